This is an optimization exercise on Yosys and OpenROAD, whose aim is small area, a short achievable clock period and few clock cycles per item, not a production implementation. At most, simulation tests tie the RTL to the original design; equivalence was not proved. Runs are listed by start time; runs that overlapped did not see each other's results, and the first one shown may already differ from the original design. Not every run is shown, and edits may drop behaviour that the tests do not exercise. No functional check of the RTL was part of runs 7, 10, 18, 20, 22 and 25.

`constraint.sdc`:
```
create_clock -name core_clock -period 14.0 [get_ports {clk}]
set_input_delay 2.8000 -clock core_clock [delete_from_list [all_inputs] [get_ports {clk}]]
set_output_delay 2.8000 -clock core_clock [all_outputs]
set_load 0.01 [all_outputs]
```
`design.v`:
```
module mod_add #(
  parameter int DWIDTH = 12,
  parameter int Q      = 3329
) (
  input  logic [DWIDTH-1:0] x,
  input  logic [DWIDTH-1:0] y,
  output logic [DWIDTH-1:0] z
);
  localparam logic [DWIDTH:0] Q_EXT = Q;
  logic [DWIDTH:0] sum;
  logic [DWIDTH:0] red;
  always_comb begin
    sum = {1'b0, x} + {1'b0, y};
    red = sum - Q_EXT;
    z   = (sum >= Q_EXT) ? red[DWIDTH-1:0] : sum[DWIDTH-1:0];
  end
endmodule
module mod_sub #(
  parameter int DWIDTH = 12,
  parameter int Q      = 3329
) (
  input  logic [DWIDTH-1:0] x,
  input  logic [DWIDTH-1:0] y,
  output logic [DWIDTH-1:0] z
);
  localparam logic [DWIDTH:0] Q_EXT = Q;
  logic [DWIDTH:0] diff;
  logic [DWIDTH:0] wrap;
  always_comb begin
    diff = {1'b0, x} - {1'b0, y};
    wrap = diff + Q_EXT;
    z    = diff[DWIDTH] ? wrap[DWIDTH-1:0] : diff[DWIDTH-1:0];
  end
endmodule
module montgomery_mult #(
  parameter int DWIDTH      = 12,
  parameter int Q           = 3329,
  parameter int MONT_R_BITS = 16
) (
  input  logic [DWIDTH-1:0] x,
  input  logic [DWIDTH-1:0] y,
  output logic [DWIDTH-1:0] z
);
  localparam int PW = 2 * DWIDTH;
  localparam logic [MONT_R_BITS-1:0] MONT_QINV_NEG = 16'd3327;
  localparam logic [MONT_R_BITS-1:0] Q_R           = Q;
  localparam logic [31:0]            Q_32          = Q;
  logic [PW-1:0]          prod;
  logic [MONT_R_BITS-1:0] m;
  logic [31:0]            acc;
  logic [MONT_R_BITS-1:0] t;
  logic [MONT_R_BITS-1:0] t_red;
  always_comb begin
    prod  = {{DWIDTH{1'b0}}, x} * {{DWIDTH{1'b0}}, y};
    m     = prod[MONT_R_BITS-1:0] * MONT_QINV_NEG;
    acc   = {{(32-PW){1'b0}}, prod} + ({16'b0, m} * Q_32);
    t     = acc[31:MONT_R_BITS];
    t_red = t - Q_R;
    z     = (t >= Q_R) ? t_red[DWIDTH-1:0] : t[DWIDTH-1:0];
  end
endmodule
module bfly_pipe_stage #(
  parameter int W = 8
) (
  input  logic         clk,
  input  logic         rst,
  input  logic         in_valid,
  input  logic [W-1:0] in_data,
  output logic         in_ready,
  output logic         out_valid,
  output logic [W-1:0] out_data,
  input  logic         out_ready
);
  logic         valid_q, valid_d;
  logic [W-1:0] data_q,  data_d;
  always_comb begin
    in_ready = !valid_q || out_ready;
    valid_d  = valid_q;
    data_d   = data_q;
    if (in_ready) begin
      valid_d = in_valid;
      if (in_valid) data_d = in_data;
    end
  end
  always_ff @(posedge clk) begin
    if (rst) begin
      valid_q <= 1'b0;
      data_q  <= '0;
    end else begin
      valid_q <= valid_d;
      data_q  <= data_d;
    end
  end
  assign out_valid = valid_q;
  assign out_data  = data_q;
endmodule
module ntt_butterfly (
  input  logic        clk,
  input  logic        rst,
  input  logic        in_valid,
  output logic        in_ready,
  input  logic        in_mode,
  input  logic [11:0] in_a,
  input  logic [11:0] in_b,
  input  logic [11:0] in_zeta,
  input  logic [7:0]  in_idx,
  output logic        out_valid,
  input  logic        out_ready,
  output logic [11:0] out_a,
  output logic [11:0] out_b,
  output logic [7:0]  out_idx,
  output logic        busy
);
  localparam int DWIDTH = 12;
  localparam int IDX_W  = 8;
  localparam logic MODE_GS = 1'b1;
  localparam int S1_W = 1 + 3 * DWIDTH + IDX_W;
  localparam int S2_W = 1 + 3 * DWIDTH + IDX_W;
  localparam int S3_W = 2 * DWIDTH + IDX_W;
  logic [S1_W-1:0] s1_in, s1_q;
  logic [S2_W-1:0] s2_in, s2_q;
  logic [S3_W-1:0] s3_in, s3_q;
  logic            s1_ready, s2_ready, s3_ready;
  logic            s1_valid, s2_valid, s3_valid;
  logic              s1_mode;
  logic [DWIDTH-1:0] s1_a, s1_b, s1_zeta;
  logic [IDX_W-1:0]  s1_idx;
  logic              s2_mode;
  logic [DWIDTH-1:0] s2_x, s2_y, s2_zeta;
  logic [IDX_W-1:0]  s2_idx;
  logic [DWIDTH-1:0] t_ct, sum_ab, diff_ab;
  logic [DWIDTH-1:0] sum_xy, diff_xy, t_gs;
  assign s1_in = {in_mode, in_a, in_b, in_zeta, in_idx};
  bfly_pipe_stage #(.W(S1_W)) u_s1 (
    .clk       (clk),
    .rst       (rst),
    .in_valid  (in_valid),
    .in_data   (s1_in),
    .in_ready  (s1_ready),
    .out_valid (s1_valid),
    .out_data  (s1_q),
    .out_ready (s2_ready)
  );
  assign {s1_mode, s1_a, s1_b, s1_zeta, s1_idx} = s1_q;
  montgomery_mult u_mont_ct (.x(s1_b), .y(s1_zeta), .z(t_ct));
  mod_add         u_add_ab  (.x(s1_a), .y(s1_b),    .z(sum_ab));
  mod_sub         u_sub_ab  (.x(s1_a), .y(s1_b),    .z(diff_ab));
  always_comb begin
    if (s1_mode == MODE_GS) s2_in = {s1_mode, sum_ab, diff_ab, s1_zeta, s1_idx};
    else                    s2_in = {s1_mode, s1_a,   t_ct,    s1_zeta, s1_idx};
  end
  bfly_pipe_stage #(.W(S2_W)) u_s2 (
    .clk       (clk),
    .rst       (rst),
    .in_valid  (s1_valid),
    .in_data   (s2_in),
    .in_ready  (s2_ready),
    .out_valid (s2_valid),
    .out_data  (s2_q),
    .out_ready (s3_ready)
  );
  assign {s2_mode, s2_x, s2_y, s2_zeta, s2_idx} = s2_q;
  mod_add         u_add_xy  (.x(s2_x), .y(s2_y),    .z(sum_xy));
  mod_sub         u_sub_xy  (.x(s2_x), .y(s2_y),    .z(diff_xy));
  montgomery_mult u_mont_gs (.x(s2_y), .y(s2_zeta), .z(t_gs));
  always_comb begin
    if (s2_mode == MODE_GS) s3_in = {s2_x,   t_gs,    s2_idx};
    else                    s3_in = {sum_xy, diff_xy, s2_idx};
  end
  bfly_pipe_stage #(.W(S3_W)) u_s3 (
    .clk       (clk),
    .rst       (rst),
    .in_valid  (s2_valid),
    .in_data   (s3_in),
    .in_ready  (s3_ready),
    .out_valid (s3_valid),
    .out_data  (s3_q),
    .out_ready (out_ready)
  );
  assign in_ready  = s1_ready && !rst;
  assign out_valid = s3_valid;
  assign {out_a, out_b, out_idx} = s3_q;
  assign busy      = s1_valid || s2_valid || s3_valid;
endmodule
```
`run.sh`:
```
#!/bin/bash
# synth_recipe.tcl (not shown) runs the flow's synth.tcl, then flattens the netlist and writes it again
# the make line also repeats each setting of config.mk as NAME=value (left out here)
make -C /OpenROAD-flow-scripts/flow DESIGN_CONFIG=/design/flow/config.mk WORK_HOME=/design/flow/orfs CLKGATE_MAP_FILE= SYNTH_SCRIPT=/design/flow/synth_recipe.tcl finish
```
`config.mk`:
```
export PLATFORM = sky130hd
export DESIGN_NAME = ntt_butterfly
export DESIGN_NICKNAME = ntt_butterfly
export VERILOG_FILES = /design/flow/design.v
export SDC_FILE = /design/flow/constraint.sdc
export NUM_CORES = 4
export LEC_CHECK = 0
export CAP_MARGIN = 20
export CORE_MARGIN = 2
export CORE_UTILIZATION = 40
export SLEW_MARGIN = 20
```
==> reports/qor.txt, run 1 <==
FF+latch area -> 0.00252 sq mm
TritonCTS clock tree -> done
Number of fill cells in the layout -> 7105
Most common cell in the netlist -> sky130_fd_sc_hd__inv_1
Worst hold path depth -> 2
Critical-path maximum fanout -> 14
Cell taking the most area after synthesis -> sky130_fd_sc_hd__fa_1
Syn avg cell area -> 8.45 sq um
Netlist Area Pre-Place -> 0.0284 sq mm
DRC Markers -> 0
Shortest clock period the worst path allows after layout -> 13.28 ns
Standard cell with the maximum stage delay on the critical path -> sky130_fd_sc_hd__fa_1
Number of buffers inserted by port buffering -> 83
Async S/R FF share, synth -> 0
Worst hold-check path type -> register to register
Final hold violation count -> 0
Outcome -> finished clean
Boundary Pins -> 84
Final weighted congestion of routability-driven global placement -> 0.868
Synth warnings -> 6
Fraction of met3 tracks used by global routing -> 0.0312
X dimension of the die -> 271 um
Starting density of the core -> 0.405
Number of H-tree levels -> 4
Relative slew slack -> 0.270
Most used routing layer -> met2
Initial antenna violation count -> 2
Max-cap check violation count -> 0
EDFF count, synth -> 0
Overall overflow remaining after global route -> 0
Total number of vias -> 22484
Total Die Area -> 0.0732 sq mm
Source-to-sink clock delay at the later pin of the worst-skew pair -> 0.50 ns
Portion of the clock cycle consumed by the worst path in the final layout -> 0.949
Clock Path Buffers -> 2
Minimum setup slack after placement -> 0.104 ns
Most used standard cells in the synthesized netlist -> sky130_fd_sc_hd__inv_1, sky130_fd_sc_hd__ha_1, sky130_fd_sc_hd__nand2_1, sky130_fd_sc_hd__fa_1, sky130_fd_sc_hd__a21oi_1
Tot GR Track Use -> 0.207
Dpl cell area -> 0.0304 sq mm
Count of cells along the worst register-to-register path -> 53
Average wire per cell in the routed design -> 16.9 um
Number of optimization iterations in the first detailed-route pass -> 5
Netlist cell types -> 92
Portion of synthesized cell area occupied by the leading cell type -> 0.265
Vias in the first global route -> 22469
Number of buffers created by CTS -> 17
Largest net degree at the start of global routing -> 59
Number of rows created at floorplan -> 97
Achievable clock frequency -> 0.0753 GHz
Core region area -> 0.0701 sq mm
Worst Tran Pin Value -> 1.09 ns
Cell count after synthesis -> 3361
Remaining antenna violation count -> 0
Global-route wire length before repair -> 121 mm
Routed via count divided by cell count -> 5.15
Height of the die -> 271 um
Final design instance area without fill -> 0.0312 sq mm
GR Layer Usage met1 -> 0.287
Fraction of layout cells with a size suffix above 1 -> 0.0522
Type of origin of the critical path -> register
Post-layout worst setup margin -> 0.717 ns
Sink Count -> 125
Iteration-0 DRC Markers -> 1270
Routed WL -> 73.7 mm
Final number of setup-violating endpoints -> 0
Register area share after synthesis -> 0.0881
Area growth, synth to finish -> 9.82%
GR Layer Usage met2 -> 0.340
Hold-fix buffers, CTS -> 0
Category of the worst setup path capture point -> register
Largest stage delay on the critical path -> 0.55 ns
Required @ worst endpoint -> 14.39 ns
Clock-pin transition on the worst setup and hold timing paths -> 0.07 ns
Total number of nets in the final design -> 4314
Hold slack final -> 0.450 ns
Arrival time at the worst endpoint -> 13.67 ns
Pins Over Slew Limit -> 0
Sum of net half-perimeters after detailed placement -> 61.8 mm
Setup Crit Path Kind -> register to register
Clock Skew -> 0.0167 ns
Post-synth net total -> 4260
Top post-synthesis cells by area -> sky130_fd_sc_hd__fa_1, sky130_fd_sc_hd__ha_1, sky130_fd_sc_hd__dfxtp_1, sky130_fd_sc_hd__inv_1, sky130_fd_sc_hd__nand2_1
Yosys reg bits -> 125
Clock root buffer -> sky130_fd_sc_hd__clkbuf_16
Main synth FF type -> sky130_fd_sc_hd__dfxtp_1
Area used by multi-input combinational logic -> 0.0232 sq mm
## critical path: cells and delay by family (launching register included)
| family | cells | cell delay [ns] |
|---|---|---|
| compound gates | 12 | 2.37 |
| xor+xnor | 3 | 0.84 |
| fa+ha+maj | 17 | 7.06 |
| buf+inv | 13 | 1.15 |
| flops | 1 | 0.34 |
| simple gates | 8 | 1.39 |
## flip-flops by register name, indices dropped and copies added (netlist names)
name	count
u_s3.valid_q	1
u_s2.data_q	45
u_s2.valid_q	1
u_s3.data_q	32
u_s1.data_q	45
u_s1.valid_q	1
## per-stage QoR
stage | std cells | util | TNS [ns]
finish | 4370 | 0.445 | 0
global route | 4368 | 0.445 | -0.103
CTS | 4359 | 0.442 | 0
detailed placement | 4327 | 0.433 | 0
global placement | 4327 | 0.433 | 0
floorplan | 3361 | - | 0
## timing repair
item,in CTS,in global routing
resized for setup,0,40
setup buffers,0,9
endpoints found under the setup margin,0,24
## placed cells by master (no fill, tap or decap), types with 16 or more instances in the layout
cell | Yosys | layout
sky130_fd_sc_hd__or3_1 | 19 | 19
sky130_fd_sc_hd__xnor2_1 | 121 | 117
sky130_fd_sc_hd__fa_1 | 376 | 376
sky130_fd_sc_hd__o21bai_1 | 19 | 19
sky130_fd_sc_hd__a21o_1 | 38 | 38
sky130_fd_sc_hd__inv_1 | 646 | 646
sky130_fd_sc_hd__a21oi_1 | 199 | 197
sky130_fd_sc_hd__and2_1 | 153 | 153
sky130_fd_sc_hd__and3_1 | 20 | 20
sky130_fd_sc_hd__nor3_1 | 46 | 45
sky130_fd_sc_hd__o211ai_1 | 19 | 19
sky130_fd_sc_hd__clkdlybuf4s50_1 | 0 | 82
sky130_fd_sc_hd__a31oi_1 | 25 | 22
sky130_fd_sc_hd__buf_4 | 1 | 66
sky130_fd_sc_hd__clkbuf_16 | 0 | 17
sky130_fd_sc_hd__nor2_1 | 134 | 132
sky130_fd_sc_hd__a211oi_1 | 17 | 16
sky130_fd_sc_hd__nor2b_1 | 22 | 20
sky130_fd_sc_hd__ha_1 | 474 | 474
sky130_fd_sc_hd__dfxtp_1 | 125 | 109
sky130_fd_sc_hd__dfxtp_2 | 0 | 16
sky130_fd_sc_hd__nand3_1 | 36 | 36
sky130_fd_sc_hd__nand2_1 | 381 | 381
sky130_fd_sc_hd__o21ai_0 | 80 | 79
sky130_fd_sc_hd__xor2_1 | 62 | 60
## cell type report
class,count,share of cell area
clock buffers,19,0.0145
diodes,2,0.000160
flip-flops and latches,125,0.0808
multi-input cells,2476,0.743
clock inverters,13,0.00413
well taps,940,0.0377
inverters,647,0.0778
repair buffers,148,0.0422
## final timing paths
check / slack, ns / to / startpoint
worst min-delay path: 0.45 / u_s2.data_q[6] / u_s1.data_q[6]
worst max register to register: 0.72 / u_s3.data_q[15] / u_s2.data_q[21]
worst min register to register: 0.45 / u_s2.data_q[6] / u_s1.data_q[6]
worst max-delay path: 0.72 / u_s3.data_q[15] / u_s2.data_q[21]
## cells by family (layout without fill, tap and decap cells)
group                      after synthesis  in the layout  share of synthesized area
adders and majority gates              850            850                      0.474
AOI/OAI and AO/OA                      539            539                      0.125
xor gates and xnor gates               185            185                     0.0580
other                                    0              2                          0
DFF                                    125            125                     0.0881
and+or+nand+nor                        887            887                      0.149
buffers and inverters                  760            827                      0.101
muxes                                   15             15                    0.00542
## routing by layer
metal,vias to the layer above,part of all wire
met5,-,0
met4,0,0.016
met3,65,0.049
met2,488,0.47
met1,10987,0.47
li1,10944,-
Testbench counts, summed over its fixed seeds: cycles 16,024, items 16,000.
Power of run 1 is not shown: default switching activity piles up to over one toggle a cycle in this logic, so the estimate is an artifact.
==> inputs of run 2 (changes only) <==
==> design.v (replaced) <==
module bfly_pre (
  input  logic        mode,
  input  logic [11:0] a,
  input  logic [11:0] b,
  output logic [12:0] mx,
  output logic [12:0] xa
);
  assign mx = mode ? ({1'b0, a} + 13'd3329 - {1'b0, b}) : {1'b0, b};
  assign xa = mode ? ({1'b0, a} + {1'b0, b}) : {1'b0, a};
endmodule
module bfly_kred (
  input  logic [24:0] p,
  output logic [13:0] r    
);
  logic [17:0] r1;         
  assign r1 = ({10'b0, p[7:0]} * 18'd13) - {1'b0, p[24:8]};
  assign r  = ({6'b0, r1[7:0]} * 14'd13) - {{4{r1[17]}}, r1[17:8]};
endmodule
module bfly_post (
  input  logic        mode,
  input  logic [12:0] xa,
  input  logic [13:0] r,
  output logic [11:0] ra,
  output logic [11:0] rb
);
  logic [14:0] rx;
  logic signed [14:0] sa, sb;   
  assign rx = {r[13], r};
  assign sa = {2'b0, xa} + (mode ? 15'd0 : rx);
  assign sb = mode ? rx : ({2'b0, xa} - rx);
  always_comb begin
    if (sa < 0)                    ra = 12'(sa + 15'sd3329);
    else if (sa < 15'sd3329)       ra = 12'(sa);
    else if (sa < 15'sd6658)       ra = 12'(sa - 15'sd3329);
    else                           ra = 12'(sa - 15'sd6658);
  end
  always_comb begin
    if (sb < -15'sd3329)           rb = 12'(sb + 15'sd6658);
    else if (sb < 0)               rb = 12'(sb + 15'sd3329);
    else if (sb < 15'sd3329)       rb = 12'(sb);
    else                           rb = 12'(sb - 15'sd3329);
  end
endmodule
module bfly_reg #(
  parameter int W = 8
) (
  input  logic         clk,
  input  logic         en,
  input  logic [W-1:0] d,
  output logic [W-1:0] q
);
  always_ff @(posedge clk) begin
    if (en) q <= d;
  end
endmodule
module ntt_butterfly (
  input  logic        clk,
  input  logic        rst,
  input  logic        in_valid,
  output logic        in_ready,
  input  logic        in_mode,
  input  logic [11:0] in_a,
  input  logic [11:0] in_b,
  input  logic [11:0] in_zeta,
  input  logic [7:0]  in_idx,
  output logic        out_valid,
  input  logic        out_ready,
  output logic [11:0] out_a,
  output logic [11:0] out_b,
  output logic [7:0]  out_idx,
  output logic        busy
);
  logic        en;
  logic        v1, v2, v3;
  logic [12:0] mx, xa;
  logic [24:0] p;
  logic        m1, m2;
  logic [12:0] xa1, xa2;
  logic [24:0] p1;
  logic [7:0]  idx1, idx2;
  logic [13:0] r, r2;
  logic [11:0] ra, rb;
  assign en       = !v3 || out_ready;
  assign in_ready = en && !rst;
  always_ff @(posedge clk) begin
    if (rst) begin
      v1 <= 1'b0;
      v2 <= 1'b0;
      v3 <= 1'b0;
    end else if (en) begin
      v1 <= in_valid;
      v2 <= v1;
      v3 <= v2;
    end
  end
  bfly_pre u_pre (.mode(in_mode), .a(in_a), .b(in_b), .mx(mx), .xa(xa));
  assign p = mx * in_zeta;
  bfly_reg #(.W(1 + 13 + 25 + 8)) u_r1 (
    .clk(clk), .en(en), .d({in_mode, xa, p, in_idx}), .q({m1, xa1, p1, idx1}));
  bfly_kred u_kred (.p(p1), .r(r));
  bfly_reg #(.W(1 + 13 + 14 + 8)) u_r2 (
    .clk(clk), .en(en), .d({m1, xa1, r, idx1}), .q({m2, xa2, r2, idx2}));
  bfly_post u_post (.mode(m2), .xa(xa2), .r(r2), .ra(ra), .rb(rb));
  bfly_reg #(.W(12 + 12 + 8)) u_r3 (
    .clk(clk), .en(en), .d({ra, rb, idx2}), .q({out_a, out_b, out_idx}));
  assign out_valid = v3;
  assign busy      = v1 || v2 || v3;
endmodule
==> reports/qor.txt, run 2 <==
Worst Tran Pin Value -> 1.05 ns (-0.0398 ns)
Height of the die -> 202 um (-25%)
Startpoint of the worst-slack reg-to-reg timing path -> u_r1.q[9]
Fraction of layout cells with a size suffix above 1 -> 0.0472 (-0.00499)
Number of cells upsized or downsized after cts -> 0 (unchanged)
Largest net degree at the start of global routing -> 76 (+29%)
Number of rows created at floorplan -> 72 (-26%)
Most used cells in the layout excluding fill and tap cells -> sky130_fd_sc_hd__inv_1, sky130_fd_sc_hd__ha_1, sky130_fd_sc_hd__nand2_1, sky130_fd_sc_hd__nor2_1, sky130_fd_sc_hd__fa_1
Minimum setup slack after placement -> 2.92 ns (+2.82 ns)
Main synth FF type -> sky130_fd_sc_hd__edfxtp_1
Critical-path maximum fanout -> 24 (+10)
Worst setup path start -> in_a[1]
Total number of nets in the final design -> 2183 (-49%)
Max-cap check violation count -> 0 (unchanged)
Area growth, synth to finish -> 12.7%
Number of H-tree levels -> 4 (unchanged)
Clock root buffer -> sky130_fd_sc_hd__clkbuf_16
Clock Skew -> 0.00855 ns (-0.00810 ns)
Post-layout worst setup margin -> 3.34 ns (+2.63 ns)
RSZ-0062 raised after global routing -> no
Number of optimization iterations in the first detailed-route pass -> 5 (unchanged)
Final hold violation count -> 0 (unchanged)
Synth warnings -> 5 (-1)
Register with the most flip-flops -> u_r1.q
Endpoint of the worst setup timing path -> u_r1.q[30]
Cell count after synthesis -> 1741 (-48%)
Cell taking the most area after synthesis -> sky130_fd_sc_hd__edfxtp_1
Starting density of the core -> 0.405 (about the same)
Async S/R FF share, synth -> 0 (unchanged)
Relative slew slack -> 0.294 (+0.0245)
Setup fix buffers added after clock tree synthesis -> 0 (unchanged)
Routed WL -> 35.7 mm (-52%)
Portion of the clock cycle consumed by the worst path in the final layout -> 0.761 (-0.188)
Routed via count divided by cell count -> 5.23 (+1.6%)
Standard cell with the maximum stage delay on the critical path -> sky130_fd_sc_hd__fa_1
Required @ worst endpoint -> 14.16 ns (-0.23 ns)
Top post-synthesis cells by area -> sky130_fd_sc_hd__edfxtp_1, sky130_fd_sc_hd__fa_1, sky130_fd_sc_hd__ha_1, sky130_fd_sc_hd__inv_1, sky130_fd_sc_hd__xnor2_1
Sum of net half-perimeters after detailed placement -> 28.4 mm (-54%)
Number of buffers inserted by port buffering -> 83 (unchanged)
Yosys reg bits -> 118 (-5.6%)
Syn avg cell area -> 9.00 sq um (+6.4%)
Most common cell in the netlist -> sky130_fd_sc_hd__inv_1
Pins Over Slew Limit -> 0 (unchanged)
Number of diodes added for antenna fixing -> 0 (-2)
Leading cell type in the layout, fill and taps excluded -> sky130_fd_sc_hd__inv_1
Number of buffers created by CTS -> 17 (unchanged)
Boundary Pins -> 84 (unchanged)
Overall overflow remaining after global route -> 0 (unchanged)
Global-route wire length before repair -> 60.4 mm (-50%)
Shortest clock period the worst path allows after layout -> 10.66 ns (-2.63 ns)
DRC Markers -> 0 (unchanged)
Netlist cell types -> 87 (-5.4%)
Average wire per cell in the routed design -> 15.2 um (-9.6%)
Hold slack final -> 0.414 ns (-0.0357 ns)
Tot GR Track Use -> 0.180 (-0.0271)
Category of the worst setup path capture point -> register
Outcome -> finished clean
Worst hold-check path type -> register to register
TritonCTS clock tree -> done
Hold-fix buffers, CTS -> 0 (unchanged)
Final Util -> 0.457 (+0.0122)
EDFF count, synth -> 115 (+115)
Vias in the first global route -> 12039 (-46%)
Leading registers by flop count -> u_r1.q: 47 flops, u_r2.q: 36 flops, u_r3.q: 32 flops
Netlist Area Pre-Place -> 0.0157 sq mm (-45%)
Clock Path Buffers -> 2 (unchanged)
Total number of vias -> 12228 (-46%)
Post-synth net total -> 2116 (-50%)
Worst r2r dst -> u_r2.q[21]
Setup tns final -> 0 ns (unchanged)
Core region area -> 0.0386 sq mm (-45%)
Initial antenna violation count -> 0 (-2)
Most used standard cells in the synthesized netlist -> sky130_fd_sc_hd__inv_1, sky130_fd_sc_hd__ha_1, sky130_fd_sc_hd__nand2_1, sky130_fd_sc_hd__nor2_1, sky130_fd_sc_hd__fa_1
Final number of setup-violating endpoints -> 0 (unchanged)
X dimension of the die -> 202 um (-25%)
Iteration-0 DRC Markers -> 820 (-35%)
Count of cells along the worst register-to-register path -> 24 (-55%)
Portion of synthesized cell area occupied by the leading cell type -> 0.220 (-0.0445)
Sink Count -> 118 (-5.6%)
Clock-pin transition on the worst setup and hold timing paths -> 0.06 ns (about the same)
Number of flip-flops under the largest register name -> 47
Type of origin of the critical path -> primary input
CP most frequent cell -> sky130_fd_sc_hd__fa_1
Achievable clock frequency -> 0.0938 GHz (+25%)
Remaining antenna violation count -> 0 (unchanged)
Largest stage delay on the critical path -> 0.55 ns (about the same)
Source-to-sink clock delay at the later pin of the worst-skew pair -> 0.43 ns (-0.07 ns)
Arrival time at the worst endpoint -> 10.82 ns (-2.85 ns)
Final weighted congestion of routability-driven global placement -> 0.898 (+3.5%)
Setup Crit Path Kind -> primary input to register
Reg2reg setup slack -> 7.87 ns (+7.15 ns)
Total Die Area -> 0.0408 sq mm (-44%)
Register area share after synthesis -> 0.224 (+0.136)
## run 2: cell types whose count changed after synthesis, sizes merged, moves of 19 or more
cell / delta
and2: -86
a21oi: -117
inv: -373
a21o: -19
xor2: -38
fa: -250
edfxtp: +115
ha: -274
nand2: -233
dfxtp: -122
xnor2: -44
clkbuf: -64
## run 2: logic make-up after synthesis
group / synth area share
AND/OR/NAND/NOR: 0.160
AO/OA/AOI/OAI: 0.148
adder cells (fa/ha/maj): 0.321
buffers and inverters: 0.0791
flip-flops: 0.224
XOR/XNOR: 0.0565
multiplexers: 0.0106
## run 2: worst min-delay path by stage
stage	start	endpoint	slack (ns)	depth (start not counted)
final	u_r1.q[7]	u_r2.q[7]	0.41	0
after global routing	u_r1.q[34]	u_r2.q[23]	0.42	0
after CTS	u_r2.q[6]	u_r3.q[6]	0.41	0
after detailed placement	u_r1.q[36]	u_r2.q[25]	0.40	0
after global placement	u_r2.q[4]	u_r3.q[4]	0.40	0
after floorplan	u_r1.q[0]	u_r2.q[0]	0.40	0
## run 2: final cells by class
cell class,instances,area [sq um]
well taps,518,648
inverters,275,1030
repair buffers,97,931
multi-input cells,1299,10900
flip-flops and latches,118,3510
fillers,3685,21000
clock inverters,13,168
clock buffers,19,453
## run 2: critical path, delay by kind of cell
kind / cells / cell delay, ns
xor+xnor: 1 / 0.11
simple gates: 3 / 0.61
buf+inv: 7 / 0.99
fa+ha+maj: 9 / 3.85
compound gates: 13 / 2.44
## run 2: through the flow
stage | instance area [sq um] | std cells
6_report | 17700 | 2339
5_1_grt | 17700 | 2339
4_1_cts | 17700 | 2339
3_5_place_dp | 17000 | 2307
3_3_place_gp | 17000 | 2307
2_1_floorplan | 15700 | 1741
## run 2: metal layers
layer	vias to the layer above	part of all wire	track usage
li1	6072	-	-
met1	5861	0.49	0.253
met2	272	0.46	0.294
met3	23	0.037	0.0218
met4	0	0.014	0.0473
met5	-	0	0
Testbench counts for the RTL of run 2, summed over its fixed seeds: cycles 16,024, items 16,000.
Power of run 2 is left out for the same reason.
==> inputs of run 3 (changes only) <==
==> design.v (replaced) <==
module bfly_pre (
  input  logic        mode,
  input  logic [11:0] a,
  input  logic [11:0] b,
  output logic [12:0] mx
);
  assign mx = mode ? ({1'b0, a} + 13'd3329 - {1'b0, b}) : {1'b0, b};
endmodule
module bfly_mul (
  input  logic        mode,
  input  logic [11:0] a,
  input  logic [12:0] mx,
  input  logic [11:0] zeta,
  output logic [24:0] p,
  output logic [12:0] xa
);
  assign p  = mx * zeta;
  assign xa = mode ? ({a, 1'b0} + 13'd3329 - mx) : {1'b0, a};
endmodule
module bfly_red (
  input  logic        mode,
  input  logic [12:0] xa,
  input  logic [24:0] p,
  output logic [13:0] sa,
  output logic [12:0] sb
);
  logic [12:0] u;     
  logic [13:0] t;     
  assign u  = ({5'b0, p[7:0]} * 13'd13) - {5'b0, p[15:8]};
  assign t  = ({6'b0, u[7:0]} * 14'd13) - {{9{u[12]}}, u[12:8]} + {5'b0, p[24:16]};
  assign sa = {1'b0, xa} + (mode ? 14'd0 : t);
  assign sb = mode ? t[12:0] : (xa - t[12:0]);
endmodule
module bfly_fin (
  input  logic [13:0] sa,
  input  logic [12:0] sb,
  output logic [11:0] ra,
  output logic [11:0] rb
);
  logic signed [13:0] ssa;
  logic signed [12:0] ssb;
  assign ssa = sa;
  assign ssb = sb;
  always_comb begin
    if (ssa < 0)                   ra = 12'(ssa + 14'sd3329);
    else if (ssa < 14'sd3329)      ra = 12'(ssa);
    else if (ssa < 14'sd6658)      ra = 12'(ssa - 14'sd3329);
    else                           ra = 12'(ssa - 14'sd6658);
  end
  always_comb begin
    if (ssb < -13'sd3329)          rb = 12'(ssb + 13'sd3329 + 13'sd3329);
    else if (ssb < 0)              rb = 12'(ssb + 13'sd3329);
    else if (ssb < 13'sd3329)      rb = 12'(ssb);
    else                           rb = 12'(ssb - 13'sd3329);
  end
endmodule
module bfly_reg #(
  parameter int W = 8
) (
  input  logic         clk,
  input  logic         en,
  input  logic [W-1:0] d,
  output logic [W-1:0] q
);
  always_ff @(posedge clk) begin
    if (en) q <= d;
  end
endmodule
module ntt_butterfly (
  input  logic        clk,
  input  logic        rst,
  input  logic        in_valid,
  output logic        in_ready,
  input  logic        in_mode,
  input  logic [11:0] in_a,
  input  logic [11:0] in_b,
  input  logic [11:0] in_zeta,
  input  logic [7:0]  in_idx,
  output logic        out_valid,
  input  logic        out_ready,
  output logic [11:0] out_a,
  output logic [11:0] out_b,
  output logic [7:0]  out_idx,
  output logic        busy
);
  logic        en;
  logic        v1, v2, v3;
  logic [12:0] mx;
  logic        m1, m2;
  logic [11:0] a1, z1;
  logic [12:0] mx1, xa, xa2;
  logic [7:0]  idx1, idx2, idx3;
  logic [24:0] p, p2;
  logic [13:0] sa, sa3;
  logic [12:0] sb, sb3;
  assign en       = !v3 || out_ready;
  assign in_ready = en && !rst;
  always_ff @(posedge clk) begin
    if (rst) begin
      v1 <= 1'b0;
      v2 <= 1'b0;
      v3 <= 1'b0;
    end else if (en) begin
      v1 <= in_valid;
      v2 <= v1;
      v3 <= v2;
    end
  end
  bfly_pre u_pre (.mode(in_mode), .a(in_a), .b(in_b), .mx(mx));
  bfly_reg #(.W(1 + 12 + 13 + 12 + 8)) u_r1 (
    .clk(clk), .en(en), .d({in_mode, in_a, mx, in_zeta, in_idx}),
    .q({m1, a1, mx1, z1, idx1}));
  bfly_mul u_mul (.mode(m1), .a(a1), .mx(mx1), .zeta(z1), .p(p), .xa(xa));
  bfly_reg #(.W(1 + 13 + 25 + 8)) u_r2 (
    .clk(clk), .en(en), .d({m1, xa, p, idx1}), .q({m2, xa2, p2, idx2}));
  bfly_red u_red (.mode(m2), .xa(xa2), .p(p2), .sa(sa), .sb(sb));
  bfly_reg #(.W(14 + 13 + 8)) u_r3 (
    .clk(clk), .en(en), .d({sa, sb, idx2}), .q({sa3, sb3, idx3}));
  bfly_fin u_fin (.sa(sa3), .sb(sb3), .ra(out_a), .rb(out_b));
  assign out_idx   = idx3;
  assign out_valid = v3;
  assign busy      = v1 || v2 || v3;
endmodule
==> reports/qor.txt, run 3 <==
Setup Crit Path Kind -> register to register
Final weighted congestion of routability-driven global placement -> 0.866 (-3.6%)
Endpoint of the worst hold-timing path -> u_r2.q[2]
Clock Path Buffers -> 2 (unchanged)
Top post-synthesis cells by area -> sky130_fd_sc_hd__edfxtp_1, sky130_fd_sc_hd__fa_1, sky130_fd_sc_hd__ha_1, sky130_fd_sc_hd__inv_1, sky130_fd_sc_hd__nand2_1
Overall overflow remaining after global route -> 0 (unchanged)
Most common cell in the netlist -> sky130_fd_sc_hd__inv_1
Critical-path maximum fanout -> 7 (-71%)
Type of origin of the critical path -> register
Portion of synthesized cell area occupied by the leading cell type -> 0.250 (+0.0300)
Netlist Area Pre-Place -> 0.0153 sq mm (-2.0%)
CP most frequent cell -> sky130_fd_sc_hd__ha_1
Worst hold path depth -> 0 (unchanged)
Relative slew slack -> 0.388 (+0.0933)
Pins Over Slew Limit -> 0 (unchanged)
Number of rows created at floorplan -> 71 (-1.4%)
Max-cap check violation count -> 0 (unchanged)
Leading cell type in the layout, fill and taps excluded -> sky130_fd_sc_hd__inv_1
Xor/xnor share of the synthesized area -> 0.0633 (+0.00680)
Vias in the first global route -> 11007 (-8.6%)
Worst hold-check path type -> register to register
Most used standard cells in the synthesized netlist -> sky130_fd_sc_hd__inv_1, sky130_fd_sc_hd__ha_1, sky130_fd_sc_hd__nand2_1, sky130_fd_sc_hd__fa_1, sky130_fd_sc_hd__edfxtp_1
Portion of the clock cycle consumed by the worst path in the final layout -> 0.553 (-0.209)
Share of cell area taken by muxes after synthesis -> 0.0105 (-0.000105)
Number of H-tree levels -> 4 (unchanged)
Cell count after synthesis -> 1623 (-6.8%)
GR Layer Usage met2 -> 0.274 (-0.0200)
Register with the most flip-flops -> u_r2.q
Startpoint of the worst-slack reg-to-reg timing path -> u_r2.q[9]
Category of the worst setup path capture point -> register
Initial antenna violation count -> 0 (unchanged)
Setup tns final -> 0 ns (unchanged)
Most used routing layer -> met2
Tot GR Track Use -> 0.161 (-0.0190)
Number of buffers created by CTS -> 17 (unchanged)
Area fraction in compound gates after synthesis -> 0.113 (-0.0350)
Routed via count divided by cell count -> 5.02 (-4.0%)
Sink Count -> 131 (+11%)
Combinational family with the most area after synthesis -> adder cells
Largest net degree at the start of global routing -> 78 (+2.6%)
Height of the die -> 200 um (-1.0%)
Count of cells along the worst register-to-register path -> 27 (+13%)
Syn avg cell area -> 9.46 sq um (+5.1%)
Register area share after synthesis -> 0.254 (+0.0301)
Hold slack final -> 0.417 ns (+0.00293 ns)
Iteration-0 DRC Markers -> 443 (-46%)
DRC Markers -> 0 (unchanged)
Area growth, synth to finish -> 12.4%
Hold-fix buffers, CTS -> 0 (unchanged)
Average wire per cell in the routed design -> 13.8 um (-9.6%)
EDFF count, synth -> 128 (+11%)
Worst r2r dst -> u_r3.q[34]
Final hold violation count -> 0 (unchanged)
Sum of net half-perimeters after detailed placement -> 24.7 mm (-13%)
Fraction of layout cells with a size suffix above 1 -> 0.0343 (-0.0129)
Number of optimization iterations in the first detailed-route pass -> 5 (unchanged)
Global-route wire length before repair -> 51.9 mm (-14%)
Fraction of met3 tracks used by global routing -> 0.0200 (-0.00177)
Final number of setup-violating endpoints -> 0 (unchanged)
Synth warnings -> 5 (unchanged)
Clock-pin transition on the worst setup and hold timing paths -> 0.07 ns (about the same)
Yosys reg bits -> 131 (+11%)
Leading registers by flop count -> u_r2.q: 47 flops, u_r1.q: 46 flops, u_r3.q: 35 flops
X dimension of the die -> 200 um (-1.0%)
Core region area -> 0.0378 sq mm (-2.3%)
Clock Skew -> 0.0194 ns (+0.0109 ns)
RSZ-0062 raised after global routing -> no
Number of flip-flops under the largest register name -> 47 (unchanged)
Arrival time at the worst endpoint -> 7.90 ns (-2.92 ns)
Most used cells in the layout excluding fill and tap cells -> sky130_fd_sc_hd__inv_1, sky130_fd_sc_hd__ha_1, sky130_fd_sc_hd__nand2_1, sky130_fd_sc_hd__fa_1, sky130_fd_sc_hd__edfxtp_1
Number of diodes added for antenna fixing -> 0 (unchanged)
Adder and majority gate portion of the synthesized area -> 0.344 (+0.0228)
Netlist cell types -> 72 (-17%)
Setup fix buffers added after clock tree synthesis -> 0 (unchanged)
Standard cell with the maximum stage delay on the critical path -> sky130_fd_sc_hd__fa_1
Total Die Area -> 0.0400 sq mm (-2.0%)
GR Layer Usage met1 -> 0.220 (-0.0334)
Cell taking the most area after synthesis -> sky130_fd_sc_hd__edfxtp_1
Source-to-sink clock delay at the later pin of the worst-skew pair -> 0.43 ns (about the same)
Main synth FF type -> sky130_fd_sc_hd__edfxtp_1
Number of cells upsized or downsized after cts -> 0 (unchanged)
Required @ worst endpoint -> 14.17 ns (about the same)
Total number of vias -> 11056 (-9.6%)
Total number of nets in the final design -> 2069 (-5.2%)
TritonCTS clock tree -> done
Outcome -> finished clean
Worst Tran Pin Value -> 0.919 ns (-0.133 ns)
Async S/R FF share, synth -> 0 (unchanged)
Achievable clock frequency -> 0.129 GHz (+38%)
Largest stage delay on the critical path -> 0.54 ns (about the same)
Number of buffers inserted by port buffering -> 83 (unchanged)
Shortest clock period the worst path allows after layout -> 7.74 ns (-2.92 ns)
Starting density of the core -> 0.406 (+0.00113)
Routed WL -> 30.4 mm (-15%)
Fraction of the mapped netlist area in simple logic gates -> 0.137 (-0.0231)
Remaining antenna violation count -> 0 (unchanged)
Boundary Pins -> 84 (unchanged)
Worst min-delay path startpoint -> u_r1.q[2]
Reg2reg setup slack -> 6.26 ns (-1.61 ns)
Post-synth net total -> 2013 (-4.9%)
Clock root buffer -> sky130_fd_sc_hd__clkbuf_16
## run 3: cell count changes after synthesis, sizes merged, moves of 14 or more
cell / delta
a31oi: -14
nor2b: -14
and2: -19
nor2: -45
nand2: +24
xor2: +15
## run 3: how the worst max path moves through the flow
stage,slack [ns],cells after the start,end,start
after floorplan,6.67,28,u_r3.q[34],u_r2.q[9]
after CTS,6.17,27,u_r3.q[34],u_r2.q[9]
after global placement,6.33,27,u_r3.q[34],u_r2.q[9]
after detailed placement,6.19,27,u_r3.q[34],u_r2.q[9]
final,6.26,27,u_r3.q[34],u_r2.q[9]
after global routing,5.82,27,u_r3.q[34],u_r2.q[9]
## run 3: per-stage QoR
step                std cells  setup slack, ns   util  area (sq um)
detailed placement       2170             6.19  0.441         16600
global placement         2170             6.33  0.441         16600
global route             2203             5.82  0.457         17300
finish                   2203             6.26  0.457         17300
CTS                      2202             6.17  0.456         17200
floorplan                1623             6.67      -         15300
## run 3: final cells by class
class / count / area (sq um)
Tap cell: 511 / 639
Multi-Input combinational cell: 1177 / 10300
Clock inverter: 15 / 164
Timing Repair Buffer: 85 / 866
Inverter: 267 / 1010
Sequential cell: 131 / 3900
Clock buffer: 17 / 425
Fill cell: 3604 / 20500
## run 3: kinds of logic after synthesis
family / count (synthesis)
and+or+nand+nor: 445
DFF: 131
adders and majority gates: 341
buffers and inverters: 315
AOI/OAI and AO/OA: 266
muxes: 15
xor gates and xnor gates: 110
## run 3: per-layer routing
| metal | wire length (um) | part of all wire | vias to the layer above |
|---|---|---|---|
| li1 | - | - | 5551 |
| met1 | 14800 | 0.49 | 5333 |
| met2 | 14500 | 0.48 | 154 |
| met3 | 762 | 0.025 | 18 |
| met4 | 272 | 0.0090 | 0 |
| met5 | 0 | 0 | - |
## run 3: critical path: cells and delay by family (launching register included)
kind,cells,cell delay (ns)
fa+ha+maj,9,3.42
simple gates,5,1.34
compound gates,9,1.67
flops,1,0.47
xor+xnor,3,0.57
buf+inv,1,0.04
Testbench counts for the RTL of run 3, summed over its fixed seeds: cycles 16,024, items 16,000.
Power of run 3 is left out for the same reason.
==> inputs of run 4 (changes only) <==
--- a/design.v
+++ b/design.v
@@ -6,31 +6,6 @@
 );
   assign mx = mode ? ({1'b0, a} + 13'd3329 - {1'b0, b}) : {1'b0, b};
 endmodule
-module bfly_mul (
-  input  logic        mode,
-  input  logic [11:0] a,
-  input  logic [12:0] mx,
-  input  logic [11:0] zeta,
-  output logic [24:0] p,
-  output logic [12:0] xa
-);
-  assign p  = mx * zeta;
-  assign xa = mode ? ({a, 1'b0} + 13'd3329 - mx) : {1'b0, a};
-endmodule
-module bfly_red (
-  input  logic        mode,
-  input  logic [12:0] xa,
-  input  logic [24:0] p,
-  output logic [13:0] sa,
-  output logic [12:0] sb
-);
-  logic [12:0] u;     
-  logic [13:0] t;     
-  assign u  = ({5'b0, p[7:0]} * 13'd13) - {5'b0, p[15:8]};
-  assign t  = ({6'b0, u[7:0]} * 14'd13) - {{9{u[12]}}, u[12:8]} + {5'b0, p[24:16]};
-  assign sa = {1'b0, xa} + (mode ? 14'd0 : t);
-  assign sb = mode ? t[12:0] : (xa - t[12:0]);
-endmodule
 module bfly_fin (
   input  logic [13:0] sa,
   input  logic [12:0] sb,
@@ -54,6 +29,1597 @@
     else                           rb = 12'(ssb - 13'sd3329);
   end
 endmodule
+module bfly_mul (
+  input  logic        mode,
+  input  logic [11:0] a,
+  input  logic [12:0] mx,
+  input  logic [11:0] zeta,
+  output logic [24:0] p,
+  output logic [12:0] xa
+);
+  logic m_1;
+  logic m_2;
+  logic m_3;
+  logic m_4;
+  logic m_5;
+  logic m_6;
+  logic m_7;
+  logic m_8;
+  logic m_9;
+  logic m_10;
+  logic m_11;
+  logic m_12;
+  logic m_13;
+  logic m_14;
+  logic m_15;
+  logic m_16;
+  logic m_17;
+  logic m_18;
+  logic m_19;
+  logic m_20;
+  logic m_21;
+  logic m_22;
+  logic m_23;
+  logic m_24;
+  logic m_25;
+  logic m_26;
+  logic m_27;
+  logic m_28;
+  logic m_29;
+  logic m_30;
+  logic m_31;
+  logic m_32;
+  logic m_33;
+  logic m_34;
+  logic m_35;
+  logic m_36;
+  logic m_37;
+  logic m_38;
+  logic m_39;
+  logic m_40;
+  logic m_41;
+  logic m_42;
+  logic m_43;
+  logic m_44;
+  logic m_45;
+  logic m_46;
+  logic m_47;
+  logic m_48;
+  logic m_49;
+  logic m_50;
+  logic m_51;
+  logic m_52;
+  logic m_53;
+  logic m_54;
+  logic m_55;
+  logic m_56;
+  logic m_57;
+  logic m_58;
+  logic m_59;
+  logic m_60;
+  logic m_61;
+  logic m_62;
+  logic m_63;
+  logic m_64;
+  logic m_65;
+  logic m_66;
+  logic m_67;
+  logic m_68;
+  logic m_69;
+  logic m_70;
+  logic m_71;
+  logic m_72;
+  logic m_73;
+  logic m_74;
+  logic m_75;
+  logic m_76;
+  logic m_77;
+  logic m_78;
+  logic m_79;
+  logic m_80;
+  logic m_81;
+  logic m_82;
+  logic m_83;
+  logic m_84;
+  logic m_85;
+  logic m_86;
+  logic m_87;
+  logic m_88;
+  logic m_89;
+  logic m_90;
+  logic m_91;
+  logic m_92;
+  logic m_93;
+  logic m_94;
+  logic m_95;
+  logic m_96;
+  logic m_97;
+  logic m_98;
+  logic m_99;
+  logic m_100;
+  logic m_101;
+  logic m_102;
+  logic m_103;
+  logic m_104;
+  logic m_105;
+  logic m_106;
+  logic m_107;
+  logic m_108;
+  logic m_109;
+  logic m_110;
+  logic m_111;
+  logic m_112;
+  logic m_113;
+  logic m_114;
+  logic m_115;
+  logic m_116;
+  logic m_117;
+  logic m_118;
+  logic m_119;
+  logic m_120;
+  logic m_121;
+  logic m_122;
+  logic m_123;
+  logic m_124;
+  logic m_125;
+  logic m_126;
+  logic m_127;
+  logic m_128;
+  logic m_129;
+  logic m_130;
+  logic m_131;
+  logic m_132;
+  logic m_133;
+  logic m_134;
+  logic m_135;
+  logic m_136;
+  logic m_137;
+  logic m_138;
+  logic m_139;
+  logic m_140;
+  logic m_141;
+  logic m_142;
+  logic m_143;
+  logic m_144;
+  logic m_145;
+  logic m_146;
+  logic m_147;
+  logic m_148;
+  logic m_149;
+  logic m_150;
+  logic m_151;
+  logic m_152;
+  logic m_153;
+  logic m_154;
+  logic m_155;
+  logic m_156;
+  logic m_157;
+  logic m_158;
+  logic m_159;
+  logic m_160;
+  logic m_161;
+  logic m_162;
+  logic m_163;
+  logic m_164;
+  logic m_165;
+  logic m_166;
+  logic m_167;
+  logic m_168;
+  logic m_169;
+  logic m_170;
+  logic m_171;
+  logic m_172;
+  logic m_173;
+  logic m_174;
+  logic m_175;
+  logic m_176;
+  logic m_177;
+  logic m_178;
+  logic m_179;
+  logic m_180;
+  logic m_181;
+  logic m_182;
+  logic m_183;
+  logic m_184;
+  logic m_185;
+  logic m_186;
+  logic m_187;
+  logic m_188;
+  logic m_189;
+  logic m_190;
+  logic m_191;
+  logic m_192;
+  logic m_193;
+  logic m_194;
+  logic m_195;
+  logic m_196;
+  logic m_197;
+  logic m_198;
+  logic m_199;
+  logic m_200;
+  logic m_201;
+  logic m_202;
+  logic m_203;
+  logic m_204;
+  logic m_205;
+  logic m_206;
+  logic m_207;
+  logic m_208;
+  logic m_209;
+  logic m_210;
+  logic m_211;
+  logic m_212;
+  logic m_213;
+  logic m_214;
+  logic m_215;
+  logic m_216;
+  logic m_217;
+  logic m_218;
+  logic m_219;
+  logic m_220;
+  logic m_221;
+  logic m_222;
+  logic m_223;
+  logic m_224;
+  logic m_225;
+  logic m_226;
+  logic m_227;
+  logic m_228;
+  logic m_229;
+  logic m_230;
+  logic m_231;
+  logic m_232;
+  logic m_233;
+  logic m_234;
+  logic m_235;
+  logic m_236;
+  logic m_237;
+  logic m_238;
+  logic m_239;
+  logic m_240;
+  logic m_241;
+  logic m_242;
+  logic m_243;
+  logic m_244;
+  logic m_245;
+  logic m_246;
+  logic m_247;
+  logic m_248;
+  logic m_249;
+  logic m_250;
+  logic m_251;
+  logic m_252;
+  logic m_253;
+  logic m_254;
+  logic m_255;
+  logic m_256;
+  logic m_257;
+  logic m_258;
+  logic m_259;
+  logic m_260;
+  logic m_261;
+  logic m_262;
+  logic m_263;
+  logic m_264;
+  logic m_265;
+  logic m_266;
+  logic m_267;
+  logic m_268;
+  logic m_269;
+  logic m_270;
+  logic m_271;
+  logic m_272;
+  logic m_273;
+  logic m_274;
+  logic m_275;
+  logic m_276;
+  logic m_277;
+  logic m_278;
+  logic m_279;
+  logic m_280;
+  logic m_281;
+  logic m_282;
+  logic m_283;
+  logic m_284;
+  logic m_285;
+  logic m_286;
+  logic m_287;
+  logic m_288;
+  logic m_289;
+  logic m_290;
+  logic m_291;
+  logic m_292;
+  logic m_293;
+  logic m_294;
+  logic m_295;
+  logic m_296;
+  logic m_297;
+  logic m_298;
+  logic m_299;
+  logic m_300;
+  logic m_301;
+  logic m_302;
+  logic m_303;
+  logic m_304;
+  logic m_305;
+  logic m_306;
+  logic m_307;
+  logic m_308;
+  logic m_309;
+  logic m_310;
+  logic m_311;
+  logic m_312;
+  logic m_313;
+  logic m_314;
+  logic m_315;
+  logic m_316;
+  logic m_317;
+  logic m_318;
+  logic m_319;
+  logic m_320;
+  logic m_321;
+  logic m_322;
+  logic m_323;
+  logic m_324;
+  logic m_325;
+  logic m_326;
+  logic m_327;
+  logic m_328;
+  logic m_329;
+  logic m_330;
+  logic m_331;
+  logic m_332;
+  logic m_333;
+  logic m_334;
+  logic m_335;
+  logic m_336;
+  logic m_337;
+  logic m_338;
+  logic m_339;
+  logic m_340;
+  logic m_341;
+  logic m_342;
+  logic m_343;
+  logic m_344;
+  logic m_345;
+  logic m_346;
+  logic m_347;
+  logic m_348;
+  logic m_349;
+  logic m_350;
+  logic m_351;
+  logic m_352;
+  logic m_353;
+  logic m_354;
+  logic m_355;
+  logic m_356;
+  logic m_357;
+  logic m_358;
+  logic m_359;
+  logic m_360;
+  logic m_361;
+  logic m_362;
+  logic m_363;
+  logic m_364;
+  logic m_365;
+  logic m_366;
+  logic m_367;
+  logic m_368;
+  logic m_369;
+  logic m_370;
+  logic m_371;
+  logic m_372;
+  logic m_373;
+  logic m_374;
+  logic m_375;
+  logic m_376;
+  logic m_377;
+  logic m_378;
+  logic m_379;
+  logic m_380;
+  logic m_381;
+  logic m_382;
+  logic m_383;
+  logic m_384;
+  logic m_385;
+  logic m_386;
+  logic m_387;
+  logic m_388;
+  logic m_389;
+  logic m_390;
+  logic m_391;
+  logic m_392;
+  logic m_393;
+  logic m_394;
+  logic m_395;
+  logic m_396;
+  logic [24:0] m_397;
+  logic m_398;
+  logic m_399;
+  logic m_400;
+  logic m_401;
+  logic m_402;
+  logic m_403;
+  logic m_404;
+  logic m_405;
+  logic m_406;
+  logic m_407;
+  logic m_408;
+  logic m_409;
+  logic m_410;
+  logic m_411;
+  logic m_412;
+  logic m_413;
+  logic m_414;
+  logic m_415;
+  logic m_416;
+  logic m_417;
+  logic m_418;
+  logic m_419;
+  logic m_420;
+  logic m_421;
+  logic m_422;
+  logic m_423;
+  logic m_424;
+  logic m_425;
+  logic m_426;
+  logic m_427;
+  logic m_428;
+  logic m_429;
+  logic m_430;
+  logic m_431;
+  logic m_432;
+  logic m_433;
+  logic m_434;
+  logic m_435;
+  logic m_436;
+  logic m_437;
+  logic m_438;
+  logic m_439;
+  logic m_440;
+  logic m_441;
+  logic m_442;
+  logic m_443;
+  logic m_444;
+  logic m_445;
+  logic m_446;
+  logic m_447;
+  logic [12:0] m_448;
+  logic m_449;
+  logic m_450;
+  logic m_451;
+  logic m_452;
+  logic m_453;
+  logic m_454;
+  logic m_455;
+  logic m_456;
+  logic m_457;
+  logic m_458;
+  logic m_459;
+  logic m_460;
+  logic m_461;
+  logic m_462;
+  logic m_463;
+  logic m_464;
+  logic m_465;
+  logic m_466;
+  logic m_467;
+  logic m_468;
+  logic m_469;
+  logic m_470;
+  logic m_471;
+  logic m_472;
+  logic m_473;
+  logic m_474;
+  assign m_1 = mx[0] & zeta[0];
+  assign m_2 = mx[0] & zeta[1];
+  assign m_3 = mx[0] & zeta[2];
+  assign m_4 = mx[0] & zeta[3];
+  assign m_5 = mx[0] & zeta[4];
+  assign m_6 = mx[0] & zeta[5];
+  assign m_7 = mx[0] & zeta[6];
+  assign m_8 = mx[0] & zeta[7];
+  assign m_9 = mx[0] & zeta[8];
+  assign m_10 = mx[0] & zeta[9];
+  assign m_11 = mx[0] & zeta[10];
+  assign m_12 = mx[0] & zeta[11];
+  assign m_13 = mx[1] & zeta[0];
+  assign m_14 = mx[1] & zeta[1];
+  assign m_15 = mx[1] & zeta[2];
+  assign m_16 = mx[1] & zeta[3];
+  assign m_17 = mx[1] & zeta[4];
+  assign m_18 = mx[1] & zeta[5];
+  assign m_19 = mx[1] & zeta[6];
+  assign m_20 = mx[1] & zeta[7];
+  assign m_21 = mx[1] & zeta[8];
+  assign m_22 = mx[1] & zeta[9];
+  assign m_23 = mx[1] & zeta[10];
+  assign m_24 = mx[1] & zeta[11];
+  assign m_25 = mx[2] & zeta[0];
+  assign m_26 = mx[2] & zeta[1];
+  assign m_27 = mx[2] & zeta[2];
+  assign m_28 = mx[2] & zeta[3];
+  assign m_29 = mx[2] & zeta[4];
+  assign m_30 = mx[2] & zeta[5];
+  assign m_31 = mx[2] & zeta[6];
+  assign m_32 = mx[2] & zeta[7];
+  assign m_33 = mx[2] & zeta[8];
+  assign m_34 = mx[2] & zeta[9];
+  assign m_35 = mx[2] & zeta[10];
+  assign m_36 = mx[2] & zeta[11];
+  assign m_37 = mx[3] & zeta[0];
+  assign m_38 = mx[3] & zeta[1];
+  assign m_39 = mx[3] & zeta[2];
+  assign m_40 = mx[3] & zeta[3];
+  assign m_41 = mx[3] & zeta[4];
+  assign m_42 = mx[3] & zeta[5];
+  assign m_43 = mx[3] & zeta[6];
+  assign m_44 = mx[3] & zeta[7];
+  assign m_45 = mx[3] & zeta[8];
+  assign m_46 = mx[3] & zeta[9];
+  assign m_47 = mx[3] & zeta[10];
+  assign m_48 = mx[3] & zeta[11];
+  assign m_49 = mx[4] & zeta[0];
+  assign m_50 = mx[4] & zeta[1];
+  assign m_51 = mx[4] & zeta[2];
+  assign m_52 = mx[4] & zeta[3];
+  assign m_53 = mx[4] & zeta[4];
+  assign m_54 = mx[4] & zeta[5];
+  assign m_55 = mx[4] & zeta[6];
+  assign m_56 = mx[4] & zeta[7];
+  assign m_57 = mx[4] & zeta[8];
+  assign m_58 = mx[4] & zeta[9];
+  assign m_59 = mx[4] & zeta[10];
+  assign m_60 = mx[4] & zeta[11];
+  assign m_61 = mx[5] & zeta[0];
+  assign m_62 = mx[5] & zeta[1];
+  assign m_63 = mx[5] & zeta[2];
+  assign m_64 = mx[5] & zeta[3];
+  assign m_65 = mx[5] & zeta[4];
+  assign m_66 = mx[5] & zeta[5];
+  assign m_67 = mx[5] & zeta[6];
+  assign m_68 = mx[5] & zeta[7];
+  assign m_69 = mx[5] & zeta[8];
+  assign m_70 = mx[5] & zeta[9];
+  assign m_71 = mx[5] & zeta[10];
+  assign m_72 = mx[5] & zeta[11];
+  assign m_73 = mx[6] & zeta[0];
+  assign m_74 = mx[6] & zeta[1];
+  assign m_75 = mx[6] & zeta[2];
+  assign m_76 = mx[6] & zeta[3];
+  assign m_77 = mx[6] & zeta[4];
+  assign m_78 = mx[6] & zeta[5];
+  assign m_79 = mx[6] & zeta[6];
+  assign m_80 = mx[6] & zeta[7];
+  assign m_81 = mx[6] & zeta[8];
+  assign m_82 = mx[6] & zeta[9];
+  assign m_83 = mx[6] & zeta[10];
+  assign m_84 = mx[6] & zeta[11];
+  assign m_85 = mx[7] & zeta[0];
+  assign m_86 = mx[7] & zeta[1];
+  assign m_87 = mx[7] & zeta[2];
+  assign m_88 = mx[7] & zeta[3];
+  assign m_89 = mx[7] & zeta[4];
+  assign m_90 = mx[7] & zeta[5];
+  assign m_91 = mx[7] & zeta[6];
+  assign m_92 = mx[7] & zeta[7];
+  assign m_93 = mx[7] & zeta[8];
+  assign m_94 = mx[7] & zeta[9];
+  assign m_95 = mx[7] & zeta[10];
+  assign m_96 = mx[7] & zeta[11];
+  assign m_97 = mx[8] & zeta[0];
+  assign m_98 = mx[8] & zeta[1];
+  assign m_99 = mx[8] & zeta[2];
+  assign m_100 = mx[8] & zeta[3];
+  assign m_101 = mx[8] & zeta[4];
+  assign m_102 = mx[8] & zeta[5];
+  assign m_103 = mx[8] & zeta[6];
+  assign m_104 = mx[8] & zeta[7];
+  assign m_105 = mx[8] & zeta[8];
+  assign m_106 = mx[8] & zeta[9];
+  assign m_107 = mx[8] & zeta[10];
+  assign m_108 = mx[8] & zeta[11];
+  assign m_109 = mx[9] & zeta[0];
+  assign m_110 = mx[9] & zeta[1];
+  assign m_111 = mx[9] & zeta[2];
+  assign m_112 = mx[9] & zeta[3];
+  assign m_113 = mx[9] & zeta[4];
+  assign m_114 = mx[9] & zeta[5];
+  assign m_115 = mx[9] & zeta[6];
+  assign m_116 = mx[9] & zeta[7];
+  assign m_117 = mx[9] & zeta[8];
+  assign m_118 = mx[9] & zeta[9];
+  assign m_119 = mx[9] & zeta[10];
+  assign m_120 = mx[9] & zeta[11];
+  assign m_121 = mx[10] & zeta[0];
+  assign m_122 = mx[10] & zeta[1];
+  assign m_123 = mx[10] & zeta[2];
+  assign m_124 = mx[10] & zeta[3];
+  assign m_125 = mx[10] & zeta[4];
+  assign m_126 = mx[10] & zeta[5];
+  assign m_127 = mx[10] & zeta[6];
+  assign m_128 = mx[10] & zeta[7];
+  assign m_129 = mx[10] & zeta[8];
+  assign m_130 = mx[10] & zeta[9];
+  assign m_131 = mx[10] & zeta[10];
+  assign m_132 = mx[10] & zeta[11];
+  assign m_133 = mx[11] & zeta[0];
+  assign m_134 = mx[11] & zeta[1];
+  assign m_135 = mx[11] & zeta[2];
+  assign m_136 = mx[11] & zeta[3];
+  assign m_137 = mx[11] & zeta[4];
+  assign m_138 = mx[11] & zeta[5];
+  assign m_139 = mx[11] & zeta[6];
+  assign m_140 = mx[11] & zeta[7];
+  assign m_141 = mx[11] & zeta[8];
+  assign m_142 = mx[11] & zeta[9];
+  assign m_143 = mx[11] & zeta[10];
+  assign m_144 = mx[11] & zeta[11];
+  assign m_145 = mx[12] & zeta[0];
+  assign m_146 = mx[12] & zeta[1];
+  assign m_147 = mx[12] & zeta[2];
+  assign m_148 = mx[12] & zeta[3];
+  assign m_149 = mx[12] & zeta[4];
+  assign m_150 = mx[12] & zeta[5];
+  assign m_151 = mx[12] & zeta[6];
+  assign m_152 = mx[12] & zeta[7];
+  assign m_153 = mx[12] & zeta[8];
+  assign m_154 = mx[12] & zeta[9];
+  assign m_155 = mx[12] & zeta[10];
+  assign m_156 = mx[12] & zeta[11];
+  assign m_157 = m_10 ^ m_21;
+  assign m_158 = m_10 & m_21;
+  assign m_159 = m_11 ^ m_22 ^ m_33;
+  assign m_160 = (m_11 & m_22) | (m_33 & (m_11 ^ m_22));
+  assign m_161 = m_44 ^ m_55;
+  assign m_162 = m_44 & m_55;
+  assign m_163 = m_12 ^ m_23 ^ m_34;
+  assign m_164 = (m_12 & m_23) | (m_34 & (m_12 ^ m_23));
+  assign m_165 = m_45 ^ m_56 ^ m_67;
+  assign m_166 = (m_45 & m_56) | (m_67 & (m_45 ^ m_56));
+  assign m_167 = m_78 ^ m_89;
+  assign m_168 = m_78 & m_89;
+  assign m_169 = m_24 ^ m_35 ^ m_46;
+  assign m_170 = (m_24 & m_35) | (m_46 & (m_24 ^ m_35));
+  assign m_171 = m_57 ^ m_68 ^ m_79;
+  assign m_172 = (m_57 & m_68) | (m_79 & (m_57 ^ m_68));
+  assign m_173 = m_90 ^ m_101 ^ m_112;
+  assign m_174 = (m_90 & m_101) | (m_112 & (m_90 ^ m_101));
+  assign m_175 = m_36 ^ m_47 ^ m_58;
+  assign m_176 = (m_36 & m_47) | (m_58 & (m_36 ^ m_47));
+  assign m_177 = m_69 ^ m_80 ^ m_91;
+  assign m_178 = (m_69 & m_80) | (m_91 & (m_69 ^ m_80));
+  assign m_179 = m_102 ^ m_113;
+  assign m_180 = m_102 & m_113;
+  assign m_181 = m_48 ^ m_59 ^ m_70;
+  assign m_182 = (m_48 & m_59) | (m_70 & (m_48 ^ m_59));
+  assign m_183 = m_81 ^ m_92 ^ m_103;
+  assign m_184 = (m_81 & m_92) | (m_103 & (m_81 ^ m_92));
+  assign m_185 = m_60 ^ m_71 ^ m_82;
+  assign m_186 = (m_60 & m_71) | (m_82 & (m_60 ^ m_71));
+  assign m_187 = m_7 ^ m_18;
+  assign m_188 = m_7 & m_18;
+  assign m_189 = m_8 ^ m_19 ^ m_30;
+  assign m_190 = (m_8 & m_19) | (m_30 & (m_8 ^ m_19));
+  assign m_191 = m_41 ^ m_52;
+  assign m_192 = m_41 & m_52;
+  assign m_193 = m_9 ^ m_20 ^ m_31;
+  assign m_194 = (m_9 & m_20) | (m_31 & (m_9 ^ m_20));
+  assign m_195 = m_42 ^ m_53 ^ m_64;
+  assign m_196 = (m_42 & m_53) | (m_64 & (m_42 ^ m_53));
+  assign m_197 = m_75 ^ m_86;
+  assign m_198 = m_75 & m_86;
+  assign m_199 = m_32 ^ m_43 ^ m_54;
+  assign m_200 = (m_32 & m_43) | (m_54 & (m_32 ^ m_43));
+  assign m_201 = m_65 ^ m_76 ^ m_87;
+  assign m_202 = (m_65 & m_76) | (m_87 & (m_65 ^ m_76));
+  assign m_203 = m_98 ^ m_109 ^ m_157;
+  assign m_204 = (m_98 & m_109) | (m_157 & (m_98 ^ m_109));
+  assign m_205 = m_66 ^ m_77 ^ m_88;
+  assign m_206 = (m_66 & m_77) | (m_88 & (m_66 ^ m_77));
+  assign m_207 = m_99 ^ m_110 ^ m_121;
+  assign m_208 = (m_99 & m_110) | (m_121 & (m_99 ^ m_110));
+  assign m_209 = m_158 ^ m_161 ^ m_159;
+  assign m_210 = (m_158 & m_161) | (m_159 & (m_158 ^ m_161));
+  assign m_211 = m_100 ^ m_111 ^ m_122;
+  assign m_212 = (m_100 & m_111) | (m_122 & (m_100 ^ m_111));
+  assign m_213 = m_133 ^ m_162 ^ m_167;
+  assign m_214 = (m_133 & m_162) | (m_167 & (m_133 ^ m_162));
+  assign m_215 = m_160 ^ m_163 ^ m_165;
+  assign m_216 = (m_160 & m_163) | (m_165 & (m_160 ^ m_163));
+  assign m_217 = m_123 ^ m_134 ^ m_145;
+  assign m_218 = (m_123 & m_134) | (m_145 & (m_123 ^ m_134));
+  assign m_219 = m_168 ^ m_164 ^ m_166;
+  assign m_220 = (m_168 & m_164) | (m_166 & (m_168 ^ m_164));
+  assign m_221 = m_169 ^ m_171 ^ m_173;
+  assign m_222 = (m_169 & m_171) | (m_173 & (m_169 ^ m_171));
+  assign m_223 = m_124 ^ m_135 ^ m_146;
+  assign m_224 = (m_124 & m_135) | (m_146 & (m_124 ^ m_135));
+  assign m_225 = m_179 ^ m_170 ^ m_172;
+  assign m_226 = (m_179 & m_170) | (m_172 & (m_179 ^ m_170));
+  assign m_227 = m_174 ^ m_175 ^ m_177;
+  assign m_228 = (m_174 & m_175) | (m_177 & (m_174 ^ m_175));
+  assign m_229 = m_114 ^ m_125 ^ m_136;
+  assign m_230 = (m_114 & m_125) | (m_136 & (m_114 ^ m_125));
+  assign m_231 = m_147 ^ m_180 ^ m_176;
+  assign m_232 = (m_147 & m_180) | (m_176 & (m_147 ^ m_180));
+  assign m_233 = m_178 ^ m_181 ^ m_183;
+  assign m_234 = (m_178 & m_181) | (m_183 & (m_178 ^ m_181));
+  assign m_235 = m_93 ^ m_104 ^ m_115;
+  assign m_236 = (m_93 & m_104) | (m_115 & (m_93 ^ m_104));
+  assign m_237 = m_126 ^ m_137 ^ m_148;
+  assign m_238 = (m_126 & m_137) | (m_148 & (m_126 ^ m_137));
+  assign m_239 = m_182 ^ m_184 ^ m_185;
+  assign m_240 = (m_182 & m_184) | (m_185 & (m_182 ^ m_184));
+  assign m_241 = m_72 ^ m_83 ^ m_94;
+  assign m_242 = (m_72 & m_83) | (m_94 & (m_72 ^ m_83));
+  assign m_243 = m_105 ^ m_116 ^ m_127;
+  assign m_244 = (m_105 & m_116) | (m_127 & (m_105 ^ m_116));
+  assign m_245 = m_138 ^ m_149 ^ m_186;
+  assign m_246 = (m_138 & m_149) | (m_186 & (m_138 ^ m_149));
+  assign m_247 = m_84 ^ m_95 ^ m_106;
+  assign m_248 = (m_84 & m_95) | (m_106 & (m_84 ^ m_95));
+  assign m_249 = m_117 ^ m_128 ^ m_139;
+  assign m_250 = (m_117 & m_128) | (m_139 & (m_117 ^ m_128));
+  assign m_251 = m_96 ^ m_107 ^ m_118;
+  assign m_252 = (m_96 & m_107) | (m_118 & (m_96 ^ m_107));
+  assign m_253 = m_5 ^ m_16;
+  assign m_254 = m_5 & m_16;
+  assign m_255 = m_6 ^ m_17 ^ m_28;
+  assign m_256 = (m_6 & m_17) | (m_28 & (m_6 ^ m_17));
+  assign m_257 = m_39 ^ m_50;
+  assign m_258 = m_39 & m_50;
+  assign m_259 = m_29 ^ m_40 ^ m_51;
+  assign m_260 = (m_29 & m_40) | (m_51 & (m_29 ^ m_40));
+  assign m_261 = m_62 ^ m_73 ^ m_187;
+  assign m_262 = (m_62 & m_73) | (m_187 & (m_62 ^ m_73));
+  assign m_263 = m_63 ^ m_74 ^ m_85;
+  assign m_264 = (m_63 & m_74) | (m_85 & (m_63 ^ m_74));
+  assign m_265 = m_188 ^ m_191 ^ m_189;
+  assign m_266 = (m_188 & m_191) | (m_189 & (m_188 ^ m_191));
+  assign m_267 = m_97 ^ m_192 ^ m_197;
+  assign m_268 = (m_97 & m_192) | (m_197 & (m_97 ^ m_192));
+  assign m_269 = m_190 ^ m_193 ^ m_195;
+  assign m_270 = (m_190 & m_193) | (m_195 & (m_190 ^ m_193));
+  assign m_271 = m_198 ^ m_194 ^ m_196;
+  assign m_272 = (m_198 & m_194) | (m_196 & (m_198 ^ m_194));
+  assign m_273 = m_199 ^ m_201 ^ m_203;
+  assign m_274 = (m_199 & m_201) | (m_203 & (m_199 ^ m_201));
+  assign m_275 = m_200 ^ m_202 ^ m_205;
+  assign m_276 = (m_200 & m_202) | (m_205 & (m_200 ^ m_202));
+  assign m_277 = m_207 ^ m_204 ^ m_209;
+  assign m_278 = (m_207 & m_204) | (m_209 & (m_207 ^ m_204));
+  assign m_279 = m_206 ^ m_208 ^ m_211;
+  assign m_280 = (m_206 & m_208) | (m_211 & (m_206 ^ m_208));
+  assign m_281 = m_213 ^ m_210 ^ m_215;
+  assign m_282 = (m_213 & m_210) | (m_215 & (m_213 ^ m_210));
+  assign m_283 = m_212 ^ m_217 ^ m_214;
+  assign m_284 = (m_212 & m_217) | (m_214 & (m_212 ^ m_217));
+  assign m_285 = m_216 ^ m_219 ^ m_221;
+  assign m_286 = (m_216 & m_219) | (m_221 & (m_216 ^ m_219));
+  assign m_287 = m_218 ^ m_223 ^ m_220;
+  assign m_288 = (m_218 & m_223) | (m_220 & (m_218 ^ m_223));
+  assign m_289 = m_222 ^ m_225 ^ m_227;
+  assign m_290 = (m_222 & m_225) | (m_227 & (m_222 ^ m_225));
+  assign m_291 = m_224 ^ m_229 ^ m_226;
+  assign m_292 = (m_224 & m_229) | (m_226 & (m_224 ^ m_229));
+  assign m_293 = m_228 ^ m_231 ^ m_233;
+  assign m_294 = (m_228 & m_231) | (m_233 & (m_228 ^ m_231));
+  assign m_295 = m_230 ^ m_235 ^ m_237;
+  assign m_296 = (m_230 & m_235) | (m_237 & (m_230 ^ m_235));
+  assign m_297 = m_232 ^ m_234 ^ m_239;
+  assign m_298 = (m_232 & m_234) | (m_239 & (m_232 ^ m_234));
+  assign m_299 = m_236 ^ m_238 ^ m_241;
+  assign m_300 = (m_236 & m_238) | (m_241 & (m_236 ^ m_238));
+  assign m_301 = m_243 ^ m_240 ^ m_245;
+  assign m_302 = (m_243 & m_240) | (m_245 & (m_243 ^ m_240));
+  assign m_303 = m_150 ^ m_242 ^ m_244;
+  assign m_304 = (m_150 & m_242) | (m_244 & (m_150 ^ m_242));
+  assign m_305 = m_247 ^ m_249 ^ m_246;
+  assign m_306 = (m_247 & m_249) | (m_246 & (m_247 ^ m_249));
+  assign m_307 = m_129 ^ m_140 ^ m_151;
+  assign m_308 = (m_129 & m_140) | (m_151 & (m_129 ^ m_140));
+  assign m_309 = m_248 ^ m_250 ^ m_251;
+  assign m_310 = (m_248 & m_250) | (m_251 & (m_248 ^ m_250));
+  assign m_311 = m_108 ^ m_119 ^ m_130;
+  assign m_312 = (m_108 & m_119) | (m_130 & (m_108 ^ m_119));
+  assign m_313 = m_141 ^ m_152 ^ m_252;
+  assign m_314 = (m_141 & m_152) | (m_252 & (m_141 ^ m_152));
+  assign m_315 = m_120 ^ m_131 ^ m_142;
+  assign m_316 = (m_120 & m_131) | (m_142 & (m_120 ^ m_131));
+  assign m_317 = m_4 ^ m_15;
+  assign m_318 = m_4 & m_15;
+  assign m_319 = m_27 ^ m_38 ^ m_49;
+  assign m_320 = (m_27 & m_38) | (m_49 & (m_27 ^ m_38));
+  assign m_321 = m_61 ^ m_254 ^ m_257;
+  assign m_322 = (m_61 & m_254) | (m_257 & (m_61 ^ m_254));
+  assign m_323 = m_258 ^ m_256 ^ m_259;
+  assign m_324 = (m_258 & m_256) | (m_259 & (m_258 ^ m_256));
+  assign m_325 = m_260 ^ m_263 ^ m_262;
+  assign m_326 = (m_260 & m_263) | (m_262 & (m_260 ^ m_263));
+  assign m_327 = m_264 ^ m_267 ^ m_266;
+  assign m_328 = (m_264 & m_267) | (m_266 & (m_264 ^ m_267));
+  assign m_329 = m_268 ^ m_270 ^ m_271;
+  assign m_330 = (m_268 & m_270) | (m_271 & (m_268 ^ m_270));
+  assign m_331 = m_272 ^ m_275 ^ m_274;
+  assign m_332 = (m_272 & m_275) | (m_274 & (m_272 ^ m_275));
+  assign m_333 = m_276 ^ m_279 ^ m_278;
+  assign m_334 = (m_276 & m_279) | (m_278 & (m_276 ^ m_279));
+  assign m_335 = m_280 ^ m_283 ^ m_282;
+  assign m_336 = (m_280 & m_283) | (m_282 & (m_280 ^ m_283));
+  assign m_337 = m_284 ^ m_286 ^ m_287;
+  assign m_338 = (m_284 & m_286) | (m_287 & (m_284 ^ m_286));
+  assign m_339 = m_288 ^ m_290 ^ m_291;
+  assign m_340 = (m_288 & m_290) | (m_291 & (m_288 ^ m_290));
+  assign m_341 = m_295 ^ m_292 ^ m_294;
+  assign m_342 = (m_295 & m_292) | (m_294 & (m_295 ^ m_292));
+  assign m_343 = m_296 ^ m_299 ^ m_298;
+  assign m_344 = (m_296 & m_299) | (m_298 & (m_296 ^ m_299));
+  assign m_345 = m_300 ^ m_303 ^ m_302;
+  assign m_346 = (m_300 & m_303) | (m_302 & (m_300 ^ m_303));
+  assign m_347 = m_307 ^ m_304 ^ m_309;
+  assign m_348 = (m_307 & m_304) | (m_309 & (m_307 ^ m_304));
+  assign m_349 = m_308 ^ m_311 ^ m_310;
+  assign m_350 = (m_308 & m_311) | (m_310 & (m_308 ^ m_311));
+  assign m_351 = m_153 ^ m_312 ^ m_315;
+  assign m_352 = (m_153 & m_312) | (m_315 & (m_153 ^ m_312));
+  assign m_353 = m_132 ^ m_143 ^ m_154;
+  assign m_354 = (m_132 & m_143) | (m_154 & (m_132 ^ m_143));
+  assign m_355 = m_3 ^ m_14;
+  assign m_356 = m_3 & m_14;
+  assign m_357 = m_26 ^ m_37 ^ m_317;
+  assign m_358 = (m_26 & m_37) | (m_317 & (m_26 ^ m_37));
+  assign m_359 = m_253 ^ m_318 ^ m_319;
+  assign m_360 = (m_253 & m_318) | (m_319 & (m_253 ^ m_318));
+  assign m_361 = m_255 ^ m_320 ^ m_321;
+  assign m_362 = (m_255 & m_320) | (m_321 & (m_255 ^ m_320));
+  assign m_363 = m_261 ^ m_322 ^ m_323;
+  assign m_364 = (m_261 & m_322) | (m_323 & (m_261 ^ m_322));
+  assign m_365 = m_265 ^ m_324 ^ m_325;
+  assign m_366 = (m_265 & m_324) | (m_325 & (m_265 ^ m_324));
+  assign m_367 = m_269 ^ m_326 ^ m_327;
+  assign m_368 = (m_269 & m_326) | (m_327 & (m_269 ^ m_326));
+  assign m_369 = m_273 ^ m_328 ^ m_329;
+  assign m_370 = (m_273 & m_328) | (m_329 & (m_273 ^ m_328));
+  assign m_371 = m_277 ^ m_330 ^ m_331;
+  assign m_372 = (m_277 & m_330) | (m_331 & (m_277 ^ m_330));
+  assign m_373 = m_281 ^ m_332 ^ m_333;
+  assign m_374 = (m_281 & m_332) | (m_333 & (m_281 ^ m_332));
+  assign m_375 = m_285 ^ m_334 ^ m_335;
+  assign m_376 = (m_285 & m_334) | (m_335 & (m_285 ^ m_334));
+  assign m_377 = m_289 ^ m_336 ^ m_337;
+  assign m_378 = (m_289 & m_336) | (m_337 & (m_289 ^ m_336));
+  assign m_379 = m_293 ^ m_338 ^ m_339;
+  assign m_380 = (m_293 & m_338) | (m_339 & (m_293 ^ m_338));
+  assign m_381 = m_297 ^ m_340 ^ m_341;
+  assign m_382 = (m_297 & m_340) | (m_341 & (m_297 ^ m_340));
+  assign m_383 = m_301 ^ m_342 ^ m_343;
+  assign m_384 = (m_301 & m_342) | (m_343 & (m_301 ^ m_342));
+  assign m_385 = m_305 ^ m_344 ^ m_345;
+  assign m_386 = (m_305 & m_344) | (m_345 & (m_305 ^ m_344));
+  assign m_387 = m_306 ^ m_347 ^ m_346;
+  assign m_388 = (m_306 & m_347) | (m_346 & (m_306 ^ m_347));
+  assign m_389 = m_313 ^ m_348 ^ m_349;
+  assign m_390 = (m_313 & m_348) | (m_349 & (m_313 ^ m_348));
+  assign m_391 = m_314 ^ m_351 ^ m_350;
+  assign m_392 = (m_314 & m_351) | (m_350 & (m_314 ^ m_351));
+  assign m_393 = m_316 ^ m_353 ^ m_352;
+  assign m_394 = (m_316 & m_353) | (m_352 & (m_316 ^ m_353));
+  assign m_395 = m_144 ^ m_155 ^ m_354;
+  assign m_396 = (m_144 & m_155) | (m_354 & (m_144 ^ m_155));
+  assign m_397 = {1'b0, m_156, m_394, m_392, m_390, m_388, m_386, m_384, m_382, m_380, m_378, m_376, m_374, m_372, m_370, m_368, m_366, m_364, m_362, m_360, m_358, m_356, m_25, m_2, m_1} + {1'b0, m_396, m_395, m_393, m_391, m_389, m_387, m_385, m_383, m_381, m_379, m_377, m_375, m_373, m_371, m_369, m_367, m_365, m_363, m_361, m_359, m_357, m_355, m_13, 1'b0};
+  assign p = m_397;
+  assign m_398 = mode ? 1'b0 : a[0];
+  assign m_399 = mode & ~mx[0];
+  assign m_400 = mode ? a[0] : a[1];
+  assign m_401 = mode & ~mx[1];
+  assign m_402 = mode ? a[1] : a[2];
+  assign m_403 = mode & ~mx[2];
+  assign m_404 = mode ? a[2] : a[3];
+  assign m_405 = mode & ~mx[3];
+  assign m_406 = mode ? a[3] : a[4];
+  assign m_407 = mode & ~mx[4];
+  assign m_408 = mode ? a[4] : a[5];
+  assign m_409 = mode & ~mx[5];
+  assign m_410 = mode ? a[5] : a[6];
+  assign m_411 = mode & ~mx[6];
+  assign m_412 = mode ? a[6] : a[7];
+  assign m_413 = mode & ~mx[7];
+  assign m_414 = mode ? a[7] : a[8];
+  assign m_415 = mode & ~mx[8];
+  assign m_416 = mode ? a[8] : a[9];
+  assign m_417 = mode & ~mx[9];
+  assign m_418 = mode ? a[9] : a[10];
+  assign m_419 = mode & ~mx[10];
+  assign m_420 = mode ? a[10] : a[11];
+  assign m_421 = mode & ~mx[11];
+  assign m_422 = mode ? a[11] : 1'b0;
+  assign m_423 = mode & ~mx[12];
+  assign m_424 = m_400 ^ m_401;
+  assign m_425 = m_400 & m_401;
+  assign m_426 = m_402 ^ m_403;
+  assign m_427 = m_402 & m_403;
+  assign m_428 = m_404 ^ m_405;
+  assign m_429 = m_404 & m_405;
+  assign m_430 = m_406 ^ m_407;
+  assign m_431 = m_406 & m_407;
+  assign m_432 = m_408 ^ m_409;
+  assign m_433 = m_408 & m_409;
+  assign m_434 = m_410 ^ m_411;
+  assign m_435 = m_410 & m_411;
+  assign m_436 = m_412 ^ m_413;
+  assign m_437 = m_412 & m_413;
+  assign m_438 = m_414 ^ m_415 ^ mode;
+  assign m_439 = (m_414 & m_415) | (mode & (m_414 ^ m_415));
+  assign m_440 = m_416 ^ m_417;
+  assign m_441 = m_416 & m_417;
+  assign m_442 = m_418 ^ m_419 ^ mode;
+  assign m_443 = (m_418 & m_419) | (mode & (m_418 ^ m_419));
+  assign m_444 = m_420 ^ m_421 ^ mode;
+  assign m_445 = (m_420 & m_421) | (mode & (m_420 ^ m_421));
+  assign m_446 = m_422 ^ m_423;
+  assign m_447 = m_422 & m_423;
+  assign m_449 = m_398 ^ m_399;
+  assign m_450 = m_398 & m_399;
+  assign m_451 = mode ^ m_424 ^ m_450;
+  assign m_452 = (mode & m_424) | (m_450 & (mode ^ m_424));
+  assign m_453 = m_425 ^ m_426 ^ m_452;
+  assign m_454 = (m_425 & m_426) | (m_452 & (m_425 ^ m_426));
+  assign m_455 = m_427 ^ m_428 ^ m_454;
+  assign m_456 = (m_427 & m_428) | (m_454 & (m_427 ^ m_428));
+  assign m_457 = m_429 ^ m_430 ^ m_456;
+  assign m_458 = (m_429 & m_430) | (m_456 & (m_429 ^ m_430));
+  assign m_459 = m_431 ^ m_432 ^ m_458;
+  assign m_460 = (m_431 & m_432) | (m_458 & (m_431 ^ m_432));
+  assign m_461 = m_433 ^ m_434 ^ m_460;
+  assign m_462 = (m_433 & m_434) | (m_460 & (m_433 ^ m_434));
+  assign m_463 = m_435 ^ m_436 ^ m_462;
+  assign m_464 = (m_435 & m_436) | (m_462 & (m_435 ^ m_436));
+  assign m_465 = m_437 ^ m_438 ^ m_464;
+  assign m_466 = (m_437 & m_438) | (m_464 & (m_437 ^ m_438));
+  assign m_467 = m_439 ^ m_440 ^ m_466;
+  assign m_468 = (m_439 & m_440) | (m_466 & (m_439 ^ m_440));
+  assign m_469 = m_441 ^ m_442 ^ m_468;
+  assign m_470 = (m_441 & m_442) | (m_468 & (m_441 ^ m_442));
+  assign m_471 = m_443 ^ m_444 ^ m_470;
+  assign m_472 = (m_443 & m_444) | (m_470 & (m_443 ^ m_444));
+  assign m_473 = m_445 ^ m_446 ^ m_472;
+  assign m_474 = (m_445 & m_446) | (m_472 & (m_445 ^ m_446));
+  assign m_448 = {m_473, m_471, m_469, m_467, m_465, m_463, m_461, m_459, m_457, m_455, m_453, m_451, m_449};
+  assign xa = m_448;
+endmodule
+module bfly_red (
+  input  logic        mode,
+  input  logic [12:0] xa,
+  input  logic [24:0] p,
+  output logic [13:0] sa,
+  output logic [12:0] sb
+);
+  logic r_1;
+  logic r_2;
+  logic r_3;
+  logic r_4;
+  logic r_5;
+  logic r_6;
+  logic r_7;
+  logic r_8;
+  logic r_9;
+  logic r_10;
+  logic r_11;
+  logic r_12;
+  logic r_13;
+  logic r_14;
+  logic r_15;
+  logic r_16;
+  logic r_17;
+  logic r_18;
+  logic r_19;
+  logic r_20;
+  logic r_21;
+  logic r_22;
+  logic r_23;
+  logic r_24;
+  logic r_25;
+  logic r_26;
+  logic r_27;
+  logic r_28;
+  logic r_29;
+  logic r_30;
+  logic r_31;
+  logic r_32;
+  logic r_33;
+  logic r_34;
+  logic r_35;
+  logic r_36;
+  logic r_37;
+  logic r_38;
+  logic r_39;
+  logic r_40;
+  logic r_41;
+  logic r_42;
+  logic r_43;
+  logic [12:0] u;
+  logic ct;
+  logic r_46;
+  logic r_47;
+  logic r_48;
+  logic r_49;
+  logic r_50;
+  logic r_51;
+  logic r_52;
+  logic r_53;
+  logic r_54;
+  logic r_55;
+  logic r_56;
+  logic r_57;
+  logic r_58;
+  logic r_59;
+  logic r_60;
+  logic r_61;
+  logic r_62;
+  logic r_63;
+  logic r_64;
+  logic r_65;
+  logic r_66;
+  logic r_67;
+  logic r_68;
+  logic r_69;
+  logic r_70;
+  logic r_71;
+  logic r_72;
+  logic r_73;
+  logic r_74;
+  logic r_75;
+  logic r_76;
+  logic r_77;
+  logic r_78;
+  logic r_79;
+  logic r_80;
+  logic r_81;
+  logic r_82;
+  logic r_83;
+  logic r_84;
+  logic r_85;
+  logic r_86;
+  logic r_87;
+  logic r_88;
+  logic r_89;
+  logic r_90;
+  logic r_91;
+  logic r_92;
+  logic r_93;
+  logic r_94;
+  logic r_95;
+  logic r_96;
+  logic r_97;
+  logic r_98;
+  logic r_99;
+  logic r_100;
+  logic r_101;
+  logic r_102;
+  logic r_103;
+  logic r_104;
+  logic r_105;
+  logic r_106;
+  logic r_107;
+  logic r_108;
+  logic r_109;
+  logic r_110;
+  logic r_111;
+  logic r_112;
+  logic r_113;
+  logic r_114;
+  logic r_115;
+  logic r_116;
+  logic r_117;
+  logic r_118;
+  logic r_119;
+  logic r_120;
+  logic r_121;
+  logic r_122;
+  logic r_123;
+  logic r_124;
+  logic r_125;
+  logic r_126;
+  logic r_127;
+  logic r_128;
+  logic r_129;
+  logic r_130;
+  logic r_131;
+  logic r_132;
+  logic r_133;
+  logic r_134;
+  logic r_135;
+  logic r_136;
+  logic r_137;
+  logic r_138;
+  logic r_139;
+  logic r_140;
+  logic r_141;
+  logic r_142;
+  logic r_143;
+  logic r_144;
+  logic r_145;
+  logic r_146;
+  logic r_147;
+  logic r_148;
+  logic r_149;
+  logic r_150;
+  logic r_151;
+  logic r_152;
+  logic r_153;
+  logic r_154;
+  logic r_155;
+  logic r_156;
+  logic r_157;
+  logic [13:0] r_158;
+  logic r_159;
+  logic r_160;
+  logic r_161;
+  logic r_162;
+  logic r_163;
+  logic r_164;
+  logic r_165;
+  logic r_166;
+  logic r_167;
+  logic r_168;
+  logic r_169;
+  logic r_170;
+  logic r_171;
+  logic r_172;
+  logic r_173;
+  logic r_174;
+  logic r_175;
+  logic r_176;
+  logic r_177;
+  logic r_178;
+  logic r_179;
+  logic r_180;
+  logic r_181;
+  logic r_182;
+  logic r_183;
+  logic r_184;
+  logic r_185;
+  logic r_186;
+  logic r_187;
+  logic r_188;
+  logic r_189;
+  logic r_190;
+  logic r_191;
+  logic r_192;
+  logic r_193;
+  logic r_194;
+  logic r_195;
+  logic r_196;
+  logic r_197;
+  logic r_198;
+  logic r_199;
+  logic r_200;
+  logic r_201;
+  logic r_202;
+  logic r_203;
+  logic r_204;
+  logic r_205;
+  logic r_206;
+  logic r_207;
+  logic r_208;
+  logic r_209;
+  logic r_210;
+  logic r_211;
+  logic r_212;
+  logic r_213;
+  logic r_214;
+  logic r_215;
+  logic r_216;
+  logic r_217;
+  logic r_218;
+  logic r_219;
+  logic r_220;
+  logic r_221;
+  logic r_222;
+  logic r_223;
+  logic r_224;
+  logic r_225;
+  logic r_226;
+  logic r_227;
+  logic r_228;
+  logic r_229;
+  logic r_230;
+  logic r_231;
+  logic r_232;
+  logic r_233;
+  logic r_234;
+  logic r_235;
+  logic r_236;
+  logic r_237;
+  logic r_238;
+  logic r_239;
+  logic r_240;
+  logic r_241;
+  logic r_242;
+  logic r_243;
+  logic r_244;
+  logic r_245;
+  logic r_246;
+  logic r_247;
+  logic r_248;
+  logic r_249;
+  logic r_250;
+  logic r_251;
+  logic r_252;
+  logic r_253;
+  logic r_254;
+  logic r_255;
+  logic r_256;
+  logic r_257;
+  logic r_258;
+  logic r_259;
+  logic r_260;
+  logic r_261;
+  logic r_262;
+  logic r_263;
+  logic r_264;
+  logic r_265;
+  logic r_266;
+  logic r_267;
+  logic r_268;
+  logic r_269;
+  logic r_270;
+  logic r_271;
+  logic r_272;
+  logic r_273;
+  logic r_274;
+  logic r_275;
+  logic r_276;
+  logic r_277;
+  logic r_278;
+  logic r_279;
+  logic r_280;
+  logic r_281;
+  logic r_282;
+  logic r_283;
+  logic r_284;
+  logic r_285;
+  logic r_286;
+  logic r_287;
+  logic r_288;
+  logic r_289;
+  logic r_290;
+  logic r_291;
+  logic r_292;
+  logic r_293;
+  logic r_294;
+  logic r_295;
+  logic r_296;
+  logic r_297;
+  logic r_298;
+  logic r_299;
+  logic r_300;
+  logic r_301;
+  logic r_302;
+  logic r_303;
+  logic r_304;
+  logic r_305;
+  logic r_306;
+  logic r_307;
+  logic r_308;
+  logic r_309;
+  logic r_310;
+  logic [12:0] r_311;
+  assign r_1 = ~p[8];
+  assign r_2 = ~p[9];
+  assign r_3 = ~p[10];
+  assign r_4 = ~p[11];
+  assign r_5 = ~p[12];
+  assign r_6 = ~p[13];
+  assign r_7 = ~p[14];
+  assign r_8 = ~p[15];
+  assign r_9 = p[3] ^ p[1];
+  assign r_10 = p[3] & p[1];
+  assign r_11 = p[4] ^ p[2] ^ p[1];
+  assign r_12 = (p[4] & p[2]) | (p[1] & (p[4] ^ p[2]));
+  assign r_13 = p[5] ^ p[3] ^ p[2];
+  assign r_14 = (p[5] & p[3]) | (p[2] & (p[5] ^ p[3]));
+  assign r_15 = p[6] ^ p[4] ^ p[3];
+  assign r_16 = (p[6] & p[4]) | (p[3] & (p[6] ^ p[4]));
+  assign r_17 = p[7] ^ p[5] ^ p[4];
+  assign r_18 = (p[7] & p[5]) | (p[4] & (p[7] ^ p[5]));
+  assign r_19 = p[6] ^ p[5];
+  assign r_20 = p[6] & p[5];
+  assign r_21 = p[7] ^ p[6];
+  assign r_22 = p[7] & p[6];
+  assign r_23 = ~p[0];
+  assign r_24 = p[1] ^ r_2;
+  assign r_25 = p[1] & r_2;
+  assign r_26 = p[2] ^ p[0] ^ r_3;
+  assign r_27 = (p[2] & p[0]) | (r_3 & (p[2] ^ p[0]));
+  assign r_28 = p[0] ^ r_4 ^ r_9;
+  assign r_29 = (p[0] & r_4) | (r_9 & (p[0] ^ r_4));
+  assign r_30 = r_5 ^ r_10 ^ r_11;
+  assign r_31 = (r_5 & r_10) | (r_11 & (r_5 ^ r_10));
+  assign r_32 = r_6 ^ r_12 ^ r_13;
+  assign r_33 = (r_6 & r_12) | (r_13 & (r_6 ^ r_12));
+  assign r_34 = r_7 ^ r_14 ^ r_15;
+  assign r_35 = (r_7 & r_14) | (r_15 & (r_7 ^ r_14));
+  assign r_36 = r_8 ^ r_16 ^ r_17;
+  assign r_37 = (r_8 & r_16) | (r_17 & (r_8 ^ r_16));
+  assign r_38 = ~(r_19 ^ r_18);
+  assign r_39 = r_19 | r_18;
+  assign r_40 = ~(r_20 ^ r_21);
+  assign r_41 = r_20 | r_21;
+  assign r_42 = ~(p[7] ^ r_22);
+  assign r_43 = p[7] | r_22;
+  assign u = {1'b1, 1'b1, r_41, r_39, r_37, r_35, r_33, r_31, r_29, r_27, r_25, p[0], r_1} + {1'b0, r_43, r_42, r_40, r_38, r_36, r_34, r_32, r_30, r_28, r_26, r_24, r_23};
+  assign ct = ~mode;
+  assign r_46 = u[0] & ct;
+  assign r_47 = u[1] & ct;
+  assign r_48 = u[2] & ct;
+  assign r_49 = u[3] & ct;
+  assign r_50 = u[4] & ct;
+  assign r_51 = u[5] & ct;
+  assign r_52 = u[6] & ct;
+  assign r_53 = u[7] & ct;
+  assign r_54 = u[8] & ct;
+  assign r_55 = u[9] & ct;
+  assign r_56 = u[10] & ct;
+  assign r_57 = u[11] & ct;
+  assign r_58 = u[12] & ct;
+  assign r_59 = p[16] & ct;
+  assign r_60 = p[17] & ct;
+  assign r_61 = p[18] & ct;
+  assign r_62 = p[19] & ct;
+  assign r_63 = p[20] & ct;
+  assign r_64 = p[21] & ct;
+  assign r_65 = p[22] & ct;
+  assign r_66 = p[23] & ct;
+  assign r_67 = p[24] & ct;
+  assign r_68 = ~r_54;
+  assign r_69 = ~r_55;
+  assign r_70 = ~r_56;
+  assign r_71 = ~r_57;
+  assign r_72 = xa[4] ^ r_50;
+  assign r_73 = xa[4] & r_50;
+  assign r_74 = xa[5] ^ r_51;
+  assign r_75 = xa[5] & r_51;
+  assign r_76 = xa[6] ^ r_52;
+  assign r_77 = xa[6] & r_52;
+  assign r_78 = xa[7] ^ r_53;
+  assign r_79 = xa[7] & r_53;
+  assign r_80 = xa[0] ^ r_46;
+  assign r_81 = xa[0] & r_46;
+  assign r_82 = xa[1] ^ r_47;
+  assign r_83 = xa[1] & r_47;
+  assign r_84 = xa[2] ^ r_48 ^ r_46;
+  assign r_85 = (xa[2] & r_48) | (r_46 & (xa[2] ^ r_48));
+  assign r_86 = xa[3] ^ r_49 ^ r_47;
+  assign r_87 = (xa[3] & r_49) | (r_47 & (xa[3] ^ r_49));
+  assign r_88 = r_46 ^ r_62;
+  assign r_89 = r_46 & r_62;
+  assign r_90 = r_48 ^ r_47 ^ r_58;
+  assign r_91 = (r_48 & r_47) | (r_58 & (r_48 ^ r_47));
+  assign r_92 = ~(r_63 ^ r_72);
+  assign r_93 = r_63 | r_72;
+  assign r_94 = r_49 ^ r_48 ^ r_64;
+  assign r_95 = (r_49 & r_48) | (r_64 & (r_49 ^ r_48));
+  assign r_96 = ~(r_73 ^ r_74);
+  assign r_97 = r_73 | r_74;
+  assign r_98 = r_50 ^ r_49 ^ r_65;
+  assign r_99 = (r_50 & r_49) | (r_65 & (r_50 ^ r_49));
+  assign r_100 = ~(r_75 ^ r_76);
+  assign r_101 = r_75 | r_76;
+  assign r_102 = r_51 ^ r_50 ^ r_66;
+  assign r_103 = (r_51 & r_50) | (r_66 & (r_51 ^ r_50));
+  assign r_104 = ~(r_77 ^ r_78);
+  assign r_105 = r_77 | r_78;
+  assign r_106 = xa[8] ^ r_52 ^ r_51;
+  assign r_107 = (xa[8] & r_52) | (r_51 & (xa[8] ^ r_52));
+  assign r_108 = ~(r_67 ^ r_79);
+  assign r_109 = r_67 | r_79;
+  assign r_110 = xa[9] ^ r_53 ^ r_52;
+  assign r_111 = (xa[9] & r_53) | (r_52 & (xa[9] ^ r_53));
+  assign r_112 = ~r_59;
+  assign r_113 = r_60 ^ r_69 ^ r_81;
+  assign r_114 = (r_60 & r_69) | (r_81 & (r_60 ^ r_69));
+  assign r_115 = r_61 ^ r_70 ^ r_83;
+  assign r_116 = (r_61 & r_70) | (r_83 & (r_61 ^ r_70));
+  assign r_117 = r_71 ^ r_88 ^ r_85;
+  assign r_118 = (r_71 & r_88) | (r_85 & (r_71 ^ r_88));
+  assign r_119 = r_89 ^ r_87 ^ r_90;
+  assign r_120 = (r_89 & r_87) | (r_90 & (r_89 ^ r_87));
+  assign r_121 = r_91 ^ r_94 ^ r_93;
+  assign r_122 = (r_91 & r_94) | (r_93 & (r_91 ^ r_94));
+  assign r_123 = r_95 ^ r_98 ^ r_97;
+  assign r_124 = (r_95 & r_98) | (r_97 & (r_95 ^ r_98));
+  assign r_125 = r_99 ^ r_102 ^ r_101;
+  assign r_126 = (r_99 & r_102) | (r_101 & (r_99 ^ r_102));
+  assign r_127 = r_103 ^ r_106 ^ r_105;
+  assign r_128 = (r_103 & r_106) | (r_105 & (r_103 ^ r_106));
+  assign r_129 = ~(r_107 ^ r_110);
+  assign r_130 = r_107 | r_110;
+  assign r_131 = ~(xa[10] ^ r_53);
+  assign r_132 = xa[10] | r_53;
+  assign r_133 = r_68 ^ r_80;
+  assign r_134 = r_68 & r_80;
+  assign r_135 = r_82 ^ r_59 ^ r_113;
+  assign r_136 = (r_82 & r_59) | (r_113 & (r_82 ^ r_59));
+  assign r_137 = r_84 ^ r_114 ^ r_115;
+  assign r_138 = (r_84 & r_114) | (r_115 & (r_84 ^ r_114));
+  assign r_139 = r_86 ^ r_116 ^ r_117;
+  assign r_140 = (r_86 & r_116) | (r_117 & (r_86 ^ r_116));
+  assign r_141 = r_92 ^ r_118 ^ r_119;
+  assign r_142 = (r_92 & r_118) | (r_119 & (r_92 ^ r_118));
+  assign r_143 = r_96 ^ r_120 ^ r_121;
+  assign r_144 = (r_96 & r_120) | (r_121 & (r_96 ^ r_120));
+  assign r_145 = r_100 ^ r_122 ^ r_123;
+  assign r_146 = (r_100 & r_122) | (r_123 & (r_100 ^ r_122));
+  assign r_147 = r_104 ^ r_124 ^ r_125;
+  assign r_148 = (r_104 & r_124) | (r_125 & (r_104 ^ r_124));
+  assign r_149 = r_108 ^ r_126 ^ r_127;
+  assign r_150 = (r_108 & r_126) | (r_127 & (r_108 ^ r_126));
+  assign r_151 = r_109 ^ r_129 ^ r_128;
+  assign r_152 = (r_109 & r_129) | (r_128 & (r_109 ^ r_129));
+  assign r_153 = r_111 ^ r_131 ^ r_130;
+  assign r_154 = (r_111 & r_131) | (r_130 & (r_111 ^ r_131));
+  assign r_155 = ~(xa[11] ^ r_132);
+  assign r_156 = xa[11] | r_132;
+  assign r_157 = ~xa[12];
+  assign r_158 = {1'b1, r_156, r_154, r_152, r_150, r_148, r_146, r_144, r_142, r_140, r_138, r_136, r_134, r_112} + {xa[12], r_157, r_155, r_153, r_151, r_149, r_147, r_145, r_143, r_141, r_139, r_137, r_135, r_133};
+  assign sa = r_158;
+  assign r_159 = xa[0] & ct;
+  assign r_160 = xa[1] & ct;
+  assign r_161 = xa[2] & ct;
+  assign r_162 = xa[3] & ct;
+  assign r_163 = xa[4] & ct;
+  assign r_164 = xa[5] & ct;
+  assign r_165 = xa[6] & ct;
+  assign r_166 = xa[7] & ct;
+  assign r_167 = xa[8] & ct;
+  assign r_168 = xa[9] & ct;
+  assign r_169 = xa[10] & ct;
+  assign r_170 = xa[11] & ct;
+  assign r_171 = xa[12] & ct;
+  assign r_172 = u[0] ^ ct;
+  assign r_173 = u[1] ^ ct;
+  assign r_174 = u[2] ^ ct;
+  assign r_175 = u[3] ^ ct;
+  assign r_176 = u[4] ^ ct;
+  assign r_177 = u[5] ^ ct;
+  assign r_178 = u[6] ^ ct;
+  assign r_179 = u[7] ^ ct;
+  assign r_180 = u[0] ^ ct;
+  assign r_181 = u[1] ^ ct;
+  assign r_182 = u[2] ^ ct;
+  assign r_183 = u[3] ^ ct;
+  assign r_184 = u[4] ^ ct;
+  assign r_185 = u[5] ^ ct;
+  assign r_186 = u[6] ^ ct;
+  assign r_187 = u[7] ^ ct;
+  assign r_188 = u[0] ^ ct;
+  assign r_189 = u[1] ^ ct;
+  assign r_190 = u[2] ^ ct;
+  assign r_191 = u[3] ^ ct;
+  assign r_192 = u[4] ^ ct;
+  assign r_193 = u[5] ^ ct;
+  assign r_194 = u[6] ^ ct;
+  assign r_195 = u[7] ^ ct;
+  assign r_196 = u[8] ^ ct;
+  assign r_197 = ~r_196;
+  assign r_198 = u[9] ^ ct;
+  assign r_199 = ~r_198;
+  assign r_200 = u[10] ^ ct;
+  assign r_201 = ~r_200;
+  assign r_202 = u[11] ^ ct;
+  assign r_203 = ~r_202;
+  assign r_204 = u[12] ^ ct;
+  assign r_205 = p[16] ^ ct;
+  assign r_206 = p[17] ^ ct;
+  assign r_207 = p[18] ^ ct;
+  assign r_208 = p[19] ^ ct;
+  assign r_209 = p[20] ^ ct;
+  assign r_210 = p[21] ^ ct;
+  assign r_211 = p[22] ^ ct;
+  assign r_212 = p[23] ^ ct;
+  assign r_213 = p[24] ^ ct;
+  assign r_214 = r_162 ^ ct;
+  assign r_215 = r_162 & ct;
+  assign r_216 = ~(r_163 ^ r_176);
+  assign r_217 = r_163 | r_176;
+  assign r_218 = ~r_164;
+  assign r_219 = ~r_165;
+  assign r_220 = ~r_166;
+  assign r_221 = r_167 ^ ct;
+  assign r_222 = r_167 & ct;
+  assign r_223 = ~(r_159 ^ ct);
+  assign r_224 = r_159 | ct;
+  assign r_225 = r_160 ^ r_173;
+  assign r_226 = r_160 & r_173;
+  assign r_227 = r_161 ^ ct ^ r_174;
+  assign r_228 = (r_161 & ct) | (r_174 & (r_161 ^ ct));
+  assign r_229 = r_180 ^ r_207;
+  assign r_230 = r_180 & r_207;
+  assign r_231 = r_175 ^ r_181 ^ r_188;
+  assign r_232 = (r_175 & r_181) | (r_188 & (r_175 ^ r_181));
+  assign r_233 = r_208 ^ r_214 ^ r_203;
+  assign r_234 = (r_208 & r_214) | (r_203 & (r_208 ^ r_214));
+  assign r_235 = r_182 ^ r_189 ^ r_204;
+  assign r_236 = (r_182 & r_189) | (r_204 & (r_182 ^ r_189));
+  assign r_237 = r_209 ^ r_215 ^ r_216;
+  assign r_238 = (r_209 & r_215) | (r_216 & (r_209 ^ r_215));
+  assign r_239 = r_177 ^ r_183 ^ r_190;
+  assign r_240 = (r_177 & r_183) | (r_190 & (r_177 ^ r_183));
+  assign r_241 = r_210 ^ r_218 ^ r_217;
+  assign r_242 = (r_210 & r_218) | (r_217 & (r_210 ^ r_218));
+  assign r_243 = r_178 ^ r_184 ^ r_191;
+  assign r_244 = (r_178 & r_184) | (r_191 & (r_178 ^ r_184));
+  assign r_245 = r_211 ^ r_164 ^ r_219;
+  assign r_246 = (r_211 & r_164) | (r_219 & (r_211 ^ r_164));
+  assign r_247 = r_179 ^ r_185 ^ r_192;
+  assign r_248 = (r_179 & r_185) | (r_192 & (r_179 ^ r_185));
+  assign r_249 = r_212 ^ r_165 ^ r_220;
+  assign r_250 = (r_212 & r_165) | (r_220 & (r_212 ^ r_165));
+  assign r_251 = ~(r_186 ^ r_193);
+  assign r_252 = r_186 | r_193;
+  assign r_253 = r_213 ^ r_166 ^ r_221;
+  assign r_254 = (r_213 & r_166) | (r_221 & (r_213 ^ r_166));
+  assign r_255 = ~(r_168 ^ r_187);
+  assign r_256 = r_168 | r_187;
+  assign r_257 = r_194 ^ r_222;
+  assign r_258 = r_194 & r_222;
+  assign r_259 = ~r_169;
+  assign r_260 = r_172 ^ r_205;
+  assign r_261 = r_172 & r_205;
+  assign r_262 = r_206 ^ r_199 ^ r_224;
+  assign r_263 = (r_206 & r_199) | (r_224 & (r_206 ^ r_199));
+  assign r_264 = r_201 ^ r_226 ^ r_229;
+  assign r_265 = (r_201 & r_226) | (r_229 & (r_201 ^ r_226));
+  assign r_266 = r_230 ^ r_228 ^ r_231;
+  assign r_267 = (r_230 & r_228) | (r_231 & (r_230 ^ r_228));
+  assign r_268 = r_232 ^ r_235 ^ r_234;
+  assign r_269 = (r_232 & r_235) | (r_234 & (r_232 ^ r_235));
+  assign r_270 = r_236 ^ r_239 ^ r_238;
+  assign r_271 = (r_236 & r_239) | (r_238 & (r_236 ^ r_239));
+  assign r_272 = r_240 ^ r_243 ^ r_245;
+  assign r_273 = (r_240 & r_243) | (r_245 & (r_240 ^ r_243));
+  assign r_274 = r_244 ^ r_247 ^ r_246;
+  assign r_275 = (r_244 & r_247) | (r_246 & (r_244 ^ r_247));
+  assign r_276 = r_248 ^ r_251 ^ r_250;
+  assign r_277 = (r_248 & r_251) | (r_250 & (r_248 ^ r_251));
+  assign r_278 = r_257 ^ r_252 ^ r_255;
+  assign r_279 = (r_257 & r_252) | (r_255 & (r_257 ^ r_252));
+  assign r_280 = r_195 ^ r_259 ^ r_258;
+  assign r_281 = (r_195 & r_259) | (r_258 & (r_195 ^ r_259));
+  assign r_282 = ~r_170;
+  assign r_283 = r_171 ^ ct;
+  assign r_284 = r_171 & ct;
+  assign r_285 = r_197 ^ r_223;
+  assign r_286 = r_197 & r_223;
+  assign r_287 = r_225 ^ r_261 ^ r_262;
+  assign r_288 = (r_225 & r_261) | (r_262 & (r_225 ^ r_261));
+  assign r_289 = r_227 ^ r_263 ^ r_264;
+  assign r_290 = (r_227 & r_263) | (r_264 & (r_227 ^ r_263));
+  assign r_291 = r_233 ^ r_265 ^ r_266;
+  assign r_292 = (r_233 & r_265) | (r_266 & (r_233 ^ r_265));
+  assign r_293 = r_237 ^ r_267 ^ r_268;
+  assign r_294 = (r_237 & r_267) | (r_268 & (r_237 ^ r_267));
+  assign r_295 = r_241 ^ r_269 ^ r_270;
+  assign r_296 = (r_241 & r_269) | (r_270 & (r_241 ^ r_269));
+  assign r_297 = r_242 ^ r_272 ^ r_271;
+  assign r_298 = (r_242 & r_272) | (r_271 & (r_242 ^ r_272));
+  assign r_299 = r_249 ^ r_273 ^ r_274;
+  assign r_300 = (r_249 & r_273) | (r_274 & (r_249 ^ r_273));
+  assign r_301 = r_253 ^ r_275 ^ r_276;
+  assign r_302 = (r_253 & r_275) | (r_276 & (r_253 ^ r_275));
+  assign r_303 = r_254 ^ r_278 ^ r_277;
+  assign r_304 = (r_254 & r_278) | (r_277 & (r_254 ^ r_278));
+  assign r_305 = r_256 ^ r_280 ^ r_279;
+  assign r_306 = (r_256 & r_280) | (r_279 & (r_256 ^ r_280));
+  assign r_307 = r_169 ^ r_282 ^ r_281;
+  assign r_308 = (r_169 & r_282) | (r_281 & (r_169 ^ r_282));
+  assign r_309 = ~(r_170 ^ r_283);
+  assign r_310 = r_170 | r_283;
+  assign r_311 = {r_308, r_306, r_304, r_302, r_300, r_298, r_296, r_294, r_292, r_290, r_288, r_286, r_260} + {r_309, r_307, r_305, r_303, r_301, r_299, r_297, r_295, r_293, r_291, r_289, r_287, r_285};
+  assign sb = r_311;
+endmodule
 module bfly_reg #(
   parameter int W = 8
 ) (
==> flow/run.sh (new file) <==
#!/bin/bash
# Standard layout, with the port buffers made from buf_2 cells instead of
# the flow's default choice (a slow delay buffer).
bash standard.sh "BUFFER_PORTS_ARGS=-buffer_cell sky130_fd_sc_hd__buf_2" finish > standard.log 2>&1
==> standard.sh (new file) <==
#!/bin/bash
# synth_recipe.tcl (not shown) runs the flow's synth.tcl, then flattens the netlist and writes it again
# the make line also repeats each setting of config.mk as NAME=value (left out here)
make -C /OpenROAD-flow-scripts/flow DESIGN_CONFIG=/design/flow/config.mk WORK_HOME=/design/flow/orfs CLKGATE_MAP_FILE= SYNTH_SCRIPT=/design/flow/synth_recipe.tcl "${@:-finish}"
removed: run.sh
==> reports/qor.txt, run 4 <==
Worst r2r dst -> u_r3.q[20]
Total number of nets in the final design -> 2025 (-2.1%)
TritonCTS clock tree -> done
Number of diodes added for antenna fixing -> 0 (unchanged)
Tot GR Track Use -> 0.158 (-0.00296)
Achievable clock frequency -> 0.149 GHz (+15%)
Top post-synthesis cells by area -> sky130_fd_sc_hd__fa_1, sky130_fd_sc_hd__edfxtp_1, sky130_fd_sc_hd__ha_1, sky130_fd_sc_hd__inv_1, sky130_fd_sc_hd__xnor2_1
Final hold violation count -> 0 (unchanged)
Average wire per cell in the routed design -> 14.4 um (+4.2%)
Sum of net half-perimeters after detailed placement -> 25.1 mm (+1.8%)
Arrival time at the worst endpoint -> 6.89 ns (-1.01 ns)
Async S/R FF share, synth -> 0 (unchanged)
X dimension of the die -> 201 um (+0.41%)
Worst hold-check path type -> register to register
Xor/xnor share of the synthesized area -> 0.0487 (-0.0146)
Cell count after synthesis -> 1564 (-3.6%)
Count of cells along the worst register-to-register path -> 25 (-7.4%)
Outcome -> finished clean
Hold-fix buffers, CTS -> 0 (unchanged)
Most used standard cells in the synthesized netlist -> sky130_fd_sc_hd__inv_1, sky130_fd_sc_hd__fa_1, sky130_fd_sc_hd__ha_1, sky130_fd_sc_hd__nand2_1, sky130_fd_sc_hd__edfxtp_1
Leading cell type in the layout, fill and taps excluded -> sky130_fd_sc_hd__inv_1
Clock root buffer -> sky130_fd_sc_hd__clkbuf_16
Share of cell area taken by muxes after synthesis -> 0.0129 (+0.00234)
Initial antenna violation count -> 0 (unchanged)
Number of buffers inserted by port buffering -> 83 (unchanged)
Required @ worst endpoint -> 14.16 ns (about the same)
EDFF count, synth -> 128 (unchanged)
Total Die Area -> 0.0403 sq mm (+0.83%)
Area used by multi-input combinational logic -> 0.0101 sq mm (-1.1%)
Clock Path Buffers -> 2 (unchanged)
Number of fill cells in the layout -> 3747 (+4.0%)
Clock Skew -> 0.0140 ns (-0.00538 ns)
Area fraction in compound gates after synthesis -> 0.0838 (-0.0296)
Setup fix buffers added after clock tree synthesis -> 0 (unchanged)
Adder and majority gate portion of the synthesized area -> 0.384 (+0.0406)
Number of optimization iterations in the first detailed-route pass -> 5 (unchanged)
Remaining antenna violation count -> 0 (unchanged)
Category of the worst setup path capture point -> register
Post-synth net total -> 1970 (-2.1%)
Sink Count -> 131 (unchanged)
Number of buffers created by CTS -> 17 (unchanged)
Register with the most flip-flops -> u_r2.q
Max-cap check violation count -> 0 (unchanged)
Vias in the first global route -> 10672 (-3.0%)
Cell taking the most area after synthesis -> sky130_fd_sc_hd__fa_1
Final number of setup-violating endpoints -> 0 (unchanged)
Startpoint of the worst-slack reg-to-reg timing path -> u_r2.q[10]
Final weighted congestion of routability-driven global placement -> 0.843 (-2.6%)
Iteration-0 DRC Markers -> 410 (-7.4%)
Worst hold path depth -> 0 (unchanged)
Number of cells upsized or downsized after cts -> 0 (unchanged)
Portion of synthesized cell area occupied by the leading cell type -> 0.255 (+0.00438)
Register area share after synthesis -> 0.252 (-0.00212)
Final design instance area without fill -> 0.0169 sq mm (-1.9%)
Setup Crit Path Kind -> register to register
Leading registers by flop count -> u_r2.q: 47 flops, u_r1.q: 46 flops, u_r3.q: 35 flops
Final Util -> 0.441 (-0.0159)
Relative slew slack -> 0.373 (-0.0151)
Reg2reg setup slack -> 7.27 ns (+1.00 ns)
Combinational family with the most area after synthesis -> adder cells
Source-to-sink clock delay at the later pin of the worst-skew pair -> 0.43 ns (about the same)
Portion of the clock cycle consumed by the worst path in the final layout -> 0.481 (-0.0717)
Worst min-delay path startpoint -> u_r1.q[3]
DRC Markers -> 0 (unchanged)
Core region area -> 0.0384 sq mm (+1.6%)
Largest net degree at the start of global routing -> 90 (+15%)
Starting density of the core -> 0.403 (-0.00323)
Critical-path maximum fanout -> 4 (-3)
RSZ-0062 raised after global routing -> no
Netlist cell types -> 71 (-1.4%)
Main synth FF type -> sky130_fd_sc_hd__edfxtp_1
Clock-pin transition on the worst setup and hold timing paths -> 0.07 ns (about the same)
Boundary Pins -> 84 (unchanged)
Area growth, synth to finish -> 9.40%
Hold slack final -> 0.416 ns (-0.000483 ns)
Endpoint of the worst hold-timing path -> u_r2.q[3]
Most common cell in the netlist -> sky130_fd_sc_hd__inv_1
Netlist Area Pre-Place -> 0.0155 sq mm (+0.84%)
Shortest clock period the worst path allows after layout -> 6.73 ns (-1.00 ns)
Number of H-tree levels -> 4 (unchanged)
Syn avg cell area -> 9.90 sq um (+4.6%)
Overall overflow remaining after global route -> 0 (unchanged)
Fraction of layout cells with a size suffix above 1 -> 0.0882 (+0.0540)
Global-route wire length before repair -> 51.9 mm (about the same)
Dpl cell area -> 0.0163 sq mm (-1.8%)
Worst Tran Pin Value -> 0.935 ns (+0.0168 ns)
Number of rows created at floorplan -> 72 (+1.4%)
Yosys reg bits -> 131 (unchanged)
Height of the die -> 201 um (+0.41%)
FF+latch area -> 0.00390 sq mm (unchanged)
Routed via count divided by cell count -> 4.82 (-4.0%)
Type of origin of the critical path -> register
Total number of vias -> 10361 (-6.3%)
Setup tns final -> 0 ns (unchanged)
Number of flip-flops under the largest register name -> 47 (unchanged)
Pins Over Slew Limit -> 0 (unchanged)
Routed WL -> 30.9 mm (+1.7%)
Most used cells in the layout excluding fill and tap cells -> sky130_fd_sc_hd__inv_1, sky130_fd_sc_hd__fa_1, sky130_fd_sc_hd__ha_1, sky130_fd_sc_hd__nand2_1, sky130_fd_sc_hd__edfxtp_1
Synth warnings -> 5 (unchanged)
Fraction of the mapped netlist area in simple logic gates -> 0.125 (-0.0119)
## run 4: cell count changes after synthesis, sizes merged, moves of 16 or more
| cell | change |
|---|---|
| fa | +63 |
| nand2 | -30 |
| inv | +60 |
| and2 | +37 |
| nor2 | -22 |
| ha | -47 |
| xor2 | -16 |
## run 4: critical path, cell delays in order (launching register included)
cell and delay (ns):
sky130_fd_sc_hd__edfxtp_1 0.41, sky130_fd_sc_hd__inv_1 0.14, sky130_fd_sc_hd__fa_1 0.45, sky130_fd_sc_hd__fa_1 0.51, sky130_fd_sc_hd__inv_1 0.04, sky130_fd_sc_hd__ha_1 0.33, sky130_fd_sc_hd__o21a_1 0.15, sky130_fd_sc_hd__nand2_1 0.07
sky130_fd_sc_hd__a2111oi_0 0.49, sky130_fd_sc_hd__o21ai_0 0.19, sky130_fd_sc_hd__nand3b_1 0.13, sky130_fd_sc_hd__xor2_1 0.18, sky130_fd_sc_hd__ha_1 0.27, sky130_fd_sc_hd__fa_1 0.40, sky130_fd_sc_hd__fa_1 0.49, sky130_fd_sc_hd__inv_1 0.05
sky130_fd_sc_hd__fa_1 0.43, sky130_fd_sc_hd__ha_1 0.35, sky130_fd_sc_hd__o21a_1 0.12, sky130_fd_sc_hd__o31a_1 0.13, sky130_fd_sc_hd__o211ai_1 0.17, sky130_fd_sc_hd__a21boi_1 0.10, sky130_fd_sc_hd__o21a_1 0.19, sky130_fd_sc_hd__o21a_1 0.18
sky130_fd_sc_hd__o41ai_1 0.32, sky130_fd_sc_hd__xnor2_1 0.14
## run 4: how the worst max path moves through the flow
| stage | depth (start not counted) | endpoint | start | slack [ns] |
|---|---|---|---|---|
| 6_report | 25 | u_r3.q[20] | u_r2.q[10] | 7.27 |
| 5_1_grt | 25 | u_r3.q[20] | u_r2.q[10] | 6.74 |
| 4_1_cts | 25 | u_r3.q[20] | u_r2.q[10] | 7.26 |
| 3_5_place_dp | 25 | u_r3.q[20] | u_r2.q[10] | 7.27 |
| 3_3_place_gp | 25 | u_r3.q[20] | u_r2.q[10] | 7.42 |
| 2_1_floorplan | 25 | u_r3.q[20] | u_r2.q[10] | 7.70 |
## run 4: logic make-up (layout without fill, tap and decap cells)
group / Yosys count / count (layout)
XOR/XNOR: 86 / 86
multiplexers: 18 / 18
flip-flops: 131 / 131
adder cells (fa/ha/maj): 357 / 357
AO/OA/AOI/OAI: 203 / 203
buffers and inverters: 376 / 444
AND/OR/NAND/NOR: 393 / 393
## run 4: area by class of cell
cell class	instances	area share
sequential	131	0.231
timing repair buffer	85	0.0256
clock buffer	19	0.0262
tap	518	0.0383
inverter	327	0.0726
clock inverter	13	0.00806
multi-input combinational	1057	0.599
## run 4: metrics by stage
stage	instances	setup slack (ns)
6_report	2150	7.27
5_1_grt	2150	6.74
4_1_cts	2150	7.26
3_5_place_dp	2118	7.27
3_3_place_gp	2118	7.42
2_1_floorplan	1564	7.70
## run 4: routing by layer
layer  global-route usage  vias up  wire, um
met5                    0        -         0
met4               0.0405        0       448
met3               0.0253       33       950
met2                0.273      167     15200
met1                0.208     5029     14300
li1                     -     5132         -
Testbench counts for the RTL of run 4, summed over its fixed seeds: cycles 16,024, items 16,000.
Power of run 4 is left out for the same reason.
==> inputs of run 5 (changes only) <==
==> run.sh (new file) <==
#!/bin/bash
# synth_recipe.tcl (not shown) runs the flow's synth.tcl, then flattens the netlist and writes it again
# the make line also repeats each setting of config.mk as NAME=value (left out here)
make -C /OpenROAD-flow-scripts/flow DESIGN_CONFIG=/design/flow/config.mk WORK_HOME=/design/flow/orfs CLKGATE_MAP_FILE= SYNTH_SCRIPT=/design/flow/synth_recipe.tcl finish
removed: flow/run.sh
removed: standard.sh
==> reports/qor.txt, run 5 <==
Outcome -> finished clean
Worst min-delay path startpoint -> u_r1.q[4]
Leading cell type in the layout, fill and taps excluded -> sky130_fd_sc_hd__inv_1
Core region area -> 0.0384 sq mm (unchanged)
Boundary Pins -> 84 (unchanged)
Register area share after synthesis -> 0.252 (unchanged)
Most used cells in the layout excluding fill and tap cells -> sky130_fd_sc_hd__inv_1, sky130_fd_sc_hd__fa_1, sky130_fd_sc_hd__ha_1, sky130_fd_sc_hd__nand2_1, sky130_fd_sc_hd__edfxtp_1
Top sig layer -> met4
Area growth, synth to finish -> 12.2%
Largest stage delay on the critical path -> 0.48 ns (-0.03 ns)
Clock Path Buffers -> 2 (unchanged)
Main synth FF type -> sky130_fd_sc_hd__edfxtp_1
Global-route wire length before repair -> 52.6 mm (+1.3%)
Top post-synthesis cells by area -> sky130_fd_sc_hd__fa_1, sky130_fd_sc_hd__edfxtp_1, sky130_fd_sc_hd__ha_1, sky130_fd_sc_hd__inv_1, sky130_fd_sc_hd__xnor2_1
CP most frequent cell -> sky130_fd_sc_hd__clkdlybuf4s50_1
Routed via count divided by cell count -> 4.85 (+0.74%)
Number of buffers inserted by port buffering -> 83 (unchanged)
Most common cell in the netlist -> sky130_fd_sc_hd__inv_1
Critical-path maximum fanout -> 5 (+1)
Number of diodes added for antenna fixing -> 0 (unchanged)
Category of the worst setup path capture point -> output port
Overall overflow remaining after global route -> 0 (unchanged)
Post-synth net total -> 1970 (unchanged)
Wire length the detailed router placed on met1 -> 14.3 mm (about the same)
Sum of net half-perimeters after detailed placement -> 24.9 mm (-0.81%)
Number of H-tree levels -> 4 (unchanged)
Netlist Area Pre-Place -> 0.0155 sq mm (unchanged)
Yosys reg bits -> 131 (unchanged)
Clock root buffer -> sky130_fd_sc_hd__clkbuf_16
Number of optimization iterations in the first detailed-route pass -> 4 (-1)
Portion of the clock cycle consumed by the worst path in the final layout -> 0.495 (+0.0140)
Required @ worst endpoint -> 11.20 ns (-2.96 ns)
Starting density of the core -> 0.403 (unchanged)
Remaining antenna violation count -> 0 (unchanged)
Number of cells upsized or downsized after cts -> 0 (unchanged)
EDFF count, synth -> 128 (unchanged)
Iteration-0 DRC Markers -> 411 (+0.24%)
Tot GR Track Use -> 0.161 (+0.00309)
Height of the die -> 201 um (unchanged)
Worst setup path start -> out_ready
Final weighted congestion of routability-driven global placement -> 0.865 (+2.5%)
Number of rows created at floorplan -> 72 (unchanged)
Cell taking the most area after synthesis -> sky130_fd_sc_hd__fa_1
X dimension of the die -> 201 um (unchanged)
Arrival time at the worst endpoint -> 4.13 ns (-2.76 ns)
List of cells traversed by the critical path -> clkdlybuf4s50_1 > nor2b_1 > nor2_1 > clkdlybuf4s50_1
DRC Markers -> 0 (unchanged)
Shortest clock period the worst path allows after layout -> 6.93 ns (+0.196 ns)
Final number of setup-violating endpoints -> 0 (unchanged)
Standard cell with the maximum stage delay on the critical path -> sky130_fd_sc_hd__clkdlybuf4s50_1
Synth warnings -> 5 (unchanged)
Fraction of layout cells with a size suffix above 1 -> 0.0374 (-0.0509)
Async S/R FF share, synth -> 0 (unchanged)
RSZ-0062 raised after global routing -> no
Worst hold-check path type -> register to register
Clock Skew -> 0.0185 ns (+0.00445 ns)
Syn avg cell area -> 9.90 sq um (unchanged)
Relative slew slack -> 0.381 (+0.00804)
Achievable clock frequency -> 0.144 GHz (-2.8%)
Sink Count -> 131 (unchanged)
Clock-pin transition on the worst setup and hold timing paths -> 0.06 ns (about the same)
Max-cap check violation count -> 0 (unchanged)
Startpoint of the worst-slack reg-to-reg timing path -> u_r2.q[10]
Average wire per cell in the routed design -> 14.5 um (+0.58%)
Number of flip-flops under the largest register name -> 47 (unchanged)
Total Die Area -> 0.0403 sq mm (unchanged)
Cell count after synthesis -> 1564 (unchanged)
Initial antenna violation count -> 0 (unchanged)
Netlist cell types -> 71 (unchanged)
Pins Over Slew Limit -> 0 (unchanged)
Hold-fix buffers, CTS -> 0 (unchanged)
Met3 wire length -> 940 um (-1.1%)
Portion of synthesized cell area occupied by the leading cell type -> 0.255 (unchanged)
Source-to-sink clock delay at the later pin of the worst-skew pair -> 0.44 ns (about the same)
Total number of vias -> 10438 (+0.74%)
Most used standard cells in the synthesized netlist -> sky130_fd_sc_hd__inv_1, sky130_fd_sc_hd__fa_1, sky130_fd_sc_hd__ha_1, sky130_fd_sc_hd__nand2_1, sky130_fd_sc_hd__edfxtp_1
Setup fix buffers added after clock tree synthesis -> 0 (unchanged)
TritonCTS clock tree -> done
Setup Crit Path Kind -> primary input to output port
Leading registers by flop count -> u_r2.q: 47 flops, u_r1.q: 46 flops, u_r3.q: 35 flops
Final hold violation count -> 0 (unchanged)
Routed WL -> 31.1 mm (+0.58%)
Type of origin of the critical path -> primary input
Number of buffers created by CTS -> 17 (unchanged)
Vias in the first global route -> 10811 (+1.3%)
Worst Tran Pin Value -> 0.923 ns (-0.0120 ns)
Register with the most flip-flops -> u_r2.q
Setup tns final -> 0 ns (unchanged)
Met2 routed wirelength -> 15.3 mm (+0.82%)
Total number of nets in the final design -> 2025 (unchanged)
Largest net degree at the start of global routing -> 88 (-2.2%)
-- run 5: cell types whose count changed in the layout (fill, tap and decap cells not counted) --
cell | before | now
sky130_fd_sc_hd__clkdlybuf4s50_1 | 0 | 83
sky130_fd_sc_hd__buf_2 | 83 | 0
sky130_fd_sc_hd__clkinv_2 | 1 | 0
sky130_fd_sc_hd__bufinv_16 | 1 | 2
-- run 5: cell families after synthesis --
logic type / share of synthesized area
buf+inv: 0.0928
flops: 0.252
compound gates: 0.0838
fa+ha+maj: 0.384
simple gates: 0.125
xor+xnor: 0.0487
mux: 0.0129
-- run 5: worst paths after layout --
kind                      to  slack (ns)  cells past startpoint
hold reg to reg    u_r2.q[4]        0.42                      0
setup reg to reg  u_r3.q[20]        7.28                     25
hold / removal     u_r2.q[4]        0.42                      0
setup / recovery    in_ready        7.07                      4
-- run 5: layout make-up --
| cell class | instances | area, sq um |
|---|---|---|
| Timing Repair Buffer | 85 | 850 |
| Multi-Input combinational cell | 1057 | 10100 |
| Sequential cell | 131 | 3900 |
| Fill cell | 3724 | 21000 |
| Clock inverter | 13 | 161 |
| Tap cell | 518 | 648 |
| Clock buffer | 19 | 443 |
| Inverter | 327 | 1230 |
-- run 5: metrics by stage --
stage	setup WS [ns]	utilization	hold slack, ns	instance area (sq um)	instances
global placement	7.10	0.437	0.401	16800	2118
finish	7.07	0.453	0.418	17400	2150
CTS	7.07	0.453	0.420	17400	2150
global route	6.66	0.453	0.428	17400	2150
detailed placement	7.08	0.437	0.405	16800	2118
floorplan	7.70	-	0.400	15500	1564
-- run 5: worst max-delay path, delay by kind of cell --
family / cells / cell delay (ns)
buf+inv: 2 / 0.88
simple gates: 2 / 0.44
-- run 5: per-layer routing --
layer / vias up / GRT usage
met4: 0 / 0.0468
met5: - / 0
met3: 36 / 0.0240
met2: 152 / 0.280
li1: 5123 / -
met1: 5127 / 0.209
Power of run 5 is left out for the same reason.
==> inputs of run 6 (changes only) <==
==> flow/run.sh (new file) <==
#!/bin/bash
# Standard layout, with the port buffers made from buf_2 cells instead of
# the flow's default choice (a slow delay buffer), and timing repair aiming
# for a 6.4 ns critical path (setup margin 7.6 ns against the 14 ns clock).
bash standard.sh "BUFFER_PORTS_ARGS=-buffer_cell sky130_fd_sc_hd__buf_2" SETUP_SLACK_MARGIN=7.6 finish > standard.log 2>&1
==> standard.sh (new file) <==
#!/bin/bash
# synth_recipe.tcl (not shown) runs the flow's synth.tcl, then flattens the netlist and writes it again
# the make line also repeats each setting of config.mk as NAME=value (left out here)
make -C /OpenROAD-flow-scripts/flow DESIGN_CONFIG=/design/flow/config.mk WORK_HOME=/design/flow/orfs CLKGATE_MAP_FILE= SYNTH_SCRIPT=/design/flow/synth_recipe.tcl "${@:-finish}"
removed: run.sh
==> reports/qor.txt, run 6 <==
Shortest clock period the worst path allows after layout -> 6.37 ns (-0.556 ns)
Share of cell area taken by muxes after synthesis -> 0.0129 (unchanged)
Dpl cell area -> 0.0163 sq mm (-2.5%)
Largest net degree at the start of global routing -> 90 (+2.3%)
Worst setup path start -> u_r2.q[10]
Relative slew slack -> 0.373 (-0.00779)
Netlist cell types -> 71 (unchanged)
Synth warnings -> 5 (unchanged)
Setup Crit Path Kind -> register to register
Source-to-sink clock delay at the later pin of the worst-skew pair -> 0.43 ns (about the same)
Max-cap check violation count -> 0 (unchanged)
Top post-synthesis cells by area -> sky130_fd_sc_hd__fa_1, sky130_fd_sc_hd__edfxtp_1, sky130_fd_sc_hd__ha_1, sky130_fd_sc_hd__inv_1, sky130_fd_sc_hd__xnor2_1
Netlist Area Pre-Place -> 0.0155 sq mm (unchanged)
Critical-path maximum fanout -> 3 (-2)
Required @ worst endpoint -> 14.16 ns (+2.96 ns)
Iteration-0 DRC Markers -> 391 (-4.9%)
Tot GR Track Use -> 0.159 (-0.00235)
Async S/R FF share, synth -> 0 (unchanged)
Most used cells in the layout excluding fill and tap cells -> sky130_fd_sc_hd__inv_1, sky130_fd_sc_hd__fa_1, sky130_fd_sc_hd__ha_1, sky130_fd_sc_hd__nand2_1, sky130_fd_sc_hd__edfxtp_1
Gate family responsible for the most delay along the worst path -> adder cells
Final number of setup-violating endpoints -> 0 (unchanged)
Number of diodes added for antenna fixing -> 0 (unchanged)
DRC Markers -> 0 (unchanged)
Combinational family with the most area after synthesis -> adder cells
Final weighted congestion of routability-driven global placement -> 0.843 (-2.5%)
Buffers plus inverters on the worst setup path -> 3 (+1)
Sum of net half-perimeters after detailed placement -> 25.1 mm (+0.81%)
Clock Skew -> 0.0139 ns (-0.00463 ns)
TritonCTS clock tree -> done
Adder and majority gate portion of the synthesized area -> 0.384 (unchanged)
Arrival time at the worst endpoint -> 6.53 ns (+2.40 ns)
Initial antenna violation count -> 0 (unchanged)
Overall overflow remaining after global route -> 0 (unchanged)
Number of optimization iterations in the first detailed-route pass -> 5 (+1)
Cell taking the most area after synthesis -> sky130_fd_sc_hd__fa_1
Yosys reg bits -> 131 (unchanged)
Total number of vias -> 10405 (-0.32%)
Portion of the clock cycle consumed by the worst path in the final layout -> 0.455 (-0.0397)
RSZ-0062 raised after global routing -> yes
Standard cell with the maximum stage delay on the critical path -> sky130_fd_sc_hd__fa_1
Register area share after synthesis -> 0.252 (unchanged)
Routed via count divided by cell count -> 4.82 (-0.78%)
Startpoint of the worst-slack reg-to-reg timing path -> u_r2.q[10]
Register with the most flip-flops -> u_r2.q
Total number of nets in the final design -> 2035 (+0.49%)
Worst Tran Pin Value -> 0.935 ns (+0.0116 ns)
Leading cell type in the layout, fill and taps excluded -> sky130_fd_sc_hd__inv_1
EDFF count, synth -> 128 (unchanged)
Largest stage delay on the critical path -> 0.55 ns (+0.07 ns)
Achievable clock frequency -> 0.157 GHz (+8.7%)
Average wire per cell in the routed design -> 14.5 um (+0.33%)
Core region area -> 0.0384 sq mm (unchanged)
Most common cell in the netlist -> sky130_fd_sc_hd__inv_1
Starting density of the core -> 0.403 (unchanged)
Area fraction in compound gates after synthesis -> 0.0838 (unchanged)
Sink Count -> 131 (unchanged)
Number of flip-flops under the largest register name -> 47 (unchanged)
Syn avg cell area -> 9.90 sq um (unchanged)
Total Die Area -> 0.0403 sq mm (unchanged)
Global-route wire length before repair -> 52.1 mm (-0.80%)
Type of origin of the critical path -> register
Clock-pin transition on the worst setup and hold timing paths -> 0.06 ns (about the same)
Pins Over Slew Limit -> 0 (unchanged)
Area growth, synth to finish -> 10.9%
Reg2reg setup slack -> 7.63 ns (+0.35 ns)
Outcome -> finished clean
Main synth FF type -> sky130_fd_sc_hd__edfxtp_1
Remaining antenna violation count -> 0 (unchanged)
Clock root buffer -> sky130_fd_sc_hd__clkbuf_16
Setup tns final -> 0 ns (unchanged)
X dimension of the die -> 201 um (unchanged)
Leading registers by flop count -> u_r2.q: 47 flops, u_r1.q: 46 flops, u_r3.q: 35 flops
Fraction of layout cells with a size suffix above 1 -> 0.110 (+0.0729)
Clock Path Buffers -> 2 (unchanged)
Category of the worst setup path capture point -> register
Xor/xnor share of the synthesized area -> 0.0487 (unchanged)
Portion of synthesized cell area occupied by the leading cell type -> 0.255 (unchanged)
Final hold violation count -> 0 (unchanged)
Boundary Pins -> 84 (unchanged)
Number of rows created at floorplan -> 72 (unchanged)
Fraction of the mapped netlist area in simple logic gates -> 0.125 (unchanged)
Cell count after synthesis -> 1564 (unchanged)
Number of buffers created by CTS -> 17 (unchanged)
Routed WL -> 31.3 mm (+0.80%)
Vias in the first global route -> 10702 (-1.0%)
Post-synth net total -> 1970 (unchanged)
Final design instance area without fill -> 0.0172 sq mm (-1.2%)
Most used standard cells in the synthesized netlist -> sky130_fd_sc_hd__inv_1, sky130_fd_sc_hd__fa_1, sky130_fd_sc_hd__ha_1, sky130_fd_sc_hd__nand2_1, sky130_fd_sc_hd__edfxtp_1
Number of buffers inserted by port buffering -> 83 (unchanged)
Worst hold-check path type -> register to register
Height of the die -> 201 um (unchanged)
Worst min-delay path startpoint -> u_r2.q[2]
Number of H-tree levels -> 4 (unchanged)
[run 6: metrics by stage]
| stage | hold slack (ns) | worst slack, ns | utilization | cells |
|---|---|---|---|---|
| floorplan | 0.400 | 7.70 | - | 1564 |
| global placement | 0.401 | 7.42 | 0.426 | 2118 |
| detailed placement | 0.405 | 7.27 | 0.426 | 2118 |
| CTS | 0.416 | 7.62 | 0.442 | 2153 |
| global route | 0.425 | 7.38 | 0.447 | 2160 |
| finish | 0.418 | 7.63 | 0.447 | 2160 |
[run 6: path summary, 6_finish.rpt]
check                    end  depth (start not counted)
hold / removal     u_r3.q[2]                          0
hold reg to reg    u_r3.q[2]                          0
setup reg to reg  u_r3.q[20]                         25
setup / recovery  u_r3.q[20]                         25
[run 6: what timing repair did]
item	4_1_cts	5_1_grt
endpoints found under the hold margin	0	0
endpoints found under the setup margin	5	6
cloned	0	0
hold buffers	0	0
gates resized for setup	10	28
setup buffers	3	7
pin swaps	1	19
[run 6: area by class of cell]
| cell class | instances | area, sq um |
|---|---|---|
| Timing Repair Buffer | 95 | 509 |
| Inverter | 327 | 1230 |
| Tap cell | 518 | 648 |
| Fill cell | 3731 | 21200 |
| Clock inverter | 13 | 136 |
| Clock buffer | 19 | 443 |
| Multi-Input combinational cell | 1057 | 10300 |
| Sequential cell | 131 | 3900 |
[run 6: cells by family after synthesis]
| logic type | count (synthesis) |
|---|---|
| adder cells (fa/ha/maj) | 357 |
| flip-flops | 131 |
| buffers and inverters | 376 |
| XOR/XNOR | 86 |
| AO/OA/AOI/OAI | 203 |
| AND/OR/NAND/NOR | 393 |
| multiplexers | 18 |
[run 6: metal layers]
layer | wire length [um] | up-vias | global-route usage
li1 | - | 5147 | -
met5 | 0 | - | 0
met2 | 15500 | 171 | 0.275
met4 | 437 | 0 | 0.0397
met3 | 939 | 33 | 0.0253
met1 | 14400 | 5054 | 0.208
Power of run 6 is left out for the same reason.
==> inputs of run 7 (changes only) <==
--- a/design.v
+++ b/design.v
@@ -1,11 +1,3 @@
-module bfly_pre (
-  input  logic        mode,
-  input  logic [11:0] a,
-  input  logic [11:0] b,
-  output logic [12:0] mx
-);
-  assign mx = mode ? ({1'b0, a} + 13'd3329 - {1'b0, b}) : {1'b0, b};
-endmodule
 module bfly_fin (
   input  logic [13:0] sa,
   input  logic [12:0] sb,
@@ -14,20 +6,99 @@
 );
   logic signed [13:0] ssa;
   logic signed [12:0] ssb;
+  logic [11:0] ka, kb;
   assign ssa = sa;
   assign ssb = sb;
   always_comb begin
-    if (ssa < 0)                   ra = 12'(ssa + 14'sd3329);
-    else if (ssa < 14'sd3329)      ra = 12'(ssa);
-    else if (ssa < 14'sd6658)      ra = 12'(ssa - 14'sd3329);
-    else                           ra = 12'(ssa - 14'sd6658);
-  end
-  always_comb begin
-    if (ssb < -13'sd3329)          rb = 12'(ssb + 13'sd3329 + 13'sd3329);
-    else if (ssb < 0)              rb = 12'(ssb + 13'sd3329);
-    else if (ssb < 13'sd3329)      rb = 12'(ssb);
-    else                           rb = 12'(ssb - 13'sd3329);
+    if (ssa < 0)                   ka = 12'd3329;
+    else if (ssa < 14'sd3329)      ka = 12'd0;
+    else if (ssa < 14'sd6658)      ka = 12'(-3329);
+    else                           ka = 12'(-6658);
+    if (ssb < -13'sd3329)          kb = 12'(6658);
+    else if (ssb < 0)              kb = 12'd3329;
+    else if (ssb < 13'sd3329)      kb = 12'd0;
+    else                           kb = 12'(-3329);
   end
+  assign ra = sa[11:0] + ka;
+  assign rb = sb[11:0] + kb;
+endmodule
+module bfly_pre (
+  input  logic        mode,
+  input  logic [11:0] a,
+  input  logic [11:0] b,
+  output logic [12:0] mx
+);
+  logic p_1;
+  logic p_2;
+  logic p_3;
+  logic p_4;
+  logic p_5;
+  logic p_6;
+  logic p_7;
+  logic p_8;
+  logic p_9;
+  logic p_10;
+  logic p_11;
+  logic p_12;
+  logic p_13;
+  logic p_14;
+  logic p_15;
+  logic p_16;
+  logic p_17;
+  logic p_18;
+  logic p_19;
+  logic p_20;
+  logic p_21;
+  logic p_22;
+  logic p_23;
+  logic p_24;
+  logic p_25;
+  logic p_26;
+  logic p_27;
+  logic p_28;
+  logic p_29;
+  logic p_30;
+  logic p_31;
+  logic p_32;
+  logic p_33;
+  logic p_34;
+  logic [12:0] p_35;
+  assign p_1 = mode & ~a[0];
+  assign p_2 = mode & ~a[1];
+  assign p_3 = mode & ~a[2];
+  assign p_4 = mode & ~a[3];
+  assign p_5 = mode & ~a[4];
+  assign p_6 = mode & ~a[5];
+  assign p_7 = mode & ~a[6];
+  assign p_8 = mode & ~a[7];
+  assign p_9 = mode & ~a[8];
+  assign p_10 = mode & ~a[9];
+  assign p_11 = mode & ~a[10];
+  assign p_12 = mode & ~a[11];
+  assign p_13 = b[1] ^ p_2;
+  assign p_14 = b[1] & p_2;
+  assign p_15 = b[2] ^ p_3;
+  assign p_16 = b[2] & p_3;
+  assign p_17 = b[3] ^ p_4;
+  assign p_18 = b[3] & p_4;
+  assign p_19 = b[4] ^ p_5;
+  assign p_20 = b[4] & p_5;
+  assign p_21 = b[5] ^ p_6;
+  assign p_22 = b[5] & p_6;
+  assign p_23 = b[6] ^ p_7;
+  assign p_24 = b[6] & p_7;
+  assign p_25 = b[7] ^ p_8;
+  assign p_26 = b[7] & p_8;
+  assign p_27 = b[8] ^ p_9 ^ mode;
+  assign p_28 = (b[8] & p_9) | (mode & (b[8] ^ p_9));
+  assign p_29 = b[9] ^ p_10;
+  assign p_30 = b[9] & p_10;
+  assign p_31 = b[10] ^ p_11 ^ mode;
+  assign p_32 = (b[10] & p_11) | (mode & (b[10] ^ p_11));
+  assign p_33 = b[11] ^ p_12 ^ mode;
+  assign p_34 = (b[11] & p_12) | (mode & (b[11] ^ p_12));
+  assign p_35 = {mode, p_32, p_30, p_28, p_26, p_24, p_22, p_20, p_18, p_16, p_14, mode, b[0]} + {p_34, p_33, p_31, p_29, p_27, p_25, p_23, p_21, p_19, p_17, p_15, p_13, p_1};
+  assign mx = p_35;
 endmodule
 module bfly_mul (
   input  logic        mode,
@@ -484,9 +555,9 @@
   logic m_445;
   logic m_446;
   logic m_447;
-  logic [12:0] m_448;
+  logic m_448;
   logic m_449;
-  logic m_450;
+  logic [12:0] m_450;
   logic m_451;
   logic m_452;
   logic m_453;
@@ -511,6 +582,8 @@
   logic m_472;
   logic m_473;
   logic m_474;
+  logic m_475;
+  logic m_476;
   assign m_1 = mx[0] & zeta[0];
   assign m_2 = mx[0] & zeta[1];
   assign m_3 = mx[0] & zeta[2];
@@ -910,59 +983,59 @@
   assign m_397 = {1'b0, m_156, m_394, m_392, m_390, m_388, m_386, m_384, m_382, m_380, m_378, m_376, m_374, m_372, m_370, m_368, m_366, m_364, m_362, m_360, m_358, m_356, m_25, m_2, m_1} + {1'b0, m_396, m_395, m_393, m_391, m_389, m_387, m_385, m_383, m_381, m_379, m_377, m_375, m_373, m_371, m_369, m_367, m_365, m_363, m_361, m_359, m_357, m_355, m_13, 1'b0};
   assign p = m_397;
   assign m_398 = mode ? 1'b0 : a[0];
-  assign m_399 = mode & ~mx[0];
+  assign m_399 = mode & mx[0];
   assign m_400 = mode ? a[0] : a[1];
-  assign m_401 = mode & ~mx[1];
+  assign m_401 = mode & mx[1];
   assign m_402 = mode ? a[1] : a[2];
-  assign m_403 = mode & ~mx[2];
+  assign m_403 = mode & mx[2];
   assign m_404 = mode ? a[2] : a[3];
-  assign m_405 = mode & ~mx[3];
+  assign m_405 = mode & mx[3];
   assign m_406 = mode ? a[3] : a[4];
-  assign m_407 = mode & ~mx[4];
+  assign m_407 = mode & mx[4];
   assign m_408 = mode ? a[4] : a[5];
-  assign m_409 = mode & ~mx[5];
+  assign m_409 = mode & mx[5];
   assign m_410 = mode ? a[5] : a[6];
-  assign m_411 = mode & ~mx[6];
+  assign m_411 = mode & mx[6];
   assign m_412 = mode ? a[6] : a[7];
-  assign m_413 = mode & ~mx[7];
+  assign m_413 = mode & mx[7];
   assign m_414 = mode ? a[7] : a[8];
-  assign m_415 = mode & ~mx[8];
+  assign m_415 = mode & mx[8];
   assign m_416 = mode ? a[8] : a[9];
-  assign m_417 = mode & ~mx[9];
+  assign m_417 = mode & mx[9];
   assign m_418 = mode ? a[9] : a[10];
-  assign m_419 = mode & ~mx[10];
+  assign m_419 = mode & mx[10];
   assign m_420 = mode ? a[10] : a[11];
-  assign m_421 = mode & ~mx[11];
+  assign m_421 = mode & mx[11];
   assign m_422 = mode ? a[11] : 1'b0;
-  assign m_423 = mode & ~mx[12];
-  assign m_424 = m_400 ^ m_401;
-  assign m_425 = m_400 & m_401;
-  assign m_426 = m_402 ^ m_403;
-  assign m_427 = m_402 & m_403;
-  assign m_428 = m_404 ^ m_405;
-  assign m_429 = m_404 & m_405;
-  assign m_430 = m_406 ^ m_407;
-  assign m_431 = m_406 & m_407;
-  assign m_432 = m_408 ^ m_409;
-  assign m_433 = m_408 & m_409;
-  assign m_434 = m_410 ^ m_411;
-  assign m_435 = m_410 & m_411;
-  assign m_436 = m_412 ^ m_413;
-  assign m_437 = m_412 & m_413;
-  assign m_438 = m_414 ^ m_415 ^ mode;
-  assign m_439 = (m_414 & m_415) | (mode & (m_414 ^ m_415));
-  assign m_440 = m_416 ^ m_417;
-  assign m_441 = m_416 & m_417;
-  assign m_442 = m_418 ^ m_419 ^ mode;
-  assign m_443 = (m_418 & m_419) | (mode & (m_418 ^ m_419));
-  assign m_444 = m_420 ^ m_421 ^ mode;
-  assign m_445 = (m_420 & m_421) | (mode & (m_420 ^ m_421));
-  assign m_446 = m_422 ^ m_423;
-  assign m_447 = m_422 & m_423;
-  assign m_449 = m_398 ^ m_399;
-  assign m_450 = m_398 & m_399;
-  assign m_451 = mode ^ m_424 ^ m_450;
-  assign m_452 = (mode & m_424) | (m_450 & (mode ^ m_424));
+  assign m_423 = mode & mx[12];
+  assign m_424 = m_398 ^ m_399;
+  assign m_425 = m_398 & m_399;
+  assign m_426 = m_400 ^ m_401 ^ mode;
+  assign m_427 = (m_400 & m_401) | (mode & (m_400 ^ m_401));
+  assign m_428 = m_402 ^ m_403 ^ mode;
+  assign m_429 = (m_402 & m_403) | (mode & (m_402 ^ m_403));
+  assign m_430 = m_404 ^ m_405 ^ mode;
+  assign m_431 = (m_404 & m_405) | (mode & (m_404 ^ m_405));
+  assign m_432 = m_406 ^ m_407 ^ mode;
+  assign m_433 = (m_406 & m_407) | (mode & (m_406 ^ m_407));
+  assign m_434 = m_408 ^ m_409 ^ mode;
+  assign m_435 = (m_408 & m_409) | (mode & (m_408 ^ m_409));
+  assign m_436 = m_410 ^ m_411 ^ mode;
+  assign m_437 = (m_410 & m_411) | (mode & (m_410 ^ m_411));
+  assign m_438 = m_412 ^ m_413 ^ mode;
+  assign m_439 = (m_412 & m_413) | (mode & (m_412 ^ m_413));
+  assign m_440 = m_414 ^ m_415;
+  assign m_441 = m_414 & m_415;
+  assign m_442 = m_416 ^ m_417 ^ mode;
+  assign m_443 = (m_416 & m_417) | (mode & (m_416 ^ m_417));
+  assign m_444 = m_418 ^ m_419;
+  assign m_445 = m_418 & m_419;
+  assign m_446 = m_420 ^ m_421;
+  assign m_447 = m_420 & m_421;
+  assign m_448 = m_422 ^ m_423 ^ mode;
+  assign m_449 = (m_422 & m_423) | (mode & (m_422 ^ m_423));
+  assign m_451 = mode ^ m_424;
+  assign m_452 = mode & m_424;
   assign m_453 = m_425 ^ m_426 ^ m_452;
   assign m_454 = (m_425 & m_426) | (m_452 & (m_425 ^ m_426));
   assign m_455 = m_427 ^ m_428 ^ m_454;
@@ -985,8 +1058,10 @@
   assign m_472 = (m_443 & m_444) | (m_470 & (m_443 ^ m_444));
   assign m_473 = m_445 ^ m_446 ^ m_472;
   assign m_474 = (m_445 & m_446) | (m_472 & (m_445 ^ m_446));
-  assign m_448 = {m_473, m_471, m_469, m_467, m_465, m_463, m_461, m_459, m_457, m_455, m_453, m_451, m_449};
-  assign xa = m_448;
+  assign m_475 = m_447 ^ m_448 ^ m_474;
+  assign m_476 = (m_447 & m_448) | (m_474 & (m_447 ^ m_448));
+  assign m_450 = {m_475, m_473, m_471, m_469, m_467, m_465, m_463, m_461, m_459, m_457, m_455, m_453, m_451};
+  assign xa = m_450;
 endmodule
 module bfly_red (
   input  logic        mode,
@@ -1284,28 +1359,7 @@
   logic r_287;
   logic r_288;
   logic r_289;
-  logic r_290;
-  logic r_291;
-  logic r_292;
-  logic r_293;
-  logic r_294;
-  logic r_295;
-  logic r_296;
-  logic r_297;
-  logic r_298;
-  logic r_299;
-  logic r_300;
-  logic r_301;
-  logic r_302;
-  logic r_303;
-  logic r_304;
-  logic r_305;
-  logic r_306;
-  logic r_307;
-  logic r_308;
-  logic r_309;
-  logic r_310;
-  logic [12:0] r_311;
+  logic [12:0] r_290;
   assign r_1 = ~p[8];
   assign r_2 = ~p[9];
   assign r_3 = ~p[10];
@@ -1377,71 +1431,71 @@
   assign r_69 = ~r_55;
   assign r_70 = ~r_56;
   assign r_71 = ~r_57;
-  assign r_72 = xa[4] ^ r_50;
-  assign r_73 = xa[4] & r_50;
-  assign r_74 = xa[5] ^ r_51;
-  assign r_75 = xa[5] & r_51;
-  assign r_76 = xa[6] ^ r_52;
-  assign r_77 = xa[6] & r_52;
-  assign r_78 = xa[7] ^ r_53;
-  assign r_79 = xa[7] & r_53;
-  assign r_80 = xa[0] ^ r_46;
-  assign r_81 = xa[0] & r_46;
-  assign r_82 = xa[1] ^ r_47;
-  assign r_83 = xa[1] & r_47;
-  assign r_84 = xa[2] ^ r_48 ^ r_46;
-  assign r_85 = (xa[2] & r_48) | (r_46 & (xa[2] ^ r_48));
-  assign r_86 = xa[3] ^ r_49 ^ r_47;
-  assign r_87 = (xa[3] & r_49) | (r_47 & (xa[3] ^ r_49));
-  assign r_88 = r_46 ^ r_62;
-  assign r_89 = r_46 & r_62;
-  assign r_90 = r_48 ^ r_47 ^ r_58;
-  assign r_91 = (r_48 & r_47) | (r_58 & (r_48 ^ r_47));
-  assign r_92 = ~(r_63 ^ r_72);
-  assign r_93 = r_63 | r_72;
-  assign r_94 = r_49 ^ r_48 ^ r_64;
-  assign r_95 = (r_49 & r_48) | (r_64 & (r_49 ^ r_48));
-  assign r_96 = ~(r_73 ^ r_74);
-  assign r_97 = r_73 | r_74;
-  assign r_98 = r_50 ^ r_49 ^ r_65;
-  assign r_99 = (r_50 & r_49) | (r_65 & (r_50 ^ r_49));
-  assign r_100 = ~(r_75 ^ r_76);
-  assign r_101 = r_75 | r_76;
-  assign r_102 = r_51 ^ r_50 ^ r_66;
-  assign r_103 = (r_51 & r_50) | (r_66 & (r_51 ^ r_50));
-  assign r_104 = ~(r_77 ^ r_78);
-  assign r_105 = r_77 | r_78;
-  assign r_106 = xa[8] ^ r_52 ^ r_51;
-  assign r_107 = (xa[8] & r_52) | (r_51 & (xa[8] ^ r_52));
-  assign r_108 = ~(r_67 ^ r_79);
-  assign r_109 = r_67 | r_79;
-  assign r_110 = xa[9] ^ r_53 ^ r_52;
-  assign r_111 = (xa[9] & r_53) | (r_52 & (xa[9] ^ r_53));
-  assign r_112 = ~r_59;
-  assign r_113 = r_60 ^ r_69 ^ r_81;
-  assign r_114 = (r_60 & r_69) | (r_81 & (r_60 ^ r_69));
-  assign r_115 = r_61 ^ r_70 ^ r_83;
-  assign r_116 = (r_61 & r_70) | (r_83 & (r_61 ^ r_70));
+  assign r_72 = xa[4] ^ r_63;
+  assign r_73 = xa[4] & r_63;
+  assign r_74 = xa[5] ^ r_64;
+  assign r_75 = xa[5] & r_64;
+  assign r_76 = xa[6] ^ r_65;
+  assign r_77 = xa[6] & r_65;
+  assign r_78 = xa[7] ^ r_66;
+  assign r_79 = xa[7] & r_66;
+  assign r_80 = xa[0] ^ r_59;
+  assign r_81 = xa[0] & r_59;
+  assign r_82 = xa[1] ^ r_60;
+  assign r_83 = xa[1] & r_60;
+  assign r_84 = xa[2] ^ r_61 ^ r_48;
+  assign r_85 = (xa[2] & r_61) | (r_48 & (xa[2] ^ r_61));
+  assign r_86 = xa[3] ^ r_62 ^ r_49;
+  assign r_87 = (xa[3] & r_62) | (r_49 & (xa[3] ^ r_62));
+  assign r_88 = r_47 ^ r_46;
+  assign r_89 = r_47 & r_46;
+  assign r_90 = ~(r_72 ^ r_50);
+  assign r_91 = r_72 | r_50;
+  assign r_92 = r_48 ^ r_47 ^ r_58;
+  assign r_93 = (r_48 & r_47) | (r_58 & (r_48 ^ r_47));
+  assign r_94 = ~(r_73 ^ r_74);
+  assign r_95 = r_73 | r_74;
+  assign r_96 = r_51 ^ r_49 ^ r_48;
+  assign r_97 = (r_51 & r_49) | (r_48 & (r_51 ^ r_49));
+  assign r_98 = ~(r_75 ^ r_76);
+  assign r_99 = r_75 | r_76;
+  assign r_100 = r_52 ^ r_50 ^ r_49;
+  assign r_101 = (r_52 & r_50) | (r_49 & (r_52 ^ r_50));
+  assign r_102 = ~(r_77 ^ r_78);
+  assign r_103 = r_77 | r_78;
+  assign r_104 = r_53 ^ r_51 ^ r_50;
+  assign r_105 = (r_53 & r_51) | (r_50 & (r_53 ^ r_51));
+  assign r_106 = ~(xa[8] ^ r_67);
+  assign r_107 = xa[8] | r_67;
+  assign r_108 = r_79 ^ r_52 ^ r_51;
+  assign r_109 = (r_79 & r_52) | (r_51 & (r_79 ^ r_52));
+  assign r_110 = ~(xa[9] ^ r_53);
+  assign r_111 = xa[9] | r_53;
+  assign r_112 = ~r_80;
+  assign r_113 = r_81 ^ r_82 ^ r_47;
+  assign r_114 = (r_81 & r_82) | (r_47 & (r_81 ^ r_82));
+  assign r_115 = r_83 ^ r_46 ^ r_70;
+  assign r_116 = (r_83 & r_46) | (r_70 & (r_83 ^ r_46));
   assign r_117 = r_71 ^ r_88 ^ r_85;
   assign r_118 = (r_71 & r_88) | (r_85 & (r_71 ^ r_88));
   assign r_119 = r_89 ^ r_87 ^ r_90;
   assign r_120 = (r_89 & r_87) | (r_90 & (r_89 ^ r_87));
-  assign r_121 = r_91 ^ r_94 ^ r_93;
-  assign r_122 = (r_91 & r_94) | (r_93 & (r_91 ^ r_94));
+  assign r_121 = r_94 ^ r_91 ^ r_93;
+  assign r_122 = (r_94 & r_91) | (r_93 & (r_94 ^ r_91));
   assign r_123 = r_95 ^ r_98 ^ r_97;
   assign r_124 = (r_95 & r_98) | (r_97 & (r_95 ^ r_98));
   assign r_125 = r_99 ^ r_102 ^ r_101;
   assign r_126 = (r_99 & r_102) | (r_101 & (r_99 ^ r_102));
-  assign r_127 = r_103 ^ r_106 ^ r_105;
-  assign r_128 = (r_103 & r_106) | (r_105 & (r_103 ^ r_106));
-  assign r_129 = ~(r_107 ^ r_110);
-  assign r_130 = r_107 | r_110;
+  assign r_127 = r_106 ^ r_103 ^ r_105;
+  assign r_128 = (r_106 & r_103) | (r_105 & (r_106 ^ r_103));
+  assign r_129 = r_107 ^ r_52 ^ r_109;
+  assign r_130 = (r_107 & r_52) | (r_109 & (r_107 ^ r_52));
   assign r_131 = ~(xa[10] ^ r_53);
   assign r_132 = xa[10] | r_53;
-  assign r_133 = r_68 ^ r_80;
-  assign r_134 = r_68 & r_80;
-  assign r_135 = r_82 ^ r_59 ^ r_113;
-  assign r_136 = (r_82 & r_59) | (r_113 & (r_82 ^ r_59));
+  assign r_133 = r_112 ^ r_46;
+  assign r_134 = r_112 & r_46;
+  assign r_135 = r_80 ^ r_69 ^ r_113;
+  assign r_136 = (r_80 & r_69) | (r_113 & (r_80 ^ r_69));
   assign r_137 = r_84 ^ r_114 ^ r_115;
   assign r_138 = (r_84 & r_114) | (r_115 & (r_84 ^ r_114));
   assign r_139 = r_86 ^ r_116 ^ r_117;
@@ -1456,14 +1510,14 @@
   assign r_148 = (r_104 & r_124) | (r_125 & (r_104 ^ r_124));
   assign r_149 = r_108 ^ r_126 ^ r_127;
   assign r_150 = (r_108 & r_126) | (r_127 & (r_108 ^ r_126));
-  assign r_151 = r_109 ^ r_129 ^ r_128;
-  assign r_152 = (r_109 & r_129) | (r_128 & (r_109 ^ r_129));
+  assign r_151 = r_110 ^ r_128 ^ r_129;
+  assign r_152 = (r_110 & r_128) | (r_129 & (r_110 ^ r_128));
   assign r_153 = r_111 ^ r_131 ^ r_130;
   assign r_154 = (r_111 & r_131) | (r_130 & (r_111 ^ r_131));
   assign r_155 = ~(xa[11] ^ r_132);
   assign r_156 = xa[11] | r_132;
   assign r_157 = ~xa[12];
-  assign r_158 = {1'b1, r_156, r_154, r_152, r_150, r_148, r_146, r_144, r_142, r_140, r_138, r_136, r_134, r_112} + {xa[12], r_157, r_155, r_153, r_151, r_149, r_147, r_145, r_143, r_141, r_139, r_137, r_135, r_133};
+  assign r_158 = {1'b1, r_156, r_154, r_152, r_150, r_148, r_146, r_144, r_142, r_140, r_138, r_136, r_134, r_68} + {xa[12], r_157, r_155, r_153, r_151, r_149, r_147, r_145, r_143, r_141, r_139, r_137, r_135, r_133};
   assign sa = r_158;
   assign r_159 = xa[0] & ct;
   assign r_160 = xa[1] & ct;
@@ -1478,147 +1532,126 @@
   assign r_169 = xa[10] & ct;
   assign r_170 = xa[11] & ct;
   assign r_171 = xa[12] & ct;
-  assign r_172 = u[0] ^ ct;
-  assign r_173 = u[1] ^ ct;
-  assign r_174 = u[2] ^ ct;
-  assign r_175 = u[3] ^ ct;
-  assign r_176 = u[4] ^ ct;
-  assign r_177 = u[5] ^ ct;
-  assign r_178 = u[6] ^ ct;
-  assign r_179 = u[7] ^ ct;
-  assign r_180 = u[0] ^ ct;
-  assign r_181 = u[1] ^ ct;
-  assign r_182 = u[2] ^ ct;
-  assign r_183 = u[3] ^ ct;
-  assign r_184 = u[4] ^ ct;
-  assign r_185 = u[5] ^ ct;
-  assign r_186 = u[6] ^ ct;
-  assign r_187 = u[7] ^ ct;
-  assign r_188 = u[0] ^ ct;
-  assign r_189 = u[1] ^ ct;
-  assign r_190 = u[2] ^ ct;
-  assign r_191 = u[3] ^ ct;
-  assign r_192 = u[4] ^ ct;
-  assign r_193 = u[5] ^ ct;
-  assign r_194 = u[6] ^ ct;
-  assign r_195 = u[7] ^ ct;
-  assign r_196 = u[8] ^ ct;
-  assign r_197 = ~r_196;
-  assign r_198 = u[9] ^ ct;
-  assign r_199 = ~r_198;
-  assign r_200 = u[10] ^ ct;
-  assign r_201 = ~r_200;
-  assign r_202 = u[11] ^ ct;
-  assign r_203 = ~r_202;
-  assign r_204 = u[12] ^ ct;
-  assign r_205 = p[16] ^ ct;
-  assign r_206 = p[17] ^ ct;
-  assign r_207 = p[18] ^ ct;
-  assign r_208 = p[19] ^ ct;
-  assign r_209 = p[20] ^ ct;
-  assign r_210 = p[21] ^ ct;
-  assign r_211 = p[22] ^ ct;
-  assign r_212 = p[23] ^ ct;
-  assign r_213 = p[24] ^ ct;
-  assign r_214 = r_162 ^ ct;
-  assign r_215 = r_162 & ct;
-  assign r_216 = ~(r_163 ^ r_176);
-  assign r_217 = r_163 | r_176;
-  assign r_218 = ~r_164;
-  assign r_219 = ~r_165;
-  assign r_220 = ~r_166;
-  assign r_221 = r_167 ^ ct;
-  assign r_222 = r_167 & ct;
-  assign r_223 = ~(r_159 ^ ct);
-  assign r_224 = r_159 | ct;
-  assign r_225 = r_160 ^ r_173;
-  assign r_226 = r_160 & r_173;
-  assign r_227 = r_161 ^ ct ^ r_174;
-  assign r_228 = (r_161 & ct) | (r_174 & (r_161 ^ ct));
-  assign r_229 = r_180 ^ r_207;
-  assign r_230 = r_180 & r_207;
-  assign r_231 = r_175 ^ r_181 ^ r_188;
-  assign r_232 = (r_175 & r_181) | (r_188 & (r_175 ^ r_181));
-  assign r_233 = r_208 ^ r_214 ^ r_203;
-  assign r_234 = (r_208 & r_214) | (r_203 & (r_208 ^ r_214));
-  assign r_235 = r_182 ^ r_189 ^ r_204;
-  assign r_236 = (r_182 & r_189) | (r_204 & (r_182 ^ r_189));
-  assign r_237 = r_209 ^ r_215 ^ r_216;
-  assign r_238 = (r_209 & r_215) | (r_216 & (r_209 ^ r_215));
-  assign r_239 = r_177 ^ r_183 ^ r_190;
-  assign r_240 = (r_177 & r_183) | (r_190 & (r_177 ^ r_183));
-  assign r_241 = r_210 ^ r_218 ^ r_217;
-  assign r_242 = (r_210 & r_218) | (r_217 & (r_210 ^ r_218));
-  assign r_243 = r_178 ^ r_184 ^ r_191;
-  assign r_244 = (r_178 & r_184) | (r_191 & (r_178 ^ r_184));
-  assign r_245 = r_211 ^ r_164 ^ r_219;
-  assign r_246 = (r_211 & r_164) | (r_219 & (r_211 ^ r_164));
-  assign r_247 = r_179 ^ r_185 ^ r_192;
-  assign r_248 = (r_179 & r_185) | (r_192 & (r_179 ^ r_185));
-  assign r_249 = r_212 ^ r_165 ^ r_220;
-  assign r_250 = (r_212 & r_165) | (r_220 & (r_212 ^ r_165));
-  assign r_251 = ~(r_186 ^ r_193);
-  assign r_252 = r_186 | r_193;
-  assign r_253 = r_213 ^ r_166 ^ r_221;
-  assign r_254 = (r_213 & r_166) | (r_221 & (r_213 ^ r_166));
-  assign r_255 = ~(r_168 ^ r_187);
-  assign r_256 = r_168 | r_187;
-  assign r_257 = r_194 ^ r_222;
-  assign r_258 = r_194 & r_222;
-  assign r_259 = ~r_169;
-  assign r_260 = r_172 ^ r_205;
-  assign r_261 = r_172 & r_205;
-  assign r_262 = r_206 ^ r_199 ^ r_224;
-  assign r_263 = (r_206 & r_199) | (r_224 & (r_206 ^ r_199));
-  assign r_264 = r_201 ^ r_226 ^ r_229;
-  assign r_265 = (r_201 & r_226) | (r_229 & (r_201 ^ r_226));
-  assign r_266 = r_230 ^ r_228 ^ r_231;
-  assign r_267 = (r_230 & r_228) | (r_231 & (r_230 ^ r_228));
-  assign r_268 = r_232 ^ r_235 ^ r_234;
-  assign r_269 = (r_232 & r_235) | (r_234 & (r_232 ^ r_235));
-  assign r_270 = r_236 ^ r_239 ^ r_238;
-  assign r_271 = (r_236 & r_239) | (r_238 & (r_236 ^ r_239));
-  assign r_272 = r_240 ^ r_243 ^ r_245;
-  assign r_273 = (r_240 & r_243) | (r_245 & (r_240 ^ r_243));
-  assign r_274 = r_244 ^ r_247 ^ r_246;
-  assign r_275 = (r_244 & r_247) | (r_246 & (r_244 ^ r_247));
-  assign r_276 = r_248 ^ r_251 ^ r_250;
-  assign r_277 = (r_248 & r_251) | (r_250 & (r_248 ^ r_251));
-  assign r_278 = r_257 ^ r_252 ^ r_255;
-  assign r_279 = (r_257 & r_252) | (r_255 & (r_257 ^ r_252));
-  assign r_280 = r_195 ^ r_259 ^ r_258;
-  assign r_281 = (r_195 & r_259) | (r_258 & (r_195 ^ r_259));
-  assign r_282 = ~r_170;
-  assign r_283 = r_171 ^ ct;
-  assign r_284 = r_171 & ct;
-  assign r_285 = r_197 ^ r_223;
-  assign r_286 = r_197 & r_223;
-  assign r_287 = r_225 ^ r_261 ^ r_262;
-  assign r_288 = (r_225 & r_261) | (r_262 & (r_225 ^ r_261));
-  assign r_289 = r_227 ^ r_263 ^ r_264;
-  assign r_290 = (r_227 & r_263) | (r_264 & (r_227 ^ r_263));
-  assign r_291 = r_233 ^ r_265 ^ r_266;
-  assign r_292 = (r_233 & r_265) | (r_266 & (r_233 ^ r_265));
-  assign r_293 = r_237 ^ r_267 ^ r_268;
-  assign r_294 = (r_237 & r_267) | (r_268 & (r_237 ^ r_267));
-  assign r_295 = r_241 ^ r_269 ^ r_270;
-  assign r_296 = (r_241 & r_269) | (r_270 & (r_241 ^ r_269));
-  assign r_297 = r_242 ^ r_272 ^ r_271;
-  assign r_298 = (r_242 & r_272) | (r_271 & (r_242 ^ r_272));
-  assign r_299 = r_249 ^ r_273 ^ r_274;
-  assign r_300 = (r_249 & r_273) | (r_274 & (r_249 ^ r_273));
-  assign r_301 = r_253 ^ r_275 ^ r_276;
-  assign r_302 = (r_253 & r_275) | (r_276 & (r_253 ^ r_275));
-  assign r_303 = r_254 ^ r_278 ^ r_277;
-  assign r_304 = (r_254 & r_278) | (r_277 & (r_254 ^ r_278));
-  assign r_305 = r_256 ^ r_280 ^ r_279;
-  assign r_306 = (r_256 & r_280) | (r_279 & (r_256 ^ r_280));
-  assign r_307 = r_169 ^ r_282 ^ r_281;
-  assign r_308 = (r_169 & r_282) | (r_281 & (r_169 ^ r_282));
-  assign r_309 = ~(r_170 ^ r_283);
-  assign r_310 = r_170 | r_283;
-  assign r_311 = {r_308, r_306, r_304, r_302, r_300, r_298, r_296, r_294, r_292, r_290, r_288, r_286, r_260} + {r_309, r_307, r_305, r_303, r_301, r_299, r_297, r_295, r_293, r_291, r_289, r_287, r_285};
-  assign sb = r_311;
+  assign r_172 = ~u[0];
+  assign r_173 = ~u[1];
+  assign r_174 = ~u[2];
+  assign r_175 = ~u[3];
+  assign r_176 = ~u[4];
+  assign r_177 = ~u[5];
+  assign r_178 = ~u[6];
+  assign r_179 = ~u[7];
+  assign r_180 = ~u[0];
+  assign r_181 = ~u[1];
+  assign r_182 = ~u[2];
+  assign r_183 = ~u[3];
+  assign r_184 = ~u[4];
+  assign r_185 = ~u[5];
+  assign r_186 = ~u[6];
+  assign r_187 = ~u[7];
+  assign r_188 = ~u[0];
+  assign r_189 = ~u[1];
+  assign r_190 = ~u[2];
+  assign r_191 = ~u[3];
+  assign r_192 = ~u[4];
+  assign r_193 = ~u[5];
+  assign r_194 = ~u[6];
+  assign r_195 = ~u[7];
+  assign r_196 = ~u[12];
+  assign r_197 = ~p[16];
+  assign r_198 = ~p[17];
+  assign r_199 = ~p[18];
+  assign r_200 = ~p[19];
+  assign r_201 = ~p[20];
+  assign r_202 = ~p[21];
+  assign r_203 = ~p[22];
+  assign r_204 = ~p[23];
+  assign r_205 = ~p[24];
+  assign r_206 = ~r_162;
+  assign r_207 = ~(r_163 ^ r_201);
+  assign r_208 = r_163 | r_201;
+  assign r_209 = ~r_164;
+  assign r_210 = ~r_165;
+  assign r_211 = ~r_166;
+  assign r_212 = ~r_160;
+  assign r_213 = ~(r_161 ^ r_199);
+  assign r_214 = r_161 | r_199;
+  assign r_215 = u[10] ^ r_174;
+  assign r_216 = u[10] & r_174;
+  assign r_217 = r_200 ^ r_206 ^ u[11];
+  assign r_218 = (r_200 & r_206) | (u[11] & (r_200 ^ r_206));
+  assign r_219 = r_175 ^ r_181 ^ r_188;
+  assign r_220 = (r_175 & r_181) | (r_188 & (r_175 ^ r_181));
+  assign r_221 = r_162 ^ r_207 ^ r_176;
+  assign r_222 = (r_162 & r_207) | (r_176 & (r_162 ^ r_207));
+  assign r_223 = r_182 ^ r_189 ^ r_196;
+  assign r_224 = (r_182 & r_189) | (r_196 & (r_182 ^ r_189));
+  assign r_225 = r_202 ^ r_209 ^ r_208;
+  assign r_226 = (r_202 & r_209) | (r_208 & (r_202 ^ r_209));
+  assign r_227 = r_177 ^ r_183 ^ r_190;
+  assign r_228 = (r_177 & r_183) | (r_190 & (r_177 ^ r_183));
+  assign r_229 = r_203 ^ r_164 ^ r_210;
+  assign r_230 = (r_203 & r_164) | (r_210 & (r_203 ^ r_164));
+  assign r_231 = r_178 ^ r_184 ^ r_191;
+  assign r_232 = (r_178 & r_184) | (r_191 & (r_178 ^ r_184));
+  assign r_233 = r_204 ^ r_165 ^ r_211;
+  assign r_234 = (r_204 & r_165) | (r_211 & (r_204 ^ r_165));
+  assign r_235 = r_179 ^ r_185 ^ r_192;
+  assign r_236 = (r_179 & r_185) | (r_192 & (r_179 ^ r_185));
+  assign r_237 = r_167 ^ r_205 ^ r_166;
+  assign r_238 = (r_167 & r_205) | (r_166 & (r_167 ^ r_205));
+  assign r_239 = r_186 ^ r_193;
+  assign r_240 = r_186 & r_193;
+  assign r_241 = r_168 ^ r_187;
+  assign r_242 = r_168 & r_187;
+  assign r_243 = r_159 ^ r_197;
+  assign r_244 = r_159 & r_197;
+  assign r_245 = r_198 ^ r_212 ^ u[9];
+  assign r_246 = (r_198 & r_212) | (u[9] & (r_198 ^ r_212));
+  assign r_247 = r_160 ^ r_213 ^ r_180;
+  assign r_248 = (r_160 & r_213) | (r_180 & (r_160 ^ r_213));
+  assign r_249 = r_214 ^ r_217 ^ r_216;
+  assign r_250 = (r_214 & r_217) | (r_216 & (r_214 ^ r_217));
+  assign r_251 = r_218 ^ r_220 ^ r_221;
+  assign r_252 = (r_218 & r_220) | (r_221 & (r_218 ^ r_220));
+  assign r_253 = r_225 ^ r_222 ^ r_224;
+  assign r_254 = (r_225 & r_222) | (r_224 & (r_225 ^ r_222));
+  assign r_255 = r_229 ^ r_226 ^ r_228;
+  assign r_256 = (r_229 & r_226) | (r_228 & (r_229 ^ r_226));
+  assign r_257 = r_230 ^ r_233 ^ r_232;
+  assign r_258 = (r_230 & r_233) | (r_232 & (r_230 ^ r_233));
+  assign r_259 = r_234 ^ r_237 ^ r_239;
+  assign r_260 = (r_234 & r_237) | (r_239 & (r_234 ^ r_237));
+  assign r_261 = r_238 ^ r_194 ^ r_240;
+  assign r_262 = (r_238 & r_194) | (r_240 & (r_238 ^ r_194));
+  assign r_263 = r_169 ^ r_195;
+  assign r_264 = r_169 & r_195;
+  assign r_265 = r_243 ^ u[8];
+  assign r_266 = r_243 & u[8];
+  assign r_267 = r_244 ^ r_173 ^ r_245;
+  assign r_268 = (r_244 & r_173) | (r_245 & (r_244 ^ r_173));
+  assign r_269 = r_246 ^ r_215 ^ r_247;
+  assign r_270 = (r_246 & r_215) | (r_247 & (r_246 ^ r_215));
+  assign r_271 = r_219 ^ r_248 ^ r_249;
+  assign r_272 = (r_219 & r_248) | (r_249 & (r_219 ^ r_248));
+  assign r_273 = r_223 ^ r_250 ^ r_251;
+  assign r_274 = (r_223 & r_250) | (r_251 & (r_223 ^ r_250));
+  assign r_275 = r_227 ^ r_252 ^ r_253;
+  assign r_276 = (r_227 & r_252) | (r_253 & (r_227 ^ r_252));
+  assign r_277 = r_231 ^ r_254 ^ r_255;
+  assign r_278 = (r_231 & r_254) | (r_255 & (r_231 ^ r_254));
+  assign r_279 = r_235 ^ r_256 ^ r_257;
+  assign r_280 = (r_235 & r_256) | (r_257 & (r_235 ^ r_256));
+  assign r_281 = r_236 ^ r_259 ^ r_258;
+  assign r_282 = (r_236 & r_259) | (r_258 & (r_236 ^ r_259));
+  assign r_283 = r_241 ^ r_260 ^ r_261;
+  assign r_284 = (r_241 & r_260) | (r_261 & (r_241 ^ r_260));
+  assign r_285 = r_242 ^ r_263 ^ r_262;
+  assign r_286 = (r_242 & r_263) | (r_262 & (r_242 ^ r_263));
+  assign r_287 = r_170 ^ r_264;
+  assign r_288 = r_170 & r_264;
+  assign r_289 = ~r_171;
+  assign r_290 = {r_288, r_286, r_284, r_282, r_280, r_278, r_276, r_274, r_272, r_270, r_268, r_266, r_172} + {r_289, r_287, r_285, r_283, r_281, r_279, r_277, r_275, r_273, r_271, r_269, r_267, r_265};
+  assign sb = r_290;
 endmodule
 module bfly_reg #(
   parameter int W = 8
==> flow/run.sh (replaced) <==
#!/bin/bash
# Standard layout, with the port buffers made from buf_2 cells instead of
# the flow's default choice (a slow delay buffer), and timing repair aiming
# for a 6.3 ns critical path (setup margin 7.7 ns against the 14 ns clock).
bash standard.sh "BUFFER_PORTS_ARGS=-buffer_cell sky130_fd_sc_hd__buf_2" SETUP_SLACK_MARGIN=7.7 finish > standard.log 2>&1
==> reports/qor.txt, run 7 <==
Worst hold-check path type -> register to register
Number of flip-flops under the largest register name -> 47 (unchanged)
Cell taking the most area after synthesis -> sky130_fd_sc_hd__fa_1
GR Layer Usage met1 -> 0.217 (+0.00908)
Overall overflow remaining after global route -> 0 (unchanged)
Starting density of the core -> 0.405 (+0.00192)
Sink Count -> 131 (unchanged)
DRC Markers -> 0 (unchanged)
Required @ worst endpoint -> 11.20 ns (-2.96 ns)
Yosys reg bits -> 131 (unchanged)
Synth warnings -> 5 (unchanged)
Total number of nets in the final design -> 2005 (-1.5%)
Most used routing layer -> met2
Most used cells in the layout excluding fill and tap cells -> sky130_fd_sc_hd__inv_1, sky130_fd_sc_hd__fa_1, sky130_fd_sc_hd__ha_1, sky130_fd_sc_hd__nand2_1, sky130_fd_sc_hd__edfxtp_1
Register area share after synthesis -> 0.256 (+0.00415)
Setup tns final -> 0 ns (unchanged)
Leading cell type in the layout, fill and taps excluded -> sky130_fd_sc_hd__inv_1
Source-to-sink clock delay at the later pin of the worst-skew pair -> 0.44 ns (about the same)
Number of fill cells in the layout -> 3596 (-3.6%)
Type of origin of the critical path -> register
Area used by multi-input combinational logic -> 0.0104 sq mm (+0.63%)
Final hold violation count -> 0 (unchanged)
Vias in the first global route -> 10949 (+2.3%)
Netlist Area Pre-Place -> 0.0152 sq mm (-1.6%)
Async S/R FF share, synth -> 0 (unchanged)
Leading registers by flop count -> u_r2.q: 47 flops, u_r1.q: 46 flops, u_r3.q: 35 flops
Boundary Pins -> 84 (unchanged)
Remaining antenna violation count -> 0 (unchanged)
Number of standard cells in the layout, taps in and fillers out -> 2128 (-1.5%)
Category of the worst setup path capture point -> output port
Post-synth net total -> 1912 (-2.9%)
Number of buffers created by CTS -> 17 (unchanged)
Total number of vias -> 10309 (-0.92%)
Most common cell in the netlist -> sky130_fd_sc_hd__inv_1
Syn avg cell area -> 10.1 sq um (+1.8%)
Final Util -> 0.458 (+0.0112)
FF+latch area -> 0.00390 sq mm (unchanged)
Most used standard cells in the synthesized netlist -> sky130_fd_sc_hd__inv_1, sky130_fd_sc_hd__fa_1, sky130_fd_sc_hd__ha_1, sky130_fd_sc_hd__edfxtp_1, sky130_fd_sc_hd__nand2_1
Critical-path maximum fanout -> 2 (-1)
Average wire per cell in the routed design -> 14.5 um (-0.32%)
Achievable clock frequency -> 0.151 GHz (-3.7%)
RSZ-0062 raised after global routing -> yes
Final weighted congestion of routability-driven global placement -> 0.839 (-0.46%)
Portion of synthesized cell area occupied by the leading cell type -> 0.270 (+0.0147)
Area growth, synth to finish -> 13.1%
Initial antenna violation count -> 0 (unchanged)
Main synth FF type -> sky130_fd_sc_hd__edfxtp_1
X dimension of the die -> 199 um (-0.80%)
Clock Path Buffers -> 2 (unchanged)
Hold slack final -> 0.418 ns (+0.000419 ns)
Iteration-0 DRC Markers -> 429 (+9.7%)
Outcome -> finished clean
Register with the most flip-flops -> u_r2.q
Total Die Area -> 0.0396 sq mm (-1.6%)
Worst Tran Pin Value -> 0.987 ns (+0.0516 ns)
Number of buffers inserted by port buffering -> 83 (unchanged)
GR Layer Usage met2 -> 0.281 (+0.00539)
Max-cap check violation count -> 0 (unchanged)
Portion of the clock cycle consumed by the worst path in the final layout -> 0.473 (+0.0175)
Hold-fix buffers, CTS -> 0 (unchanged)
Clock root buffer -> sky130_fd_sc_hd__clkbuf_16
Number of optimization iterations in the first detailed-route pass -> 7 (+2)
Fraction of layout cells with a size suffix above 1 -> 0.132 (+0.0221)
Pins Over Slew Limit -> 0 (unchanged)
Final number of setup-violating endpoints -> 0 (unchanged)
Fraction of met3 tracks used by global routing -> 0.0265 (+0.00117)
Tot GR Track Use -> 0.165 (+0.00655)
Netlist cell types -> 55 (-23%)
Setup Crit Path Kind -> register to output port
Clock-pin transition on the worst setup and hold timing paths -> 0.06 ns (about the same)
Routed via count divided by cell count -> 4.84 (+0.57%)
Number of H-tree levels -> 4 (unchanged)
Sum of net half-perimeters after detailed placement -> 24.2 mm (-3.7%)
Core region area -> 0.0376 sq mm (-2.1%)
Shortest clock period the worst path allows after layout -> 6.62 ns (+0.245 ns)
Clock Skew -> 0.0212 ns (+0.00732 ns)
Routed WL -> 30.8 mm (-1.8%)
Number of placed instances, taps included -> 2067 (-2.4%)
Number of rows created at floorplan -> 71 (-1.4%)
Height of the die -> 199 um (-0.80%)
Global-route wire length before repair -> 52.1 mm (about the same)
EDFF count, synth -> 128 (unchanged)
Relative slew slack -> 0.342 (-0.0305)
Number of diodes added for antenna fixing -> 0 (unchanged)
Arrival time at the worst endpoint -> 3.82 ns (-2.71 ns)
TritonCTS clock tree -> done
Largest net degree at the start of global routing -> 76 (-16%)
Top post-synthesis cells by area -> sky130_fd_sc_hd__fa_1, sky130_fd_sc_hd__edfxtp_1, sky130_fd_sc_hd__ha_1, sky130_fd_sc_hd__inv_1, sky130_fd_sc_hd__and2_1
Cell count after synthesis -> 1511 (-3.4%)
==> run 7: cell count changes after synthesis, sizes merged, moves of 8 or more <==
| cell | before | now |
|---|---|---|
| fa | 197 | 205 |
| ha | 160 | 147 |
| o21ai | 47 | 36 |
| nand2b | 7 | 21 |
| buf | 8 | 0 |
| inv | 326 | 291 |
| a21oi | 58 | 71 |
| nand2 | 142 | 128 |
==> run 7: stage by stage <==
stage          instance area, sq um  setup WS (ns)
6_report                      17200           7.38
5_1_grt                       17200           7.10
4_1_cts                       17000           7.28
3_5_place_dp                  16200           7.14
3_3_place_gp                  16200           7.32
2_1_floorplan                 15200           7.73
==> run 7: final timing paths <==
kind | from | end | slack, ns | cells after the start
worst max-delay path | u_r3.q[25] | out_a[8] | 7.38 | 18
worst max register to register | u_r2.q[12] | u_r3.q[18] | 8.02 | 21
worst min-delay path | u_r2.q[4] | u_r3.q[4] | 0.42 | 0
worst min register to register | u_r2.q[4] | u_r3.q[4] | 0.42 | 0
==> run 7: area by class of cell <==
class,count,area share
clock buffers,17,0.0247
clock inverters,15,0.00806
repair buffers,114,0.0386
multi-input cells,1049,0.601
flip-flops and latches,131,0.227
inverters,291,0.0637
well taps,511,0.0371
==> run 7: repair_timing <==
item,4_1_cts,5_1_grt
pin swaps,31,25
gates resized for setup,36,25
setup endpoints to repair,13,19
hold endpoints to repair,0,0
setup buffers,22,7
==> run 7: layer usage <==
metal	share of wire	wire, um
met2	0.48	14800
met1	0.46	14300
met4	0.021	646
met3	0.033	1030
met5	0	0
==> run 7: cells by family after synthesis <==
kind of cell / share of synthesized area
AOI/OAI and AO/OA: 0.0835
muxes: 0.00871
adders and majority gates: 0.390
buffers and inverters: 0.0816
DFF: 0.256
and+or+nand+nor: 0.131
xor gates and xnor gates: 0.0477
other: 0.000246
==> run 7: worst max-delay path: stages (launching register included) <==
cell                       delay [ns]
sky130_fd_sc_hd__edfxtp_1        0.41
sky130_fd_sc_hd__nor4_2          0.28
sky130_fd_sc_hd__nand2_1         0.10
sky130_fd_sc_hd__o21ai_1         0.12
sky130_fd_sc_hd__nand2b_1        0.06
sky130_fd_sc_hd__a311o_1         0.30
sky130_fd_sc_hd__ha_4            0.23
sky130_fd_sc_hd__o21ai_2         0.11
sky130_fd_sc_hd__ha_2            0.20
sky130_fd_sc_hd__inv_2           0.04
sky130_fd_sc_hd__fa_2            0.34
sky130_fd_sc_hd__nor2b_2         0.13
sky130_fd_sc_hd__o21ai_2         0.08
sky130_fd_sc_hd__a21boi_2        0.21
sky130_fd_sc_hd__o21ai_2         0.10
sky130_fd_sc_hd__a211oi_2        0.25
sky130_fd_sc_hd__buf_4           0.16
sky130_fd_sc_hd__xor2_1          0.13
sky130_fd_sc_hd__buf_2           0.14
Power of run 7 is left out for the same reason.
==> inputs of run 8 (changes only) <==
--- a/design.v
+++ b/design.v
@@ -6,21 +6,20 @@
 );
   logic signed [13:0] ssa;
   logic signed [12:0] ssb;
-  logic [11:0] ka, kb;
   assign ssa = sa;
   assign ssb = sb;
   always_comb begin
-    if (ssa < 0)                   ka = 12'd3329;
-    else if (ssa < 14'sd3329)      ka = 12'd0;
-    else if (ssa < 14'sd6658)      ka = 12'(-3329);
-    else                           ka = 12'(-6658);
-    if (ssb < -13'sd3329)          kb = 12'(6658);
-    else if (ssb < 0)              kb = 12'd3329;
-    else if (ssb < 13'sd3329)      kb = 12'd0;
-    else                           kb = 12'(-3329);
+    if (ssa < 0)                   ra = 12'(ssa + 14'sd3329);
+    else if (ssa < 14'sd3329)      ra = 12'(ssa);
+    else if (ssa < 14'sd6658)      ra = 12'(ssa - 14'sd3329);
+    else                           ra = 12'(ssa - 14'sd6658);
+  end
+  always_comb begin
+    if (ssb < -13'sd3329)          rb = 12'(ssb + 13'sd3329 + 13'sd3329);
+    else if (ssb < 0)              rb = 12'(ssb + 13'sd3329);
+    else if (ssb < 13'sd3329)      rb = 12'(ssb);
+    else                           rb = 12'(ssb - 13'sd3329);
   end
-  assign ra = sa[11:0] + ka;
-  assign rb = sb[11:0] + kb;
 endmodule
 module bfly_pre (
   input  logic        mode,
==> flow/run.sh (replaced) <==
#!/bin/bash
# Standard layout with three changes to how it is made:
#  - port buffers are buf_2 cells instead of the flow's default choice (a
#    slow delay buffer);
#  - timing repair aims for a 6.3 ns critical path (setup margin 7.7 ns
#    against the 14 ns clock);
#  - after the standard synthesis, invopt.py flips the polarity of full-adder
#    cells (a full adder is self-dual) to drop the inverters Yosys leaves
#    between them; the netlist keeps the same function, registers and ports.
set -euo pipefail
ARGS=("BUFFER_PORTS_ARGS=-buffer_cell sky130_fd_sc_hd__buf_2" SETUP_SLACK_MARGIN=7.7)
R=$PWD/orfs/results/$FLOW_PLATFORM/ntt_butterfly/base
bash standard.sh "${ARGS[@]}" synth > synth.log 2>&1
cp $R/1_2_yosys.v 1_2_yosys_standard.v
python3 flow/invopt.py 1_2_yosys_standard.v $R/1_2_yosys.v > invopt.log 2>&1
rm -f $R/1_synth.odb $R/1_synth.sdc
bash standard.sh "${ARGS[@]}" finish > standard.log 2>&1
==> flow/invopt.py (new file) <==
#!/usr/bin/env python3
"""Remove inverters around full-adder cells of a Yosys gate netlist.

A full adder is self-dual: FA(~a,~b,~c) = (~s, ~co). Flipping the polarity
of a full-adder cell absorbs inverters on its pins; flips are applied
greedily while they reduce the inverter count. Double inverters are then
collapsed. The result computes the same function; registers and ports are
untouched. Usage: invopt.py IN.v OUT.v
"""
import re
import sys

OUTS = {"X", "Y", "Q", "Q_N", "SUM", "COUT", "HI", "LO"}
INV = "sky130_fd_sc_hd__inv_1"


def main(src, dst):
    txt = open(src).read()
    m = re.search(r"^module\s+(\S+)\s*\(", txt, re.M)
    body_start = m.start()
    mod_txt = txt[body_start:txt.index("endmodule", body_start)]
    cell_re = re.compile(r"^\s*(sky130_fd_sc_hd__\w+)\s+(\S+)\s*\((.*?)\);\s*$", re.S | re.M)
    cells = {}
    order = []
    spans = []
    for cm in cell_re.finditer(mod_txt):
        typ, name, body = cm.group(1), cm.group(2), cm.group(3)
        pins = {}
        for p, n in re.findall(r"\.(\w+)\(\s*(.*?)\s*\)\s*(?:,|$)", body, re.S):
            pins[p] = n.strip()
        cells[name] = [typ, pins]
        order.append(name)
        spans.append((cm.start(), cm.end()))
    # everything that is not a cell instance (declarations, assigns, attributes)
    rest = []
    last = 0
    for a, b in spans:
        rest.append(mod_txt[last:a])
        last = b
    rest.append(mod_txt[last:])
    other = "".join(rest)
    other = re.sub(r"\(\*.*?\*\)", "", other, flags=re.S)
    # nets referenced outside cells (ports, assigns) are fixed
    fixed = set()
    for line in other.split(";"):
        line = line.strip()
        if line.startswith("assign"):
            for tok in re.findall(r"(\\\S+|[A-Za-z_][\w$]*(?:\s*\[\d+\])?)", line[6:]):
                fixed.add(tok.replace(" ", ""))
    ports = set()
    for kind in ("input", "output", "inout"):
        for decl in re.findall(kind + r"\s+(?:\[\d+:\d+\]\s*)?(\\\S+|[\w$]+)\s*;", other):
            ports.add(decl)

    def is_fixed(net):
        base = re.sub(r"\s*\[\d+\]$", "", net)
        return net in fixed or base in ports or net in ports or net.startswith("1'b")

    new_wires = []
    cnt = [0]

    def fresh():
        cnt[0] += 1
        w = f"invopt_{cnt[0]}"
        new_wires.append(w)
        return w

    def build():
        drv, loads = {}, {}
        for name, (typ, pins) in cells.items():
            for p, n in pins.items():
                if not n:
                    continue
                if p in OUTS:
                    drv[n] = (name, p)
                else:
                    loads.setdefault(n, []).append((name, p))
        return drv, loads

    def is_inv(name):
        return cells[name][0].startswith(("sky130_fd_sc_hd__inv_", "sky130_fd_sc_hd__clkinv_"))

    def is_fa(name):
        return cells[name][0].startswith("sky130_fd_sc_hd__fa_")

    def gain(name, drv, loads):
        typ, pins = cells[name]
        d = 0
        for p in ("A", "B", "CIN"):
            n = pins[p]
            dv = drv.get(n)
            if dv and is_inv(dv[0]) and not is_fixed(n):
                d += -1 if len(loads.get(n, [])) == 1 else 0
            else:
                d += 1
        for p in ("SUM", "COUT"):
            n = pins.get(p, "")
            if not n:
                continue
            ls = loads.get(n, [])
            if is_fixed(n):
                d += 1
                continue
            other_loads = 0
            for (ln, lp) in ls:
                if is_inv(ln) and not is_fixed(cells[ln][1]["Y"]):
                    d -= 1
                else:
                    other_loads += 1
            if other_loads:
                d += 1
        return d

    def flip(name, drv, loads):
        typ, pins = cells[name]
        for p in ("A", "B", "CIN"):
            n = pins[p]
            dv = drv.get(n)
            if dv and is_inv(dv[0]) and not is_fixed(n):
                pins[p] = cells[dv[0]][1]["A"]
                loads[n].remove((name, p))
                if not loads[n]:
                    del cells[dv[0]]
            else:
                w = fresh()
                iname = f"invopt_c{cnt[0]}"
                cells[iname] = [INV, {"A": n, "Y": w}]
                pins[p] = w
        for p in ("SUM", "COUT"):
            n = pins.get(p, "")
            if not n:
                continue
            ls = list(loads.get(n, []))
            w = fresh()
            pins[p] = w            # cell now drives ~n on w
            need_n = is_fixed(n)
            for (ln, lp) in ls:
                if is_inv(ln) and not is_fixed(cells[ln][1]["Y"]):
                    k = cells[ln][1]["Y"]
                    # loads of k (= ~n = w) move to w
                    for (kn, kp) in loads.get(k, []):
                        if kn in cells:
                            cells[kn][1][kp] = w
                    del cells[ln]
                else:
                    need_n = True
            if need_n:
                iname = f"invopt_c{cnt[0]}"
                cells[iname] = [INV, {"A": w, "Y": n}]

    n0 = sum(1 for c in cells if is_inv(c))
    changed = True
    while changed:
        changed = False
        drv, loads = build()
        for name in list(cells):
            if name in cells and is_fa(name) and gain(name, drv, loads) < 0:
                flip(name, drv, loads)
                drv, loads = build()
                changed = True
    # collapse inverter pairs x -> inv -> y -> inv -> z (y single-load)
    changed = True
    while changed:
        changed = False
        drv, loads = build()
        for name in list(cells):
            if name not in cells or not is_inv(name):
                continue
            y = cells[name][1]["Y"]
            ls = loads.get(y, [])
            if is_fixed(y) or len(ls) != 1 or not is_inv(ls[0][0]):
                continue
            j = ls[0][0]
            z = cells[j][1]["Y"]
            if is_fixed(z):
                continue
            x = cells[name][1]["A"]
            for (zn, zp) in loads.get(z, []):
                cells[zn][1][zp] = x
            del cells[name]
            del cells[j]
            changed = True
            break
    n1 = sum(1 for c in cells if is_inv(c))
    # drop declarations of nets no longer used anywhere
    used = set()
    for typ, pins in cells.values():
        used.update(pins.values())
    out = [txt[:body_start]]
    head = re.sub(r"\(\*.*?\*\)\s*", "", other)
    head_lines = []
    for line in head.split("\n"):
        if line.strip().startswith("endmodule"):
            continue
        head_lines.append(line)
    head = "\n".join(l for l in head_lines if l.strip())
    out.append(head + "\n")
    for w in new_wires:
        if w in used:
            out.append(f"  wire {w};\n")
    for name, (typ, pins) in cells.items():
        pl = ",\n".join(f"    .{p}({n}{' ' if n.startswith(chr(92)) else ''})" for p, n in pins.items())
        out.append(f"  {typ} {name} (\n{pl}\n  );\n")
    out.append("endmodule\n")
    open(dst, "w").write("".join(out))
    print(f"invopt: inverters {n0} -> {n1}")


if __name__ == "__main__":
    main(sys.argv[1], sys.argv[2])
==> reports/qor.txt, run 8 <==
Leading cell type in the layout, fill and taps excluded -> sky130_fd_sc_hd__fa_1
Register with the most flip-flops -> u_r2.q
Clock Skew -> 0.0140 ns (-0.00722 ns)
Arrival time at the worst endpoint -> 3.37 ns (-0.45 ns)
Final hold violation count -> 0 (unchanged)
Most used cells in the layout excluding fill and tap cells -> sky130_fd_sc_hd__fa_1, sky130_fd_sc_hd__inv_1, sky130_fd_sc_hd__edfxtp_1, sky130_fd_sc_hd__ha_1, sky130_fd_sc_hd__and2_1
Outcome -> finished clean
Type of origin of the critical path -> primary input
Clock root buffer -> sky130_fd_sc_hd__clkbuf_16
Setup tns final -> 0 ns (unchanged)
Synth warnings -> 5 (unchanged)
Sum of net half-perimeters after detailed placement -> 24.3 mm (+0.49%)
Number of H-tree levels -> 4 (unchanged)
Starting density of the core -> 0.402 (-0.00279)
Remaining antenna violation count -> 0 (unchanged)
Routed WL -> 30.7 mm (about the same)
Leading registers by flop count -> u_r2.q: 47 flops, u_r1.q: 46 flops, u_r3.q: 35 flops
Clock-pin transition on the worst setup and hold timing paths -> 0.07 ns (about the same)
X dimension of the die -> 198 um (-0.57%)
Post-layout worst setup margin -> 7.83 ns (+0.445 ns)
CP most frequent cell -> sky130_fd_sc_hd__buf_2
Hold-fix buffers, CTS -> 0 (unchanged)
List of cells traversed by the critical path -> buf_2 > nor2b_2 > nor2_1 > buf_2
Required @ worst endpoint -> 11.20 ns (about the same)
Core region area -> 0.0374 sq mm (-0.47%)
Portion of the clock cycle consumed by the worst path in the final layout -> 0.441 (-0.0318)
Number of rows created at floorplan -> 71 (unchanged)
Pins Over Slew Limit -> 0 (unchanged)
Final Util -> 0.445 (-0.0131)
Initial antenna violation count -> 0 (unchanged)
Routed via count divided by cell count -> 4.99 (+3.1%)
Fraction of layout cells with a size suffix above 1 -> 0.118 (-0.0146)
Overall overflow remaining after global route -> 0 (unchanged)
Max-cap check violation count -> 0 (unchanged)
Standard cell with the maximum stage delay on the critical path -> sky130_fd_sc_hd__nor2b_2
Minimum setup slack after placement -> 7.69 ns (+0.547 ns)
Buffers plus inverters on the worst setup path -> 2 (-1)
Post-synth net total -> 1804 (-5.6%)
Source-to-sink clock delay at the later pin of the worst-skew pair -> 0.44 ns (about the same)
Netlist Area Pre-Place -> 0.0150 sq mm (-1.2%)
Gate family responsible for the most delay along the worst path -> simple AND/OR/NAND/NOR gates
Total number of nets in the final design -> 1864 (-7.0%)
Largest net degree at the start of global routing -> 79 (+3.9%)
Area growth, synth to finish -> 10.7%
Height of the die -> 198 um (-0.57%)
Final number of setup-violating endpoints -> 0 (unchanged)
Shortest clock period the worst path allows after layout -> 6.17 ns (-0.445 ns)
Number of buffers created by CTS -> 17 (unchanged)
Iteration-0 DRC Markers -> 474 (+10%)
DRC Markers -> 0 (unchanged)
Global-route wire length before repair -> 52.2 mm (+0.16%)
RSZ-0062 raised after global routing -> no
Final weighted congestion of routability-driven global placement -> 0.846 (+0.86%)
Sink Count -> 131 (unchanged)
Number of buffers inserted by port buffering -> 83 (unchanged)
Cell count after synthesis -> 1422 (-5.9%)
Number of fill cells in the layout -> 3548 (-1.3%)
Largest stage delay on the critical path -> 0.26 ns (-0.15 ns)
Number of diodes added for antenna fixing -> 0 (unchanged)
Relative slew slack -> 0.328 (-0.0142)
Syn avg cell area -> 10.6 sq um (+5.0%)
Number of flip-flops under the largest register name -> 47 (unchanged)
Worst hold-check path type -> register to register
Boundary Pins -> 84 (unchanged)
Achievable clock frequency -> 0.162 GHz (+7.2%)
Setup Crit Path Kind -> primary input to output port
Tot GR Track Use -> 0.167 (+0.00161)
TritonCTS clock tree -> done
Total Die Area -> 0.0392 sq mm (-1.1%)
Number of optimization iterations in the first detailed-route pass -> 5 (-2)
Average wire per cell in the routed design -> 15.3 um (+6.0%)
Total number of vias -> 10018 (-2.8%)
Critical-path maximum fanout -> 5 (+3)
Category of the worst setup path capture point -> output port
Worst Tran Pin Value -> 1.01 ns (+0.0213 ns)
Clock Path Buffers -> 2 (unchanged)
Vias in the first global route -> 10632 (-2.9%)
run 8: final timing paths:
path / cells past startpoint / startpoint / slack (ns) / endpoint
worst max-delay path: 4 / out_ready / 7.83 / in_ready
worst min-delay path: 0 / u_r1.q[4] / 0.42 / u_r2.q[4]
worst max register to register: 17 / u_r1.q[21] / 7.95 / u_r2.q[45]
worst min register to register: 0 / u_r1.q[4] / 0.42 / u_r2.q[4]
run 8: metal layers:
metal / global-route usage / wire [um]
met5: 0 / 0
met4: 0.0409 / 406
met3: 0.0269 / 1190
met2: 0.290 / 14900
met1: 0.219 / 14300
run 8: through the flow:
stage | instances | cell area [sq um] | hold WS, ns
finish | 2006 | 16700 | 0.421
detailed placement | 1970 | 15900 | 0.405
floorplan | 1422 | 15100 | 0.400
global route | 2006 | 16700 | 0.425
CTS | 2002 | 16500 | 0.422
global placement | 1970 | 15900 | 0.401
run 8: what timing repair did:
item / in CTS / in global routing
setup buffers: 0 / 4
pin swaps: 0 / 1
setup endpoints to repair: 1 / 10
resized for setup: 1 / 20
run 8: area by class of cell:
cell class | instances | area, sq um | share of cell area
inverters | 156 | 591 | 0.0355
flip-flops and latches | 131 | 3900 | 0.234
multi-input cells | 1087 | 10500 | 0.628
repair buffers | 89 | 468 | 0.0281
well taps | 511 | 639 | 0.0384
clock inverters | 15 | 163 | 0.00977
clock buffers | 17 | 425 | 0.0255
Testbench counts for the RTL of run 8, summed over its fixed seeds: cycles 16,024, items 16,000.
Power of run 8 is left out for the same reason.
==> inputs of run 9 (changes only) <==
==> flow/run.sh (replaced) <==
#!/bin/bash
# Standard layout, with the port buffers made from buf_2 cells instead of
# the flow's default choice (a slow delay buffer), and timing repair aiming
# for a 6.3 ns critical path (setup margin 7.7 ns against the 14 ns clock).
bash standard.sh "BUFFER_PORTS_ARGS=-buffer_cell sky130_fd_sc_hd__buf_2" SETUP_SLACK_MARGIN=7.7 finish > standard.log 2>&1
removed: flow/invopt.py
==> reports/qor.txt, run 9 <==
Core region area -> 0.0385 sq mm (+2.9%)
Critical-path maximum fanout -> 5 (unchanged)
GR Layer Usage met2 -> 0.281 (-0.00874)
Sum of net half-perimeters after detailed placement -> 25.1 mm (+3.2%)
Category of the worst setup path capture point -> output port
Starting density of the core -> 0.404 (+0.00172)
Boundary Pins -> 84 (unchanged)
Main synth FF type -> sky130_fd_sc_hd__edfxtp_1
Total number of vias -> 10585 (+5.7%)
Max-cap check violation count -> 0 (unchanged)
Shortest clock period the worst path allows after layout -> 6.18 ns (+0.00706 ns)
Sink Count -> 131 (unchanged)
Number of buffers created by CTS -> 17 (unchanged)
Post-layout worst setup margin -> 7.82 ns (-0.00706 ns)
Required @ worst endpoint -> 11.20 ns (about the same)
Leading registers by flop count -> u_r2.q: 47 flops, u_r1.q: 46 flops, u_r3.q: 35 flops
Number of fill cells in the layout -> 3676 (+3.6%)
Adder and majority gate portion of the synthesized area -> 0.366
Most used standard cells in the synthesized netlist -> sky130_fd_sc_hd__inv_1, sky130_fd_sc_hd__fa_1, sky130_fd_sc_hd__ha_1, sky130_fd_sc_hd__edfxtp_1, sky130_fd_sc_hd__and2_1
Register with the most flip-flops -> u_r2.q
Routed WL -> 31.8 mm (+3.5%)
Clock Skew -> 0.0110 ns (-0.00296 ns)
TritonCTS clock tree -> done
Initial antenna violation count -> 0 (unchanged)
Remaining antenna violation count -> 0 (unchanged)
Netlist Area Pre-Place -> 0.0155 sq mm (+3.3%)
Post-synth net total -> 1936 (+7.3%)
Portion of synthesized cell area occupied by the leading cell type -> 0.261
Yosys reg bits -> 131
Async S/R FF share, synth -> 0
Fraction of the mapped netlist area in simple logic gates -> 0.145
Relative slew slack -> 0.342 (+0.0140)
Largest net degree at the start of global routing -> 67 (-15%)
Synth warnings -> 5 (unchanged)
Achievable clock frequency -> 0.162 GHz (-0.11%)
Height of the die -> 201 um (+1.6%)
Setup Crit Path Kind -> primary input to output port
Total number of nets in the final design -> 1999 (+7.2%)
Cell count after synthesis -> 1554 (+9.3%)
DRC Markers -> 0 (unchanged)
Final number of setup-violating endpoints -> 0 (unchanged)
Clock-pin transition on the worst setup and hold timing paths -> 0.07 ns (about the same)
Worst Tran Pin Value -> 0.987 ns (-0.0209 ns)
Portion of the clock cycle consumed by the worst path in the final layout -> 0.441 (+0.000504)
Number of H-tree levels -> 4 (unchanged)
Number of rows created at floorplan -> 72 (+1.4%)
Routed via count divided by cell count -> 4.93 (-1.3%)
Type of origin of the critical path -> primary input
Arrival time at the worst endpoint -> 3.38 ns (about the same)
Netlist cell types -> 68
Final hold violation count -> 0 (unchanged)
Tot GR Track Use -> 0.164 (-0.00297)
Top post-synthesis cells by area -> sky130_fd_sc_hd__fa_1, sky130_fd_sc_hd__edfxtp_1, sky130_fd_sc_hd__ha_1, sky130_fd_sc_hd__inv_1, sky130_fd_sc_hd__and2_1
Worst hold-check path type -> register to register
Leading cell type in the layout, fill and taps excluded -> sky130_fd_sc_hd__inv_1
Hold slack final -> 0.420 ns (-0.00126 ns)
Minimum setup slack after placement -> 7.59 ns (-0.0973 ns)
EDFF count, synth -> 128
Share of cell area taken by muxes after synthesis -> 0.00990
Final weighted congestion of routability-driven global placement -> 0.873 (+3.1%)
Clock root buffer -> sky130_fd_sc_hd__clkbuf_16
Outcome -> finished clean
Fraction of layout cells with a size suffix above 1 -> 0.112 (-0.00546)
Most used cells in the layout excluding fill and tap cells -> sky130_fd_sc_hd__inv_1, sky130_fd_sc_hd__fa_1, sky130_fd_sc_hd__edfxtp_1, sky130_fd_sc_hd__ha_1, sky130_fd_sc_hd__and2_1
Average wire per cell in the routed design -> 14.8 um (-3.3%)
Most used routing layer -> met2
Setup tns final -> 0 ns (unchanged)
Global-route wire length before repair -> 53.9 mm (+3.2%)
Most common cell in the netlist -> sky130_fd_sc_hd__inv_1
GR Layer Usage met1 -> 0.215 (-0.00384)
RSZ-0062 raised after global routing -> no
Vias in the first global route -> 11119 (+4.6%)
Fraction of met3 tracks used by global routing -> 0.0264 (-0.000511)
Number of optimization iterations in the first detailed-route pass -> 5 (unchanged)
Source-to-sink clock delay at the later pin of the worst-skew pair -> 0.44 ns (about the same)
Pins Over Slew Limit -> 0 (unchanged)
Clock Path Buffers -> 2 (unchanged)
Iteration-0 DRC Markers -> 564 (+19%)
Total Die Area -> 0.0405 sq mm (+3.2%)
X dimension of the die -> 201 um (+1.6%)
Cell taking the most area after synthesis -> sky130_fd_sc_hd__fa_1
Number of buffers inserted by port buffering -> 83 (unchanged)
Syn avg cell area -> 10.0 sq um (-5.5%)
Number of diodes added for antenna fixing -> 0 (unchanged)
Register area share after synthesis -> 0.251
Combinational family with the most area after synthesis -> adder cells
Xor/xnor share of the synthesized area -> 0.0563
Area growth, synth to finish -> 10.7% (about the same)
Overall overflow remaining after global route -> 0 (unchanged)
Number of flip-flops under the largest register name -> 47 (unchanged)
Area fraction in compound gates after synthesis -> 0.0886
[run 9: path summary, 6_finish.rpt]
kind                      to  slack [ns]       from  depth (start not counted)
setup / recovery    in_ready        7.82  out_ready                          4
hold / removal     u_r3.q[1]        0.42  u_r2.q[1]                          0
setup reg to reg  u_r3.q[33]        7.97  u_r2.q[9]                         24
hold reg to reg    u_r3.q[1]        0.42  u_r2.q[1]                          0
[run 9: cell type report]
type / instances / area (sq um) / area share
clock buffers: 17 / 425 / 0.0247
multi-input cells: 1087 / 10500 / 0.609
well taps: 518 / 648 / 0.0377
repair buffers: 92 / 483 / 0.0281
inverters: 288 / 1090 / 0.0631
clock inverters: 15 / 189 / 0.0110
flip-flops and latches: 131 / 3900 / 0.227
[run 9: metal layers]
metal,up-vias,wire (um),part of all wire
met1,5214,14800,0.46
met2,192,15500,0.49
met5,-,0,0
met4,0,545,0.017
li1,5142,-,-
met3,37,970,0.030
[run 9: critical path: stages]
cell,delay (ns)
sky130_fd_sc_hd__buf_2,0.10
sky130_fd_sc_hd__nor2b_2,0.26
sky130_fd_sc_hd__nor2_1,0.07
sky130_fd_sc_hd__buf_2,0.14
[run 9: metrics by stage]
step / util / instance area (sq um) / std cells
finish: 0.447 / 17200 / 2148
global route: 0.447 / 17200 / 2148
CTS: 0.443 / 17100 / 2141
detailed placement: 0.427 / 16400 / 2109
global placement: 0.427 / 16400 / 2109
floorplan: - / 15500 / 1554
[run 9: timing repair]
| action | 4_1_cts | 5_1_grt |
|---|---|---|
| resized for setup | 4 | 19 |
| setup endpoints to repair | 4 | 7 |
| setup buffers | 0 | 7 |
| hold buffers | 0 | 0 |
| pin swaps | 0 | 7 |
[run 9: logic make-up after synthesis]
group / after synthesis
adders and majority gates: 333
and+or+nand+nor: 425
xor gates and xnor gates: 100
buffers and inverters: 336
AOI/OAI and AO/OA: 214
DFF: 131
other: 1
muxes: 14
Power of run 9 is left out for the same reason.
==> inputs of run 10 (changes only) <==
--- a/design.v
+++ b/design.v
@@ -1683,6 +1683,7 @@
 );
   logic        en;
   logic        v1, v2, v3;
+  logic        v3_n;    
   logic [12:0] mx;
   logic        m1, m2;
   logic [11:0] a1, z1;
@@ -1692,16 +1693,18 @@
   logic [13:0] sa, sa3;
   logic [12:0] sb, sb3;
   assign en       = !v3 || out_ready;
-  assign in_ready = en && !rst;
+  assign in_ready = (v3_n || out_ready) && !rst;
   always_ff @(posedge clk) begin
     if (rst) begin
-      v1 <= 1'b0;
-      v2 <= 1'b0;
-      v3 <= 1'b0;
+      v1   <= 1'b0;
+      v2   <= 1'b0;
+      v3   <= 1'b0;
+      v3_n <= 1'b1;
     end else if (en) begin
-      v1 <= in_valid;
-      v2 <= v1;
-      v3 <= v2;
+      v1   <= in_valid;
+      v2   <= v1;
+      v3   <= v2;
+      v3_n <= !v2;
     end
   end
   bfly_pre u_pre (.mode(in_mode), .a(in_a), .b(in_b), .mx(mx));
==> flow/run.sh (replaced) <==
#!/bin/bash
# Standard layout with three changes to how it is made:
#  - port buffers are buf_2 cells instead of the flow's default choice (a
#    slow delay buffer);
#  - timing repair aims for a 6.1 ns critical path (setup margin 7.9 ns
#    against the 14 ns clock);
#  - after the standard synthesis, invopt.py flips the polarity of full-adder
#    cells (a full adder is self-dual) to drop the inverters Yosys leaves
#    between them; the netlist keeps the same function, registers and ports.
set -euo pipefail
ARGS=("BUFFER_PORTS_ARGS=-buffer_cell sky130_fd_sc_hd__buf_2" SETUP_SLACK_MARGIN=7.9)
R=$PWD/orfs/results/$FLOW_PLATFORM/ntt_butterfly/base
bash standard.sh "${ARGS[@]}" synth > synth.log 2>&1
cp $R/1_2_yosys.v 1_2_yosys_standard.v
python3 flow/invopt.py 1_2_yosys_standard.v $R/1_2_yosys.v > invopt.log 2>&1
rm -f $R/1_synth.odb $R/1_synth.sdc
bash standard.sh "${ARGS[@]}" finish > standard.log 2>&1
==> flow/invopt.py: back to that of run 8 <==
==> reports/qor.txt, run 10 <==
Count of cells along the worst register-to-register path -> 21 (-13%)
Number of diodes added for antenna fixing -> 0 (unchanged)
FF+latch area -> 0.00392 sq mm (+0.51%)
Outcome -> finished clean
Setup tns final -> 0 ns (unchanged)
Reg2reg setup slack -> 8.04 ns (+0.07 ns)
Global-route wire length before repair -> 53.3 mm (-1.0%)
Met2 routed wirelength -> 15.4 mm (-0.83%)
X dimension of the die -> 198 um (-1.7%)
Shortest clock period the worst path allows after layout -> 5.96 ns (-0.216 ns)
TritonCTS clock tree -> done
Routed WL -> 31.9 mm (+0.27%)
Pins Over Slew Limit -> 0 (unchanged)
DRC Markers -> 0 (unchanged)
Final number of setup-violating endpoints -> 0 (unchanged)
Synth warnings -> 5 (unchanged)
Sink Count -> 132 (+0.76%)
Number of rows created at floorplan -> 70 (-2.8%)
Largest stage delay on the critical path -> 0.59 ns (+0.33 ns)
Leading registers by flop count -> u_r2.q: 47 flops, u_r1.q: 46 flops, u_r3.q: 35 flops
Relative slew slack -> 0.314 (-0.0276)
Number of fill cells in the layout -> 3456 (-6.0%)
Clock-pin transition on the worst setup and hold timing paths -> 0.07 ns (about the same)
Most used cells in the layout excluding fill and tap cells -> sky130_fd_sc_hd__fa_1, sky130_fd_sc_hd__inv_1, sky130_fd_sc_hd__edfxtp_1, sky130_fd_sc_hd__ha_1
Remaining antenna violation count -> 0 (unchanged)
Required @ worst endpoint -> 14.17 ns (+2.97 ns)
Vias in the first global route -> 10752 (-3.3%)
Boundary Pins -> 84 (unchanged)
Total number of vias -> 10064 (-4.9%)
Netlist Area Pre-Place -> 0.0150 sq mm (-3.4%)
Minimum setup slack after placement -> 7.76 ns (+0.174 ns)
Overall overflow remaining after global route -> 0 (unchanged)
Max-cap check violation count -> 0 (unchanged)
Arrival time at the worst endpoint -> 6.13 ns (+2.75 ns)
Average wire per cell in the routed design -> 16.3 um (+10%)
Setup Crit Path Kind -> register to register
Cell count after synthesis -> 1412 (-9.1%)
Worst hold-check path type -> register to register
Worst Tran Pin Value -> 1.03 ns (+0.0415 ns)
Type of origin of the critical path -> register
RSZ-0062 raised after global routing -> yes
Portion of the clock cycle consumed by the worst path in the final layout -> 0.426 (-0.0154)
Clock root buffer -> sky130_fd_sc_hd__clkbuf_16
Clock Path Buffers -> 2 (unchanged)
Core region area -> 0.0368 sq mm (-4.4%)
Leading cell type in the layout, fill and taps excluded -> sky130_fd_sc_hd__fa_1
Number of buffers created by CTS -> 17 (unchanged)
CP most frequent cell -> sky130_fd_sc_hd__fa_1
Tot GR Track Use -> 0.171 (+0.00729)
Total Die Area -> 0.0391 sq mm (-3.3%)
Category of the worst setup path capture point -> register
Source-to-sink clock delay at the later pin of the worst-skew pair -> 0.44 ns (about the same)
Wire length the detailed router placed on met1 -> 14.9 mm (+0.66%)
Achievable clock frequency -> 0.168 GHz (+3.6%)
Routed via count divided by cell count -> 5.14 (+4.4%)
Initial antenna violation count -> 0 (unchanged)
Number of H-tree levels -> 4 (unchanged)
Register with the most flip-flops -> u_r2.q
Worst setup path start -> u_r2.q[10]
Startpoint of the worst-slack reg-to-reg timing path -> u_r2.q[10]
Height of the die -> 198 um (-1.7%)
Met3 wire length -> 1.05 mm (+8.4%)
Clock Skew -> 0.00931 ns (-0.00168 ns)
Post-layout worst setup margin -> 8.04 ns (+0.216 ns)
Sum of net half-perimeters after detailed placement -> 24.9 mm (-0.85%)
Critical-path maximum fanout -> 5 (unchanged)
Final weighted congestion of routability-driven global placement -> 0.878 (+0.61%)
Number of flip-flops under the largest register name -> 47 (unchanged)
Syn avg cell area -> 10.6 sq um (+6.3%)
List of cells traversed by the critical path -> fa_1 > fa_1 > ha_4 > nand3_1 > o22ai_2 > o22ai_4 > o21ai_2 > a21oi_2 > xor2_2 > fa_1 > inv_2 > fa_1 > fa_1 > ha_4 > nand2_2 > o211ai_1 > a31oi_1 > nor2b_1 > o21a_1 > o41ai_2 > xnor2_1
Starting density of the core -> 0.408 (+0.00412)
Standard cell with the maximum stage delay on the critical path -> sky130_fd_sc_hd__fa_1
Iteration-0 DRC Markers -> 433 (-23%)
Worst hold path depth -> 0 (unchanged)
Endpoint of the worst setup timing path -> u_r3.q[20]
Area used by multi-input combinational logic -> 0.0106 sq mm (+0.90%)
Fraction of layout cells with a size suffix above 1 -> 0.133 (+0.0207)
Final hold violation count -> 0 (unchanged)
Largest net degree at the start of global routing -> 85 (+27%)
Total number of nets in the final design -> 1858 (-7.1%)
Number of buffers inserted by port buffering -> 83 (unchanged)
Number of optimization iterations in the first detailed-route pass -> 4 (-1)
Post-synth net total -> 1794 (-7.3%)
Top sig layer -> met4
Area growth, synth to finish -> 11.9%
Worst r2r dst -> u_r3.q[20]
[run 10: layout make-up]
class | instances | share of cell area
inverter | 145 | 0.0325
clock inverter | 15 | 0.0118
sequential | 132 | 0.233
multi-input combinational | 1083 | 0.629
clock buffer | 17 | 0.0253
tap | 468 | 0.0348
timing repair buffer | 97 | 0.0330
[run 10: metal layers]
layer / track usage / vias to the layer above
met2: 0.290 / 172
met5: 0 / -
li1: - / 4887
met1: 0.228 / 4967
met3: 0.0261 / 38
met4: 0.0498 / 0
[run 10: worst min-delay path by stage]
stage / end / start / slack, ns
after CTS: u_r3.q[1] / u_r2.q[1] / 0.42
after detailed placement: u_r3.q[1] / u_r2.q[1] / 0.41
after global routing: u_r3.q[0] / u_r2.q[0] / 0.43
final: u_r2.q[4] / u_r1.q[4] / 0.42
after floorplan: u_r2.q[0] / u_r1.q[0] / 0.40
after global placement: u_r3.q[1] / u_r2.q[1] / 0.40
[run 10: what timing repair did]
action,CTS,global route
hold buffers,0,0
setup buffers,1,10
cloned,0,1
gates resized for setup,6,36
setup endpoints to repair,4,8
pin swaps,1,22
[run 10: through the flow]
step | instances | util | cell area, sq um | hold slack [ns]
2_1_floorplan | 1412 | - | 15000 | 0.400
3_3_place_gp | 1913 | 0.430 | 15800 | 0.401
3_5_place_dp | 1913 | 0.430 | 15800 | 0.406
4_1_cts | 1946 | 0.448 | 16500 | 0.423
5_1_grt | 1957 | 0.457 | 16800 | 0.426
6_report | 1957 | 0.457 | 16800 | 0.420
[run 10: critical path, delay by kind of cell, from the launching register on]
kind	cells	cell delay, ns
AND/OR/NAND/NOR	3	0.24
flip-flops	1	0.45
buffers and inverters	1	0.04
AO/OA/AOI/OAI	8	1.50
XOR/XNOR	2	0.27
adder cells (fa/ha/maj)	7	3.18
Power of run 10 is left out for the same reason.
==> inputs of run 11 (changes only) <==
--- a/design.v
+++ b/design.v
@@ -4,21 +4,30 @@
   output logic [11:0] ra,
   output logic [11:0] rb
 );
-  logic signed [13:0] ssa;
-  logic signed [12:0] ssb;
-  assign ssa = sa;
-  assign ssb = sb;
+  logic        a_neg, a_ge1, a_ge2, b_neg, b_ltm, b_ge1;
+  logic [11:0] a_m1, a_m2, a_p1;
+  logic [11:0] b_p2, b_p1, b_m1;
+  assign a_neg = sa[13];
+  assign a_ge1 = !sa[13] && (sa[12:0] >= 13'd3329);
+  assign a_ge2 = !sa[13] && (sa[12:0] >= 13'd6658);
+  assign b_neg = sb[12];
+  assign b_ltm = sb[12] && (sb[11:0] < 12'd767);      
+  assign b_ge1 = !sb[12] && (sb[11:0] >= 12'd3329);
+  assign a_p1 = (sa[3:0] == 4'hf) ? 12'hd00 : {8'hcf, sa[3:0] + 4'd1};
+  assign a_m1 = sa[11:0] - 12'd3329;
+  assign a_m2 = {3'b0, sa[8:0] - 9'd2};
+  assign b_p2 = 12'ha02 + {2'b0, sb[9:0]};
+  assign b_p1 = sb[11:0] + 12'd3329;
+  assign b_m1 = {8'b0, sb[3:0] - 4'd1};
   always_comb begin
-    if (ssa < 0)                   ra = 12'(ssa + 14'sd3329);
-    else if (ssa < 14'sd3329)      ra = 12'(ssa);
-    else if (ssa < 14'sd6658)      ra = 12'(ssa - 14'sd3329);
-    else                           ra = 12'(ssa - 14'sd6658);
-  end
-  always_comb begin
-    if (ssb < -13'sd3329)          rb = 12'(ssb + 13'sd3329 + 13'sd3329);
-    else if (ssb < 0)              rb = 12'(ssb + 13'sd3329);
-    else if (ssb < 13'sd3329)      rb = 12'(ssb);
-    else                           rb = 12'(ssb - 13'sd3329);
+    if (a_neg)      ra = a_p1;
+    else if (a_ge2) ra = a_m2;
+    else if (a_ge1) ra = a_m1;
+    else            ra = sa[11:0];
+    if (b_ltm)      rb = b_p2;
+    else if (b_neg) rb = b_p1;
+    else if (b_ge1) rb = b_m1;
+    else            rb = sb[11:0];
   end
 endmodule
 module bfly_pre (
==> reports/qor.txt, run 11 <==
Arrival time at the worst endpoint -> 3.16 ns (-2.97 ns)
Final weighted congestion of routability-driven global placement -> 0.870 (-0.88%)
Met2 routed wirelength -> 15.1 mm (-1.9%)
RSZ-0062 raised after global routing -> yes
Endpoint of the worst hold-timing path -> u_r3.q[7]
Clock root buffer -> sky130_fd_sc_hd__clkbuf_16
Syn avg cell area -> 10.5 sq um (-0.86%)
Met3 wire length -> 1.20 mm (+14%)
Clock-pin transition on the worst setup and hold timing paths -> 0.06 ns (about the same)
Worst hold-check path type -> register to register
Number of rows created at floorplan -> 70 (unchanged)
Standard cell with the maximum stage delay on the critical path -> sky130_fd_sc_hd__buf_2
Worst hold path depth -> 0 (unchanged)
Synth warnings -> 5 (unchanged)
FF+latch area -> 0.00392 sq mm (unchanged)
Number of H-tree levels -> 4 (unchanged)
Starting density of the core -> 0.407 (-0.00129)
Largest stage delay on the critical path -> 0.13 ns (-0.46 ns)
Number of optimization iterations in the first detailed-route pass -> 5 (+1)
Setup Crit Path Kind -> primary input to output port
Sink Count -> 132 (unchanged)
Number of fill cells in the layout -> 3476 (+0.58%)
Routed via count divided by cell count -> 5.18 (+0.76%)
Post-synth net total -> 1800 (+0.33%)
Source-to-sink clock delay at the later pin of the worst-skew pair -> 0.44 ns (about the same)
Final Util -> 0.453 (-0.00339)
Vias in the first global route -> 10869 (+1.1%)
Cell count after synthesis -> 1413 (+0.071%)
DRC Markers -> 0 (unchanged)
X dimension of the die -> 197 um (-0.39%)
Pins Over Slew Limit -> 0 (unchanged)
Tot GR Track Use -> 0.172 (+0.000605)
Core region area -> 0.0366 sq mm (-0.48%)
Worst Tran Pin Value -> 0.758 ns (-0.270 ns)
Category of the worst setup path capture point -> output port
Largest net degree at the start of global routing -> 77 (-9.4%)
Total number of vias -> 10166 (+1.0%)
Setup tns final -> 0 ns (unchanged)
Netlist Area Pre-Place -> 0.0149 sq mm (-0.79%)
Type of origin of the critical path -> primary input
Buffers plus inverters on the worst setup path -> 2 (+1)
List of cells traversed by the critical path -> buf_2 > nor2_1 > buf_2
Remaining antenna violation count -> 0 (unchanged)
Iteration-0 DRC Markers -> 427 (-1.4%)
Shortest clock period the worst path allows after layout -> 5.96 ns (-0.00722 ns)
Most used cells in the layout excluding fill and tap cells -> sky130_fd_sc_hd__fa_1, sky130_fd_sc_hd__nand2_1, sky130_fd_sc_hd__inv_1, sky130_fd_sc_hd__ha_1, sky130_fd_sc_hd__edfxtp_1
Total number of nets in the final design -> 1868 (+0.54%)
Boundary Pins -> 84 (unchanged)
Area growth, synth to finish -> 11.4%
Global-route wire length before repair -> 53.3 mm (about the same)
Worst min-delay path startpoint -> u_r2.q[7]
Gate family responsible for the most delay along the worst path -> buffers and inverters
Number of flip-flops under the largest register name -> 47 (unchanged)
Number of diodes added for antenna fixing -> 0 (unchanged)
Outcome -> finished clean
Top sig layer -> met4
Number of buffers inserted by port buffering -> 83 (unchanged)
Leading cell type in the layout, fill and taps excluded -> sky130_fd_sc_hd__fa_1
Wire length the detailed router placed on met1 -> 14.3 mm (-4.1%)
Count of cells along the worst register-to-register path -> 18 (-14%)
Final number of setup-violating endpoints -> 0 (unchanged)
Sum of net half-perimeters after detailed placement -> 24.8 mm (-0.53%)
Number of buffers created by CTS -> 17 (unchanged)
Total Die Area -> 0.0388 sq mm (-0.78%)
Average wire per cell in the routed design -> 15.9 um (-2.5%)
Initial antenna violation count -> 0 (unchanged)
Height of the die -> 197 um (-0.39%)
Worst r2r dst -> u_r3.q[34]
Required @ worst endpoint -> 11.20 ns (-2.97 ns)
Critical-path maximum fanout -> 4 (-1)
Portion of the clock cycle consumed by the worst path in the final layout -> 0.425 (-0.000516)
Routed WL -> 31.2 mm (-2.2%)
Clock Skew -> 0.0152 ns (+0.00588 ns)
Relative slew slack -> 0.492 (+0.177)
Achievable clock frequency -> 0.168 GHz (+0.12%)
TritonCTS clock tree -> done
Fraction of layout cells with a size suffix above 1 -> 0.123 (-0.00982)
Reg2reg setup slack -> 8.12 ns (+0.08 ns)
Max-cap check violation count -> 0 (unchanged)
Area used by multi-input combinational logic -> 0.0104 sq mm (-1.6%)
Leading registers by flop count -> u_r2.q: 47 flops, u_r1.q: 46 flops, u_r3.q: 35 flops
Clock Path Buffers -> 2 (unchanged)
Startpoint of the worst-slack reg-to-reg timing path -> u_r2.q[11]
Register with the most flip-flops -> u_r2.q
Final hold violation count -> 0 (unchanged)
Overall overflow remaining after global route -> 0 (unchanged)
CP most frequent cell -> sky130_fd_sc_hd__buf_2
[run 11: how the worst max path moves through the flow]
stage,endpoint,cells after the start,from
after detailed placement,u_r3.q[19],19,u_r2.q[10]
after global routing,u_r3.q[34],18,u_r2.q[11]
after CTS,u_r3.q[19],20,u_r2.q[10]
after global placement,u_r3.q[19],19,u_r2.q[10]
after floorplan,u_r2.q[45],17,u_r1.q[45]
final,in_ready,3,rst
[run 11: timing repair]
action	CTS	global route
resized for setup	3	37
hold buffers	0	0
setup endpoints to repair	4	21
setup buffers	0	7
pin swaps	1	11
[run 11: layout make-up]
| cell class | count | area share |
|---|---|---|
| clock buffers | 17 | 0.0256 |
| well taps | 468 | 0.0353 |
| inverters | 155 | 0.0353 |
| clock inverters | 15 | 0.0111 |
| repair buffers | 92 | 0.0298 |
| multi-input cells | 1083 | 0.626 |
| flip-flops and latches | 132 | 0.236 |
[run 11: per-layer routing]
layer	global-route usage	up-vias
met2	0.292	204
met3	0.0311	45
met5	0	-
li1	-	4924
met4	0.0504	0
met1	0.225	4993
[run 11: stage by stage]
step / worst slack [ns] / instances / hold WS, ns / instance area [sq um]
detailed placement: 7.81 / 1923 / 0.406 / 15800
CTS: 7.90 / 1955 / 0.423 / 16400
floorplan: 7.94 / 1413 / 0.400 / 14900
global placement: 7.88 / 1923 / 0.401 / 15800
global route: 7.79 / 1962 / 0.432 / 16600
finish: 8.04 / 1962 / 0.425 / 16600
Testbench counts for the RTL of run 11, summed over its fixed seeds: cycles 16,024, items 16,000.
Power of run 11 is left out for the same reason.
==> inputs of run 12 (changes only) <==
--- a/flow/run.sh
+++ b/flow/run.sh
@@ -4,11 +4,12 @@
 #    slow delay buffer);
 #  - timing repair aims for a 6.1 ns critical path (setup margin 7.9 ns
 #    against the 14 ns clock);
+#  - the clock tree is built from clkbuf_8 cells;
 #  - after the standard synthesis, invopt.py flips the polarity of full-adder
 #    cells (a full adder is self-dual) to drop the inverters Yosys leaves
 #    between them; the netlist keeps the same function, registers and ports.
 set -euo pipefail
-ARGS=("BUFFER_PORTS_ARGS=-buffer_cell sky130_fd_sc_hd__buf_2" SETUP_SLACK_MARGIN=7.9)
+ARGS=("BUFFER_PORTS_ARGS=-buffer_cell sky130_fd_sc_hd__buf_2" SETUP_SLACK_MARGIN=7.9 "CTS_BUF_LIST=sky130_fd_sc_hd__clkbuf_8")
 R=$PWD/orfs/results/$FLOW_PLATFORM/ntt_butterfly/base
 bash standard.sh "${ARGS[@]}" synth > synth.log 2>&1
 cp $R/1_2_yosys.v 1_2_yosys_standard.v
==> reports/qor.txt, run 12 <==
Hold slack final -> 0.426 ns (+0.000813 ns)
Core region area -> 0.0366 sq mm (unchanged)
RSZ-0062 raised after global routing -> yes
Starting density of the core -> 0.407 (unchanged)
Number of fill cells in the layout -> 3501 (+0.72%)
Area used by multi-input combinational logic -> 0.0104 sq mm (about the same)
Overall overflow remaining after global route -> 0 (unchanged)
Leading cell type in the layout, fill and taps excluded -> sky130_fd_sc_hd__fa_1
Largest stage delay on the critical path -> 0.13 ns (about the same)
Register with the most flip-flops -> u_r2.q
Post-layout worst setup margin -> 8.04 ns (unchanged)
Sink Count -> 132 (unchanged)
Syn avg cell area -> 10.5 sq um (unchanged)
Setup Crit Path Kind -> primary input to output port
Clock root buffer -> sky130_fd_sc_hd__clkbuf_8
Tot GR Track Use -> 0.171 (-0.000684)
Sum of net half-perimeters after detailed placement -> 24.8 mm (unchanged)
Area growth, synth to finish -> 10.2%
Category of the worst setup path capture point -> output port
Buffers plus inverters on the worst setup path -> 2 (unchanged)
Portion of the clock cycle consumed by the worst path in the final layout -> 0.425 (unchanged)
Worst hold path depth -> 0 (unchanged)
Count of cells along the worst register-to-register path -> 18 (unchanged)
List of cells traversed by the critical path -> buf_2 > nor2_1 > buf_2
Number of H-tree levels -> 4 (unchanged)
Cell count along the critical path -> 3 (unchanged)
Final weighted congestion of routability-driven global placement -> 0.870 (unchanged)
Required @ worst endpoint -> 11.20 ns (about the same)
Leading registers by flop count -> u_r2.q: 47 flops, u_r1.q: 46 flops, u_r3.q: 35 flops
Routed WL -> 31.2 mm (about the same)
Number of rows created at floorplan -> 70 (unchanged)
Arrival time at the worst endpoint -> 3.16 ns (about the same)
Clock Path Buffers -> 2 (unchanged)
Number of diodes added for antenna fixing -> 0 (unchanged)
X dimension of the die -> 197 um (unchanged)
Type of origin of the critical path -> primary input
FF+latch area -> 0.00392 sq mm (unchanged)
Number of buffers created by CTS -> 17 (unchanged)
Total number of vias -> 10124 (-0.41%)
Gate family responsible for the most delay along the worst path -> buffers and inverters
Cell count after synthesis -> 1413 (unchanged)
Routed via count divided by cell count -> 5.15 (-0.51%)
CP most frequent cell -> sky130_fd_sc_hd__buf_2
Setup tns final -> 0 ns (unchanged)
Initial antenna violation count -> 0 (unchanged)
Standard cell with the maximum stage delay on the critical path -> sky130_fd_sc_hd__buf_2
Worst Tran Pin Value -> 0.767 ns (+0.00922 ns)
DRC Markers -> 0 (unchanged)
Max-cap check violation count -> 0 (unchanged)
Clock Skew -> 0.0243 ns (+0.00912 ns)
Shortest clock period the worst path allows after layout -> 5.96 ns (unchanged)
Relative slew slack -> 0.485 (-0.00619)
Achievable clock frequency -> 0.168 GHz (unchanged)
Worst hold-check path type -> register to register
Number of optimization iterations in the first detailed-route pass -> 5 (unchanged)
Synth warnings -> 5 (unchanged)
Final Util -> 0.449 (-0.00489)
Height of the die -> 197 um (unchanged)
Critical-path maximum fanout -> 4 (unchanged)
Clock-pin transition on the worst setup and hold timing paths -> 0.09 ns (+0.03 ns)
Total number of nets in the final design -> 1870 (+0.11%)
Boundary Pins -> 84 (unchanged)
Minimum setup slack after placement -> 7.81 ns (unchanged)
Global-route wire length before repair -> 53.1 mm (-0.44%)
Total Die Area -> 0.0388 sq mm (unchanged)
Final hold violation count -> 0 (unchanged)
Reg2reg setup slack -> 8.18 ns (+0.06 ns)
Netlist Area Pre-Place -> 0.0149 sq mm (unchanged)
Number of flip-flops under the largest register name -> 47 (unchanged)
Post-synth net total -> 1800 (unchanged)
Largest net degree at the start of global routing -> 77 (unchanged)
Number of buffers inserted by port buffering -> 83 (unchanged)
Remaining antenna violation count -> 0 (unchanged)
Pins Over Slew Limit -> 0 (unchanged)
Outcome -> finished clean
TritonCTS clock tree -> done
Final number of setup-violating endpoints -> 0 (unchanged)
Average wire per cell in the routed design -> 15.9 um (about the same)
Hold-fix buffers, CTS -> 0 (unchanged)
Iteration-0 DRC Markers -> 426 (-0.23%)
Fraction of layout cells with a size suffix above 1 -> 0.124 (+0.000504)
Source-to-sink clock delay at the later pin of the worst-skew pair -> 0.50 ns (+0.06 ns)
Most used cells in the layout excluding fill and tap cells -> sky130_fd_sc_hd__fa_1, sky130_fd_sc_hd__nand2_1, sky130_fd_sc_hd__inv_1, sky130_fd_sc_hd__ha_1, sky130_fd_sc_hd__edfxtp_1
Vias in the first global route -> 10821 (-0.44%)
-- run 12: cell count changes in the layout (fill, tap and decap cells not counted), sizes merged --
cell / before / now
buf: 92 / 94
-- run 12: routing by layer --
layer / up-vias / GRT usage / routed length [um] / share of wire
li1: 4916 / - / - / -
met1: 4984 / 0.225 / 14500 / 0.46
met2: 189 / 0.290 / 15100 / 0.48
met3: 35 / 0.0279 / 1100 / 0.035
met4: 0 / 0.0549 / 595 / 0.019
met5: - / 0 / 0 / 0
-- run 12: final cells by class --
type / count / area share
tap: 468 / 0.0357
timing repair buffer: 94 / 0.0311
sequential: 132 / 0.239
multi-input combinational: 1083 / 0.633
inverter: 155 / 0.0357
clock inverter: 15 / 0.0112
clock buffer: 17 / 0.0142
-- run 12: worst register-to-register path: cells and delay by family (launching register included) --
kind                       cells  cell delay, ns
adders and majority gates      6            2.58
AOI/OAI and AO/OA              8            1.77
DFF                            1            0.47
and+or+nand+nor                1            0.15
buffers and inverters          1            0.08
xor gates and xnor gates       1            0.14
muxes                          1            0.38
-- run 12: per-stage QoR --
stage	cells	area [sq um]
finish	1964	16400
global route	1964	16400
CTS	1955	16200
detailed placement	1923	15800
global placement	1923	15800
floorplan	1413	14900
-- run 12: final timing paths --
kind,end,from
max,in_ready,rst
max reg2reg,u_r3.q[33],u_r2.q[13]
min reg2reg,u_r3.q[7],u_r2.q[7]
min,u_r3.q[7],u_r2.q[7]
-- run 12: timing repair --
action	4_1_cts	5_1_grt
cloned	0	0
setup buffers	0	9
resized for setup	3	37
endpoints found under the setup margin	6	23
pin swaps	1	13
Power of run 12 is left out for the same reason.
==> inputs of run 13 (changes only) <==
--- a/design.v
+++ b/design.v
@@ -71,6 +71,15 @@
   logic p_33;
   logic p_34;
   logic [12:0] p_35;
+  logic p_36;
+  logic p_37;
+  logic p_38;
+  logic p_39;
+  logic p_40;
+  logic p_41;
+  logic p_42;
+  logic p_43;
+  logic [8:0] p_44;
   assign p_1 = mode & ~a[0];
   assign p_2 = mode & ~a[1];
   assign p_3 = mode & ~a[2];
@@ -105,7 +114,16 @@
   assign p_32 = (b[10] & p_11) | (mode & (b[10] ^ p_11));
   assign p_33 = b[11] ^ p_12 ^ mode;
   assign p_34 = (b[11] & p_12) | (mode & (b[11] ^ p_12));
-  assign p_35 = {mode, p_32, p_30, p_28, p_26, p_24, p_22, p_20, p_18, p_16, p_14, mode, b[0]} + {p_34, p_33, p_31, p_29, p_27, p_25, p_23, p_21, p_19, p_17, p_15, p_13, p_1};
+  assign p_36 = b[0] ^ p_1;
+  assign p_37 = b[0] & p_1;
+  assign p_38 = mode ^ p_13 ^ p_37;
+  assign p_39 = (mode & p_13) | (p_37 & (mode ^ p_13));
+  assign p_40 = p_14 ^ p_15 ^ p_39;
+  assign p_41 = (p_14 & p_15) | (p_39 & (p_14 ^ p_15));
+  assign p_42 = p_16 ^ p_17 ^ p_41;
+  assign p_43 = (p_16 & p_17) | (p_41 & (p_16 ^ p_17));
+  assign p_44 = {mode, p_32, p_30, p_28, p_26, p_24, p_22, p_20, p_18} + {p_34, p_33, p_31, p_29, p_27, p_25, p_23, p_21, p_19} + {8'b0, p_43};
+  assign p_35 = {p_44, {p_42, p_40, p_38, p_36}};
   assign mx = p_35;
 endmodule
 module bfly_mul (
--- a/flow/run.sh
+++ b/flow/run.sh
@@ -5,7 +5,7 @@
 #  - timing repair aims for a 6.1 ns critical path (setup margin 7.9 ns
 #    against the 14 ns clock);
 #  - the clock tree is built from clkbuf_8 cells;
-#  - after the standard synthesis, invopt.py flips the polarity of full-adder
+#  - after the standard synthesis, invopt2.py flips the polarity of full-adder
 #    cells (a full adder is self-dual) to drop the inverters Yosys leaves
 #    between them; the netlist keeps the same function, registers and ports.
 set -euo pipefail
@@ -13,6 +13,6 @@
 R=$PWD/orfs/results/$FLOW_PLATFORM/ntt_butterfly/base
 bash standard.sh "${ARGS[@]}" synth > synth.log 2>&1
 cp $R/1_2_yosys.v 1_2_yosys_standard.v
-python3 flow/invopt.py 1_2_yosys_standard.v $R/1_2_yosys.v > invopt.log 2>&1
+python3 flow/invopt2.py 1_2_yosys_standard.v $R/1_2_yosys.v > invopt.log 2>&1
 rm -f $R/1_synth.odb $R/1_synth.sdc
 bash standard.sh "${ARGS[@]}" finish > standard.log 2>&1
==> flow/invopt2.py (new file) <==
#!/usr/bin/env python3
"""Remove inverters around full-adder cells of a Yosys gate netlist.

A full adder is self-dual: FA(~a,~b,~c) = (~s, ~co). Each full-adder cell
may be replaced by its dual (inputs and outputs taken inverted); a local
search picks the set of dual cells that needs the fewest inverters, and
the inverters are then rebuilt: one inverter per signal at most, shared by
every pin that needs the inverted signal. The netlist computes the same
function; registers, ports and every other cell are untouched.
Usage: invopt2.py IN.v OUT.v
"""
import random
import re
import sys

OUTS = {"X", "Y", "Q", "Q_N", "SUM", "COUT", "HI", "LO"}
INV = "sky130_fd_sc_hd__inv_1"


def main(src, dst):
    txt = open(src).read()
    m = re.search(r"^module\s+(\S+)\s*\(", txt, re.M)
    body_start = m.start()
    mod_end = txt.index("endmodule", body_start)
    mod_txt = txt[body_start:mod_end]
    cell_re = re.compile(r"^\s*(sky130_fd_sc_hd__\w+)\s+(\S+)\s*\((.*?)\);\s*$", re.S | re.M)
    cells = {}
    spans = []
    for cm in cell_re.finditer(mod_txt):
        typ, name, body = cm.group(1), cm.group(2), cm.group(3)
        pins = {}
        for p, n in re.findall(r"\.(\w+)\(\s*(.*?)\s*\)\s*(?:,|$)", body, re.S):
            pins[p] = n.strip()
        cells[name] = [typ, pins]
        spans.append((cm.start(), cm.end()))
    rest, last = [], 0
    for a, b in spans:
        rest.append(mod_txt[last:a])
        last = b
    rest.append(mod_txt[last:])
    other = re.sub(r"\(\*.*?\*\)", "", "".join(rest), flags=re.S)
    fixed = set()
    for stmt in other.split(";"):
        stmt = stmt.strip()
        if stmt.startswith("assign"):
            for tok in re.findall(r"(\\\S+|[A-Za-z_][\w$]*(?:\s*\[\d+\])?)", stmt[6:]):
                fixed.add(tok.replace(" ", ""))
    ports = set()
    for kind in ("input", "output", "inout"):
        for decl in re.findall(kind + r"\s+(?:\[\d+:\d+\]\s*)?(\\\S+|[\w$]+)\s*;", other):
            ports.add(decl)

    def is_fixed(net):
        base = re.sub(r"\s*\[\d+\]$", "", net)
        return net in fixed or net in ports or base in ports or net.startswith("1'b")

    def is_inv(name):
        return cells[name][0].startswith(("sky130_fd_sc_hd__inv_", "sky130_fd_sc_hd__clkinv_"))

    def is_fa(name):
        return cells[name][0].startswith("sky130_fd_sc_hd__fa_")

    drv, loads = {}, {}
    for name, (typ, pins) in cells.items():
        for p, n in pins.items():
            if not n:
                continue
            if p in OUTS:
                drv[n] = (name, p)
            else:
                loads.setdefault(n, []).append((name, p))

    # an inverter is absorbable if its output net is internal
    absorb = {c for c in cells if is_inv(c) and not is_fixed(cells[c][1]["Y"])}

    def root_of(net):
        par = 0
        while True:
            d = drv.get(net)
            if d and d[0] in absorb:
                net = cells[d[0]][1]["A"]
                par ^= 1
            else:
                return net, par

    # every non-absorbed load pin: (cell, pin) -> (root, parity)
    conn = {}
    for name, (typ, pins) in cells.items():
        if name in absorb:
            continue
        for p, n in pins.items():
            if p in OUTS or not n or is_fixed(n) and drv.get(n) is None:
                continue
            conn[(name, p)] = root_of(n)
    fas = [c for c in cells if is_fa(c)]
    fa_idx = {c: i for i, c in enumerate(fas)}
    flip = [0] * len(fas)
    root_loads = {}
    for (c, p), (r, e) in conn.items():
        root_loads.setdefault(r, []).append((c, e))

    def fdrv(r):
        d = drv.get(r)
        if d and d[0] in fa_idx:
            return flip[fa_idx[d[0]]]
        return 0

    def root_cost(r):
        fd = fdrv(r)
        for c, e in root_loads.get(r, []):
            fk = flip[fa_idx[c]] if c in fa_idx else 0
            if e ^ fk ^ fd:
                return 1
        return 0

    fa_roots = []
    for c in fas:
        rs = set()
        pins = cells[c][1]
        for p in ("A", "B", "CIN"):
            if (c, p) in conn:
                rs.add(conn[(c, p)][0])
        for p in ("SUM", "COUT"):
            if pins.get(p):
                rs.add(pins[p])
        fa_roots.append(list(rs))

    all_roots = set(root_loads)
    cost = sum(root_cost(r) for r in all_roots)
    n_before = sum(1 for c in cells if is_inv(c))
    best = cost
    best_flip = list(flip)
    rng = random.Random(1)
    for it in range(60000):
        i = rng.randrange(len(fas))
        rs = fa_roots[i]
        before = sum(root_cost(r) for r in rs)
        flip[i] ^= 1
        after = sum(root_cost(r) for r in rs)
        d = after - before
        if d <= 0 or rng.random() < 0.02:
            cost += d
            if cost < best:
                best = cost
                best_flip = list(flip)
        else:
            flip[i] ^= 1
    flip[:] = best_flip

    # rebuild: drop absorbed inverters, flipped cells keep their pins but
    # their outputs now carry the complement
    for c in list(absorb):
        del cells[c]
    new_wires = []
    inv_of = {}
    cnt = [0]

    def inverted(r):
        if r not in inv_of:
            cnt[0] += 1
            w = f"invopt_{cnt[0]}"
            new_wires.append(w)
            cells[f"invopt_c{cnt[0]}"] = [INV, {"A": r, "Y": w}]
            inv_of[r] = w
        return inv_of[r]

    for (c, p), (r, e) in conn.items():
        fk = flip[fa_idx[c]] if c in fa_idx else 0
        need = e ^ fk ^ fdrv(r)
        cells[c][1][p] = inverted(r) if need else r
    n_after = sum(1 for c in cells if is_inv(c))

    used = set()
    for typ, pins in cells.values():
        used.update(pins.values())
    head = re.sub(r"\(\*.*?\*\)\s*", "", other)
    head = "\n".join(l for l in head.split("\n") if l.strip() and not l.strip().startswith("endmodule"))
    out = [txt[:body_start], head + "\n"]
    for w in new_wires:
        out.append(f"  wire {w};\n")
    for name, (typ, pins) in cells.items():
        pl = ",\n".join(f"    .{p}({n}{' ' if n.startswith(chr(92)) else ''})" for p, n in pins.items())
        out.append(f"  {typ} {name} (\n{pl}\n  );\n")
    out.append("endmodule\n")
    open(dst, "w").write("".join(out))
    print(f"invopt2: inverters {n_before} -> {n_after}, dual full adders {sum(flip)}")


if __name__ == "__main__":
    main(sys.argv[1], sys.argv[2])
removed: flow/invopt.py
==> reports/qor.txt, run 13 <==
Vias in the first global route -> 9874 (-8.8%)
Standard cell with the maximum stage delay on the critical path -> sky130_fd_sc_hd__buf_2
Max-cap check violation count -> 0 (unchanged)
Syn avg cell area -> 10.9 sq um (+3.4%)
Routed WL -> 29.4 mm (-5.7%)
Portion of the clock cycle consumed by the worst path in the final layout -> 0.425 (about the same)
Number of optimization iterations in the first detailed-route pass -> 5 (unchanged)
Critical-path maximum fanout -> 2 (-2)
Worst r2r dst -> u_r3.q[20]
Overall overflow remaining after global route -> 0 (unchanged)
Count of cells along the worst register-to-register path -> 21 (+3)
X dimension of the die -> 194 um (-1.5%)
Number of diodes added for antenna fixing -> 0 (unchanged)
Synth warnings -> 5 (unchanged)
Number of rows created at floorplan -> 69 (-1.4%)
Average wire per cell in the routed design -> 15.7 um (-1.1%)
Worst hold path depth -> 0 (unchanged)
Number of buffers created by CTS -> 17 (unchanged)
Outcome -> finished clean
Startpoint of the worst-slack reg-to-reg timing path -> u_r2.q[12]
Final number of setup-violating endpoints -> 0 (unchanged)
Boundary Pins -> 84 (unchanged)
Most used cells in the layout excluding fill and tap cells -> sky130_fd_sc_hd__fa_1, sky130_fd_sc_hd__inv_1, sky130_fd_sc_hd__nand2_1, sky130_fd_sc_hd__edfxtp_1, sky130_fd_sc_hd__ha_1
List of cells traversed by the critical path -> buf_2 > nor2_1 > nor2_1 > buf_2
TritonCTS clock tree -> done
Cell count after synthesis -> 1326 (-6.2%)
Arrival time at the worst endpoint -> 3.15 ns (about the same)
Clock-pin transition on the worst setup and hold timing paths -> 0.10 ns (about the same)
Starting density of the core -> 0.406 (-0.000472)
Number of fill cells in the layout -> 3334 (-4.8%)
Post-synth net total -> 1713 (-4.8%)
Number of H-tree levels -> 4 (unchanged)
Relative slew slack -> 0.348 (-0.137)
Largest stage delay on the critical path -> 0.13 ns (about the same)
Worst Tran Pin Value -> 0.978 ns (+0.210 ns)
Leading registers by flop count -> u_r2.q: 47 flops, u_r1.q: 46 flops, u_r3.q: 35 flops
Type of origin of the critical path -> primary input
Endpoint of the worst hold-timing path -> u_r2.q[2]
Total number of vias -> 9467 (-6.5%)
Remaining antenna violation count -> 0 (unchanged)
Setup tns final -> 0 ns (unchanged)
Number of flip-flops under the largest register name -> 47 (unchanged)
DRC Markers -> 0 (unchanged)
Register with the most flip-flops -> u_r2.q
Core region area -> 0.0356 sq mm (-2.8%)
Iteration-0 DRC Markers -> 388 (-8.9%)
Leading cell type in the layout, fill and taps excluded -> sky130_fd_sc_hd__fa_1
Source-to-sink clock delay at the later pin of the worst-skew pair -> 0.48 ns (-0.02 ns)
Total number of nets in the final design -> 1787 (-4.4%)
Sink Count -> 132 (unchanged)
Required @ worst endpoint -> 11.20 ns (about the same)
Total Die Area -> 0.0377 sq mm (-2.9%)
Final weighted congestion of routability-driven global placement -> 0.860 (-1.1%)
Shortest clock period the worst path allows after layout -> 5.95 ns (-0.00439 ns)
Largest net degree at the start of global routing -> 74 (-3.9%)
Initial antenna violation count -> 0 (unchanged)
Worst min-delay path startpoint -> u_r1.q[2]
Final hold violation count -> 0 (unchanged)
Sum of net half-perimeters after detailed placement -> 23.2 mm (-6.4%)
Worst hold-check path type -> register to register
Global-route wire length before repair -> 49.2 mm (-7.2%)
Reg2reg setup slack -> 8.08 ns (-0.10 ns)
Routed via count divided by cell count -> 5.05 (-2.0%)
Netlist Area Pre-Place -> 0.0145 sq mm (-3.0%)
Area growth, synth to finish -> 10.9%
RSZ-0062 raised after global routing -> yes
Setup Crit Path Kind -> primary input to output port
Tot GR Track Use -> 0.161 (-0.00988)
Fraction of layout cells with a size suffix above 1 -> 0.138 (+0.0143)
Category of the worst setup path capture point -> output port
Number of buffers inserted by port buffering -> 83 (unchanged)
Hold slack final -> 0.425 ns (-0.00120 ns)
Pins Over Slew Limit -> 0 (unchanged)
Achievable clock frequency -> 0.168 GHz (about the same)
Clock Path Buffers -> 2 (unchanged)
Clock root buffer -> sky130_fd_sc_hd__clkbuf_8
Height of the die -> 194 um (-1.5%)
Clock Skew -> 0.0195 ns (-0.00480 ns)
run 13: cell count changes in the layout (fill, tap and decap cells not counted), sizes merged, moves of 8 or more:
cell    before  now
nand2      158  128
nand2b      11   25
a21o        30   17
a21oi       54   67
nor2        54   44
xnor2       42   51
or3          9    1
run 13: how the worst max path moves through the flow:
| stage | start | endpoint | slack (ns) | depth (start not counted) |
|---|---|---|---|---|
| detailed placement | in_mode | u_r1.q[32] | 7.60 | 14 |
| floorplan | in_mode | u_r1.q[32] | 7.90 | 14 |
| CTS | u_r2.q[10] | u_r3.q[34] | 7.90 | 21 |
| finish | out_ready | in_ready | 8.05 | 4 |
| global placement | in_mode | u_r1.q[32] | 7.62 | 14 |
| global route | u_r2.q[11] | u_r3.q[34] | 7.78 | 20 |
run 13: final cells by class:
type,count,area (sq um),area share
inverter,150,566,0.0353
timing repair buffer,94,528,0.0329
clock inverter,15,209,0.0130
clock buffer,17,234,0.0146
multi-input combinational,1005,9990,0.623
sequential,132,3920,0.245
tap,461,577,0.0360
run 13: critical path, delay by kind of cell:
| family | cells | cell delay, ns |
|---|---|---|
| buf+inv | 2 | 0.23 |
| simple gates | 2 | 0.12 |
run 13: repair_timing:
action / CTS / global route
gates resized for setup: 7 / 25
cloned: 0 / 1
hold buffers: 0 / 0
setup endpoints to repair: 5 / 10
pin swaps: 1 / 21
setup buffers: 2 / 6
run 13: stage by stage:
stage,area (sq um),setup slack (ns),utilization,std cells
final,16000,8.05,0.451,1874
after global routing,16000,7.78,0.451,1874
after CTS,15800,7.90,0.445,1867
after detailed placement,15300,7.60,0.431,1833
after global placement,15300,7.62,0.431,1833
after floorplan,14500,7.90,-,1326
run 13: metal layers:
layer / part of all wire / global-route usage
met2: 0.49 / 0.266
met5: 0 / 0
met4: 0.017 / 0.0471
met3: 0.035 / 0.0256
met1: 0.46 / 0.221
Testbench counts for the RTL of run 13, summed over its fixed seeds: cycles 16,024, items 16,000.
Power of run 13 is left out for the same reason.
==> inputs of run 14 (changes only) <==
--- a/flow/run.sh
+++ b/flow/run.sh
@@ -1,5 +1,5 @@
 #!/bin/bash
-# Standard layout with three changes to how it is made:
+# Standard layout with four changes to how it is made:
 #  - port buffers are buf_2 cells instead of the flow's default choice (a
 #    slow delay buffer);
 #  - timing repair aims for a 6.1 ns critical path (setup margin 7.9 ns
==> reports/qor.txt, run 14 <==
RSZ-0062 raised after global routing -> yes
Outcome -> finished clean
Most used cells in the layout excluding fill and tap cells -> sky130_fd_sc_hd__fa_1, sky130_fd_sc_hd__inv_1, sky130_fd_sc_hd__nand2_1, sky130_fd_sc_hd__edfxtp_1, sky130_fd_sc_hd__ha_1
List of cells traversed by the critical path -> buf_2 > nor2_1 > nor2_1 > buf_2
Initial antenna violation count -> 0 (unchanged)
Number of diodes added for antenna fixing -> 0 (unchanged)
Endpoint of the worst hold-timing path -> u_r2.q[2]
Minimum setup slack after placement -> 7.60 ns (unchanged)
Sum of net half-perimeters after detailed placement -> 23.2 mm (unchanged)
Netlist Area Pre-Place -> 0.0145 sq mm (unchanged)
Standard cell with the maximum stage delay on the critical path -> sky130_fd_sc_hd__buf_2
Number of H-tree levels -> 4 (unchanged)
Startpoint of the worst-slack reg-to-reg timing path -> u_r2.q[12]
Routed via count divided by cell count -> 5.05 (unchanged)
Reg2reg setup slack -> 8.08 ns (about the same)
Global-route wire length before repair -> 49.2 mm (unchanged)
Final hold violation count -> 0 (unchanged)
Starting density of the core -> 0.406 (unchanged)
Clock Path Buffers -> 2 (unchanged)
X dimension of the die -> 194 um (unchanged)
Height of the die -> 194 um (unchanged)
Number of buffers inserted by port buffering -> 83 (unchanged)
Syn avg cell area -> 10.9 sq um (unchanged)
Number of buffers created by CTS -> 17 (unchanged)
Cell count after synthesis -> 1326 (unchanged)
TritonCTS clock tree -> done
Portion of the clock cycle consumed by the worst path in the final layout -> 0.425 (unchanged)
Routed WL -> 29.4 mm (unchanged)
Worst Tran Pin Value -> 0.978 ns (unchanged)
Leading cell type in the layout, fill and taps excluded -> sky130_fd_sc_hd__fa_1
Count of cells along the worst register-to-register path -> 21 (unchanged)
Worst min-delay path startpoint -> u_r1.q[2]
Achievable clock frequency -> 0.168 GHz (unchanged)
DRC Markers -> 0 (unchanged)
Iteration-0 DRC Markers -> 388 (unchanged)
Boundary Pins -> 84 (unchanged)
Max-cap check violation count -> 0 (unchanged)
Setup tns final -> 0 ns (unchanged)
Vias in the first global route -> 9874 (unchanged)
Total number of vias -> 9467 (unchanged)
Critical-path maximum fanout -> 2 (unchanged)
Total number of nets in the final design -> 1787 (unchanged)
Gate family responsible for the most delay along the worst path -> buffers and inverters
Clock-pin transition on the worst setup and hold timing paths -> 0.10 ns (about the same)
Required @ worst endpoint -> 11.20 ns (about the same)
Leading registers by flop count -> u_r2.q: 47 flops, u_r1.q: 46 flops, u_r3.q: 35 flops
Largest stage delay on the critical path -> 0.13 ns (about the same)
Source-to-sink clock delay at the later pin of the worst-skew pair -> 0.48 ns (about the same)
Final number of setup-violating endpoints -> 0 (unchanged)
Number of rows created at floorplan -> 69 (unchanged)
Largest net degree at the start of global routing -> 74 (unchanged)
Type of origin of the critical path -> primary input
Arrival time at the worst endpoint -> 3.15 ns (about the same)
Category of the worst setup path capture point -> output port
Number of flip-flops under the largest register name -> 47 (unchanged)
Post-synth net total -> 1713 (unchanged)
Sink Count -> 132 (unchanged)
Register with the most flip-flops -> u_r2.q
Average wire per cell in the routed design -> 15.7 um (unchanged)
Relative slew slack -> 0.348 (unchanged)
Buffers plus inverters on the worst setup path -> 2 (unchanged)
Setup Crit Path Kind -> primary input to output port
Final Util -> 0.451 (unchanged)
Fraction of layout cells with a size suffix above 1 -> 0.138 (unchanged)
Worst hold-check path type -> register to register
Post-layout worst setup margin -> 8.05 ns (unchanged)
Pins Over Slew Limit -> 0 (unchanged)
Overall overflow remaining after global route -> 0 (unchanged)
Worst r2r dst -> u_r3.q[20]
Final weighted congestion of routability-driven global placement -> 0.860 (unchanged)
Area growth, synth to finish -> 10.9% (unchanged)
Number of optimization iterations in the first detailed-route pass -> 5 (unchanged)
Synth warnings -> 5 (unchanged)
Worst hold path depth -> 0 (unchanged)
Clock Skew -> 0.0195 ns (unchanged)
Shortest clock period the worst path allows after layout -> 5.95 ns (unchanged)
Total Die Area -> 0.0377 sq mm (unchanged)
Tot GR Track Use -> 0.161 (unchanged)
Remaining antenna violation count -> 0 (unchanged)
Clock root buffer -> sky130_fd_sc_hd__clkbuf_8
Core region area -> 0.0356 sq mm (unchanged)
==> run 14: per-layer routing <==
layer,track usage,up-vias,part of all wire
li1,-,4556,-
met1,0.221,4696,0.46
met2,0.266,179,0.49
met3,0.0256,36,0.035
met4,0.0471,0,0.017
met5,0,-,0
==> run 14: what timing repair did <==
item,in CTS,in global routing
gates resized for setup,7,25
hold buffers,0,0
setup buffers,2,6
setup endpoints to repair,5,10
pin swaps,1,21
gates cloned,0,1
==> run 14: how the worst max path moves through the flow <==
stage | from | to | depth (start not counted)
global route | u_r2.q[11] | u_r3.q[34] | 20
CTS | u_r2.q[10] | u_r3.q[34] | 21
detailed placement | in_mode | u_r1.q[32] | 14
global placement | in_mode | u_r1.q[32] | 14
finish | out_ready | in_ready | 4
floorplan | in_mode | u_r1.q[32] | 14
==> run 14: layout make-up <==
type,count,area [sq um]
Inverter,150,566
Timing Repair Buffer,94,528
Clock inverter,15,209
Fill cell,3334,19500
Clock buffer,17,234
Tap cell,461,577
Multi-Input combinational cell,1005,9990
Sequential cell,132,3920
==> run 14: metrics by stage <==
step | hold WS [ns] | area [sq um] | std cells
final | 0.425 | 16000 | 1874
after global routing | 0.431 | 16000 | 1874
after CTS | 0.424 | 15800 | 1867
after detailed placement | 0.406 | 15300 | 1833
after global placement | 0.401 | 15300 | 1833
after floorplan | 0.400 | 14500 | 1326
Power of run 14 is left out for the same reason.
==> inputs of run 15 (changes only) <==
==> flow/run.sh (replaced) <==
#!/bin/bash
# Standard layout with four changes to how it is made:
#  - port buffers are buf_2 cells instead of the flow's default choice (a
#    slow delay buffer);
#  - timing repair aims for a 6.1 ns critical path (setup margin 7.9 ns
#    against the 14 ns clock);
#  - the clock tree is built from clkbuf_8 cells;
#  - after the standard synthesis, invopt3.py picks the polarity of the
#    adder cells (a full adder is self-dual; a half adder is rebuilt as an
#    XOR/XNOR and an AND-type gate when that helps) to drop the inverters
#    Yosys leaves between them; the netlist keeps the same function,
#    registers and ports.
set -euo pipefail
ARGS=("BUFFER_PORTS_ARGS=-buffer_cell sky130_fd_sc_hd__buf_2" SETUP_SLACK_MARGIN=7.9 "CTS_BUF_LIST=sky130_fd_sc_hd__clkbuf_8")
R=$PWD/orfs/results/$FLOW_PLATFORM/ntt_butterfly/base
bash standard.sh "${ARGS[@]}" synth > synth.log 2>&1
cp $R/1_2_yosys.v 1_2_yosys_standard.v
python3 flow/invopt3.py 1_2_yosys_standard.v $R/1_2_yosys.v > invopt.log 2>&1
rm -f $R/1_synth.odb $R/1_synth.sdc
bash standard.sh "${ARGS[@]}" finish > standard.log 2>&1
==> flow/invopt3.py (new file) <==
#!/usr/bin/env python3
"""Remove inverters around the adder cells of a Yosys gate netlist.

A full adder is self-dual: FA(~a,~b,~c) = (~s, ~co), so each full-adder cell
may take its inputs and give its outputs inverted. A half adder may take
its inputs in either polarity and give its outputs in either polarity if it
is rebuilt as a 2-input XOR/XNOR for the sum and a 2-input AND-type gate for
the carry. A local search picks the polarities that need the least area
(inverters plus rebuilt half adders); inverters are then rebuilt, one at
most per signal, shared by every pin that needs the inverted signal. The
netlist computes the same function; registers, ports and all other cells
are untouched. Usage: invopt3.py IN.v OUT.v
"""
import random
import re
import sys

OUTS = {"X", "Y", "Q", "Q_N", "SUM", "COUT", "HI", "LO"}
P = "sky130_fd_sc_hd__"
INV_A = 3.7536
HA_A = 12.512
XOR_A = 8.7584
# carry gate of a rebuilt half adder: (alpha, beta, fc) -> (cell, area, pins)
# alpha/beta: the physical inputs X, Y carry x^alpha, y^beta; the gate must
# give (x & y) ^ fc.
CARRY = {
    (0, 0, 0): ("and2_1", 6.256, lambda X, Y: {"A": X, "B": Y}, "X"),
    (0, 0, 1): ("nand2_1", 3.7536, lambda X, Y: {"A": X, "B": Y}, "Y"),
    (1, 1, 0): ("nor2_1", 3.7536, lambda X, Y: {"A": X, "B": Y}, "Y"),
    (1, 1, 1): ("or2_1", 6.256, lambda X, Y: {"A": X, "B": Y}, "X"),
    (1, 0, 0): ("nor2b_1", 6.256, lambda X, Y: {"A": X, "B_N": Y}, "Y"),
    (1, 0, 1): ("nand2b_1", 6.256, lambda X, Y: {"A_N": X, "B": Y}, "Y"),
    (0, 1, 0): ("nor2b_1", 6.256, lambda X, Y: {"A": Y, "B_N": X}, "Y"),
    (0, 1, 1): ("nand2b_1", 6.256, lambda X, Y: {"A_N": Y, "B": X}, "Y"),
}


def main(src, dst, iters=200000):
    txt = open(src).read()
    m = re.search(r"^module\s+(\S+)\s*\(", txt, re.M)
    body_start = m.start()
    mod_end = txt.index("endmodule", body_start)
    mod_txt = txt[body_start:mod_end]
    cell_re = re.compile(r"^\s*(sky130_fd_sc_hd__\w+)\s+(\S+)\s*\((.*?)\);\s*$", re.S | re.M)
    cells = {}
    spans = []
    for cm in cell_re.finditer(mod_txt):
        typ, name, body = cm.group(1), cm.group(2), cm.group(3)
        pins = {}
        for p, n in re.findall(r"\.(\w+)\(\s*(.*?)\s*\)\s*(?:,|$)", body, re.S):
            pins[p] = n.strip()
        cells[name] = [typ, pins]
        spans.append((cm.start(), cm.end()))
    rest, last = [], 0
    for a, b in spans:
        rest.append(mod_txt[last:a])
        last = b
    rest.append(mod_txt[last:])
    other = re.sub(r"\(\*.*?\*\)", "", "".join(rest), flags=re.S)
    fixed = set()
    for stmt in other.split(";"):
        stmt = stmt.strip()
        if stmt.startswith("assign"):
            for tok in re.findall(r"(\\\S+|[A-Za-z_][\w$]*(?:\s*\[\d+\])?)", stmt[6:]):
                fixed.add(tok.replace(" ", ""))
    ports = set()
    for kind in ("input", "output", "inout"):
        for decl in re.findall(kind + r"\s+(?:\[\d+:\d+\]\s*)?(\\\S+|[\w$]+)\s*;", other):
            ports.add(decl)

    def is_fixed(net):
        base = re.sub(r"\s*\[\d+\]$", "", net)
        return net in fixed or net in ports or base in ports or net.startswith("1'b")

    def kind(name):
        t = cells[name][0]
        if t.startswith((P + "inv_", P + "clkinv_")):
            return "inv"
        if t.startswith(P + "fa_"):
            return "fa"
        if t.startswith(P + "ha_"):
            return "ha"
        return "other"

    drv, loads = {}, {}
    for name, (typ, pins) in cells.items():
        for p, n in pins.items():
            if not n:
                continue
            if p in OUTS:
                drv[n] = (name, p)
            else:
                loads.setdefault(n, []).append((name, p))

    absorb = {c for c in cells if kind(c) == "inv" and not is_fixed(cells[c][1]["Y"])}

    def root_of(net):
        par = 0
        while True:
            d = drv.get(net)
            if d and d[0] in absorb:
                net = cells[d[0]][1]["A"]
                par ^= 1
            else:
                return net, par

    conn = {}
    for name, (typ, pins) in cells.items():
        if name in absorb:
            continue
        for p, n in pins.items():
            if p in OUTS or not n:
                continue
            conn[(name, p)] = root_of(n)

    # variables: one per FA cell, two per HA cell (sum and carry polarity)
    var_of = {}      # (cell, outpin) -> var index
    nvar = 0
    cell_vars = {}
    for c in cells:
        if c in absorb:
            continue
        k = kind(c)
        pins = cells[c][1]
        outs = [p for p in ("SUM", "COUT") if pins.get(p)]
        if k == "fa":
            if any(is_fixed(pins[p]) for p in outs):
                continue
            for p in ("SUM", "COUT"):
                var_of[(c, p)] = nvar
            cell_vars[c] = [nvar]
            nvar += 1
        elif k == "ha":
            vs = []
            for p in ("SUM", "COUT"):
                if pins.get(p) and is_fixed(pins[p]):
                    continue
                var_of[(c, p)] = nvar
                vs.append(nvar)
                nvar += 1
            cell_vars[c] = vs
    val = [0] * nvar

    def pol(r):
        d = drv.get(r)
        if d is None:
            return 0
        v = var_of.get(d)
        return val[v] if v is not None else 0

    def need(c, p):
        if kind(c) == "fa" and c in cell_vars:
            return val[cell_vars[c][0]]
        return 0

    root_loads = {}
    ha_cells = [c for c in cells if c not in absorb and kind(c) == "ha"]
    for (c, p), (r, e) in conn.items():
        root_loads.setdefault(r, []).append((c, p, e))

    def root_inv(r):
        pr = pol(r)
        for c, p, e in root_loads.get(r, []):
            if kind(c) == "ha":
                continue
            if e ^ need(c, p) ^ pr:
                return 1
        return 0

    def ha_state(h):
        pins = cells[h][1]
        rA, eA = conn[(h, "A")]
        rB, eB = conn[(h, "B")]
        al = eA ^ pol(rA)
        be = eB ^ pol(rB)
        fs = val[var_of[(h, "SUM")]] if (h, "SUM") in var_of else 0
        fc = val[var_of[(h, "COUT")]] if (h, "COUT") in var_of else 0
        return al, be, fs, fc

    def ha_cost(h):
        al, be, fs, fc = ha_state(h)
        if (al, be, fs, fc) == (0, 0, 0, 0):
            return HA_A
        pins = cells[h][1]
        a = 0.0
        if pins.get("SUM"):
            a += XOR_A
        if pins.get("COUT"):
            a += CARRY[(al, be, fc)][1]
        return a

    # what each variable touches
    out_nets = {}
    for (c, p), v in var_of.items():
        out_nets.setdefault(v, []).append(cells[c][1][p])
    touch_roots, touch_has = [], []
    for v in range(nvar):
        rs, hs = set(), set()
        for n in out_nets.get(v, []):
            rs.add(n)
            for c, p, e in root_loads.get(n, []):
                if kind(c) == "ha":
                    hs.add(c)
        touch_roots.append(rs)
        touch_has.append(hs)
    for c, vs in cell_vars.items():
        if kind(c) == "fa":
            v = vs[0]
            for p in ("A", "B", "CIN"):
                if (c, p) in conn:
                    touch_roots[v].add(conn[(c, p)][0])
    touch_roots = [list(s) for s in touch_roots]
    touch_has = [list(s) for s in touch_has]

    def local(v):
        return INV_A * sum(root_inv(r) for r in touch_roots[v]) + sum(ha_cost(h) for h in touch_has[v])

    all_roots = list(root_loads)
    total = INV_A * sum(root_inv(r) for r in all_roots) + sum(ha_cost(h) for h in ha_cells)
    start = total
    best, best_val = total, list(val)
    rng = random.Random(1)
    for it in range(iters if nvar else 0):
        v = rng.randrange(nvar)
        before = local(v)
        val[v] ^= 1
        d = local(v) - before
        if d <= 1e-9 or rng.random() < 0.01:
            total += d
            if total < best - 1e-9:
                best, best_val = total, list(val)
        else:
            val[v] ^= 1
    val[:] = best_val

    n_before = sum(1 for c in cells if kind(c) == "inv")
    # rebuild
    new_wires = []
    inv_of = {}
    cnt = [0]

    def fresh():
        cnt[0] += 1
        w = f"invopt_{cnt[0]}"
        new_wires.append(w)
        return w

    def inverted(r):
        if r not in inv_of:
            w = fresh()
            cells[f"invopt_c{cnt[0]}"] = [P + "inv_1", {"A": r, "Y": w}]
            inv_of[r] = w
        return inv_of[r]

    ha_plan = {h: ha_state(h) for h in ha_cells}
    for c in list(absorb):
        del cells[c]
    for (c, p), (r, e) in conn.items():
        if c in ha_plan:
            continue
        cells[c][1][p] = inverted(r) if (e ^ need(c, p) ^ pol(r)) else r
    for h, (al, be, fs, fc) in ha_plan.items():
        typ, pins = cells[h]
        X = conn[(h, "A")][0]
        Y = conn[(h, "B")][0]
        if (al, be, fs, fc) == (0, 0, 0, 0):
            pins["A"], pins["B"] = X, Y
            continue
        del cells[h]
        if pins.get("SUM"):
            # X ^ Y = s ^ al ^ be; the gate must give s ^ fs
            if al ^ be ^ fs:
                cells[h + "_s"] = [P + "xnor2_1", {"A": X, "B": Y, "Y": pins["SUM"]}]
            else:
                cells[h + "_s"] = [P + "xor2_1", {"A": X, "B": Y, "X": pins["SUM"]}]
        if pins.get("COUT"):
            cname, _, mk, outp = CARRY[(al, be, fc)]
            cp = mk(X, Y)
            cp[outp] = pins["COUT"]
            cells[h + "_c"] = [P + cname, cp]
    n_after = sum(1 for c in cells if kind(c) == "inv")
    n_ha = sum(1 for c in cells if kind(c) == "ha")

    used = set()
    for typ, pins in cells.values():
        used.update(pins.values())
    head = re.sub(r"\(\*.*?\*\)\s*", "", other)
    head = "\n".join(l for l in head.split("\n") if l.strip() and not l.strip().startswith("endmodule"))
    out = [txt[:body_start], head + "\n"]
    for w in new_wires:
        out.append(f"  wire {w};\n")
    for name, (typ, pins) in cells.items():
        pl = ",\n".join(f"    .{p}({n}{' ' if n.startswith(chr(92)) else ''})" for p, n in pins.items())
        out.append(f"  {typ} {name} (\n{pl}\n  );\n")
    out.append("endmodule\n")
    open(dst, "w").write("".join(out))
    print(f"invopt3: inverters {n_before} -> {n_after}, half adders {len(ha_cells)} -> {n_ha}, "
          f"estimated area change {best - start:.1f} um2")


if __name__ == "__main__":
    main(sys.argv[1], sys.argv[2])
removed: flow/invopt2.py
==> reports/qor.txt, run 15 <==
Number of flip-flops under the largest register name -> 47 (unchanged)
Achievable clock frequency -> 0.168 GHz (-0.12%)
Average wire per cell in the routed design -> 15.5 um (-1.6%)
Total number of nets in the final design -> 1716 (-4.0%)
Routed WL -> 29.3 mm (-0.52%)
Buffers plus inverters on the worst setup path -> 2 (unchanged)
Gate family responsible for the most delay along the worst path -> adder cells
Most used cells in the layout excluding fill and tap cells -> sky130_fd_sc_hd__fa_1, sky130_fd_sc_hd__nand2_1, sky130_fd_sc_hd__edfxtp_1, sky130_fd_sc_hd__and2_1, sky130_fd_sc_hd__nor2_1
Global-route wire length before repair -> 49.2 mm (-0.14%)
Standard cell with the maximum stage delay on the critical path -> sky130_fd_sc_hd__fa_2
Boundary Pins -> 84 (unchanged)
Max-cap check violation count -> 0 (unchanged)
Remaining antenna violation count -> 0 (unchanged)
Top sig layer -> met4
Cell count along the critical path -> 21 (+17)
Largest stage delay on the critical path -> 0.56 ns (+0.43 ns)
Vias in the first global route -> 10065 (+1.9%)
Total number of vias -> 9566 (+1.0%)
Area growth, synth to finish -> 11.4%
Number of buffers inserted by port buffering -> 83 (unchanged)
Number of diodes added for antenna fixing -> 0 (unchanged)
Wire length the detailed router placed on met1 -> 13.6 mm (+0.10%)
Height of the die -> 193 um (-0.78%)
Largest net degree at the start of global routing -> 77 (+4.1%)
Register with the most flip-flops -> u_r2.q
CP most frequent cell -> sky130_fd_sc_hd__fa_1
Clock Skew -> 0.0256 ns (+0.00608 ns)
Total Die Area -> 0.0371 sq mm (-1.6%)
DRC Markers -> 0 (unchanged)
Final number of setup-violating endpoints -> 0 (unchanged)
Clock root buffer -> sky130_fd_sc_hd__clkbuf_8
Final hold violation count -> 0 (unchanged)
Critical-path maximum fanout -> 5 (+3)
Leading cell type in the layout, fill and taps excluded -> sky130_fd_sc_hd__fa_1
Number of rows created at floorplan -> 69 (unchanged)
Initial antenna violation count -> 0 (unchanged)
RSZ-0062 raised after global routing -> yes
Clock-pin transition on the worst setup and hold timing paths -> 0.09 ns (about the same)
Met2 routed wirelength -> 14.6 mm (+1.6%)
Routed via count divided by cell count -> 5.05 (about the same)
Met3 wire length -> 804 um (-22%)
Final weighted congestion of routability-driven global placement -> 0.832 (-3.3%)
Arrival time at the worst endpoint -> 6.17 ns (+3.02 ns)
Worst hold-check path type -> register to register
Worst hold path depth -> 0 (unchanged)
Relative slew slack -> 0.335 (-0.0134)
List of cells traversed by the critical path -> buf_4 > fa_1 > inv_1 > fa_2 > xor2_2 > nor2b_2 > a311oi_2 > o31ai_2 > a21oi_1 > xor2_1 > fa_1 > fa_1 > fa_2 > xor2_4 > nand2_2 > o211ai_1 > a31oi_1 > nor2b_1 > o21a_1 > o41ai_2 > xnor2_1
Portion of the clock cycle consumed by the worst path in the final layout -> 0.426 (+0.000530)
Final Util -> 0.449 (-0.00205)
Setup Crit Path Kind -> register to register
Category of the worst setup path capture point -> register
Cell count after synthesis -> 1344 (+1.4%)
Fraction of layout cells with a size suffix above 1 -> 0.141 (+0.00286)
Clock Path Buffers -> 2 (unchanged)
Setup tns final -> 0 ns (unchanged)
Leading registers by flop count -> u_r2.q: 47 flops, u_r1.q: 46 flops, u_r3.q: 35 flops
Synth warnings -> 5 (unchanged)
Hold-fix buffers, CTS -> 0 (unchanged)
Core region area -> 0.0353 sq mm (-0.73%)
Overall overflow remaining after global route -> 0 (unchanged)
Number of H-tree levels -> 4 (unchanged)
X dimension of the die -> 193 um (-0.78%)
Worst Tran Pin Value -> 0.998 ns (+0.0202 ns)
Shortest clock period the worst path allows after layout -> 5.96 ns (+0.00742 ns)
Required @ worst endpoint -> 14.21 ns (+3.01 ns)
Pins Over Slew Limit -> 0 (unchanged)
Syn avg cell area -> 10.6 sq um (-2.9%)
Type of origin of the critical path -> register
Outcome -> finished clean
Sum of net half-perimeters after detailed placement -> 22.7 mm (-1.9%)
Source-to-sink clock delay at the later pin of the worst-skew pair -> 0.47 ns (about the same)
Sink Count -> 132 (unchanged)
Starting density of the core -> 0.403 (-0.00354)
Count of cells along the worst register-to-register path -> 21 (unchanged)
Number of buffers created by CTS -> 17 (unchanged)
Iteration-0 DRC Markers -> 495 (+28%)
Post-synth net total -> 1639 (-4.3%)
TritonCTS clock tree -> done
Tot GR Track Use -> 0.167 (+0.00536)
Number of optimization iterations in the first detailed-route pass -> 4 (-1)
Netlist Area Pre-Place -> 0.0142 sq mm (-1.6%)
[run 15: cell types whose count changed in the layout (fill, tap and decap cells not counted), sizes merged, moves of 2 or more]
cell	change
xor2	+57
clkinv	-2
or2	+4
nand2	+16
and2	+9
nor2	+45
nand2b	+3
nor2b	+15
buf	+2
xnor2	+29
inv	-66
ha	-92
[run 15: routing by layer]
layer,global-route usage,vias to the layer above
li1,-,4607
met1,0.223,4780
met2,0.290,151
met3,0.0205,28
met4,0.0367,0
met5,0,-
[run 15: through the flow]
step / std cells / hold WS, ns / setup slack [ns] / instance area (sq um)
after floorplan: 1344 / 0.400 / 7.86 / 14300
after global placement: 1851 / 0.401 / 7.63 / 15100
after detailed placement: 1851 / 0.407 / 7.55 / 15100
after CTS: 1884 / 0.430 / 7.91 / 15600
after global routing: 1895 / 0.440 / 7.76 / 15800
final: 1895 / 0.428 / 8.04 / 15800
[run 15: what timing repair did]
item,4_1_cts,5_1_grt
setup endpoints to repair,7,14
setup buffers,1,10
resized for setup,6,35
pin swaps,1,17
gates cloned,0,1
[run 15: area by class of cell]
class | instances | area (sq um)
Fill cell | 3299 | 19500
Inverter | 82 | 310
Timing Repair Buffer | 97 | 557
Sequential cell | 132 | 3920
Multi-Input combinational cell | 1091 | 10000
Clock buffer | 17 | 234
Tap cell | 461 | 577
Clock inverter | 15 | 201
[run 15: worst paths after layout]
path                    from    endpoint  slack, ns
setup / recovery  u_r2.q[12]  u_r3.q[20]       8.04
hold / removal     u_r2.q[2]   u_r3.q[2]       0.43
setup reg to reg  u_r2.q[12]  u_r3.q[20]       8.04
hold reg to reg    u_r2.q[2]   u_r3.q[2]       0.43
Power of run 15 is left out for the same reason.
==> inputs of run 16 (changes only) <==
--- a/flow/invopt3.py
+++ b/flow/invopt3.py
@@ -35,6 +35,9 @@
 }
 
 
+PEN = 3.0
+
+
 def main(src, dst, iters=200000):
     txt = open(src).read()
     m = re.search(r"^module\s+(\S+)\s*\(", txt, re.M)
@@ -182,7 +185,7 @@
         if (al, be, fs, fc) == (0, 0, 0, 0):
             return HA_A
         pins = cells[h][1]
-        a = 0.0
+        a = PEN
         if pins.get("SUM"):
             a += XOR_A
         if pins.get("COUT"):
==> reports/qor.txt, run 16 <==
Setup Crit Path Kind -> primary input to output port
Count of cells along the worst register-to-register path -> 20 (-4.8%)
Category of the worst setup path capture point -> output port
Number of optimization iterations in the first detailed-route pass -> 4 (unchanged)
Number of H-tree levels -> 4 (unchanged)
Number of rows created at floorplan -> 69 (unchanged)
Sink Count -> 132 (unchanged)
Type of origin of the critical path -> primary input
Final weighted congestion of routability-driven global placement -> 0.824 (-0.95%)
Hold-fix buffers, CTS -> 0 (unchanged)
Area growth, synth to finish -> 11.1%
Clock-pin transition on the worst setup and hold timing paths -> 0.09 ns (about the same)
Number of buffers created by CTS -> 17 (unchanged)
Height of the die -> 192 um (about the same)
Vias in the first global route -> 10116 (+0.51%)
Shortest clock period the worst path allows after layout -> 5.95 ns (-0.00961 ns)
RSZ-0062 raised after global routing -> yes
Register with the most flip-flops -> u_r2.q
Number of diodes added for antenna fixing -> 0 (unchanged)
Number of flip-flops under the largest register name -> 47 (unchanged)
Largest stage delay on the critical path -> 0.13 ns (-0.43 ns)
Total number of nets in the final design -> 1712 (-0.23%)
Iteration-0 DRC Markers -> 445 (-10%)
Tot GR Track Use -> 0.169 (+0.00174)
Largest net degree at the start of global routing -> 69 (-10%)
Netlist Area Pre-Place -> 0.0142 sq mm (-0.16%)
Average wire per cell in the routed design -> 15.6 um (+1.2%)
Post-synth net total -> 1639 (unchanged)
X dimension of the die -> 192 um (about the same)
Synth warnings -> 5 (unchanged)
DRC Markers -> 0 (unchanged)
Remaining antenna violation count -> 0 (unchanged)
Global-route wire length before repair -> 49.3 mm (+0.31%)
Core region area -> 0.0353 sq mm (unchanged)
Worst hold path depth -> 0 (unchanged)
Fraction of layout cells with a size suffix above 1 -> 0.135 (-0.00579)
Leading registers by flop count -> u_r2.q: 47 flops, u_r1.q: 46 flops, u_r3.q: 35 flops
Total Die Area -> 0.0370 sq mm (-0.16%)
Achievable clock frequency -> 0.168 GHz (+0.16%)
Required @ worst endpoint -> 11.20 ns (-3.01 ns)
Starting density of the core -> 0.402 (-0.000638)
Critical-path maximum fanout -> 2 (-3)
Total number of vias -> 9413 (-1.6%)
Most used cells in the layout excluding fill and tap cells -> sky130_fd_sc_hd__fa_1, sky130_fd_sc_hd__nand2_1, sky130_fd_sc_hd__edfxtp_1, sky130_fd_sc_hd__and2_1
Overall overflow remaining after global route -> 0 (unchanged)
Arrival time at the worst endpoint -> 3.15 ns (-3.02 ns)
Standard cell with the maximum stage delay on the critical path -> sky130_fd_sc_hd__buf_2
Portion of the clock cycle consumed by the worst path in the final layout -> 0.425 (-0.000686)
Final hold violation count -> 0 (unchanged)
Clock Path Buffers -> 2 (unchanged)
Relative slew slack -> 0.338 (+0.00321)
Cell count after synthesis -> 1328 (-1.2%)
Setup tns final -> 0 ns (unchanged)
TritonCTS clock tree -> done
Outcome -> finished clean
Boundary Pins -> 84 (unchanged)
Worst hold-check path type -> register to register
Routed via count divided by cell count -> 5.02 (-0.55%)
Number of buffers inserted by port buffering -> 83 (unchanged)
Final number of setup-violating endpoints -> 0 (unchanged)
Routed WL -> 29.3 mm (+0.14%)
Source-to-sink clock delay at the later pin of the worst-skew pair -> 0.48 ns (about the same)
Worst Tran Pin Value -> 0.993 ns (-0.00481 ns)
Sum of net half-perimeters after detailed placement -> 22.9 mm (+0.92%)
Clock Skew -> 0.0308 ns (+0.00517 ns)
Initial antenna violation count -> 0 (unchanged)
Max-cap check violation count -> 0 (unchanged)
Leading cell type in the layout, fill and taps excluded -> sky130_fd_sc_hd__fa_1
Syn avg cell area -> 10.7 sq um (+1.0%)
List of cells traversed by the critical path -> buf_2 > nor2_1 > nor2_1 > buf_2
Clock root buffer -> sky130_fd_sc_hd__clkbuf_8
Pins Over Slew Limit -> 0 (unchanged)
run 16: area by class of cell:
type | instances | area (sq um)
well taps | 461 | 577
clock buffers | 17 | 234
clock inverters | 15 | 204
flip-flops and latches | 132 | 3920
fillers | 3338 | 19500
inverters | 84 | 318
repair buffers | 93 | 520
multi-input cells | 1073 | 10000
run 16: final timing paths:
check	from	end	slack [ns]
worst min-delay path	u_r1.q[4]	u_r2.q[4]	0.42
worst max register to register	u_r2.q[9]	u_r3.q[19]	8.08
worst max-delay path	out_ready	in_ready	8.05
worst min register to register	u_r1.q[4]	u_r2.q[4]	0.42
run 16: routing by layer:
metal,track usage,routed length (um),vias to the layer above
met4,0.0426,337,0
li1,-,-,4561
met5,0,0,-
met3,0.0218,913,24
met1,0.224,13800,4664
met2,0.291,14300,164
run 16: worst max-delay path: cells and delay by family:
family | cells | cell delay (ns)
buffers and inverters | 2 | 0.23
and+or+nand+nor | 2 | 0.12
run 16: repair_timing:
item | in CTS | in global routing
setup buffers | 0 | 7
endpoints found under the setup margin | 2 | 11
gates cloned | 0 | 1
hold endpoints to repair | 0 | 0
gates resized for setup | 2 | 30
pin swaps | 0 | 13
run 16: through the flow:
stage,cell area [sq um],cells,setup slack (ns),hold WS [ns],util
after floorplan,14300,1328,7.90,0.400,-
after global placement,15100,1835,7.62,0.401,0.427
after detailed placement,15100,1835,7.58,0.405,0.427
after global routing,15800,1875,7.81,0.434,0.447
after CTS,15500,1867,7.90,0.428,0.440
final,15800,1875,8.05,0.424,0.447
Power of run 16 is left out for the same reason.
==> inputs of run 17 (changes only) <==
==> flow/run.sh (replaced) <==
#!/bin/bash
# Standard layout with four changes to how it is made:
#  - port buffers are buf_2 cells instead of the flow's default choice (a
#    slow delay buffer);
#  - timing repair aims for a 6.1 ns critical path (setup margin 7.9 ns
#    against the 14 ns clock);
#  - the clock tree is built from clkbuf_8 cells;
#  - after the standard synthesis, invopt4.py picks the polarity of the
#    adder cells (a full adder is self-dual; a half adder is rebuilt as an
#    XOR/XNOR and an AND-type gate when that helps) and of gates that have a
#    complementary twin (AND/NAND, AOI/AO, ...) to drop the inverters Yosys
#    leaves between them; the netlist keeps the same function, registers
#    and ports.
set -euo pipefail
ARGS=("BUFFER_PORTS_ARGS=-buffer_cell sky130_fd_sc_hd__buf_2" SETUP_SLACK_MARGIN=7.9 "CTS_BUF_LIST=sky130_fd_sc_hd__clkbuf_8")
R=$PWD/orfs/results/$FLOW_PLATFORM/ntt_butterfly/base
bash standard.sh "${ARGS[@]}" synth > synth.log 2>&1
cp $R/1_2_yosys.v 1_2_yosys_standard.v
python3 flow/invopt4.py 1_2_yosys_standard.v $R/1_2_yosys.v > invopt.log 2>&1
rm -f $R/1_synth.odb $R/1_synth.sdc
bash standard.sh "${ARGS[@]}" finish > standard.log 2>&1
==> flow/invopt4.py (new file) <==
#!/usr/bin/env python3
"""Remove inverters around the adder cells of a Yosys gate netlist.

A full adder is self-dual: FA(~a,~b,~c) = (~s, ~co), so each full-adder cell
may take its inputs and give its outputs inverted. A half adder may take
its inputs in either polarity and give its outputs in either polarity if it
is rebuilt as a 2-input XOR/XNOR for the sum and a 2-input AND-type gate for
the carry. A local search picks the polarities that need the least area
(inverters, rebuilt half adders and gates); inverters are then rebuilt, one at
most per signal, shared by every pin that needs the inverted signal. The
netlist computes the same function; registers, ports and all other cells
are untouched. Gates with a complementary twin of the same pins (AND/NAND, OR/NOR,
AOI/AO, XOR/XNOR, MUX2/MUX2I, ...) may give their output inverted too.
Usage: invopt4.py IN.v OUT.v
"""
import random
import re
import sys

LIB = "/OpenROAD-flow-scripts/flow/platforms/sky130hd/lib/sky130_fd_sc_hd__tt_025C_1v80.lib"
OUTS = {"X", "Y", "Q", "Q_N", "SUM", "COUT", "HI", "LO"}
P = "sky130_fd_sc_hd__"
INV_A = 3.7536
HA_A = 12.512
XOR_A = 8.7584
# carry gate of a rebuilt half adder: (alpha, beta, fc) -> (cell, area, pins)
# alpha/beta: the physical inputs X, Y carry x^alpha, y^beta; the gate must
# give (x & y) ^ fc.
CARRY = {
    (0, 0, 0): ("and2_1", 6.256, lambda X, Y: {"A": X, "B": Y}, "X"),
    (0, 0, 1): ("nand2_1", 3.7536, lambda X, Y: {"A": X, "B": Y}, "Y"),
    (1, 1, 0): ("nor2_1", 3.7536, lambda X, Y: {"A": X, "B": Y}, "Y"),
    (1, 1, 1): ("or2_1", 6.256, lambda X, Y: {"A": X, "B": Y}, "X"),
    (1, 0, 0): ("nor2b_1", 6.256, lambda X, Y: {"A": X, "B_N": Y}, "Y"),
    (1, 0, 1): ("nand2b_1", 6.256, lambda X, Y: {"A_N": X, "B": Y}, "Y"),
    (0, 1, 0): ("nor2b_1", 6.256, lambda X, Y: {"A": Y, "B_N": X}, "Y"),
    (0, 1, 1): ("nand2b_1", 6.256, lambda X, Y: {"A_N": Y, "B": X}, "Y"),
}


PEN = 3.0
# cells with a twin of the same pins and the complemented output:
# name -> (twin, output pin, twin output pin)
TWINS = {}
for a, b in [("and2_1", "nand2_1"), ("or2_1", "nor2_1"), ("a21o_1", "a21oi_1"),
             ("o21a_1", "o21ai_0"), ("a22o_1", "a22oi_1"), ("o22a_1", "o22ai_1"),
             ("a31o_1", "a31oi_1"), ("o31a_1", "o31ai_1"), ("a211o_1", "a211oi_1"),
             ("o211a_1", "o211ai_1"), ("and3_1", "nand3_1"), ("or3_1", "nor3_1"),
             ("and4_1", "nand4_1"), ("or4_1", "nor4_1"), ("a21bo_1", "a21boi_0"),
             ("o21ba_1", "o21bai_1"), ("and2b_1", "nand2b_1"), ("or2b_1", "nor2b_1"),
             ("a2bb2o_1", "a2bb2oi_1"), ("a32o_1", "a32oi_1"), ("o32a_1", "o32ai_1"),
             ("a221o_1", "a221oi_1"), ("o221a_1", "o221ai_1"), ("a311o_1", "a311oi_1"),
             ("o311a_1", "o311ai_0"), ("and3b_1", "nand3b_1"), ("or3b_1", "nor3b_1"),
             ("and4b_1", "nand4b_1"), ("or4b_1", "nor4b_1"), ("a41o_1", "a41oi_1"),
             ("o41a_1", "o41ai_1"), ("a2111o_1", "a2111oi_0"), ("o2111a_1", "o2111ai_1"),
             ("mux2_1", "mux2i_1")]:
    TWINS[a] = (b, "X", "Y")
    TWINS[b] = (a, "Y", "X")
TWINS["xor2_1"] = ("xnor2_1", "X", "Y")
TWINS["xnor2_1"] = ("xor2_1", "Y", "X")
AREA = {}


def main(src, dst, iters=200000):
    lib = open(LIB).read()
    for lm in re.finditer(r"cell\s*\(\s*\"?(\w+)\"?\s*\)\s*\{(.*?)area\s*:\s*([\d.]+)", lib, re.S):
        AREA[lm.group(1)] = float(lm.group(3))
    txt = open(src).read()
    m = re.search(r"^module\s+(\S+)\s*\(", txt, re.M)
    body_start = m.start()
    mod_end = txt.index("endmodule", body_start)
    mod_txt = txt[body_start:mod_end]
    cell_re = re.compile(r"^\s*(sky130_fd_sc_hd__\w+)\s+(\S+)\s*\((.*?)\);\s*$", re.S | re.M)
    cells = {}
    spans = []
    for cm in cell_re.finditer(mod_txt):
        typ, name, body = cm.group(1), cm.group(2), cm.group(3)
        pins = {}
        for p, n in re.findall(r"\.(\w+)\(\s*(.*?)\s*\)\s*(?:,|$)", body, re.S):
            pins[p] = n.strip()
        cells[name] = [typ, pins]
        spans.append((cm.start(), cm.end()))
    rest, last = [], 0
    for a, b in spans:
        rest.append(mod_txt[last:a])
        last = b
    rest.append(mod_txt[last:])
    other = re.sub(r"\(\*.*?\*\)", "", "".join(rest), flags=re.S)
    fixed = set()
    for stmt in other.split(";"):
        stmt = stmt.strip()
        if stmt.startswith("assign"):
            for tok in re.findall(r"(\\\S+|[A-Za-z_][\w$]*(?:\s*\[\d+\])?)", stmt[6:]):
                fixed.add(tok.replace(" ", ""))
    ports = set()
    for kind in ("input", "output", "inout"):
        for decl in re.findall(kind + r"\s+(?:\[\d+:\d+\]\s*)?(\\\S+|[\w$]+)\s*;", other):
            ports.add(decl)

    def is_fixed(net):
        base = re.sub(r"\s*\[\d+\]$", "", net)
        return net in fixed or net in ports or base in ports or net.startswith("1'b")

    def kind(name):
        t = cells[name][0]
        if t.startswith((P + "inv_", P + "clkinv_")):
            return "inv"
        if t.startswith(P + "fa_"):
            return "fa"
        if t.startswith(P + "ha_"):
            return "ha"
        if t[len(P):] in TWINS:
            return "twin"
        return "other"

    drv, loads = {}, {}
    for name, (typ, pins) in cells.items():
        for p, n in pins.items():
            if not n:
                continue
            if p in OUTS:
                drv[n] = (name, p)
            else:
                loads.setdefault(n, []).append((name, p))

    absorb = {c for c in cells if kind(c) == "inv" and not is_fixed(cells[c][1]["Y"])}

    def root_of(net):
        par = 0
        while True:
            d = drv.get(net)
            if d and d[0] in absorb:
                net = cells[d[0]][1]["A"]
                par ^= 1
            else:
                return net, par

    conn = {}
    for name, (typ, pins) in cells.items():
        if name in absorb:
            continue
        for p, n in pins.items():
            if p in OUTS or not n:
                continue
            conn[(name, p)] = root_of(n)

    # variables: one per FA cell, two per HA cell (sum and carry polarity)
    var_of = {}      # (cell, outpin) -> var index
    nvar = 0
    cell_vars = {}
    for c in cells:
        if c in absorb:
            continue
        k = kind(c)
        pins = cells[c][1]
        outs = [p for p in ("SUM", "COUT") if pins.get(p)]
        if k == "fa":
            if any(is_fixed(pins[p]) for p in outs):
                continue
            for p in ("SUM", "COUT"):
                var_of[(c, p)] = nvar
            cell_vars[c] = [nvar]
            nvar += 1
        elif k == "twin":
            op = TWINS[cells[c][0][len(P):]][1]
            if not pins.get(op) or is_fixed(pins[op]):
                continue
            var_of[(c, op)] = nvar
            cell_vars[c] = [nvar]
            nvar += 1
        elif k == "ha":
            vs = []
            for p in ("SUM", "COUT"):
                if pins.get(p) and is_fixed(pins[p]):
                    continue
                var_of[(c, p)] = nvar
                vs.append(nvar)
                nvar += 1
            cell_vars[c] = vs
    val = [0] * nvar

    def pol(r):
        d = drv.get(r)
        if d is None:
            return 0
        v = var_of.get(d)
        return val[v] if v is not None else 0

    def need(c, p):
        if kind(c) == "fa" and c in cell_vars:
            return val[cell_vars[c][0]]
        return 0

    root_loads = {}
    ha_cells = [c for c in cells if c not in absorb and kind(c) == "ha"]
    for (c, p), (r, e) in conn.items():
        root_loads.setdefault(r, []).append((c, p, e))

    def root_inv(r):
        pr = pol(r)
        for c, p, e in root_loads.get(r, []):
            if kind(c) == "ha":
                continue
            if e ^ need(c, p) ^ pr:
                return 1
        return 0

    def ha_state(h):
        pins = cells[h][1]
        rA, eA = conn[(h, "A")]
        rB, eB = conn[(h, "B")]
        al = eA ^ pol(rA)
        be = eB ^ pol(rB)
        fs = val[var_of[(h, "SUM")]] if (h, "SUM") in var_of else 0
        fc = val[var_of[(h, "COUT")]] if (h, "COUT") in var_of else 0
        return al, be, fs, fc

    def ha_cost(h):
        al, be, fs, fc = ha_state(h)
        if (al, be, fs, fc) == (0, 0, 0, 0):
            return HA_A
        pins = cells[h][1]
        a = PEN
        if pins.get("SUM"):
            a += XOR_A
        if pins.get("COUT"):
            a += CARRY[(al, be, fc)][1]
        return a

    twin_cells = [c for c in cells if c not in absorb and kind(c) == "twin" and c in cell_vars]

    def twin_cost(c):
        t = cells[c][0][len(P):]
        return AREA[P + (TWINS[t][0] if val[cell_vars[c][0]] else t)]

    # what each variable touches
    out_nets = {}
    for (c, p), v in var_of.items():
        out_nets.setdefault(v, []).append(cells[c][1][p])
    touch_roots, touch_has = [], []
    for v in range(nvar):
        rs, hs = set(), set()
        for n in out_nets.get(v, []):
            rs.add(n)
            for c, p, e in root_loads.get(n, []):
                if kind(c) == "ha":
                    hs.add(c)
        touch_roots.append(rs)
        touch_has.append(hs)
    for c, vs in cell_vars.items():
        if kind(c) == "ha":
            for v in vs:
                touch_has[v].add(c)
        if kind(c) == "fa":
            v = vs[0]
            for p in ("A", "B", "CIN"):
                if (c, p) in conn:
                    touch_roots[v].add(conn[(c, p)][0])
    touch_twin = [[] for _ in range(nvar)]
    for c in twin_cells:
        touch_twin[cell_vars[c][0]].append(c)
    touch_roots = [list(s) for s in touch_roots]
    touch_has = [list(s) for s in touch_has]

    def local(v):
        return (INV_A * sum(root_inv(r) for r in touch_roots[v]) + sum(ha_cost(h) for h in touch_has[v])
                + sum(twin_cost(c) for c in touch_twin[v]))

    all_roots = list(root_loads)
    total = (INV_A * sum(root_inv(r) for r in all_roots) + sum(ha_cost(h) for h in ha_cells)
             + sum(twin_cost(c) for c in twin_cells))
    start = total
    best, best_val = total, list(val)
    # compound moves: a full adder together with the single-load gates
    # that drive its inputs
    moves = [[v] for v in range(nvar)]
    for c, vs in cell_vars.items():
        if kind(c) != "fa":
            continue
        grp = [vs[0]]
        for p in ("A", "B", "CIN"):
            if (c, p) not in conn:
                continue
            r, e = conn[(c, p)]
            d = drv.get(r)
            if d and d[0] in cell_vars and kind(d[0]) == "twin" and len(root_loads.get(r, [])) == 1:
                grp.append(cell_vars[d[0]][0])
        if len(grp) > 1:
            moves.append(grp)

    def local_set(vs):
        rs, hs, ts = set(), set(), set()
        for v in vs:
            rs.update(touch_roots[v])
            hs.update(touch_has[v])
            ts.update(touch_twin[v])
        return (INV_A * sum(root_inv(r) for r in rs) + sum(ha_cost(h) for h in hs)
                + sum(twin_cost(c) for c in ts))

    rng = random.Random(1)
    for it in range(iters if nvar else 0):
        mv = moves[rng.randrange(len(moves))]
        before = local_set(mv)
        for v in mv:
            val[v] ^= 1
        d = local_set(mv) - before
        if d <= 1e-9 or rng.random() < 0.01:
            total += d
            if total < best - 1e-9:
                best, best_val = total, list(val)
        else:
            for v in mv:
                val[v] ^= 1
    val[:] = best_val

    n_before = sum(1 for c in cells if kind(c) == "inv")
    # rebuild
    new_wires = []
    inv_of = {}
    cnt = [0]

    def fresh():
        cnt[0] += 1
        w = f"invopt_{cnt[0]}"
        new_wires.append(w)
        return w

    def inverted(r):
        if r not in inv_of:
            w = fresh()
            cells[f"invopt_c{cnt[0]}"] = [P + "inv_1", {"A": r, "Y": w}]
            inv_of[r] = w
        return inv_of[r]

    ha_plan = {h: ha_state(h) for h in ha_cells}
    n_twin = 0
    for c in twin_cells:
        if val[cell_vars[c][0]]:
            t = cells[c][0][len(P):]
            tw, op, top = TWINS[t]
            pins = cells[c][1]
            pins[top] = pins.pop(op)
            cells[c][0] = P + tw
            n_twin += 1
    for c in list(absorb):
        del cells[c]
    for (c, p), (r, e) in conn.items():
        if c in ha_plan:
            continue
        cells[c][1][p] = inverted(r) if (e ^ need(c, p) ^ pol(r)) else r
    for h, (al, be, fs, fc) in ha_plan.items():
        typ, pins = cells[h]
        X = conn[(h, "A")][0]
        Y = conn[(h, "B")][0]
        if (al, be, fs, fc) == (0, 0, 0, 0):
            pins["A"], pins["B"] = X, Y
            continue
        del cells[h]
        if pins.get("SUM"):
            # X ^ Y = s ^ al ^ be; the gate must give s ^ fs
            if al ^ be ^ fs:
                cells[h + "_s"] = [P + "xnor2_1", {"A": X, "B": Y, "Y": pins["SUM"]}]
            else:
                cells[h + "_s"] = [P + "xor2_1", {"A": X, "B": Y, "X": pins["SUM"]}]
        if pins.get("COUT"):
            cname, _, mk, outp = CARRY[(al, be, fc)]
            cp = mk(X, Y)
            cp[outp] = pins["COUT"]
            cells[h + "_c"] = [P + cname, cp]
    n_after = sum(1 for c in cells if kind(c) == "inv")
    n_ha = sum(1 for c in cells if kind(c) == "ha")

    used = set()
    for typ, pins in cells.values():
        used.update(pins.values())
    head = re.sub(r"\(\*.*?\*\)\s*", "", other)
    head = "\n".join(l for l in head.split("\n") if l.strip() and not l.strip().startswith("endmodule"))
    out = [txt[:body_start], head + "\n"]
    for w in new_wires:
        out.append(f"  wire {w};\n")
    for name, (typ, pins) in cells.items():
        pl = ",\n".join(f"    .{p}({n}{' ' if n.startswith(chr(92)) else ''})" for p, n in pins.items())
        out.append(f"  {typ} {name} (\n{pl}\n  );\n")
    out.append("endmodule\n")
    open(dst, "w").write("".join(out))
    print(f"invopt4: inverters {n_before} -> {n_after}, half adders {len(ha_cells)} -> {n_ha}, "
          f"gates swapped for their complement {n_twin}, "
          f"estimated area change {best - start:.1f} um2")


if __name__ == "__main__":
    main(sys.argv[1], sys.argv[2])
removed: flow/invopt3.py
==> reports/qor.txt, run 17 <==
Final number of setup-violating endpoints -> 0 (unchanged)
FF+latch area -> 0.00392 sq mm (unchanged)
Cell count after synthesis -> 1309 (-1.4%)
Final hold violation count -> 0 (unchanged)
Global-route wire length before repair -> 49.5 mm (+0.33%)
DRC Markers -> 0 (unchanged)
TritonCTS clock tree -> done
Clock root buffer -> sky130_fd_sc_hd__clkbuf_8
Shortest clock period the worst path allows after layout -> 5.95 ns (+0.00528 ns)
Clock Path Buffers -> 2 (unchanged)
Reg2reg setup slack -> 8.08 ns (about the same)
Number of buffers created by CTS -> 17 (unchanged)
Max-cap check violation count -> 0 (unchanged)
Tot GR Track Use -> 0.174 (+0.00510)
Final weighted congestion of routability-driven global placement -> 0.877 (+6.4%)
Remaining antenna violation count -> 0 (unchanged)
Number of H-tree levels -> 4 (unchanged)
Total number of nets in the final design -> 1687 (-1.5%)
Number of optimization iterations in the first detailed-route pass -> 5 (+1)
Routed WL -> 29.9 mm (+1.8%)
Setup tns final -> 0 ns (unchanged)
Syn avg cell area -> 10.7 sq um (-0.40%)
Category of the worst setup path capture point -> output port
Hold-fix buffers, CTS -> 0 (unchanged)
Number of flip-flops under the largest register name -> 47 (unchanged)
Overall overflow remaining after global route -> 0 (unchanged)
Portion of the clock cycle consumed by the worst path in the final layout -> 0.425 (about the same)
Fraction of layout cells with a size suffix above 1 -> 0.140 (+0.00532)
Initial antenna violation count -> 0 (unchanged)
Worst r2r dst -> u_r3.q[19]
Synth warnings -> 5 (unchanged)
Outcome -> finished clean
Most used cells in the layout excluding fill and tap cells -> sky130_fd_sc_hd__nand2_1, sky130_fd_sc_hd__fa_1, sky130_fd_sc_hd__edfxtp_1, sky130_fd_sc_hd__nor2_1, sky130_fd_sc_hd__buf_2
Post-synth net total -> 1613 (-1.6%)
Worst hold-check path type -> register to register
Core region area -> 0.0345 sq mm (-2.4%)
Worst setup path start -> out_ready
Total number of vias -> 9412 (-0.011%)
Area growth, synth to finish -> 10.7%
Total Die Area -> 0.0364 sq mm (-1.8%)
Leading cell type in the layout, fill and taps excluded -> sky130_fd_sc_hd__nand2_1
Worst Tran Pin Value -> 1.06 ns (+0.0642 ns)
Endpoint of the worst setup timing path -> in_ready
Netlist Area Pre-Place -> 0.0139 sq mm (-1.8%)
Average wire per cell in the routed design -> 16.1 um (+3.1%)
Required @ worst endpoint -> 11.20 ns (about the same)
RSZ-0062 raised after global routing -> yes
Number of rows created at floorplan -> 68 (-1.4%)
Register with the most flip-flops -> u_r2.q
Achievable clock frequency -> 0.168 GHz (about the same)
Number of buffers inserted by port buffering -> 83 (unchanged)
Type of origin of the critical path -> primary input
Count of cells along the worst register-to-register path -> 19 (-5.0%)
Number of fill cells in the layout -> 3263 (-2.2%)
Leading registers by flop count -> u_r2.q: 47 flops, u_r1.q: 46 flops, u_r3.q: 35 flops
Clock-pin transition on the worst setup and hold timing paths -> 0.08 ns (about the same)
Vias in the first global route -> 9817 (-3.0%)
Arrival time at the worst endpoint -> 3.15 ns (about the same)
Sink Count -> 132 (unchanged)
Critical-path maximum fanout -> 2 (unchanged)
Iteration-0 DRC Markers -> 443 (-0.45%)
Post-layout worst setup margin -> 8.05 ns (-0.00528 ns)
Minimum setup slack after placement -> 7.60 ns (+0.0289 ns)
X dimension of the die -> 191 um (-0.90%)
Largest net degree at the start of global routing -> 87 (+26%)
Relative slew slack -> 0.295 (-0.0428)
Boundary Pins -> 84 (unchanged)
Number of diodes added for antenna fixing -> 0 (unchanged)
Clock Skew -> 0.0168 ns (-0.0140 ns)
Source-to-sink clock delay at the later pin of the worst-skew pair -> 0.47 ns (about the same)
Height of the die -> 191 um (-0.90%)
Pins Over Slew Limit -> 0 (unchanged)
Startpoint of the worst-slack reg-to-reg timing path -> u_r2.q[9]
Routed via count divided by cell count -> 5.08 (+1.3%)
Sum of net half-perimeters after detailed placement -> 23.7 mm (+3.4%)
Starting density of the core -> 0.405 (+0.00243)
Setup Crit Path Kind -> primary input to output port
Area used by multi-input combinational logic -> 0.00987 sq mm (-1.3%)
[run 17: final cells by class]
cell class	count	area share
repair buffers	94	0.0331
clock inverters	15	0.00851
inverters	55	0.0135
clock buffers	17	0.0152
multi-input cells	1083	0.639
well taps	455	0.0369
flip-flops and latches	132	0.254
[run 17: timing repair]
| action | CTS | global route |
|---|---|---|
| resized for setup | 5 | 23 |
| gates cloned | 0 | 0 |
| pin swaps | 0 | 4 |
| endpoints found under the setup margin | 6 | 13 |
| setup buffers | 1 | 8 |
[run 17: per-stage QoR]
step                      hold slack (ns)  area (sq um)  instances   util
after global placement              0.401         14800       1810  0.431
after CTS                           0.426         15200       1843  0.442
after global routing                0.428         15400       1851  0.448
after floorplan                     0.400         14000       1309      -
after detailed placement            0.405         14800       1810  0.431
final                               0.423         15400       1851  0.448
[run 17: worst min path at each step]
stage               cells past startpoint      start         to  slack (ns)
floorplan                               0  u_r1.q[0]  u_r2.q[0]        0.40
global placement                        0  u_r2.q[6]  u_r3.q[6]        0.40
detailed placement                      0  u_r2.q[7]  u_r3.q[7]        0.41
CTS                                     0  u_r1.q[2]  u_r2.q[2]        0.43
global route                            0  u_r2.q[7]  u_r3.q[7]        0.43
finish                                  0  u_r1.q[2]  u_r2.q[2]        0.42
[run 17: critical path: stages]
cell                     delay [ns]
sky130_fd_sc_hd__buf_2         0.10
sky130_fd_sc_hd__nor2_1        0.08
sky130_fd_sc_hd__nor2_1        0.04
sky130_fd_sc_hd__buf_2         0.13
[run 17: per-layer routing]
metal,GRT usage,part of all wire,vias to the layer above,routed length (um)
li1,-,-,4520,-
met1,0.222,0.45,4641,13500
met2,0.300,0.49,207,14600
met3,0.0291,0.039,44,1150
met4,0.0552,0.021,0,619
met5,0,0,-,0
Power of run 17 is left out for the same reason.
==> inputs of run 18 (changes only) <==
--- a/design.v
+++ b/design.v
@@ -34,7 +34,8 @@
   input  logic        mode,
   input  logic [11:0] a,
   input  logic [11:0] b,
-  output logic [12:0] mx
+  output logic [12:0] mx,
+  output logic [12:0] xa
 );
   logic p_1;
   logic p_2;
@@ -80,6 +81,28 @@
   logic p_42;
   logic p_43;
   logic [8:0] p_44;
+  logic p_45;
+  logic p_46;
+  logic p_47;
+  logic p_48;
+  logic p_49;
+  logic p_50;
+  logic p_51;
+  logic p_52;
+  logic p_53;
+  logic p_54;
+  logic p_55;
+  logic p_56;
+  logic [12:0] p_57;
+  logic p_58;
+  logic p_59;
+  logic p_60;
+  logic p_61;
+  logic p_62;
+  logic p_63;
+  logic p_64;
+  logic p_65;
+  logic [8:0] p_66;
   assign p_1 = mode & ~a[0];
   assign p_2 = mode & ~a[1];
   assign p_3 = mode & ~a[2];
@@ -125,14 +148,34 @@
   assign p_44 = {mode, p_32, p_30, p_28, p_26, p_24, p_22, p_20, p_18} + {p_34, p_33, p_31, p_29, p_27, p_25, p_23, p_21, p_19} + {8'b0, p_43};
   assign p_35 = {p_44, {p_42, p_40, p_38, p_36}};
   assign mx = p_35;
+  assign p_45 = mode & b[0];
+  assign p_46 = mode & b[1];
+  assign p_47 = mode & b[2];
+  assign p_48 = mode & b[3];
+  assign p_49 = mode & b[4];
+  assign p_50 = mode & b[5];
+  assign p_51 = mode & b[6];
+  assign p_52 = mode & b[7];
+  assign p_53 = mode & b[8];
+  assign p_54 = mode & b[9];
+  assign p_55 = mode & b[10];
+  assign p_56 = mode & b[11];
+  assign p_58 = a[0] ^ p_45;
+  assign p_59 = a[0] & p_45;
+  assign p_60 = a[1] ^ p_46 ^ p_59;
+  assign p_61 = (a[1] & p_46) | (p_59 & (a[1] ^ p_46));
+  assign p_62 = a[2] ^ p_47 ^ p_61;
+  assign p_63 = (a[2] & p_47) | (p_61 & (a[2] ^ p_47));
+  assign p_64 = a[3] ^ p_48 ^ p_63;
+  assign p_65 = (a[3] & p_48) | (p_63 & (a[3] ^ p_48));
+  assign p_66 = {1'b0, a[11], a[10], a[9], a[8], a[7], a[6], a[5], a[4]} + {1'b0, p_56, p_55, p_54, p_53, p_52, p_51, p_50, p_49} + {8'b0, p_65};
+  assign p_57 = {p_66, {p_64, p_62, p_60, p_58}};
+  assign xa = p_57;
 endmodule
 module bfly_mul (
-  input  logic        mode,
-  input  logic [11:0] a,
   input  logic [12:0] mx,
   input  logic [11:0] zeta,
-  output logic [24:0] p,
-  output logic [12:0] xa
+  output logic [24:0] p
 );
   logic m_1;
   logic m_2;
@@ -531,85 +574,6 @@
   logic m_395;
   logic m_396;
   logic [24:0] m_397;
-  logic m_398;
-  logic m_399;
-  logic m_400;
-  logic m_401;
-  logic m_402;
-  logic m_403;
-  logic m_404;
-  logic m_405;
-  logic m_406;
-  logic m_407;
-  logic m_408;
-  logic m_409;
-  logic m_410;
-  logic m_411;
-  logic m_412;
-  logic m_413;
-  logic m_414;
-  logic m_415;
-  logic m_416;
-  logic m_417;
-  logic m_418;
-  logic m_419;
-  logic m_420;
-  logic m_421;
-  logic m_422;
-  logic m_423;
-  logic m_424;
-  logic m_425;
-  logic m_426;
-  logic m_427;
-  logic m_428;
-  logic m_429;
-  logic m_430;
-  logic m_431;
-  logic m_432;
-  logic m_433;
-  logic m_434;
-  logic m_435;
-  logic m_436;
-  logic m_437;
-  logic m_438;
-  logic m_439;
-  logic m_440;
-  logic m_441;
-  logic m_442;
-  logic m_443;
-  logic m_444;
-  logic m_445;
-  logic m_446;
-  logic m_447;
-  logic m_448;
-  logic m_449;
-  logic [12:0] m_450;
-  logic m_451;
-  logic m_452;
-  logic m_453;
-  logic m_454;
-  logic m_455;
-  logic m_456;
-  logic m_457;
-  logic m_458;
-  logic m_459;
-  logic m_460;
-  logic m_461;
-  logic m_462;
-  logic m_463;
-  logic m_464;
-  logic m_465;
-  logic m_466;
-  logic m_467;
-  logic m_468;
-  logic m_469;
-  logic m_470;
-  logic m_471;
-  logic m_472;
-  logic m_473;
-  logic m_474;
-  logic m_475;
-  logic m_476;
   assign m_1 = mx[0] & zeta[0];
   assign m_2 = mx[0] & zeta[1];
   assign m_3 = mx[0] & zeta[2];
@@ -1008,86 +972,6 @@
   assign m_396 = (m_144 & m_155) | (m_354 & (m_144 ^ m_155));
   assign m_397 = {1'b0, m_156, m_394, m_392, m_390, m_388, m_386, m_384, m_382, m_380, m_378, m_376, m_374, m_372, m_370, m_368, m_366, m_364, m_362, m_360, m_358, m_356, m_25, m_2, m_1} + {1'b0, m_396, m_395, m_393, m_391, m_389, m_387, m_385, m_383, m_381, m_379, m_377, m_375, m_373, m_371, m_369, m_367, m_365, m_363, m_361, m_359, m_357, m_355, m_13, 1'b0};
   assign p = m_397;
-  assign m_398 = mode ? 1'b0 : a[0];
-  assign m_399 = mode & mx[0];
-  assign m_400 = mode ? a[0] : a[1];
-  assign m_401 = mode & mx[1];
-  assign m_402 = mode ? a[1] : a[2];
-  assign m_403 = mode & mx[2];
-  assign m_404 = mode ? a[2] : a[3];
-  assign m_405 = mode & mx[3];
-  assign m_406 = mode ? a[3] : a[4];
-  assign m_407 = mode & mx[4];
-  assign m_408 = mode ? a[4] : a[5];
-  assign m_409 = mode & mx[5];
-  assign m_410 = mode ? a[5] : a[6];
-  assign m_411 = mode & mx[6];
-  assign m_412 = mode ? a[6] : a[7];
-  assign m_413 = mode & mx[7];
-  assign m_414 = mode ? a[7] : a[8];
-  assign m_415 = mode & mx[8];
-  assign m_416 = mode ? a[8] : a[9];
-  assign m_417 = mode & mx[9];
-  assign m_418 = mode ? a[9] : a[10];
-  assign m_419 = mode & mx[10];
-  assign m_420 = mode ? a[10] : a[11];
-  assign m_421 = mode & mx[11];
-  assign m_422 = mode ? a[11] : 1'b0;
-  assign m_423 = mode & mx[12];
-  assign m_424 = m_398 ^ m_399;
-  assign m_425 = m_398 & m_399;
-  assign m_426 = m_400 ^ m_401 ^ mode;
-  assign m_427 = (m_400 & m_401) | (mode & (m_400 ^ m_401));
-  assign m_428 = m_402 ^ m_403 ^ mode;
-  assign m_429 = (m_402 & m_403) | (mode & (m_402 ^ m_403));
-  assign m_430 = m_404 ^ m_405 ^ mode;
-  assign m_431 = (m_404 & m_405) | (mode & (m_404 ^ m_405));
-  assign m_432 = m_406 ^ m_407 ^ mode;
-  assign m_433 = (m_406 & m_407) | (mode & (m_406 ^ m_407));
-  assign m_434 = m_408 ^ m_409 ^ mode;
-  assign m_435 = (m_408 & m_409) | (mode & (m_408 ^ m_409));
-  assign m_436 = m_410 ^ m_411 ^ mode;
-  assign m_437 = (m_410 & m_411) | (mode & (m_410 ^ m_411));
-  assign m_438 = m_412 ^ m_413 ^ mode;
-  assign m_439 = (m_412 & m_413) | (mode & (m_412 ^ m_413));
-  assign m_440 = m_414 ^ m_415;
-  assign m_441 = m_414 & m_415;
-  assign m_442 = m_416 ^ m_417 ^ mode;
-  assign m_443 = (m_416 & m_417) | (mode & (m_416 ^ m_417));
-  assign m_444 = m_418 ^ m_419;
-  assign m_445 = m_418 & m_419;
-  assign m_446 = m_420 ^ m_421;
-  assign m_447 = m_420 & m_421;
-  assign m_448 = m_422 ^ m_423 ^ mode;
-  assign m_449 = (m_422 & m_423) | (mode & (m_422 ^ m_423));
-  assign m_451 = mode ^ m_424;
-  assign m_452 = mode & m_424;
-  assign m_453 = m_425 ^ m_426 ^ m_452;
-  assign m_454 = (m_425 & m_426) | (m_452 & (m_425 ^ m_426));
-  assign m_455 = m_427 ^ m_428 ^ m_454;
-  assign m_456 = (m_427 & m_428) | (m_454 & (m_427 ^ m_428));
-  assign m_457 = m_429 ^ m_430 ^ m_456;
-  assign m_458 = (m_429 & m_430) | (m_456 & (m_429 ^ m_430));
-  assign m_459 = m_431 ^ m_432 ^ m_458;
-  assign m_460 = (m_431 & m_432) | (m_458 & (m_431 ^ m_432));
-  assign m_461 = m_433 ^ m_434 ^ m_460;
-  assign m_462 = (m_433 & m_434) | (m_460 & (m_433 ^ m_434));
-  assign m_463 = m_435 ^ m_436 ^ m_462;
-  assign m_464 = (m_435 & m_436) | (m_462 & (m_435 ^ m_436));
-  assign m_465 = m_437 ^ m_438 ^ m_464;
-  assign m_466 = (m_437 & m_438) | (m_464 & (m_437 ^ m_438));
-  assign m_467 = m_439 ^ m_440 ^ m_466;
-  assign m_468 = (m_439 & m_440) | (m_466 & (m_439 ^ m_440));
-  assign m_469 = m_441 ^ m_442 ^ m_468;
-  assign m_470 = (m_441 & m_442) | (m_468 & (m_441 ^ m_442));
-  assign m_471 = m_443 ^ m_444 ^ m_470;
-  assign m_472 = (m_443 & m_444) | (m_470 & (m_443 ^ m_444));
-  assign m_473 = m_445 ^ m_446 ^ m_472;
-  assign m_474 = (m_445 & m_446) | (m_472 & (m_445 ^ m_446));
-  assign m_475 = m_447 ^ m_448 ^ m_474;
-  assign m_476 = (m_447 & m_448) | (m_474 & (m_447 ^ m_448));
-  assign m_450 = {m_475, m_473, m_471, m_469, m_467, m_465, m_463, m_461, m_459, m_457, m_455, m_453, m_451};
-  assign xa = m_450;
 endmodule
 module bfly_red (
   input  logic        mode,
@@ -1713,8 +1597,8 @@
   logic        v3_n;    
   logic [12:0] mx;
   logic        m1, m2;
-  logic [11:0] a1, z1;
-  logic [12:0] mx1, xa, xa2;
+  logic [11:0] z1;
+  logic [12:0] xa, xa1, mx1, xa2;
   logic [7:0]  idx1, idx2, idx3;
   logic [24:0] p, p2;
   logic [13:0] sa, sa3;
@@ -1734,13 +1618,13 @@
       v3_n <= !v2;
     end
   end
-  bfly_pre u_pre (.mode(in_mode), .a(in_a), .b(in_b), .mx(mx));
-  bfly_reg #(.W(1 + 12 + 13 + 12 + 8)) u_r1 (
-    .clk(clk), .en(en), .d({in_mode, in_a, mx, in_zeta, in_idx}),
-    .q({m1, a1, mx1, z1, idx1}));
-  bfly_mul u_mul (.mode(m1), .a(a1), .mx(mx1), .zeta(z1), .p(p), .xa(xa));
+  bfly_pre u_pre (.mode(in_mode), .a(in_a), .b(in_b), .mx(mx), .xa(xa));
+  bfly_reg #(.W(1 + 13 + 13 + 12 + 8)) u_r1 (
+    .clk(clk), .en(en), .d({in_mode, xa, mx, in_zeta, in_idx}),
+    .q({m1, xa1, mx1, z1, idx1}));
+  bfly_mul u_mul (.mx(mx1), .zeta(z1), .p(p));
   bfly_reg #(.W(1 + 13 + 25 + 8)) u_r2 (
-    .clk(clk), .en(en), .d({m1, xa, p, idx1}), .q({m2, xa2, p2, idx2}));
+    .clk(clk), .en(en), .d({m1, xa1, p, idx1}), .q({m2, xa2, p2, idx2}));
   bfly_red u_red (.mode(m2), .xa(xa2), .p(p2), .sa(sa), .sb(sb));
   bfly_reg #(.W(14 + 13 + 8)) u_r3 (
     .clk(clk), .en(en), .d({sa, sb, idx2}), .q({sa3, sb3, idx3}));
==> reports/qor.txt, run 18 <==
TritonCTS clock tree -> done
Hold slack final -> 0.412 ns (-0.0104 ns)
Achievable clock frequency -> 0.167 GHz (-0.47%)
Core region area -> 0.0344 sq mm (-0.25%)
Sum of net half-perimeters after detailed placement -> 22.7 mm (-4.1%)
Boundary Pins -> 84 (unchanged)
Arrival time at the worst endpoint -> 6.20 ns (+3.05 ns)
Post-synth net total -> 1630 (+1.1%)
Number of H-tree levels -> 4 (unchanged)
Sink Count -> 133 (+0.76%)
RSZ-0062 raised after global routing -> yes
Relative slew slack -> 0.336 (+0.0407)
Cell count after synthesis -> 1326 (+1.3%)
Number of buffers inserted by port buffering -> 83 (unchanged)
Hold-fix buffers, CTS -> 0 (unchanged)
Total Die Area -> 0.0362 sq mm (-0.40%)
Worst hold-check path type -> register to register
Largest net degree at the start of global routing -> 79 (-9.2%)
Average wire per cell in the routed design -> 15.5 um (-3.6%)
Number of fill cells in the layout -> 3253 (-0.31%)
Source-to-sink clock delay at the later pin of the worst-skew pair -> 0.47 ns (about the same)
Number of optimization iterations in the first detailed-route pass -> 5 (unchanged)
Syn avg cell area -> 10.5 sq um (-1.7%)
Pins Over Slew Limit -> 0 (unchanged)
Remaining antenna violation count -> 0 (unchanged)
Setup tns final -> 0 ns (unchanged)
Height of the die -> 190 um (-0.20%)
Shortest clock period the worst path allows after layout -> 5.98 ns (+0.0282 ns)
Synth warnings -> 4 (-1)
Critical-path maximum fanout -> 3 (+1)
Number of buffers created by CTS -> 17 (unchanged)
Leading cell type in the layout, fill and taps excluded -> sky130_fd_sc_hd__nand2_1
Clock root buffer -> sky130_fd_sc_hd__clkbuf_8
Required @ worst endpoint -> 14.22 ns (+3.02 ns)
Portion of the clock cycle consumed by the worst path in the final layout -> 0.427 (+0.00202)
Routed WL -> 29.1 mm (-2.4%)
Routed via count divided by cell count -> 5.12 (+0.79%)
Vias in the first global route -> 9907 (+0.92%)
FF+latch area -> 0.00395 sq mm (+0.77%)
Netlist Area Pre-Place -> 0.0139 sq mm (-0.41%)
Clock Skew -> 0.0148 ns (-0.00204 ns)
Area used by multi-input combinational logic -> 0.00967 sq mm (-2.0%)
Overall overflow remaining after global route -> 0 (unchanged)
Max-cap check violation count -> 0 (unchanged)
Clock-pin transition on the worst setup and hold timing paths -> 0.10 ns (+0.02 ns)
Starting density of the core -> 0.404 (-0.000673)
Final number of setup-violating endpoints -> 0 (unchanged)
Tot GR Track Use -> 0.169 (-0.00491)
Clock Path Buffers -> 2 (unchanged)
Iteration-0 DRC Markers -> 538 (+21%)
Initial antenna violation count -> 0 (unchanged)
Leading registers by flop count -> u_r1.q: 47 flops, u_r2.q: 47 flops, u_r3.q: 35 flops
Setup Crit Path Kind -> register to register
DRC Markers -> 0 (unchanged)
X dimension of the die -> 190 um (-0.20%)
Area growth, synth to finish -> 11.3%
Total number of vias -> 9609 (+2.1%)
Category of the worst setup path capture point -> register
Final hold violation count -> 0 (unchanged)
Worst Tran Pin Value -> 0.996 ns (-0.0610 ns)
Most used cells in the layout excluding fill and tap cells -> sky130_fd_sc_hd__nand2_1, sky130_fd_sc_hd__fa_1, sky130_fd_sc_hd__edfxtp_1, sky130_fd_sc_hd__nor2_1, sky130_fd_sc_hd__buf_2
Global-route wire length before repair -> 49.0 mm (-0.93%)
Outcome -> finished clean
Number of diodes added for antenna fixing -> 0 (unchanged)
Fraction of layout cells with a size suffix above 1 -> 0.130 (-0.0101)
Type of origin of the critical path -> register
Number of rows created at floorplan -> 68 (unchanged)
Total number of nets in the final design -> 1711 (+1.4%)
Final weighted congestion of routability-driven global placement -> 0.855 (-2.4%)
==> run 18: cell count changes in the layout (fill, tap and decap cells not counted), moves of 6 or more <==
| cell | change |
|---|---|
| sky130_fd_sc_hd__a21o_1 | +10 |
| sky130_fd_sc_hd__buf_4 | +9 |
| sky130_fd_sc_hd__fa_1 | -9 |
| sky130_fd_sc_hd__ha_1 | +14 |
| sky130_fd_sc_hd__inv_1 | +8 |
| sky130_fd_sc_hd__inv_2 | +6 |
| sky130_fd_sc_hd__inv_8 | +6 |
| sky130_fd_sc_hd__mux2_2 | -11 |
| sky130_fd_sc_hd__nor2_1 | -8 |
| sky130_fd_sc_hd__nor2b_1 | -6 |
| sky130_fd_sc_hd__o21ai_0 | -15 |
| sky130_fd_sc_hd__o21ai_1 | +26 |
==> run 18: per-layer routing <==
| layer | part of all wire | up-vias | track usage |
|---|---|---|---|
| met3 | 0.037 | 20 | 0.0265 |
| met2 | 0.49 | 221 | 0.287 |
| met1 | 0.46 | 4739 | 0.226 |
| li1 | - | 4629 | - |
| met5 | 0 | - | 0 |
| met4 | 0.011 | 0 | 0.0420 |
==> run 18: critical path, cell delays in order (launching register included) <==
cell                        delay [ns]
sky130_fd_sc_hd__edfxtp_1         0.43
sky130_fd_sc_hd__inv_2            0.11
sky130_fd_sc_hd__fa_1             0.44
sky130_fd_sc_hd__fa_2             0.59
sky130_fd_sc_hd__xnor2_2          0.14
sky130_fd_sc_hd__inv_2            0.06
sky130_fd_sc_hd__o21a_1           0.19
sky130_fd_sc_hd__o21ai_2          0.14
sky130_fd_sc_hd__o21bai_2         0.15
sky130_fd_sc_hd__a21oi_2          0.09
sky130_fd_sc_hd__or4_4            0.50
sky130_fd_sc_hd__fa_1             0.39
sky130_fd_sc_hd__fa_1             0.46
sky130_fd_sc_hd__fa_1             0.59
sky130_fd_sc_hd__ha_4             0.24
sky130_fd_sc_hd__or2_2            0.32
sky130_fd_sc_hd__a21oi_2          0.15
sky130_fd_sc_hd__nor3_1           0.08
sky130_fd_sc_hd__a2111oi_2        0.37
sky130_fd_sc_hd__a21oi_1          0.13
sky130_fd_sc_hd__xnor2_1          0.15
==> run 18: metrics by stage <==
step	cells	area (sq um)	worst slack, ns	util
finish	1875	15500	8.02	0.450
CTS	1860	15200	7.84	0.443
floorplan	1326	13900	7.87	-
detailed placement	1825	14700	7.31	0.429
global placement	1825	14700	7.33	0.429
global route	1875	15500	7.77	0.450
==> run 18: area by class of cell <==
type,instances,area share
Tap cell,455,0.0368
Multi-Input combinational cell,1083,0.625
Clock inverter,15,0.0131
Clock buffer,17,0.0151
Sequential cell,133,0.256
Timing Repair Buffer,102,0.0371
Inverter,70,0.0172
==> run 18: worst paths after layout <==
check,from,cells past startpoint,to,slack [ns]
min reg2reg,u_r1.q[42],0,u_r2.q[42],0.41
max reg2reg,u_r2.q[10],20,u_r3.q[20],8.02
min,u_r1.q[42],0,u_r2.q[42],0.41
max,u_r2.q[10],20,u_r3.q[20],8.02
==> run 18: repair_timing <==
action	CTS	global route
setup endpoints to repair	3	21
gates resized for setup	3	32
setup buffers	3	15
pin swaps	1	20
Power of run 18 is left out for the same reason.
==> inputs of run 19 (changes only) <==
==> design.v: back to that of run 13 <==
--- a/flow/run.sh
+++ b/flow/run.sh
@@ -2,7 +2,7 @@
 # Standard layout with four changes to how it is made:
 #  - port buffers are buf_2 cells instead of the flow's default choice (a
 #    slow delay buffer);
-#  - timing repair aims for a 6.1 ns critical path (setup margin 7.9 ns
+#  - timing repair aims for a 9 ns critical path (setup margin 5 ns
 #    against the 14 ns clock);
 #  - the clock tree is built from clkbuf_8 cells;
 #  - after the standard synthesis, invopt4.py picks the polarity of the
@@ -12,7 +12,7 @@
 #    leaves between them; the netlist keeps the same function, registers
 #    and ports.
 set -euo pipefail
-ARGS=("BUFFER_PORTS_ARGS=-buffer_cell sky130_fd_sc_hd__buf_2" SETUP_SLACK_MARGIN=7.9 "CTS_BUF_LIST=sky130_fd_sc_hd__clkbuf_8")
+ARGS=("BUFFER_PORTS_ARGS=-buffer_cell sky130_fd_sc_hd__buf_2" SETUP_SLACK_MARGIN=5 "CTS_BUF_LIST=sky130_fd_sc_hd__clkbuf_8")
 R=$PWD/orfs/results/$FLOW_PLATFORM/ntt_butterfly/base
 bash standard.sh "${ARGS[@]}" synth > synth.log 2>&1
 cp $R/1_2_yosys.v 1_2_yosys_standard.v
==> reports/qor.txt, run 19 <==
Outcome -> finished clean
Relative slew slack -> 0.301 (-0.0349)
GR Layer Usage met2 -> 0.291 (+0.00378)
Reg2reg setup slack -> 7.41 ns (-0.61 ns)
X dimension of the die -> 191 um (+0.20%)
Critical-path maximum fanout -> 33 (+30)
Height of the die -> 191 um (+0.20%)
Type of origin of the critical path -> register
Number of rows created at floorplan -> 68 (unchanged)
Number of optimization iterations in the first detailed-route pass -> 5 (unchanged)
Average wire per cell in the routed design -> 16.1 um (+3.8%)
Total number of vias -> 9363 (-2.6%)
Total number of nets in the final design -> 1678 (-1.9%)
Final hold violation count -> 0 (unchanged)
Remaining antenna violation count -> 0 (unchanged)
DRC Markers -> 0 (unchanged)
Number of diodes added for antenna fixing -> 0 (unchanged)
Post-layout worst setup margin -> 7.41 ns (-0.608 ns)
Most used routing layer -> met2
Iteration-0 DRC Markers -> 456 (-15%)
Syn avg cell area -> 10.7 sq um (+1.7%)
Required @ worst endpoint -> 14.22 ns (about the same)
Fraction of met3 tracks used by global routing -> 0.0311 (+0.00460)
Portion of the clock cycle consumed by the worst path in the final layout -> 0.471 (+0.0435)
Total Die Area -> 0.0364 sq mm (+0.40%)
GR Layer Usage met1 -> 0.224 (-0.00138)
Clock Path Buffers -> 2 (unchanged)
Pins Over Slew Limit -> 0 (unchanged)
Clock Skew -> 0.0213 ns (+0.00657 ns)
Category of the worst setup path capture point -> register
Initial antenna violation count -> 0 (unchanged)
Worst hold-check path type -> register to register
Clock-pin transition on the worst setup and hold timing paths -> 0.08 ns (-0.02 ns)
Setup Crit Path Kind -> register to register
Netlist Area Pre-Place -> 0.0139 sq mm (+0.41%)
Sum of net half-perimeters after detailed placement -> 23.4 mm (+2.8%)
Fraction of layout cells with a size suffix above 1 -> 0.105 (-0.0249)
Routed WL -> 29.7 mm (+1.9%)
Final weighted congestion of routability-driven global placement -> 0.847 (-1.0%)
Hold-fix buffers, CTS -> 0 (unchanged)
Arrival time at the worst endpoint -> 6.81 ns (+0.61 ns)
Clock root buffer -> sky130_fd_sc_hd__clkbuf_8
Worst setup path start -> u_r1.q[45]
Worst r2r dst -> u_r2.q[45]
Post-synth net total -> 1613 (-1.0%)
Tot GR Track Use -> 0.172 (+0.00320)
Minimum setup slack after placement -> 7.15 ns (-0.156 ns)
Number of H-tree levels -> 4 (unchanged)
Leading registers by flop count -> u_r2.q: 47 flops, u_r1.q: 46 flops, u_r3.q: 35 flops
Boundary Pins -> 84 (unchanged)
Achievable clock frequency -> 0.152 GHz (-9.2%)
Global-route wire length before repair -> 48.8 mm (-0.52%)
Source-to-sink clock delay at the later pin of the worst-skew pair -> 0.48 ns (about the same)
Number of flip-flops under the largest register name -> 47
Overall overflow remaining after global route -> 0 (unchanged)
Sink Count -> 132 (-0.75%)
Count of cells along the worst register-to-register path -> 17 (-15%)
Shortest clock period the worst path allows after layout -> 6.59 ns (+0.608 ns)
Number of buffers inserted by port buffering -> 83 (unchanged)
Routed via count divided by cell count -> 5.09 (-0.76%)
Most used cells in the layout excluding fill and tap cells -> sky130_fd_sc_hd__nand2_1, sky130_fd_sc_hd__fa_1, sky130_fd_sc_hd__edfxtp_1, sky130_fd_sc_hd__nor2_1, sky130_fd_sc_hd__buf_2
TritonCTS clock tree -> done
Number of cells upsized or downsized after cts -> 0 (-3)
Final number of setup-violating endpoints -> 0 (unchanged)
Endpoint of the worst setup timing path -> u_r2.q[45]
Worst Tran Pin Value -> 1.05 ns (+0.0524 ns)
Register with the most flip-flops -> u_r2.q
Area growth, synth to finish -> 9.30%
RSZ-0062 raised after global routing -> no
Max-cap check violation count -> 0 (unchanged)
Cell count after synthesis -> 1309 (-1.3%)
Setup tns final -> 0 ns (unchanged)
Core region area -> 0.0345 sq mm (+0.25%)
Synth warnings -> 5 (+1)
Largest net degree at the start of global routing -> 88 (+11%)
Setup fix buffers added after clock tree synthesis -> 0 (-3)
Number of buffers created by CTS -> 17 (unchanged)
Starting density of the core -> 0.405 (+0.000673)
Startpoint of the worst-slack reg-to-reg timing path -> u_r1.q[45]
Vias in the first global route -> 9677 (-2.3%)
-- run 19: per-stage QoR --
step | instance area (sq um) | hold WS, ns | instances | utilization
floorplan | 13900 | 0.400 | 1309 | -
global placement | 14800 | 0.401 | 1810 | 0.429
detailed placement | 14800 | 0.406 | 1810 | 0.429
CTS | 15200 | 0.425 | 1841 | 0.442
global route | 15200 | 0.431 | 1841 | 0.442
finish | 15200 | 0.422 | 1841 | 0.442
-- run 19: layer usage --
| layer | vias up | share of wire |
|---|---|---|
| met1 | 4587 | 0.45 |
| met2 | 224 | 0.48 |
| met5 | - | 0 |
| met3 | 42 | 0.042 |
| li1 | 4510 | - |
| met4 | 0 | 0.022 |
-- run 19: final cells by class --
class	instances	area [sq um]
repair buffers	85	434
well taps	455	569
fillers	3286	19200
clock inverters	14	211
inverters	55	209
clock buffers	17	234
flip-flops and latches	132	3920
multi-input cells	1083	9660
-- run 19: worst min-delay path by stage --
stage | start | endpoint | slack, ns | depth (start not counted)
4_1_cts | u_r1.q[6] | u_r2.q[6] | 0.42 | 0
3_3_place_gp | u_r1.q[6] | u_r2.q[6] | 0.40 | 0
3_5_place_dp | u_r1.q[6] | u_r2.q[6] | 0.41 | 0
6_report | u_r2.q[1] | u_r3.q[1] | 0.42 | 0
5_1_grt | u_r2.q[6] | u_r3.q[6] | 0.43 | 0
2_1_floorplan | u_r1.q[0] | u_r2.q[0] | 0.40 | 0
-- run 19: critical path, stage by stage, from the launching register on --
cell                       delay (ns)
sky130_fd_sc_hd__edfxtp_1        0.35
sky130_fd_sc_hd__buf_4           0.35
sky130_fd_sc_hd__mux2_1          0.40
sky130_fd_sc_hd__fa_1            0.50
sky130_fd_sc_hd__fa_1            0.42
sky130_fd_sc_hd__fa_1            0.40
sky130_fd_sc_hd__fa_1            0.42
sky130_fd_sc_hd__fa_1            0.39
sky130_fd_sc_hd__fa_1            0.38
sky130_fd_sc_hd__fa_1            0.39
sky130_fd_sc_hd__fa_1            0.39
sky130_fd_sc_hd__fa_1            0.40
sky130_fd_sc_hd__fa_1            0.39
sky130_fd_sc_hd__fa_1            0.41
sky130_fd_sc_hd__fa_1            0.38
sky130_fd_sc_hd__inv_1           0.07
sky130_fd_sc_hd__xor2_1          0.19
sky130_fd_sc_hd__xnor2_1         0.10
Testbench counts for the RTL of run 19, summed over its fixed seeds: cycles 16,024, items 16,000.
Power of run 19 is left out for the same reason.
==> inputs of run 20 (changes only) <==
--- a/design.v
+++ b/design.v
@@ -34,7 +34,8 @@
   input  logic        mode,
   input  logic [11:0] a,
   input  logic [11:0] b,
-  output logic [12:0] mx
+  output logic [12:0] mx,
+  output logic [12:0] xa
 );
   logic p_1;
   logic p_2;
@@ -80,6 +81,28 @@
   logic p_42;
   logic p_43;
   logic [8:0] p_44;
+  logic p_45;
+  logic p_46;
+  logic p_47;
+  logic p_48;
+  logic p_49;
+  logic p_50;
+  logic p_51;
+  logic p_52;
+  logic p_53;
+  logic p_54;
+  logic p_55;
+  logic p_56;
+  logic [12:0] p_57;
+  logic p_58;
+  logic p_59;
+  logic p_60;
+  logic p_61;
+  logic p_62;
+  logic p_63;
+  logic p_64;
+  logic p_65;
+  logic [8:0] p_66;
   assign p_1 = mode & ~a[0];
   assign p_2 = mode & ~a[1];
   assign p_3 = mode & ~a[2];
@@ -125,14 +148,34 @@
   assign p_44 = {mode, p_32, p_30, p_28, p_26, p_24, p_22, p_20, p_18} + {p_34, p_33, p_31, p_29, p_27, p_25, p_23, p_21, p_19} + {8'b0, p_43};
   assign p_35 = {p_44, {p_42, p_40, p_38, p_36}};
   assign mx = p_35;
+  assign p_45 = mode & b[0];
+  assign p_46 = mode & b[1];
+  assign p_47 = mode & b[2];
+  assign p_48 = mode & b[3];
+  assign p_49 = mode & b[4];
+  assign p_50 = mode & b[5];
+  assign p_51 = mode & b[6];
+  assign p_52 = mode & b[7];
+  assign p_53 = mode & b[8];
+  assign p_54 = mode & b[9];
+  assign p_55 = mode & b[10];
+  assign p_56 = mode & b[11];
+  assign p_58 = a[0] ^ p_45;
+  assign p_59 = a[0] & p_45;
+  assign p_60 = a[1] ^ p_46 ^ p_59;
+  assign p_61 = (a[1] & p_46) | (p_59 & (a[1] ^ p_46));
+  assign p_62 = a[2] ^ p_47 ^ p_61;
+  assign p_63 = (a[2] & p_47) | (p_61 & (a[2] ^ p_47));
+  assign p_64 = a[3] ^ p_48 ^ p_63;
+  assign p_65 = (a[3] & p_48) | (p_63 & (a[3] ^ p_48));
+  assign p_66 = {1'b0, a[11], a[10], a[9], a[8], a[7], a[6], a[5], a[4]} + {1'b0, p_56, p_55, p_54, p_53, p_52, p_51, p_50, p_49} + {8'b0, p_65};
+  assign p_57 = {p_66, {p_64, p_62, p_60, p_58}};
+  assign xa = p_57;
 endmodule
 module bfly_mul (
-  input  logic        mode,
-  input  logic [11:0] a,
   input  logic [12:0] mx,
   input  logic [11:0] zeta,
-  output logic [24:0] p,
-  output logic [12:0] xa
+  output logic [24:0] p
 );
   logic m_1;
   logic m_2;
@@ -530,7 +573,7 @@
   logic m_394;
   logic m_395;
   logic m_396;
-  logic [24:0] m_397;
+  logic m_397;
   logic m_398;
   logic m_399;
   logic m_400;
@@ -583,7 +626,7 @@
   logic m_447;
   logic m_448;
   logic m_449;
-  logic [12:0] m_450;
+  logic m_450;
   logic m_451;
   logic m_452;
   logic m_453;
@@ -610,6 +653,98 @@
   logic m_474;
   logic m_475;
   logic m_476;
+  logic m_477;
+  logic m_478;
+  logic m_479;
+  logic m_480;
+  logic m_481;
+  logic m_482;
+  logic m_483;
+  logic m_484;
+  logic m_485;
+  logic m_486;
+  logic m_487;
+  logic m_488;
+  logic m_489;
+  logic m_490;
+  logic m_491;
+  logic m_492;
+  logic m_493;
+  logic m_494;
+  logic m_495;
+  logic m_496;
+  logic m_497;
+  logic m_498;
+  logic m_499;
+  logic m_500;
+  logic m_501;
+  logic m_502;
+  logic m_503;
+  logic m_504;
+  logic m_505;
+  logic m_506;
+  logic m_507;
+  logic m_508;
+  logic m_509;
+  logic m_510;
+  logic m_511;
+  logic m_512;
+  logic m_513;
+  logic m_514;
+  logic m_515;
+  logic m_516;
+  logic m_517;
+  logic m_518;
+  logic m_519;
+  logic m_520;
+  logic m_521;
+  logic m_522;
+  logic m_523;
+  logic m_524;
+  logic m_525;
+  logic m_526;
+  logic m_527;
+  logic m_528;
+  logic m_529;
+  logic m_530;
+  logic m_531;
+  logic m_532;
+  logic m_533;
+  logic m_534;
+  logic m_535;
+  logic m_536;
+  logic m_537;
+  logic m_538;
+  logic m_539;
+  logic m_540;
+  logic m_541;
+  logic m_542;
+  logic m_543;
+  logic m_544;
+  logic m_545;
+  logic m_546;
+  logic m_547;
+  logic m_548;
+  logic m_549;
+  logic m_550;
+  logic m_551;
+  logic m_552;
+  logic m_553;
+  logic m_554;
+  logic m_555;
+  logic m_556;
+  logic m_557;
+  logic m_558;
+  logic m_559;
+  logic m_560;
+  logic m_561;
+  logic m_562;
+  logic m_563;
+  logic m_564;
+  logic m_565;
+  logic m_566;
+  logic m_567;
+  logic [24:0] m_568;
   assign m_1 = mx[0] & zeta[0];
   assign m_2 = mx[0] & zeta[1];
   assign m_3 = mx[0] & zeta[2];
@@ -1006,88 +1141,179 @@
   assign m_394 = (m_316 & m_353) | (m_352 & (m_316 ^ m_353));
   assign m_395 = m_144 ^ m_155 ^ m_354;
   assign m_396 = (m_144 & m_155) | (m_354 & (m_144 ^ m_155));
-  assign m_397 = {1'b0, m_156, m_394, m_392, m_390, m_388, m_386, m_384, m_382, m_380, m_378, m_376, m_374, m_372, m_370, m_368, m_366, m_364, m_362, m_360, m_358, m_356, m_25, m_2, m_1} + {1'b0, m_396, m_395, m_393, m_391, m_389, m_387, m_385, m_383, m_381, m_379, m_377, m_375, m_373, m_371, m_369, m_367, m_365, m_363, m_361, m_359, m_357, m_355, m_13, 1'b0};
-  assign p = m_397;
-  assign m_398 = mode ? 1'b0 : a[0];
-  assign m_399 = mode & mx[0];
-  assign m_400 = mode ? a[0] : a[1];
-  assign m_401 = mode & mx[1];
-  assign m_402 = mode ? a[1] : a[2];
-  assign m_403 = mode & mx[2];
-  assign m_404 = mode ? a[2] : a[3];
-  assign m_405 = mode & mx[3];
-  assign m_406 = mode ? a[3] : a[4];
-  assign m_407 = mode & mx[4];
-  assign m_408 = mode ? a[4] : a[5];
-  assign m_409 = mode & mx[5];
-  assign m_410 = mode ? a[5] : a[6];
-  assign m_411 = mode & mx[6];
-  assign m_412 = mode ? a[6] : a[7];
-  assign m_413 = mode & mx[7];
-  assign m_414 = mode ? a[7] : a[8];
-  assign m_415 = mode & mx[8];
-  assign m_416 = mode ? a[8] : a[9];
-  assign m_417 = mode & mx[9];
-  assign m_418 = mode ? a[9] : a[10];
-  assign m_419 = mode & mx[10];
-  assign m_420 = mode ? a[10] : a[11];
-  assign m_421 = mode & mx[11];
-  assign m_422 = mode ? a[11] : 1'b0;
-  assign m_423 = mode & mx[12];
-  assign m_424 = m_398 ^ m_399;
-  assign m_425 = m_398 & m_399;
-  assign m_426 = m_400 ^ m_401 ^ mode;
-  assign m_427 = (m_400 & m_401) | (mode & (m_400 ^ m_401));
-  assign m_428 = m_402 ^ m_403 ^ mode;
-  assign m_429 = (m_402 & m_403) | (mode & (m_402 ^ m_403));
-  assign m_430 = m_404 ^ m_405 ^ mode;
-  assign m_431 = (m_404 & m_405) | (mode & (m_404 ^ m_405));
-  assign m_432 = m_406 ^ m_407 ^ mode;
-  assign m_433 = (m_406 & m_407) | (mode & (m_406 ^ m_407));
-  assign m_434 = m_408 ^ m_409 ^ mode;
-  assign m_435 = (m_408 & m_409) | (mode & (m_408 ^ m_409));
-  assign m_436 = m_410 ^ m_411 ^ mode;
-  assign m_437 = (m_410 & m_411) | (mode & (m_410 ^ m_411));
-  assign m_438 = m_412 ^ m_413 ^ mode;
-  assign m_439 = (m_412 & m_413) | (mode & (m_412 ^ m_413));
-  assign m_440 = m_414 ^ m_415;
-  assign m_441 = m_414 & m_415;
-  assign m_442 = m_416 ^ m_417 ^ mode;
-  assign m_443 = (m_416 & m_417) | (mode & (m_416 ^ m_417));
-  assign m_444 = m_418 ^ m_419;
-  assign m_445 = m_418 & m_419;
-  assign m_446 = m_420 ^ m_421;
-  assign m_447 = m_420 & m_421;
-  assign m_448 = m_422 ^ m_423 ^ mode;
-  assign m_449 = (m_422 & m_423) | (mode & (m_422 ^ m_423));
-  assign m_451 = mode ^ m_424;
-  assign m_452 = mode & m_424;
-  assign m_453 = m_425 ^ m_426 ^ m_452;
-  assign m_454 = (m_425 & m_426) | (m_452 & (m_425 ^ m_426));
-  assign m_455 = m_427 ^ m_428 ^ m_454;
-  assign m_456 = (m_427 & m_428) | (m_454 & (m_427 ^ m_428));
-  assign m_457 = m_429 ^ m_430 ^ m_456;
-  assign m_458 = (m_429 & m_430) | (m_456 & (m_429 ^ m_430));
-  assign m_459 = m_431 ^ m_432 ^ m_458;
-  assign m_460 = (m_431 & m_432) | (m_458 & (m_431 ^ m_432));
-  assign m_461 = m_433 ^ m_434 ^ m_460;
-  assign m_462 = (m_433 & m_434) | (m_460 & (m_433 ^ m_434));
-  assign m_463 = m_435 ^ m_436 ^ m_462;
-  assign m_464 = (m_435 & m_436) | (m_462 & (m_435 ^ m_436));
-  assign m_465 = m_437 ^ m_438 ^ m_464;
-  assign m_466 = (m_437 & m_438) | (m_464 & (m_437 ^ m_438));
-  assign m_467 = m_439 ^ m_440 ^ m_466;
-  assign m_468 = (m_439 & m_440) | (m_466 & (m_439 ^ m_440));
-  assign m_469 = m_441 ^ m_442 ^ m_468;
-  assign m_470 = (m_441 & m_442) | (m_468 & (m_441 ^ m_442));
-  assign m_471 = m_443 ^ m_444 ^ m_470;
-  assign m_472 = (m_443 & m_444) | (m_470 & (m_443 ^ m_444));
-  assign m_473 = m_445 ^ m_446 ^ m_472;
-  assign m_474 = (m_445 & m_446) | (m_472 & (m_445 ^ m_446));
-  assign m_475 = m_447 ^ m_448 ^ m_474;
-  assign m_476 = (m_447 & m_448) | (m_474 & (m_447 ^ m_448));
-  assign m_450 = {m_475, m_473, m_471, m_469, m_467, m_465, m_463, m_461, m_459, m_457, m_455, m_453, m_451};
-  assign xa = m_450;
+  assign m_397 = m_2 & m_13;
+  assign m_398 = m_25 & m_355;
+  assign m_399 = m_356 & m_357;
+  assign m_400 = m_358 & m_359;
+  assign m_401 = m_360 & m_361;
+  assign m_402 = m_362 & m_363;
+  assign m_403 = m_364 & m_365;
+  assign m_404 = m_366 & m_367;
+  assign m_405 = m_368 & m_369;
+  assign m_406 = m_370 & m_371;
+  assign m_407 = m_372 & m_373;
+  assign m_408 = m_374 & m_375;
+  assign m_409 = m_376 & m_377;
+  assign m_410 = m_378 & m_379;
+  assign m_411 = m_380 & m_381;
+  assign m_412 = m_382 & m_383;
+  assign m_413 = m_384 & m_385;
+  assign m_414 = m_386 & m_387;
+  assign m_415 = m_388 & m_389;
+  assign m_416 = m_390 & m_391;
+  assign m_417 = m_392 & m_393;
+  assign m_418 = m_394 & m_395;
+  assign m_419 = m_156 & m_396;
+  assign m_420 = m_2 ^ m_13;
+  assign m_421 = m_25 ^ m_355;
+  assign m_422 = m_356 ^ m_357;
+  assign m_423 = m_358 ^ m_359;
+  assign m_424 = m_360 ^ m_361;
+  assign m_425 = m_362 ^ m_363;
+  assign m_426 = m_364 ^ m_365;
+  assign m_427 = m_366 ^ m_367;
+  assign m_428 = m_368 ^ m_369;
+  assign m_429 = m_370 ^ m_371;
+  assign m_430 = m_372 ^ m_373;
+  assign m_431 = m_374 ^ m_375;
+  assign m_432 = m_376 ^ m_377;
+  assign m_433 = m_378 ^ m_379;
+  assign m_434 = m_380 ^ m_381;
+  assign m_435 = m_382 ^ m_383;
+  assign m_436 = m_384 ^ m_385;
+  assign m_437 = m_386 ^ m_387;
+  assign m_438 = m_388 ^ m_389;
+  assign m_439 = m_390 ^ m_391;
+  assign m_440 = m_392 ^ m_393;
+  assign m_441 = m_394 ^ m_395;
+  assign m_442 = m_156 ^ m_396;
+  assign m_443 = m_420 & m_1;
+  assign m_444 = m_399 | (m_422 & m_398);
+  assign m_445 = m_422 & m_421;
+  assign m_446 = m_401 | (m_424 & m_400);
+  assign m_447 = m_424 & m_423;
+  assign m_448 = m_403 | (m_426 & m_402);
+  assign m_449 = m_426 & m_425;
+  assign m_450 = m_405 | (m_428 & m_404);
+  assign m_451 = m_428 & m_427;
+  assign m_452 = m_407 | (m_430 & m_406);
+  assign m_453 = m_430 & m_429;
+  assign m_454 = m_409 | (m_432 & m_408);
+  assign m_455 = m_432 & m_431;
+  assign m_456 = m_411 | (m_434 & m_410);
+  assign m_457 = m_434 & m_433;
+  assign m_458 = m_413 | (m_436 & m_412);
+  assign m_459 = m_436 & m_435;
+  assign m_460 = m_415 | (m_438 & m_414);
+  assign m_461 = m_438 & m_437;
+  assign m_462 = m_417 | (m_440 & m_416);
+  assign m_463 = m_440 & m_439;
+  assign m_464 = m_419 | (m_442 & m_418);
+  assign m_465 = m_442 & m_441;
+  assign m_466 = m_398 | (m_421 & m_397);
+  assign m_467 = m_421 & m_443;
+  assign m_468 = m_444 | (m_445 & m_397);
+  assign m_469 = m_445 & m_443;
+  assign m_470 = m_402 | (m_425 & m_446);
+  assign m_471 = m_425 & m_447;
+  assign m_472 = m_448 | (m_449 & m_446);
+  assign m_473 = m_449 & m_447;
+  assign m_474 = m_406 | (m_429 & m_450);
+  assign m_475 = m_429 & m_451;
+  assign m_476 = m_452 | (m_453 & m_450);
+  assign m_477 = m_453 & m_451;
+  assign m_478 = m_410 | (m_433 & m_454);
+  assign m_479 = m_433 & m_455;
+  assign m_480 = m_456 | (m_457 & m_454);
+  assign m_481 = m_457 & m_455;
+  assign m_482 = m_414 | (m_437 & m_458);
+  assign m_483 = m_437 & m_459;
+  assign m_484 = m_460 | (m_461 & m_458);
+  assign m_485 = m_461 & m_459;
+  assign m_486 = m_418 | (m_441 & m_462);
+  assign m_487 = m_441 & m_463;
+  assign m_488 = m_464 | (m_465 & m_462);
+  assign m_489 = m_465 & m_463;
+  assign m_490 = m_400 | (m_423 & m_468);
+  assign m_491 = m_423 & m_469;
+  assign m_492 = m_446 | (m_447 & m_468);
+  assign m_493 = m_447 & m_469;
+  assign m_494 = m_470 | (m_471 & m_468);
+  assign m_495 = m_471 & m_469;
+  assign m_496 = m_472 | (m_473 & m_468);
+  assign m_497 = m_473 & m_469;
+  assign m_498 = m_408 | (m_431 & m_476);
+  assign m_499 = m_431 & m_477;
+  assign m_500 = m_454 | (m_455 & m_476);
+  assign m_501 = m_455 & m_477;
+  assign m_502 = m_478 | (m_479 & m_476);
+  assign m_503 = m_479 & m_477;
+  assign m_504 = m_480 | (m_481 & m_476);
+  assign m_505 = m_481 & m_477;
+  assign m_506 = m_416 | (m_439 & m_484);
+  assign m_507 = m_439 & m_485;
+  assign m_508 = m_462 | (m_463 & m_484);
+  assign m_509 = m_463 & m_485;
+  assign m_510 = m_486 | (m_487 & m_484);
+  assign m_511 = m_487 & m_485;
+  assign m_512 = m_488 | (m_489 & m_484);
+  assign m_513 = m_489 & m_485;
+  assign m_514 = m_404 | (m_427 & m_496);
+  assign m_515 = m_427 & m_497;
+  assign m_516 = m_450 | (m_451 & m_496);
+  assign m_517 = m_451 & m_497;
+  assign m_518 = m_474 | (m_475 & m_496);
+  assign m_519 = m_475 & m_497;
+  assign m_520 = m_476 | (m_477 & m_496);
+  assign m_521 = m_477 & m_497;
+  assign m_522 = m_498 | (m_499 & m_496);
+  assign m_523 = m_499 & m_497;
+  assign m_524 = m_500 | (m_501 & m_496);
+  assign m_525 = m_501 & m_497;
+  assign m_526 = m_502 | (m_503 & m_496);
+  assign m_527 = m_503 & m_497;
+  assign m_528 = m_504 | (m_505 & m_496);
+  assign m_529 = m_505 & m_497;
+  assign m_530 = m_412 | (m_435 & m_528);
+  assign m_531 = m_435 & m_529;
+  assign m_532 = m_458 | (m_459 & m_528);
+  assign m_533 = m_459 & m_529;
+  assign m_534 = m_482 | (m_483 & m_528);
+  assign m_535 = m_483 & m_529;
+  assign m_536 = m_484 | (m_485 & m_528);
+  assign m_537 = m_485 & m_529;
+  assign m_538 = m_506 | (m_507 & m_528);
+  assign m_539 = m_507 & m_529;
+  assign m_540 = m_508 | (m_509 & m_528);
+  assign m_541 = m_509 & m_529;
+  assign m_542 = m_510 | (m_511 & m_528);
+  assign m_543 = m_511 & m_529;
+  assign m_544 = m_512 | (m_513 & m_528);
+  assign m_545 = m_513 & m_529;
+  assign m_546 = m_421 ^ m_397;
+  assign m_547 = m_422 ^ m_466;
+  assign m_548 = m_423 ^ m_468;
+  assign m_549 = m_424 ^ m_490;
+  assign m_550 = m_425 ^ m_492;
+  assign m_551 = m_426 ^ m_494;
+  assign m_552 = m_427 ^ m_496;
+  assign m_553 = m_428 ^ m_514;
+  assign m_554 = m_429 ^ m_516;
+  assign m_555 = m_430 ^ m_518;
+  assign m_556 = m_431 ^ m_520;
+  assign m_557 = m_432 ^ m_522;
+  assign m_558 = m_433 ^ m_524;
+  assign m_559 = m_434 ^ m_526;
+  assign m_560 = m_435 ^ m_528;
+  assign m_561 = m_436 ^ m_530;
+  assign m_562 = m_437 ^ m_532;
+  assign m_563 = m_438 ^ m_534;
+  assign m_564 = m_439 ^ m_536;
+  assign m_565 = m_440 ^ m_538;
+  assign m_566 = m_441 ^ m_540;
+  assign m_567 = m_442 ^ m_542;
+  assign m_568 = {m_544, m_567, m_566, m_565, m_564, m_563, m_562, m_561, m_560, m_559, m_558, m_557, m_556, m_555, m_554, m_553, m_552, m_551, m_550, m_549, m_548, m_547, m_546, m_420, m_1};
+  assign p = m_568;
 endmodule
 module bfly_red (
   input  logic        mode,
@@ -1713,8 +1939,8 @@
   logic        v3_n;    
   logic [12:0] mx;
   logic        m1, m2;
-  logic [11:0] a1, z1;
-  logic [12:0] mx1, xa, xa2;
+  logic [11:0] z1;
+  logic [12:0] xa, xa1, mx1, xa2;
   logic [7:0]  idx1, idx2, idx3;
   logic [24:0] p, p2;
   logic [13:0] sa, sa3;
@@ -1734,13 +1960,13 @@
       v3_n <= !v2;
     end
   end
-  bfly_pre u_pre (.mode(in_mode), .a(in_a), .b(in_b), .mx(mx));
-  bfly_reg #(.W(1 + 12 + 13 + 12 + 8)) u_r1 (
-    .clk(clk), .en(en), .d({in_mode, in_a, mx, in_zeta, in_idx}),
-    .q({m1, a1, mx1, z1, idx1}));
-  bfly_mul u_mul (.mode(m1), .a(a1), .mx(mx1), .zeta(z1), .p(p), .xa(xa));
+  bfly_pre u_pre (.mode(in_mode), .a(in_a), .b(in_b), .mx(mx), .xa(xa));
+  bfly_reg #(.W(1 + 13 + 13 + 12 + 8)) u_r1 (
+    .clk(clk), .en(en), .d({in_mode, xa, mx, in_zeta, in_idx}),
+    .q({m1, xa1, mx1, z1, idx1}));
+  bfly_mul u_mul (.mx(mx1), .zeta(z1), .p(p));
   bfly_reg #(.W(1 + 13 + 25 + 8)) u_r2 (
-    .clk(clk), .en(en), .d({m1, xa, p, idx1}), .q({m2, xa2, p2, idx2}));
+    .clk(clk), .en(en), .d({m1, xa1, p, idx1}), .q({m2, xa2, p2, idx2}));
   bfly_red u_red (.mode(m2), .xa(xa2), .p(p2), .sa(sa), .sb(sb));
   bfly_reg #(.W(14 + 13 + 8)) u_r3 (
     .clk(clk), .en(en), .d({sa, sb, idx2}), .q({sa3, sb3, idx3}));
--- a/flow/run.sh
+++ b/flow/run.sh
@@ -2,7 +2,7 @@
 # Standard layout with four changes to how it is made:
 #  - port buffers are buf_2 cells instead of the flow's default choice (a
 #    slow delay buffer);
-#  - timing repair aims for a 9 ns critical path (setup margin 5 ns
+#  - timing repair aims for a 6.1 ns critical path (setup margin 7.9 ns
 #    against the 14 ns clock);
 #  - the clock tree is built from clkbuf_8 cells;
 #  - after the standard synthesis, invopt4.py picks the polarity of the
@@ -12,7 +12,7 @@
 #    leaves between them; the netlist keeps the same function, registers
 #    and ports.
 set -euo pipefail
-ARGS=("BUFFER_PORTS_ARGS=-buffer_cell sky130_fd_sc_hd__buf_2" SETUP_SLACK_MARGIN=5 "CTS_BUF_LIST=sky130_fd_sc_hd__clkbuf_8")
+ARGS=("BUFFER_PORTS_ARGS=-buffer_cell sky130_fd_sc_hd__buf_2" SETUP_SLACK_MARGIN=7.9 "CTS_BUF_LIST=sky130_fd_sc_hd__clkbuf_8")
 R=$PWD/orfs/results/$FLOW_PLATFORM/ntt_butterfly/base
 bash standard.sh "${ARGS[@]}" synth > synth.log 2>&1
 cp $R/1_2_yosys.v 1_2_yosys_standard.v
==> reports/qor.txt, run 20 <==
Starting density of the core -> 0.408 (+0.00284)
Cell count after synthesis -> 1292 (-1.3%)
Worst min-delay path startpoint -> u_r2.q[1]
Startpoint of the worst-slack reg-to-reg timing path -> u_r2.q[12]
Boundary Pins -> 84 (unchanged)
Sink Count -> 133 (+0.76%)
Number of rows created at floorplan -> 67 (-1.5%)
Routed via count divided by cell count -> 5.03 (-1.1%)
Shortest clock period the worst path allows after layout -> 5.98 ns (-0.612 ns)
Routed WL -> 28.1 mm (-5.3%)
Overall overflow remaining after global route -> 0 (unchanged)
Clock root buffer -> sky130_fd_sc_hd__clkbuf_8
Number of fill cells in the layout -> 3131 (-4.7%)
Leading registers by flop count -> u_r1.q: 47 flops, u_r2.q: 47 flops, u_r3.q: 35 flops
Portion of the clock cycle consumed by the worst path in the final layout -> 0.427 (-0.0437)
Vias in the first global route -> 9809 (+1.4%)
Global-route wire length before repair -> 48.5 mm (-0.55%)
Max-cap check violation count -> 0 (unchanged)
Total number of nets in the final design -> 1668 (-0.60%)
Netlist Area Pre-Place -> 0.0137 sq mm (-1.8%)
X dimension of the die -> 189 um (-0.87%)
Outcome -> finished clean
Area growth, synth to finish -> 11.5%
Critical-path maximum fanout -> 4 (-88%)
Most used cells in the layout excluding fill and tap cells -> sky130_fd_sc_hd__nand2_1, sky130_fd_sc_hd__fa_1, sky130_fd_sc_hd__edfxtp_1, sky130_fd_sc_hd__nor2_1, sky130_fd_sc_hd__buf_2
Clock-pin transition on the worst setup and hold timing paths -> 0.09 ns (about the same)
Category of the worst setup path capture point -> register
Required @ worst endpoint -> 14.21 ns (about the same)
Tot GR Track Use -> 0.169 (-0.00278)
Type of origin of the critical path -> register
Gate family responsible for the most delay along the worst path -> adder cells
Buffers plus inverters on the worst setup path -> 1 (-1)
Final weighted congestion of routability-driven global placement -> 0.847 (about the same)
Final hold violation count -> 0 (unchanged)
Sum of net half-perimeters after detailed placement -> 22.3 mm (-4.5%)
Arrival time at the worst endpoint -> 6.19 ns (-0.62 ns)
Average wire per cell in the routed design -> 15.4 um (-4.6%)
RSZ-0062 raised after global routing -> yes
Initial antenna violation count -> 0 (unchanged)
Achievable clock frequency -> 0.167 GHz (+10%)
Relative slew slack -> 0.354 (+0.0526)
Total number of vias -> 9195 (-1.8%)
Total Die Area -> 0.0357 sq mm (-1.7%)
Clock Skew -> 0.0238 ns (+0.00245 ns)
Clock Path Buffers -> 2 (unchanged)
Source-to-sink clock delay at the later pin of the worst-skew pair -> 0.47 ns (about the same)
Pins Over Slew Limit -> 0 (unchanged)
Post-synth net total -> 1593 (-1.2%)
Setup tns final -> 0 ns (unchanged)
List of cells traversed by the critical path -> fa_1 > fa_1 > ha_2 > or3_4 > a21oi_1 > nor2_1 > xnor2_2 > or2_4 > fa_2 > fa_1 > fa_2 > xnor2_2 > inv_2 > a21o_1 > a21o_1 > a21oi_2 > o21ai_1 > a21oi_2 > or4b_1 > o211a_1
Worst Tran Pin Value -> 0.970 ns (-0.0789 ns)
Fraction of layout cells with a size suffix above 1 -> 0.138 (+0.0331)
TritonCTS clock tree -> done
Leading cell type in the layout, fill and taps excluded -> sky130_fd_sc_hd__nand2_1
Final Util -> 0.454 (+0.0119)
Syn avg cell area -> 10.6 sq um (-0.47%)
Remaining antenna violation count -> 0 (unchanged)
Iteration-0 DRC Markers -> 464 (+1.8%)
Largest net degree at the start of global routing -> 79 (-10%)
Number of diodes added for antenna fixing -> 0 (unchanged)
Standard cell with the maximum stage delay on the critical path -> sky130_fd_sc_hd__fa_1
Number of H-tree levels -> 4 (unchanged)
Worst setup path start -> u_r2.q[12]
Number of buffers created by CTS -> 17 (unchanged)
Final number of setup-violating endpoints -> 0 (unchanged)
Synth warnings -> 4 (-1)
DRC Markers -> 0 (unchanged)
CP most frequent cell -> sky130_fd_sc_hd__fa_1
Setup Crit Path Kind -> register to register
Worst hold-check path type -> register to register
Core region area -> 0.0336 sq mm (-2.4%)
Number of buffers inserted by port buffering -> 83 (unchanged)
Number of optimization iterations in the first detailed-route pass -> 5 (unchanged)
Largest stage delay on the critical path -> 0.59 ns (+0.09 ns)
Height of the die -> 189 um (-0.87%)
## run 20: timing repair
item,in CTS,in global routing
hold buffers,0,0
setup buffers,6,6
pin swaps,6,21
gates resized for setup,14,31
endpoints found under the setup margin,9,13
## run 20: final cells by class
class | instances | area, sq um | share of cell area
clock inverter | 15 | 185 | 0.0121
sequential | 133 | 3950 | 0.259
multi-input combinational | 1055 | 9560 | 0.626
inverter | 64 | 245 | 0.0161
clock buffer | 17 | 234 | 0.0153
tap | 448 | 561 | 0.0367
timing repair buffer | 96 | 528 | 0.0346
## run 20: stage by stage
step	cells	instance area, sq um	worst slack [ns]	hold slack (ns)
5_1_grt	1828	15300	7.75	0.434
3_3_place_gp	1784	14600	7.29	0.401
4_1_cts	1822	15100	7.89	0.426
2_1_floorplan	1292	13800	7.88	0.400
3_5_place_dp	1784	14600	7.19	0.405
6_report	1828	15300	8.02	0.424
## run 20: final timing paths
path                      to  slack [ns]  depth (start not counted)
setup / recovery  u_r3.q[34]        8.02                         20
hold / removal     u_r3.q[1]        0.42                          0
setup reg to reg  u_r3.q[34]        8.02                         20
hold reg to reg    u_r3.q[1]        0.42                          0
## run 20: layer usage
layer  GRT usage  up-vias  wire length, um
li1            -     4468                -
met1       0.223     4531            12900
met2       0.288      167            13800
met3      0.0265       29              938
met4      0.0514        0              464
met5           0        -                0
Power of run 20 is left out for the same reason.
==> inputs of run 21 (changes only) <==
==> design.v: back to that of run 13 <==
--- a/flow/run.sh
+++ b/flow/run.sh
@@ -2,7 +2,7 @@
 # Standard layout with four changes to how it is made:
 #  - port buffers are buf_2 cells instead of the flow's default choice (a
 #    slow delay buffer);
-#  - timing repair aims for a 6.1 ns critical path (setup margin 7.9 ns
+#  - timing repair aims for a 5.9 ns critical path (setup margin 8.1 ns
 #    against the 14 ns clock);
 #  - the clock tree is built from clkbuf_8 cells;
 #  - after the standard synthesis, invopt4.py picks the polarity of the
@@ -12,7 +12,7 @@
 #    leaves between them; the netlist keeps the same function, registers
 #    and ports.
 set -euo pipefail
-ARGS=("BUFFER_PORTS_ARGS=-buffer_cell sky130_fd_sc_hd__buf_2" SETUP_SLACK_MARGIN=7.9 "CTS_BUF_LIST=sky130_fd_sc_hd__clkbuf_8")
+ARGS=("BUFFER_PORTS_ARGS=-buffer_cell sky130_fd_sc_hd__buf_2" SETUP_SLACK_MARGIN=8.1 "CTS_BUF_LIST=sky130_fd_sc_hd__clkbuf_8")
 R=$PWD/orfs/results/$FLOW_PLATFORM/ntt_butterfly/base
 bash standard.sh "${ARGS[@]}" synth > synth.log 2>&1
 cp $R/1_2_yosys.v 1_2_yosys_standard.v
==> reports/qor.txt, run 21 <==
Arrival time at the worst endpoint -> 3.14 ns (-3.05 ns)
Total Die Area -> 0.0364 sq mm (+1.8%)
Worst hold-check path type -> register to register
Pins Over Slew Limit -> 0 (unchanged)
Largest stage delay on the critical path -> 0.13 ns (-0.46 ns)
Final number of setup-violating endpoints -> 0 (unchanged)
TritonCTS clock tree -> done
X dimension of the die -> 191 um (+0.87%)
Starting density of the core -> 0.405 (-0.00284)
Relative slew slack -> 0.302 (-0.0517)
Standard cell with the maximum stage delay on the critical path -> sky130_fd_sc_hd__buf_4
Category of the worst setup path capture point -> output port
Achievable clock frequency -> 0.168 GHz (+0.64%)
Leading registers by flop count -> u_r2.q: 47 flops, u_r1.q: 46 flops, u_r3.q: 35 flops
Startpoint of the worst-slack reg-to-reg timing path -> u_r2.q[11]
Critical-path maximum fanout -> 4 (unchanged)
Leading cell type in the layout, fill and taps excluded -> sky130_fd_sc_hd__nand2_1
Iteration-0 DRC Markers -> 470 (+1.3%)
Sum of net half-perimeters after detailed placement -> 23.6 mm (+5.8%)
Average wire per cell in the routed design -> 16.3 um (+5.8%)
Required @ worst endpoint -> 11.20 ns (-3.01 ns)
Final weighted congestion of routability-driven global placement -> 0.880 (+3.9%)
Worst min-delay path startpoint -> u_r1.q[6]
Gate family responsible for the most delay along the worst path -> buffers and inverters
Number of placed instances, taps included -> 1810 (+1.5%)
DRC Markers -> 0 (unchanged)
Clock Path Buffers -> 2 (unchanged)
Endpoint of the worst hold-timing path -> u_r2.q[6]
Hold-fix buffers, CTS -> 0 (unchanged)
Core region area -> 0.0345 sq mm (+2.5%)
Syn avg cell area -> 10.7 sq um (+0.47%)
Synth warnings -> 5 (+1)
Final design instance area without fill -> 0.0159 sq mm (+4.0%)
Vias in the first global route -> 9724 (-0.87%)
Shortest clock period the worst path allows after layout -> 5.94 ns (-0.0380 ns)
Post-synth net total -> 1613 (+1.3%)
Outcome -> finished clean
Routed via count divided by cell count -> 5.08 (+0.94%)
Height of the die -> 191 um (+0.87%)
Setup Crit Path Kind -> primary input to output port
Worst r2r dst -> u_r3.q[20]
Largest net degree at the start of global routing -> 85 (+7.6%)
Boundary Pins -> 84 (unchanged)
Initial antenna violation count -> 0 (unchanged)
RSZ-0062 raised after global routing -> yes
Total number of vias -> 9545 (+3.8%)
Clock Skew -> 0.0174 ns (-0.00640 ns)
Clock root buffer -> sky130_fd_sc_hd__clkbuf_8
Number of rows created at floorplan -> 68 (+1.5%)
Worst hold path depth -> 0 (unchanged)
Overall overflow remaining after global route -> 0 (unchanged)
Portion of the clock cycle consumed by the worst path in the final layout -> 0.424 (-0.00272)
Remaining antenna violation count -> 0 (unchanged)
Source-to-sink clock delay at the later pin of the worst-skew pair -> 0.48 ns (about the same)
Count of cells along the worst register-to-register path -> 20 (unchanged)
Total number of nets in the final design -> 1717 (+2.9%)
Routed WL -> 30.6 mm (+8.8%)
Most used cells in the layout excluding fill and tap cells -> sky130_fd_sc_hd__nand2_1, sky130_fd_sc_hd__fa_1, sky130_fd_sc_hd__edfxtp_1, sky130_fd_sc_hd__nor2_1, sky130_fd_sc_hd__buf_2
Buffers plus inverters on the worst setup path -> 2 (+1)
Max-cap check violation count -> 0 (unchanged)
Final hold violation count -> 0 (unchanged)
Register with the most flip-flops -> u_r2.q
Number of buffers inserted by port buffering -> 83 (unchanged)
Number of buffers created by CTS -> 17 (unchanged)
Reg2reg setup slack -> 8.11 ns (+0.09 ns)
Clock-pin transition on the worst setup and hold timing paths -> 0.08 ns (about the same)
Cell count after synthesis -> 1309 (+1.3%)
Tot GR Track Use -> 0.176 (+0.00659)
Number of standard cells in the layout, taps in and fillers out -> 1880 (+2.8%)
Type of origin of the critical path -> primary input
Fraction of layout cells with a size suffix above 1 -> 0.172 (+0.0335)
Dpl cell area -> 0.0148 sq mm (+1.8%)
Area growth, synth to finish -> 13.9%
List of cells traversed by the critical path -> buf_4 > nor2_4 > buf_6
Setup tns final -> 0 ns (unchanged)
Number of H-tree levels -> 4 (unchanged)
Number of diodes added for antenna fixing -> 0 (unchanged)
Global-route wire length before repair -> 49.8 mm (+2.6%)
Final Util -> 0.461 (+0.00673)
Netlist Area Pre-Place -> 0.0139 sq mm (+1.8%)
Worst Tran Pin Value -> 1.05 ns (+0.0776 ns)
Number of flip-flops under the largest register name -> 47
Sink Count -> 132 (-0.75%)
Number of optimization iterations in the first detailed-route pass -> 5 (unchanged)
-- run 21: layer usage --
metal  track usage  up-vias  routed length [um]
met5             0        -                   0
met4        0.0450        0                 444
met3        0.0309       27                1460
met2         0.298      231               15000
met1         0.233     4699               13700
li1              -     4588                   -
-- run 21: area by class of cell --
type | instances | area [sq um]
multi-input combinational | 1083 | 9990
sequential | 132 | 3920
timing repair buffer | 124 | 778
fill | 3261 | 18600
tap | 455 | 569
clock inverter | 14 | 178
inverter | 55 | 209
clock buffer | 17 | 234
-- run 21: how the worst max path moves through the flow --
stage | from | slack [ns] | depth (start not counted) | endpoint
3_3_place_gp | in_mode | 7.61 | 14 | u_r1.q[32]
6_report | rst | 8.06 | 3 | in_ready
5_1_grt | u_r2.q[11] | 7.80 | 20 | u_r3.q[20]
2_1_floorplan | u_r1.q[45] | 7.86 | 18 | u_r2.q[45]
3_5_place_dp | in_mode | 7.60 | 14 | u_r1.q[32]
4_1_cts | out_ready | 8.04 | 4 | in_ready
-- run 21: through the flow --
step	hold slack, ns	setup WS [ns]
final	0.415	8.06
after global routing	0.429	7.80
after CTS	0.420	8.04
after detailed placement	0.405	7.60
after global placement	0.400	7.61
after floorplan	0.400	7.86
-- run 21: repair_timing --
| action | CTS | global route |
|---|---|---|
| pin swaps | 6 | 43 |
| setup buffers | 8 | 30 |
| gates resized for setup | 21 | 41 |
| gates cloned | 0 | 1 |
| endpoints found under the setup margin | 14 | 20 |
Testbench counts for the RTL of run 21, summed over its fixed seeds: cycles 16,024, items 16,000.
Power of run 21 is left out for the same reason.
--- run 22: outline of the changes from run 21 ---
design.v: 1751 -> 1977 lines; modules unchanged: 2
  bfly_pre: edited, 96 -> 142 lines, not shown
  bfly_mul: edited, 963 -> 1143 lines, not shown
  bfly_red: edited, 590 -> 590 lines, shown in part
  ntt_butterfly: edited, 58 -> 58 lines
==> module bfly_red, changes in run 22, first 60 of 574 lines <==
@@ -43,13 +43,13 @@
   logic r_36;
   logic r_37;
   logic r_38;
-  logic r_39;
-  logic r_40;
+  logic [8:0] r_39;
+  logic ct;
   logic r_41;
   logic r_42;
   logic r_43;
-  logic [12:0] u;
-  logic ct;
+  logic r_44;
+  logic r_45;
   logic r_46;
   logic r_47;
   logic r_48;
@@ -161,8 +161,8 @@
   logic r_154;
   logic r_155;
   logic r_156;
-  logic r_157;
-  logic [13:0] r_158;
+  logic [13:0] r_157;
+  logic r_158;
   logic r_159;
   logic r_160;
   logic r_161;
@@ -313,278 +313,278 @@
   assign r_16 = (p[6] & p[4]) | (p[3] & (p[6] ^ p[4]));
   assign r_17 = p[7] ^ p[5] ^ p[4];
   assign r_18 = (p[7] & p[5]) | (p[4] & (p[7] ^ p[5]));
-  assign r_19 = p[6] ^ p[5];
-  assign r_20 = p[6] & p[5];
-  assign r_21 = p[7] ^ p[6];
-  assign r_22 = p[7] & p[6];
-  assign r_23 = ~p[0];
-  assign r_24 = p[1] ^ r_2;
-  assign r_25 = p[1] & r_2;
-  assign r_26 = p[2] ^ p[0] ^ r_3;
-  assign r_27 = (p[2] & p[0]) | (r_3 & (p[2] ^ p[0]));
-  assign r_28 = p[0] ^ r_4 ^ r_9;
-  assign r_29 = (p[0] & r_4) | (r_9 & (p[0] ^ r_4));
-  assign r_30 = r_5 ^ r_10 ^ r_11;
-  assign r_31 = (r_5 & r_10) | (r_11 & (r_5 ^ r_10));
-  assign r_32 = r_6 ^ r_12 ^ r_13;
-  assign r_33 = (r_6 & r_12) | (r_13 & (r_6 ^ r_12));
-  assign r_34 = r_7 ^ r_14 ^ r_15;
-  assign r_35 = (r_7 & r_14) | (r_15 & (r_7 ^ r_14));
-  assign r_36 = r_8 ^ r_16 ^ r_17;
-  assign r_37 = (r_8 & r_16) | (r_17 & (r_8 ^ r_16));
-  assign r_38 = ~(r_19 ^ r_18);
-  assign r_39 = r_19 | r_18;
-  assign r_40 = ~(r_20 ^ r_21);
-  assign r_41 = r_20 | r_21;
-  assign r_42 = ~(p[7] ^ r_22);
-  assign r_43 = p[7] | r_22;
-  assign u = {1'b1, 1'b1, r_41, r_39, r_37, r_35, r_33, r_31, r_29, r_27, r_25, p[0], r_1} + {1'b0, r_43, r_42, r_40, r_38, r_36, r_34, r_32, r_30, r_28, r_26, r_24, r_23};
+  assign r_19 = p[0] ^ r_1;
==> module ntt_butterfly as of run 22 <==
module ntt_butterfly (
  input  logic        clk,
  input  logic        rst,
  input  logic        in_valid,
  output logic        in_ready,
  input  logic        in_mode,
  input  logic [11:0] in_a,
  input  logic [11:0] in_b,
  input  logic [11:0] in_zeta,
  input  logic [7:0]  in_idx,
  output logic        out_valid,
  input  logic        out_ready,
  output logic [11:0] out_a,
  output logic [11:0] out_b,
  output logic [7:0]  out_idx,
  output logic        busy
);
  logic        en;
  logic        v1, v2, v3;
  logic        v3_n;    
  logic [12:0] mx;
  logic        m1, m2;
  logic [11:0] z1;
  logic [12:0] xa, xa1, mx1, xa2;
  logic [7:0]  idx1, idx2, idx3;
  logic [24:0] p, p2;
  logic [13:0] sa, sa3;
  logic [12:0] sb, sb3;
  assign en       = !v3 || out_ready;
  assign in_ready = (v3_n || out_ready) && !rst;
  always_ff @(posedge clk) begin
    if (rst) begin
      v1   <= 1'b0;
      v2   <= 1'b0;
      v3   <= 1'b0;
      v3_n <= 1'b1;
    end else if (en) begin
      v1   <= in_valid;
      v2   <= v1;
      v3   <= v2;
      v3_n <= !v2;
    end
  end
  bfly_pre u_pre (.mode(in_mode), .a(in_a), .b(in_b), .mx(mx), .xa(xa));
  bfly_reg #(.W(1 + 13 + 13 + 12 + 8)) u_r1 (
    .clk(clk), .en(en), .d({in_mode, xa, mx, in_zeta, in_idx}),
    .q({m1, xa1, mx1, z1, idx1}));
  bfly_mul u_mul (.mx(mx1), .zeta(z1), .p(p));
  bfly_reg #(.W(1 + 13 + 25 + 8)) u_r2 (
    .clk(clk), .en(en), .d({m1, xa1, p, idx1}), .q({m2, xa2, p2, idx2}));
  bfly_red u_red (.mode(m2), .xa(xa2), .p(p2), .sa(sa), .sb(sb));
  bfly_reg #(.W(14 + 13 + 8)) u_r3 (
    .clk(clk), .en(en), .d({sa, sb, idx2}), .q({sa3, sb3, idx3}));
  bfly_fin u_fin (.sa(sa3), .sb(sb3), .ra(out_a), .rb(out_b));
  assign out_idx   = idx3;
  assign out_valid = v3;
  assign busy      = v1 || v2 || v3;
endmodule
--- a/flow/run.sh
+++ b/flow/run.sh
@@ -2,7 +2,7 @@
 # Standard layout with four changes to how it is made:
 #  - port buffers are buf_2 cells instead of the flow's default choice (a
 #    slow delay buffer);
-#  - timing repair aims for a 5.9 ns critical path (setup margin 8.1 ns
+#  - timing repair aims for a 6.1 ns critical path (setup margin 7.9 ns
 #    against the 14 ns clock);
 #  - the clock tree is built from clkbuf_8 cells;
 #  - after the standard synthesis, invopt4.py picks the polarity of the
@@ -12,7 +12,7 @@
 #    leaves between them; the netlist keeps the same function, registers
 #    and ports.
 set -euo pipefail
-ARGS=("BUFFER_PORTS_ARGS=-buffer_cell sky130_fd_sc_hd__buf_2" SETUP_SLACK_MARGIN=8.1 "CTS_BUF_LIST=sky130_fd_sc_hd__clkbuf_8")
+ARGS=("BUFFER_PORTS_ARGS=-buffer_cell sky130_fd_sc_hd__buf_2" SETUP_SLACK_MARGIN=7.9 "CTS_BUF_LIST=sky130_fd_sc_hd__clkbuf_8")
 R=$PWD/orfs/results/$FLOW_PLATFORM/ntt_butterfly/base
 bash standard.sh "${ARGS[@]}" synth > synth.log 2>&1
 cp $R/1_2_yosys.v 1_2_yosys_standard.v
==> reports/qor.txt, run 22 <==
Boundary Pins -> 84 (unchanged)
Starting density of the core -> 0.404 (-0.000501)
Area growth, synth to finish -> 10.1%
Clock root buffer -> sky130_fd_sc_hd__clkbuf_8
Netlist Area Pre-Place -> 0.0135 sq mm (-3.1%)
Routed WL -> 27.2 mm (-11%)
Most used cells in the layout excluding fill and tap cells -> sky130_fd_sc_hd__nand2_1, sky130_fd_sc_hd__fa_1, sky130_fd_sc_hd__edfxtp_1, sky130_fd_sc_hd__nor2_1, sky130_fd_sc_hd__buf_2
Category of the worst setup path capture point -> output port
Total Die Area -> 0.0353 sq mm (-3.0%)
Final number of setup-violating endpoints -> 0 (unchanged)
Number of rows created at floorplan -> 67 (-1.5%)
Endpoint of the worst hold-timing path -> u_r2.q[39]
Height of the die -> 188 um (-1.5%)
Number of fill cells in the layout -> 3180 (-2.5%)
Relative slew slack -> 0.318 (+0.0158)
Pins Over Slew Limit -> 0 (unchanged)
Achievable clock frequency -> 0.168 GHz (-0.18%)
Number of H-tree levels -> 4 (unchanged)
TritonCTS clock tree -> done
Vias in the first global route -> 9652 (-0.74%)
Overall overflow remaining after global route -> 0 (unchanged)
Hold-fix buffers, CTS -> 0 (unchanged)
Total number of nets in the final design -> 1640 (-4.5%)
Setup Crit Path Kind -> primary input to output port
Worst Tran Pin Value -> 1.02 ns (-0.0237 ns)
Cell count after synthesis -> 1264 (-3.4%)
Sink Count -> 133 (+0.76%)
Leading cell type in the layout, fill and taps excluded -> sky130_fd_sc_hd__nand2_1
Iteration-0 DRC Markers -> 522 (+11%)
Syn avg cell area -> 10.7 sq um (+0.40%)
Setup tns final -> 0 ns (unchanged)
Number of diodes added for antenna fixing -> 0 (unchanged)
Portion of the clock cycle consumed by the worst path in the final layout -> 0.425 (+0.000768)
Count of cells along the worst register-to-register path -> 18 (-10%)
Number of standard cells in the layout, taps in and fillers out -> 1794 (-4.6%)
Final hold violation count -> 0 (unchanged)
Fraction of layout cells with a size suffix above 1 -> 0.109 (-0.0627)
Shortest clock period the worst path allows after layout -> 5.95 ns (+0.0107 ns)
Number of buffers inserted by port buffering -> 83 (unchanged)
Final Util -> 0.445 (-0.0159)
Largest net degree at the start of global routing -> 86 (+1.2%)
Worst min-delay path startpoint -> u_r1.q[39]
FF+latch area -> 0.00395 sq mm (+0.77%)
Average wire per cell in the routed design -> 15.1 um (-7.0%)
Max-cap check violation count -> 0 (unchanged)
X dimension of the die -> 188 um (-1.5%)
Sum of net half-perimeters after detailed placement -> 22.0 mm (-7.0%)
Reg2reg setup slack -> 8.24 ns (+0.13 ns)
Number of placed instances, taps included -> 1757 (-2.9%)
Routed via count divided by cell count -> 5.06 (-0.30%)
Final weighted congestion of routability-driven global placement -> 0.871 (-1.1%)
Minimum setup slack after placement -> 7.32 ns (-0.276 ns)
Initial antenna violation count -> 0 (unchanged)
Post-synth net total -> 1571 (-2.6%)
Leading registers by flop count -> u_r1.q: 47 flops, u_r2.q: 47 flops, u_r3.q: 35 flops
Number of optimization iterations in the first detailed-route pass -> 5 (unchanged)
DRC Markers -> 0 (unchanged)
Clock-pin transition on the worst setup and hold timing paths -> 0.10 ns (+0.02 ns)
Clock Path Buffers -> 2 (unchanged)
Remaining antenna violation count -> 0 (unchanged)
Arrival time at the worst endpoint -> 3.15 ns (about the same)
Area used by multi-input combinational logic -> 0.00926 sq mm (-7.3%)
Worst r2r dst -> u_r3.q[33]
Critical-path maximum fanout -> 2 (-2)
Synth warnings -> 4 (-1)
Outcome -> finished clean
RSZ-0062 raised after global routing -> no
Global-route wire length before repair -> 46.8 mm (-6.0%)
Worst hold-check path type -> register to register
Tot GR Track Use -> 0.164 (-0.0115)
Core region area -> 0.0334 sq mm (-2.9%)
Total number of vias -> 9081 (-4.9%)
Number of buffers created by CTS -> 17 (unchanged)
Source-to-sink clock delay at the later pin of the worst-skew pair -> 0.47 ns (about the same)
Type of origin of the critical path -> primary input
Startpoint of the worst-slack reg-to-reg timing path -> u_r2.q[9]
Clock Skew -> 0.0134 ns (-0.00401 ns)
Post-layout worst setup margin -> 8.05 ns (-0.0107 ns)
Required @ worst endpoint -> 11.20 ns (about the same)
Worst hold path depth -> 0 (unchanged)
==> run 22: changes by cell type in the layout (fill, tap and decap cells not counted), moves of 9 or more <==
cell                       delta
sky130_fd_sc_hd__buf_4       -33
sky130_fd_sc_hd__ha_1        +16
sky130_fd_sc_hd__xor2_1      -12
sky130_fd_sc_hd__and2_1      +11
sky130_fd_sc_hd__fa_2        -11
sky130_fd_sc_hd__mux2_2      -11
sky130_fd_sc_hd__nand2b_1    -11
sky130_fd_sc_hd__nand2_1      +9
==> run 22: final cells by class <==
| cell class | instances | share of cell area |
|---|---|---|
| tap | 448 | 0.0377 |
| multi-input combinational | 1030 | 0.622 |
| timing repair buffer | 89 | 0.0316 |
| sequential | 133 | 0.266 |
| inverter | 62 | 0.0158 |
| clock buffer | 17 | 0.0157 |
| clock inverter | 15 | 0.0118 |
==> run 22: layer usage <==
layer  global-route usage  share of wire
met4               0.0494          0.017
met2                0.285           0.49
met1                0.212           0.46
met3               0.0262          0.033
met5                    0              0
==> run 22: through the flow <==
step                hold slack (ns)  area [sq um]
floorplan                     0.400         13600
global placement              0.401         14400
detailed placement            0.405         14400
CTS                           0.424         14800
global route                  0.433         14900
finish                        0.424         14900
==> run 22: worst max-delay path by stage <==
stage	startpoint	endpoint	slack (ns)	depth (start not counted)
4_1_cts	in_mode	u_r1.q[45]	8.00	15
3_3_place_gp	in_mode	u_r1.q[32]	7.36	16
2_1_floorplan	in_mode	u_r1.q[32]	7.84	16
6_report	out_ready	in_ready	8.05	4
3_5_place_dp	in_mode	u_r1.q[32]	7.32	16
5_1_grt	u_r3.q[26]	out_a[4]	7.90	8
==> run 22: what timing repair did <==
item / in CTS / in global routing
setup endpoints to repair: 2 / 11
pin swaps: 0 / 2
resized for setup: 1 / 12
setup buffers: 0 / 5
==> run 22: worst max-delay path, cell delays in order <==
cell                     delay, ns
sky130_fd_sc_hd__buf_2        0.10
sky130_fd_sc_hd__nor2_1       0.08
sky130_fd_sc_hd__nor2_1       0.04
sky130_fd_sc_hd__buf_2        0.13
Power of run 22 is left out for the same reason.
==> inputs of run 23 (changes only) <==
--- a/design.v
+++ b/design.v
@@ -1478,7 +1478,7 @@
   logic r_154;
   logic r_155;
   logic r_156;
-  logic [13:0] r_157;
+  logic r_157;
   logic r_158;
   logic r_159;
   logic r_160;
@@ -1568,7 +1568,7 @@
   logic r_244;
   logic r_245;
   logic r_246;
-  logic r_247;
+  logic [13:0] r_247;
   logic r_248;
   logic r_249;
   logic r_250;
@@ -1611,7 +1611,179 @@
   logic r_287;
   logic r_288;
   logic r_289;
-  logic [12:0] r_290;
+  logic r_290;
+  logic r_291;
+  logic r_292;
+  logic r_293;
+  logic r_294;
+  logic r_295;
+  logic r_296;
+  logic r_297;
+  logic r_298;
+  logic r_299;
+  logic r_300;
+  logic r_301;
+  logic r_302;
+  logic r_303;
+  logic r_304;
+  logic r_305;
+  logic r_306;
+  logic r_307;
+  logic r_308;
+  logic r_309;
+  logic r_310;
+  logic r_311;
+  logic r_312;
+  logic r_313;
+  logic r_314;
+  logic r_315;
+  logic r_316;
+  logic r_317;
+  logic r_318;
+  logic r_319;
+  logic r_320;
+  logic r_321;
+  logic r_322;
+  logic r_323;
+  logic r_324;
+  logic r_325;
+  logic r_326;
+  logic r_327;
+  logic r_328;
+  logic r_329;
+  logic r_330;
+  logic r_331;
+  logic r_332;
+  logic r_333;
+  logic r_334;
+  logic r_335;
+  logic r_336;
+  logic r_337;
+  logic r_338;
+  logic r_339;
+  logic r_340;
+  logic r_341;
+  logic r_342;
+  logic r_343;
+  logic r_344;
+  logic r_345;
+  logic r_346;
+  logic r_347;
+  logic r_348;
+  logic r_349;
+  logic r_350;
+  logic r_351;
+  logic r_352;
+  logic r_353;
+  logic r_354;
+  logic r_355;
+  logic r_356;
+  logic r_357;
+  logic r_358;
+  logic r_359;
+  logic r_360;
+  logic r_361;
+  logic r_362;
+  logic r_363;
+  logic r_364;
+  logic r_365;
+  logic r_366;
+  logic r_367;
+  logic r_368;
+  logic r_369;
+  logic r_370;
+  logic r_371;
+  logic r_372;
+  logic r_373;
+  logic r_374;
+  logic r_375;
+  logic r_376;
+  logic r_377;
+  logic r_378;
+  logic r_379;
+  logic r_380;
+  logic r_381;
+  logic r_382;
+  logic r_383;
+  logic r_384;
+  logic r_385;
+  logic r_386;
+  logic r_387;
+  logic r_388;
+  logic r_389;
+  logic r_390;
+  logic r_391;
+  logic r_392;
+  logic r_393;
+  logic r_394;
+  logic r_395;
+  logic r_396;
+  logic r_397;
+  logic r_398;
+  logic r_399;
+  logic r_400;
+  logic r_401;
+  logic r_402;
+  logic r_403;
+  logic r_404;
+  logic r_405;
+  logic r_406;
+  logic r_407;
+  logic r_408;
+  logic r_409;
+  logic r_410;
+  logic r_411;
+  logic r_412;
+  logic r_413;
+  logic r_414;
+  logic r_415;
+  logic r_416;
+  logic r_417;
+  logic r_418;
+  logic r_419;
+  logic r_420;
+  logic r_421;
+  logic r_422;
+  logic r_423;
+  logic r_424;
+  logic r_425;
+  logic r_426;
+  logic r_427;
+  logic r_428;
+  logic r_429;
+  logic r_430;
+  logic r_431;
+  logic r_432;
+  logic r_433;
+  logic r_434;
+  logic r_435;
+  logic r_436;
+  logic r_437;
+  logic r_438;
+  logic r_439;
+  logic r_440;
+  logic r_441;
+  logic r_442;
+  logic r_443;
+  logic r_444;
+  logic r_445;
+  logic r_446;
+  logic r_447;
+  logic r_448;
+  logic r_449;
+  logic r_450;
+  logic r_451;
+  logic r_452;
+  logic r_453;
+  logic r_454;
+  logic r_455;
+  logic r_456;
+  logic r_457;
+  logic r_458;
+  logic r_459;
+  logic r_460;
+  logic r_461;
+  logic [12:0] r_462;
   assign r_1 = ~p[8];
   assign r_2 = ~p[9];
   assign r_3 = ~p[10];
@@ -1768,142 +1940,314 @@
   assign r_154 = ~(xa[11] ^ r_131);
   assign r_155 = xa[11] | r_131;
   assign r_156 = ~xa[12];
-  assign r_157 = {1'b1, r_155, r_153, r_151, r_149, r_147, r_145, r_143, r_141, r_139, r_137, r_135, r_133, r_110} + {xa[12], r_156, r_154, r_152, r_150, r_148, r_146, r_144, r_142, r_140, r_138, r_136, r_134, r_132};
-  assign sa = r_157;
-  assign r_158 = xa[0] & ct;
-  assign r_159 = xa[1] & ct;
-  assign r_160 = xa[2] & ct;
-  assign r_161 = xa[3] & ct;
-  assign r_162 = xa[4] & ct;
-  assign r_163 = xa[5] & ct;
-  assign r_164 = xa[6] & ct;
-  assign r_165 = xa[7] & ct;
-  assign r_166 = xa[8] & ct;
-  assign r_167 = xa[9] & ct;
-  assign r_168 = xa[10] & ct;
-  assign r_169 = xa[11] & ct;
-  assign r_170 = xa[12] & ct;
-  assign r_171 = ~r_39[0];
-  assign r_172 = ~r_39[1];
-  assign r_173 = ~r_39[2];
-  assign r_174 = ~r_39[3];
-  assign r_175 = ~r_39[4];
-  assign r_176 = ~r_39[5];
-  assign r_177 = ~r_39[6];
-  assign r_178 = ~r_39[7];
-  assign r_179 = ~r_39[0];
-  assign r_180 = ~r_39[1];
-  assign r_181 = ~r_39[2];
-  assign r_182 = ~r_39[3];
-  assign r_183 = ~r_39[4];
-  assign r_184 = ~r_39[5];
-  assign r_185 = ~r_39[6];
-  assign r_186 = ~r_39[7];
-  assign r_187 = ~r_39[0];
-  assign r_188 = ~r_39[1];
-  assign r_189 = ~r_39[2];
-  assign r_190 = ~r_39[3];
-  assign r_191 = ~r_39[4];
-  assign r_192 = ~r_39[5];
-  assign r_193 = ~r_39[6];
-  assign r_194 = ~r_39[7];
-  assign r_195 = ~p[16];
-  assign r_196 = ~p[17];
-  assign r_197 = ~p[18];
-  assign r_198 = ~p[19];
-  assign r_199 = ~p[20];
-  assign r_200 = ~p[21];
-  assign r_201 = ~p[22];
-  assign r_202 = ~p[23];
-  assign r_203 = ~p[24];
-  assign r_204 = ~r_158;
-  assign r_205 = ~r_160;
-  assign r_206 = ~r_161;
-  assign r_207 = r_195 ^ r_204 ^ r_34;
-  assign r_208 = (r_195 & r_204) | (r_34 & (r_195 ^ r_204));
-  assign r_209 = r_159 ^ r_196 ^ r_158;
-  assign r_210 = (r_159 & r_196) | (r_158 & (r_159 ^ r_196));
-  assign r_211 = r_36 ^ r_37;
-  assign r_212 = r_36 & r_37;
-  assign r_213 = r_197 ^ r_205 ^ p[7];
-  assign r_214 = (r_197 & r_205) | (p[7] & (r_197 ^ r_205));
-  assign r_215 = r_38 ^ r_173 ^ r_179;
-  assign r_216 = (r_38 & r_173) | (r_179 & (r_38 ^ r_173));
-  assign r_217 = r_198 ^ r_160 ^ r_206;
-  assign r_218 = (r_198 & r_160) | (r_206 & (r_198 ^ r_160));
-  assign r_219 = r_174 ^ r_180 ^ r_187;
-  assign r_220 = (r_174 & r_180) | (r_187 & (r_174 ^ r_180));
-  assign r_221 = r_162 ^ r_199 ^ r_161;
-  assign r_222 = (r_162 & r_199) | (r_161 & (r_162 ^ r_199));
-  assign r_223 = r_175 ^ r_181 ^ r_188;
-  assign r_224 = (r_175 & r_181) | (r_188 & (r_175 ^ r_181));
-  assign r_225 = r_163 ^ r_200 ^ r_176;
-  assign r_226 = (r_163 & r_200) | (r_176 & (r_163 ^ r_200));
-  assign r_227 = r_182 ^ r_189;
-  assign r_228 = r_182 & r_189;
-  assign r_229 = r_164 ^ r_201 ^ r_177;
-  assign r_230 = (r_164 & r_201) | (r_177 & (r_164 ^ r_201));
-  assign r_231 = r_183 ^ r_190;
-  assign r_232 = r_183 & r_190;
-  assign r_233 = r_165 ^ r_202 ^ r_178;
-  assign r_234 = (r_165 & r_202) | (r_178 & (r_165 ^ r_202));
-  assign r_235 = r_184 ^ r_191;
-  assign r_236 = r_184 & r_191;
-  assign r_237 = ~(r_166 ^ r_203);
-  assign r_238 = r_166 | r_203;
-  assign r_239 = r_185 ^ r_192;
-  assign r_240 = r_185 & r_192;
-  assign r_241 = r_167 ^ r_186;
-  assign r_242 = r_167 & r_186;
-  assign r_243 = r_35 ^ r_39[8];
-  assign r_244 = r_35 & r_39[8];
-  assign r_245 = r_209 ^ r_211 ^ r_208;
-  assign r_246 = (r_209 & r_211) | (r_208 & (r_209 ^ r_211));
-  assign r_247 = r_210 ^ r_212 ^ r_213;
-  assign r_248 = (r_210 & r_212) | (r_213 & (r_210 ^ r_212));
-  assign r_249 = r_217 ^ r_214 ^ r_216;
-  assign r_250 = (r_217 & r_214) | (r_216 & (r_217 ^ r_214));
-  assign r_251 = r_218 ^ r_221 ^ r_220;
-  assign r_252 = (r_218 & r_221) | (r_220 & (r_218 ^ r_221));
-  assign r_253 = r_222 ^ r_227 ^ r_224;
-  assign r_254 = (r_222 & r_227) | (r_224 & (r_222 ^ r_227));
-  assign r_255 = r_228 ^ r_231 ^ r_226;
-  assign r_256 = (r_228 & r_231) | (r_226 & (r_228 ^ r_231));
-  assign r_257 = r_232 ^ r_235 ^ r_230;
-  assign r_258 = (r_232 & r_235) | (r_230 & (r_232 ^ r_235));
-  assign r_259 = r_237 ^ r_236 ^ r_239;
-  assign r_260 = (r_237 & r_236) | (r_239 & (r_237 ^ r_236));
-  assign r_261 = r_238 ^ r_193 ^ r_240;
-  assign r_262 = (r_238 & r_193) | (r_240 & (r_238 ^ r_193));
-  assign r_263 = r_168 ^ r_194;
-  assign r_264 = r_168 & r_194;
-  assign r_265 = r_207 ^ r_171;
-  assign r_266 = r_207 & r_171;
-  assign r_267 = r_172 ^ r_244 ^ r_245;
-  assign r_268 = (r_172 & r_244) | (r_245 & (r_172 ^ r_244));
-  assign r_269 = r_246 ^ r_247 ^ r_215;
-  assign r_270 = (r_246 & r_247) | (r_215 & (r_246 ^ r_247));
-  assign r_271 = r_248 ^ r_219 ^ r_249;
-  assign r_272 = (r_248 & r_219) | (r_249 & (r_248 ^ r_219));
-  assign r_273 = r_223 ^ r_250 ^ r_251;
-  assign r_274 = (r_223 & r_250) | (r_251 & (r_223 ^ r_250));
-  assign r_275 = r_225 ^ r_252 ^ r_253;
-  assign r_276 = (r_225 & r_252) | (r_253 & (r_225 ^ r_252));
-  assign r_277 = r_229 ^ r_254 ^ r_255;
-  assign r_278 = (r_229 & r_254) | (r_255 & (r_229 ^ r_254));
-  assign r_279 = r_233 ^ r_256 ^ r_257;
-  assign r_280 = (r_233 & r_256) | (r_257 & (r_233 ^ r_256));
-  assign r_281 = r_234 ^ r_259 ^ r_258;
-  assign r_282 = (r_234 & r_259) | (r_258 & (r_234 ^ r_259));
-  assign r_283 = r_241 ^ r_260 ^ r_261;
-  assign r_284 = (r_241 & r_260) | (r_261 & (r_241 ^ r_260));
-  assign r_285 = r_242 ^ r_263 ^ r_262;
-  assign r_286 = (r_242 & r_263) | (r_262 & (r_242 ^ r_263));
-  assign r_287 = r_169 ^ r_264;
-  assign r_288 = r_169 & r_264;
-  assign r_289 = ~r_170;
-  assign r_290 = {r_288, r_286, r_284, r_282, r_280, r_278, r_276, r_274, r_272, r_270, r_268, r_266, r_243} + {r_289, r_287, r_285, r_283, r_281, r_279, r_277, r_275, r_273, r_271, r_269, r_267, r_265};
-  assign sb = r_290;
+  assign r_157 = r_110 & r_132;
+  assign r_158 = r_133 & r_134;
+  assign r_159 = r_135 & r_136;
+  assign r_160 = r_137 & r_138;
+  assign r_161 = r_139 & r_140;
+  assign r_162 = r_141 & r_142;
+  assign r_163 = r_143 & r_144;
+  assign r_164 = r_145 & r_146;
+  assign r_165 = r_147 & r_148;
+  assign r_166 = r_149 & r_150;
+  assign r_167 = r_151 & r_152;
+  assign r_168 = r_153 & r_154;
+  assign r_169 = r_155 & r_156;
+  assign r_170 = r_110 ^ r_132;
+  assign r_171 = r_133 ^ r_134;
+  assign r_172 = r_135 ^ r_136;
+  assign r_173 = r_137 ^ r_138;
+  assign r_174 = r_139 ^ r_140;
+  assign r_175 = r_141 ^ r_142;
+  assign r_176 = r_143 ^ r_144;
+  assign r_177 = r_145 ^ r_146;
+  assign r_178 = r_147 ^ r_148;
+  assign r_179 = r_149 ^ r_150;
+  assign r_180 = r_151 ^ r_152;
+  assign r_181 = r_153 ^ r_154;
+  assign r_182 = r_155 ^ r_156;
+  assign r_183 = ~xa[12];
+  assign r_184 = r_158 | (r_171 & r_157);
+  assign r_185 = r_171 & r_170;
+  assign r_186 = r_160 | (r_173 & r_159);
+  assign r_187 = r_173 & r_172;
+  assign r_188 = r_162 | (r_175 & r_161);
+  assign r_189 = r_175 & r_174;
+  assign r_190 = r_164 | (r_177 & r_163);
+  assign r_191 = r_177 & r_176;
+  assign r_192 = r_166 | (r_179 & r_165);
+  assign r_193 = r_179 & r_178;
+  assign r_194 = r_168 | (r_181 & r_167);
+  assign r_195 = r_181 & r_180;
+  assign r_196 = xa[12] | (r_183 & r_169);
+  assign r_197 = r_183 & r_182;
+  assign r_198 = r_159 | (r_172 & r_184);
+  assign r_199 = r_172 & r_185;
+  assign r_200 = r_186 | (r_187 & r_184);
+  assign r_201 = r_187 & r_185;
+  assign r_202 = r_163 | (r_176 & r_188);
+  assign r_203 = r_176 & r_189;
+  assign r_204 = r_190 | (r_191 & r_188);
+  assign r_205 = r_191 & r_189;
+  assign r_206 = r_167 | (r_180 & r_192);
+  assign r_207 = r_180 & r_193;
+  assign r_208 = r_194 | (r_195 & r_192);
+  assign r_209 = r_195 & r_193;
+  assign r_210 = r_161 | (r_174 & r_200);
+  assign r_211 = r_174 & r_201;
+  assign r_212 = r_188 | (r_189 & r_200);
+  assign r_213 = r_189 & r_201;
+  assign r_214 = r_202 | (r_203 & r_200);
+  assign r_215 = r_203 & r_201;
+  assign r_216 = r_204 | (r_205 & r_200);
+  assign r_217 = r_205 & r_201;
+  assign r_218 = r_169 | (r_182 & r_208);
+  assign r_219 = r_182 & r_209;
+  assign r_220 = r_196 | (r_197 & r_208);
+  assign r_221 = r_197 & r_209;
+  assign r_222 = r_165 | (r_178 & r_216);
+  assign r_223 = r_178 & r_217;
+  assign r_224 = r_192 | (r_193 & r_216);
+  assign r_225 = r_193 & r_217;
+  assign r_226 = r_206 | (r_207 & r_216);
+  assign r_227 = r_207 & r_217;
+  assign r_228 = r_208 | (r_209 & r_216);
+  assign r_229 = r_209 & r_217;
+  assign r_230 = r_218 | (r_219 & r_216);
+  assign r_231 = r_219 & r_217;
+  assign r_232 = r_220 | (r_221 & r_216);
+  assign r_233 = r_221 & r_217;
+  assign r_234 = r_171 ^ r_157;
+  assign r_235 = r_172 ^ r_184;
+  assign r_236 = r_173 ^ r_198;
+  assign r_237 = r_174 ^ r_200;
+  assign r_238 = r_175 ^ r_210;
+  assign r_239 = r_176 ^ r_212;
+  assign r_240 = r_177 ^ r_214;
+  assign r_241 = r_178 ^ r_216;
+  assign r_242 = r_179 ^ r_222;
+  assign r_243 = r_180 ^ r_224;
+  assign r_244 = r_181 ^ r_226;
+  assign r_245 = r_182 ^ r_228;
+  assign r_246 = r_183 ^ r_230;
+  assign r_247 = {r_246, r_245, r_244, r_243, r_242, r_241, r_240, r_239, r_238, r_237, r_236, r_235, r_234, r_170};
+  assign sa = r_247;
+  assign r_248 = xa[0] & ct;
+  assign r_249 = xa[1] & ct;
+  assign r_250 = xa[2] & ct;
+  assign r_251 = xa[3] & ct;
+  assign r_252 = xa[4] & ct;
+  assign r_253 = xa[5] & ct;
+  assign r_254 = xa[6] & ct;
+  assign r_255 = xa[7] & ct;
+  assign r_256 = xa[8] & ct;
+  assign r_257 = xa[9] & ct;
+  assign r_258 = xa[10] & ct;
+  assign r_259 = xa[11] & ct;
+  assign r_260 = xa[12] & ct;
+  assign r_261 = ~r_39[0];
+  assign r_262 = ~r_39[1];
+  assign r_263 = ~r_39[2];
+  assign r_264 = ~r_39[3];
+  assign r_265 = ~r_39[4];
+  assign r_266 = ~r_39[5];
+  assign r_267 = ~r_39[6];
+  assign r_268 = ~r_39[7];
+  assign r_269 = ~r_39[0];
+  assign r_270 = ~r_39[1];
+  assign r_271 = ~r_39[2];
+  assign r_272 = ~r_39[3];
+  assign r_273 = ~r_39[4];
+  assign r_274 = ~r_39[5];
+  assign r_275 = ~r_39[6];
+  assign r_276 = ~r_39[7];
+  assign r_277 = ~r_39[0];
+  assign r_278 = ~r_39[1];
+  assign r_279 = ~r_39[2];
+  assign r_280 = ~r_39[3];
+  assign r_281 = ~r_39[4];
+  assign r_282 = ~r_39[5];
+  assign r_283 = ~r_39[6];
+  assign r_284 = ~r_39[7];
+  assign r_285 = ~p[16];
+  assign r_286 = ~p[17];
+  assign r_287 = ~p[18];
+  assign r_288 = ~p[19];
+  assign r_289 = ~p[20];
+  assign r_290 = ~p[21];
+  assign r_291 = ~p[22];
+  assign r_292 = ~p[23];
+  assign r_293 = ~p[24];
+  assign r_294 = ~r_248;
+  assign r_295 = ~r_250;
+  assign r_296 = ~r_251;
+  assign r_297 = r_285 ^ r_294 ^ r_34;
+  assign r_298 = (r_285 & r_294) | (r_34 & (r_285 ^ r_294));
+  assign r_299 = r_249 ^ r_286 ^ r_248;
+  assign r_300 = (r_249 & r_286) | (r_248 & (r_249 ^ r_286));
+  assign r_301 = r_36 ^ r_37;
+  assign r_302 = r_36 & r_37;
+  assign r_303 = r_287 ^ r_295 ^ p[7];
+  assign r_304 = (r_287 & r_295) | (p[7] & (r_287 ^ r_295));
+  assign r_305 = r_38 ^ r_263 ^ r_269;
+  assign r_306 = (r_38 & r_263) | (r_269 & (r_38 ^ r_263));
+  assign r_307 = r_288 ^ r_250 ^ r_296;
+  assign r_308 = (r_288 & r_250) | (r_296 & (r_288 ^ r_250));
+  assign r_309 = r_264 ^ r_270 ^ r_277;
+  assign r_310 = (r_264 & r_270) | (r_277 & (r_264 ^ r_270));
+  assign r_311 = r_252 ^ r_289 ^ r_251;
+  assign r_312 = (r_252 & r_289) | (r_251 & (r_252 ^ r_289));
+  assign r_313 = r_265 ^ r_271 ^ r_278;
+  assign r_314 = (r_265 & r_271) | (r_278 & (r_265 ^ r_271));
+  assign r_315 = r_253 ^ r_290 ^ r_266;
+  assign r_316 = (r_253 & r_290) | (r_266 & (r_253 ^ r_290));
+  assign r_317 = r_272 ^ r_279;
+  assign r_318 = r_272 & r_279;
+  assign r_319 = r_254 ^ r_291 ^ r_267;
+  assign r_320 = (r_254 & r_291) | (r_267 & (r_254 ^ r_291));
+  assign r_321 = r_273 ^ r_280;
+  assign r_322 = r_273 & r_280;
+  assign r_323 = r_255 ^ r_292 ^ r_268;
+  assign r_324 = (r_255 & r_292) | (r_268 & (r_255 ^ r_292));
+  assign r_325 = r_274 ^ r_281;
+  assign r_326 = r_274 & r_281;
+  assign r_327 = ~(r_256 ^ r_293);
+  assign r_328 = r_256 | r_293;
+  assign r_329 = r_275 ^ r_282;
+  assign r_330 = r_275 & r_282;
+  assign r_331 = r_257 ^ r_276;
+  assign r_332 = r_257 & r_276;
+  assign r_333 = r_35 ^ r_39[8];
+  assign r_334 = r_35 & r_39[8];
+  assign r_335 = r_299 ^ r_301 ^ r_298;
+  assign r_336 = (r_299 & r_301) | (r_298 & (r_299 ^ r_301));
+  assign r_337 = r_300 ^ r_302 ^ r_303;
+  assign r_338 = (r_300 & r_302) | (r_303 & (r_300 ^ r_302));
+  assign r_339 = r_307 ^ r_304 ^ r_306;
+  assign r_340 = (r_307 & r_304) | (r_306 & (r_307 ^ r_304));
+  assign r_341 = r_308 ^ r_311 ^ r_310;
+  assign r_342 = (r_308 & r_311) | (r_310 & (r_308 ^ r_311));
+  assign r_343 = r_312 ^ r_317 ^ r_314;
+  assign r_344 = (r_312 & r_317) | (r_314 & (r_312 ^ r_317));
+  assign r_345 = r_318 ^ r_321 ^ r_316;
+  assign r_346 = (r_318 & r_321) | (r_316 & (r_318 ^ r_321));
+  assign r_347 = r_322 ^ r_325 ^ r_320;
+  assign r_348 = (r_322 & r_325) | (r_320 & (r_322 ^ r_325));
+  assign r_349 = r_327 ^ r_326 ^ r_329;
+  assign r_350 = (r_327 & r_326) | (r_329 & (r_327 ^ r_326));
+  assign r_351 = r_328 ^ r_283 ^ r_330;
+  assign r_352 = (r_328 & r_283) | (r_330 & (r_328 ^ r_283));
+  assign r_353 = r_258 ^ r_284;
+  assign r_354 = r_258 & r_284;
+  assign r_355 = r_297 ^ r_261;
+  assign r_356 = r_297 & r_261;
+  assign r_357 = r_262 ^ r_334 ^ r_335;
+  assign r_358 = (r_262 & r_334) | (r_335 & (r_262 ^ r_334));
+  assign r_359 = r_336 ^ r_337 ^ r_305;
+  assign r_360 = (r_336 & r_337) | (r_305 & (r_336 ^ r_337));
+  assign r_361 = r_338 ^ r_309 ^ r_339;
+  assign r_362 = (r_338 & r_309) | (r_339 & (r_338 ^ r_309));
+  assign r_363 = r_313 ^ r_340 ^ r_341;
+  assign r_364 = (r_313 & r_340) | (r_341 & (r_313 ^ r_340));
+  assign r_365 = r_315 ^ r_342 ^ r_343;
+  assign r_366 = (r_315 & r_342) | (r_343 & (r_315 ^ r_342));
+  assign r_367 = r_319 ^ r_344 ^ r_345;
+  assign r_368 = (r_319 & r_344) | (r_345 & (r_319 ^ r_344));
+  assign r_369 = r_323 ^ r_346 ^ r_347;
+  assign r_370 = (r_323 & r_346) | (r_347 & (r_323 ^ r_346));
+  assign r_371 = r_324 ^ r_349 ^ r_348;
+  assign r_372 = (r_324 & r_349) | (r_348 & (r_324 ^ r_349));
+  assign r_373 = r_331 ^ r_350 ^ r_351;
+  assign r_374 = (r_331 & r_350) | (r_351 & (r_331 ^ r_350));
+  assign r_375 = r_332 ^ r_353 ^ r_352;
+  assign r_376 = (r_332 & r_353) | (r_352 & (r_332 ^ r_353));
+  assign r_377 = r_259 ^ r_354;
+  assign r_378 = r_259 & r_354;
+  assign r_379 = ~r_260;
+  assign r_380 = r_333 & r_355;
+  assign r_381 = r_356 & r_357;
+  assign r_382 = r_358 & r_359;
+  assign r_383 = r_360 & r_361;
+  assign r_384 = r_362 & r_363;
+  assign r_385 = r_364 & r_365;
+  assign r_386 = r_366 & r_367;
+  assign r_387 = r_368 & r_369;
+  assign r_388 = r_370 & r_371;
+  assign r_389 = r_372 & r_373;
+  assign r_390 = r_374 & r_375;
+  assign r_391 = r_376 & r_377;
+  assign r_392 = r_378 & r_379;
+  assign r_393 = r_333 ^ r_355;
+  assign r_394 = r_356 ^ r_357;
+  assign r_395 = r_358 ^ r_359;
+  assign r_396 = r_360 ^ r_361;
+  assign r_397 = r_362 ^ r_363;
+  assign r_398 = r_364 ^ r_365;
+  assign r_399 = r_366 ^ r_367;
+  assign r_400 = r_368 ^ r_369;
+  assign r_401 = r_370 ^ r_371;
+  assign r_402 = r_372 ^ r_373;
+  assign r_403 = r_374 ^ r_375;
+  assign r_404 = r_376 ^ r_377;
+  assign r_405 = r_378 ^ r_379;
+  assign r_406 = r_381 | (r_394 & r_380);
+  assign r_407 = r_394 & r_393;
+  assign r_408 = r_383 | (r_396 & r_382);
+  assign r_409 = r_396 & r_395;
+  assign r_410 = r_385 | (r_398 & r_384);
+  assign r_411 = r_398 & r_397;
+  assign r_412 = r_387 | (r_400 & r_386);
+  assign r_413 = r_400 & r_399;
+  assign r_414 = r_389 | (r_402 & r_388);
+  assign r_415 = r_402 & r_401;
+  assign r_416 = r_391 | (r_404 & r_390);
+  assign r_417 = r_404 & r_403;
+  assign r_418 = r_382 | (r_395 & r_406);
+  assign r_419 = r_395 & r_407;
+  assign r_420 = r_408 | (r_409 & r_406);
+  assign r_421 = r_409 & r_407;
+  assign r_422 = r_386 | (r_399 & r_410);
+  assign r_423 = r_399 & r_411;
+  assign r_424 = r_412 | (r_413 & r_410);
+  assign r_425 = r_413 & r_411;
+  assign r_426 = r_390 | (r_403 & r_414);
+  assign r_427 = r_403 & r_415;
+  assign r_428 = r_416 | (r_417 & r_414);
+  assign r_429 = r_417 & r_415;
+  assign r_430 = r_384 | (r_397 & r_420);
+  assign r_431 = r_397 & r_421;
+  assign r_432 = r_410 | (r_411 & r_420);
+  assign r_433 = r_411 & r_421;
+  assign r_434 = r_422 | (r_423 & r_420);
+  assign r_435 = r_423 & r_421;
+  assign r_436 = r_424 | (r_425 & r_420);
+  assign r_437 = r_425 & r_421;
+  assign r_438 = r_392 | (r_405 & r_428);
+  assign r_439 = r_405 & r_429;
+  assign r_440 = r_388 | (r_401 & r_436);
+  assign r_441 = r_401 & r_437;
+  assign r_442 = r_414 | (r_415 & r_436);
+  assign r_443 = r_415 & r_437;
+  assign r_444 = r_426 | (r_427 & r_436);
+  assign r_445 = r_427 & r_437;
+  assign r_446 = r_428 | (r_429 & r_436);
+  assign r_447 = r_429 & r_437;
+  assign r_448 = r_438 | (r_439 & r_436);
+  assign r_449 = r_439 & r_437;
+  assign r_450 = r_394 ^ r_380;
+  assign r_451 = r_395 ^ r_406;
+  assign r_452 = r_396 ^ r_418;
+  assign r_453 = r_397 ^ r_420;
+  assign r_454 = r_398 ^ r_430;
+  assign r_455 = r_399 ^ r_432;
+  assign r_456 = r_400 ^ r_434;
+  assign r_457 = r_401 ^ r_436;
+  assign r_458 = r_402 ^ r_440;
+  assign r_459 = r_403 ^ r_442;
+  assign r_460 = r_404 ^ r_444;
+  assign r_461 = r_405 ^ r_446;
+  assign r_462 = {r_461, r_460, r_459, r_458, r_457, r_456, r_455, r_454, r_453, r_452, r_451, r_450, r_393};
+  assign sb = r_462;
 endmodule
 module bfly_reg #(
   parameter int W = 8
==> reports/qor.txt, run 23 <==
Largest net degree at the start of global routing -> 79 (-8.1%)
Post-synth net total -> 1532 (-2.5%)
RSZ-0062 raised after global routing -> yes
Boundary Pins -> 84 (unchanged)
Type of origin of the critical path -> primary input
Tot GR Track Use -> 0.166 (+0.00153)
Number of diodes added for antenna fixing -> 0 (unchanged)
Total number of nets in the final design -> 1599 (-2.5%)
Final design instance area without fill -> 0.0146 sq mm (-1.6%)
Shortest clock period the worst path allows after layout -> 5.96 ns (+0.0121 ns)
Critical-path maximum fanout -> 2 (unchanged)
Standard cell with the maximum stage delay on the critical path -> sky130_fd_sc_hd__buf_2
Clock-pin transition on the worst setup and hold timing paths -> 0.09 ns (about the same)
Routed via count divided by cell count -> 4.99 (-1.4%)
Relative slew slack -> 0.359 (+0.0416)
Height of the die -> 187 um (-0.69%)
Number of buffers created by CTS -> 17 (unchanged)
Synth warnings -> 4 (unchanged)
Cell count after synthesis -> 1220 (-3.5%)
Number of optimization iterations in the first detailed-route pass -> 7 (+2)
List of cells traversed by the critical path -> buf_2 > nor2_1 > nor2_1 > buf_2
Required @ worst endpoint -> 11.20 ns (about the same)
Routed WL -> 27.1 mm (-0.13%)
Vias in the first global route -> 9299 (-3.7%)
Dpl cell area -> 0.0142 sq mm (-1.4%)
Clock Path Buffers -> 2 (unchanged)
Max-cap check violation count -> 0 (unchanged)
Overall overflow remaining after global route -> 0 (unchanged)
Worst hold-check path type -> register to register
Hold slack final -> 0.415 ns (-0.00875 ns)
Remaining antenna violation count -> 0 (unchanged)
Starting density of the core -> 0.408 (+0.00338)
Total Die Area -> 0.0348 sq mm (-1.4%)
Leading registers by flop count -> u_r1.q: 47 flops, u_r2.q: 47 flops, u_r3.q: 35 flops
Most used cells in the layout excluding fill and tap cells -> sky130_fd_sc_hd__nand2_1, sky130_fd_sc_hd__fa_1, sky130_fd_sc_hd__edfxtp_1, sky130_fd_sc_hd__buf_2, sky130_fd_sc_hd__nor2_1
Pins Over Slew Limit -> 0 (unchanged)
Buffers plus inverters on the worst setup path -> 2 (unchanged)
Number of H-tree levels -> 4 (unchanged)
Sink Count -> 133 (unchanged)
Sum of net half-perimeters after detailed placement -> 21.7 mm (-1.4%)
Gate family responsible for the most delay along the worst path -> buffers and inverters
Final Util -> 0.448 (+0.00278)
Clock Skew -> 0.0272 ns (+0.0138 ns)
Final hold violation count -> 0 (unchanged)
Source-to-sink clock delay at the later pin of the worst-skew pair -> 0.47 ns (about the same)
Number of fill cells in the layout -> 3101 (-2.5%)
Final number of setup-violating endpoints -> 0 (unchanged)
Arrival time at the worst endpoint -> 3.16 ns (about the same)
Syn avg cell area -> 10.9 sq um (+2.1%)
Final weighted congestion of routability-driven global placement -> 0.845 (-3.0%)
Netlist Area Pre-Place -> 0.0133 sq mm (-1.4%)
Fraction of layout cells with a size suffix above 1 -> 0.112 (+0.00310)
Number of rows created at floorplan -> 66 (-1.5%)
Iteration-0 DRC Markers -> 440 (-16%)
Core region area -> 0.0327 sq mm (-2.2%)
Achievable clock frequency -> 0.168 GHz (-0.20%)
Setup Crit Path Kind -> primary input to output port
Setup tns final -> 0 ns (unchanged)
Global-route wire length before repair -> 46.4 mm (-0.77%)
Leading cell type in the layout, fill and taps excluded -> sky130_fd_sc_hd__nand2_1
Area growth, synth to finish -> 9.88%
Clock root buffer -> sky130_fd_sc_hd__clkbuf_8
X dimension of the die -> 187 um (-0.69%)
Portion of the clock cycle consumed by the worst path in the final layout -> 0.426 (+0.000866)
Outcome -> finished clean
Worst Tran Pin Value -> 0.961 ns (-0.0624 ns)
DRC Markers -> 0 (unchanged)
Category of the worst setup path capture point -> output port
Number of buffers inserted by port buffering -> 83 (unchanged)
Average wire per cell in the routed design -> 15.6 um (+2.9%)
Largest stage delay on the critical path -> 0.13 ns (about the same)
Initial antenna violation count -> 0 (unchanged)
Total number of vias -> 8698 (-4.2%)
TritonCTS clock tree -> done
## run 23: stage by stage
stage	worst slack (ns)	std cells
floorplan	7.90	1220
global placement	7.36	1706
detailed placement	7.30	1706
CTS	7.96	1738
global route	7.85	1742
finish	8.04	1742
## run 23: final cells by class
class	instances	area [sq um]	area share
clock buffers	17	234	0.0160
clock inverters	15	183	0.0125
inverters	54	205	0.0140
multi-input cells	992	9050	0.618
flip-flops and latches	133	3950	0.270
well taps	442	553	0.0378
repair buffers	89	467	0.0319
## run 23: path summary, 6_finish.rpt
| path | start | to | slack [ns] | cells past startpoint |
|---|---|---|---|---|
| min | u_r1.q[46] | u_r2.q[46] | 0.42 | 0 |
| min reg2reg | u_r1.q[46] | u_r2.q[46] | 0.42 | 0 |
| max | out_ready | in_ready | 8.04 | 4 |
| max reg2reg | u_r2.q[10] | u_r3.q[34] | 8.24 | 19 |
## run 23: routing by layer
metal	part of all wire	global-route usage	vias up
met5	0	0	-
met4	0.022	0.0586	0
met2	0.48	0.279	179
li1	-	-	4205
met3	0.037	0.0229	39
met1	0.46	0.221	4275
## run 23: what timing repair did
item,in CTS,in global routing
hold buffers,0,0
hold endpoints to repair,0,0
pin swaps,0,1
setup buffers,0,4
resized for setup,1,2
endpoints found under the setup margin,1,9
Testbench counts for the RTL of run 23, summed over its fixed seeds: cycles 16,024, items 16,000.
Power of run 23 is left out for the same reason.
==> inputs of run 24 (changes only) <==
--- a/flow/run.sh
+++ b/flow/run.sh
@@ -12,7 +12,7 @@
 #    leaves between them; the netlist keeps the same function, registers
 #    and ports.
 set -euo pipefail
-ARGS=("BUFFER_PORTS_ARGS=-buffer_cell sky130_fd_sc_hd__buf_2" SETUP_SLACK_MARGIN=7.9 "CTS_BUF_LIST=sky130_fd_sc_hd__clkbuf_8")
+ARGS=("BUFFER_PORTS_ARGS=-buffer_cell sky130_fd_sc_hd__buf_2" SETUP_SLACK_MARGIN=7.9 CORE_UTILIZATION=60 "CTS_BUF_LIST=sky130_fd_sc_hd__clkbuf_8")
 R=$PWD/orfs/results/$FLOW_PLATFORM/ntt_butterfly/base
 bash standard.sh "${ARGS[@]}" synth > synth.log 2>&1
 cp $R/1_2_yosys.v 1_2_yosys_standard.v
==> reports/qor.txt, run 24 <==
Hold slack final -> 0.415 ns (-0.000613 ns)
Clock Skew -> 0.0174 ns (-0.00977 ns)
Category of the worst setup path capture point -> register
Largest stage delay on the critical path -> 0.39 ns (+0.26 ns)
DRC Markers -> 0 (unchanged)
Hold-fix buffers, CTS -> 0 (unchanged)
Routed WL -> 26.9 mm (-0.86%)
Iteration-0 DRC Markers -> 422 (-4.1%)
Type of origin of the critical path -> primary input
Endpoint of the worst hold-timing path -> u_r2.q[46]
Tot GR Track Use -> 0.249 (+0.0828)
Total Die Area -> 0.0234 sq mm (-33%)
Routed via count divided by cell count -> 5.55 (+11%)
Arrival time at the worst endpoint -> 6.19 ns (+3.03 ns)
RSZ-0062 raised after global routing -> yes
Syn avg cell area -> 10.9 sq um (unchanged)
Critical-path maximum fanout -> 30 (+28)
Shortest clock period the worst path allows after layout -> 5.98 ns (+0.0165 ns)
Final number of setup-violating endpoints -> 0 (unchanged)
Standard cell with the maximum stage delay on the critical path -> sky130_fd_sc_hd__fa_2
Worst hold-check path type -> register to register
Sink Count -> 133 (unchanged)
Number of diodes added for antenna fixing -> 0 (unchanged)
Boundary Pins -> 84 (unchanged)
Worst min-delay path startpoint -> u_r1.q[46]
Pins Over Slew Limit -> 0 (unchanged)
Startpoint of the worst-slack reg-to-reg timing path -> u_r1.q[15]
Largest net degree at the start of global routing -> 75 (-5.1%)
Area growth, synth to finish -> 8.78%
Clock root buffer -> sky130_fd_sc_hd__clkbuf_8
Cell count after synthesis -> 1220 (unchanged)
Achievable clock frequency -> 0.167 GHz (-0.28%)
Average wire per cell in the routed design -> 17.0 um (+9.3%)
Reg2reg setup slack -> 8.18 ns (-0.06 ns)
CP most frequent cell -> sky130_fd_sc_hd__fa_2
X dimension of the die -> 153 um (-18%)
Initial antenna violation count -> 0 (unchanged)
Global-route wire length before repair -> 46.6 mm (+0.34%)
Source-to-sink clock delay at the later pin of the worst-skew pair -> 0.46 ns (about the same)
Core region area -> 0.0218 sq mm (-33%)
Portion of the clock cycle consumed by the worst path in the final layout -> 0.427 (+0.00118)
Most used cells in the layout excluding fill and tap cells -> sky130_fd_sc_hd__nand2_1, sky130_fd_sc_hd__fa_1, sky130_fd_sc_hd__edfxtp_1, sky130_fd_sc_hd__buf_2, sky130_fd_sc_hd__nor2_1
Vias in the first global route -> 9459 (+1.7%)
Setup tns final -> 0 ns (unchanged)
Total number of vias -> 8766 (+0.78%)
Total number of nets in the final design -> 1599 (unchanged)
Leading cell type in the layout, fill and taps excluded -> sky130_fd_sc_hd__nand2_1
Clock Path Buffers -> 2 (unchanged)
Remaining antenna violation count -> 0 (unchanged)
Clock-pin transition on the worst setup and hold timing paths -> 0.09 ns (about the same)
Required @ worst endpoint -> 14.21 ns (+3.01 ns)
Sum of net half-perimeters after detailed placement -> 21.4 mm (-1.1%)
List of cells traversed by the critical path -> buf_4 > nor2b_1 > ha_1 > fa_2 > fa_2 > fa_2 > fa_2 > fa_2 > a21o_1 > a21oi_2 > o21bai_1 > a21oi_2 > o21ai_1 > xnor2_1
Outcome -> finished clean
Setup Crit Path Kind -> primary input to register
Post-synth net total -> 1532 (unchanged)
Number of rows created at floorplan -> 54 (-18%)
Count of cells along the worst register-to-register path -> 14 (-5)
Overall overflow remaining after global route -> 0 (unchanged)
Height of the die -> 153 um (-18%)
Fraction of layout cells with a size suffix above 1 -> 0.115 (+0.00231)
Starting density of the core -> 0.611 (+0.203)
Worst Tran Pin Value -> 0.951 ns (-0.0102 ns)
Max-cap check violation count -> 0 (unchanged)
Leading registers by flop count -> u_r1.q: 47 flops, u_r2.q: 47 flops, u_r3.q: 35 flops
Number of H-tree levels -> 4 (unchanged)
Number of buffers created by CTS -> 17 (unchanged)
Relative slew slack -> 0.366 (+0.00678)
Final hold violation count -> 0 (unchanged)
Synth warnings -> 4 (unchanged)
Worst r2r dst -> u_r2.q[31]
Number of fill cells in the layout -> 1758 (-43%)
TritonCTS clock tree -> done
Final weighted congestion of routability-driven global placement -> 0.865 (+2.4%)
Worst hold path depth -> 0 (unchanged)
Number of buffers inserted by port buffering -> 83 (unchanged)
Number of optimization iterations in the first detailed-route pass -> 5 (-2)
Netlist Area Pre-Place -> 0.0133 sq mm (unchanged)
==> run 24: critical path, delay by kind of cell <==
| family | cells | cell delay [ns] |
|---|---|---|
| AOI/OAI and AO/OA | 5 | 0.67 |
| xor gates and xnor gates | 1 | 0.13 |
| adders and majority gates | 6 | 2.12 |
| buffers and inverters | 1 | 0.28 |
| and+or+nand+nor | 1 | 0.18 |
==> run 24: metrics by stage <==
stage / utilization / area [sq um] / cells / worst slack (ns)
2_1_floorplan: - / 13400 / 1220 / 7.90
6_report: 0.664 / 14500 / 1580 / 8.02
5_1_grt: 0.664 / 14500 / 1580 / 7.89
3_5_place_dp: 0.641 / 14000 / 1545 / 7.37
3_3_place_gp: 0.641 / 14000 / 1545 / 7.41
4_1_cts: 0.662 / 14500 / 1577 / 8.04
==> run 24: worst max-delay path by stage <==
stage,from,to,slack (ns),cells after the start
after floorplan,in_mode,u_r1.q[45],7.90,15
after global placement,in_mode,u_r1.q[32],7.41,14
after detailed placement,in_mode,u_r1.q[32],7.37,14
after CTS,u_r2.q[10],u_r3.q[34],8.04,19
after global routing,u_r2.q[10],u_r3.q[34],7.89,19
final,in_mode,u_r1.q[32],8.02,14
==> run 24: cell type report <==
type | count | area (sq um) | area share
Multi-Input combinational cell | 992 | 9070 | 0.626
Tap cell | 280 | 350 | 0.0242
Clock inverter | 15 | 223 | 0.0154
Timing Repair Buffer | 89 | 463 | 0.0319
Sequential cell | 133 | 3950 | 0.273
Clock buffer | 17 | 234 | 0.0161
Inverter | 54 | 205 | 0.0142
==> run 24: repair_timing <==
action	CTS	global route
resized for setup	1	4
setup buffers	0	3
setup endpoints to repair	1	9
endpoints found under the hold margin	0	0
==> run 24: routing by layer <==
metal	routed length, um	GRT usage	vias up
met2	13000	0.409	211
met5	0	0	-
met4	322	0.0556	0
met1	12400	0.354	4332
li1	-	-	4202
met3	1180	0.0383	21
Power of run 24 is left out for the same reason.
==> run 25: too many edits to list; what changed since run 24 <==
design.v: 2321 -> 2413 lines; modules unchanged: 5
  bfly_red: edited, 934 -> 1026 lines, shown in part
==> module bfly_red, changes in run 25, first 99 of 997 lines <==
@@ -43,8 +43,8 @@
   logic r_36;
   logic r_37;
   logic r_38;
-  logic [8:0] r_39;
-  logic ct;
+  logic r_39;
+  logic r_40;
   logic r_41;
   logic r_42;
   logic r_43;
@@ -89,8 +89,8 @@
   logic r_82;
   logic r_83;
   logic r_84;
-  logic r_85;
-  logic r_86;
+  logic [8:0] r_85;
+  logic ct;
   logic r_87;
   logic r_88;
   logic r_89;
@@ -251,7 +251,7 @@
   logic r_244;
   logic r_245;
   logic r_246;
-  logic [13:0] r_247;
+  logic r_247;
   logic r_248;
   logic r_249;
   logic r_250;
@@ -297,7 +297,7 @@
   logic r_290;
   logic r_291;
   logic r_292;
-  logic r_293;
+  logic [13:0] r_293;
   logic r_294;
   logic r_295;
   logic r_296;
@@ -466,7 +466,53 @@
   logic r_459;
   logic r_460;
   logic r_461;
-  logic [12:0] r_462;
+  logic r_462;
+  logic r_463;
+  logic r_464;
+  logic r_465;
+  logic r_466;
+  logic r_467;
+  logic r_468;
+  logic r_469;
+  logic r_470;
+  logic r_471;
+  logic r_472;
+  logic r_473;
+  logic r_474;
+  logic r_475;
+  logic r_476;
+  logic r_477;
+  logic r_478;
+  logic r_479;
+  logic r_480;
+  logic r_481;
+  logic r_482;
+  logic r_483;
+  logic r_484;
+  logic r_485;
+  logic r_486;
+  logic r_487;
+  logic r_488;
+  logic r_489;
+  logic r_490;
+  logic r_491;
+  logic r_492;
+  logic r_493;
+  logic r_494;
+  logic r_495;
+  logic r_496;
+  logic r_497;
+  logic r_498;
+  logic r_499;
+  logic r_500;
+  logic r_501;
+  logic r_502;
+  logic r_503;
+  logic r_504;
+  logic r_505;
+  logic r_506;
+  logic r_507;
+  logic [12:0] r_508;
   assign r_1 = ~p[8];
   assign r_2 = ~p[9];
   assign r_3 = ~p[10];
@@ -505,430 +551,476 @@
   assign r_36 = (p[6] & p[5]) | (r_18 & (p[6] ^ p[5]));
   assign r_37 = p[7] ^ p[6];
   assign r_38 = p[7] & p[6];
--- a/flow/run.sh
+++ b/flow/run.sh
@@ -12,7 +12,7 @@
 #    leaves between them; the netlist keeps the same function, registers
 #    and ports.
 set -euo pipefail
-ARGS=("BUFFER_PORTS_ARGS=-buffer_cell sky130_fd_sc_hd__buf_2" SETUP_SLACK_MARGIN=7.9 CORE_UTILIZATION=60 "CTS_BUF_LIST=sky130_fd_sc_hd__clkbuf_8")
+ARGS=("BUFFER_PORTS_ARGS=-buffer_cell sky130_fd_sc_hd__buf_2" SETUP_SLACK_MARGIN=7.9 "CTS_BUF_LIST=sky130_fd_sc_hd__clkbuf_8")
 R=$PWD/orfs/results/$FLOW_PLATFORM/ntt_butterfly/base
 bash standard.sh "${ARGS[@]}" synth > synth.log 2>&1
 cp $R/1_2_yosys.v 1_2_yosys_standard.v
==> reports/qor.txt, run 25 <==
RSZ-0062 raised after global routing -> yes
Hold-fix buffers, CTS -> 0 (unchanged)
Critical-path maximum fanout -> 2 (-93%)
Syn avg cell area -> 11.2 sq um (+2.5%)
Max-cap check violation count -> 0 (unchanged)
Total number of nets in the final design -> 1577 (-1.4%)
Cell count after synthesis -> 1187 (-2.7%)
Gate family responsible for the most delay along the worst path -> buffers and inverters
Worst hold path depth -> 0 (unchanged)
Number of rows created at floorplan -> 66 (+22%)
Achievable clock frequency -> 0.168 GHz (+0.50%)
Startpoint of the worst-slack reg-to-reg timing path -> u_r2.q[9]
Largest stage delay on the critical path -> 0.13 ns (-0.26 ns)
Final weighted congestion of routability-driven global placement -> 0.848 (-1.9%)
Portion of the clock cycle consumed by the worst path in the final layout -> 0.425 (-0.00213)
Leading registers by flop count -> u_r1.q: 47 flops, u_r2.q: 47 flops, u_r3.q: 35 flops
Average wire per cell in the routed design -> 16.1 um (-5.3%)
Number of H-tree levels -> 4 (unchanged)
Pins Over Slew Limit -> 0 (unchanged)
Fraction of layout cells with a size suffix above 1 -> 0.129 (+0.0140)
Routed WL -> 27.7 mm (+2.9%)
Final number of setup-violating endpoints -> 0 (unchanged)
Total number of vias -> 8672 (-1.1%)
List of cells traversed by the critical path -> buf_2 > nor2_1 > nor2_1 > buf_2
Worst Tran Pin Value -> 0.955 ns (+0.00438 ns)
Total Die Area -> 0.0347 sq mm (+48%)
Overall overflow remaining after global route -> 0 (unchanged)
TritonCTS clock tree -> done
Relative slew slack -> 0.363 (-0.00292)
Setup Crit Path Kind -> primary input to output port
Type of origin of the critical path -> primary input
Global-route wire length before repair -> 47.6 mm (+2.3%)
Worst setup path start -> out_ready
Remaining antenna violation count -> 0 (unchanged)
Worst min-delay path startpoint -> u_r1.q[41]
Number of optimization iterations in the first detailed-route pass -> 5 (unchanged)
Leading cell type in the layout, fill and taps excluded -> sky130_fd_sc_hd__nand2_1
Netlist Area Pre-Place -> 0.0133 sq mm (-0.23%)
Post-synth net total -> 1502 (-2.0%)
Starting density of the core -> 0.408 (-0.203)
Core region area -> 0.0326 sq mm (+49%)
Cell count along the critical path -> 4 (-10)
Synth warnings -> 4 (unchanged)
Number of buffers inserted by port buffering -> 83 (unchanged)
Worst hold-check path type -> register to register
Count of cells along the worst register-to-register path -> 19 (+5)
X dimension of the die -> 186 um (+22%)
Clock-pin transition on the worst setup and hold timing paths -> 0.09 ns (about the same)
Required @ worst endpoint -> 11.20 ns (-3.01 ns)
Clock Skew -> 0.0228 ns (+0.00543 ns)
Clock root buffer -> sky130_fd_sc_hd__clkbuf_8
Category of the worst setup path capture point -> output port
Initial antenna violation count -> 0 (unchanged)
DRC Markers -> 0 (unchanged)
Final hold violation count -> 0 (unchanged)
Number of buffers created by CTS -> 17 (unchanged)
Final Util -> 0.451 (-0.213)
Clock Path Buffers -> 2 (unchanged)
Iteration-0 DRC Markers -> 473 (+12%)
Routed via count divided by cell count -> 5.05 (-9.0%)
Reg2reg setup slack -> 8.14 ns (-0.04 ns)
Number of fill cells in the layout -> 3059 (+74%)
Worst r2r dst -> u_r3.q[34]
Area growth, synth to finish -> 10.7%
Setup tns final -> 0 ns (unchanged)
Arrival time at the worst endpoint -> 3.15 ns (-3.04 ns)
Buffers plus inverters on the worst setup path -> 2 (+1)
Tot GR Track Use -> 0.170 (-0.0789)
Number of diodes added for antenna fixing -> 0 (unchanged)
Endpoint of the worst hold-timing path -> u_r2.q[41]
Sum of net half-perimeters after detailed placement -> 21.9 mm (+2.2%)
Most used cells in the layout excluding fill and tap cells -> sky130_fd_sc_hd__nand2_1, sky130_fd_sc_hd__fa_1, sky130_fd_sc_hd__edfxtp_1, sky130_fd_sc_hd__buf_2, sky130_fd_sc_hd__xor2_1
Shortest clock period the worst path allows after layout -> 5.95 ns (-0.0298 ns)
Standard cell with the maximum stage delay on the critical path -> sky130_fd_sc_hd__buf_2
Height of the die -> 186 um (+22%)
Sink Count -> 133 (unchanged)
Outcome -> finished clean
Source-to-sink clock delay at the later pin of the worst-skew pair -> 0.46 ns (about the same)
Largest net degree at the start of global routing -> 78 (+4.0%)
Vias in the first global route -> 9528 (+0.73%)
Boundary Pins -> 84 (unchanged)
[run 25: worst max path at each step]
stage	end	slack, ns
6_report	in_ready	8.05
5_1_grt	u_r3.q[34]	7.88
4_1_cts	u_r3.q[34]	7.91
3_5_place_dp	u_r1.q[32]	7.34
3_3_place_gp	u_r1.q[32]	7.41
2_1_floorplan	u_r1.q[32]	7.89
[run 25: final cells by class]
| type | count | area [sq um] | share of cell area |
|---|---|---|---|
| inverter | 55 | 211 | 0.0144 |
| clock buffer | 17 | 234 | 0.0159 |
| tap | 442 | 553 | 0.0376 |
| multi-input combinational | 964 | 9110 | 0.619 |
| sequential | 133 | 3950 | 0.268 |
| clock inverter | 15 | 183 | 0.0124 |
| timing repair buffer | 91 | 482 | 0.0327 |
[run 25: layer usage]
layer | wire length, um | GRT usage | up-vias | share of wire
li1 | - | - | 4136 | -
met1 | 12800 | 0.228 | 4307 | 0.46
met2 | 13300 | 0.284 | 194 | 0.48
met5 | 0 | 0 | - | 0
met4 | 471 | 0.0498 | 0 | 0.017
met3 | 1100 | 0.0284 | 35 | 0.040
[run 25: what timing repair did]
action | in CTS | in global routing
pin swaps | 0 | 2
cloned | 0 | 0
setup endpoints to repair | 3 | 4
gates resized for setup | 2 | 12
endpoints found under the hold margin | 0 | 0
setup buffers | 0 | 7
[run 25: worst reg2reg max path, delay by kind of cell (launching register included)]
kind                     cells  cell delay (ns)
adder cells (fa/ha/maj)      7             2.84
AO/OA/AOI/OAI                6             1.19
AND/OR/NAND/NOR              2             0.57
flip-flops                   1             0.43
XOR/XNOR                     2             0.40
buffers and inverters        2             0.20
[run 25: stage by stage]
stage               cell area [sq um]  instances  worst slack [ns]  hold WS [ns]
floorplan                       13300       1187              7.89         0.400
global placement                14200       1678              7.41         0.402
detailed placement              14200       1678              7.34         0.405
CTS                             14600       1710              7.91         0.427
global route                    14700       1717              7.88         0.437
finish                          14700       1717              8.05         0.424
Power of run 25 is left out for the same reason.
==> inputs of run 26 (changes only) <==
==> design.v: back to that of run 23 <==
--- a/flow/run.sh
+++ b/flow/run.sh
@@ -2,7 +2,7 @@
 # Standard layout with four changes to how it is made:
 #  - port buffers are buf_2 cells instead of the flow's default choice (a
 #    slow delay buffer);
-#  - timing repair aims for a 6.1 ns critical path (setup margin 7.9 ns
+#  - timing repair aims for a 6.0 ns critical path (setup margin 8.0 ns
 #    against the 14 ns clock);
 #  - the clock tree is built from clkbuf_8 cells;
 #  - after the standard synthesis, invopt4.py picks the polarity of the
@@ -12,7 +12,7 @@
 #    leaves between them; the netlist keeps the same function, registers
 #    and ports.
 set -euo pipefail
-ARGS=("BUFFER_PORTS_ARGS=-buffer_cell sky130_fd_sc_hd__buf_2" SETUP_SLACK_MARGIN=7.9 "CTS_BUF_LIST=sky130_fd_sc_hd__clkbuf_8")
+ARGS=("BUFFER_PORTS_ARGS=-buffer_cell sky130_fd_sc_hd__buf_2" SETUP_SLACK_MARGIN=8.0 "CTS_BUF_LIST=sky130_fd_sc_hd__clkbuf_8")
 R=$PWD/orfs/results/$FLOW_PLATFORM/ntt_butterfly/base
 bash standard.sh "${ARGS[@]}" synth > synth.log 2>&1
 cp $R/1_2_yosys.v 1_2_yosys_standard.v
==> reports/qor.txt, run 26 <==
Average wire per cell in the routed design -> 15.4 um (-4.8%)
Shortest clock period the worst path allows after layout -> 5.94 ns (-0.0107 ns)
Type of origin of the critical path -> primary input
Number of buffers inserted by port buffering -> 83 (unchanged)
X dimension of the die -> 187 um (+0.12%)
TritonCTS clock tree -> done
Starting density of the core -> 0.408 (about the same)
Clock Path Buffers -> 2 (unchanged)
Netlist Area Pre-Place -> 0.0133 sq mm (+0.24%)
Sum of net half-perimeters after detailed placement -> 21.6 mm (-1.5%)
Required @ worst endpoint -> 11.20 ns (about the same)
Final hold violation count -> 0 (unchanged)
DRC Markers -> 0 (unchanged)
Clock root buffer -> sky130_fd_sc_hd__clkbuf_8
Post-synth net total -> 1532 (+2.0%)
Total Die Area -> 0.0348 sq mm (+0.23%)
Height of the die -> 187 um (+0.12%)
Area growth, synth to finish -> 9.88%
Portion of the clock cycle consumed by the worst path in the final layout -> 0.424 (-0.000763)
Total number of nets in the final design -> 1601 (+1.5%)
Cell count after synthesis -> 1220 (+2.8%)
Critical-path maximum fanout -> 2 (unchanged)
Boundary Pins -> 84 (unchanged)
Global-route wire length before repair -> 45.9 mm (-3.7%)
Core region area -> 0.0327 sq mm (+0.25%)
Final weighted congestion of routability-driven global placement -> 0.858 (+1.2%)
Setup tns final -> 0 ns (unchanged)
Relative slew slack -> 0.353 (-0.0106)
Vias in the first global route -> 9266 (-2.7%)
Total number of vias -> 8789 (+1.3%)
Setup Crit Path Kind -> primary input to output port
Synth warnings -> 4 (unchanged)
Largest net degree at the start of global routing -> 79 (+1.3%)
Outcome -> finished clean
Pins Over Slew Limit -> 0 (unchanged)
Worst hold-check path type -> register to register
Number of H-tree levels -> 4 (unchanged)
Overall overflow remaining after global route -> 0 (unchanged)
Source-to-sink clock delay at the later pin of the worst-skew pair -> 0.47 ns (about the same)
Max-cap check violation count -> 0 (unchanged)
Final number of setup-violating endpoints -> 0 (unchanged)
Initial antenna violation count -> 0 (unchanged)
Number of buffers created by CTS -> 17 (unchanged)
Number of rows created at floorplan -> 66 (unchanged)
Clock-pin transition on the worst setup and hold timing paths -> 0.09 ns (about the same)
Syn avg cell area -> 10.9 sq um (-2.5%)
Arrival time at the worst endpoint -> 3.14 ns (about the same)
Sink Count -> 133 (unchanged)
RSZ-0062 raised after global routing -> yes
Fraction of layout cells with a size suffix above 1 -> 0.117 (-0.0119)
Remaining antenna violation count -> 0 (unchanged)
Tot GR Track Use -> 0.163 (-0.00623)
Achievable clock frequency -> 0.168 GHz (+0.18%)
Leading registers by flop count -> u_r1.q: 47 flops, u_r2.q: 47 flops, u_r3.q: 35 flops
Hold-fix buffers, CTS -> 0 (unchanged)
Most used cells in the layout excluding fill and tap cells -> sky130_fd_sc_hd__nand2_1, sky130_fd_sc_hd__fa_1, sky130_fd_sc_hd__edfxtp_1, sky130_fd_sc_hd__buf_2, sky130_fd_sc_hd__nor2_1
Routed WL -> 26.8 mm (-3.3%)
Leading cell type in the layout, fill and taps excluded -> sky130_fd_sc_hd__nand2_1
Routed via count divided by cell count -> 5.04 (-0.22%)
Iteration-0 DRC Markers -> 490 (+3.6%)
Number of diodes added for antenna fixing -> 0 (unchanged)
Category of the worst setup path capture point -> output port
Number of optimization iterations in the first detailed-route pass -> 5 (unchanged)
Worst Tran Pin Value -> 0.971 ns (+0.0159 ns)
Clock Skew -> 0.0197 ns (-0.00315 ns)
-- run 26: cell types whose count changed in the layout (fill, tap and decap cells not counted), moves of 4 or more --
| cell | change |
|---|---|
| sky130_fd_sc_hd__xor2_1 | +9 |
| sky130_fd_sc_hd__a21oi_1 | -4 |
| sky130_fd_sc_hd__nor2_1 | +11 |
| sky130_fd_sc_hd__nand2_1 | +9 |
| sky130_fd_sc_hd__nand2b_1 | +4 |
| sky130_fd_sc_hd__nor2b_1 | +8 |
| sky130_fd_sc_hd__nand3_1 | +5 |
| sky130_fd_sc_hd__clkinv_8 | -5 |
| sky130_fd_sc_hd__o211ai_1 | -6 |
| sky130_fd_sc_hd__nor4_1 | +4 |
| sky130_fd_sc_hd__and3_1 | -4 |
-- run 26: per-stage QoR --
step           area, sq um  hold WS, ns  setup WS, ns  utilization  std cells
2_1_floorplan        13400        0.400          7.91            -       1220
3_3_place_gp         14200        0.401          7.53        0.434       1706
3_5_place_dp         14200        0.405          7.46        0.434       1706
4_1_cts              14600        0.414          8.02        0.445       1738
5_1_grt              14600        0.420          8.00        0.448       1744
6_report             14600        0.417          8.06        0.448       1744
-- run 26: path summary, 6_finish.rpt --
path,startpoint,endpoint,slack (ns),depth (start not counted)
setup / recovery,out_ready,in_ready,8.06,4
setup reg to reg,u_r2.q[9],u_r3.q[34],8.30,19
hold / removal,u_r1.q[44],u_r2.q[44],0.42,0
hold reg to reg,u_r1.q[44],u_r2.q[44],0.42,0
-- run 26: timing repair --
item	in CTS	in global routing
cloned	0	0
resized for setup	1	7
pin swaps	0	1
setup buffers	0	6
hold endpoints to repair	0	0
endpoints found under the setup margin	1	16
-- run 26: routing by layer --
metal / wire length [um] / vias to the layer above / GRT usage
met5: 0 / - / 0
met4: 360 / 0 / 0.0455
met3: 1110 / 23 / 0.0254
met2: 13000 / 195 / 0.276
met1: 12300 / 4368 / 0.220
li1: - / 4203 / -
-- run 26: layout make-up --
class | instances | area, sq um
inverter | 54 | 209
fill | 3096 | 18100
clock buffer | 19 | 262
clock inverter | 13 | 115
timing repair buffer | 91 | 482
multi-input combinational | 992 | 9070
tap | 442 | 553
sequential | 133 | 3950
-- run 26: critical path, stage by stage --
cell,delay (ns)
sky130_fd_sc_hd__buf_2,0.11
sky130_fd_sc_hd__nor2_2,0.07
sky130_fd_sc_hd__nor2_1,0.04
sky130_fd_sc_hd__buf_2,0.13
Testbench counts for the RTL of run 26, summed over its fixed seeds: cycles 16,024, items 16,000.
Power of run 26 is left out for the same reason.
--- run 27: outline of the changes from run 26 ---
design.v: 2321 -> 2265 lines; modules unchanged: 5
  bfly_red: edited, 934 -> 878 lines, shown in part
==> module bfly_red as of run 27, first 123 of 878 lines <==
module bfly_red (
  input  logic        mode,
  input  logic [12:0] xa,
  input  logic [24:0] p,
  output logic [13:0] sa,
  output logic [12:0] sb
);
  logic r_1;
  logic r_2;
  logic r_3;
  logic r_4;
  logic r_5;
  logic r_6;
  logic r_7;
  logic r_8;
  logic r_9;
  logic r_10;
  logic r_11;
  logic r_12;
  logic r_13;
  logic r_14;
  logic r_15;
  logic r_16;
  logic r_17;
  logic r_18;
  logic r_19;
  logic r_20;
  logic r_21;
  logic r_22;
  logic r_23;
  logic r_24;
  logic r_25;
  logic r_26;
  logic r_27;
  logic r_28;
  logic r_29;
  logic r_30;
  logic r_31;
  logic r_32;
  logic r_33;
  logic r_34;
  logic r_35;
  logic r_36;
  logic r_37;
  logic r_38;
  logic [8:0] r_39;
  logic ct;
  logic r_41;
  logic r_42;
  logic r_43;
  logic r_44;
  logic r_45;
  logic r_46;
  logic r_47;
  logic r_48;
  logic r_49;
  logic r_50;
  logic r_51;
  logic r_52;
  logic r_53;
  logic r_54;
  logic r_55;
  logic r_56;
  logic r_57;
  logic r_58;
  logic r_59;
  logic r_60;
  logic r_61;
  logic r_62;
  logic r_63;
  logic r_64;
  logic r_65;
  logic r_66;
  logic r_67;
  logic r_68;
  logic r_69;
  logic r_70;
  logic r_71;
  logic r_72;
  logic r_73;
  logic r_74;
  logic r_75;
  logic r_76;
  logic r_77;
  logic r_78;
  logic r_79;
  logic r_80;
  logic r_81;
  logic r_82;
  logic r_83;
  logic r_84;
  logic r_85;
  logic r_86;
  logic r_87;
  logic r_88;
  logic r_89;
  logic r_90;
  logic r_91;
  logic r_92;
  logic r_93;
  logic r_94;
  logic r_95;
  logic r_96;
  logic r_97;
  logic r_98;
  logic r_99;
  logic r_100;
  logic r_101;
  logic r_102;
  logic r_103;
  logic r_104;
  logic r_105;
  logic r_106;
  logic r_107;
  logic r_108;
  logic r_109;
  logic r_110;
  logic r_111;
  logic r_112;
  logic r_113;
  logic r_114;
  logic r_115;
  logic r_116;
==> reports/qor.txt, run 27 <==
Dpl cell area -> 0.0136 sq mm (-3.9%)
Worst setup path start -> out_ready
Achievable clock frequency -> 0.168 GHz (-0.31%)
Final number of setup-violating endpoints -> 0 (unchanged)
Leading cell type in the layout, fill and taps excluded -> sky130_fd_sc_hd__nand2_1
Clock Skew -> 0.0209 ns (+0.00122 ns)
Number of rows created at floorplan -> 65 (-1.5%)
Post-layout worst setup margin -> 8.04 ns (-0.0183 ns)
Initial antenna violation count -> 0 (unchanged)
Final hold violation count -> 0 (unchanged)
Number of optimization iterations in the first detailed-route pass -> 6 (+1)
Sum of net half-perimeters after detailed placement -> 20.3 mm (-5.8%)
CP most frequent cell -> sky130_fd_sc_hd__buf_2
Most used cells in the layout excluding fill and tap cells -> sky130_fd_sc_hd__nand2_1, sky130_fd_sc_hd__fa_1, sky130_fd_sc_hd__edfxtp_1, sky130_fd_sc_hd__buf_2, sky130_fd_sc_hd__nor2_1
List of cells traversed by the critical path -> buf_2 > nor2_2 > nor2_1 > buf_2
Iteration-0 DRC Markers -> 501 (+2.2%)
Total number of nets in the final design -> 1566 (-2.2%)
Leading registers by flop count -> u_r1.q: 47 flops, u_r2.q: 47 flops, u_r3.q: 35 flops
Synth warnings -> 4 (unchanged)
Core region area -> 0.0315 sq mm (-3.8%)
Relative slew slack -> 0.398 (+0.0452)
Minimum setup slack after placement -> 7.22 ns (-0.234 ns)
Clock Path Buffers -> 2 (unchanged)
Starting density of the core -> 0.406 (-0.00156)
Buffers plus inverters on the worst setup path -> 2 (unchanged)
Most used routing layer -> met2
Standard cell with the maximum stage delay on the critical path -> sky130_fd_sc_hd__buf_2
Total Die Area -> 0.0334 sq mm (-4.0%)
Sink Count -> 133 (unchanged)
Fraction of layout cells with a size suffix above 1 -> 0.147 (+0.0300)
Syn avg cell area -> 10.9 sq um (about the same)
Required @ worst endpoint -> 11.20 ns (about the same)
Hold-fix buffers, CTS -> 0 (unchanged)
Worst Tran Pin Value -> 0.903 ns (-0.0679 ns)
Outcome -> finished clean
Total number of vias -> 8431 (-4.1%)
GR Layer Usage met1 -> 0.216 (-0.00433)
Critical-path maximum fanout -> 2 (unchanged)
Fraction of met3 tracks used by global routing -> 0.0300 (+0.00459)
Height of the die -> 183 um (-2.0%)
Routed via count divided by cell count -> 5.03 (-0.18%)
Setup tns final -> 0 ns (unchanged)
Worst hold-check path type -> register to register
Post-synth net total -> 1475 (-3.7%)
X dimension of the die -> 183 um (-2.0%)
Final design instance area without fill -> 0.0144 sq mm (-1.9%)
Netlist Area Pre-Place -> 0.0128 sq mm (-4.1%)
Area growth, synth to finish -> 12.4%
Clock root buffer -> sky130_fd_sc_hd__clkbuf_8
GR Layer Usage met2 -> 0.292 (+0.0160)
Routed WL -> 26.1 mm (-2.6%)
Startpoint of the worst-slack reg-to-reg timing path -> u_r2.q[9]
Gate family responsible for the most delay along the worst path -> buffers and inverters
RSZ-0062 raised after global routing -> yes
Number of buffers inserted by port buffering -> 83 (unchanged)
Overall overflow remaining after global route -> 0 (unchanged)
Average wire per cell in the routed design -> 15.6 um (+1.3%)
TritonCTS clock tree -> done
Final weighted congestion of routability-driven global placement -> 0.828 (-3.5%)
Tot GR Track Use -> 0.167 (+0.00349)
Max-cap check violation count -> 0 (unchanged)
Setup Crit Path Kind -> primary input to output port
Number of diodes added for antenna fixing -> 0 (unchanged)
Source-to-sink clock delay at the later pin of the worst-skew pair -> 0.46 ns (about the same)
Boundary Pins -> 84 (unchanged)
Number of H-tree levels -> 4 (unchanged)
DRC Markers -> 0 (unchanged)
Category of the worst setup path capture point -> output port
Clock-pin transition on the worst setup and hold timing paths -> 0.09 ns (about the same)
Worst min-delay path startpoint -> u_r1.q[41]
Pins Over Slew Limit -> 0 (unchanged)
Shortest clock period the worst path allows after layout -> 5.96 ns (+0.0183 ns)
Number of buffers created by CTS -> 17 (unchanged)
Vias in the first global route -> 8873 (-4.2%)
Global-route wire length before repair -> 44.0 mm (-4.0%)
Portion of the clock cycle consumed by the worst path in the final layout -> 0.426 (+0.00130)
Largest stage delay on the critical path -> 0.13 ns (about the same)
Arrival time at the worst endpoint -> 3.16 ns (+0.02 ns)
Remaining antenna violation count -> 0 (unchanged)
Type of origin of the critical path -> primary input
Cell count after synthesis -> 1170 (-4.1%)
Largest net degree at the start of global routing -> 74 (-6.3%)
-- run 27: metrics by stage --
stage	instances	hold slack [ns]	utilization
floorplan	1170	0.400	-
detailed placement	1622	0.405	0.433
finish	1676	0.421	0.456
global route	1676	0.433	0.456
global placement	1622	0.400	0.433
CTS	1654	0.425	0.447
-- run 27: per-layer routing --
metal | vias up | routed length (um)
met3 | 28 | 1230
li1 | 4059 | -
met5 | - | 0
met2 | 188 | 13000
met4 | 0 | 350
met1 | 4156 | 11500
-- run 27: path summary, 6_finish.rpt --
path | end | slack (ns) | depth (start not counted)
worst max-delay path | in_ready | 8.04 | 4
worst min-delay path | u_r2.q[41] | 0.42 | 0
worst max register to register | u_r3.q[17] | 8.33 | 19
worst min register to register | u_r2.q[41] | 0.42 | 0
-- run 27: area by class of cell --
type,instances,area (sq um)
Multi-Input combinational cell,938,8610
Tap cell,402,503
Sequential cell,133,3950
Fill cell,2922,17100
Clock buffer,17,234
Inverter,64,243
Timing Repair Buffer,107,636
Clock inverter,15,181
-- run 27: repair_timing --
action / 4_1_cts / 5_1_grt
cloned: 0 / 1
setup buffers: 0 / 21
endpoints found under the setup margin: 7 / 20
gates resized for setup: 4 / 19
pin swaps: 0 / 14
hold endpoints to repair: 0 / 0
Testbench counts for the RTL of run 27, summed over its fixed seeds: cycles 16,024, items 16,000.
Power of run 27 is left out for the same reason.
==> inputs of run 28 (changes only) <==
==> flow/run.sh (replaced) <==
#!/bin/bash
# Standard layout with these changes to how it is made:
#  - port buffers are buf_2 cells instead of the flow's default choice (a
#    slow delay buffer);
#  - timing repair aims for a 6.0 ns critical path (setup margin 8.0 ns
#    against the 14 ns clock);
#  - the clock tree is built from clkbuf_8 cells, without the dummy loads
#    clock tree synthesis adds to balance its branches;
#  - after the standard synthesis, invopt4.py picks the polarity of the
#    adder cells (a full adder is self-dual; a half adder is rebuilt as an
#    XOR/XNOR and an AND-type gate when that helps) and of gates that have a
#    complementary twin (AND/NAND, AOI/AO, ...) to drop the inverters Yosys
#    leaves between them; the netlist keeps the same function, registers
#    and ports.
set -euo pipefail
ARGS=("BUFFER_PORTS_ARGS=-buffer_cell sky130_fd_sc_hd__buf_2" SETUP_SLACK_MARGIN=8.0 "CTS_ARGS=-sink_clustering_enable -repair_clock_nets -buf_list sky130_fd_sc_hd__clkbuf_8 -dont_use_dummy_load")
R=$PWD/orfs/results/$FLOW_PLATFORM/ntt_butterfly/base
bash standard.sh "${ARGS[@]}" synth > synth.log 2>&1
cp $R/1_2_yosys.v 1_2_yosys_standard.v
python3 flow/invopt4.py 1_2_yosys_standard.v $R/1_2_yosys.v > invopt.log 2>&1
rm -f $R/1_synth.odb $R/1_synth.sdc
bash standard.sh "${ARGS[@]}" finish > standard.log 2>&1
==> reports/qor.txt, run 28 <==
Achievable clock frequency -> 0.168 GHz (about the same)
Worst hold-check path type -> register to register
Category of the worst setup path capture point -> output port
Fraction of layout cells with a size suffix above 1 -> 0.132 (-0.0151)
Most used cells in the layout excluding fill and tap cells -> sky130_fd_sc_hd__nand2_1, sky130_fd_sc_hd__fa_1, sky130_fd_sc_hd__edfxtp_1, sky130_fd_sc_hd__buf_2, sky130_fd_sc_hd__nor2_1
Iteration-0 DRC Markers -> 544 (+8.6%)
Setup Crit Path Kind -> primary input to output port
Boundary Pins -> 84 (unchanged)
Clock-pin transition on the worst setup and hold timing paths -> 0.07 ns (-0.02 ns)
Outcome -> finished clean
Number of buffers created by CTS -> 17 (unchanged)
Required @ worst endpoint -> 11.20 ns (about the same)
Leading registers by flop count -> u_r1.q: 47 flops, u_r2.q: 47 flops, u_r3.q: 35 flops
Overall overflow remaining after global route -> 0 (unchanged)
Total Die Area -> 0.0334 sq mm (unchanged)
Largest stage delay on the critical path -> 0.13 ns (about the same)
Average wire per cell in the routed design -> 15.7 um (+0.64%)
Total number of nets in the final design -> 1560 (-0.38%)
Clock Skew -> 0.0336 ns (+0.0127 ns)
Starting density of the core -> 0.406 (unchanged)
Global-route wire length before repair -> 43.9 mm (-0.25%)
Total number of vias -> 8365 (-0.78%)
RSZ-0062 raised after global routing -> yes
Setup tns final -> 0 ns (unchanged)
Type of origin of the critical path -> primary input
Source-to-sink clock delay at the later pin of the worst-skew pair -> 0.45 ns (about the same)
Number of optimization iterations in the first detailed-route pass -> 5 (-1)
Critical-path maximum fanout -> 2 (unchanged)
Remaining antenna violation count -> 0 (unchanged)
Max-cap check violation count -> 0 (unchanged)
Largest net degree at the start of global routing -> 74 (unchanged)
Vias in the first global route -> 8837 (-0.41%)
Netlist Area Pre-Place -> 0.0128 sq mm (unchanged)
Sum of net half-perimeters after detailed placement -> 20.3 mm (unchanged)
Clock root buffer -> sky130_fd_sc_hd__clkbuf_8
Relative slew slack -> 0.394 (-0.00343)
Final weighted congestion of routability-driven global placement -> 0.828 (unchanged)
Clock Path Buffers -> 2 (unchanged)
Routed WL -> 25.9 mm (-0.63%)
Arrival time at the worst endpoint -> 3.16 ns (about the same)
Pins Over Slew Limit -> 0 (unchanged)
Initial antenna violation count -> 0 (unchanged)
Syn avg cell area -> 10.9 sq um (unchanged)
Number of diodes added for antenna fixing -> 0 (unchanged)
DRC Markers -> 0 (unchanged)
Hold slack final -> 0.419 ns (-0.00203 ns)
Sink Count -> 133 (unchanged)
Core region area -> 0.0315 sq mm (unchanged)
Shortest clock period the worst path allows after layout -> 5.96 ns (+0.00271 ns)
Standard cell with the maximum stage delay on the critical path -> sky130_fd_sc_hd__buf_2
Synth warnings -> 4 (unchanged)
Worst Tran Pin Value -> 0.909 ns (+0.00515 ns)
Post-synth net total -> 1475 (unchanged)
Height of the die -> 183 um (unchanged)
Area growth, synth to finish -> 10.5%
Number of buffers inserted by port buffering -> 83 (unchanged)
Final hold violation count -> 0 (unchanged)
X dimension of the die -> 183 um (unchanged)
Hold-fix buffers, CTS -> 0 (unchanged)
CP most frequent cell -> sky130_fd_sc_hd__buf_2
Leading cell type in the layout, fill and taps excluded -> sky130_fd_sc_hd__nand2_1
Portion of the clock cycle consumed by the worst path in the final layout -> 0.426 (about the same)
List of cells traversed by the critical path -> buf_2 > nor2_2 > nor2_1 > buf_2
Number of H-tree levels -> 4 (unchanged)
Number of rows created at floorplan -> 65 (unchanged)
TritonCTS clock tree -> done
Tot GR Track Use -> 0.167 (about the same)
Cell count after synthesis -> 1170 (unchanged)
Routed via count divided by cell count -> 5.05 (+0.48%)
Final number of setup-violating endpoints -> 0 (unchanged)
==> run 28: area by class of cell <==
cell class | count | area (sq um)
fillers | 2939 | 17400
well taps | 402 | 503
repair buffers | 101 | 591
inverters | 64 | 243
clock buffers | 17 | 234
flip-flops and latches | 133 | 3950
multi-input cells | 938 | 8590
==> run 28: critical path: cells and delay by family <==
family	cells	cell delay [ns]
buf+inv	2	0.24
simple gates	2	0.12
==> run 28: path summary, 6_finish.rpt <==
path	to	startpoint	depth (start not counted)	slack, ns
worst max-delay path	in_ready	out_ready	4	8.04
worst min-delay path	u_r2.q[45]	u_r1.q[45]	0	0.42
worst max register to register	u_r3.q[20]	u_r2.q[9]	18	8.26
worst min register to register	u_r2.q[45]	u_r1.q[45]	0	0.42
==> run 28: what timing repair did <==
item | CTS | global route
pin swaps | 0 | 14
resized for setup | 3 | 19
setup buffers | 0 | 15
cloned | 0 | 1
endpoints found under the setup margin | 8 | 20
==> run 28: per-stage QoR <==
step	worst slack, ns	instance area [sq um]	instances	util
after floorplan	7.74	12800	1170	-
after global placement	7.28	13600	1622	0.433
after detailed placement	7.22	13600	1622	0.433
after CTS	7.90	13900	1639	0.441
after global routing	7.93	14100	1655	0.449
final	8.04	14100	1655	0.449
==> run 28: per-layer routing <==
metal / global-route usage / part of all wire
met5: 0 / 0
met2: 0.291 / 0.50
met1: 0.214 / 0.45
met3: 0.0324 / 0.040
met4: 0.0406 / 0.012
Power of run 28 is left out for the same reason.
==> inputs of run 29 (changes only) <==
--- a/flow/run.sh
+++ b/flow/run.sh
@@ -4,7 +4,7 @@
 #    slow delay buffer);
 #  - timing repair aims for a 6.0 ns critical path (setup margin 8.0 ns
 #    against the 14 ns clock);
-#  - the clock tree is built from clkbuf_8 cells, without the dummy loads
+#  - the clock tree is built from clkbuf_8 cells (25 sinks per cluster), without the dummy loads
 #    clock tree synthesis adds to balance its branches;
 #  - after the standard synthesis, invopt4.py picks the polarity of the
 #    adder cells (a full adder is self-dual; a half adder is rebuilt as an
@@ -13,7 +13,7 @@
 #    leaves between them; the netlist keeps the same function, registers
 #    and ports.
 set -euo pipefail
-ARGS=("BUFFER_PORTS_ARGS=-buffer_cell sky130_fd_sc_hd__buf_2" SETUP_SLACK_MARGIN=8.0 "CTS_ARGS=-sink_clustering_enable -repair_clock_nets -buf_list sky130_fd_sc_hd__clkbuf_8 -dont_use_dummy_load")
+ARGS=("BUFFER_PORTS_ARGS=-buffer_cell sky130_fd_sc_hd__buf_2" SETUP_SLACK_MARGIN=8.0 "CTS_ARGS=-sink_clustering_enable -repair_clock_nets -buf_list sky130_fd_sc_hd__clkbuf_8 -dont_use_dummy_load -sink_clustering_size 25")
 R=$PWD/orfs/results/$FLOW_PLATFORM/ntt_butterfly/base
 bash standard.sh "${ARGS[@]}" synth > synth.log 2>&1
 cp $R/1_2_yosys.v 1_2_yosys_standard.v
==> reports/qor.txt, run 29 <==
Final hold violation count -> 0 (unchanged)
Worst hold path depth -> 0 (unchanged)
Source-to-sink clock delay at the later pin of the worst-skew pair -> 0.45 ns (about the same)
Post-synth net total -> 1475 (unchanged)
Final weighted congestion of routability-driven global placement -> 0.828 (unchanged)
Hold-fix buffers, CTS -> 0 (unchanged)
Area used by multi-input combinational logic -> 0.00859 sq mm (unchanged)
Largest net degree at the start of global routing -> 74 (unchanged)
Height of the die -> 183 um (unchanged)
Routed via count divided by cell count -> 5.05 (unchanged)
Category of the worst setup path capture point -> output port
Arrival time at the worst endpoint -> 3.16 ns (about the same)
Leading registers by flop count -> u_r1.q: 47 flops, u_r2.q: 47 flops, u_r3.q: 35 flops
CP most frequent cell -> sky130_fd_sc_hd__buf_2
Total number of nets in the final design -> 1560 (unchanged)
Setup Crit Path Kind -> primary input to output port
Buffers plus inverters on the worst setup path -> 2 (unchanged)
Clock root buffer -> sky130_fd_sc_hd__clkbuf_8
Netlist Area Pre-Place -> 0.0128 sq mm (unchanged)
Most used cells in the layout excluding fill and tap cells -> sky130_fd_sc_hd__nand2_1, sky130_fd_sc_hd__fa_1, sky130_fd_sc_hd__edfxtp_1, sky130_fd_sc_hd__buf_2, sky130_fd_sc_hd__nor2_1
Overall overflow remaining after global route -> 0 (unchanged)
Clock Path Buffers -> 2 (unchanged)
Sum of net half-perimeters after detailed placement -> 20.3 mm (unchanged)
Iteration-0 DRC Markers -> 544 (unchanged)
Number of rows created at floorplan -> 65 (unchanged)
Final Util -> 0.449 (unchanged)
Largest stage delay on the critical path -> 0.13 ns (about the same)
Cell count along the critical path -> 4 (unchanged)
Final design instance area without fill -> 0.0141 sq mm (unchanged)
Outcome -> finished clean
Vias in the first global route -> 8837 (unchanged)
Area growth, synth to finish -> 10.5% (unchanged)
Fraction of layout cells with a size suffix above 1 -> 0.132 (unchanged)
Sink Count -> 133 (unchanged)
Number of buffers inserted by port buffering -> 83 (unchanged)
Required @ worst endpoint -> 11.20 ns (about the same)
Shortest clock period the worst path allows after layout -> 5.96 ns (unchanged)
Type of origin of the critical path -> primary input
Cell count after synthesis -> 1170 (unchanged)
Achievable clock frequency -> 0.168 GHz (unchanged)
Routed WL -> 25.9 mm (unchanged)
Number of fill cells in the layout -> 2939 (unchanged)
Leading cell type in the layout, fill and taps excluded -> sky130_fd_sc_hd__nand2_1
Number of H-tree levels -> 4 (unchanged)
Syn avg cell area -> 10.9 sq um (unchanged)
Number of diodes added for antenna fixing -> 0 (unchanged)
Clock Skew -> 0.0336 ns (unchanged)
Relative slew slack -> 0.394 (unchanged)
X dimension of the die -> 183 um (unchanged)
Final number of setup-violating endpoints -> 0 (unchanged)
Worst Tran Pin Value -> 0.909 ns (unchanged)
Dpl cell area -> 0.0136 sq mm (unchanged)
Gate family responsible for the most delay along the worst path -> buffers and inverters
Global-route wire length before repair -> 43.9 mm (unchanged)
Initial antenna violation count -> 0 (unchanged)
Count of cells along the worst register-to-register path -> 18 (unchanged)
Setup tns final -> 0 ns (unchanged)
Max-cap check violation count -> 0 (unchanged)
TritonCTS clock tree -> done
Pins Over Slew Limit -> 0 (unchanged)
Synth warnings -> 4 (unchanged)
Worst hold-check path type -> register to register
DRC Markers -> 0 (unchanged)
RSZ-0062 raised after global routing -> yes
Tot GR Track Use -> 0.167 (unchanged)
Critical-path maximum fanout -> 2 (unchanged)
Standard cell with the maximum stage delay on the critical path -> sky130_fd_sc_hd__buf_2
Total Die Area -> 0.0334 sq mm (unchanged)
Number of optimization iterations in the first detailed-route pass -> 5 (unchanged)
Boundary Pins -> 84 (unchanged)
FF+latch area -> 0.00395 sq mm (unchanged)
Starting density of the core -> 0.406 (unchanged)
Total number of vias -> 8365 (unchanged)
Core region area -> 0.0315 sq mm (unchanged)
Clock-pin transition on the worst setup and hold timing paths -> 0.07 ns (about the same)
Average wire per cell in the routed design -> 15.7 um (unchanged)
Remaining antenna violation count -> 0 (unchanged)
Number of buffers created by CTS -> 17 (unchanged)
List of cells traversed by the critical path -> buf_2 > nor2_2 > nor2_1 > buf_2
Portion of the clock cycle consumed by the worst path in the final layout -> 0.426 (unchanged)
==> run 29: layout make-up <==
class | instances | area share
Sequential cell | 133 | 0.280
Tap cell | 402 | 0.0356
Inverter | 64 | 0.0172
Clock buffer | 17 | 0.0166
Multi-Input combinational cell | 938 | 0.609
Timing Repair Buffer | 101 | 0.0418
==> run 29: stage by stage <==
step | worst slack, ns | instances | hold WS [ns]
after floorplan | 7.74 | 1170 | 0.400
after global placement | 7.28 | 1622 | 0.400
after detailed placement | 7.22 | 1622 | 0.405
after CTS | 7.90 | 1639 | 0.417
after global routing | 7.93 | 1655 | 0.432
final | 8.04 | 1655 | 0.419
==> run 29: timing repair <==
action | CTS | global route
setup buffers | 0 | 15
pin swaps | 0 | 14
endpoints found under the hold margin | 0 | 0
cloned | 0 | 1
endpoints found under the setup margin | 8 | 20
gates resized for setup | 3 | 19
==> run 29: path summary, 6_finish.rpt <==
path / start / endpoint / slack (ns)
max: out_ready / in_ready / 8.04
min: u_r1.q[45] / u_r2.q[45] / 0.42
max reg2reg: u_r2.q[9] / u_r3.q[20] / 8.26
min reg2reg: u_r1.q[45] / u_r2.q[45] / 0.42
==> run 29: routing by layer <==
layer  track usage  wire length (um)  vias to the layer above
li1              -                 -                     4024
met1         0.214             11700                     4157
met2         0.291             12900                      161
met3        0.0324              1040                       23
met4        0.0406               319                        0
met5             0                 0                        -
==> run 29: worst reg2reg max path: stages (launching register included) <==
cell	delay [ns]
sky130_fd_sc_hd__edfxtp_1	0.46
sky130_fd_sc_hd__fa_1	0.58
sky130_fd_sc_hd__fa_1	0.41
sky130_fd_sc_hd__ha_1	0.36
sky130_fd_sc_hd__inv_1	0.07
sky130_fd_sc_hd__o21bai_1	0.08
sky130_fd_sc_hd__a21oi_2	0.21
sky130_fd_sc_hd__xor2_2	0.22
sky130_fd_sc_hd__nor2b_4	0.18
sky130_fd_sc_hd__fa_1	0.43
sky130_fd_sc_hd__fa_1	0.43
sky130_fd_sc_hd__ha_1	0.33
sky130_fd_sc_hd__fa_1	0.50
sky130_fd_sc_hd__ha_1	0.31
sky130_fd_sc_hd__and3_1	0.18
sky130_fd_sc_hd__a211oi_2	0.29
sky130_fd_sc_hd__o21bai_1	0.13
sky130_fd_sc_hd__a21oi_1	0.18
sky130_fd_sc_hd__xnor2_1	0.12
Power of run 29 is left out for the same reason.
==> inputs of run 30 (changes only) <==
==> flow/run.sh (replaced) <==
#!/bin/bash
# Standard layout with these changes to how it is made:
#  - port buffers are buf_2 cells instead of the flow's default choice (a
#    slow delay buffer);
#  - timing repair aims for a 6.0 ns critical path (setup margin 8.0 ns
#    against the 14 ns clock), working on the worst 10% of endpoints;
#  - the clock tree is built from clkbuf_8 cells, without the dummy loads
#    clock tree synthesis adds to balance its branches;
#  - after the standard synthesis, invopt4.py picks the polarity of the
#    adder cells (a full adder is self-dual; a half adder is rebuilt as an
#    XOR/XNOR and an AND-type gate when that helps) and of gates that have a
#    complementary twin (AND/NAND, AOI/AO, ...) to drop the inverters Yosys
#    leaves between them; the netlist keeps the same function, registers
#    and ports.
set -euo pipefail
ARGS=("BUFFER_PORTS_ARGS=-buffer_cell sky130_fd_sc_hd__buf_2" SETUP_SLACK_MARGIN=8.0 TNS_END_PERCENT=10 "CTS_ARGS=-sink_clustering_enable -repair_clock_nets -buf_list sky130_fd_sc_hd__clkbuf_8 -dont_use_dummy_load")
R=$PWD/orfs/results/$FLOW_PLATFORM/ntt_butterfly/base
bash standard.sh "${ARGS[@]}" synth > synth.log 2>&1
cp $R/1_2_yosys.v 1_2_yosys_standard.v
python3 flow/invopt4.py 1_2_yosys_standard.v $R/1_2_yosys.v > invopt.log 2>&1
rm -f $R/1_synth.odb $R/1_synth.sdc
bash standard.sh "${ARGS[@]}" finish > standard.log 2>&1
==> reports/qor.txt, run 30 <==
Outcome -> finished clean
DRC Markers -> 0 (unchanged)
Overall overflow remaining after global route -> 0 (unchanged)
Number of H-tree levels -> 4 (unchanged)
Number of buffers created by CTS -> 17 (unchanged)
Total number of nets in the final design -> 1558 (-0.13%)
Average wire per cell in the routed design -> 15.6 um (-0.13%)
Startpoint of the worst-slack reg-to-reg timing path -> u_r2.q[9]
Number of standard cells in the layout, taps in and fillers out -> 1653 (-0.12%)
Number of buffers inserted by port buffering -> 83 (unchanged)
Worst hold path depth -> 0 (unchanged)
Worst hold-check path type -> register to register
Source-to-sink clock delay at the later pin of the worst-skew pair -> 0.45 ns (about the same)
Total number of vias -> 8279 (-1.0%)
Height of the die -> 183 um (unchanged)
Total Die Area -> 0.0334 sq mm (unchanged)
Critical-path maximum fanout -> 2 (unchanged)
Routed WL -> 25.8 mm (-0.25%)
Largest net degree at the start of global routing -> 69 (-6.8%)
Final hold violation count -> 0 (unchanged)
Number of optimization iterations in the first detailed-route pass -> 5 (unchanged)
Setup Crit Path Kind -> primary input to output port
Tot GR Track Use -> 0.164 (-0.00277)
List of cells traversed by the critical path -> buf_2 > nor2_1 > nor2_1 > buf_2
Starting density of the core -> 0.406 (unchanged)
Number of diodes added for antenna fixing -> 0 (unchanged)
Max-cap check violation count -> 0 (unchanged)
Most used cells in the layout excluding fill and tap cells -> sky130_fd_sc_hd__nand2_1, sky130_fd_sc_hd__fa_1, sky130_fd_sc_hd__edfxtp_1, sky130_fd_sc_hd__buf_2, sky130_fd_sc_hd__nor2_1
Minimum setup slack after placement -> 7.22 ns (-0.00107 ns)
Leading cell type in the layout, fill and taps excluded -> sky130_fd_sc_hd__nand2_1
Worst min-delay path startpoint -> u_r1.q[41]
X dimension of the die -> 183 um (unchanged)
Worst Tran Pin Value -> 0.847 ns (-0.0615 ns)
Leading registers by flop count -> u_r1.q: 47 flops, u_r2.q: 47 flops, u_r3.q: 35 flops
Shortest clock period the worst path allows after layout -> 5.95 ns (-0.0128 ns)
Number of fill cells in the layout -> 2910 (-0.99%)
Number of placed instances, taps included -> 1622 (unchanged)
Buffers plus inverters on the worst setup path -> 2 (unchanged)
Sum of net half-perimeters after detailed placement -> 20.3 mm (-0.21%)
Vias in the first global route -> 8659 (-2.0%)
TritonCTS clock tree -> done
Cell count after synthesis -> 1170 (unchanged)
Number of rows created at floorplan -> 65 (unchanged)
Required @ worst endpoint -> 11.20 ns (about the same)
Portion of the clock cycle consumed by the worst path in the final layout -> 0.425 (-0.000914)
Setup tns final -> 0 ns (unchanged)
Clock Path Buffers -> 2 (unchanged)
Category of the worst setup path capture point -> output port
Sink Count -> 133 (unchanged)
Final number of setup-violating endpoints -> 0 (unchanged)
Pins Over Slew Limit -> 0 (unchanged)
RSZ-0062 raised after global routing -> yes
Global-route wire length before repair -> 43.3 mm (-1.4%)
Netlist Area Pre-Place -> 0.0128 sq mm (unchanged)
Remaining antenna violation count -> 0 (unchanged)
Largest stage delay on the critical path -> 0.13 ns (about the same)
Worst r2r dst -> u_r3.q[20]
Standard cell with the maximum stage delay on the critical path -> sky130_fd_sc_hd__buf_2
Relative slew slack -> 0.435 (+0.0410)
Final weighted congestion of routability-driven global placement -> 0.824 (-0.53%)
Routed via count divided by cell count -> 5.01 (-0.91%)
Initial antenna violation count -> 0 (unchanged)
Clock root buffer -> sky130_fd_sc_hd__clkbuf_8
Post-synth net total -> 1475 (unchanged)
Core region area -> 0.0315 sq mm (unchanged)
Fraction of layout cells with a size suffix above 1 -> 0.127 (-0.00459)
Hold-fix buffers, CTS -> 0 (unchanged)
Synth warnings -> 4 (unchanged)
Gate family responsible for the most delay along the worst path -> buffers and inverters
Count of cells along the worst register-to-register path -> 18 (unchanged)
Endpoint of the worst hold-timing path -> u_r2.q[41]
Arrival time at the worst endpoint -> 3.15 ns (about the same)
Reg2reg setup slack -> 8.24 ns (-0.02 ns)
Area growth, synth to finish -> 10.2%
Post-layout worst setup margin -> 8.05 ns (+0.0128 ns)
Achievable clock frequency -> 0.168 GHz (+0.22%)
Clock Skew -> 0.0378 ns (+0.00422 ns)
Clock-pin transition on the worst setup and hold timing paths -> 0.08 ns (about the same)
Iteration-0 DRC Markers -> 379 (-30%)
Syn avg cell area -> 10.9 sq um (unchanged)
Boundary Pins -> 84 (unchanged)
Type of origin of the critical path -> primary input
run 30: worst register-to-register path, cell delays in order, from the launching register on:
cell                       delay, ns
sky130_fd_sc_hd__edfxtp_1       0.46
sky130_fd_sc_hd__fa_1           0.59
sky130_fd_sc_hd__fa_1           0.41
sky130_fd_sc_hd__ha_1           0.37
sky130_fd_sc_hd__inv_1          0.07
sky130_fd_sc_hd__o21bai_1       0.09
sky130_fd_sc_hd__a21oi_2        0.23
sky130_fd_sc_hd__xor2_2         0.22
sky130_fd_sc_hd__buf_4          0.16
sky130_fd_sc_hd__fa_1           0.43
sky130_fd_sc_hd__fa_1           0.45
sky130_fd_sc_hd__ha_1           0.33
sky130_fd_sc_hd__fa_1           0.45
sky130_fd_sc_hd__ha_1           0.34
sky130_fd_sc_hd__and3_1         0.22
sky130_fd_sc_hd__a211oi_2       0.28
sky130_fd_sc_hd__o21bai_1       0.13
sky130_fd_sc_hd__a21oi_1        0.18
sky130_fd_sc_hd__xnor2_1        0.12
run 30: per-stage QoR:
step / hold WS [ns] / instance area [sq um] / utilization
5_1_grt: 0.410 / 14100 / 0.447
2_1_floorplan: 0.400 / 12800 / -
4_1_cts: 0.408 / 13900 / 0.440
3_3_place_gp: 0.401 / 13600 / 0.432
6_report: 0.406 / 14100 / 0.447
3_5_place_dp: 0.405 / 13600 / 0.432
run 30: worst max path at each step:
stage | end | startpoint | cells past startpoint
after floorplan | u_r1.q[32] | in_mode | 17
after global placement | u_r1.q[32] | in_mode | 17
after detailed placement | u_r1.q[32] | in_mode | 17
after CTS | u_r3.q[20] | u_r2.q[9] | 20
after global routing | u_r3.q[20] | u_r2.q[9] | 20
final | in_ready | out_ready | 4
run 30: layout make-up:
cell class / count / area, sq um / share of cell area
Inverter: 64 / 243 / 0.0172
Multi-Input combinational cell: 938 / 8570 / 0.609
Tap cell: 402 / 503 / 0.0357
Clock buffer: 17 / 234 / 0.0166
Timing Repair Buffer: 99 / 576 / 0.0409
Sequential cell: 133 / 3950 / 0.281
run 30: what timing repair did:
action,4_1_cts,5_1_grt
gates resized for setup,2,19
pin swaps,0,8
gates cloned,0,1
setup buffers,0,13
setup endpoints to repair,9,23
run 30: layer usage:
| layer | up-vias | track usage | part of all wire |
|---|---|---|---|
| met5 | - | 0 | 0 |
| met3 | 33 | 0.0242 | 0.037 |
| met4 | 0 | 0.0510 | 0.017 |
| met2 | 170 | 0.277 | 0.49 |
| li1 | 4018 | - | - |
| met1 | 4058 | 0.219 | 0.46 |
Power of run 30 is left out for the same reason.

[port drivers added, routing unchanged]
How much do the figures lean on ideal ports? The routed layouts below were timed once more, with nothing changed but the port constraints. Step 1 assumes that a clkbuf_16 drives the clock port and a buf_2 every other input. Step 2 times the ports against the registers' clock, not the clock port: input delays grow and output delays shrink by t, the midpoint of the rising clock arrivals with the driver on. Slacks: no drivers / after step 1 / after step 2; pairs: no drivers / after step 1.
run	shift t [ns]	slack for setup (ns)	worst setup path after step 2
run 1	0.556	0.717 / 0.717 / 0.717	register to register
run 2	0.466	3.343 / 3.365 / 2.900	input to register
run 3	0.470	6.264 / 6.264 / 6.264	register to register
run 4	0.474	7.269 / 7.269 / 7.269	register to register
run 5	0.486	7.073 / 7.051 / 7.051	input to output
run 6	0.472	7.629 / 7.629 / 7.629	register to register
run 7	0.484	7.384 / 7.332 / 7.806	input to output
run 8	0.476	7.828 / 7.805 / 7.805	input to output
run 9	0.488	7.821 / 7.802 / 7.802	input to output
run 10	0.479	8.037 / 8.037 / 8.037	input to output
run 11	0.487	8.044 / 8.025 / 8.025	input to output
run 12	0.529	8.044 / 8.025 / 8.025	input to output
run 13	0.516	8.048 / 8.030 / 7.609	input to register
run 14	0.516	8.048 / 8.030 / 7.609	input to register
run 15	0.499	8.041 / 8.029 / 7.626	input to register
run 16	0.508	8.051 / 8.032 / 7.570	input to register
run 17	0.506	8.045 / 8.027 / 7.588	input to register
run 18	0.512	8.017 / 8.017 / 7.566	input to register
run 19	0.510	7.409 / 7.409 / 7.194	input to register
run 20	0.498	8.021 / 8.021 / 7.541	input to register
run 21	0.518	8.059 / 8.024 / 7.742	input to register
run 22	0.506	8.048 / 8.028 / 7.566	input to register
run 23	0.495	8.036 / 8.017 / 7.561	input to register
run 24	0.494	8.020 / 8.032 / 7.544	input to register
run 25	0.493	8.049 / 8.029 / 7.599	input to register
run 26	0.505	8.060 / 8.039 / 7.671	input to register
run 27	0.494	8.042 / 7.982 / 7.488	input to register
run 28	0.484	8.039 / 7.996 / 7.512	input to register
run 29	0.484	8.039 / 7.996 / 7.512	input to register
run 30	0.474	8.052 / 7.971 / 7.497	input to register
After both steps setup and hold are still met in every run listed. The setup slack of run 30, which loses most, moves by -0.081 ns with the drivers and by -0.555 ns with both steps.
